Background: an optimization exercise with open tools, aiming at small area and a short achievable clock period. Do not read the settings as production practice.
Where RTL was checked, it was by simulation tests only, not by an equivalence proof against the original.
Runs are listed by start time; runs that overlapped did not see each other's results, and the first one shown may already differ from the original design.
Not every run is shown, and edits may drop behaviour that the tests do not exercise.
Function not checked in runs 3 to 12, 14 to 16, 19 and 27: the RTL went through the layout flow alone.
Power and IR drop assume default switching activity.

**flow/run.sh**
```bash
#!/bin/bash
# synth_recipe.tcl (not shown) runs the flow's synth.tcl, then flattens the netlist and writes it again
# the make line also repeats each setting of config.mk as NAME=value (left out here)
make -C /OpenROAD-flow-scripts/flow DESIGN_CONFIG=/design/flow/config.mk WORK_HOME=/design/flow/orfs CLKGATE_MAP_FILE= SYNTH_SCRIPT=/design/flow/synth_recipe.tcl finish
```
**flow/config.mk**
```make
export PLATFORM = sky130hd
export DESIGN_NAME = vc_dds_top
export DESIGN_NICKNAME = vc_dds_top
export VERILOG_FILES = /design/flow/design.v
export SDC_FILE = /design/flow/constraint.sdc
export NUM_CORES = 4
export LEC_CHECK = 0
export CAP_MARGIN = 20
export CORE_MARGIN = 2
export CORE_UTILIZATION = 40
export SETUP_SLACK_MARGIN = 1.5
export SLEW_MARGIN = 20
```
**flow/constraint.sdc**
```tcl
create_clock -name core_clock -period 5.5 [get_ports {clk_user_bufg}]
set_input_delay 1.1000 -clock core_clock [delete_from_list [all_inputs] [get_ports {clk_user_bufg}]]
set_output_delay 1.1000 -clock core_clock [all_outputs]
set_load 0.01 [all_outputs]
```
**flow/design.v**
```verilog
`timescale 1ns/1ns
package vc_dds_pkg;
  typedef enum logic [1:0] {
    WAVE_DC       = 2'd0,              
    WAVE_TRIANGLE = 2'd1,
    WAVE_SAWTOOTH = 2'd2
  } wave_mode_e;
  typedef struct packed {
    wave_mode_e                mode;
    logic [32-1:0]    freq_word;   
    logic [10-1:0]      pcw;         
    logic [16-1:0]   amp;
    logic [16-1:0]   dc_offset;
    logic [10-1:0]      fsc;
  } vc_cfg_t;
  typedef struct packed {
    logic                      valid;
    logic [32-1:0]    phase;
    wave_mode_e                mode;
    logic [16-1:0]   amp;
    logic [16-1:0]   dc_offset;
  } phase_beat_t;
  typedef struct packed {
    logic                      valid;
    logic [16-1:0]   shape;       
    logic [16-1:0]   amp;
    logic [16-1:0]   dc_offset;
  } shape_beat_t;
  typedef struct packed {
    logic                      valid;
    logic [16-1:0]   scaled;
    logic [16-1:0]   dc_offset;
  } scaled_beat_t;
endpackage
`timescale 1ns/1ns
module vc_dds_cfg_reg
(
  input  logic                   clk_user_bufg,
  input  logic                   rst_glb,
  input  logic                   cfg_wr,        
  input  vc_dds_pkg::vc_cfg_t    cfg,
  output vc_dds_pkg::vc_cfg_t    active_cfg,
  output logic                   restart,
  output logic [10-1:0]   dac_fsc
);
  vc_dds_pkg::vc_cfg_t cfg_q;
  logic                restart_q;
  always_ff @(posedge clk_user_bufg or posedge rst_glb)
  begin
    if (rst_glb)
    begin
      cfg_q     <= '0;
      restart_q <= 1'b0;
    end
    else
    begin
      restart_q <= cfg_wr;                
      if (cfg_wr)
      begin
        cfg_q <= cfg;
      end
    end
  end
  assign active_cfg = cfg_q;
  assign restart    = restart_q;
  assign dac_fsc = (cfg_q.fsc == '0) ? {10{1'b1}} : cfg_q.fsc;
endmodule
`timescale 1ns/1ns
module vc_phase_accum
(
  input  logic                       clk_user_bufg,
  input  logic                       rst_glb,
  input  vc_dds_pkg::vc_cfg_t        active_cfg,
  input  logic                       restart,      
  output vc_dds_pkg::phase_beat_t    beat
);
  logic                       running;           
  logic [32-1:0]     phase_q;
  vc_dds_pkg::wave_mode_e     mode_q;
  logic [16-1:0]    amp_q;
  logic [16-1:0]    dc_offset_q;
  logic [32-1:0]     start_phase;
  assign start_phase = {active_cfg.pcw, {22{1'b0}}};
  always_ff @(posedge clk_user_bufg or posedge rst_glb)
  begin
    if (rst_glb)
    begin
      running <= 1'b0;
      phase_q <= '0;
    end
    else
    begin
      if (restart)
      begin
        running <= 1'b1;
        phase_q <= start_phase;
      end
      else
      begin
        phase_q <= phase_q + active_cfg.freq_word;   
      end
    end
  end
  always_ff @(posedge clk_user_bufg)
  begin
    mode_q      <= active_cfg.mode;
    amp_q       <= active_cfg.amp;
    dc_offset_q <= active_cfg.dc_offset;
  end
  assign beat.valid = running;
  assign beat.phase = phase_q;
  assign beat.mode = mode_q;
  assign beat.amp = amp_q;
  assign beat.dc_offset = dc_offset_q;
endmodule
`timescale 1ns/1ns
module vc_wave_shaper
(
  input  logic                       clk_user_bufg,
  input  logic                       rst_glb,
  input  vc_dds_pkg::phase_beat_t    beat_in,
  output vc_dds_pkg::shape_beat_t    beat_out
);
  logic                       phase_msb;
  logic [16-1:0]    tri_ramp;         
  logic [16-1:0]    saw_ramp;
  logic [16-1:0]    shape_d;
  logic                       valid_q;
  logic [16-1:0]    shape_q;
  logic [16-1:0]    amp_q;
  logic [16-1:0]    dc_offset_q;
  assign phase_msb = beat_in.phase[32-1];
  assign tri_ramp  = beat_in.phase[32-2 -: 16];
  assign saw_ramp  = beat_in.phase[32-1 -: 16];
  always_comb
  begin
    case (beat_in.mode)
      vc_dds_pkg::WAVE_TRIANGLE:
      begin
        shape_d = phase_msb ? ~tri_ramp : tri_ramp;
      end
      vc_dds_pkg::WAVE_SAWTOOTH:
      begin
        shape_d = saw_ramp;
      end
      default:
      begin
        shape_d = '0;                          
      end
    endcase
  end
  always_ff @(posedge clk_user_bufg or posedge rst_glb)
  begin
    if (rst_glb)
    begin
      valid_q <= 1'b0;
    end
    else
    begin
      valid_q <= beat_in.valid;
    end
  end
  always_ff @(posedge clk_user_bufg)
  begin
    shape_q     <= shape_d;
    amp_q       <= beat_in.amp;
    dc_offset_q <= beat_in.dc_offset;
  end
  assign beat_out.valid = valid_q;
  assign beat_out.shape = shape_q;
  assign beat_out.amp = amp_q;
  assign beat_out.dc_offset = dc_offset_q;
endmodule
`timescale 1ns/1ns
module vc_amp_offset
(
  input  logic                       clk_user_bufg,
  input  logic                       rst_glb,
  input  vc_dds_pkg::shape_beat_t    beat_in,
  output logic [16-1:0]    sample,
  output logic                       sample_valid
);
  logic [2*16-1:0]  product;           
  logic                       scale_valid_q;
  logic [16-1:0]    scaled_q;
  logic [16-1:0]    offset_q;
  vc_dds_pkg::scaled_beat_t   scaled_beat;
  logic [16:0]      sum;               
  logic                       sample_valid_q;
  logic [16-1:0]    sample_q;
  assign product = {{16{1'b0}}, beat_in.shape} * {{16{1'b0}}, beat_in.amp};
  always_ff @(posedge clk_user_bufg or posedge rst_glb)
  begin
    if (rst_glb)
    begin
      scale_valid_q <= 1'b0;
    end
    else
    begin
      scale_valid_q <= beat_in.valid;
    end
  end
  always_ff @(posedge clk_user_bufg)
  begin
    scaled_q <= product[16 +: 16];
    offset_q <= beat_in.dc_offset;
  end
  assign scaled_beat.valid = scale_valid_q;
  assign scaled_beat.scaled = scaled_q;
  assign scaled_beat.dc_offset = offset_q;
  assign sum = {1'b0, scaled_beat.dc_offset} + {1'b0, scaled_beat.scaled};
  always_ff @(posedge clk_user_bufg or posedge rst_glb)
  begin
    if (rst_glb)
    begin
      sample_valid_q <= 1'b0;
    end
    else
    begin
      sample_valid_q <= scaled_beat.valid;
    end
  end
  always_ff @(posedge clk_user_bufg)
  begin
    sample_q <= sum[16] ? {16{1'b1}} : sum[16-1:0];
  end
  assign sample       = sample_q;
  assign sample_valid = sample_valid_q;
endmodule
`timescale 1ns/1ns
module vc_dds_top
(
  input  logic                    clk_user_bufg,
  input  logic                    rst_glb,
  input  logic                    cfg_wr,           
  input  logic [85:0]             cfg,              
  output logic [16-1:0] sample,           
  output logic                    sample_valid,
  output logic [10-1:0]    dac_fsc           
);
  vc_dds_pkg::vc_cfg_t       cfg_s;            
  vc_dds_pkg::vc_cfg_t       active_cfg;
  logic                      restart;
  vc_dds_pkg::phase_beat_t   phase_beat;
  vc_dds_pkg::shape_beat_t   shape_beat;
  assign cfg_s = cfg;
  vc_dds_cfg_reg u_cfg_reg (
    .clk_user_bufg (clk_user_bufg),
    .rst_glb       (rst_glb),
    .cfg_wr        (cfg_wr),
    .cfg           (cfg_s),
    .active_cfg    (active_cfg),
    .restart       (restart),
    .dac_fsc       (dac_fsc)
  );
  vc_phase_accum u_phase_accum (
    .clk_user_bufg (clk_user_bufg),
    .rst_glb       (rst_glb),
    .active_cfg    (active_cfg),
    .restart       (restart),
    .beat          (phase_beat)
  );
  vc_wave_shaper u_wave_shaper (
    .clk_user_bufg (clk_user_bufg),
    .rst_glb       (rst_glb),
    .beat_in       (phase_beat),
    .beat_out      (shape_beat)
  );
  vc_amp_offset u_amp_offset (
    .clk_user_bufg (clk_user_bufg),
    .rst_glb       (rst_glb),
    .beat_in       (shape_beat),
    .sample        (sample),
    .sample_valid  (sample_valid)
  );
endmodule
```
==> results of run 1 <==
## critical path, stage by stage (launching register included)
cell,delay (ps)
dfxtp_4,380
buf_6,140
and2_1,170
fa_1,500
inv_1,50
fa_2,530
fa_2,450
fa_1,540
inv_1,50
fa_1,500
fa_1,460
ha_4,200
a21oi_4,140
o21ai_1,90
a221o_1,350
a2111o_1,340
nand2_4,110
o31ai_2,70
xor2_1,160
## layer usage
metal,vias up,GRT usage [%],wire length [um]
met4,0,5.50,1120
li1,6120,-,-
met5,-,0,0
met1,6557,21.0,16800
met2,189,32.1,21100
met3,75,1.93,1170
## registers in the layout, indices dropped and copies added (netlist names)
signal	cells
u_phase_accum.mode_q	2
u_amp_offset.scale_valid_q	1
u_phase_accum.phase_q	32
u_amp_offset.sample_valid_q	1
u_phase_accum.dc_offset_q	16
u_amp_offset.offset_q	16
u_wave_shaper.dc_offset_q	16
u_wave_shaper.valid_q	1
u_cfg_reg.restart_q	1
u_phase_accum.amp_q	16
u_amp_offset.scaled_q	16
u_phase_accum.running	1
u_wave_shaper.shape_q	16
u_amp_offset.sample_q	16
u_cfg_reg.cfg_q	86
u_wave_shaper.amp_q	16
## cell type report
cell class / instances / area, um2 / area share [%]
Tap cell: 600 / 751 / 3.41
Clock inverter: 8 / 53.8 / 0.245
Inverter: 253 / 953 / 4.34
Clock buffer: 40 / 796 / 3.62
Multi-Input combinational cell: 1223 / 11800 / 53.5
Timing Repair Buffer: 197 / 1910 / 8.68
Sequential cell: 253 / 5760 / 26.2
## metrics by stage
| step | hold slack [ps] | instances |
|---|---|---|
| after CTS | 324 | 2567 |
| final | 323 | 2574 |
| after global placement | 310 | 2488 |
| after floorplan | 310 | 1795 |
| after detailed placement | 312 | 2489 |
| after global routing | 327 | 2574 |
## power by group through the flow
stage                     Sequential [mW]  Combinational (mW)  Clock, mW
after floorplan                      2.47                4.96          0
after global placement               2.61                6.38          0
after detailed placement             2.62                6.51          0
after CTS                            2.57                7.03       1.79
after global routing                 2.61                8.06       1.86
final                                2.56                7.14       1.73
## synthesized netlist by cell type (33+ instances only)
| library cell | instances |
|---|---|
| clkbuf_1 | 55 |
| fa_1 | 195 |
| o21ai_0 | 42 |
| xor2_1 | 35 |
| a21o_1 | 33 |
| a21oi_1 | 57 |
| inv_1 | 253 |
| mux2_2 | 85 |
| and2_1 | 116 |
| nand2_1 | 210 |
| dfrtp_1 | 123 |
| ha_1 | 150 |
| nor2_1 | 65 |
| dfxtp_1 | 130 |
## layout by cell type (no fill, tap or decap), drive strengths merged, types with 13 or more instances in the layout
| master | Yosys | routed |
|---|---|---|
| nand2b | 13 | 13 |
| inv | 253 | 254 |
| and2 | 116 | 116 |
| a21oi | 58 | 58 |
| clkdlybuf4s50 | 0 | 114 |
| a21o | 33 | 33 |
| clkbuf | 55 | 40 |
| nand2 | 210 | 210 |
| dfxtp | 130 | 130 |
| ha | 150 | 150 |
| buf | 11 | 83 |
| xor2 | 35 | 35 |
| o21ai | 48 | 48 |
| a22oi | 17 | 17 |
| xnor2 | 25 | 25 |
| nor3 | 17 | 17 |
| a31oi | 13 | 13 |
| dfrtp | 123 | 123 |
| nor2 | 65 | 65 |
| mux2 | 86 | 86 |
| fa | 195 | 195 |
## worst paths after layout
kind                                          start                   endpoint  cells after the start  slack (ps)
max                        u_wave_shaper.shape_q[6]  u_amp_offset.scaled_q[11]                     18         140
min                         u_phase_accum.amp_q[13]    u_wave_shaper.amp_q[13]                      0         320
max reg2reg                u_wave_shaper.shape_q[6]  u_amp_offset.scaled_q[11]                     18         140
min reg2reg                 u_phase_accum.amp_q[13]    u_wave_shaper.amp_q[13]                      0         320
max in group asynchronous                   rst_glb        u_cfg_reg.cfg_q[31]                      3        3870
min in group asynchronous                   rst_glb        u_cfg_reg.cfg_q[77]                      2         920
## kinds of logic after synthesis
family                     after synthesis  share of synthesized area [%]
and+or+nand+nor                        484                           12.8
adders and majority gates              345                           31.7
buffers and inverters                  319                           6.64
DFF                                    253                           31.2
AOI/OAI and AO/OA                      243                           9.15
muxes                                   91                           5.61
xor gates and xnor gates                60                           2.88
## what timing repair did
| item | 4_1_cts | 5_1_grt |
|---|---|---|
| setup buffers | 30 | 7 |
| cloned | 0 | 0 |
| resized for setup | 84 | 32 |
| setup endpoints to repair | 16 | 16 |
| pin swaps | 38 | 15 |
==> flow_metrics.py, run 1 <==
metrics = {
    "critical_path": {
        "cp.arrival_ps": 5770,
        "path_max_fanout": 6,
        "required_ps": 5910,
        "crit_type": "flop to flop",
        "end_kind": "flop",
        "start_kind": "flop",
    },
    "synth": {
        "synth_warnings": 4,
        "synthCells": 1795,
        "synth-edff-count": 0,
        "synth_top_area_share_pct": 21.4,
        "synth_cell_types": 72,
        "synth_nets": 2229,
        "synth_area_leaders": "fa_1, dfrtp_1, dfxtp_1",
        "ys.flop_type": "dfxtp_1",
        "synth.cell_area_um2": 18200,
        "synth_area_leader_cell": "fa_1",
        "synth_seq_area_share_pct": 31.2,
        "synth_area_per_cell_um2": 10.1,
        "ys_seq_elements": 253,
        "ys_async_sr_fraction_pct": 48.6,
    },
    "pwr": {
        "total_power_mw": 11.4,
        "irDropWorstVdd_mv": 0.452,
        "combPwrFrac_pct": 62.5,
        "p_int_mw": 6.59,
        "p_sw_mw": 4.84,
        "p_leak_nw": 10.3,
        "clockPowerShare_pct": 15.1,
        "swShare_pct": 42.4,
        "power.density_nw_per_um2": 520,
        "sequentialPowerShare_pct": 22.4,
    },
    "sta": {
        "setup_slack_ps": 141,
        "tightest_slew_ps": 887,
        "finalWorstPathRequiredPeriod_ps": 5360,
        "fmax_ghz": 0.187,
        "slew_violations": 0,
        "setup_tns_ps": 0,
        "skew_ps": 19.6,
        "setup_viol_count_final": 0,
        "rsz0062_at_grt": "true",
        "slew_headroom_pct": 40.8,
        "post-route-period-util_pct": 97.4,
        "finalHoldViolations": 0,
    },
    "placed_design": {
        "preCtsSetupSlack_ps": -99.1,
        "dp_hpwl_um": 31900,
        "place_congestion": 0.862,
        "port_buffers": 115,
        "dpl-instance-area_um2": 20500,
    },
    "cells_and_area": {
        "diodes": 0,
        "area_growth_pct": 20.7,
        "final_util_pct": 48.7,
        "fin_area_um2": 22000,
        "n_fill_cell": 4177,
        "layout-drive-gt1-share_pct": 17.0,
        "num-nets-final": 2388,
    },
    "worst_hold_path": {
        "hold_path.class": "flop to flop",
    },
    "detailed_routing": {
        "drt-vias-per-instance": 5.03,
        "wl_per_cell_um": 15.6,
        "post-route-drc-count": 0,
        "postRouteAntennaNets": 0,
        "vias": 12900,
        "wirelength_um": 40200,
        "drtPass1Iterations": 4,
        "drt_iter0_drc": 439,
    },
    "die": {
        "die_h_um": 217,
        "coreArea_um2": 45200,
        "start_util_pct": 40.3,
        "io_pins": 116,
        "rows": 78,
        "dieArea_um2": 47300,
        "chipWidth_um": 217,
    },
    "global_route": {
        "grt_pass1_wl_um": 67000,
        "antenna_found_initial": 0,
        "grt_max_degree": 75,
        "overflow": 0,
        "grt_pass1_vias": 13900,
        "grt_usage_pct": 17.3,
    },
    "clock_network": {
        "clock-sinks": 253,
        "h-tree-depth": 1,
        "cts_buffer_depth": 3,
        "clk_pin_slew_worst_paths_ps": 70,
        "ctsHoldBuffers": 0,
        "cts_root_buf": "clkbuf_16",
        "cts_buffers": 26,
        "cts_tree": "built",
        "insertion_delay_ps": 550,
    },
    "run_status": {
        "status": "complete, no violations",
    },
    "flow_run": {
        "max-cap-violations": 0,
    },
}
==> run 2, diff against run 1 <==
==> flow/design.v (replaced) <==
`timescale 1ns/1ns
package vc_dds_pkg;
  typedef enum logic [1:0] {
    WAVE_DC       = 2'd0,              
    WAVE_TRIANGLE = 2'd1,
    WAVE_SAWTOOTH = 2'd2
  } wave_mode_e;
  typedef struct packed {
    wave_mode_e                mode;
    logic [32-1:0]    freq_word;   
    logic [10-1:0]      pcw;         
    logic [16-1:0]   amp;
    logic [16-1:0]   dc_offset;
    logic [10-1:0]      fsc;
  } vc_cfg_t;
  typedef struct packed {
    logic                      valid;
    logic [32-1:0]    phase;
    wave_mode_e                mode;
    logic [16-1:0]   amp;
    logic [16-1:0]   dc_offset;
  } phase_beat_t;
  typedef struct packed {
    logic                      valid;
    logic [16-1:0]   shape;       
    logic [16-1:0]   amp;
    logic [16-1:0]   dc_offset;
  } shape_beat_t;
  typedef struct packed {
    logic                      valid;
    logic [16-1:0]   scaled;
    logic [16-1:0]   dc_offset;
  } scaled_beat_t;
endpackage
`timescale 1ns/1ns
module vc_dds_cfg_reg
(
  input  logic                       clk_user_bufg,
  input  logic                       rst_glb,
  input  logic                       cfg_wr,
  input  vc_dds_pkg::vc_cfg_t        cfg,
  output logic                       tri_en,
  output logic                       saw_en,
  output logic [32-1:0]     freq_word,
  output logic [16-1:0]    amp,
  output logic [16-1:0]    dc_offset,
  output logic [10-1:0]       dac_fsc
);
  logic [10-1:0] fsc_q;
  always_ff @(posedge clk_user_bufg)
  begin
    if (cfg_wr)
    begin
      tri_en    <= cfg.mode == vc_dds_pkg::WAVE_TRIANGLE;
      saw_en    <= cfg.mode == vc_dds_pkg::WAVE_SAWTOOTH;
      freq_word <= cfg.freq_word;
      amp       <= cfg.amp;
      dc_offset <= cfg.dc_offset;
    end
  end
  always_ff @(posedge clk_user_bufg or posedge rst_glb)
  begin
    if (rst_glb)
      fsc_q <= '0;
    else if (cfg_wr)
      fsc_q <= cfg.fsc;
  end
  assign dac_fsc = (fsc_q == '0) ? {10{1'b1}} : fsc_q;
endmodule
`timescale 1ns/1ns
module vc_phase_accum
(
  input  logic                       clk_user_bufg,
  input  logic                       rst_glb,
  input  logic                       cfg_wr,
  input  logic [10-1:0]       pcw,
  input  logic [32-1:0]     freq_word,
  output logic [32-1:0]     phase
);
  always_ff @(posedge clk_user_bufg or posedge rst_glb)
  begin
    if (rst_glb)
      phase <= '0;
    else if (cfg_wr)
      phase <= {pcw, {22{1'b0}}};
    else
      phase <= phase + freq_word;
  end
endmodule
`timescale 1ns/1ns
module vc_wave_shaper
(
  input  logic                       tri_en,
  input  logic                       saw_en,
  input  logic [32-1:0]     phase,
  output logic [16-1:0]    shape
);
  logic [16-1:0] tri_ramp;
  logic [16-1:0] saw_ramp;
  assign tri_ramp = phase[32-2 -: 16] ^ {16{phase[32-1]}};
  assign saw_ramp = phase[32-1 -: 16];
  assign shape = ({16{tri_en}} & tri_ramp) | ({16{saw_en}} & saw_ramp);
endmodule
`timescale 1ns/1ns
module vc_amp_offset
(
  input  logic                       clk_user_bufg,
  input  logic [16-1:0]    shape,
  input  logic [16-1:0]    amp,
  input  logic [16-1:0]    dc_offset,
  output logic [16-1:0]    sample
);
  logic [2*16:0]   acc;
  logic [16-1:0]   s1_q, s2_q, s3_q, s4_q;
  assign acc = shape * amp + {dc_offset, {16{1'b0}}};
  always_ff @(posedge clk_user_bufg)
  begin
    s1_q <= acc[2*16] ? {16{1'b1}} : acc[16 +: 16];
    s2_q <= s1_q;
    s3_q <= s2_q;
    s4_q <= s3_q;
  end
  assign sample = s4_q;
endmodule
`timescale 1ns/1ns
module vc_dds_top
(
  input  logic                    clk_user_bufg,
  input  logic                    rst_glb,
  input  logic                    cfg_wr,           
  input  logic [85:0]             cfg,              
  output logic [16-1:0] sample,           
  output logic                    sample_valid,
  output logic [10-1:0]    dac_fsc           
);
  vc_dds_pkg::vc_cfg_t             cfg_s;
  logic                            tri_en;
  logic                            saw_en;
  logic [32-1:0]          freq_word;
  logic [16-1:0]         amp;
  logic [16-1:0]         dc_offset;
  logic [32-1:0]          phase;
  logic [16-1:0]         shape;
  logic                            written_q;       
  logic [3:0]                      valid_q;
  assign cfg_s = cfg;
  vc_dds_cfg_reg u_cfg_reg (
    .clk_user_bufg (clk_user_bufg),
    .rst_glb       (rst_glb),
    .cfg_wr        (cfg_wr),
    .cfg           (cfg_s),
    .tri_en        (tri_en),
    .saw_en        (saw_en),
    .freq_word     (freq_word),
    .amp           (amp),
    .dc_offset     (dc_offset),
    .dac_fsc       (dac_fsc)
  );
  vc_phase_accum u_phase_accum (
    .clk_user_bufg (clk_user_bufg),
    .rst_glb       (rst_glb),
    .cfg_wr        (cfg_wr),
    .pcw           (cfg_s.pcw),
    .freq_word     (freq_word),
    .phase         (phase)
  );
  vc_wave_shaper u_wave_shaper (
    .tri_en        (tri_en),
    .saw_en        (saw_en),
    .phase         (phase),
    .shape         (shape)
  );
  vc_amp_offset u_amp_offset (
    .clk_user_bufg (clk_user_bufg),
    .shape         (shape),
    .amp           (amp),
    .dc_offset     (dc_offset),
    .sample        (sample)
  );
  always_ff @(posedge clk_user_bufg or posedge rst_glb)
  begin
    if (rst_glb)
    begin
      written_q <= 1'b0;
      valid_q   <= '0;
    end
    else
    begin
      written_q <= written_q | cfg_wr;
      valid_q   <= {valid_q[2:0], written_q};
    end
  end
  assign sample_valid = valid_q[3];
endmodule
==> flow_metrics.py, run 2 <==
metrics = {
    "cells_and_area": {
        "seq_area_um2": 4440,
        "layout-drive-gt1-share_pct": 17.4,
        "multi_input_area_um2": 10300,
        "diodes": 0,
        "stdcell_count": 2331,
        "final_util_pct": 50.8,
        "final_common_cell": "inv_1",
        "reg_top3": "u_cfg_reg.freq_word x32, u_phase_accum.phase x32",
        "n_fill_cell": 3460,
        "layout_common_cells": "inv_1, nand2_1, fa_1",
        "num-nets-final": 2234,
        "area_growth_pct": 25.8,
    },
    "synth": {
        "netlist_top_cells_count": "inv_1, nand2_1, fa_1, ha_1, and2_1",
        "ys.flop_type": "edfxtp_1",
        "synth_area_leader_cell": "fa_1",
        "synth_area_per_cell_um2": 10.2,
        "synth_seq_area_share_pct": 28.6,
        "synth_cell_types": 64,
        "synth_area_leaders": "fa_1, edfxtp_1, ha_1",
        "synth.cell_area_um2": 15500,
        "synth_top_area_share_pct": 25.1,
        "synth_warnings": 4,
        "synth-edff-count": 66,
        "ys_seq_elements": 177,
        "synth_nets": 1960,
        "ys_async_sr_fraction_pct": 26.6,
        "synthCells": 1526,
        "synthMostInstantiatedCell": "inv_1",
    },
    "global_route": {
        "grt_pass1_vias": 11900,
        "grt_pass1_wl_um": 58400,
        "grt_usage_pct": 17.9,
        "grt_max_degree": 77,
        "antenna_found_initial": 1,
        "overflow": 0,
    },
    "critical_path": {
        "crit_type": "flop to flop",
        "path_max_fanout": 15,
        "cpPeakStageDelay_ps": 550,
        "start_kind": "flop",
        "slowest_stage": "fa_1",
        "cp.arrival_ps": 8360,
        "crit_top_cell": "fa_1",
        "end_kind": "flop",
        "required_ps": 5880,
        "r2r_slack_ps": -2480,
    },
    "die": {
        "rows": 72,
        "coreArea_um2": 38500,
        "chipWidth_um": 201,
        "start_util_pct": 40.4,
        "dieArea_um2": 40400,
        "die_h_um": 201,
        "io_pins": 116,
    },
    "placed_design": {
        "dp_hpwl_um": 28800,
        "dp_cells": 2286,
        "place_congestion": 0.883,
        "port_buffers": 115,
        "preCtsSetupSlack_ps": -2690,
    },
    "flow_run": {
        "max-cap-violations": 0,
    },
    "clock_network": {
        "clk_pin_slew_worst_paths_ps": 70,
        "h-tree-depth": 4,
        "cts_tree": "built",
        "clock-sinks": 177,
        "cts_buffers": 17,
        "cts_buffer_depth": 2,
        "insertion_delay_ps": 450,
        "cts_root_buf": "clkbuf_16",
    },
    "detailed_routing": {
        "drt-vias-per-instance": 4.84,
        "vias": 11300,
        "wl_per_cell_um": 15.0,
        "wirelength_um": 34900,
        "drtPass1Iterations": 5,
        "postRouteAntennaNets": 0,
        "post-route-drc-count": 0,
        "drt_iter0_drc": 505,
    },
    "sta": {
        "slew_violations": 0,
        "finalWorstPathRequiredPeriod_ps": 7980,
        "setup_slack_ps": -2480,
        "post-route-period-util_pct": 145,
        "setup_viol_count_final": 16,
        "finalHoldViolations": 0,
        "skew_ps": 12.4,
        "fmax_ghz": 0.125,
        "tightest_slew_ps": 876,
        "rsz0062_at_grt": "true",
        "slew_headroom_pct": 41.6,
    },
    "run_status": {
        "status": "finished with violations",
        "failed_checks": "negative setup slack",
    },
    "worst_hold_path": {
        "hold_path.class": "flop to flop",
    },
}
==> run 2: cell count changes after synthesis, sizes merged, moves of 15 or more <==
cell    delta
dfrtp     -76
mux2      -73
dfxtp     -66
edfxtp    +66
inv       -17
a21o      -15
a22oi     -15
==> run 2: cell type report <==
cell class	count	share of cell area, %
Tap cell	518	3.32
Multi-Input combinational cell	1064	52.8
Clock buffer	18	2.25
Clock inverter	14	0.724
Inverter	236	4.54
Timing Repair Buffer	304	13.6
Sequential cell	177	22.7
==> run 2: cells by family (layout without fill, tap and decap cells) <==
kind of cell	count (synthesis)	count (layout)	share of synthesized area, %
xor gates and xnor gates	64	64	3.61
and+or+nand+nor	448	448	13.9
buffers and inverters	285	572	6.98
AOI/OAI and AO/OA	192	192	8.63
DFF	177	177	28.6
muxes	15	15	1.07
adders and majority gates	345	345	37.2
==> run 2: what timing repair did <==
item / 4_1_cts / 5_1_grt
cloned: 0 / 0
hold buffers: 0 / 0
pin swaps: 9 / 16
setup buffers: 5 / 8
gates resized for setup: 32 / 29
endpoints found under the setup margin: 16 / 16
==> run 2: per-layer routing <==
layer | wire length [um] | GRT usage, % | up-vias
li1 | - | - | 5465
met1 | 15900 | 23.7 | 5627
met2 | 17300 | 30.3 | 168
met3 | 1220 | 3.02 | 30
met4 | 439 | 4.76 | 2
met5 | 11 | 0 | -
==> run 2: path summary, 6_finish.rpt <==
path,startpoint,to,cells after the start
worst max-delay path,u_phase_accum.phase[31],u_amp_offset.s1_q[15],33
worst min-delay path,u_amp_offset.s1_q[6],u_amp_offset.s2_q[6],0
worst max register to register,u_phase_accum.phase[31],u_amp_offset.s1_q[15],33
worst min register to register,u_amp_offset.s1_q[6],u_amp_offset.s2_q[6],0
max in group asynchronous,rst_glb,u_phase_accum.phase[21],4
min in group asynchronous,rst_glb,u_cfg_reg.fsc_q[0],2
==> run 2: critical path, delay by kind of cell, from the launching register on <==
kind                       cells  cell delay [ps]
xor gates and xnor gates       2              290
and+or+nand+nor                5              940
DFF                            1              400
buffers and inverters          7              890
adders and majority gates      8             3410
AOI/OAI and AO/OA             10             1800
muxes                          1              180
==> run 2: stage by stage <==
| step | setup TNS, ps | cell area [um2] | hold WS [ps] |
|---|---|---|---|
| 2_1_floorplan | -30850 | 15700 | 310 |
| 3_3_place_gp | -38710 | 18600 | 314 |
| 3_5_place_dp | -40270 | 18600 | 312 |
| 4_1_cts | -37950 | 19400 | 320 |
| 5_1_grt | -41990 | 19500 | 330 |
| 6_report | -36920 | 19500 | 321 |
Power of run 2 is not shown: default switching activity piles up to over one toggle a cycle in this logic, so the estimate is an artifact.
==> run 3, diff against run 2 <==
--- a/flow/design.v
+++ b/flow/design.v
@@ -47,5 +47,4 @@
   output logic [10-1:0]       dac_fsc
 );
-  logic [10-1:0] fsc_q;
   always_ff @(posedge clk_user_bufg)
   begin
@@ -62,9 +61,8 @@
   begin
     if (rst_glb)
-      fsc_q <= '0;
+      dac_fsc <= {10{1'b1}};
     else if (cfg_wr)
-      fsc_q <= cfg.fsc;
+      dac_fsc <= (cfg.fsc == '0) ? {10{1'b1}} : cfg.fsc;
   end
-  assign dac_fsc = (fsc_q == '0) ? {10{1'b1}} : fsc_q;
 endmodule
 `timescale 1ns/1ns
@@ -111,15 +109,770 @@
   output logic [16-1:0]    sample
 );
-  logic [2*16:0]   acc;
-  logic [16-1:0]   s1_q, s2_q, s3_q, s4_q;
-  assign acc = shape * amp + {dc_offset, {16{1'b0}}};
+  logic [16-1:0] pp [16];
+  logic [16-1:0] result;
+  always_comb
+    for (int i = 0; i < 16; i++)
+      for (int j = 0; j < 16; j++)
+        pp[i][j] = shape[i] & amp[j];
+  wire c1 = pp[0][1] & pp[1][0];
+  wire s2 = pp[0][2] ^ pp[1][1] ^ pp[2][0];
+  wire k3 = (pp[0][2] & pp[1][1]) | (pp[0][2] & pp[2][0]) | (pp[1][1] & pp[2][0]);
+  wire s4 = pp[0][3] ^ pp[1][2] ^ pp[2][1];
+  wire k5 = (pp[0][3] & pp[1][2]) | (pp[0][3] & pp[2][1]) | (pp[1][2] & pp[2][1]);
+  wire s6 = pp[0][4] ^ pp[1][3] ^ pp[2][2];
+  wire k7 = (pp[0][4] & pp[1][3]) | (pp[0][4] & pp[2][2]) | (pp[1][3] & pp[2][2]);
+  wire s8 = pp[3][1] ^ pp[4][0] ^ k5;
+  wire k9 = (pp[3][1] & pp[4][0]) | (pp[3][1] & k5) | (pp[4][0] & k5);
+  wire s10 = pp[0][5] ^ pp[1][4] ^ pp[2][3];
+  wire k11 = (pp[0][5] & pp[1][4]) | (pp[0][5] & pp[2][3]) | (pp[1][4] & pp[2][3]);
+  wire s12 = pp[3][2] ^ pp[4][1] ^ pp[5][0];
+  wire k13 = (pp[3][2] & pp[4][1]) | (pp[3][2] & pp[5][0]) | (pp[4][1] & pp[5][0]);
+  wire s14 = pp[0][6] ^ pp[1][5] ^ pp[2][4];
+  wire k15 = (pp[0][6] & pp[1][5]) | (pp[0][6] & pp[2][4]) | (pp[1][5] & pp[2][4]);
+  wire s16 = pp[3][3] ^ pp[4][2] ^ pp[5][1];
+  wire k17 = (pp[3][3] & pp[4][2]) | (pp[3][3] & pp[5][1]) | (pp[4][2] & pp[5][1]);
+  wire s18 = pp[6][0] ^ k11 ^ k13;
+  wire k19 = (pp[6][0] & k11) | (pp[6][0] & k13) | (k11 & k13);
+  wire s20 = pp[0][7] ^ pp[1][6] ^ pp[2][5];
+  wire k21 = (pp[0][7] & pp[1][6]) | (pp[0][7] & pp[2][5]) | (pp[1][6] & pp[2][5]);
+  wire s22 = pp[3][4] ^ pp[4][3] ^ pp[5][2];
+  wire k23 = (pp[3][4] & pp[4][3]) | (pp[3][4] & pp[5][2]) | (pp[4][3] & pp[5][2]);
+  wire s24 = pp[6][1] ^ pp[7][0] ^ k15;
+  wire k25 = (pp[6][1] & pp[7][0]) | (pp[6][1] & k15) | (pp[7][0] & k15);
+  wire s26 = pp[0][8] ^ pp[1][7] ^ pp[2][6];
+  wire k27 = (pp[0][8] & pp[1][7]) | (pp[0][8] & pp[2][6]) | (pp[1][7] & pp[2][6]);
+  wire s28 = pp[3][5] ^ pp[4][4] ^ pp[5][3];
+  wire k29 = (pp[3][5] & pp[4][4]) | (pp[3][5] & pp[5][3]) | (pp[4][4] & pp[5][3]);
+  wire s30 = pp[6][2] ^ pp[7][1] ^ pp[8][0];
+  wire k31 = (pp[6][2] & pp[7][1]) | (pp[6][2] & pp[8][0]) | (pp[7][1] & pp[8][0]);
+  wire s32 = k21 ^ k23 ^ k25;
+  wire k33 = (k21 & k23) | (k21 & k25) | (k23 & k25);
+  wire s34 = pp[0][9] ^ pp[1][8] ^ pp[2][7];
+  wire k35 = (pp[0][9] & pp[1][8]) | (pp[0][9] & pp[2][7]) | (pp[1][8] & pp[2][7]);
+  wire s36 = pp[3][6] ^ pp[4][5] ^ pp[5][4];
+  wire k37 = (pp[3][6] & pp[4][5]) | (pp[3][6] & pp[5][4]) | (pp[4][5] & pp[5][4]);
+  wire s38 = pp[6][3] ^ pp[7][2] ^ pp[8][1];
+  wire k39 = (pp[6][3] & pp[7][2]) | (pp[6][3] & pp[8][1]) | (pp[7][2] & pp[8][1]);
+  wire s40 = pp[9][0] ^ k27 ^ k29;
+  wire k41 = (pp[9][0] & k27) | (pp[9][0] & k29) | (k27 & k29);
+  wire s42 = pp[0][10] ^ pp[10][0] ^ pp[1][9];
+  wire k43 = (pp[0][10] & pp[10][0]) | (pp[0][10] & pp[1][9]) | (pp[10][0] & pp[1][9]);
+  wire s44 = pp[2][8] ^ pp[3][7] ^ pp[4][6];
+  wire k45 = (pp[2][8] & pp[3][7]) | (pp[2][8] & pp[4][6]) | (pp[3][7] & pp[4][6]);
+  wire s46 = pp[5][5] ^ pp[6][4] ^ pp[7][3];
+  wire k47 = (pp[5][5] & pp[6][4]) | (pp[5][5] & pp[7][3]) | (pp[6][4] & pp[7][3]);
+  wire s48 = pp[8][2] ^ pp[9][1] ^ k35;
+  wire k49 = (pp[8][2] & pp[9][1]) | (pp[8][2] & k35) | (pp[9][1] & k35);
+  wire s50 = k37 ^ k39 ^ k41;
+  wire k51 = (k37 & k39) | (k37 & k41) | (k39 & k41);
+  wire s52 = pp[0][11] ^ pp[10][1] ^ pp[11][0];
+  wire k53 = (pp[0][11] & pp[10][1]) | (pp[0][11] & pp[11][0]) | (pp[10][1] & pp[11][0]);
+  wire s54 = pp[1][10] ^ pp[2][9] ^ pp[3][8];
+  wire k55 = (pp[1][10] & pp[2][9]) | (pp[1][10] & pp[3][8]) | (pp[2][9] & pp[3][8]);
+  wire s56 = pp[4][7] ^ pp[5][6] ^ pp[6][5];
+  wire k57 = (pp[4][7] & pp[5][6]) | (pp[4][7] & pp[6][5]) | (pp[5][6] & pp[6][5]);
+  wire s58 = pp[7][4] ^ pp[8][3] ^ pp[9][2];
+  wire k59 = (pp[7][4] & pp[8][3]) | (pp[7][4] & pp[9][2]) | (pp[8][3] & pp[9][2]);
+  wire s60 = k43 ^ k45 ^ k47;
+  wire k61 = (k43 & k45) | (k43 & k47) | (k45 & k47);
+  wire s62 = pp[0][12] ^ pp[10][2] ^ pp[11][1];
+  wire k63 = (pp[0][12] & pp[10][2]) | (pp[0][12] & pp[11][1]) | (pp[10][2] & pp[11][1]);
+  wire s64 = pp[12][0] ^ pp[1][11] ^ pp[2][10];
+  wire k65 = (pp[12][0] & pp[1][11]) | (pp[12][0] & pp[2][10]) | (pp[1][11] & pp[2][10]);
+  wire s66 = pp[3][9] ^ pp[4][8] ^ pp[5][7];
+  wire k67 = (pp[3][9] & pp[4][8]) | (pp[3][9] & pp[5][7]) | (pp[4][8] & pp[5][7]);
+  wire s68 = pp[6][6] ^ pp[7][5] ^ pp[8][4];
+  wire k69 = (pp[6][6] & pp[7][5]) | (pp[6][6] & pp[8][4]) | (pp[7][5] & pp[8][4]);
+  wire s70 = pp[9][3] ^ k53 ^ k55;
+  wire k71 = (pp[9][3] & k53) | (pp[9][3] & k55) | (k53 & k55);
+  wire s72 = k57 ^ k59 ^ k61;
+  wire k73 = (k57 & k59) | (k57 & k61) | (k59 & k61);
+  wire s74 = pp[0][13] ^ pp[10][3] ^ pp[11][2];
+  wire k75 = (pp[0][13] & pp[10][3]) | (pp[0][13] & pp[11][2]) | (pp[10][3] & pp[11][2]);
+  wire s76 = pp[12][1] ^ pp[13][0] ^ pp[1][12];
+  wire k77 = (pp[12][1] & pp[13][0]) | (pp[12][1] & pp[1][12]) | (pp[13][0] & pp[1][12]);
+  wire s78 = pp[2][11] ^ pp[3][10] ^ pp[4][9];
+  wire k79 = (pp[2][11] & pp[3][10]) | (pp[2][11] & pp[4][9]) | (pp[3][10] & pp[4][9]);
+  wire s80 = pp[5][8] ^ pp[6][7] ^ pp[7][6];
+  wire k81 = (pp[5][8] & pp[6][7]) | (pp[5][8] & pp[7][6]) | (pp[6][7] & pp[7][6]);
+  wire s82 = pp[8][5] ^ pp[9][4] ^ k63;
+  wire k83 = (pp[8][5] & pp[9][4]) | (pp[8][5] & k63) | (pp[9][4] & k63);
+  wire s84 = k65 ^ k67 ^ k69;
+  wire k85 = (k65 & k67) | (k65 & k69) | (k67 & k69);
+  wire s86 = pp[0][14] ^ pp[10][4] ^ pp[11][3];
+  wire k87 = (pp[0][14] & pp[10][4]) | (pp[0][14] & pp[11][3]) | (pp[10][4] & pp[11][3]);
+  wire s88 = pp[12][2] ^ pp[13][1] ^ pp[14][0];
+  wire k89 = (pp[12][2] & pp[13][1]) | (pp[12][2] & pp[14][0]) | (pp[13][1] & pp[14][0]);
+  wire s90 = pp[1][13] ^ pp[2][12] ^ pp[3][11];
+  wire k91 = (pp[1][13] & pp[2][12]) | (pp[1][13] & pp[3][11]) | (pp[2][12] & pp[3][11]);
+  wire s92 = pp[4][10] ^ pp[5][9] ^ pp[6][8];
+  wire k93 = (pp[4][10] & pp[5][9]) | (pp[4][10] & pp[6][8]) | (pp[5][9] & pp[6][8]);
+  wire s94 = pp[7][7] ^ pp[8][6] ^ pp[9][5];
+  wire k95 = (pp[7][7] & pp[8][6]) | (pp[7][7] & pp[9][5]) | (pp[8][6] & pp[9][5]);
+  wire s96 = k75 ^ k77 ^ k79;
+  wire k97 = (k75 & k77) | (k75 & k79) | (k77 & k79);
+  wire s98 = k81 ^ k83 ^ k85;
+  wire k99 = (k81 & k83) | (k81 & k85) | (k83 & k85);
+  wire s100 = pp[0][15] ^ pp[10][5] ^ pp[11][4];
+  wire k101 = (pp[0][15] & pp[10][5]) | (pp[0][15] & pp[11][4]) | (pp[10][5] & pp[11][4]);
+  wire s102 = pp[12][3] ^ pp[13][2] ^ pp[14][1];
+  wire k103 = (pp[12][3] & pp[13][2]) | (pp[12][3] & pp[14][1]) | (pp[13][2] & pp[14][1]);
+  wire s104 = pp[15][0] ^ pp[1][14] ^ pp[2][13];
+  wire k105 = (pp[15][0] & pp[1][14]) | (pp[15][0] & pp[2][13]) | (pp[1][14] & pp[2][13]);
+  wire s106 = pp[3][12] ^ pp[4][11] ^ pp[5][10];
+  wire k107 = (pp[3][12] & pp[4][11]) | (pp[3][12] & pp[5][10]) | (pp[4][11] & pp[5][10]);
+  wire s108 = pp[6][9] ^ pp[7][8] ^ pp[8][7];
+  wire k109 = (pp[6][9] & pp[7][8]) | (pp[6][9] & pp[8][7]) | (pp[7][8] & pp[8][7]);
+  wire s110 = pp[9][6] ^ k87 ^ k89;
+  wire k111 = (pp[9][6] & k87) | (pp[9][6] & k89) | (k87 & k89);
+  wire s112 = k91 ^ k93 ^ k95;
+  wire k113 = (k91 & k93) | (k91 & k95) | (k93 & k95);
+  wire s114 = dc_offset[0] ^ pp[10][6] ^ pp[11][5];
+  wire k115 = (dc_offset[0] & pp[10][6]) | (dc_offset[0] & pp[11][5]) | (pp[10][6] & pp[11][5]);
+  wire s116 = pp[12][4] ^ pp[13][3] ^ pp[14][2];
+  wire k117 = (pp[12][4] & pp[13][3]) | (pp[12][4] & pp[14][2]) | (pp[13][3] & pp[14][2]);
+  wire s118 = pp[15][1] ^ pp[1][15] ^ pp[2][14];
+  wire k119 = (pp[15][1] & pp[1][15]) | (pp[15][1] & pp[2][14]) | (pp[1][15] & pp[2][14]);
+  wire s120 = pp[3][13] ^ pp[4][12] ^ pp[5][11];
+  wire k121 = (pp[3][13] & pp[4][12]) | (pp[3][13] & pp[5][11]) | (pp[4][12] & pp[5][11]);
+  wire s122 = pp[6][10] ^ pp[7][9] ^ pp[8][8];
+  wire k123 = (pp[6][10] & pp[7][9]) | (pp[6][10] & pp[8][8]) | (pp[7][9] & pp[8][8]);
+  wire s124 = pp[9][7] ^ k101 ^ k103;
+  wire k125 = (pp[9][7] & k101) | (pp[9][7] & k103) | (k101 & k103);
+  wire s126 = k105 ^ k107 ^ k109;
+  wire k127 = (k105 & k107) | (k105 & k109) | (k107 & k109);
+  wire s128 = dc_offset[1] ^ pp[10][7] ^ pp[11][6];
+  wire k129 = (dc_offset[1] & pp[10][7]) | (dc_offset[1] & pp[11][6]) | (pp[10][7] & pp[11][6]);
+  wire s130 = pp[12][5] ^ pp[13][4] ^ pp[14][3];
+  wire k131 = (pp[12][5] & pp[13][4]) | (pp[12][5] & pp[14][3]) | (pp[13][4] & pp[14][3]);
+  wire s132 = pp[15][2] ^ pp[2][15] ^ pp[3][14];
+  wire k133 = (pp[15][2] & pp[2][15]) | (pp[15][2] & pp[3][14]) | (pp[2][15] & pp[3][14]);
+  wire s134 = pp[4][13] ^ pp[5][12] ^ pp[6][11];
+  wire k135 = (pp[4][13] & pp[5][12]) | (pp[4][13] & pp[6][11]) | (pp[5][12] & pp[6][11]);
+  wire s136 = pp[7][10] ^ pp[8][9] ^ pp[9][8];
+  wire k137 = (pp[7][10] & pp[8][9]) | (pp[7][10] & pp[9][8]) | (pp[8][9] & pp[9][8]);
+  wire s138 = k115 ^ k117 ^ k119;
+  wire k139 = (k115 & k117) | (k115 & k119) | (k117 & k119);
+  wire s140 = k121 ^ k123 ^ k125;
+  wire k141 = (k121 & k123) | (k121 & k125) | (k123 & k125);
+  wire s142 = dc_offset[2] ^ pp[10][8] ^ pp[11][7];
+  wire k143 = (dc_offset[2] & pp[10][8]) | (dc_offset[2] & pp[11][7]) | (pp[10][8] & pp[11][7]);
+  wire s144 = pp[12][6] ^ pp[13][5] ^ pp[14][4];
+  wire k145 = (pp[12][6] & pp[13][5]) | (pp[12][6] & pp[14][4]) | (pp[13][5] & pp[14][4]);
+  wire s146 = pp[15][3] ^ pp[3][15] ^ pp[4][14];
+  wire k147 = (pp[15][3] & pp[3][15]) | (pp[15][3] & pp[4][14]) | (pp[3][15] & pp[4][14]);
+  wire s148 = pp[5][13] ^ pp[6][12] ^ pp[7][11];
+  wire k149 = (pp[5][13] & pp[6][12]) | (pp[5][13] & pp[7][11]) | (pp[6][12] & pp[7][11]);
+  wire s150 = pp[8][10] ^ pp[9][9] ^ k129;
+  wire k151 = (pp[8][10] & pp[9][9]) | (pp[8][10] & k129) | (pp[9][9] & k129);
+  wire s152 = k131 ^ k133 ^ k135;
+  wire k153 = (k131 & k133) | (k131 & k135) | (k133 & k135);
+  wire s154 = dc_offset[3] ^ pp[10][9] ^ pp[11][8];
+  wire k155 = (dc_offset[3] & pp[10][9]) | (dc_offset[3] & pp[11][8]) | (pp[10][9] & pp[11][8]);
+  wire s156 = pp[12][7] ^ pp[13][6] ^ pp[14][5];
+  wire k157 = (pp[12][7] & pp[13][6]) | (pp[12][7] & pp[14][5]) | (pp[13][6] & pp[14][5]);
+  wire s158 = pp[15][4] ^ pp[4][15] ^ pp[5][14];
+  wire k159 = (pp[15][4] & pp[4][15]) | (pp[15][4] & pp[5][14]) | (pp[4][15] & pp[5][14]);
+  wire s160 = pp[6][13] ^ pp[7][12] ^ pp[8][11];
+  wire k161 = (pp[6][13] & pp[7][12]) | (pp[6][13] & pp[8][11]) | (pp[7][12] & pp[8][11]);
+  wire s162 = pp[9][10] ^ k143 ^ k145;
+  wire k163 = (pp[9][10] & k143) | (pp[9][10] & k145) | (k143 & k145);
+  wire s164 = k147 ^ k149 ^ k151;
+  wire k165 = (k147 & k149) | (k147 & k151) | (k149 & k151);
+  wire s166 = dc_offset[4] ^ pp[10][10] ^ pp[11][9];
+  wire k167 = (dc_offset[4] & pp[10][10]) | (dc_offset[4] & pp[11][9]) | (pp[10][10] & pp[11][9]);
+  wire s168 = pp[12][8] ^ pp[13][7] ^ pp[14][6];
+  wire k169 = (pp[12][8] & pp[13][7]) | (pp[12][8] & pp[14][6]) | (pp[13][7] & pp[14][6]);
+  wire s170 = pp[15][5] ^ pp[5][15] ^ pp[6][14];
+  wire k171 = (pp[15][5] & pp[5][15]) | (pp[15][5] & pp[6][14]) | (pp[5][15] & pp[6][14]);
+  wire s172 = pp[7][13] ^ pp[8][12] ^ pp[9][11];
+  wire k173 = (pp[7][13] & pp[8][12]) | (pp[7][13] & pp[9][11]) | (pp[8][12] & pp[9][11]);
+  wire s174 = k155 ^ k157 ^ k159;
+  wire k175 = (k155 & k157) | (k155 & k159) | (k157 & k159);
+  wire s176 = dc_offset[5] ^ pp[10][11] ^ pp[11][10];
+  wire k177 = (dc_offset[5] & pp[10][11]) | (dc_offset[5] & pp[11][10]) | (pp[10][11] & pp[11][10]);
+  wire s178 = pp[12][9] ^ pp[13][8] ^ pp[14][7];
+  wire k179 = (pp[12][9] & pp[13][8]) | (pp[12][9] & pp[14][7]) | (pp[13][8] & pp[14][7]);
+  wire s180 = pp[15][6] ^ pp[6][15] ^ pp[7][14];
+  wire k181 = (pp[15][6] & pp[6][15]) | (pp[15][6] & pp[7][14]) | (pp[6][15] & pp[7][14]);
+  wire s182 = pp[8][13] ^ pp[9][12] ^ k167;
+  wire k183 = (pp[8][13] & pp[9][12]) | (pp[8][13] & k167) | (pp[9][12] & k167);
+  wire s184 = k169 ^ k171 ^ k173;
+  wire k185 = (k169 & k171) | (k169 & k173) | (k171 & k173);
+  wire s186 = dc_offset[6] ^ pp[10][12] ^ pp[11][11];
+  wire k187 = (dc_offset[6] & pp[10][12]) | (dc_offset[6] & pp[11][11]) | (pp[10][12] & pp[11][11]);
+  wire s188 = pp[12][10] ^ pp[13][9] ^ pp[14][8];
+  wire k189 = (pp[12][10] & pp[13][9]) | (pp[12][10] & pp[14][8]) | (pp[13][9] & pp[14][8]);
+  wire s190 = pp[15][7] ^ pp[7][15] ^ pp[8][14];
+  wire k191 = (pp[15][7] & pp[7][15]) | (pp[15][7] & pp[8][14]) | (pp[7][15] & pp[8][14]);
+  wire s192 = pp[9][13] ^ k177 ^ k179;
+  wire k193 = (pp[9][13] & k177) | (pp[9][13] & k179) | (k177 & k179);
+  wire s194 = k181 ^ k183 ^ k185;
+  wire k195 = (k181 & k183) | (k181 & k185) | (k183 & k185);
+  wire s196 = dc_offset[7] ^ pp[10][13] ^ pp[11][12];
+  wire k197 = (dc_offset[7] & pp[10][13]) | (dc_offset[7] & pp[11][12]) | (pp[10][13] & pp[11][12]);
+  wire s198 = pp[12][11] ^ pp[13][10] ^ pp[14][9];
+  wire k199 = (pp[12][11] & pp[13][10]) | (pp[12][11] & pp[14][9]) | (pp[13][10] & pp[14][9]);
+  wire s200 = pp[15][8] ^ pp[8][15] ^ pp[9][14];
+  wire k201 = (pp[15][8] & pp[8][15]) | (pp[15][8] & pp[9][14]) | (pp[8][15] & pp[9][14]);
+  wire s202 = k187 ^ k189 ^ k191;
+  wire k203 = (k187 & k189) | (k187 & k191) | (k189 & k191);
+  wire s204 = dc_offset[8] ^ pp[10][14] ^ pp[11][13];
+  wire k205 = (dc_offset[8] & pp[10][14]) | (dc_offset[8] & pp[11][13]) | (pp[10][14] & pp[11][13]);
+  wire s206 = pp[12][12] ^ pp[13][11] ^ pp[14][10];
+  wire k207 = (pp[12][12] & pp[13][11]) | (pp[12][12] & pp[14][10]) | (pp[13][11] & pp[14][10]);
+  wire s208 = pp[15][9] ^ pp[9][15] ^ k197;
+  wire k209 = (pp[15][9] & pp[9][15]) | (pp[15][9] & k197) | (pp[9][15] & k197);
+  wire s210 = k199 ^ k201 ^ k203;
+  wire k211 = (k199 & k201) | (k199 & k203) | (k201 & k203);
+  wire s212 = dc_offset[9] ^ pp[10][15] ^ pp[11][14];
+  wire k213 = (dc_offset[9] & pp[10][15]) | (dc_offset[9] & pp[11][14]) | (pp[10][15] & pp[11][14]);
+  wire s214 = pp[12][13] ^ pp[13][12] ^ pp[14][11];
+  wire k215 = (pp[12][13] & pp[13][12]) | (pp[12][13] & pp[14][11]) | (pp[13][12] & pp[14][11]);
+  wire s216 = pp[15][10] ^ k205 ^ k207;
+  wire k217 = (pp[15][10] & k205) | (pp[15][10] & k207) | (k205 & k207);
+  wire s218 = dc_offset[10] ^ pp[11][15] ^ pp[12][14];
+  wire k219 = (dc_offset[10] & pp[11][15]) | (dc_offset[10] & pp[12][14]) | (pp[11][15] & pp[12][14]);
+  wire s220 = pp[13][13] ^ pp[14][12] ^ pp[15][11];
+  wire k221 = (pp[13][13] & pp[14][12]) | (pp[13][13] & pp[15][11]) | (pp[14][12] & pp[15][11]);
+  wire s222 = k213 ^ k215 ^ k217;
+  wire k223 = (k213 & k215) | (k213 & k217) | (k215 & k217);
+  wire s224 = dc_offset[11] ^ pp[12][15] ^ pp[13][14];
+  wire k225 = (dc_offset[11] & pp[12][15]) | (dc_offset[11] & pp[13][14]) | (pp[12][15] & pp[13][14]);
+  wire s226 = pp[14][13] ^ pp[15][12] ^ k219;
+  wire k227 = (pp[14][13] & pp[15][12]) | (pp[14][13] & k219) | (pp[15][12] & k219);
+  wire s228 = dc_offset[12] ^ pp[13][15] ^ pp[14][14];
+  wire k229 = (dc_offset[12] & pp[13][15]) | (dc_offset[12] & pp[14][14]) | (pp[13][15] & pp[14][14]);
+  wire s230 = pp[15][13] ^ k225 ^ k227;
+  wire k231 = (pp[15][13] & k225) | (pp[15][13] & k227) | (k225 & k227);
+  wire s232 = dc_offset[13] ^ pp[14][15] ^ pp[15][14];
+  wire k233 = (dc_offset[13] & pp[14][15]) | (dc_offset[13] & pp[15][14]) | (pp[14][15] & pp[15][14]);
+  wire s234 = dc_offset[14] ^ pp[15][15] ^ k233;
+  wire k235 = (dc_offset[14] & pp[15][15]) | (dc_offset[14] & k233) | (pp[15][15] & k233);
+  wire c236 = c1 & s2;
+  wire s237 = pp[3][0] ^ k3 ^ s4;
+  wire k238 = (pp[3][0] & k3) | (pp[3][0] & s4) | (k3 & s4);
+  wire s239 = s6 ^ k238 ^ s8;
+  wire k240 = (s6 & k238) | (s6 & s8) | (k238 & s8);
+  wire s241 = k7 ^ s10 ^ s12;
+  wire k242 = (k7 & s10) | (k7 & s12) | (s10 & s12);
+  wire s243 = s14 ^ s16 ^ k242;
+  wire k244 = (s14 & s16) | (s14 & k242) | (s16 & k242);
+  wire s245 = k17 ^ s20 ^ s22;
+  wire k246 = (k17 & s20) | (k17 & s22) | (s20 & s22);
+  wire s247 = s26 ^ s28 ^ s30;
+  wire k248 = (s26 & s28) | (s26 & s30) | (s28 & s30);
+  wire s249 = k31 ^ s34 ^ s36;
+  wire k250 = (k31 & s34) | (k31 & s36) | (s34 & s36);
+  wire s251 = s38 ^ k248 ^ s40;
+  wire k252 = (s38 & k248) | (s38 & s40) | (k248 & s40);
+  wire s253 = s42 ^ s44 ^ s46;
+  wire k254 = (s42 & s44) | (s42 & s46) | (s44 & s46);
+  wire s255 = s52 ^ s54 ^ s56;
+  wire k256 = (s52 & s54) | (s52 & s56) | (s54 & s56);
+  wire s257 = s58 ^ k254 ^ k49;
+  wire k258 = (s58 & k254) | (s58 & k49) | (k254 & k49);
+  wire s259 = s62 ^ s64 ^ s66;
+  wire k260 = (s62 & s64) | (s62 & s66) | (s64 & s66);
+  wire s261 = s68 ^ k256 ^ s70;
+  wire k262 = (s68 & k256) | (s68 & s70) | (k256 & s70);
+  wire s263 = s74 ^ s76 ^ s78;
+  wire k264 = (s74 & s76) | (s74 & s78) | (s76 & s78);
+  wire s265 = s80 ^ k260 ^ k71;
+  wire k266 = (s80 & k260) | (s80 & k71) | (k260 & k71);
+  wire s267 = s86 ^ s88 ^ s90;
+  wire k268 = (s86 & s88) | (s86 & s90) | (s88 & s90);
+  wire s269 = s92 ^ s94 ^ k264;
+  wire k270 = (s92 & s94) | (s92 & k264) | (s94 & k264);
+  wire s271 = s100 ^ s102 ^ s104;
+  wire k272 = (s100 & s102) | (s100 & s104) | (s102 & s104);
+  wire s273 = s106 ^ s108 ^ k268;
+  wire k274 = (s106 & s108) | (s106 & k268) | (s108 & k268);
+  wire s275 = k97 ^ s110 ^ s112;
+  wire k276 = (k97 & s110) | (k97 & s112) | (s110 & s112);
+  wire s277 = s114 ^ s116 ^ s118;
+  wire k278 = (s114 & s116) | (s114 & s118) | (s116 & s118);
+  wire s279 = s120 ^ s122 ^ k111;
+  wire k280 = (s120 & s122) | (s120 & k111) | (s122 & k111);
+  wire s281 = k113 ^ k272 ^ s124;
+  wire k282 = (k113 & k272) | (k113 & s124) | (k272 & s124);
+  wire s283 = s128 ^ s130 ^ s132;
+  wire k284 = (s128 & s130) | (s128 & s132) | (s130 & s132);
+  wire s285 = s134 ^ s136 ^ k127;
+  wire k286 = (s134 & s136) | (s134 & k127) | (s136 & k127);
+  wire s287 = k137 ^ s142 ^ s144;
+  wire k288 = (k137 & s142) | (k137 & s144) | (s142 & s144);
+  wire s289 = s146 ^ s148 ^ k139;
+  wire k290 = (s146 & s148) | (s146 & k139) | (s148 & k139);
+  wire s291 = k284 ^ s150 ^ s152;
+  wire k292 = (k284 & s150) | (k284 & s152) | (s150 & s152);
+  wire s293 = s154 ^ s156 ^ s158;
+  wire k294 = (s154 & s156) | (s154 & s158) | (s156 & s158);
+  wire s295 = s160 ^ k153 ^ k288;
+  wire k296 = (s160 & k153) | (s160 & k288) | (k153 & k288);
+  wire s297 = k161 ^ s166 ^ s168;
+  wire k298 = (k161 & s166) | (k161 & s168) | (s166 & s168);
+  wire s299 = s170 ^ s172 ^ k163;
+  wire k300 = (s170 & s172) | (s170 & k163) | (s172 & k163);
+  wire s301 = s176 ^ s178 ^ s180;
+  wire k302 = (s176 & s178) | (s176 & s180) | (s178 & s180);
+  wire s303 = k175 ^ k298 ^ s182;
+  wire k304 = (k175 & k298) | (k175 & s182) | (k298 & s182);
+  wire s305 = s186 ^ s188 ^ s190;
+  wire k306 = (s186 & s188) | (s186 & s190) | (s188 & s190);
+  wire s307 = s196 ^ s198 ^ s200;
+  wire k308 = (s196 & s198) | (s196 & s200) | (s198 & s200);
+  wire s309 = k193 ^ k306 ^ s202;
+  wire k310 = (k193 & k306) | (k193 & s202) | (k306 & s202);
+  wire s311 = s204 ^ s206 ^ k308;
+  wire k312 = (s204 & s206) | (s204 & k308) | (s206 & k308);
+  wire s313 = s212 ^ s214 ^ k209;
+  wire k314 = (s212 & s214) | (s212 & k209) | (s214 & k209);
+  wire s315 = k221 ^ s224 ^ s226;
+  wire k316 = (k221 & s224) | (k221 & s226) | (s224 & s226);
+  wire c317 = c236 & s237;
+  wire s318 = k19 ^ s24 ^ s245;
+  wire k319 = (k19 & s24) | (k19 & s245) | (s24 & s245);
+  wire s320 = k250 ^ s253 ^ s48;
+  wire k321 = (k250 & s253) | (k250 & s48) | (s253 & s48);
+  wire s322 = s263 ^ s82 ^ s84;
+  wire k323 = (s263 & s82) | (s263 & s84) | (s82 & s84);
+  wire s324 = k278 ^ s138 ^ s283;
+  wire k325 = (k278 & s138) | (k278 & s283) | (s138 & s283);
+  wire s326 = k294 ^ s174 ^ s297;
+  wire k327 = (k294 & s174) | (k294 & s297) | (s174 & s297);
+  wire s328 = k302 ^ s192 ^ s305;
+  wire k329 = (k302 & s192) | (k302 & s305) | (s192 & s305);
+  logic r0_330;
+  logic r0_331;
+  logic r0_332;
+  logic r0_333;
+  logic r0_334;
+  logic r0_335;
+  logic r0_336;
+  logic r0_337;
+  logic r0_338;
+  logic r0_339;
+  logic r0_340;
+  logic r0_341;
+  logic r0_342;
+  logic r0_343;
+  logic r0_344;
+  logic r0_345;
+  logic r0_346;
+  logic r0_347;
+  logic r0_348;
+  logic r0_349;
+  logic r0_350;
+  logic r0_351;
+  logic r0_352;
+  logic r0_353;
+  logic r0_354;
+  logic r0_355;
+  logic r0_356;
+  logic r0_357;
+  logic r0_358;
+  logic r0_359;
+  logic r0_360;
+  logic r0_361;
+  logic r0_362;
+  logic r0_363;
+  logic r0_364;
+  logic r0_365;
+  logic r0_366;
+  logic r0_367;
+  logic r0_368;
+  logic r0_369;
+  logic r0_370;
+  logic r0_371;
+  logic r0_372;
+  logic r0_373;
+  logic r0_374;
+  logic r0_375;
+  logic r0_376;
+  logic r0_377;
+  logic r0_378;
+  logic r0_379;
+  logic r0_380;
+  logic r0_381;
+  logic r0_382;
+  logic r0_383;
+  logic r0_384;
+  logic r0_385;
+  logic r0_386;
+  logic r0_387;
+  logic r0_388;
+  logic r0_389;
+  logic r0_390;
+  logic r0_391;
+  logic r0_392;
+  logic r0_393;
+  logic r0_394;
+  logic r0_395;
+  logic r0_396;
+  logic r0_397;
+  logic r0_398;
+  logic r0_399;
+  logic r0_400;
+  logic r0_401;
+  logic r0_402;
+  logic r0_403;
+  logic r0_404;
+  logic r0_405;
+  logic r0_406;
+  logic r0_407;
+  logic r0_408;
+  logic r0_409;
+  logic r0_410;
+  logic r0_411;
+  logic r0_412;
+  logic r0_413;
+  logic r0_414;
+  logic r0_415;
+  logic r0_416;
+  logic r0_417;
+  logic r0_418;
+  logic r0_419;
+  logic r0_420;
+  logic r0_421;
+  logic r0_422;
+  logic r0_423;
+  logic r0_424;
+  logic r0_425;
+  logic r0_426;
+  logic r0_427;
+  logic r0_428;
+  logic r0_429;
+  logic r0_430;
+  logic r0_431;
+  logic r0_432;
+  logic r0_433;
+  logic r0_434;
   always_ff @(posedge clk_user_bufg)
   begin
-    s1_q <= acc[2*16] ? {16{1'b1}} : acc[16 +: 16];
-    s2_q <= s1_q;
-    s3_q <= s2_q;
-    s4_q <= s3_q;
+    r0_330 <= c317;
+    r0_331 <= s239;
+    r0_332 <= k9;
+    r0_333 <= s241;
+    r0_334 <= k240;
+    r0_335 <= s18;
+    r0_336 <= s243;
+    r0_337 <= k244;
+    r0_338 <= s318;
+    r0_339 <= k246;
+    r0_340 <= s247;
+    r0_341 <= k319;
+    r0_342 <= s32;
+    r0_343 <= s249;
+    r0_344 <= k33;
+    r0_345 <= s251;
+    r0_346 <= k252;
+    r0_347 <= s320;
+    r0_348 <= s50;
+    r0_349 <= s255;
+    r0_350 <= s60;
+    r0_351 <= k321;
+    r0_352 <= k51;
+    r0_353 <= s257;
+    r0_354 <= s259;
+    r0_355 <= k258;
+    r0_356 <= s261;
+    r0_357 <= s72;
+    r0_358 <= k262;
+    r0_359 <= k73;
+    r0_360 <= s265;
+    r0_361 <= s322;
+    r0_362 <= s267;
+    r0_363 <= s96;
+    r0_364 <= k266;
+    r0_365 <= k323;
+    r0_366 <= s269;
+    r0_367 <= s98;
+    r0_368 <= s271;
+    r0_369 <= k270;
+    r0_370 <= k99;
+    r0_371 <= s273;
+    r0_372 <= s275;
+    r0_373 <= s126;
+    r0_374 <= s277;
+    r0_375 <= k274;
+    r0_376 <= k276;
+    r0_377 <= s279;
+    r0_378 <= s281;
+    r0_379 <= k280;
+    r0_380 <= k282;
+    r0_381 <= s140;
+    r0_382 <= s285;
+    r0_383 <= s324;
+    r0_384 <= s287;
+    r0_385 <= k141;
+    r0_386 <= k286;
+    r0_387 <= k325;
+    r0_388 <= s289;
+    r0_389 <= s291;
+    r0_390 <= s162;
+    r0_391 <= s293;
+    r0_392 <= k290;
+    r0_393 <= k292;
+    r0_394 <= s164;
+    r0_395 <= s295;
+    r0_396 <= k165;
+    r0_397 <= k296;
+    r0_398 <= s299;
+    r0_399 <= s326;
+    r0_400 <= s184;
+    r0_401 <= s301;
+    r0_402 <= k300;
+    r0_403 <= k327;
+    r0_404 <= s303;
+    r0_405 <= k304;
+    r0_406 <= s194;
+    r0_407 <= s328;
+    r0_408 <= s307;
+    r0_409 <= k195;
+    r0_410 <= k329;
+    r0_411 <= s309;
+    r0_412 <= s208;
+    r0_413 <= k310;
+    r0_414 <= s210;
+    r0_415 <= s311;
+    r0_416 <= s216;
+    r0_417 <= k211;
+    r0_418 <= k312;
+    r0_419 <= s313;
+    r0_420 <= s218;
+    r0_421 <= s220;
+    r0_422 <= k314;
+    r0_423 <= s222;
+    r0_424 <= k223;
+    r0_425 <= s315;
+    r0_426 <= s228;
+    r0_427 <= k316;
+    r0_428 <= s230;
+    r0_429 <= k229;
+    r0_430 <= s232;
+    r0_431 <= k231;
+    r0_432 <= s234;
+    r0_433 <= dc_offset[15];
+    r0_434 <= k235;
   end
-  assign sample = s4_q;
+  wire c435 = r0_330 & r0_331;
+  wire s436 = r0_332 ^ r0_333 ^ r0_334;
+  wire k437 = (r0_332 & r0_333) | (r0_332 & r0_334) | (r0_333 & r0_334);
+  wire s438 = r0_335 ^ r0_336 ^ k437;
+  wire k439 = (r0_335 & r0_336) | (r0_335 & k437) | (r0_336 & k437);
+  wire s440 = r0_337 ^ r0_338 ^ k439;
+  wire k441 = (r0_337 & r0_338) | (r0_337 & k439) | (r0_338 & k439);
+  wire s442 = r0_339 ^ r0_340 ^ r0_341;
+  wire k443 = (r0_339 & r0_340) | (r0_339 & r0_341) | (r0_340 & r0_341);
+  wire s444 = r0_343 ^ r0_344 ^ r0_345;
+  wire k445 = (r0_343 & r0_344) | (r0_343 & r0_345) | (r0_344 & r0_345);
+  wire s446 = r0_346 ^ r0_347 ^ r0_348;
+  wire k447 = (r0_346 & r0_347) | (r0_346 & r0_348) | (r0_347 & r0_348);
+  wire s448 = r0_349 ^ r0_350 ^ r0_351;
+  wire k449 = (r0_349 & r0_350) | (r0_349 & r0_351) | (r0_350 & r0_351);
+  wire s450 = r0_352 ^ r0_353 ^ k447;
+  wire k451 = (r0_352 & r0_353) | (r0_352 & k447) | (r0_353 & k447);
+  wire s452 = r0_354 ^ r0_355 ^ r0_356;
+  wire k453 = (r0_354 & r0_355) | (r0_354 & r0_356) | (r0_355 & r0_356);
+  wire s454 = r0_357 ^ k449 ^ k451;
+  wire k455 = (r0_357 & k449) | (r0_357 & k451) | (k449 & k451);
+  wire s456 = r0_358 ^ r0_359 ^ r0_360;
+  wire k457 = (r0_358 & r0_359) | (r0_358 & r0_360) | (r0_359 & r0_360);
+  wire s458 = r0_361 ^ k453 ^ k455;
+  wire k459 = (r0_361 & k453) | (r0_361 & k455) | (k453 & k455);
+  wire s460 = r0_362 ^ r0_363 ^ r0_364;
+  wire k461 = (r0_362 & r0_363) | (r0_362 & r0_364) | (r0_363 & r0_364);
+  wire s462 = r0_365 ^ r0_366 ^ r0_367;
+  wire k463 = (r0_365 & r0_366) | (r0_365 & r0_367) | (r0_366 & r0_367);
+  wire s464 = r0_368 ^ r0_369 ^ r0_370;
+  wire k465 = (r0_368 & r0_369) | (r0_368 & r0_370) | (r0_369 & r0_370);
+  wire s466 = r0_371 ^ r0_372 ^ k461;
+  wire k467 = (r0_371 & r0_372) | (r0_371 & k461) | (r0_372 & k461);
+  wire s468 = r0_373 ^ r0_374 ^ r0_375;
+  wire k469 = (r0_373 & r0_374) | (r0_373 & r0_375) | (r0_374 & r0_375);
+  wire s470 = r0_376 ^ r0_377 ^ r0_378;
+  wire k471 = (r0_376 & r0_377) | (r0_376 & r0_378) | (r0_377 & r0_378);
+  wire s472 = r0_379 ^ r0_380 ^ r0_381;
+  wire k473 = (r0_379 & r0_380) | (r0_379 & r0_381) | (r0_380 & r0_381);
+  wire s474 = r0_382 ^ r0_383 ^ k469;
+  wire k475 = (r0_382 & r0_383) | (r0_382 & k469) | (r0_383 & k469);
+  wire s476 = r0_384 ^ r0_385 ^ r0_386;
+  wire k477 = (r0_384 & r0_385) | (r0_384 & r0_386) | (r0_385 & r0_386);
+  wire s478 = r0_387 ^ r0_388 ^ r0_389;
+  wire k479 = (r0_387 & r0_388) | (r0_387 & r0_389) | (r0_388 & r0_389);
+  wire s480 = r0_390 ^ r0_391 ^ r0_392;
+  wire k481 = (r0_390 & r0_391) | (r0_390 & r0_392) | (r0_391 & r0_392);
+  wire s482 = r0_393 ^ r0_394 ^ r0_395;
+  wire k483 = (r0_393 & r0_394) | (r0_393 & r0_395) | (r0_394 & r0_395);
+  wire s484 = r0_396 ^ r0_397 ^ r0_398;
+  wire k485 = (r0_396 & r0_397) | (r0_396 & r0_398) | (r0_397 & r0_398);
+  wire s486 = r0_399 ^ k481 ^ k483;
+  wire k487 = (r0_399 & k481) | (r0_399 & k483) | (k481 & k483);
+  wire s488 = r0_400 ^ r0_401 ^ r0_402;
+  wire k489 = (r0_400 & r0_401) | (r0_400 & r0_402) | (r0_401 & r0_402);
+  wire s490 = r0_403 ^ r0_404 ^ k485;
+  wire k491 = (r0_403 & r0_404) | (r0_403 & k485) | (r0_404 & k485);
+  wire s492 = r0_405 ^ r0_406 ^ r0_407;
+  wire k493 = (r0_405 & r0_406) | (r0_405 & r0_407) | (r0_406 & r0_407);
+  wire s494 = r0_408 ^ r0_409 ^ r0_410;
+  wire k495 = (r0_408 & r0_409) | (r0_408 & r0_410) | (r0_409 & r0_410);
+  wire s496 = r0_412 ^ r0_413 ^ r0_414;
+  wire k497 = (r0_412 & r0_413) | (r0_412 & r0_414) | (r0_413 & r0_414);
+  wire s498 = r0_416 ^ r0_417 ^ r0_418;
+  wire k499 = (r0_416 & r0_417) | (r0_416 & r0_418) | (r0_417 & r0_418);
+  wire s500 = r0_420 ^ r0_421 ^ r0_422;
+  wire k501 = (r0_420 & r0_421) | (r0_420 & r0_422) | (r0_421 & r0_422);
+  wire s502 = r0_424 ^ r0_425 ^ k501;
+  wire k503 = (r0_424 & r0_425) | (r0_424 & k501) | (r0_425 & k501);
+  wire s504 = r0_426 ^ r0_427 ^ r0_428;
+  wire k505 = (r0_426 & r0_427) | (r0_426 & r0_428) | (r0_427 & r0_428);
+  wire s506 = r0_429 ^ r0_430 ^ r0_431;
+  wire k507 = (r0_429 & r0_430) | (r0_429 & r0_431) | (r0_430 & r0_431);
+  wire c508 = c435 & s436;
+  wire c509 = c508 & s438;
+  wire c510 = c509 & s440;
+  wire s511 = r0_342 ^ s442 ^ k441;
+  wire k512 = (r0_342 & s442) | (r0_342 & k441) | (s442 & k441);
+  wire s513 = k457 ^ s460 ^ s462;
+  wire k514 = (k457 & s460) | (k457 & s462) | (s460 & s462);
+  wire s515 = k463 ^ s464 ^ k514;
+  wire k516 = (k463 & s464) | (k463 & k514) | (s464 & k514);
+  wire s517 = k465 ^ s468 ^ s470;
+  wire k518 = (k465 & s468) | (k465 & s470) | (s468 & s470);
+  wire s519 = k471 ^ s472 ^ k518;
+  wire k520 = (k471 & s472) | (k471 & k518) | (s472 & k518);
+  wire s521 = k473 ^ s476 ^ s478;
+  wire k522 = (k473 & s476) | (k473 & s478) | (s476 & s478);
+  wire s523 = k477 ^ k479 ^ s480;
+  wire k524 = (k477 & k479) | (k477 & s480) | (k479 & s480);
+  wire s525 = s484 ^ k524 ^ s486;
+  wire k526 = (s484 & k524) | (s484 & s486) | (k524 & s486);
+  wire s527 = s488 ^ k487 ^ s490;
+  wire k528 = (s488 & k487) | (s488 & s490) | (k487 & s490);
+  wire s529 = k489 ^ s492 ^ k491;
+  wire k530 = (k489 & s492) | (k489 & k491) | (s492 & k491);
+  wire s531 = r0_411 ^ k493 ^ s494;
+  wire k532 = (r0_411 & k493) | (r0_411 & s494) | (k493 & s494);
+  wire s533 = r0_415 ^ k495 ^ s496;
+  wire k534 = (r0_415 & k495) | (r0_415 & s496) | (k495 & s496);
+  wire s535 = r0_419 ^ k497 ^ s498;
+  wire k536 = (r0_419 & k497) | (r0_419 & s498) | (k497 & s498);
+  wire s537 = r0_423 ^ k499 ^ s500;
+  wire k538 = (r0_423 & k499) | (r0_423 & s500) | (k499 & s500);
+  wire c539 = c510 & s511;
+  wire s540 = k467 ^ s517 ^ k516;
+  wire k541 = (k467 & s517) | (k467 & k516) | (s517 & k516);
+  wire s542 = k475 ^ s521 ^ k520;
+  wire k543 = (k475 & s521) | (k475 & k520) | (s521 & k520);
+  wire s544 = s482 ^ k522 ^ s523;
+  wire k545 = (s482 & k522) | (s482 & s523) | (k522 & s523);
+  logic r1_546;
+  logic r1_547;
+  logic r1_548;
+  logic r1_549;
+  logic r1_550;
+  logic r1_551;
+  logic r1_552;
+  logic r1_553;
+  logic r1_554;
+  logic r1_555;
+  logic r1_556;
+  logic r1_557;
+  logic r1_558;
+  logic r1_559;
+  logic r1_560;
+  logic r1_561;
+  logic r1_562;
+  logic r1_563;
+  logic r1_564;
+  logic r1_565;
+  logic r1_566;
+  logic r1_567;
+  logic r1_568;
+  logic r1_569;
+  logic r1_570;
+  logic r1_571;
+  logic r1_572;
+  logic r1_573;
+  logic r1_574;
+  logic r1_575;
+  logic r1_576;
+  logic r1_577;
+  logic r1_578;
+  logic r1_579;
+  logic r1_580;
+  logic r1_581;
+  logic r1_582;
+  logic r1_583;
+  logic r1_584;
+  logic r1_585;
+  logic r1_586;
+  logic r1_587;
+  logic r1_588;
+  logic r1_589;
+  logic r1_590;
+  logic r1_591;
+  logic r1_592;
+  always_ff @(posedge clk_user_bufg)
+  begin
+    r1_546 <= k443;
+    r1_547 <= s444;
+    r1_548 <= k512;
+    r1_549 <= c539;
+    r1_550 <= k445;
+    r1_551 <= s446;
+    r1_552 <= s448;
+    r1_553 <= s450;
+    r1_554 <= s452;
+    r1_555 <= s454;
+    r1_556 <= s456;
+    r1_557 <= s458;
+    r1_558 <= s513;
+    r1_559 <= k459;
+    r1_560 <= s466;
+    r1_561 <= s515;
+    r1_562 <= s540;
+    r1_563 <= s474;
+    r1_564 <= s519;
+    r1_565 <= k541;
+    r1_566 <= s542;
+    r1_567 <= s544;
+    r1_568 <= k543;
+    r1_569 <= k545;
+    r1_570 <= s525;
+    r1_571 <= k526;
+    r1_572 <= s527;
+    r1_573 <= k528;
+    r1_574 <= s529;
+    r1_575 <= s531;
+    r1_576 <= k530;
+    r1_577 <= k532;
+    r1_578 <= s533;
+    r1_579 <= k534;
+    r1_580 <= s535;
+    r1_581 <= k536;
+    r1_582 <= s537;
+    r1_583 <= k538;
+    r1_584 <= s502;
+    r1_585 <= s504;
+    r1_586 <= k503;
+    r1_587 <= k505;
+    r1_588 <= s506;
+    r1_589 <= r0_432;
+    r1_590 <= k507;
+    r1_591 <= r0_433;
+    r1_592 <= r0_434;
+  end
+  wire [24:0] tot = {1'b0, 1'b0, r1_591, r1_589, r1_587, r1_585, r1_583, r1_581, r1_579, r1_577, r1_575, r1_573, r1_571, r1_569, r1_567, r1_566, r1_563, r1_562, r1_560, r1_558, r1_556, r1_554, r1_552, r1_550, r1_546} + {1'b0, 1'b0, r1_592, r1_590, r1_588, r1_586, r1_584, r1_582, r1_580, r1_578, r1_576, r1_574, r1_572, r1_570, r1_568, 1'b0, r1_564, 1'b0, r1_561, r1_559, r1_557, r1_555, r1_553, r1_551, r1_547} + {1'b0, 1'b0, 1'b0, 1'b0, 1'b0, 1'b0, 1'b0, 1'b0, 1'b0, 1'b0, 1'b0, 1'b0, 1'b0, 1'b0, 1'b0, 1'b0, r1_565, 1'b0, 1'b0, 1'b0, 1'b0, 1'b0, 1'b0, 1'b0, r1_548} + {1'b0, 1'b0, 1'b0, 1'b0, 1'b0, 1'b0, 1'b0, 1'b0, 1'b0, 1'b0, 1'b0, 1'b0, 1'b0, 1'b0, 1'b0, 1'b0, 1'b0, 1'b0, 1'b0, 1'b0, 1'b0, 1'b0, 1'b0, 1'b0, r1_549};
+  wire [16:0] hisum = tot[23:7];
+  assign result = hisum[16] ? 16'hFFFF : hisum[15:0];
+  logic [16-1:0] dly_q [2];
+  always_ff @(posedge clk_user_bufg)
+  begin
+    dly_q[0] <= result;
+    dly_q[1] <= dly_q[0];
+  end
+  assign sample = dly_q[1];
 endmodule
 `timescale 1ns/1ns
==> flow_metrics.py, run 3 <==
metrics = {
    "sta": {
        "slew_headroom_pct": 34.7,
        "fmax_ghz": 0.283,
        "tightest_slew_ps": 979,
        "skew_ps": 19.8,
        "setup_tns_ps": 0,
        "setup_viol_count_final": 0,
        "post-route-period-util_pct": 64.3,
        "finalWorstPathRequiredPeriod_ps": 3530,
        "rsz0062_at_grt": "false",
        "slew_violations": 0,
        "finalHoldViolations": 0,
    },
    "clock_network": {
        "cts_resized": 0,
        "cts_buffer_depth": 3,
        "cts_root_buf": "clkbuf_16",
        "cts_buffers": 35,
        "postCtsSetupRepairBufs": 0,
        "cts_tree": "built",
        "clock-sinks": 297,
        "ctsHoldBuffers": 0,
        "h-tree-depth": 2,
        "clk_pin_slew_worst_paths_ps": 60,
        "insertion_delay_ps": 550,
    },
    "global_route": {
        "grt_pass1_vias": 11000,
        "antenna_found_initial": 4,
        "grt_pass1_wl_um": 57200,
        "grt.busiest_layer": "met2",
        "grt_max_degree": 88,
        "met3_usage_pct": 4.45,
        "met2_usage_pct": 26.5,
        "grt_usage_pct": 16.8,
        "met1_usage_pct": 22.2,
        "overflow": 0,
    },
    "synth": {
        "synth-xor-area-share_pct": 2.81,
        "ys_async_sr_fraction_pct": 15.8,
        "synth_area_per_cell_um2": 11.7,
        "synth_mux_area_share_pct": 0.0682,
        "synth-edff-count": 66,
        "synth_nets": 1788,
        "synth_cell_types": 64,
        "netlist_top_cells_count": "fa_1, inv_1, dfxtp_1, nand2_1, and2_1",
        "synth.cell_area_um2": 16500,
        "synth_comb_area_leader": "adder cells",
        "synth_warnings": 6,
        "synth_seq_area_share_pct": 41.5,
        "synthMostInstantiatedCell": "fa_1",
        "synth_area_leaders": "fa_1, dfxtp_1, edfxtp_1",
        "synth_compound_area_share_pct": 7.08,
        "ys.flop_type": "dfxtp_1",
        "synth_top_area_share_pct": 26.5,
        "synthCells": 1410,
        "synthAdderAreaFrac_pct": 31.8,
        "synth_area_leader_cell": "fa_1",
        "ys_seq_elements": 297,
        "yosys.area_share.simple_pct": 11.3,
    },
    "detailed_routing": {
        "drtPass1Iterations": 4,
        "wirelength_um": 34100,
        "vias": 9928,
        "drt-vias-per-instance": 4.77,
        "drt_iter0_drc": 419,
        "postRouteAntennaNets": 0,
        "post-route-drc-count": 0,
        "wl_per_cell_um": 16.4,
    },
    "die": {
        "dieArea_um2": 43000,
        "chipWidth_um": 207,
        "io_pins": 116,
        "rows": 74,
        "die_h_um": 207,
        "start_util_pct": 40.5,
        "coreArea_um2": 40800,
    },
    "cells_and_area": {
        "layout-drive-gt1-share_pct": 5.56,
        "reg_top3": "u_amp_offset.dly_q x32, u_cfg_reg.freq_word x32, u_phase_accum.phase x32",
        "final_common_cell": "fa_1",
        "n_fill_cell": 3681,
        "num-nets-final": 1898,
        "layout_common_cells": "fa_1, inv_1, dfxtp_1",
        "area_growth_pct": 17.9,
    },
    "critical_path": {
        "r2r_slack_ps": 1970,
        "start_kind": "flop",
        "crit_type": "flop to flop",
        "end_kind": "flop",
        "r2r_cells": 7,
        "required_ps": 5920,
        "path_max_fanout": 18,
        "cp.arrival_ps": 3950,
    },
    "flow_run": {
        "max-cap-violations": 0,
    },
    "worst_hold_path": {
        "hold_path.class": "flop to flop",
        "hold_depth": 0,
    },
    "placed_design": {
        "place_congestion": 0.813,
        "dp_hpwl_um": 24500,
        "port_buffers": 115,
    },
    "run_status": {
        "status": "complete, no violations",
    },
}
run 3: logic make-up (layout without fill, tap and decap cells):
family / Yosys count / count (layout)
and+or+nand+nor: 371 / 371
DFF: 297 / 297
adders and majority gates: 289 / 289
buffers and inverters: 235 / 372
AOI/OAI and AO/OA: 164 / 164
xor gates and xnor gates: 53 / 53
muxes: 1 / 1
other: 0 / 2
run 3: path summary, 6_finish.rpt:
check | startpoint | end
worst max-delay path | u_phase_accum.phase[31] | u_amp_offset.r0_347
worst min-delay path | u_amp_offset.dly_q[0][3] | u_amp_offset.dly_q[1][3]
worst max register to register | u_phase_accum.phase[31] | u_amp_offset.r0_347
worst min register to register | u_amp_offset.dly_q[0][3] | u_amp_offset.dly_q[1][3]
max in group asynchronous | rst_glb | u_phase_accum.phase[20]
min in group asynchronous | rst_glb | u_phase_accum.phase[4]
run 3: cell type report:
class / count / area (um2) / area share (%)
timing repair buffer: 117 / 1160 / 5.97
clock buffer: 44 / 981 / 5.03
clock inverter: 20 / 324 / 1.66
inverter: 191 / 718 / 3.69
sequential: 297 / 6850 / 35.2
multi-input combinational: 878 / 8770 / 45.0
tap: 532 / 666 / 3.42
antenna: 2 / 5.00 / 0.0257
run 3: worst max-delay path: stages, from the launching register on:
cell	delay [ps]
dfrtp_1	840
xor2_1	200
a22o_1	630
nand2_1	180
fa_1	530
fa_1	550
inv_1	50
fa_1	430
run 3: stage by stage:
step | cell area (um2) | util (%) | hold WS (ps) | worst slack (ps) | instances
2_1_floorplan | 16500 | - | 310 | 2230 | 1410
3_3_place_gp | 18200 | 44.5 | 311 | 1950 | 2015
3_5_place_dp | 18200 | 44.5 | 312 | 1930 | 2015
4_1_cts | 19500 | 47.7 | 322 | 1910 | 2079
5_1_grt | 19500 | 47.7 | 328 | 1710 | 2079
6_report | 19500 | 47.7 | 322 | 1970 | 2081
run 3: routing by layer:
layer / share of wire (%) / vias up
met2: 46 / 258
met1: 44 / 4903
met3: 7.3 / 69
met5: 0.13 / -
met4: 2.8 / 6
li1: - / 4692
Power of run 3 is not shown: the default activity estimate is doubtful for this run.
==> run 4, diff against run 3 <==
--- a/flow/config.mk
+++ b/flow/config.mk
@@ -9,4 +9,5 @@
 export CORE_MARGIN = 2
 export CORE_UTILIZATION = 40
-export SETUP_SLACK_MARGIN = 1.5
+export CTS_BUF_LIST = sky130_fd_sc_hd__clkbuf_4 sky130_fd_sc_hd__clkbuf_8
+export SETUP_SLACK_MARGIN = 2.9
 export SLEW_MARGIN = 20
==> flow_metrics.py, run 4 <==
metrics = {
    "critical_path": {
        "crit_type": "flop to flop",
        "crit_top_cell": "fa_2",
        "required_ps": 6080,
        "path_max_fanout": 6,
        "r2r_slack_ps": 2450,
        "start_kind": "flop",
        "regToRegEndpoint": "u_amp_offset.r0_383",
        "cp.arrival_ps": 3630,
        "slowest_stage": "fa_2",
        "cp_cell_sequence": "buf_12 > xor2_4 > a22o_4 > and2_4 > fa_2 > inv_2 > fa_2 > inv_2 > fa_2",
        "r2r_cells": 9,
        "crit_start": "u_phase_accum.phase[31]",
        "end_kind": "flop",
        "worstReg2RegStart": "u_phase_accum.phase[31]",
        "cpPeakStageDelay_ps": 560,
    },
    "synth": {
        "synth_area_leaders": "fa_1, dfxtp_1, edfxtp_1",
        "synth-edff-count": 66,
        "synth_area_leader_cell": "fa_1",
        "synth_area_per_cell_um2": 11.7,
        "netlist_top_cells_count": "fa_1, inv_1, dfxtp_1, nand2_1, and2_1",
        "synthMostInstantiatedCell": "fa_1",
        "synth_cell_types": 64,
        "synth_warnings": 6,
        "synth_top_area_share_pct": 26.5,
        "ys_seq_elements": 297,
        "synth_nets": 1788,
        "ys.flop_type": "dfxtp_1",
        "synth_seq_area_share_pct": 41.5,
        "ys_async_sr_fraction_pct": 15.8,
        "synth.cell_area_um2": 16500,
        "synthCells": 1410,
    },
    "global_route": {
        "grt.busiest_layer": "met2",
        "grt_usage_pct": 18.9,
        "grt_pass1_wl_um": 63800,
        "met2_usage_pct": 30.4,
        "met3_usage_pct": 5.28,
        "met1_usage_pct": 24.1,
        "grt_max_degree": 79,
        "overflow": 0,
        "antenna_found_initial": 4,
        "grt_pass1_vias": 12200,
    },
    "die": {
        "dieArea_um2": 43000,
        "io_pins": 116,
        "start_util_pct": 40.5,
        "coreArea_um2": 40800,
        "chipWidth_um": 207,
        "die_h_um": 207,
        "rows": 74,
    },
    "cells_and_area": {
        "final_util_pct": 53.4,
        "num-nets-final": 2038,
        "area_growth_pct": 32.0,
        "layout-drive-gt1-share_pct": 33.3,
        "layout_common_cells": "dfxtp_1, inv_1, fa_2",
        "final_common_cell": "dfxtp_1",
        "reg_top3": "u_amp_offset.dly_q x32, u_cfg_reg.freq_word x32, u_phase_accum.phase x32",
    },
    "detailed_routing": {
        "drt-vias-per-instance": 4.91,
        "drtPass1Iterations": 5,
        "wirelength_um": 39500,
        "postRouteAntennaNets": 0,
        "post-route-drc-count": 0,
        "vias": 11000,
        "drt_iter0_drc": 467,
        "wl_per_cell_um": 17.7,
    },
    "worst_hold_path": {
        "hold_path.class": "flop to flop",
        "min_from": "u_amp_offset.dly_q[0][6]",
        "hold_depth": 0,
        "min_to": "u_amp_offset.dly_q[1][6]",
    },
    "sta": {
        "finalWorstPathRequiredPeriod_ps": 3050,
        "setup_slack_ps": 2450,
        "rsz0062_at_grt": "true",
        "finalHoldViolations": 0,
        "slew_violations": 0,
        "skew_ps": 15.8,
        "fmax_ghz": 0.328,
        "tightest_slew_ps": 986,
        "post-route-period-util_pct": 55.4,
        "setup_viol_count_final": 0,
        "slew_headroom_pct": 34.3,
        "setup_tns_ps": 0,
    },
    "placed_design": {
        "dp_hpwl_um": 24900,
        "place_congestion": 0.796,
        "preCtsSetupSlack_ps": 1900,
        "port_buffers": 115,
    },
    "clock_network": {
        "cts_tree": "built",
        "clk_pin_slew_worst_paths_ps": 70,
        "clock-sinks": 297,
        "cts_root_buf": "clkbuf_8",
        "h-tree-depth": 2,
        "cts_buffer_depth": 3,
        "insertion_delay_ps": 630,
        "cts_buffers": 52,
    },
    "run_status": {
        "status": "complete, no violations",
    },
    "flow_run": {
        "max-cap-violations": 0,
    },
}
run 4: changes by cell type in the layout (fill, tap and decap cells not counted), moves of 36 or more:
cell / delta
nand2_1: -40
inv_1: -43
buf_4: +65
and2_1: -48
and2_4: +48
fa_1: -120
clkbuf_16: -36
buf_6: +40
clkbuf_8: +58
inv_2: +43
fa_2: +120
run 4: cell families after synthesis:
| kind of cell | Yosys count | synth area share [%] |
|---|---|---|
| buffers and inverters | 235 | 5.43 |
| xor gates and xnor gates | 53 | 2.81 |
| muxes | 1 | 0.0681 |
| and+or+nand+nor | 371 | 11.3 |
| adders and majority gates | 289 | 31.8 |
| AOI/OAI and AO/OA | 164 | 7.08 |
| DFF | 297 | 41.5 |
run 4: final cells by class:
cell class	instances	area (um2)
inverters	191	718
clock buffers	77	972
multi-input cells	888	10200
fillers	3436	19000
flip-flops and latches	297	6870
diodes	1	2.50
well taps	532	666
repair buffers	230	2240
clock inverters	19	143
run 4: worst max path at each step:
| stage | to | slack (ps) | cells past startpoint |
|---|---|---|---|
| final | u_amp_offset.r0_383 | 2450 | 9 |
| after global routing | u_amp_offset.dly_q[0][0] | 2370 | 11 |
| after CTS | u_amp_offset.dly_q[0][0] | 2420 | 11 |
| after detailed placement | u_amp_offset.r0_407 | 1900 | 7 |
| after global placement | u_amp_offset.r0_361 | 1970 | 6 |
| after floorplan | u_amp_offset.r0_383 | 2590 | 11 |
run 4: repair_timing:
item	in CTS	in global routing
endpoints found under the setup margin	147	123
pin swaps	113	72
setup buffers	87	25
gates resized for setup	265	98
hold buffers	0	0
gates cloned	11	0
run 4: layer usage:
layer  vias up  part of all wire [%]
li1       5011                     -
met1      5506                    43
met2       361                    47
met3        99                   7.2
met4         6                   3.5
met5         -                 0.094
run 4: stage by stage:
stage | hold WS, ps | cell area, um2 | instances
after floorplan | 310 | 17000 | 1410
after global placement | 310 | 18500 | 2015
after detailed placement | 312 | 18500 | 2015
after CTS | 325 | 21300 | 2209
after global routing | 327 | 21800 | 2235
final | 324 | 21800 | 2235
run 4: critical path, delay by kind of cell (launching register included):
kind	cells	cell delay [ps]
simple gates	1	170
xor+xnor	1	150
compound gates	1	290
flops	1	550
fa+ha+maj	3	1580
buf+inv	3	260
Power of run 4 is not shown: the default activity estimate is doubtful for this run.
==> run 5, diff against run 4 <==
--- a/flow/config.mk
+++ b/flow/config.mk
@@ -9,5 +9,4 @@
 export CORE_MARGIN = 2
 export CORE_UTILIZATION = 40
-export CTS_BUF_LIST = sky130_fd_sc_hd__clkbuf_4 sky130_fd_sc_hd__clkbuf_8
 export SETUP_SLACK_MARGIN = 2.9
 export SLEW_MARGIN = 20
==> flow_metrics.py, run 5 <==
metrics = {
    "clock_network": {
        "insertion_delay_ps": 550,
        "h-tree-depth": 2,
        "cts_buffer_depth": 3,
        "cts_buffers": 35,
        "clock-sinks": 297,
        "clk_pin_slew_worst_paths_ps": 60,
        "cts_root_buf": "clkbuf_16",
        "ctsHoldBuffers": 0,
        "cts_tree": "built",
    },
    "sta": {
        "post-route-period-util_pct": 56.4,
        "fmax_ghz": 0.323,
        "tightest_slew_ps": 966,
        "slew_headroom_pct": 35.6,
        "slew_violations": 0,
        "finalWorstPathRequiredPeriod_ps": 3100,
        "finalHoldViolations": 0,
        "setup_viol_count_final": 0,
        "skew_ps": 20.5,
        "setup_slack_ps": 2400,
        "rsz0062_at_grt": "true",
        "hold-worst-slack_ps": 324,
        "setup_tns_ps": 0,
    },
    "run_status": {
        "status": "complete, no violations",
    },
    "placed_design": {
        "port_buffers": 115,
        "dpl-instance-area_um2": 18500,
        "dp_hpwl_um": 24900,
        "preCtsSetupSlack_ps": 1900,
        "place_congestion": 0.796,
    },
    "synth": {
        "ys_seq_elements": 297,
        "synth_warnings": 6,
        "netlist_top_cells_count": "fa_1, inv_1, dfxtp_1, nand2_1, and2_1",
        "synth_top_area_share_pct": 26.5,
        "synth.cell_area_um2": 16500,
        "ys.flop_type": "dfxtp_1",
        "synth_nets": 1788,
        "ys_async_sr_fraction_pct": 15.8,
        "synth_seq_area_share_pct": 41.5,
        "synth_cell_types": 64,
        "synthCells": 1410,
        "synth_area_per_cell_um2": 11.7,
        "synth_area_leader_cell": "fa_1",
        "synth_area_leaders": "fa_1, dfxtp_1, edfxtp_1",
        "synthMostInstantiatedCell": "fa_1",
        "synth-edff-count": 66,
    },
    "global_route": {
        "overflow": 0,
        "grt_pass1_vias": 12000,
        "antenna_found_initial": 3,
        "grt_pass1_wl_um": 64300,
        "grt_usage_pct": 19.2,
        "grt_max_degree": 79,
    },
    "critical_path": {
        "r2r_cells": 10,
        "r2r_slack_ps": 2400,
        "required_ps": 5990,
        "worstReg2RegStart": "u_phase_accum.phase[31]",
        "regToRegEndpoint": "u_amp_offset.r0_383",
        "start_kind": "flop",
        "crit_type": "flop to flop",
        "cp.arrival_ps": 3590,
        "path_max_fanout": 6,
        "end_kind": "flop",
    },
    "cells_and_area": {
        "layout_common_cells": "dfxtp_1, inv_1, fa_2",
        "fin_area_um2": 21900,
        "num-nets-final": 2025,
        "final_common_cell": "dfxtp_1",
        "area_growth_pct": 32.8,
        "reg_top3": "u_amp_offset.dly_q x32, u_cfg_reg.freq_word x32, u_phase_accum.phase x32",
        "layout-drive-gt1-share_pct": 31.3,
        "n_fill_cell": 3380,
        "diodes": 0,
    },
    "detailed_routing": {
        "drt_iter0_drc": 495,
        "postRouteAntennaNets": 0,
        "wl_per_cell_um": 18.1,
        "drtPass1Iterations": 4,
        "wirelength_um": 40000,
        "drt-vias-per-instance": 4.90,
        "vias": 10800,
        "post-route-drc-count": 0,
    },
    "worst_hold_path": {
        "hold_path.class": "flop to flop",
        "hold_depth": 0,
        "min_from": "u_amp_offset.dly_q[0][1]",
        "min_to": "u_amp_offset.dly_q[1][1]",
    },
    "die": {
        "io_pins": 116,
        "chipWidth_um": 207,
        "coreArea_um2": 40800,
        "start_util_pct": 40.5,
        "die_h_um": 207,
        "dieArea_um2": 43000,
        "rows": 74,
    },
    "flow_run": {
        "max-cap-violations": 0,
    },
}
## run 5: cell count changes in the layout (fill, tap and decap cells not counted), moves of 5 or more
cell and delta:
buf_12 +5, clkbuf_1 +11, buf_6 +7, clkinv_2 -5
buf_4 -9, clkdlybuf4s50_1 +17, clkbuf_16 +37, clkbuf_4 -14
clkbuf_8 -57, dlygate4sd2_1 -15
## run 5: cells by family after synthesis
logic type	after synthesis	synth area share, %
multiplexers	1	0.0681
AO/OA/AOI/OAI	164	7.08
AND/OR/NAND/NOR	371	11.3
adder cells (fa/ha/maj)	289	31.8
flip-flops	297	41.5
XOR/XNOR	53	2.81
buffers and inverters	235	5.43
## run 5: final cells by class
type	instances	area, um2	share of cell area (%)
multi-input combinational	888	10200	46.5
clock inverter	9	57.6	0.262
sequential	297	6870	31.3
timing repair buffer	234	2380	10.8
inverter	191	718	3.27
clock buffer	54	1050	4.78
tap	532	666	3.03
## run 5: through the flow
stage / cells / util (%)
after floorplan: 1410 / -
after global placement: 2015 / 45.3
after detailed placement: 2015 / 45.3
after CTS: 2174 / 52.2
after global routing: 2205 / 53.8
final: 2205 / 53.8
## run 5: how the worst max path moves through the flow
stage,cells past startpoint,from,end
finish,10,u_phase_accum.phase[31],u_amp_offset.r0_383
floorplan,11,u_phase_accum.phase[31],u_amp_offset.r0_383
detailed placement,7,u_phase_accum.phase[31],u_amp_offset.r0_407
CTS,11,u_amp_offset.r1_546,u_amp_offset.dly_q[0][0]
global placement,6,u_phase_accum.phase[31],u_amp_offset.r0_361
global route,11,u_amp_offset.r1_546,u_amp_offset.dly_q[0][0]
## run 5: worst max-delay path, cell delays in order (launching register included)
cell and delay, ps:
dfrtp_4 550, buf_12 180, xor2_4 150, a22o_4 250, buf_6 140, and2_4 160
fa_2 530, inv_2 40, fa_2 520, inv_2 40, fa_2 500
## run 5: repair_timing
item,CTS,global route
endpoints found under the setup margin,143,112
gates cloned,11,0
gates resized for setup,251,103
pin swaps,106,95
setup buffers,85,31
## run 5: per-layer routing
layer | GRT usage, % | share of wire [%] | up-vias
li1 | - | - | 4974
met5 | 0 | 0.093 | -
met1 | 24.3 | 43 | 5402
met4 | 8.28 | 3.5 | 6
met3 | 4.24 | 6.0 | 88
met2 | 31.7 | 47 | 328
Power of run 5 is not shown: the default activity estimate is doubtful for this run.
==> run 6, diff against run 5 <==
==> flow/flow/run.sh (new file) <==
#!/bin/bash
# Standard ORFS layout, except that the port buffers are the smallest plain
# buffer instead of the default delay-buffer cell. Each tool's output is kept
# by ORFS under orfs/logs/; make's own output goes to flow_make.log.
set -euo pipefail
export BUFFER_PORTS_ARGS="-buffer_cell sky130_fd_sc_hd__buf_1"
bash standard.sh finish > flow_make.log 2>&1
==> flow/standard.sh (new file) <==
#!/bin/bash
# synth_recipe.tcl (not shown) runs the flow's synth.tcl, then flattens the netlist and writes it again
# the make line also repeats each setting of config.mk as NAME=value (left out here)
make -C /OpenROAD-flow-scripts/flow DESIGN_CONFIG=/design/flow/config.mk WORK_HOME=/design/flow/orfs CLKGATE_MAP_FILE= SYNTH_SCRIPT=/design/flow/synth_recipe.tcl "${@:-finish}"
removed: flow/run.sh
==> flow_metrics.py, run 6 <==
metrics = {
    "clock_network": {
        "cts_buffer_depth": 3,
        "insertion_delay_ps": 540,
        "ctsHoldBuffers": 0,
        "clk_pin_slew_worst_paths_ps": 60,
        "cts_tree": "built",
        "cts_buffers": 35,
        "cts_root_buf": "clkbuf_16",
        "h-tree-depth": 2,
        "clock-sinks": 297,
    },
    "detailed_routing": {
        "postRouteAntennaNets": 0,
        "drtPass1Iterations": 5,
        "drt-vias-per-instance": 4.88,
        "drt_iter0_drc": 574,
        "post-route-drc-count": 0,
        "wl_per_cell_um": 17.7,
        "vias": 10800,
        "wirelength_um": 39200,
    },
    "placed_design": {
        "port_buffers": 115,
        "dp_hpwl_um": 24600,
        "preCtsSetupSlack_ps": 1870,
        "place_congestion": 0.810,
    },
    "sta": {
        "skew_ps": 15.9,
        "finalHoldViolations": 0,
        "tightest_slew_ps": 934,
        "post-route-period-util_pct": 55.5,
        "setup_tns_ps": 0,
        "fmax_ghz": 0.328,
        "hold-worst-slack_ps": 322,
        "setup_slack_ps": 2450,
        "slew_violations": 0,
        "setup_viol_count_final": 0,
        "rsz0062_at_grt": "true",
        "slew_headroom_pct": 37.0,
        "finalWorstPathRequiredPeriod_ps": 3050,
    },
    "critical_path": {
        "r2r_slack_ps": 2450,
        "worstReg2RegStart": "u_phase_accum.phase[31]",
        "r2r_cells": 9,
        "crit_type": "flop to flop",
        "regToRegEndpoint": "u_amp_offset.r0_383",
        "end_kind": "flop",
        "required_ps": 5980,
        "crit_start": "u_phase_accum.phase[31]",
        "start_kind": "flop",
        "cp.arrival_ps": 3530,
        "path_max_fanout": 7,
    },
    "worst_hold_path": {
        "hold_path.class": "flop to flop",
        "min_from": "u_amp_offset.r0_433",
        "min_to": "u_amp_offset.r1_591",
        "hold_depth": 0,
    },
    "die": {
        "chipWidth_um": 207,
        "start_util_pct": 40.5,
        "rows": 74,
        "coreArea_um2": 40800,
        "dieArea_um2": 43000,
        "die_h_um": 207,
        "io_pins": 116,
    },
    "cells_and_area": {
        "diodes": 0,
        "num-nets-final": 2030,
        "multi_input_area_um2": 10200,
        "reg_top3": "u_amp_offset.dly_q x32, u_cfg_reg.freq_word x32, u_phase_accum.phase x32",
        "layout-drive-gt1-share_pct": 32.8,
        "n_fill_cell": 3407,
        "final_common_cell": "dfxtp_1",
        "area_growth_pct": 28.9,
        "layout_common_cells": "dfxtp_1, inv_1, fa_2",
        "seq_area_um2": 6860,
    },
    "synth": {
        "synth_top_area_share_pct": 26.5,
        "synth_area_per_cell_um2": 11.7,
        "synth_cell_types": 64,
        "ys_async_sr_fraction_pct": 15.8,
        "synthMostInstantiatedCell": "fa_1",
        "synth_nets": 1788,
        "ys_seq_elements": 297,
        "synth_seq_area_share_pct": 41.5,
        "synth-edff-count": 66,
        "ys.flop_type": "dfxtp_1",
        "synth_area_leaders": "fa_1, dfxtp_1, edfxtp_1",
        "synth.cell_area_um2": 16500,
        "netlist_top_cells_count": "fa_1, inv_1, dfxtp_1, nand2_1, and2_1",
        "synth_area_leader_cell": "fa_1",
        "synth_warnings": 6,
        "synthCells": 1410,
    },
    "run_status": {
        "status": "complete, no violations",
    },
    "global_route": {
        "overflow": 0,
        "grt_usage_pct": 18.4,
        "grt_pass1_vias": 11800,
        "grt_max_degree": 75,
        "grt_pass1_wl_um": 62400,
        "antenna_found_initial": 0,
    },
    "flow_run": {
        "max-cap-violations": 0,
    },
}
-- run 6: cell types whose count changed in the layout (fill, tap and decap cells not counted), moves of 4 or more --
cell	previous run	this run
inv_1	148	142
buf_4	59	70
buf_1	0	114
inv_2	42	48
nand2_2	22	29
dlygate4sd2_1	10	0
dfrtp_1	29	34
buf_6	47	43
dfrtp_2	7	2
xor2_2	2	6
nand2_1	114	106
clkdlybuf4s50_1	104	0
-- run 6: repair_timing --
action	CTS	global route
hold endpoints to repair	0	0
gates cloned	7	0
setup endpoints to repair	125	111
pin swaps	120	102
setup buffers	102	22
gates resized for setup	238	113
-- run 6: how the worst max path moves through the flow --
stage	slack, ps	depth (start not counted)	to
finish	2450	9	u_amp_offset.r0_383
global route	2410	11	u_amp_offset.dly_q[0][0]
CTS	2390	11	u_amp_offset.dly_q[0][0]
detailed placement	1870	6	u_amp_offset.r0_361
global placement	1940	6	u_amp_offset.r0_361
floorplan	2590	11	u_amp_offset.r0_383
-- run 6: layer usage --
layer	up-vias	global-route usage, %	part of all wire [%]
met5	-	0	0
met4	0	7.61	3.2
met2	339	30.1	48
met1	5400	23.6	42
met3	87	4.42	7.0
li1	4968	-	-
-- run 6: metrics by stage --
stage                     cell area (um2)  cells  util [%]
after floorplan                     17000   1410         -
after global placement              17800   2016      43.6
after detailed placement            17800   2016      43.6
after CTS                           20800   2188      50.9
after global routing                21300   2210      52.1
final                               21300   2210      52.1
-- run 6: area by class of cell --
type,instances,area share [%]
tap,532,3.13
clock inverter,13,0.764
timing repair buffer,242,8.01
multi-input combinational,885,47.7
clock buffer,50,4.76
inverter,191,3.37
sequential,297,32.2
-- run 6: kinds of logic (layout without fill, tap and decap cells) --
group | Yosys count | after routing | synth area share (%)
and+or+nand+nor | 371 | 371 | 11.3
DFF | 297 | 297 | 41.5
adders and majority gates | 289 | 289 | 31.8
buffers and inverters | 235 | 496 | 5.43
AOI/OAI and AO/OA | 164 | 171 | 7.08
xor gates and xnor gates | 53 | 53 | 2.81
muxes | 1 | 1 | 0.0681
-- run 6: worst max-delay path: stages (launching register included) --
cell	delay, ps
dfrtp_4	510
buf_12	180
xor2_4	170
a22o_4	280
and2_4	170
fa_1	560
inv_2	50
fa_2	530
inv_2	40
fa_2	500
Power of run 6 is not shown: the default activity estimate is doubtful for this run.
==> run 7, diff against run 6 <==
==> flow/design.v (replaced) <==
`timescale 1ns/1ns
package vc_dds_pkg;
  typedef enum logic [1:0] {
    WAVE_DC       = 2'd0,              
    WAVE_TRIANGLE = 2'd1,
    WAVE_SAWTOOTH = 2'd2
  } wave_mode_e;
  typedef struct packed {
    wave_mode_e                mode;
    logic [32-1:0]    freq_word;   
    logic [10-1:0]      pcw;         
    logic [16-1:0]   amp;
    logic [16-1:0]   dc_offset;
    logic [10-1:0]      fsc;
  } vc_cfg_t;
  typedef struct packed {
    logic                      valid;
    logic [32-1:0]    phase;
    wave_mode_e                mode;
    logic [16-1:0]   amp;
    logic [16-1:0]   dc_offset;
  } phase_beat_t;
  typedef struct packed {
    logic                      valid;
    logic [16-1:0]   shape;       
    logic [16-1:0]   amp;
    logic [16-1:0]   dc_offset;
  } shape_beat_t;
  typedef struct packed {
    logic                      valid;
    logic [16-1:0]   scaled;
    logic [16-1:0]   dc_offset;
  } scaled_beat_t;
endpackage
`timescale 1ns/1ns
module vc_dds_cfg_reg
(
  input  logic                       clk_user_bufg,
  input  logic                       rst_glb,
  input  logic                       cfg_wr,
  input  vc_dds_pkg::vc_cfg_t        cfg,
  output logic                       tri_en,
  output logic                       saw_en,
  output logic [32-1:0]     freq_word,
  output logic [16-1:0]    amp,
  output logic [16-1:0]    dc_offset,
  output logic [10-1:0]       dac_fsc
);
  always_ff @(posedge clk_user_bufg)
  begin
    if (cfg_wr)
    begin
      tri_en    <= cfg.mode == vc_dds_pkg::WAVE_TRIANGLE;
      saw_en    <= cfg.mode == vc_dds_pkg::WAVE_SAWTOOTH;
      freq_word <= cfg.freq_word;
      amp       <= cfg.amp;
      dc_offset <= cfg.dc_offset;
    end
  end
  always_ff @(posedge clk_user_bufg or posedge rst_glb)
  begin
    if (rst_glb)
      dac_fsc <= {10{1'b1}};
    else if (cfg_wr)
      dac_fsc <= (cfg.fsc == '0) ? {10{1'b1}} : cfg.fsc;
  end
endmodule
`timescale 1ns/1ns
module vc_phase_accum
(
  input  logic                       clk_user_bufg,
  input  logic                       rst_glb,
  input  logic                       cfg_wr,
  input  logic [10-1:0]       pcw,
  input  logic [32-1:0]     freq_word,
  output logic [32-1:0]     phase
);
  always_ff @(posedge clk_user_bufg or posedge rst_glb)
  begin
    if (rst_glb)
      phase <= '0;
    else if (cfg_wr)
      phase <= {pcw, {22{1'b0}}};
    else
      phase <= phase + freq_word;
  end
endmodule
`timescale 1ns/1ns
module vc_wave_shaper
(
  input  logic                       tri_en,
  input  logic                       saw_en,
  input  logic [32-1:0]     phase,
  output logic [16-1:0]    shape
);
  logic [16-1:0] tri_ramp;
  logic [16-1:0] saw_ramp;
  assign tri_ramp = phase[32-2 -: 16] ^ {16{phase[32-1]}};
  assign saw_ramp = phase[32-1 -: 16];
  assign shape = ({16{tri_en}} & tri_ramp) | ({16{saw_en}} & saw_ramp);
endmodule
`timescale 1ns/1ns
module vc_amp_offset
(
  input  logic                       clk_user_bufg,
  input  logic [16-1:0]    shape,
  input  logic [16-1:0]    amp,
  input  logic [16-1:0]    dc_offset,
  output logic [16-1:0]    sample
);
  logic [16-1:0] pp [16];
  logic [16-1:0] result;
  always_comb
    for (int i = 0; i < 16; i++)
      for (int j = 0; j < 16; j++)
        pp[i][j] = shape[i] & amp[j];
  wire c1 = pp[0][1] & pp[1][0];
  wire s2 = pp[0][2] ^ pp[1][1] ^ pp[2][0];
  wire k3 = (pp[0][2] & pp[1][1]) | (pp[0][2] & pp[2][0]) | (pp[1][1] & pp[2][0]);
  wire s4 = pp[0][3] ^ pp[1][2] ^ pp[2][1];
  wire k5 = (pp[0][3] & pp[1][2]) | (pp[0][3] & pp[2][1]) | (pp[1][2] & pp[2][1]);
  wire s6 = pp[0][4] ^ pp[1][3] ^ pp[2][2];
  wire k7 = (pp[0][4] & pp[1][3]) | (pp[0][4] & pp[2][2]) | (pp[1][3] & pp[2][2]);
  wire s8 = pp[3][1] ^ pp[4][0] ^ k5;
  wire k9 = (pp[3][1] & pp[4][0]) | (pp[3][1] & k5) | (pp[4][0] & k5);
  wire s10 = pp[0][5] ^ pp[1][4] ^ pp[2][3];
  wire k11 = (pp[0][5] & pp[1][4]) | (pp[0][5] & pp[2][3]) | (pp[1][4] & pp[2][3]);
  wire s12 = pp[3][2] ^ pp[4][1] ^ pp[5][0];
  wire k13 = (pp[3][2] & pp[4][1]) | (pp[3][2] & pp[5][0]) | (pp[4][1] & pp[5][0]);
  wire s14 = pp[0][6] ^ pp[1][5] ^ pp[2][4];
  wire k15 = (pp[0][6] & pp[1][5]) | (pp[0][6] & pp[2][4]) | (pp[1][5] & pp[2][4]);
  wire s16 = pp[3][3] ^ pp[4][2] ^ pp[5][1];
  wire k17 = (pp[3][3] & pp[4][2]) | (pp[3][3] & pp[5][1]) | (pp[4][2] & pp[5][1]);
  wire s18 = pp[6][0] ^ k11 ^ k13;
  wire k19 = (pp[6][0] & k11) | (pp[6][0] & k13) | (k11 & k13);
  wire s20 = pp[0][7] ^ pp[1][6] ^ pp[2][5];
  wire k21 = (pp[0][7] & pp[1][6]) | (pp[0][7] & pp[2][5]) | (pp[1][6] & pp[2][5]);
  wire s22 = pp[3][4] ^ pp[4][3] ^ pp[5][2];
  wire k23 = (pp[3][4] & pp[4][3]) | (pp[3][4] & pp[5][2]) | (pp[4][3] & pp[5][2]);
  wire s24 = pp[6][1] ^ pp[7][0] ^ k15;
  wire k25 = (pp[6][1] & pp[7][0]) | (pp[6][1] & k15) | (pp[7][0] & k15);
  wire s26 = pp[0][8] ^ pp[1][7] ^ pp[2][6];
  wire k27 = (pp[0][8] & pp[1][7]) | (pp[0][8] & pp[2][6]) | (pp[1][7] & pp[2][6]);
  wire s28 = pp[3][5] ^ pp[4][4] ^ pp[5][3];
  wire k29 = (pp[3][5] & pp[4][4]) | (pp[3][5] & pp[5][3]) | (pp[4][4] & pp[5][3]);
  wire s30 = pp[6][2] ^ pp[7][1] ^ pp[8][0];
  wire k31 = (pp[6][2] & pp[7][1]) | (pp[6][2] & pp[8][0]) | (pp[7][1] & pp[8][0]);
  wire s32 = pp[0][9] ^ pp[1][8] ^ pp[2][7];
  wire k33 = (pp[0][9] & pp[1][8]) | (pp[0][9] & pp[2][7]) | (pp[1][8] & pp[2][7]);
  wire s34 = pp[3][6] ^ pp[4][5] ^ pp[5][4];
  wire k35 = (pp[3][6] & pp[4][5]) | (pp[3][6] & pp[5][4]) | (pp[4][5] & pp[5][4]);
  wire s36 = pp[6][3] ^ pp[7][2] ^ pp[8][1];
  wire k37 = (pp[6][3] & pp[7][2]) | (pp[6][3] & pp[8][1]) | (pp[7][2] & pp[8][1]);
  wire s38 = pp[9][0] ^ k27 ^ k29;
  wire k39 = (pp[9][0] & k27) | (pp[9][0] & k29) | (k27 & k29);
  wire s40 = pp[0][10] ^ pp[10][0] ^ pp[1][9];
  wire k41 = (pp[0][10] & pp[10][0]) | (pp[0][10] & pp[1][9]) | (pp[10][0] & pp[1][9]);
  wire s42 = pp[2][8] ^ pp[3][7] ^ pp[4][6];
  wire k43 = (pp[2][8] & pp[3][7]) | (pp[2][8] & pp[4][6]) | (pp[3][7] & pp[4][6]);
  wire s44 = pp[5][5] ^ pp[6][4] ^ pp[7][3];
  wire k45 = (pp[5][5] & pp[6][4]) | (pp[5][5] & pp[7][3]) | (pp[6][4] & pp[7][3]);
  wire s46 = pp[8][2] ^ pp[9][1] ^ k33;
  wire k47 = (pp[8][2] & pp[9][1]) | (pp[8][2] & k33) | (pp[9][1] & k33);
  wire s48 = pp[0][11] ^ pp[10][1] ^ pp[11][0];
  wire k49 = (pp[0][11] & pp[10][1]) | (pp[0][11] & pp[11][0]) | (pp[10][1] & pp[11][0]);
  wire s50 = pp[1][10] ^ pp[2][9] ^ pp[3][8];
  wire k51 = (pp[1][10] & pp[2][9]) | (pp[1][10] & pp[3][8]) | (pp[2][9] & pp[3][8]);
  wire s52 = pp[4][7] ^ pp[5][6] ^ pp[6][5];
  wire k53 = (pp[4][7] & pp[5][6]) | (pp[4][7] & pp[6][5]) | (pp[5][6] & pp[6][5]);
  wire s54 = pp[7][4] ^ pp[8][3] ^ pp[9][2];
  wire k55 = (pp[7][4] & pp[8][3]) | (pp[7][4] & pp[9][2]) | (pp[8][3] & pp[9][2]);
  wire s56 = k41 ^ k43 ^ k45;
  wire k57 = (k41 & k43) | (k41 & k45) | (k43 & k45);
  wire s58 = pp[0][12] ^ pp[10][2] ^ pp[11][1];
  wire k59 = (pp[0][12] & pp[10][2]) | (pp[0][12] & pp[11][1]) | (pp[10][2] & pp[11][1]);
  wire s60 = pp[12][0] ^ pp[1][11] ^ pp[2][10];
  wire k61 = (pp[12][0] & pp[1][11]) | (pp[12][0] & pp[2][10]) | (pp[1][11] & pp[2][10]);
  wire s62 = pp[3][9] ^ pp[4][8] ^ pp[5][7];
  wire k63 = (pp[3][9] & pp[4][8]) | (pp[3][9] & pp[5][7]) | (pp[4][8] & pp[5][7]);
  wire s64 = pp[6][6] ^ pp[7][5] ^ pp[8][4];
  wire k65 = (pp[6][6] & pp[7][5]) | (pp[6][6] & pp[8][4]) | (pp[7][5] & pp[8][4]);
  wire s66 = pp[9][3] ^ k49 ^ k51;
  wire k67 = (pp[9][3] & k49) | (pp[9][3] & k51) | (k49 & k51);
  wire s68 = pp[0][13] ^ pp[10][3] ^ pp[11][2];
  wire k69 = (pp[0][13] & pp[10][3]) | (pp[0][13] & pp[11][2]) | (pp[10][3] & pp[11][2]);
  wire s70 = pp[12][1] ^ pp[13][0] ^ pp[1][12];
  wire k71 = (pp[12][1] & pp[13][0]) | (pp[12][1] & pp[1][12]) | (pp[13][0] & pp[1][12]);
  wire s72 = pp[2][11] ^ pp[3][10] ^ pp[4][9];
  wire k73 = (pp[2][11] & pp[3][10]) | (pp[2][11] & pp[4][9]) | (pp[3][10] & pp[4][9]);
  wire s74 = pp[5][8] ^ pp[6][7] ^ pp[7][6];
  wire k75 = (pp[5][8] & pp[6][7]) | (pp[5][8] & pp[7][6]) | (pp[6][7] & pp[7][6]);
  wire s76 = pp[8][5] ^ pp[9][4] ^ k59;
  wire k77 = (pp[8][5] & pp[9][4]) | (pp[8][5] & k59) | (pp[9][4] & k59);
  wire s78 = k61 ^ k63 ^ k65;
  wire k79 = (k61 & k63) | (k61 & k65) | (k63 & k65);
  wire s80 = pp[0][14] ^ pp[10][4] ^ pp[11][3];
  wire k81 = (pp[0][14] & pp[10][4]) | (pp[0][14] & pp[11][3]) | (pp[10][4] & pp[11][3]);
  wire s82 = pp[12][2] ^ pp[13][1] ^ pp[14][0];
  wire k83 = (pp[12][2] & pp[13][1]) | (pp[12][2] & pp[14][0]) | (pp[13][1] & pp[14][0]);
  wire s84 = pp[1][13] ^ pp[2][12] ^ pp[3][11];
  wire k85 = (pp[1][13] & pp[2][12]) | (pp[1][13] & pp[3][11]) | (pp[2][12] & pp[3][11]);
  wire s86 = pp[4][10] ^ pp[5][9] ^ pp[6][8];
  wire k87 = (pp[4][10] & pp[5][9]) | (pp[4][10] & pp[6][8]) | (pp[5][9] & pp[6][8]);
  wire s88 = pp[7][7] ^ pp[8][6] ^ pp[9][5];
  wire k89 = (pp[7][7] & pp[8][6]) | (pp[7][7] & pp[9][5]) | (pp[8][6] & pp[9][5]);
  wire s90 = k69 ^ k71 ^ k73;
  wire k91 = (k69 & k71) | (k69 & k73) | (k71 & k73);
  wire s92 = pp[0][15] ^ pp[10][5] ^ pp[11][4];
  wire k93 = (pp[0][15] & pp[10][5]) | (pp[0][15] & pp[11][4]) | (pp[10][5] & pp[11][4]);
  wire s94 = pp[12][3] ^ pp[13][2] ^ pp[14][1];
  wire k95 = (pp[12][3] & pp[13][2]) | (pp[12][3] & pp[14][1]) | (pp[13][2] & pp[14][1]);
  wire s96 = pp[15][0] ^ pp[1][14] ^ pp[2][13];
  wire k97 = (pp[15][0] & pp[1][14]) | (pp[15][0] & pp[2][13]) | (pp[1][14] & pp[2][13]);
  wire s98 = pp[3][12] ^ pp[4][11] ^ pp[5][10];
  wire k99 = (pp[3][12] & pp[4][11]) | (pp[3][12] & pp[5][10]) | (pp[4][11] & pp[5][10]);
  wire s100 = pp[6][9] ^ pp[7][8] ^ pp[8][7];
  wire k101 = (pp[6][9] & pp[7][8]) | (pp[6][9] & pp[8][7]) | (pp[7][8] & pp[8][7]);
  wire s102 = pp[9][6] ^ k81 ^ k83;
  wire k103 = (pp[9][6] & k81) | (pp[9][6] & k83) | (k81 & k83);
  wire s104 = k85 ^ k87 ^ k89;
  wire k105 = (k85 & k87) | (k85 & k89) | (k87 & k89);
  wire s106 = dc_offset[0] ^ pp[10][6] ^ pp[11][5];
  wire k107 = (dc_offset[0] & pp[10][6]) | (dc_offset[0] & pp[11][5]) | (pp[10][6] & pp[11][5]);
  wire s108 = pp[12][4] ^ pp[13][3] ^ pp[14][2];
  wire k109 = (pp[12][4] & pp[13][3]) | (pp[12][4] & pp[14][2]) | (pp[13][3] & pp[14][2]);
  wire s110 = pp[15][1] ^ pp[1][15] ^ pp[2][14];
  wire k111 = (pp[15][1] & pp[1][15]) | (pp[15][1] & pp[2][14]) | (pp[1][15] & pp[2][14]);
  wire s112 = pp[3][13] ^ pp[4][12] ^ pp[5][11];
  wire k113 = (pp[3][13] & pp[4][12]) | (pp[3][13] & pp[5][11]) | (pp[4][12] & pp[5][11]);
  wire s114 = pp[6][10] ^ pp[7][9] ^ pp[8][8];
  wire k115 = (pp[6][10] & pp[7][9]) | (pp[6][10] & pp[8][8]) | (pp[7][9] & pp[8][8]);
  wire s116 = pp[9][7] ^ k101 ^ k93;
  wire k117 = (pp[9][7] & k101) | (pp[9][7] & k93) | (k101 & k93);
  wire s118 = k95 ^ k97 ^ k99;
  wire k119 = (k95 & k97) | (k95 & k99) | (k97 & k99);
  wire s120 = dc_offset[1] ^ pp[10][7] ^ pp[11][6];
  wire k121 = (dc_offset[1] & pp[10][7]) | (dc_offset[1] & pp[11][6]) | (pp[10][7] & pp[11][6]);
  wire s122 = pp[12][5] ^ pp[13][4] ^ pp[14][3];
  wire k123 = (pp[12][5] & pp[13][4]) | (pp[12][5] & pp[14][3]) | (pp[13][4] & pp[14][3]);
  wire s124 = pp[15][2] ^ pp[2][15] ^ pp[3][14];
  wire k125 = (pp[15][2] & pp[2][15]) | (pp[15][2] & pp[3][14]) | (pp[2][15] & pp[3][14]);
  wire s126 = pp[4][13] ^ pp[5][12] ^ pp[6][11];
  wire k127 = (pp[4][13] & pp[5][12]) | (pp[4][13] & pp[6][11]) | (pp[5][12] & pp[6][11]);
  wire s128 = pp[7][10] ^ pp[8][9] ^ pp[9][8];
  wire k129 = (pp[7][10] & pp[8][9]) | (pp[7][10] & pp[9][8]) | (pp[8][9] & pp[9][8]);
  wire s130 = k107 ^ k109 ^ k111;
  wire k131 = (k107 & k109) | (k107 & k111) | (k109 & k111);
  wire s132 = dc_offset[2] ^ pp[10][8] ^ pp[11][7];
  wire k133 = (dc_offset[2] & pp[10][8]) | (dc_offset[2] & pp[11][7]) | (pp[10][8] & pp[11][7]);
  wire s134 = pp[12][6] ^ pp[13][5] ^ pp[14][4];
  wire k135 = (pp[12][6] & pp[13][5]) | (pp[12][6] & pp[14][4]) | (pp[13][5] & pp[14][4]);
  wire s136 = pp[15][3] ^ pp[3][15] ^ pp[4][14];
  wire k137 = (pp[15][3] & pp[3][15]) | (pp[15][3] & pp[4][14]) | (pp[3][15] & pp[4][14]);
  wire s138 = pp[5][13] ^ pp[6][12] ^ pp[7][11];
  wire k139 = (pp[5][13] & pp[6][12]) | (pp[5][13] & pp[7][11]) | (pp[6][12] & pp[7][11]);
  wire s140 = pp[8][10] ^ pp[9][9] ^ k121;
  wire k141 = (pp[8][10] & pp[9][9]) | (pp[8][10] & k121) | (pp[9][9] & k121);
  wire s142 = k123 ^ k125 ^ k127;
  wire k143 = (k123 & k125) | (k123 & k127) | (k125 & k127);
  wire s144 = dc_offset[3] ^ pp[10][9] ^ pp[11][8];
  wire k145 = (dc_offset[3] & pp[10][9]) | (dc_offset[3] & pp[11][8]) | (pp[10][9] & pp[11][8]);
  wire s146 = pp[12][7] ^ pp[13][6] ^ pp[14][5];
  wire k147 = (pp[12][7] & pp[13][6]) | (pp[12][7] & pp[14][5]) | (pp[13][6] & pp[14][5]);
  wire s148 = pp[15][4] ^ pp[4][15] ^ pp[5][14];
  wire k149 = (pp[15][4] & pp[4][15]) | (pp[15][4] & pp[5][14]) | (pp[4][15] & pp[5][14]);
  wire s150 = pp[6][13] ^ pp[7][12] ^ pp[8][11];
  wire k151 = (pp[6][13] & pp[7][12]) | (pp[6][13] & pp[8][11]) | (pp[7][12] & pp[8][11]);
  wire s152 = pp[9][10] ^ k133 ^ k135;
  wire k153 = (pp[9][10] & k133) | (pp[9][10] & k135) | (k133 & k135);
  wire s154 = dc_offset[4] ^ pp[10][10] ^ pp[11][9];
  wire k155 = (dc_offset[4] & pp[10][10]) | (dc_offset[4] & pp[11][9]) | (pp[10][10] & pp[11][9]);
  wire s156 = pp[12][8] ^ pp[13][7] ^ pp[14][6];
  wire k157 = (pp[12][8] & pp[13][7]) | (pp[12][8] & pp[14][6]) | (pp[13][7] & pp[14][6]);
  wire s158 = pp[15][5] ^ pp[5][15] ^ pp[6][14];
  wire k159 = (pp[15][5] & pp[5][15]) | (pp[15][5] & pp[6][14]) | (pp[5][15] & pp[6][14]);
  wire s160 = pp[7][13] ^ pp[8][12] ^ pp[9][11];
  wire k161 = (pp[7][13] & pp[8][12]) | (pp[7][13] & pp[9][11]) | (pp[8][12] & pp[9][11]);
  wire s162 = k145 ^ k147 ^ k149;
  wire k163 = (k145 & k147) | (k145 & k149) | (k147 & k149);
  wire s164 = dc_offset[5] ^ pp[10][11] ^ pp[11][10];
  wire k165 = (dc_offset[5] & pp[10][11]) | (dc_offset[5] & pp[11][10]) | (pp[10][11] & pp[11][10]);
  wire s166 = pp[12][9] ^ pp[13][8] ^ pp[14][7];
  wire k167 = (pp[12][9] & pp[13][8]) | (pp[12][9] & pp[14][7]) | (pp[13][8] & pp[14][7]);
  wire s168 = pp[15][6] ^ pp[6][15] ^ pp[7][14];
  wire k169 = (pp[15][6] & pp[6][15]) | (pp[15][6] & pp[7][14]) | (pp[6][15] & pp[7][14]);
  wire s170 = pp[8][13] ^ pp[9][12] ^ k155;
  wire k171 = (pp[8][13] & pp[9][12]) | (pp[8][13] & k155) | (pp[9][12] & k155);
  wire s172 = k157 ^ k159 ^ k161;
  wire k173 = (k157 & k159) | (k157 & k161) | (k159 & k161);
  wire s174 = dc_offset[6] ^ pp[10][12] ^ pp[11][11];
  wire k175 = (dc_offset[6] & pp[10][12]) | (dc_offset[6] & pp[11][11]) | (pp[10][12] & pp[11][11]);
  wire s176 = pp[12][10] ^ pp[13][9] ^ pp[14][8];
  wire k177 = (pp[12][10] & pp[13][9]) | (pp[12][10] & pp[14][8]) | (pp[13][9] & pp[14][8]);
  wire s178 = pp[15][7] ^ pp[7][15] ^ pp[8][14];
  wire k179 = (pp[15][7] & pp[7][15]) | (pp[15][7] & pp[8][14]) | (pp[7][15] & pp[8][14]);
  wire s180 = pp[9][13] ^ k165 ^ k167;
  wire k181 = (pp[9][13] & k165) | (pp[9][13] & k167) | (k165 & k167);
  wire s182 = dc_offset[7] ^ pp[10][13] ^ pp[11][12];
  wire k183 = (dc_offset[7] & pp[10][13]) | (dc_offset[7] & pp[11][12]) | (pp[10][13] & pp[11][12]);
  wire s184 = pp[12][11] ^ pp[13][10] ^ pp[14][9];
  wire k185 = (pp[12][11] & pp[13][10]) | (pp[12][11] & pp[14][9]) | (pp[13][10] & pp[14][9]);
  wire s186 = pp[15][8] ^ pp[8][15] ^ pp[9][14];
  wire k187 = (pp[15][8] & pp[8][15]) | (pp[15][8] & pp[9][14]) | (pp[8][15] & pp[9][14]);
  wire s188 = k175 ^ k177 ^ k179;
  wire k189 = (k175 & k177) | (k175 & k179) | (k177 & k179);
  wire s190 = dc_offset[8] ^ pp[10][14] ^ pp[11][13];
  wire k191 = (dc_offset[8] & pp[10][14]) | (dc_offset[8] & pp[11][13]) | (pp[10][14] & pp[11][13]);
  wire s192 = pp[12][12] ^ pp[13][11] ^ pp[14][10];
  wire k193 = (pp[12][12] & pp[13][11]) | (pp[12][12] & pp[14][10]) | (pp[13][11] & pp[14][10]);
  wire s194 = pp[15][9] ^ pp[9][15] ^ k183;
  wire k195 = (pp[15][9] & pp[9][15]) | (pp[15][9] & k183) | (pp[9][15] & k183);
  wire s196 = dc_offset[9] ^ pp[10][15] ^ pp[11][14];
  wire k197 = (dc_offset[9] & pp[10][15]) | (dc_offset[9] & pp[11][14]) | (pp[10][15] & pp[11][14]);
  wire s198 = pp[12][13] ^ pp[13][12] ^ pp[14][11];
  wire k199 = (pp[12][13] & pp[13][12]) | (pp[12][13] & pp[14][11]) | (pp[13][12] & pp[14][11]);
  wire s200 = pp[15][10] ^ k191 ^ k193;
  wire k201 = (pp[15][10] & k191) | (pp[15][10] & k193) | (k191 & k193);
  wire s202 = dc_offset[10] ^ pp[11][15] ^ pp[12][14];
  wire k203 = (dc_offset[10] & pp[11][15]) | (dc_offset[10] & pp[12][14]) | (pp[11][15] & pp[12][14]);
  wire s204 = pp[13][13] ^ pp[14][12] ^ pp[15][11];
  wire k205 = (pp[13][13] & pp[14][12]) | (pp[13][13] & pp[15][11]) | (pp[14][12] & pp[15][11]);
  wire s206 = dc_offset[11] ^ pp[12][15] ^ pp[13][14];
  wire k207 = (dc_offset[11] & pp[12][15]) | (dc_offset[11] & pp[13][14]) | (pp[12][15] & pp[13][14]);
  wire s208 = pp[14][13] ^ pp[15][12] ^ k203;
  wire k209 = (pp[14][13] & pp[15][12]) | (pp[14][13] & k203) | (pp[15][12] & k203);
  wire s210 = dc_offset[12] ^ pp[13][15] ^ pp[14][14];
  wire k211 = (dc_offset[12] & pp[13][15]) | (dc_offset[12] & pp[14][14]) | (pp[13][15] & pp[14][14]);
  wire s212 = dc_offset[13] ^ pp[14][15] ^ pp[15][14];
  wire k213 = (dc_offset[13] & pp[14][15]) | (dc_offset[13] & pp[15][14]) | (pp[14][15] & pp[15][14]);
  wire s214 = dc_offset[14] ^ pp[15][15] ^ k213;
  wire k215 = (dc_offset[14] & pp[15][15]) | (dc_offset[14] & k213) | (pp[15][15] & k213);
  wire c216 = c1 & s2;
  wire s217 = pp[3][0] ^ k3 ^ s4;
  wire k218 = (pp[3][0] & k3) | (pp[3][0] & s4) | (k3 & s4);
  wire s219 = k7 ^ s10 ^ s12;
  wire k220 = (k7 & s10) | (k7 & s12) | (s10 & s12);
  wire s221 = k17 ^ s20 ^ s22;
  wire k222 = (k17 & s20) | (k17 & s22) | (s20 & s22);
  wire s223 = k21 ^ k23 ^ s26;
  wire k224 = (k21 & k23) | (k21 & s26) | (k23 & s26);
  wire s225 = k31 ^ s32 ^ s34;
  wire k226 = (k31 & s32) | (k31 & s34) | (s32 & s34);
  wire s227 = k35 ^ k37 ^ s40;
  wire k228 = (k35 & k37) | (k35 & s40) | (k37 & s40);
  wire s229 = s48 ^ s50 ^ s52;
  wire k230 = (s48 & s50) | (s48 & s52) | (s50 & s52);
  wire s231 = k53 ^ k55 ^ s58;
  wire k232 = (k53 & k55) | (k53 & s58) | (k55 & s58);
  wire s233 = s60 ^ s62 ^ s64;
  wire k234 = (s60 & s62) | (s60 & s64) | (s62 & s64);
  wire s235 = s68 ^ s70 ^ s72;
  wire k236 = (s68 & s70) | (s68 & s72) | (s70 & s72);
  wire s237 = k75 ^ s80 ^ s82;
  wire k238 = (k75 & s80) | (k75 & s82) | (s80 & s82);
  wire s239 = s84 ^ s86 ^ s88;
  wire k240 = (s84 & s86) | (s84 & s88) | (s86 & s88);
  wire s241 = s100 ^ s92 ^ s94;
  wire k242 = (s100 & s92) | (s100 & s94) | (s92 & s94);
  wire s243 = s106 ^ s108 ^ s110;
  wire k244 = (s106 & s108) | (s106 & s110) | (s108 & s110);
  wire s245 = k113 ^ k115 ^ s120;
  wire k246 = (k113 & k115) | (k113 & s120) | (k115 & s120);
  wire s247 = s122 ^ s124 ^ s126;
  wire k248 = (s122 & s124) | (s122 & s126) | (s124 & s126);
  wire s249 = k129 ^ s132 ^ s134;
  wire k250 = (k129 & s132) | (k129 & s134) | (s132 & s134);
  wire s251 = k137 ^ k139 ^ s144;
  wire k252 = (k137 & k139) | (k137 & s144) | (k139 & s144);
  wire s253 = s146 ^ s148 ^ s150;
  wire k254 = (s146 & s148) | (s146 & s150) | (s148 & s150);
  wire s255 = k151 ^ s154 ^ s156;
  wire k256 = (k151 & s154) | (k151 & s156) | (s154 & s156);
  wire s257 = s164 ^ s166 ^ s168;
  wire k258 = (s164 & s166) | (s164 & s168) | (s166 & s168);
  wire s259 = k169 ^ s174 ^ s176;
  wire k260 = (k169 & s174) | (k169 & s176) | (s174 & s176);
  wire s261 = s182 ^ s184 ^ s186;
  wire k262 = (s182 & s184) | (s182 & s186) | (s184 & s186);
  wire s263 = k185 ^ k187 ^ s190;
  wire k264 = (k185 & k187) | (k185 & s190) | (k187 & s190);
  wire s265 = k197 ^ k199 ^ s202;
  wire k266 = (k197 & k199) | (k197 & s202) | (k199 & s202);
  wire s267 = pp[15][13] ^ k207 ^ s210;
  wire k268 = (pp[15][13] & k207) | (pp[15][13] & s210) | (k207 & s210);
  logic r0_269;
  logic r0_270;
  logic r0_271;
  logic r0_272;
  logic r0_273;
  logic r0_274;
  logic r0_275;
  logic r0_276;
  logic r0_277;
  logic r0_278;
  logic r0_279;
  logic r0_280;
  logic r0_281;
  logic r0_282;
  logic r0_283;
  logic r0_284;
  logic r0_285;
  logic r0_286;
  logic r0_287;
  logic r0_288;
  logic r0_289;
  logic r0_290;
  logic r0_291;
  logic r0_292;
  logic r0_293;
  logic r0_294;
  logic r0_295;
  logic r0_296;
  logic r0_297;
  logic r0_298;
  logic r0_299;
  logic r0_300;
  logic r0_301;
  logic r0_302;
  logic r0_303;
  logic r0_304;
  logic r0_305;
  logic r0_306;
  logic r0_307;
  logic r0_308;
  logic r0_309;
  logic r0_310;
  logic r0_311;
  logic r0_312;
  logic r0_313;
  logic r0_314;
  logic r0_315;
  logic r0_316;
  logic r0_317;
  logic r0_318;
  logic r0_319;
  logic r0_320;
  logic r0_321;
  logic r0_322;
  logic r0_323;
  logic r0_324;
  logic r0_325;
  logic r0_326;
  logic r0_327;
  logic r0_328;
  logic r0_329;
  logic r0_330;
  logic r0_331;
  logic r0_332;
  logic r0_333;
  logic r0_334;
  logic r0_335;
  logic r0_336;
  logic r0_337;
  logic r0_338;
  logic r0_339;
  logic r0_340;
  logic r0_341;
  logic r0_342;
  logic r0_343;
  logic r0_344;
  logic r0_345;
  logic r0_346;
  logic r0_347;
  logic r0_348;
  logic r0_349;
  logic r0_350;
  logic r0_351;
  logic r0_352;
  logic r0_353;
  logic r0_354;
  logic r0_355;
  logic r0_356;
  logic r0_357;
  logic r0_358;
  logic r0_359;
  logic r0_360;
  logic r0_361;
  logic r0_362;
  logic r0_363;
  logic r0_364;
  logic r0_365;
  logic r0_366;
  logic r0_367;
  logic r0_368;
  logic r0_369;
  logic r0_370;
  logic r0_371;
  logic r0_372;
  logic r0_373;
  logic r0_374;
  logic r0_375;
  logic r0_376;
  logic r0_377;
  logic r0_378;
  logic r0_379;
  logic r0_380;
  logic r0_381;
  logic r0_382;
  logic r0_383;
  logic r0_384;
  logic r0_385;
  logic r0_386;
  logic r0_387;
  logic r0_388;
  logic r0_389;
  logic r0_390;
  logic r0_391;
  logic r0_392;
  logic r0_393;
  logic r0_394;
  logic r0_395;
  logic r0_396;
  logic r0_397;
  logic r0_398;
  logic r0_399;
  logic r0_400;
  logic r0_401;
  logic r0_402;
  logic r0_403;
  logic r0_404;
  always_ff @(posedge clk_user_bufg)
  begin
    r0_269 <= c216;
    r0_270 <= s217;
    r0_271 <= s6;
    r0_272 <= k218;
    r0_273 <= s8;
    r0_274 <= k9;
    r0_275 <= s219;
    r0_276 <= s14;
    r0_277 <= s16;
    r0_278 <= k220;
    r0_279 <= s18;
    r0_280 <= k19;
    r0_281 <= s221;
    r0_282 <= s24;
    r0_283 <= s28;
    r0_284 <= s30;
    r0_285 <= k222;
    r0_286 <= k25;
    r0_287 <= s223;
    r0_288 <= s36;
    r0_289 <= k224;
    r0_290 <= s225;
    r0_291 <= s38;
    r0_292 <= s42;
    r0_293 <= s44;
    r0_294 <= k226;
    r0_295 <= k39;
    r0_296 <= s227;
    r0_297 <= s46;
    r0_298 <= s54;
    r0_299 <= k228;
    r0_300 <= k47;
    r0_301 <= s229;
    r0_302 <= s56;
    r0_303 <= k230;
    r0_304 <= k57;
    r0_305 <= s231;
    r0_306 <= s233;
    r0_307 <= s66;
    r0_308 <= s74;
    r0_309 <= k232;
    r0_310 <= k234;
    r0_311 <= k67;
    r0_312 <= s235;
    r0_313 <= s76;
    r0_314 <= s78;
    r0_315 <= k236;
    r0_316 <= k77;
    r0_317 <= k79;
    r0_318 <= s237;
    r0_319 <= s239;
    r0_320 <= s90;
    r0_321 <= s96;
    r0_322 <= s98;
    r0_323 <= k238;
    r0_324 <= k240;
    r0_325 <= k91;
    r0_326 <= s102;
    r0_327 <= s104;
    r0_328 <= s241;
    r0_329 <= s112;
    r0_330 <= s114;
    r0_331 <= k103;
    r0_332 <= k105;
    r0_333 <= k242;
    r0_334 <= s116;
    r0_335 <= s118;
    r0_336 <= s243;
    r0_337 <= s128;
    r0_338 <= k117;
    r0_339 <= k119;
    r0_340 <= k244;
    r0_341 <= s130;
    r0_342 <= s245;
    r0_343 <= s247;
    r0_344 <= s136;
    r0_345 <= s138;
    r0_346 <= k131;
    r0_347 <= k246;
    r0_348 <= k248;
    r0_349 <= s140;
    r0_350 <= s142;
    r0_351 <= s249;
    r0_352 <= k141;
    r0_353 <= k143;
    r0_354 <= k250;
    r0_355 <= s152;
    r0_356 <= s251;
    r0_357 <= s253;
    r0_358 <= s158;
    r0_359 <= s160;
    r0_360 <= k153;
    r0_361 <= k252;
    r0_362 <= k254;
    r0_363 <= s162;
    r0_364 <= s255;
    r0_365 <= k163;
    r0_366 <= k256;
    r0_367 <= s170;
    r0_368 <= s172;
    r0_369 <= s257;
    r0_370 <= s178;
    r0_371 <= k171;
    r0_372 <= k173;
    r0_373 <= k258;
    r0_374 <= s180;
    r0_375 <= s259;
    r0_376 <= k181;
    r0_377 <= k260;
    r0_378 <= s188;
    r0_379 <= s261;
    r0_380 <= s192;
    r0_381 <= k189;
    r0_382 <= k262;
    r0_383 <= s194;
    r0_384 <= s263;
    r0_385 <= s196;
    r0_386 <= s198;
    r0_387 <= k195;
    r0_388 <= k264;
    r0_389 <= s200;
    r0_390 <= s204;
    r0_391 <= k201;
    r0_392 <= s265;
    r0_393 <= k205;
    r0_394 <= s206;
    r0_395 <= k266;
    r0_396 <= s208;
    r0_397 <= k209;
    r0_398 <= s267;
    r0_399 <= k211;
    r0_400 <= s212;
    r0_401 <= k268;
    r0_402 <= s214;
    r0_403 <= dc_offset[15];
    r0_404 <= k215;
  end
  wire c405 = r0_269 & r0_270;
  wire s406 = r0_271 ^ r0_272 ^ r0_273;
  wire k407 = (r0_271 & r0_272) | (r0_271 & r0_273) | (r0_272 & r0_273);
  wire s408 = r0_274 ^ r0_275 ^ k407;
  wire k409 = (r0_274 & r0_275) | (r0_274 & k407) | (r0_275 & k407);
  wire s410 = r0_276 ^ r0_277 ^ r0_278;
  wire k411 = (r0_276 & r0_277) | (r0_276 & r0_278) | (r0_277 & r0_278);
  wire s412 = r0_280 ^ r0_281 ^ r0_282;
  wire k413 = (r0_280 & r0_281) | (r0_280 & r0_282) | (r0_281 & r0_282);
  wire s414 = r0_283 ^ r0_284 ^ r0_285;
  wire k415 = (r0_283 & r0_284) | (r0_283 & r0_285) | (r0_284 & r0_285);
  wire s416 = r0_286 ^ r0_287 ^ k413;
  wire k417 = (r0_286 & r0_287) | (r0_286 & k413) | (r0_287 & k413);
  wire s418 = r0_288 ^ r0_289 ^ r0_290;
  wire k419 = (r0_288 & r0_289) | (r0_288 & r0_290) | (r0_289 & r0_290);
  wire s420 = r0_291 ^ k415 ^ k417;
  wire k421 = (r0_291 & k415) | (r0_291 & k417) | (k415 & k417);
  wire s422 = r0_292 ^ r0_293 ^ r0_294;
  wire k423 = (r0_292 & r0_293) | (r0_292 & r0_294) | (r0_293 & r0_294);
  wire s424 = r0_295 ^ r0_296 ^ r0_297;
  wire k425 = (r0_295 & r0_296) | (r0_295 & r0_297) | (r0_296 & r0_297);
  wire s426 = r0_298 ^ r0_299 ^ r0_300;
  wire k427 = (r0_298 & r0_299) | (r0_298 & r0_300) | (r0_299 & r0_300);
  wire s428 = r0_301 ^ r0_302 ^ k423;
  wire k429 = (r0_301 & r0_302) | (r0_301 & k423) | (r0_302 & k423);
  wire s430 = r0_303 ^ r0_304 ^ r0_305;
  wire k431 = (r0_303 & r0_304) | (r0_303 & r0_305) | (r0_304 & r0_305);
  wire s432 = r0_306 ^ r0_307 ^ k427;
  wire k433 = (r0_306 & r0_307) | (r0_306 & k427) | (r0_307 & k427);
  wire s434 = r0_308 ^ r0_309 ^ r0_310;
  wire k435 = (r0_308 & r0_309) | (r0_308 & r0_310) | (r0_309 & r0_310);
  wire s436 = r0_311 ^ r0_312 ^ r0_313;
  wire k437 = (r0_311 & r0_312) | (r0_311 & r0_313) | (r0_312 & r0_313);
  wire s438 = r0_314 ^ k431 ^ k433;
  wire k439 = (r0_314 & k431) | (r0_314 & k433) | (k431 & k433);
  wire s440 = r0_315 ^ r0_316 ^ r0_317;
  wire k441 = (r0_315 & r0_316) | (r0_315 & r0_317) | (r0_316 & r0_317);
  wire s442 = r0_318 ^ r0_319 ^ r0_320;
  wire k443 = (r0_318 & r0_319) | (r0_318 & r0_320) | (r0_319 & r0_320);
  wire s444 = r0_321 ^ r0_322 ^ r0_323;
  wire k445 = (r0_321 & r0_322) | (r0_321 & r0_323) | (r0_322 & r0_323);
  wire s446 = r0_324 ^ r0_325 ^ r0_326;
  wire k447 = (r0_324 & r0_325) | (r0_324 & r0_326) | (r0_325 & r0_326);
  wire s448 = r0_327 ^ r0_328 ^ k441;
  wire k449 = (r0_327 & r0_328) | (r0_327 & k441) | (r0_328 & k441);
  wire s450 = r0_329 ^ r0_330 ^ r0_331;
  wire k451 = (r0_329 & r0_330) | (r0_329 & r0_331) | (r0_330 & r0_331);
  wire s452 = r0_332 ^ r0_333 ^ r0_334;
  wire k453 = (r0_332 & r0_333) | (r0_332 & r0_334) | (r0_333 & r0_334);
  wire s454 = r0_335 ^ r0_336 ^ k445;
  wire k455 = (r0_335 & r0_336) | (r0_335 & k445) | (r0_336 & k445);
  wire s456 = r0_337 ^ r0_338 ^ r0_339;
  wire k457 = (r0_337 & r0_338) | (r0_337 & r0_339) | (r0_338 & r0_339);
  wire s458 = r0_340 ^ r0_341 ^ r0_342;
  wire k459 = (r0_340 & r0_341) | (r0_340 & r0_342) | (r0_341 & r0_342);
  wire s460 = r0_343 ^ k451 ^ k453;
  wire k461 = (r0_343 & k451) | (r0_343 & k453) | (k451 & k453);
  wire s462 = r0_344 ^ r0_345 ^ r0_346;
  wire k463 = (r0_344 & r0_345) | (r0_344 & r0_346) | (r0_345 & r0_346);
  wire s464 = r0_347 ^ r0_348 ^ r0_349;
  wire k465 = (r0_347 & r0_348) | (r0_347 & r0_349) | (r0_348 & r0_349);
  wire s466 = r0_350 ^ r0_351 ^ k457;
  wire k467 = (r0_350 & r0_351) | (r0_350 & k457) | (r0_351 & k457);
  wire s468 = r0_352 ^ r0_353 ^ r0_354;
  wire k469 = (r0_352 & r0_353) | (r0_352 & r0_354) | (r0_353 & r0_354);
  wire s470 = r0_355 ^ r0_356 ^ r0_357;
  wire k471 = (r0_355 & r0_356) | (r0_355 & r0_357) | (r0_356 & r0_357);
  wire s472 = k463 ^ k465 ^ k467;
  wire k473 = (k463 & k465) | (k463 & k467) | (k465 & k467);
  wire s474 = r0_358 ^ r0_359 ^ r0_360;
  wire k475 = (r0_358 & r0_359) | (r0_358 & r0_360) | (r0_359 & r0_360);
  wire s476 = r0_361 ^ r0_362 ^ r0_363;
  wire k477 = (r0_361 & r0_362) | (r0_361 & r0_363) | (r0_362 & r0_363);
  wire s478 = r0_364 ^ k469 ^ k471;
  wire k479 = (r0_364 & k469) | (r0_364 & k471) | (k469 & k471);
  wire s480 = r0_365 ^ r0_366 ^ r0_367;
  wire k481 = (r0_365 & r0_366) | (r0_365 & r0_367) | (r0_366 & r0_367);
  wire s482 = r0_368 ^ r0_369 ^ k475;
  wire k483 = (r0_368 & r0_369) | (r0_368 & k475) | (r0_369 & k475);
  wire s484 = r0_370 ^ r0_371 ^ r0_372;
  wire k485 = (r0_370 & r0_371) | (r0_370 & r0_372) | (r0_371 & r0_372);
  wire s486 = r0_373 ^ r0_374 ^ r0_375;
  wire k487 = (r0_373 & r0_374) | (r0_373 & r0_375) | (r0_374 & r0_375);
  wire s488 = r0_376 ^ r0_377 ^ r0_378;
  wire k489 = (r0_376 & r0_377) | (r0_376 & r0_378) | (r0_377 & r0_378);
  wire s490 = r0_379 ^ k485 ^ k487;
  wire k491 = (r0_379 & k485) | (r0_379 & k487) | (k485 & k487);
  wire s492 = r0_380 ^ r0_381 ^ r0_382;
  wire k493 = (r0_380 & r0_381) | (r0_380 & r0_382) | (r0_381 & r0_382);
  wire s494 = r0_383 ^ r0_384 ^ k489;
  wire k495 = (r0_383 & r0_384) | (r0_383 & k489) | (r0_384 & k489);
  wire s496 = r0_385 ^ r0_386 ^ r0_387;
  wire k497 = (r0_385 & r0_386) | (r0_385 & r0_387) | (r0_386 & r0_387);
  wire s498 = r0_388 ^ r0_389 ^ k493;
  wire k499 = (r0_388 & r0_389) | (r0_388 & k493) | (r0_389 & k493);
  wire s500 = r0_390 ^ r0_391 ^ r0_392;
  wire k501 = (r0_390 & r0_391) | (r0_390 & r0_392) | (r0_391 & r0_392);
  wire s502 = r0_393 ^ r0_394 ^ r0_395;
  wire k503 = (r0_393 & r0_394) | (r0_393 & r0_395) | (r0_394 & r0_395);
  wire s504 = r0_397 ^ r0_398 ^ k503;
  wire k505 = (r0_397 & r0_398) | (r0_397 & k503) | (r0_398 & k503);
  wire s506 = r0_399 ^ r0_400 ^ r0_401;
  wire k507 = (r0_399 & r0_400) | (r0_399 & r0_401) | (r0_400 & r0_401);
  wire c508 = c405 & s406;
  wire c509 = c508 & s408;
  wire s510 = r0_279 ^ s410 ^ k409;
  wire k511 = (r0_279 & s410) | (r0_279 & k409) | (s410 & k409);
  wire s512 = k419 ^ s422 ^ s424;
  wire k513 = (k419 & s422) | (k419 & s424) | (s422 & s424);
  wire s514 = k425 ^ s426 ^ k513;
  wire k515 = (k425 & s426) | (k425 & k513) | (s426 & k513);
  wire s516 = s430 ^ k429 ^ s432;
  wire k517 = (s430 & k429) | (s430 & s432) | (k429 & s432);
  wire s518 = k435 ^ k437 ^ s440;
  wire k519 = (k435 & k437) | (k435 & s440) | (k437 & s440);
  wire s520 = k443 ^ s444 ^ s446;
  wire k521 = (k443 & s444) | (k443 & s446) | (s444 & s446);
  wire s522 = k447 ^ s450 ^ s452;
  wire k523 = (k447 & s450) | (k447 & s452) | (s450 & s452);
  wire s524 = k449 ^ k521 ^ s454;
  wire k525 = (k449 & k521) | (k449 & s454) | (k521 & s454);
  wire s526 = s456 ^ s458 ^ k455;
  wire k527 = (s456 & s458) | (s456 & k455) | (s458 & k455);
  wire s528 = k459 ^ s462 ^ s464;
  wire k529 = (k459 & s462) | (k459 & s464) | (s462 & s464);
  wire s530 = s468 ^ s470 ^ k529;
  wire k531 = (s468 & s470) | (s468 & k529) | (s470 & k529);
  wire s532 = s474 ^ s476 ^ s478;
  wire k533 = (s474 & s476) | (s474 & s478) | (s476 & s478);
  wire s534 = k477 ^ s480 ^ k479;
  wire k535 = (k477 & s480) | (k477 & k479) | (s480 & k479);
  wire s536 = k481 ^ s484 ^ s486;
  wire k537 = (k481 & s484) | (k481 & s486) | (s484 & s486);
  wire s538 = s488 ^ k537 ^ s490;
  wire k539 = (s488 & k537) | (s488 & s490) | (k537 & s490);
  wire s540 = s492 ^ k491 ^ s494;
  wire k541 = (s492 & k491) | (s492 & s494) | (k491 & s494);
  wire s542 = s496 ^ k495 ^ s498;
  wire k543 = (s496 & k495) | (s496 & s498) | (k495 & s498);
  wire s544 = k497 ^ s500 ^ k499;
  wire k545 = (k497 & s500) | (k497 & k499) | (s500 & k499);
  wire s546 = r0_396 ^ k501 ^ s502;
  wire k547 = (r0_396 & k501) | (r0_396 & s502) | (k501 & s502);
  wire c548 = c509 & s510;
  wire s549 = k519 ^ s448 ^ s520;
  wire k550 = (k519 & s448) | (k519 & s520) | (s448 & s520);
  wire s551 = k461 ^ s466 ^ s528;
  wire k552 = (k461 & s466) | (k461 & s528) | (s466 & s528);
  logic r1_553;
  logic r1_554;
  logic r1_555;
  logic r1_556;
  logic r1_557;
  logic r1_558;
  logic r1_559;
  logic r1_560;
  logic r1_561;
  logic r1_562;
  logic r1_563;
  logic r1_564;
  logic r1_565;
  logic r1_566;
  logic r1_567;
  logic r1_568;
  logic r1_569;
  logic r1_570;
  logic r1_571;
  logic r1_572;
  logic r1_573;
  logic r1_574;
  logic r1_575;
  logic r1_576;
  logic r1_577;
  logic r1_578;
  logic r1_579;
  logic r1_580;
  logic r1_581;
  logic r1_582;
  logic r1_583;
  logic r1_584;
  logic r1_585;
  logic r1_586;
  logic r1_587;
  logic r1_588;
  logic r1_589;
  logic r1_590;
  logic r1_591;
  logic r1_592;
  logic r1_593;
  logic r1_594;
  logic r1_595;
  logic r1_596;
  logic r1_597;
  logic r1_598;
  logic r1_599;
  logic r1_600;
  logic r1_601;
  logic r1_602;
  logic r1_603;
  logic r1_604;
  logic r1_605;
  logic r1_606;
  logic r1_607;
  logic r1_608;
  logic r1_609;
  logic r1_610;
  logic r1_611;
  logic r1_612;
  always_ff @(posedge clk_user_bufg)
  begin
    r1_553 <= k411;
    r1_554 <= s412;
    r1_555 <= k511;
    r1_556 <= c548;
    r1_557 <= s414;
    r1_558 <= s416;
    r1_559 <= s418;
    r1_560 <= s420;
    r1_561 <= s512;
    r1_562 <= k421;
    r1_563 <= s428;
    r1_564 <= s514;
    r1_565 <= k515;
    r1_566 <= s516;
    r1_567 <= s434;
    r1_568 <= s436;
    r1_569 <= k517;
    r1_570 <= s438;
    r1_571 <= s442;
    r1_572 <= s518;
    r1_573 <= k439;
    r1_574 <= s549;
    r1_575 <= s522;
    r1_576 <= k550;
    r1_577 <= s524;
    r1_578 <= k523;
    r1_579 <= s460;
    r1_580 <= k525;
    r1_581 <= s526;
    r1_582 <= k527;
    r1_583 <= s551;
    r1_584 <= k552;
    r1_585 <= s472;
    r1_586 <= s530;
    r1_587 <= k473;
    r1_588 <= k531;
    r1_589 <= s532;
    r1_590 <= s482;
    r1_591 <= k533;
    r1_592 <= s534;
    r1_593 <= k483;
    r1_594 <= s536;
    r1_595 <= k535;
    r1_596 <= s538;
    r1_597 <= k539;
    r1_598 <= s540;
    r1_599 <= k541;
    r1_600 <= s542;
    r1_601 <= k543;
    r1_602 <= s544;
    r1_603 <= s546;
    r1_604 <= k545;
    r1_605 <= k547;
    r1_606 <= s504;
    r1_607 <= s506;
    r1_608 <= k505;
    r1_609 <= r0_402;
    r1_610 <= k507;
    r1_611 <= r0_403;
    r1_612 <= r0_404;
  end
  wire [26:0] tot = {1'b0, 1'b0, r1_611, r1_609, r1_607, r1_605, r1_603, r1_601, r1_599, r1_597, r1_596, r1_593, r1_590, r1_587, r1_584, r1_582, r1_578, r1_575, r1_574, r1_571, r1_567, r1_565, r1_563, r1_561, r1_559, r1_557, r1_553} + {1'b0, 1'b0, r1_612, r1_610, r1_608, r1_606, r1_604, r1_602, r1_600, r1_598, 1'b0, r1_594, r1_591, r1_588, r1_585, r1_583, r1_579, r1_576, 1'b0, r1_572, r1_568, r1_566, r1_564, r1_562, r1_560, r1_558, r1_554} + {1'b0, 1'b0, 1'b0, 1'b0, 1'b0, 1'b0, 1'b0, 1'b0, 1'b0, 1'b0, 1'b0, r1_595, r1_592, r1_589, r1_586, 1'b0, r1_580, r1_577, 1'b0, r1_573, r1_569, 1'b0, 1'b0, 1'b0, 1'b0, 1'b0, r1_555} + {1'b0, 1'b0, 1'b0, 1'b0, 1'b0, 1'b0, 1'b0, 1'b0, 1'b0, 1'b0, 1'b0, 1'b0, 1'b0, 1'b0, 1'b0, 1'b0, r1_581, 1'b0, 1'b0, 1'b0, r1_570, 1'b0, 1'b0, 1'b0, 1'b0, 1'b0, r1_556};
  wire [16:0] hisum = tot[25:9];
  assign result = hisum[16] ? 16'hFFFF : hisum[15:0];
  logic [16-1:0] dly_q [2];
  always_ff @(posedge clk_user_bufg)
  begin
    dly_q[0] <= result;
    dly_q[1] <= dly_q[0];
  end
  assign sample = dly_q[1];
endmodule
`timescale 1ns/1ns
module vc_dds_top
(
  input  logic                    clk_user_bufg,
  input  logic                    rst_glb,
  input  logic                    cfg_wr,           
  input  logic [85:0]             cfg,              
  output logic [16-1:0] sample,           
  output logic                    sample_valid,
  output logic [10-1:0]    dac_fsc           
);
  vc_dds_pkg::vc_cfg_t             cfg_s;
  logic                            tri_en;
  logic                            saw_en;
  logic [32-1:0]          freq_word;
  logic [16-1:0]         amp;
  logic [16-1:0]         dc_offset;
  logic [32-1:0]          phase;
  logic [16-1:0]         shape;
  logic                            written_q;       
  logic [3:0]                      valid_q;
  assign cfg_s = cfg;
  vc_dds_cfg_reg u_cfg_reg (
    .clk_user_bufg (clk_user_bufg),
    .rst_glb       (rst_glb),
    .cfg_wr        (cfg_wr),
    .cfg           (cfg_s),
    .tri_en        (tri_en),
    .saw_en        (saw_en),
    .freq_word     (freq_word),
    .amp           (amp),
    .dc_offset     (dc_offset),
    .dac_fsc       (dac_fsc)
  );
  vc_phase_accum u_phase_accum (
    .clk_user_bufg (clk_user_bufg),
    .rst_glb       (rst_glb),
    .cfg_wr        (cfg_wr),
    .pcw           (cfg_s.pcw),
    .freq_word     (freq_word),
    .phase         (phase)
  );
  vc_wave_shaper u_wave_shaper (
    .tri_en        (tri_en),
    .saw_en        (saw_en),
    .phase         (phase),
    .shape         (shape)
  );
  vc_amp_offset u_amp_offset (
    .clk_user_bufg (clk_user_bufg),
    .shape         (shape),
    .amp           (amp),
    .dc_offset     (dc_offset),
    .sample        (sample)
  );
  always_ff @(posedge clk_user_bufg or posedge rst_glb)
  begin
    if (rst_glb)
    begin
      written_q <= 1'b0;
      valid_q   <= '0;
    end
    else
    begin
      written_q <= written_q | cfg_wr;
      valid_q   <= {valid_q[2:0], written_q};
    end
  end
  assign sample_valid = valid_q[3];
endmodule
--- a/flow/config.mk
+++ b/flow/config.mk
@@ -9,4 +9,4 @@
 export CORE_MARGIN = 2
 export CORE_UTILIZATION = 40
-export SETUP_SLACK_MARGIN = 2.9
+export SETUP_SLACK_MARGIN = 3.1
 export SLEW_MARGIN = 20
==> flow_metrics.py, run 7 <==
metrics = {
    "sta": {
        "rsz0062_at_grt": "true",
        "tightest_slew_ps": 981,
        "post-route-period-util_pct": 60.8,
        "setup_viol_count_final": 0,
        "finalWorstPathRequiredPeriod_ps": 3340,
        "skew_ps": 23.9,
        "setup_tns_ps": 0,
        "fmax_ghz": 0.299,
        "slew_headroom_pct": 34.6,
        "hold-worst-slack_ps": 327,
        "finalHoldViolations": 0,
        "slew_violations": 0,
    },
    "cells_and_area": {
        "stdcell_count": 2442,
        "final_util_pct": 51.2,
        "reg_top3": "u_amp_offset.dly_q x32, u_cfg_reg.freq_word x32, u_phase_accum.phase x32",
        "layout-drive-gt1-share_pct": 28.5,
        "layout_common_cells": "inv_1, dfxtp_1, fa_1",
        "num-nets-final": 2203,
        "diodes": 0,
        "area_growth_pct": 27.2,
    },
    "detailed_routing": {
        "postRouteAntennaNets": 0,
        "wl_met1_um": 18500,
        "drt-vias-per-instance": 4.91,
        "post-route-drc-count": 0,
        "highest_layer": "met4",
        "drtPass1Iterations": 5,
        "vias": 12000,
        "wl_met2_um": 21900,
        "wirelength_um": 45700,
        "wl_per_cell_um": 18.7,
        "drt_iter0_drc": 860,
        "wl_met3_um": 3210,
    },
    "die": {
        "coreArea_um2": 45100,
        "rows": 78,
        "chipWidth_um": 217,
        "start_util_pct": 40.3,
        "dieArea_um2": 47100,
        "die_h_um": 217,
        "io_pins": 116,
    },
    "worst_hold_path": {
        "hold_path.class": "flop to flop",
        "min_from": "u_amp_offset.dly_q[0][4]",
    },
    "synth": {
        "synth_top_area_share_pct": 25.1,
        "ys_seq_elements": 341,
        "synth-edff-count": 66,
        "synthMostInstantiatedCell": "inv_1",
        "synth.cell_area_um2": 18200,
        "synth_area_per_cell_um2": 11.4,
        "synth_warnings": 6,
        "netlist_top_cells_count": "inv_1, dfxtp_1, fa_1, and2_1, nand2_1",
        "synth_area_leaders": "dfxtp_1, fa_1, edfxtp_1",
        "ys_async_sr_fraction_pct": 13.8,
        "synth_nets": 1980,
        "synth_area_leader_cell": "dfxtp_1",
        "synth_seq_area_share_pct": 42.6,
        "synth_cell_types": 70,
        "synthCells": 1589,
        "ys.flop_type": "dfxtp_1",
    },
    "placed_design": {
        "port_buffers": 115,
        "dp_hpwl_um": 27600,
        "dp_cells": 2256,
        "place_congestion": 0.856,
    },
    "global_route": {
        "grt_usage_pct": 19.7,
        "grt_pass1_vias": 12900,
        "antenna_found_initial": 0,
        "grt_pass1_wl_um": 71200,
        "grt_max_degree": 74,
        "overflow": 0,
    },
    "clock_network": {
        "ctsHoldBuffers": 0,
        "cts_tree": "built",
        "cts_buffer_depth": 3,
        "insertion_delay_ps": 580,
        "cts_buffers": 38,
        "cts_root_buf": "clkbuf_16",
        "h-tree-depth": 2,
        "clk_pin_slew_worst_paths_ps": 60,
        "clock-sinks": 341,
    },
    "flow_run": {
        "max-cap-violations": 0,
    },
    "critical_path": {
        "start_kind": "flop",
        "end_kind": "flop",
        "cp.arrival_ps": 3790,
        "crit_type": "flop to flop",
        "crit_start": "u_amp_offset.r1_568",
        "r2r_slack_ps": 2160,
        "worstReg2RegStart": "u_amp_offset.r1_568",
        "path_max_fanout": 5,
        "required_ps": 5940,
    },
    "run_status": {
        "status": "complete, no violations",
    },
}
-- run 7: cell type report --
| type | instances | area [um2] |
|---|---|---|
| Inverter | 256 | 962 |
| Clock buffer | 52 | 1040 |
| Multi-Input combinational cell | 952 | 10800 |
| Timing Repair Buffer | 223 | 1600 |
| Fill cell | 3918 | 22000 |
| Sequential cell | 341 | 7740 |
| Tap cell | 600 | 751 |
| Clock inverter | 18 | 224 |
-- run 7: per-stage QoR --
stage                     cell area (um2)  setup slack [ps]
after floorplan                     18300              2290
after global placement              19200              1830
after detailed placement            19200              1730
after CTS                           22600              2150
after global routing                23100              2020
final                               23100              2160
-- run 7: repair_timing --
item,4_1_cts,5_1_grt
setup buffers,93,10
endpoints found under the setup margin,170,136
resized for setup,331,101
pin swaps,111,85
gates cloned,10,3
-- run 7: final timing paths --
check | end | depth (start not counted)
max | u_amp_offset.dly_q[0][11] | 12
max in group asynchronous | u_phase_accum.phase[31] | 2
min in group asynchronous | u_phase_accum.phase[0] | 2
max reg2reg | u_amp_offset.dly_q[0][11] | 12
min reg2reg | u_amp_offset.dly_q[1][4] | 0
min | u_amp_offset.dly_q[1][4] | 0
-- run 7: kinds of logic (layout without fill, tap and decap cells) --
group                    after synthesis  count (layout)  share of synthesized area [%]
AND/OR/NAND/NOR                      415             415                           11.7
flip-flops                           341             341                           42.6
buffers and inverters                307             549                           6.39
adder cells (fa/ha/maj)              302             302                           29.8
AO/OA/AOI/OAI                        174             185                           6.99
XOR/XNOR                              48              48                           2.36
multiplexers                           2               2                          0.117
-- run 7: critical path, cell delays in order, from the launching register on --
cell,delay [ps]
dfxtp_2,320
fa_1,490
fa_2,560
ha_4,200
and4_4,140
and2_4,170
a22o_4,230
a31oi_4,170
o21ai_4,100
a221oi_4,360
xor2_4,250
buf_6,140
o2111ai_2,80
-- run 7: layer usage --
layer  vias up  track usage [%]
li1       5474                -
met1      5974             23.7
met2       411             33.4
met3       141             4.91
met4         0             9.25
met5         -                0
Power of run 7 is not shown: the default activity estimate is doubtful for this run.
## Run 8: large edit since run 7, in outline
flow/design.v: 1011 -> 794 lines; modules unchanged: 4
  vc_amp_offset: edited, 839 -> 622 lines, shown in part
==> module vc_amp_offset, changes in run 8, first 39 of 1415 lines <==
@@ -7,278 +7,290 @@
   output logic [16-1:0]    sample
 );
-  logic [16-1:0] pp [16];
   logic [16-1:0] result;
+  logic [16-1:0] shape_q, amp_q, dco_q;
+  always_ff @(posedge clk_user_bufg)
+  begin
+    shape_q <= shape;
+    amp_q   <= amp;
+    dco_q   <= dc_offset;
+  end
+  logic [8:0] b_one, b_two, b_neg;
+  wire [17:0] amp_x = {2'b00, amp_q};
+  wire [17:0] shape_x = {1'b0, shape_q, 1'b0};   
   always_comb
-    for (int i = 0; i < 16; i++)
-      for (int j = 0; j < 16; j++)
-        pp[i][j] = shape[i] & amp[j];
-  wire c1 = pp[0][1] & pp[1][0];
-  wire s2 = pp[0][2] ^ pp[1][1] ^ pp[2][0];
-  wire k3 = (pp[0][2] & pp[1][1]) | (pp[0][2] & pp[2][0]) | (pp[1][1] & pp[2][0]);
-  wire s4 = pp[0][3] ^ pp[1][2] ^ pp[2][1];
-  wire k5 = (pp[0][3] & pp[1][2]) | (pp[0][3] & pp[2][1]) | (pp[1][2] & pp[2][1]);
-  wire s6 = pp[0][4] ^ pp[1][3] ^ pp[2][2];
-  wire k7 = (pp[0][4] & pp[1][3]) | (pp[0][4] & pp[2][2]) | (pp[1][3] & pp[2][2]);
-  wire s8 = pp[3][1] ^ pp[4][0] ^ k5;
-  wire k9 = (pp[3][1] & pp[4][0]) | (pp[3][1] & k5) | (pp[4][0] & k5);
-  wire s10 = pp[0][5] ^ pp[1][4] ^ pp[2][3];
-  wire k11 = (pp[0][5] & pp[1][4]) | (pp[0][5] & pp[2][3]) | (pp[1][4] & pp[2][3]);
-  wire s12 = pp[3][2] ^ pp[4][1] ^ pp[5][0];
-  wire k13 = (pp[3][2] & pp[4][1]) | (pp[3][2] & pp[5][0]) | (pp[4][1] & pp[5][0]);
-  wire s14 = pp[0][6] ^ pp[1][5] ^ pp[2][4];
-  wire k15 = (pp[0][6] & pp[1][5]) | (pp[0][6] & pp[2][4]) | (pp[1][5] & pp[2][4]);
-  wire s16 = pp[3][3] ^ pp[4][2] ^ pp[5][1];
-  wire k17 = (pp[3][3] & pp[4][2]) | (pp[3][3] & pp[5][1]) | (pp[4][2] & pp[5][1]);
-  wire s18 = pp[6][0] ^ k11 ^ k13;
-  wire k19 = (pp[6][0] & k11) | (pp[6][0] & k13) | (k11 & k13);
-  wire s20 = pp[0][7] ^ pp[1][6] ^ pp[2][5];
--- a/flow/config.mk
+++ b/flow/config.mk
@@ -9,4 +9,4 @@
 export CORE_MARGIN = 2
 export CORE_UTILIZATION = 40
-export SETUP_SLACK_MARGIN = 3.1
+export SETUP_SLACK_MARGIN = 3.2
 export SLEW_MARGIN = 20
==> flow_metrics.py, run 8 <==
metrics = {
    "global_route": {
        "overflow": 0,
        "antenna_found_initial": 0,
        "grt_usage_pct": 21.1,
        "grt_pass1_wl_um": 85600,
        "grt_max_degree": 67,
        "grt_pass1_vias": 15800,
    },
    "cells_and_area": {
        "area_growth_pct": 27.7,
        "num-nets-final": 2668,
        "layout_common_cells": "nand2_1, dfxtp_1, nor2_1",
        "final_common_cell": "nand2_1",
        "layout-drive-gt1-share_pct": 20.9,
        "final_util_pct": 51.8,
        "reg_top3": "u_cfg_reg.freq_word x32, u_phase_accum.phase x32",
        "diodes": 0,
    },
    "critical_path": {
        "path_max_fanout": 15,
        "path_delay_family": "compound AO/OA/AOI/OAI gates",
        "cp.arrival_ps": 3250,
        "crit_type": "flop to flop",
        "slowest_stage": "fa_1",
        "crit_top_cell": "inv_2",
        "start_kind": "flop",
        "required_ps": 5940,
        "crit_buf_inv": 3,
        "end_kind": "flop",
        "cp_cell_sequence": "inv_2 > fa_1 > inv_2 > ha_4 > nand4_1 > nor3_2 > a221o_1 > a31o_4 > a2111oi_4 > a311oi_4 > buf_12 > o21bai_1",
        "cpPeakStageDelay_ps": 540,
    },
    "die": {
        "die_h_um": 227,
        "coreArea_um2": 49100,
        "dieArea_um2": 51500,
        "io_pins": 116,
        "chipWidth_um": 227,
        "rows": 81,
        "start_util_pct": 40.6,
    },
    "worst_hold_path": {
        "hold_path.class": "flop to flop",
    },
    "run_status": {
        "status": "complete, no violations",
    },
    "detailed_routing": {
        "drt-vias-per-instance": 5.51,
        "drtPass1Iterations": 8,
        "drt_iter0_drc": 1464,
        "postRouteAntennaNets": 0,
        "wirelength_um": 58200,
        "vias": 16900,
        "wl_per_cell_um": 19.0,
        "post-route-drc-count": 0,
    },
    "sta": {
        "slew_violations": 0,
        "tightest_slew_ps": 873,
        "finalHoldViolations": 0,
        "setup_viol_count_final": 0,
        "slew_headroom_pct": 41.8,
        "post-route-period-util_pct": 51.2,
        "rsz0062_at_grt": "true",
        "setup_tns_ps": 0,
        "skew_ps": 34.8,
        "fmax_ghz": 0.355,
        "finalWorstPathRequiredPeriod_ps": 2820,
    },
    "placed_design": {
        "dp_hpwl_um": 33800,
        "port_buffers": 115,
        "place_congestion": 0.861,
    },
    "synth": {
        "synth_top_area_share_pct": 22.0,
        "yosys.area_share.simple_pct": 13.4,
        "synth_warnings": 5,
        "synthMostInstantiatedCell": "nand2_1",
        "netlist_top_cells_count": "nand2_1, dfxtp_1, nor2_1, o21ai_0, inv_1",
        "synth_nets": 2527,
        "ys_seq_elements": 332,
        "synth.cell_area_um2": 19900,
        "synth_area_leaders": "dfxtp_1, fa_1, edfxtp_1",
        "synthAdderAreaFrac_pct": 20.4,
        "synth_compound_area_share_pct": 18.6,
        "synthCells": 2235,
        "synth-edff-count": 66,
        "synth_area_leader_cell": "dfxtp_1",
        "synth_mux_area_share_pct": 0.101,
        "synth-xor-area-share_pct": 2.69,
        "synth_cell_types": 72,
        "ys_async_sr_fraction_pct": 14.2,
        "synth_area_per_cell_um2": 8.90,
        "ys.flop_type": "dfxtp_1",
        "synth_seq_area_share_pct": 38.0,
        "synth_comb_area_leader": "adder cells",
    },
    "clock_network": {
        "insertion_delay_ps": 570,
        "clk_pin_slew_worst_paths_ps": 60,
        "clock-sinks": 332,
        "h-tree-depth": 2,
        "ctsHoldBuffers": 0,
        "cts_tree": "built",
        "cts_root_buf": "clkbuf_16",
        "cts_buffer_depth": 3,
        "cts_buffers": 39,
    },
    "pwr": {
        "p_leak_nw": 10.3,
        "power.density_nw_per_um2": 593,
        "irDropWorstVdd_mv": 0.336,
    },
    "flow_run": {
        "max-cap-violations": 0,
    },
}
-- run 8: cell count changes after synthesis, moves of 23 or more --
| cell | previous run | this run |
|---|---|---|
| nor2_1 | 44 | 179 |
| inv_1 | 256 | 168 |
| fa_1 | 218 | 128 |
| clkbuf_1 | 47 | 150 |
| o211ai_1 | 5 | 28 |
| nand2_1 | 141 | 324 |
| a221oi_1 | 1 | 30 |
| and2_1 | 168 | 17 |
| buf_1 | 0 | 35 |
| a21oi_1 | 38 | 167 |
| o22ai_1 | 3 | 51 |
| maj3_1 | 0 | 56 |
| o21ai_0 | 25 | 175 |
-- run 8: what timing repair did --
action,CTS,global route
setup buffers,69,55
gates resized for setup,214,221
pin swaps,46,71
setup endpoints to repair,129,86
gates cloned,5,14
-- run 8: cell families (layout without fill, tap and decap cells) --
family / Yosys count / count (layout)
xor+xnor: 61 / 61
compound gates: 594 / 594
fa+ha+maj: 259 / 259
mux: 2 / 2
buf+inv: 356 / 528
flops: 332 / 332
simple gates: 631 / 631
-- run 8: area by class of cell --
cell class | count | area [um2]
multi-input combinational | 1547 | 12300
clock buffer | 53 | 1110
fill | 4342 | 23700
sequential | 332 | 7640
timing repair buffer | 288 | 2660
inverter | 168 | 642
tap | 664 | 831
clock inverter | 19 | 255
-- run 8: where the power goes --
part           switching (mW)  internal [mW]  leakage (nW)
registers               0.580           3.50          3.05
logic                    4.60           3.64          6.62
clock network            1.08           1.67         0.665
total                    6.26           8.81          10.3
-- run 8: metrics by stage --
| step | total power, mW | cells | hold slack [ps] | setup WS (ps) | area (um2) |
|---|---|---|---|---|---|
| final | 15.1 | 3071 | 326 | 2680 | 25400 |
| after global routing | 16.3 | 3071 | 335 | 2550 | 25400 |
| after CTS | 14.4 | 3002 | 326 | 2680 | 23800 |
| after detailed placement | 10.9 | 2856 | 312 | 2350 | 20800 |
| after global placement | 10.7 | 2856 | 313 | 2440 | 20800 |
| after floorplan | 9.07 | 2235 | 310 | 2800 | 20100 |
-- run 8: worst paths after layout --
check | startpoint | to | slack (ps) | depth (start not counted)
worst max register to register | u_amp_offset.r1_399 | u_amp_offset.dly_q[0][6] | 2680 | 12
worst max-delay path | u_amp_offset.r1_399 | u_amp_offset.dly_q[0][6] | 2680 | 12
worst min register to register | u_amp_offset.r0_190 | u_amp_offset.r1_375 | 330 | 0
max in group asynchronous | rst_glb | u_phase_accum.phase[31] | 4300 | 3
worst min-delay path | u_amp_offset.r0_190 | u_amp_offset.r1_375 | 330 | 0
min in group asynchronous | rst_glb | written_q | 680 | 3
-- run 8: per-layer routing --
layer / wire [um] / global-route usage [%]
met1: 24400 / 28.0
met2: 27000 / 34.7
met3: 4790 / 4.25
met4: 2060 / 7.15
met5: 0 / 0
==> run 9, diff against run 8 <==
==> flow/design.v (replaced) <==
`timescale 1ns/1ns
package vc_dds_pkg;
  typedef enum logic [1:0] {
    WAVE_DC       = 2'd0,              
    WAVE_TRIANGLE = 2'd1,
    WAVE_SAWTOOTH = 2'd2
  } wave_mode_e;
  typedef struct packed {
    wave_mode_e                mode;
    logic [32-1:0]    freq_word;   
    logic [10-1:0]      pcw;         
    logic [16-1:0]   amp;
    logic [16-1:0]   dc_offset;
    logic [10-1:0]      fsc;
  } vc_cfg_t;
  typedef struct packed {
    logic                      valid;
    logic [32-1:0]    phase;
    wave_mode_e                mode;
    logic [16-1:0]   amp;
    logic [16-1:0]   dc_offset;
  } phase_beat_t;
  typedef struct packed {
    logic                      valid;
    logic [16-1:0]   shape;       
    logic [16-1:0]   amp;
    logic [16-1:0]   dc_offset;
  } shape_beat_t;
  typedef struct packed {
    logic                      valid;
    logic [16-1:0]   scaled;
    logic [16-1:0]   dc_offset;
  } scaled_beat_t;
endpackage
`timescale 1ns/1ns
module vc_dds_cfg_reg
(
  input  logic                       clk_user_bufg,
  input  logic                       rst_glb,
  input  logic                       cfg_wr,
  input  vc_dds_pkg::vc_cfg_t        cfg,
  output logic                       tri_en,
  output logic                       saw_en,
  output logic [32-1:0]     freq_word,
  output logic [16-1:0]    amp,
  output logic [16-1:0]    dc_offset,
  output logic [10-1:0]       dac_fsc
);
  always_ff @(posedge clk_user_bufg)
  begin
    if (cfg_wr)
    begin
      tri_en    <= cfg.mode == vc_dds_pkg::WAVE_TRIANGLE;
      saw_en    <= cfg.mode == vc_dds_pkg::WAVE_SAWTOOTH;
      freq_word <= cfg.freq_word;
      amp       <= cfg.amp;
      dc_offset <= cfg.dc_offset;
    end
  end
  always_ff @(posedge clk_user_bufg or posedge rst_glb)
  begin
    if (rst_glb)
      dac_fsc <= {10{1'b1}};
    else if (cfg_wr)
      dac_fsc <= (cfg.fsc == '0) ? {10{1'b1}} : cfg.fsc;
  end
endmodule
`timescale 1ns/1ns
module vc_phase_accum
(
  input  logic                       clk_user_bufg,
  input  logic                       rst_glb,
  input  logic                       cfg_wr,
  input  logic [10-1:0]       pcw,
  input  logic [32-1:0]     freq_word,
  output logic [32-1:0]     phase
);
  always_ff @(posedge clk_user_bufg or posedge rst_glb)
  begin
    if (rst_glb)
      phase <= '0;
    else if (cfg_wr)
      phase <= {pcw, {22{1'b0}}};
    else
      phase <= phase + freq_word;
  end
endmodule
`timescale 1ns/1ns
module vc_wave_shaper
(
  input  logic                       tri_en,
  input  logic                       saw_en,
  input  logic [32-1:0]     phase,
  output logic [16-1:0]    shape
);
  logic [16-1:0] tri_ramp;
  logic [16-1:0] saw_ramp;
  assign tri_ramp = phase[32-2 -: 16] ^ {16{phase[32-1]}};
  assign saw_ramp = phase[32-1 -: 16];
  assign shape = ({16{tri_en}} & tri_ramp) | ({16{saw_en}} & saw_ramp);
endmodule
`timescale 1ns/1ns
module vc_amp_offset
(
  input  logic                       clk_user_bufg,
  input  logic [16-1:0]    shape,
  input  logic [16-1:0]    amp,
  input  logic [16-1:0]    dc_offset,
  output logic [16-1:0]    sample
);
  logic [16-1:0] result;
  logic [16-1:0] shape_q, amp_q, dco_q;
  always_ff @(posedge clk_user_bufg)
  begin
    shape_q <= shape;
    amp_q   <= amp;
    dco_q   <= dc_offset;
  end
  wire c1 = (shape_q[0] & amp_q[1]) & (shape_q[1] & amp_q[0]);
  wire s2 = (shape_q[0] & amp_q[2]) ^ (shape_q[1] & amp_q[1]) ^ (shape_q[2] & amp_q[0]);
  wire k3 = ((shape_q[0] & amp_q[2]) & (shape_q[1] & amp_q[1])) | ((shape_q[0] & amp_q[2]) & (shape_q[2] & amp_q[0])) | ((shape_q[1] & amp_q[1]) & (shape_q[2] & amp_q[0]));
  wire s4 = (shape_q[0] & amp_q[3]) ^ (shape_q[1] & amp_q[2]) ^ (shape_q[2] & amp_q[1]);
  wire k5 = ((shape_q[0] & amp_q[3]) & (shape_q[1] & amp_q[2])) | ((shape_q[0] & amp_q[3]) & (shape_q[2] & amp_q[1])) | ((shape_q[1] & amp_q[2]) & (shape_q[2] & amp_q[1]));
  wire s6 = (shape_q[0] & amp_q[4]) ^ (shape_q[1] & amp_q[3]) ^ (shape_q[2] & amp_q[2]);
  wire k7 = ((shape_q[0] & amp_q[4]) & (shape_q[1] & amp_q[3])) | ((shape_q[0] & amp_q[4]) & (shape_q[2] & amp_q[2])) | ((shape_q[1] & amp_q[3]) & (shape_q[2] & amp_q[2]));
  wire s8 = (shape_q[3] & amp_q[1]) ^ (shape_q[4] & amp_q[0]) ^ k5;
  wire k9 = ((shape_q[3] & amp_q[1]) & (shape_q[4] & amp_q[0])) | ((shape_q[3] & amp_q[1]) & k5) | ((shape_q[4] & amp_q[0]) & k5);
  wire s10 = (shape_q[0] & amp_q[5]) ^ (shape_q[1] & amp_q[4]) ^ (shape_q[2] & amp_q[3]);
  wire k11 = ((shape_q[0] & amp_q[5]) & (shape_q[1] & amp_q[4])) | ((shape_q[0] & amp_q[5]) & (shape_q[2] & amp_q[3])) | ((shape_q[1] & amp_q[4]) & (shape_q[2] & amp_q[3]));
  wire s12 = (shape_q[3] & amp_q[2]) ^ (shape_q[4] & amp_q[1]) ^ (shape_q[5] & amp_q[0]);
  wire k13 = ((shape_q[3] & amp_q[2]) & (shape_q[4] & amp_q[1])) | ((shape_q[3] & amp_q[2]) & (shape_q[5] & amp_q[0])) | ((shape_q[4] & amp_q[1]) & (shape_q[5] & amp_q[0]));
  wire s14 = (shape_q[0] & amp_q[6]) ^ (shape_q[1] & amp_q[5]) ^ (shape_q[2] & amp_q[4]);
  wire k15 = ((shape_q[0] & amp_q[6]) & (shape_q[1] & amp_q[5])) | ((shape_q[0] & amp_q[6]) & (shape_q[2] & amp_q[4])) | ((shape_q[1] & amp_q[5]) & (shape_q[2] & amp_q[4]));
  wire s16 = (shape_q[3] & amp_q[3]) ^ (shape_q[4] & amp_q[2]) ^ (shape_q[5] & amp_q[1]);
  wire k17 = ((shape_q[3] & amp_q[3]) & (shape_q[4] & amp_q[2])) | ((shape_q[3] & amp_q[3]) & (shape_q[5] & amp_q[1])) | ((shape_q[4] & amp_q[2]) & (shape_q[5] & amp_q[1]));
  wire s18 = (shape_q[6] & amp_q[0]) ^ k11 ^ k13;
  wire k19 = ((shape_q[6] & amp_q[0]) & k11) | ((shape_q[6] & amp_q[0]) & k13) | (k11 & k13);
  wire s20 = (shape_q[0] & amp_q[7]) ^ (shape_q[1] & amp_q[6]) ^ (shape_q[2] & amp_q[5]);
  wire k21 = ((shape_q[0] & amp_q[7]) & (shape_q[1] & amp_q[6])) | ((shape_q[0] & amp_q[7]) & (shape_q[2] & amp_q[5])) | ((shape_q[1] & amp_q[6]) & (shape_q[2] & amp_q[5]));
  wire s22 = (shape_q[3] & amp_q[4]) ^ (shape_q[4] & amp_q[3]) ^ (shape_q[5] & amp_q[2]);
  wire k23 = ((shape_q[3] & amp_q[4]) & (shape_q[4] & amp_q[3])) | ((shape_q[3] & amp_q[4]) & (shape_q[5] & amp_q[2])) | ((shape_q[4] & amp_q[3]) & (shape_q[5] & amp_q[2]));
  wire s24 = (shape_q[6] & amp_q[1]) ^ (shape_q[7] & amp_q[0]) ^ k15;
  wire k25 = ((shape_q[6] & amp_q[1]) & (shape_q[7] & amp_q[0])) | ((shape_q[6] & amp_q[1]) & k15) | ((shape_q[7] & amp_q[0]) & k15);
  wire s26 = (shape_q[0] & amp_q[8]) ^ (shape_q[1] & amp_q[7]) ^ (shape_q[2] & amp_q[6]);
  wire k27 = ((shape_q[0] & amp_q[8]) & (shape_q[1] & amp_q[7])) | ((shape_q[0] & amp_q[8]) & (shape_q[2] & amp_q[6])) | ((shape_q[1] & amp_q[7]) & (shape_q[2] & amp_q[6]));
  wire s28 = (shape_q[3] & amp_q[5]) ^ (shape_q[4] & amp_q[4]) ^ (shape_q[5] & amp_q[3]);
  wire k29 = ((shape_q[3] & amp_q[5]) & (shape_q[4] & amp_q[4])) | ((shape_q[3] & amp_q[5]) & (shape_q[5] & amp_q[3])) | ((shape_q[4] & amp_q[4]) & (shape_q[5] & amp_q[3]));
  wire s30 = (shape_q[6] & amp_q[2]) ^ (shape_q[7] & amp_q[1]) ^ (shape_q[8] & amp_q[0]);
  wire k31 = ((shape_q[6] & amp_q[2]) & (shape_q[7] & amp_q[1])) | ((shape_q[6] & amp_q[2]) & (shape_q[8] & amp_q[0])) | ((shape_q[7] & amp_q[1]) & (shape_q[8] & amp_q[0]));
  wire s32 = (shape_q[0] & amp_q[9]) ^ (shape_q[1] & amp_q[8]) ^ (shape_q[2] & amp_q[7]);
  wire k33 = ((shape_q[0] & amp_q[9]) & (shape_q[1] & amp_q[8])) | ((shape_q[0] & amp_q[9]) & (shape_q[2] & amp_q[7])) | ((shape_q[1] & amp_q[8]) & (shape_q[2] & amp_q[7]));
  wire s34 = (shape_q[3] & amp_q[6]) ^ (shape_q[4] & amp_q[5]) ^ (shape_q[5] & amp_q[4]);
  wire k35 = ((shape_q[3] & amp_q[6]) & (shape_q[4] & amp_q[5])) | ((shape_q[3] & amp_q[6]) & (shape_q[5] & amp_q[4])) | ((shape_q[4] & amp_q[5]) & (shape_q[5] & amp_q[4]));
  wire s36 = (shape_q[6] & amp_q[3]) ^ (shape_q[7] & amp_q[2]) ^ (shape_q[8] & amp_q[1]);
  wire k37 = ((shape_q[6] & amp_q[3]) & (shape_q[7] & amp_q[2])) | ((shape_q[6] & amp_q[3]) & (shape_q[8] & amp_q[1])) | ((shape_q[7] & amp_q[2]) & (shape_q[8] & amp_q[1]));
  wire s38 = (shape_q[9] & amp_q[0]) ^ k27 ^ k29;
  wire k39 = ((shape_q[9] & amp_q[0]) & k27) | ((shape_q[9] & amp_q[0]) & k29) | (k27 & k29);
  wire s40 = (shape_q[0] & amp_q[10]) ^ (shape_q[10] & amp_q[0]) ^ (shape_q[1] & amp_q[9]);
  wire k41 = ((shape_q[0] & amp_q[10]) & (shape_q[10] & amp_q[0])) | ((shape_q[0] & amp_q[10]) & (shape_q[1] & amp_q[9])) | ((shape_q[10] & amp_q[0]) & (shape_q[1] & amp_q[9]));
  wire s42 = (shape_q[2] & amp_q[8]) ^ (shape_q[3] & amp_q[7]) ^ (shape_q[4] & amp_q[6]);
  wire k43 = ((shape_q[2] & amp_q[8]) & (shape_q[3] & amp_q[7])) | ((shape_q[2] & amp_q[8]) & (shape_q[4] & amp_q[6])) | ((shape_q[3] & amp_q[7]) & (shape_q[4] & amp_q[6]));
  wire s44 = (shape_q[5] & amp_q[5]) ^ (shape_q[6] & amp_q[4]) ^ (shape_q[7] & amp_q[3]);
  wire k45 = ((shape_q[5] & amp_q[5]) & (shape_q[6] & amp_q[4])) | ((shape_q[5] & amp_q[5]) & (shape_q[7] & amp_q[3])) | ((shape_q[6] & amp_q[4]) & (shape_q[7] & amp_q[3]));
  wire s46 = (shape_q[8] & amp_q[2]) ^ (shape_q[9] & amp_q[1]) ^ k33;
  wire k47 = ((shape_q[8] & amp_q[2]) & (shape_q[9] & amp_q[1])) | ((shape_q[8] & amp_q[2]) & k33) | ((shape_q[9] & amp_q[1]) & k33);
  wire s48 = (shape_q[0] & amp_q[11]) ^ (shape_q[10] & amp_q[1]) ^ (shape_q[11] & amp_q[0]);
  wire k49 = ((shape_q[0] & amp_q[11]) & (shape_q[10] & amp_q[1])) | ((shape_q[0] & amp_q[11]) & (shape_q[11] & amp_q[0])) | ((shape_q[10] & amp_q[1]) & (shape_q[11] & amp_q[0]));
  wire s50 = (shape_q[1] & amp_q[10]) ^ (shape_q[2] & amp_q[9]) ^ (shape_q[3] & amp_q[8]);
  wire k51 = ((shape_q[1] & amp_q[10]) & (shape_q[2] & amp_q[9])) | ((shape_q[1] & amp_q[10]) & (shape_q[3] & amp_q[8])) | ((shape_q[2] & amp_q[9]) & (shape_q[3] & amp_q[8]));
  wire s52 = (shape_q[4] & amp_q[7]) ^ (shape_q[5] & amp_q[6]) ^ (shape_q[6] & amp_q[5]);
  wire k53 = ((shape_q[4] & amp_q[7]) & (shape_q[5] & amp_q[6])) | ((shape_q[4] & amp_q[7]) & (shape_q[6] & amp_q[5])) | ((shape_q[5] & amp_q[6]) & (shape_q[6] & amp_q[5]));
  wire s54 = (shape_q[7] & amp_q[4]) ^ (shape_q[8] & amp_q[3]) ^ (shape_q[9] & amp_q[2]);
  wire k55 = ((shape_q[7] & amp_q[4]) & (shape_q[8] & amp_q[3])) | ((shape_q[7] & amp_q[4]) & (shape_q[9] & amp_q[2])) | ((shape_q[8] & amp_q[3]) & (shape_q[9] & amp_q[2]));
  wire s56 = k41 ^ k43 ^ k45;
  wire k57 = (k41 & k43) | (k41 & k45) | (k43 & k45);
  wire s58 = (shape_q[0] & amp_q[12]) ^ (shape_q[10] & amp_q[2]) ^ (shape_q[11] & amp_q[1]);
  wire k59 = ((shape_q[0] & amp_q[12]) & (shape_q[10] & amp_q[2])) | ((shape_q[0] & amp_q[12]) & (shape_q[11] & amp_q[1])) | ((shape_q[10] & amp_q[2]) & (shape_q[11] & amp_q[1]));
  wire s60 = (shape_q[12] & amp_q[0]) ^ (shape_q[1] & amp_q[11]) ^ (shape_q[2] & amp_q[10]);
  wire k61 = ((shape_q[12] & amp_q[0]) & (shape_q[1] & amp_q[11])) | ((shape_q[12] & amp_q[0]) & (shape_q[2] & amp_q[10])) | ((shape_q[1] & amp_q[11]) & (shape_q[2] & amp_q[10]));
  wire s62 = (shape_q[3] & amp_q[9]) ^ (shape_q[4] & amp_q[8]) ^ (shape_q[5] & amp_q[7]);
  wire k63 = ((shape_q[3] & amp_q[9]) & (shape_q[4] & amp_q[8])) | ((shape_q[3] & amp_q[9]) & (shape_q[5] & amp_q[7])) | ((shape_q[4] & amp_q[8]) & (shape_q[5] & amp_q[7]));
  wire s64 = (shape_q[6] & amp_q[6]) ^ (shape_q[7] & amp_q[5]) ^ (shape_q[8] & amp_q[4]);
  wire k65 = ((shape_q[6] & amp_q[6]) & (shape_q[7] & amp_q[5])) | ((shape_q[6] & amp_q[6]) & (shape_q[8] & amp_q[4])) | ((shape_q[7] & amp_q[5]) & (shape_q[8] & amp_q[4]));
  wire s66 = (shape_q[9] & amp_q[3]) ^ k49 ^ k51;
  wire k67 = ((shape_q[9] & amp_q[3]) & k49) | ((shape_q[9] & amp_q[3]) & k51) | (k49 & k51);
  wire s68 = (shape_q[0] & amp_q[13]) ^ (shape_q[10] & amp_q[3]) ^ (shape_q[11] & amp_q[2]);
  wire k69 = ((shape_q[0] & amp_q[13]) & (shape_q[10] & amp_q[3])) | ((shape_q[0] & amp_q[13]) & (shape_q[11] & amp_q[2])) | ((shape_q[10] & amp_q[3]) & (shape_q[11] & amp_q[2]));
  wire s70 = (shape_q[12] & amp_q[1]) ^ (shape_q[13] & amp_q[0]) ^ (shape_q[1] & amp_q[12]);
  wire k71 = ((shape_q[12] & amp_q[1]) & (shape_q[13] & amp_q[0])) | ((shape_q[12] & amp_q[1]) & (shape_q[1] & amp_q[12])) | ((shape_q[13] & amp_q[0]) & (shape_q[1] & amp_q[12]));
  wire s72 = (shape_q[2] & amp_q[11]) ^ (shape_q[3] & amp_q[10]) ^ (shape_q[4] & amp_q[9]);
  wire k73 = ((shape_q[2] & amp_q[11]) & (shape_q[3] & amp_q[10])) | ((shape_q[2] & amp_q[11]) & (shape_q[4] & amp_q[9])) | ((shape_q[3] & amp_q[10]) & (shape_q[4] & amp_q[9]));
  wire s74 = (shape_q[5] & amp_q[8]) ^ (shape_q[6] & amp_q[7]) ^ (shape_q[7] & amp_q[6]);
  wire k75 = ((shape_q[5] & amp_q[8]) & (shape_q[6] & amp_q[7])) | ((shape_q[5] & amp_q[8]) & (shape_q[7] & amp_q[6])) | ((shape_q[6] & amp_q[7]) & (shape_q[7] & amp_q[6]));
  wire s76 = (shape_q[8] & amp_q[5]) ^ (shape_q[9] & amp_q[4]) ^ k59;
  wire k77 = ((shape_q[8] & amp_q[5]) & (shape_q[9] & amp_q[4])) | ((shape_q[8] & amp_q[5]) & k59) | ((shape_q[9] & amp_q[4]) & k59);
  wire s78 = k61 ^ k63 ^ k65;
  wire k79 = (k61 & k63) | (k61 & k65) | (k63 & k65);
  wire s80 = (shape_q[0] & amp_q[14]) ^ (shape_q[10] & amp_q[4]) ^ (shape_q[11] & amp_q[3]);
  wire k81 = ((shape_q[0] & amp_q[14]) & (shape_q[10] & amp_q[4])) | ((shape_q[0] & amp_q[14]) & (shape_q[11] & amp_q[3])) | ((shape_q[10] & amp_q[4]) & (shape_q[11] & amp_q[3]));
  wire s82 = (shape_q[12] & amp_q[2]) ^ (shape_q[13] & amp_q[1]) ^ (shape_q[14] & amp_q[0]);
  wire k83 = ((shape_q[12] & amp_q[2]) & (shape_q[13] & amp_q[1])) | ((shape_q[12] & amp_q[2]) & (shape_q[14] & amp_q[0])) | ((shape_q[13] & amp_q[1]) & (shape_q[14] & amp_q[0]));
  wire s84 = (shape_q[1] & amp_q[13]) ^ (shape_q[2] & amp_q[12]) ^ (shape_q[3] & amp_q[11]);
  wire k85 = ((shape_q[1] & amp_q[13]) & (shape_q[2] & amp_q[12])) | ((shape_q[1] & amp_q[13]) & (shape_q[3] & amp_q[11])) | ((shape_q[2] & amp_q[12]) & (shape_q[3] & amp_q[11]));
  wire s86 = (shape_q[4] & amp_q[10]) ^ (shape_q[5] & amp_q[9]) ^ (shape_q[6] & amp_q[8]);
  wire k87 = ((shape_q[4] & amp_q[10]) & (shape_q[5] & amp_q[9])) | ((shape_q[4] & amp_q[10]) & (shape_q[6] & amp_q[8])) | ((shape_q[5] & amp_q[9]) & (shape_q[6] & amp_q[8]));
  wire s88 = (shape_q[7] & amp_q[7]) ^ (shape_q[8] & amp_q[6]) ^ (shape_q[9] & amp_q[5]);
  wire k89 = ((shape_q[7] & amp_q[7]) & (shape_q[8] & amp_q[6])) | ((shape_q[7] & amp_q[7]) & (shape_q[9] & amp_q[5])) | ((shape_q[8] & amp_q[6]) & (shape_q[9] & amp_q[5]));
  wire s90 = k69 ^ k71 ^ k73;
  wire k91 = (k69 & k71) | (k69 & k73) | (k71 & k73);
  wire s92 = (shape_q[0] & amp_q[15]) ^ (shape_q[10] & amp_q[5]) ^ (shape_q[11] & amp_q[4]);
  wire k93 = ((shape_q[0] & amp_q[15]) & (shape_q[10] & amp_q[5])) | ((shape_q[0] & amp_q[15]) & (shape_q[11] & amp_q[4])) | ((shape_q[10] & amp_q[5]) & (shape_q[11] & amp_q[4]));
  wire s94 = (shape_q[12] & amp_q[3]) ^ (shape_q[13] & amp_q[2]) ^ (shape_q[14] & amp_q[1]);
  wire k95 = ((shape_q[12] & amp_q[3]) & (shape_q[13] & amp_q[2])) | ((shape_q[12] & amp_q[3]) & (shape_q[14] & amp_q[1])) | ((shape_q[13] & amp_q[2]) & (shape_q[14] & amp_q[1]));
  wire s96 = (shape_q[15] & amp_q[0]) ^ (shape_q[1] & amp_q[14]) ^ (shape_q[2] & amp_q[13]);
  wire k97 = ((shape_q[15] & amp_q[0]) & (shape_q[1] & amp_q[14])) | ((shape_q[15] & amp_q[0]) & (shape_q[2] & amp_q[13])) | ((shape_q[1] & amp_q[14]) & (shape_q[2] & amp_q[13]));
  wire s98 = (shape_q[3] & amp_q[12]) ^ (shape_q[4] & amp_q[11]) ^ (shape_q[5] & amp_q[10]);
  wire k99 = ((shape_q[3] & amp_q[12]) & (shape_q[4] & amp_q[11])) | ((shape_q[3] & amp_q[12]) & (shape_q[5] & amp_q[10])) | ((shape_q[4] & amp_q[11]) & (shape_q[5] & amp_q[10]));
  wire s100 = (shape_q[6] & amp_q[9]) ^ (shape_q[7] & amp_q[8]) ^ (shape_q[8] & amp_q[7]);
  wire k101 = ((shape_q[6] & amp_q[9]) & (shape_q[7] & amp_q[8])) | ((shape_q[6] & amp_q[9]) & (shape_q[8] & amp_q[7])) | ((shape_q[7] & amp_q[8]) & (shape_q[8] & amp_q[7]));
  wire s102 = (shape_q[9] & amp_q[6]) ^ k81 ^ k83;
  wire k103 = ((shape_q[9] & amp_q[6]) & k81) | ((shape_q[9] & amp_q[6]) & k83) | (k81 & k83);
  wire s104 = k85 ^ k87 ^ k89;
  wire k105 = (k85 & k87) | (k85 & k89) | (k87 & k89);
  wire s106 = dco_q[0] ^ (shape_q[10] & amp_q[6]) ^ (shape_q[11] & amp_q[5]);
  wire k107 = (dco_q[0] & (shape_q[10] & amp_q[6])) | (dco_q[0] & (shape_q[11] & amp_q[5])) | ((shape_q[10] & amp_q[6]) & (shape_q[11] & amp_q[5]));
  wire s108 = (shape_q[12] & amp_q[4]) ^ (shape_q[13] & amp_q[3]) ^ (shape_q[14] & amp_q[2]);
  wire k109 = ((shape_q[12] & amp_q[4]) & (shape_q[13] & amp_q[3])) | ((shape_q[12] & amp_q[4]) & (shape_q[14] & amp_q[2])) | ((shape_q[13] & amp_q[3]) & (shape_q[14] & amp_q[2]));
  wire s110 = (shape_q[15] & amp_q[1]) ^ (shape_q[1] & amp_q[15]) ^ (shape_q[2] & amp_q[14]);
  wire k111 = ((shape_q[15] & amp_q[1]) & (shape_q[1] & amp_q[15])) | ((shape_q[15] & amp_q[1]) & (shape_q[2] & amp_q[14])) | ((shape_q[1] & amp_q[15]) & (shape_q[2] & amp_q[14]));
  wire s112 = (shape_q[3] & amp_q[13]) ^ (shape_q[4] & amp_q[12]) ^ (shape_q[5] & amp_q[11]);
  wire k113 = ((shape_q[3] & amp_q[13]) & (shape_q[4] & amp_q[12])) | ((shape_q[3] & amp_q[13]) & (shape_q[5] & amp_q[11])) | ((shape_q[4] & amp_q[12]) & (shape_q[5] & amp_q[11]));
  wire s114 = (shape_q[6] & amp_q[10]) ^ (shape_q[7] & amp_q[9]) ^ (shape_q[8] & amp_q[8]);
  wire k115 = ((shape_q[6] & amp_q[10]) & (shape_q[7] & amp_q[9])) | ((shape_q[6] & amp_q[10]) & (shape_q[8] & amp_q[8])) | ((shape_q[7] & amp_q[9]) & (shape_q[8] & amp_q[8]));
  wire s116 = (shape_q[9] & amp_q[7]) ^ k101 ^ k93;
  wire k117 = ((shape_q[9] & amp_q[7]) & k101) | ((shape_q[9] & amp_q[7]) & k93) | (k101 & k93);
  wire s118 = k95 ^ k97 ^ k99;
  wire k119 = (k95 & k97) | (k95 & k99) | (k97 & k99);
  wire s120 = dco_q[1] ^ (shape_q[10] & amp_q[7]) ^ (shape_q[11] & amp_q[6]);
  wire k121 = (dco_q[1] & (shape_q[10] & amp_q[7])) | (dco_q[1] & (shape_q[11] & amp_q[6])) | ((shape_q[10] & amp_q[7]) & (shape_q[11] & amp_q[6]));
  wire s122 = (shape_q[12] & amp_q[5]) ^ (shape_q[13] & amp_q[4]) ^ (shape_q[14] & amp_q[3]);
  wire k123 = ((shape_q[12] & amp_q[5]) & (shape_q[13] & amp_q[4])) | ((shape_q[12] & amp_q[5]) & (shape_q[14] & amp_q[3])) | ((shape_q[13] & amp_q[4]) & (shape_q[14] & amp_q[3]));
  wire s124 = (shape_q[15] & amp_q[2]) ^ (shape_q[2] & amp_q[15]) ^ (shape_q[3] & amp_q[14]);
  wire k125 = ((shape_q[15] & amp_q[2]) & (shape_q[2] & amp_q[15])) | ((shape_q[15] & amp_q[2]) & (shape_q[3] & amp_q[14])) | ((shape_q[2] & amp_q[15]) & (shape_q[3] & amp_q[14]));
  wire s126 = (shape_q[4] & amp_q[13]) ^ (shape_q[5] & amp_q[12]) ^ (shape_q[6] & amp_q[11]);
  wire k127 = ((shape_q[4] & amp_q[13]) & (shape_q[5] & amp_q[12])) | ((shape_q[4] & amp_q[13]) & (shape_q[6] & amp_q[11])) | ((shape_q[5] & amp_q[12]) & (shape_q[6] & amp_q[11]));
  wire s128 = (shape_q[7] & amp_q[10]) ^ (shape_q[8] & amp_q[9]) ^ (shape_q[9] & amp_q[8]);
  wire k129 = ((shape_q[7] & amp_q[10]) & (shape_q[8] & amp_q[9])) | ((shape_q[7] & amp_q[10]) & (shape_q[9] & amp_q[8])) | ((shape_q[8] & amp_q[9]) & (shape_q[9] & amp_q[8]));
  wire s130 = k107 ^ k109 ^ k111;
  wire k131 = (k107 & k109) | (k107 & k111) | (k109 & k111);
  wire s132 = dco_q[2] ^ (shape_q[10] & amp_q[8]) ^ (shape_q[11] & amp_q[7]);
  wire k133 = (dco_q[2] & (shape_q[10] & amp_q[8])) | (dco_q[2] & (shape_q[11] & amp_q[7])) | ((shape_q[10] & amp_q[8]) & (shape_q[11] & amp_q[7]));
  wire s134 = (shape_q[12] & amp_q[6]) ^ (shape_q[13] & amp_q[5]) ^ (shape_q[14] & amp_q[4]);
  wire k135 = ((shape_q[12] & amp_q[6]) & (shape_q[13] & amp_q[5])) | ((shape_q[12] & amp_q[6]) & (shape_q[14] & amp_q[4])) | ((shape_q[13] & amp_q[5]) & (shape_q[14] & amp_q[4]));
  wire s136 = (shape_q[15] & amp_q[3]) ^ (shape_q[3] & amp_q[15]) ^ (shape_q[4] & amp_q[14]);
  wire k137 = ((shape_q[15] & amp_q[3]) & (shape_q[3] & amp_q[15])) | ((shape_q[15] & amp_q[3]) & (shape_q[4] & amp_q[14])) | ((shape_q[3] & amp_q[15]) & (shape_q[4] & amp_q[14]));
  wire s138 = (shape_q[5] & amp_q[13]) ^ (shape_q[6] & amp_q[12]) ^ (shape_q[7] & amp_q[11]);
  wire k139 = ((shape_q[5] & amp_q[13]) & (shape_q[6] & amp_q[12])) | ((shape_q[5] & amp_q[13]) & (shape_q[7] & amp_q[11])) | ((shape_q[6] & amp_q[12]) & (shape_q[7] & amp_q[11]));
  wire s140 = (shape_q[8] & amp_q[10]) ^ (shape_q[9] & amp_q[9]) ^ k121;
  wire k141 = ((shape_q[8] & amp_q[10]) & (shape_q[9] & amp_q[9])) | ((shape_q[8] & amp_q[10]) & k121) | ((shape_q[9] & amp_q[9]) & k121);
  wire s142 = k123 ^ k125 ^ k127;
  wire k143 = (k123 & k125) | (k123 & k127) | (k125 & k127);
  wire s144 = dco_q[3] ^ (shape_q[10] & amp_q[9]) ^ (shape_q[11] & amp_q[8]);
  wire k145 = (dco_q[3] & (shape_q[10] & amp_q[9])) | (dco_q[3] & (shape_q[11] & amp_q[8])) | ((shape_q[10] & amp_q[9]) & (shape_q[11] & amp_q[8]));
  wire s146 = (shape_q[12] & amp_q[7]) ^ (shape_q[13] & amp_q[6]) ^ (shape_q[14] & amp_q[5]);
  wire k147 = ((shape_q[12] & amp_q[7]) & (shape_q[13] & amp_q[6])) | ((shape_q[12] & amp_q[7]) & (shape_q[14] & amp_q[5])) | ((shape_q[13] & amp_q[6]) & (shape_q[14] & amp_q[5]));
  wire s148 = (shape_q[15] & amp_q[4]) ^ (shape_q[4] & amp_q[15]) ^ (shape_q[5] & amp_q[14]);
  wire k149 = ((shape_q[15] & amp_q[4]) & (shape_q[4] & amp_q[15])) | ((shape_q[15] & amp_q[4]) & (shape_q[5] & amp_q[14])) | ((shape_q[4] & amp_q[15]) & (shape_q[5] & amp_q[14]));
  wire s150 = (shape_q[6] & amp_q[13]) ^ (shape_q[7] & amp_q[12]) ^ (shape_q[8] & amp_q[11]);
  wire k151 = ((shape_q[6] & amp_q[13]) & (shape_q[7] & amp_q[12])) | ((shape_q[6] & amp_q[13]) & (shape_q[8] & amp_q[11])) | ((shape_q[7] & amp_q[12]) & (shape_q[8] & amp_q[11]));
  wire s152 = (shape_q[9] & amp_q[10]) ^ k133 ^ k135;
  wire k153 = ((shape_q[9] & amp_q[10]) & k133) | ((shape_q[9] & amp_q[10]) & k135) | (k133 & k135);
  wire s154 = dco_q[4] ^ (shape_q[10] & amp_q[10]) ^ (shape_q[11] & amp_q[9]);
  wire k155 = (dco_q[4] & (shape_q[10] & amp_q[10])) | (dco_q[4] & (shape_q[11] & amp_q[9])) | ((shape_q[10] & amp_q[10]) & (shape_q[11] & amp_q[9]));
  wire s156 = (shape_q[12] & amp_q[8]) ^ (shape_q[13] & amp_q[7]) ^ (shape_q[14] & amp_q[6]);
  wire k157 = ((shape_q[12] & amp_q[8]) & (shape_q[13] & amp_q[7])) | ((shape_q[12] & amp_q[8]) & (shape_q[14] & amp_q[6])) | ((shape_q[13] & amp_q[7]) & (shape_q[14] & amp_q[6]));
  wire s158 = (shape_q[15] & amp_q[5]) ^ (shape_q[5] & amp_q[15]) ^ (shape_q[6] & amp_q[14]);
  wire k159 = ((shape_q[15] & amp_q[5]) & (shape_q[5] & amp_q[15])) | ((shape_q[15] & amp_q[5]) & (shape_q[6] & amp_q[14])) | ((shape_q[5] & amp_q[15]) & (shape_q[6] & amp_q[14]));
  wire s160 = (shape_q[7] & amp_q[13]) ^ (shape_q[8] & amp_q[12]) ^ (shape_q[9] & amp_q[11]);
  wire k161 = ((shape_q[7] & amp_q[13]) & (shape_q[8] & amp_q[12])) | ((shape_q[7] & amp_q[13]) & (shape_q[9] & amp_q[11])) | ((shape_q[8] & amp_q[12]) & (shape_q[9] & amp_q[11]));
  wire s162 = k145 ^ k147 ^ k149;
  wire k163 = (k145 & k147) | (k145 & k149) | (k147 & k149);
  wire s164 = dco_q[5] ^ (shape_q[10] & amp_q[11]) ^ (shape_q[11] & amp_q[10]);
  wire k165 = (dco_q[5] & (shape_q[10] & amp_q[11])) | (dco_q[5] & (shape_q[11] & amp_q[10])) | ((shape_q[10] & amp_q[11]) & (shape_q[11] & amp_q[10]));
  wire s166 = (shape_q[12] & amp_q[9]) ^ (shape_q[13] & amp_q[8]) ^ (shape_q[14] & amp_q[7]);
  wire k167 = ((shape_q[12] & amp_q[9]) & (shape_q[13] & amp_q[8])) | ((shape_q[12] & amp_q[9]) & (shape_q[14] & amp_q[7])) | ((shape_q[13] & amp_q[8]) & (shape_q[14] & amp_q[7]));
  wire s168 = (shape_q[15] & amp_q[6]) ^ (shape_q[6] & amp_q[15]) ^ (shape_q[7] & amp_q[14]);
  wire k169 = ((shape_q[15] & amp_q[6]) & (shape_q[6] & amp_q[15])) | ((shape_q[15] & amp_q[6]) & (shape_q[7] & amp_q[14])) | ((shape_q[6] & amp_q[15]) & (shape_q[7] & amp_q[14]));
  wire s170 = (shape_q[8] & amp_q[13]) ^ (shape_q[9] & amp_q[12]) ^ k155;
  wire k171 = ((shape_q[8] & amp_q[13]) & (shape_q[9] & amp_q[12])) | ((shape_q[8] & amp_q[13]) & k155) | ((shape_q[9] & amp_q[12]) & k155);
  wire s172 = k157 ^ k159 ^ k161;
  wire k173 = (k157 & k159) | (k157 & k161) | (k159 & k161);
  wire s174 = dco_q[6] ^ (shape_q[10] & amp_q[12]) ^ (shape_q[11] & amp_q[11]);
  wire k175 = (dco_q[6] & (shape_q[10] & amp_q[12])) | (dco_q[6] & (shape_q[11] & amp_q[11])) | ((shape_q[10] & amp_q[12]) & (shape_q[11] & amp_q[11]));
  wire s176 = (shape_q[12] & amp_q[10]) ^ (shape_q[13] & amp_q[9]) ^ (shape_q[14] & amp_q[8]);
  wire k177 = ((shape_q[12] & amp_q[10]) & (shape_q[13] & amp_q[9])) | ((shape_q[12] & amp_q[10]) & (shape_q[14] & amp_q[8])) | ((shape_q[13] & amp_q[9]) & (shape_q[14] & amp_q[8]));
  wire s178 = (shape_q[15] & amp_q[7]) ^ (shape_q[7] & amp_q[15]) ^ (shape_q[8] & amp_q[14]);
  wire k179 = ((shape_q[15] & amp_q[7]) & (shape_q[7] & amp_q[15])) | ((shape_q[15] & amp_q[7]) & (shape_q[8] & amp_q[14])) | ((shape_q[7] & amp_q[15]) & (shape_q[8] & amp_q[14]));
  wire s180 = (shape_q[9] & amp_q[13]) ^ k165 ^ k167;
  wire k181 = ((shape_q[9] & amp_q[13]) & k165) | ((shape_q[9] & amp_q[13]) & k167) | (k165 & k167);
  wire s182 = dco_q[7] ^ (shape_q[10] & amp_q[13]) ^ (shape_q[11] & amp_q[12]);
  wire k183 = (dco_q[7] & (shape_q[10] & amp_q[13])) | (dco_q[7] & (shape_q[11] & amp_q[12])) | ((shape_q[10] & amp_q[13]) & (shape_q[11] & amp_q[12]));
  wire s184 = (shape_q[12] & amp_q[11]) ^ (shape_q[13] & amp_q[10]) ^ (shape_q[14] & amp_q[9]);
  wire k185 = ((shape_q[12] & amp_q[11]) & (shape_q[13] & amp_q[10])) | ((shape_q[12] & amp_q[11]) & (shape_q[14] & amp_q[9])) | ((shape_q[13] & amp_q[10]) & (shape_q[14] & amp_q[9]));
  wire s186 = (shape_q[15] & amp_q[8]) ^ (shape_q[8] & amp_q[15]) ^ (shape_q[9] & amp_q[14]);
  wire k187 = ((shape_q[15] & amp_q[8]) & (shape_q[8] & amp_q[15])) | ((shape_q[15] & amp_q[8]) & (shape_q[9] & amp_q[14])) | ((shape_q[8] & amp_q[15]) & (shape_q[9] & amp_q[14]));
  wire s188 = k175 ^ k177 ^ k179;
  wire k189 = (k175 & k177) | (k175 & k179) | (k177 & k179);
  wire s190 = dco_q[8] ^ (shape_q[10] & amp_q[14]) ^ (shape_q[11] & amp_q[13]);
  wire k191 = (dco_q[8] & (shape_q[10] & amp_q[14])) | (dco_q[8] & (shape_q[11] & amp_q[13])) | ((shape_q[10] & amp_q[14]) & (shape_q[11] & amp_q[13]));
  wire s192 = (shape_q[12] & amp_q[12]) ^ (shape_q[13] & amp_q[11]) ^ (shape_q[14] & amp_q[10]);
  wire k193 = ((shape_q[12] & amp_q[12]) & (shape_q[13] & amp_q[11])) | ((shape_q[12] & amp_q[12]) & (shape_q[14] & amp_q[10])) | ((shape_q[13] & amp_q[11]) & (shape_q[14] & amp_q[10]));
  wire s194 = (shape_q[15] & amp_q[9]) ^ (shape_q[9] & amp_q[15]) ^ k183;
  wire k195 = ((shape_q[15] & amp_q[9]) & (shape_q[9] & amp_q[15])) | ((shape_q[15] & amp_q[9]) & k183) | ((shape_q[9] & amp_q[15]) & k183);
  wire s196 = dco_q[9] ^ (shape_q[10] & amp_q[15]) ^ (shape_q[11] & amp_q[14]);
  wire k197 = (dco_q[9] & (shape_q[10] & amp_q[15])) | (dco_q[9] & (shape_q[11] & amp_q[14])) | ((shape_q[10] & amp_q[15]) & (shape_q[11] & amp_q[14]));
  wire s198 = (shape_q[12] & amp_q[13]) ^ (shape_q[13] & amp_q[12]) ^ (shape_q[14] & amp_q[11]);
  wire k199 = ((shape_q[12] & amp_q[13]) & (shape_q[13] & amp_q[12])) | ((shape_q[12] & amp_q[13]) & (shape_q[14] & amp_q[11])) | ((shape_q[13] & amp_q[12]) & (shape_q[14] & amp_q[11]));
  wire s200 = (shape_q[15] & amp_q[10]) ^ k191 ^ k193;
  wire k201 = ((shape_q[15] & amp_q[10]) & k191) | ((shape_q[15] & amp_q[10]) & k193) | (k191 & k193);
  wire s202 = dco_q[10] ^ (shape_q[11] & amp_q[15]) ^ (shape_q[12] & amp_q[14]);
  wire k203 = (dco_q[10] & (shape_q[11] & amp_q[15])) | (dco_q[10] & (shape_q[12] & amp_q[14])) | ((shape_q[11] & amp_q[15]) & (shape_q[12] & amp_q[14]));
  wire s204 = (shape_q[13] & amp_q[13]) ^ (shape_q[14] & amp_q[12]) ^ (shape_q[15] & amp_q[11]);
  wire k205 = ((shape_q[13] & amp_q[13]) & (shape_q[14] & amp_q[12])) | ((shape_q[13] & amp_q[13]) & (shape_q[15] & amp_q[11])) | ((shape_q[14] & amp_q[12]) & (shape_q[15] & amp_q[11]));
  wire s206 = dco_q[11] ^ (shape_q[12] & amp_q[15]) ^ (shape_q[13] & amp_q[14]);
  wire k207 = (dco_q[11] & (shape_q[12] & amp_q[15])) | (dco_q[11] & (shape_q[13] & amp_q[14])) | ((shape_q[12] & amp_q[15]) & (shape_q[13] & amp_q[14]));
  wire s208 = (shape_q[14] & amp_q[13]) ^ (shape_q[15] & amp_q[12]) ^ k203;
  wire k209 = ((shape_q[14] & amp_q[13]) & (shape_q[15] & amp_q[12])) | ((shape_q[14] & amp_q[13]) & k203) | ((shape_q[15] & amp_q[12]) & k203);
  wire s210 = dco_q[12] ^ (shape_q[13] & amp_q[15]) ^ (shape_q[14] & amp_q[14]);
  wire k211 = (dco_q[12] & (shape_q[13] & amp_q[15])) | (dco_q[12] & (shape_q[14] & amp_q[14])) | ((shape_q[13] & amp_q[15]) & (shape_q[14] & amp_q[14]));
  wire s212 = dco_q[13] ^ (shape_q[14] & amp_q[15]) ^ (shape_q[15] & amp_q[14]);
  wire k213 = (dco_q[13] & (shape_q[14] & amp_q[15])) | (dco_q[13] & (shape_q[15] & amp_q[14])) | ((shape_q[14] & amp_q[15]) & (shape_q[15] & amp_q[14]));
  wire s214 = dco_q[14] ^ (shape_q[15] & amp_q[15]) ^ k213;
  wire k215 = (dco_q[14] & (shape_q[15] & amp_q[15])) | (dco_q[14] & k213) | ((shape_q[15] & amp_q[15]) & k213);
  wire c216 = c1 & s2;
  wire s217 = (shape_q[3] & amp_q[0]) ^ k3 ^ s4;
  wire k218 = ((shape_q[3] & amp_q[0]) & k3) | ((shape_q[3] & amp_q[0]) & s4) | (k3 & s4);
  wire s219 = k7 ^ s10 ^ s12;
  wire k220 = (k7 & s10) | (k7 & s12) | (s10 & s12);
  wire s221 = k17 ^ s20 ^ s22;
  wire k222 = (k17 & s20) | (k17 & s22) | (s20 & s22);
  wire s223 = k21 ^ k23 ^ s26;
  wire k224 = (k21 & k23) | (k21 & s26) | (k23 & s26);
  wire s225 = k31 ^ s32 ^ s34;
  wire k226 = (k31 & s32) | (k31 & s34) | (s32 & s34);
  wire s227 = k35 ^ k37 ^ s40;
  wire k228 = (k35 & k37) | (k35 & s40) | (k37 & s40);
  wire s229 = s48 ^ s50 ^ s52;
  wire k230 = (s48 & s50) | (s48 & s52) | (s50 & s52);
  wire s231 = k53 ^ k55 ^ s58;
  wire k232 = (k53 & k55) | (k53 & s58) | (k55 & s58);
  wire s233 = s60 ^ s62 ^ s64;
  wire k234 = (s60 & s62) | (s60 & s64) | (s62 & s64);
  wire s235 = s68 ^ s70 ^ s72;
  wire k236 = (s68 & s70) | (s68 & s72) | (s70 & s72);
  wire s237 = k75 ^ s80 ^ s82;
  wire k238 = (k75 & s80) | (k75 & s82) | (s80 & s82);
  wire s239 = s84 ^ s86 ^ s88;
  wire k240 = (s84 & s86) | (s84 & s88) | (s86 & s88);
  wire s241 = s100 ^ s92 ^ s94;
  wire k242 = (s100 & s92) | (s100 & s94) | (s92 & s94);
  wire s243 = s106 ^ s108 ^ s110;
  wire k244 = (s106 & s108) | (s106 & s110) | (s108 & s110);
  wire s245 = k113 ^ k115 ^ s120;
  wire k246 = (k113 & k115) | (k113 & s120) | (k115 & s120);
  wire s247 = s122 ^ s124 ^ s126;
  wire k248 = (s122 & s124) | (s122 & s126) | (s124 & s126);
  wire s249 = k129 ^ s132 ^ s134;
  wire k250 = (k129 & s132) | (k129 & s134) | (s132 & s134);
  wire s251 = k137 ^ k139 ^ s144;
  wire k252 = (k137 & k139) | (k137 & s144) | (k139 & s144);
  wire s253 = s146 ^ s148 ^ s150;
  wire k254 = (s146 & s148) | (s146 & s150) | (s148 & s150);
  wire s255 = k151 ^ s154 ^ s156;
  wire k256 = (k151 & s154) | (k151 & s156) | (s154 & s156);
  wire s257 = s164 ^ s166 ^ s168;
  wire k258 = (s164 & s166) | (s164 & s168) | (s166 & s168);
  wire s259 = k169 ^ s174 ^ s176;
  wire k260 = (k169 & s174) | (k169 & s176) | (s174 & s176);
  wire s261 = s182 ^ s184 ^ s186;
  wire k262 = (s182 & s184) | (s182 & s186) | (s184 & s186);
  wire s263 = k185 ^ k187 ^ s190;
  wire k264 = (k185 & k187) | (k185 & s190) | (k187 & s190);
  wire s265 = k197 ^ k199 ^ s202;
  wire k266 = (k197 & k199) | (k197 & s202) | (k199 & s202);
  wire s267 = (shape_q[15] & amp_q[13]) ^ k207 ^ s210;
  wire k268 = ((shape_q[15] & amp_q[13]) & k207) | ((shape_q[15] & amp_q[13]) & s210) | (k207 & s210);
  wire c269 = c216 & s217;
  logic r0_270;
  logic r0_271;
  logic r0_272;
  logic r0_273;
  logic r0_274;
  logic r0_275;
  logic r0_276;
  logic r0_277;
  logic r0_278;
  logic r0_279;
  logic r0_280;
  logic r0_281;
  logic r0_282;
  logic r0_283;
  logic r0_284;
  logic r0_285;
  logic r0_286;
  logic r0_287;
  logic r0_288;
  logic r0_289;
  logic r0_290;
  logic r0_291;
  logic r0_292;
  logic r0_293;
  logic r0_294;
  logic r0_295;
  logic r0_296;
  logic r0_297;
  logic r0_298;
  logic r0_299;
  logic r0_300;
  logic r0_301;
  logic r0_302;
  logic r0_303;
  logic r0_304;
  logic r0_305;
  logic r0_306;
  logic r0_307;
  logic r0_308;
  logic r0_309;
  logic r0_310;
  logic r0_311;
  logic r0_312;
  logic r0_313;
  logic r0_314;
  logic r0_315;
  logic r0_316;
  logic r0_317;
  logic r0_318;
  logic r0_319;
  logic r0_320;
  logic r0_321;
  logic r0_322;
  logic r0_323;
  logic r0_324;
  logic r0_325;
  logic r0_326;
  logic r0_327;
  logic r0_328;
  logic r0_329;
  logic r0_330;
  logic r0_331;
  logic r0_332;
  logic r0_333;
  logic r0_334;
  logic r0_335;
  logic r0_336;
  logic r0_337;
  logic r0_338;
  logic r0_339;
  logic r0_340;
  logic r0_341;
  logic r0_342;
  logic r0_343;
  logic r0_344;
  logic r0_345;
  logic r0_346;
  logic r0_347;
  logic r0_348;
  logic r0_349;
  logic r0_350;
  logic r0_351;
  logic r0_352;
  logic r0_353;
  logic r0_354;
  logic r0_355;
  logic r0_356;
  logic r0_357;
  logic r0_358;
  logic r0_359;
  logic r0_360;
  logic r0_361;
  logic r0_362;
  logic r0_363;
  logic r0_364;
  logic r0_365;
  logic r0_366;
  logic r0_367;
  logic r0_368;
  logic r0_369;
  logic r0_370;
  logic r0_371;
  logic r0_372;
  logic r0_373;
  logic r0_374;
  logic r0_375;
  logic r0_376;
  logic r0_377;
  logic r0_378;
  logic r0_379;
  logic r0_380;
  logic r0_381;
  logic r0_382;
  logic r0_383;
  logic r0_384;
  logic r0_385;
  logic r0_386;
  logic r0_387;
  logic r0_388;
  logic r0_389;
  logic r0_390;
  logic r0_391;
  logic r0_392;
  logic r0_393;
  logic r0_394;
  logic r0_395;
  logic r0_396;
  logic r0_397;
  logic r0_398;
  logic r0_399;
  logic r0_400;
  logic r0_401;
  logic r0_402;
  logic r0_403;
  logic r0_404;
  always_ff @(posedge clk_user_bufg)
  begin
    r0_270 <= s6;
    r0_271 <= k218;
    r0_272 <= s8;
    r0_273 <= c269;
    r0_274 <= k9;
    r0_275 <= s219;
    r0_276 <= s14;
    r0_277 <= s16;
    r0_278 <= k220;
    r0_279 <= s18;
    r0_280 <= k19;
    r0_281 <= s221;
    r0_282 <= s24;
    r0_283 <= s28;
    r0_284 <= s30;
    r0_285 <= k222;
    r0_286 <= k25;
    r0_287 <= s223;
    r0_288 <= s36;
    r0_289 <= k224;
    r0_290 <= s225;
    r0_291 <= s38;
    r0_292 <= s42;
    r0_293 <= s44;
    r0_294 <= k226;
    r0_295 <= k39;
    r0_296 <= s227;
    r0_297 <= s46;
    r0_298 <= s54;
    r0_299 <= k228;
    r0_300 <= k47;
    r0_301 <= s229;
    r0_302 <= s56;
    r0_303 <= k230;
    r0_304 <= k57;
    r0_305 <= s231;
    r0_306 <= s233;
    r0_307 <= s66;
    r0_308 <= s74;
    r0_309 <= k232;
    r0_310 <= k234;
    r0_311 <= k67;
    r0_312 <= s235;
    r0_313 <= s76;
    r0_314 <= s78;
    r0_315 <= k236;
    r0_316 <= k77;
    r0_317 <= k79;
    r0_318 <= s237;
    r0_319 <= s239;
    r0_320 <= s90;
    r0_321 <= s96;
    r0_322 <= s98;
    r0_323 <= k238;
    r0_324 <= k240;
    r0_325 <= k91;
    r0_326 <= s102;
    r0_327 <= s104;
    r0_328 <= s241;
    r0_329 <= s112;
    r0_330 <= s114;
    r0_331 <= k103;
    r0_332 <= k105;
    r0_333 <= k242;
    r0_334 <= s116;
    r0_335 <= s118;
    r0_336 <= s243;
    r0_337 <= s128;
    r0_338 <= k117;
    r0_339 <= k119;
    r0_340 <= k244;
    r0_341 <= s130;
    r0_342 <= s245;
    r0_343 <= s247;
    r0_344 <= s136;
    r0_345 <= s138;
    r0_346 <= k131;
    r0_347 <= k246;
    r0_348 <= k248;
    r0_349 <= s140;
    r0_350 <= s142;
    r0_351 <= s249;
    r0_352 <= k141;
    r0_353 <= k143;
    r0_354 <= k250;
    r0_355 <= s152;
    r0_356 <= s251;
    r0_357 <= s253;
    r0_358 <= s158;
    r0_359 <= s160;
    r0_360 <= k153;
    r0_361 <= k252;
    r0_362 <= k254;
    r0_363 <= s162;
    r0_364 <= s255;
    r0_365 <= k163;
    r0_366 <= k256;
    r0_367 <= s170;
    r0_368 <= s172;
    r0_369 <= s257;
    r0_370 <= s178;
    r0_371 <= k171;
    r0_372 <= k173;
    r0_373 <= k258;
    r0_374 <= s180;
    r0_375 <= s259;
    r0_376 <= k181;
    r0_377 <= k260;
    r0_378 <= s188;
    r0_379 <= s261;
    r0_380 <= s192;
    r0_381 <= k189;
    r0_382 <= k262;
    r0_383 <= s194;
    r0_384 <= s263;
    r0_385 <= s196;
    r0_386 <= s198;
    r0_387 <= k195;
    r0_388 <= k264;
    r0_389 <= s200;
    r0_390 <= s204;
    r0_391 <= k201;
    r0_392 <= s265;
    r0_393 <= k205;
    r0_394 <= s206;
    r0_395 <= k266;
    r0_396 <= s208;
    r0_397 <= k209;
    r0_398 <= s267;
    r0_399 <= k211;
    r0_400 <= s212;
    r0_401 <= k268;
    r0_402 <= s214;
    r0_403 <= dco_q[15];
    r0_404 <= k215;
  end
  wire s405 = r0_270 ^ r0_271 ^ r0_272;
  wire k406 = (r0_270 & r0_271) | (r0_270 & r0_272) | (r0_271 & r0_272);
  wire s407 = r0_274 ^ r0_275 ^ k406;
  wire k408 = (r0_274 & r0_275) | (r0_274 & k406) | (r0_275 & k406);
  wire s409 = r0_276 ^ r0_277 ^ r0_278;
  wire k410 = (r0_276 & r0_277) | (r0_276 & r0_278) | (r0_277 & r0_278);
  wire s411 = r0_280 ^ r0_281 ^ r0_282;
  wire k412 = (r0_280 & r0_281) | (r0_280 & r0_282) | (r0_281 & r0_282);
  wire s413 = r0_283 ^ r0_284 ^ r0_285;
  wire k414 = (r0_283 & r0_284) | (r0_283 & r0_285) | (r0_284 & r0_285);
  wire s415 = r0_286 ^ r0_287 ^ k412;
  wire k416 = (r0_286 & r0_287) | (r0_286 & k412) | (r0_287 & k412);
  wire s417 = r0_288 ^ r0_289 ^ r0_290;
  wire k418 = (r0_288 & r0_289) | (r0_288 & r0_290) | (r0_289 & r0_290);
  wire s419 = r0_291 ^ k414 ^ k416;
  wire k420 = (r0_291 & k414) | (r0_291 & k416) | (k414 & k416);
  wire s421 = r0_292 ^ r0_293 ^ r0_294;
  wire k422 = (r0_292 & r0_293) | (r0_292 & r0_294) | (r0_293 & r0_294);
  wire s423 = r0_295 ^ r0_296 ^ r0_297;
  wire k424 = (r0_295 & r0_296) | (r0_295 & r0_297) | (r0_296 & r0_297);
  wire s425 = r0_298 ^ r0_299 ^ r0_300;
  wire k426 = (r0_298 & r0_299) | (r0_298 & r0_300) | (r0_299 & r0_300);
  wire s427 = r0_301 ^ r0_302 ^ k422;
  wire k428 = (r0_301 & r0_302) | (r0_301 & k422) | (r0_302 & k422);
  wire s429 = r0_303 ^ r0_304 ^ r0_305;
  wire k430 = (r0_303 & r0_304) | (r0_303 & r0_305) | (r0_304 & r0_305);
  wire s431 = r0_306 ^ r0_307 ^ k426;
  wire k432 = (r0_306 & r0_307) | (r0_306 & k426) | (r0_307 & k426);
  wire s433 = r0_308 ^ r0_309 ^ r0_310;
  wire k434 = (r0_308 & r0_309) | (r0_308 & r0_310) | (r0_309 & r0_310);
  wire s435 = r0_311 ^ r0_312 ^ r0_313;
  wire k436 = (r0_311 & r0_312) | (r0_311 & r0_313) | (r0_312 & r0_313);
  wire s437 = r0_314 ^ k430 ^ k432;
  wire k438 = (r0_314 & k430) | (r0_314 & k432) | (k430 & k432);
  wire s439 = r0_315 ^ r0_316 ^ r0_317;
  wire k440 = (r0_315 & r0_316) | (r0_315 & r0_317) | (r0_316 & r0_317);
  wire s441 = r0_318 ^ r0_319 ^ r0_320;
  wire k442 = (r0_318 & r0_319) | (r0_318 & r0_320) | (r0_319 & r0_320);
  wire s443 = r0_321 ^ r0_322 ^ r0_323;
  wire k444 = (r0_321 & r0_322) | (r0_321 & r0_323) | (r0_322 & r0_323);
  wire s445 = r0_324 ^ r0_325 ^ r0_326;
  wire k446 = (r0_324 & r0_325) | (r0_324 & r0_326) | (r0_325 & r0_326);
  wire s447 = r0_327 ^ r0_328 ^ k440;
  wire k448 = (r0_327 & r0_328) | (r0_327 & k440) | (r0_328 & k440);
  wire s449 = r0_329 ^ r0_330 ^ r0_331;
  wire k450 = (r0_329 & r0_330) | (r0_329 & r0_331) | (r0_330 & r0_331);
  wire s451 = r0_332 ^ r0_333 ^ r0_334;
  wire k452 = (r0_332 & r0_333) | (r0_332 & r0_334) | (r0_333 & r0_334);
  wire s453 = r0_335 ^ r0_336 ^ k444;
  wire k454 = (r0_335 & r0_336) | (r0_335 & k444) | (r0_336 & k444);
  wire s455 = r0_337 ^ r0_338 ^ r0_339;
  wire k456 = (r0_337 & r0_338) | (r0_337 & r0_339) | (r0_338 & r0_339);
  wire s457 = r0_340 ^ r0_341 ^ r0_342;
  wire k458 = (r0_340 & r0_341) | (r0_340 & r0_342) | (r0_341 & r0_342);
  wire s459 = r0_343 ^ k450 ^ k452;
  wire k460 = (r0_343 & k450) | (r0_343 & k452) | (k450 & k452);
  wire s461 = r0_344 ^ r0_345 ^ r0_346;
  wire k462 = (r0_344 & r0_345) | (r0_344 & r0_346) | (r0_345 & r0_346);
  wire s463 = r0_347 ^ r0_348 ^ r0_349;
  wire k464 = (r0_347 & r0_348) | (r0_347 & r0_349) | (r0_348 & r0_349);
  wire s465 = r0_350 ^ r0_351 ^ k456;
  wire k466 = (r0_350 & r0_351) | (r0_350 & k456) | (r0_351 & k456);
  wire s467 = r0_352 ^ r0_353 ^ r0_354;
  wire k468 = (r0_352 & r0_353) | (r0_352 & r0_354) | (r0_353 & r0_354);
  wire s469 = r0_355 ^ r0_356 ^ r0_357;
  wire k470 = (r0_355 & r0_356) | (r0_355 & r0_357) | (r0_356 & r0_357);
  wire s471 = k462 ^ k464 ^ k466;
  wire k472 = (k462 & k464) | (k462 & k466) | (k464 & k466);
  wire s473 = r0_358 ^ r0_359 ^ r0_360;
  wire k474 = (r0_358 & r0_359) | (r0_358 & r0_360) | (r0_359 & r0_360);
  wire s475 = r0_361 ^ r0_362 ^ r0_363;
  wire k476 = (r0_361 & r0_362) | (r0_361 & r0_363) | (r0_362 & r0_363);
  wire s477 = r0_364 ^ k468 ^ k470;
  wire k478 = (r0_364 & k468) | (r0_364 & k470) | (k468 & k470);
  wire s479 = r0_365 ^ r0_366 ^ r0_367;
  wire k480 = (r0_365 & r0_366) | (r0_365 & r0_367) | (r0_366 & r0_367);
  wire s481 = r0_368 ^ r0_369 ^ k474;
  wire k482 = (r0_368 & r0_369) | (r0_368 & k474) | (r0_369 & k474);
  wire s483 = r0_370 ^ r0_371 ^ r0_372;
  wire k484 = (r0_370 & r0_371) | (r0_370 & r0_372) | (r0_371 & r0_372);
  wire s485 = r0_373 ^ r0_374 ^ r0_375;
  wire k486 = (r0_373 & r0_374) | (r0_373 & r0_375) | (r0_374 & r0_375);
  wire s487 = r0_376 ^ r0_377 ^ r0_378;
  wire k488 = (r0_376 & r0_377) | (r0_376 & r0_378) | (r0_377 & r0_378);
  wire s489 = r0_379 ^ k484 ^ k486;
  wire k490 = (r0_379 & k484) | (r0_379 & k486) | (k484 & k486);
  wire s491 = r0_380 ^ r0_381 ^ r0_382;
  wire k492 = (r0_380 & r0_381) | (r0_380 & r0_382) | (r0_381 & r0_382);
  wire s493 = r0_383 ^ r0_384 ^ k488;
  wire k494 = (r0_383 & r0_384) | (r0_383 & k488) | (r0_384 & k488);
  wire s495 = r0_385 ^ r0_386 ^ r0_387;
  wire k496 = (r0_385 & r0_386) | (r0_385 & r0_387) | (r0_386 & r0_387);
  wire s497 = r0_388 ^ r0_389 ^ k492;
  wire k498 = (r0_388 & r0_389) | (r0_388 & k492) | (r0_389 & k492);
  wire s499 = r0_390 ^ r0_391 ^ r0_392;
  wire k500 = (r0_390 & r0_391) | (r0_390 & r0_392) | (r0_391 & r0_392);
  wire s501 = r0_393 ^ r0_394 ^ r0_395;
  wire k502 = (r0_393 & r0_394) | (r0_393 & r0_395) | (r0_394 & r0_395);
  wire s503 = r0_397 ^ r0_398 ^ k502;
  wire k504 = (r0_397 & r0_398) | (r0_397 & k502) | (r0_398 & k502);
  wire s505 = r0_399 ^ r0_400 ^ r0_401;
  wire k506 = (r0_399 & r0_400) | (r0_399 & r0_401) | (r0_400 & r0_401);
  wire c507 = r0_273 & s405;
  wire c508 = c507 & s407;
  wire s509 = r0_279 ^ s409 ^ k408;
  wire k510 = (r0_279 & s409) | (r0_279 & k408) | (s409 & k408);
  wire s511 = k418 ^ s421 ^ s423;
  wire k512 = (k418 & s421) | (k418 & s423) | (s421 & s423);
  wire s513 = k424 ^ s425 ^ k512;
  wire k514 = (k424 & s425) | (k424 & k512) | (s425 & k512);
  wire s515 = s429 ^ k428 ^ s431;
  wire k516 = (s429 & k428) | (s429 & s431) | (k428 & s431);
  wire s517 = k434 ^ k436 ^ s439;
  wire k518 = (k434 & k436) | (k434 & s439) | (k436 & s439);
  wire s519 = k442 ^ s443 ^ s445;
  wire k520 = (k442 & s443) | (k442 & s445) | (s443 & s445);
  wire s521 = k446 ^ s449 ^ s451;
  wire k522 = (k446 & s449) | (k446 & s451) | (s449 & s451);
  wire s523 = k448 ^ k520 ^ s453;
  wire k524 = (k448 & k520) | (k448 & s453) | (k520 & s453);
  wire s525 = s455 ^ s457 ^ k454;
  wire k526 = (s455 & s457) | (s455 & k454) | (s457 & k454);
  wire s527 = k458 ^ s461 ^ s463;
  wire k528 = (k458 & s461) | (k458 & s463) | (s461 & s463);
  wire s529 = s467 ^ s469 ^ k528;
  wire k530 = (s467 & s469) | (s467 & k528) | (s469 & k528);
  wire s531 = s473 ^ s475 ^ s477;
  wire k532 = (s473 & s475) | (s473 & s477) | (s475 & s477);
  wire s533 = k476 ^ s479 ^ k478;
  wire k534 = (k476 & s479) | (k476 & k478) | (s479 & k478);
  wire s535 = k480 ^ s483 ^ s485;
  wire k536 = (k480 & s483) | (k480 & s485) | (s483 & s485);
  wire s537 = s487 ^ k536 ^ s489;
  wire k538 = (s487 & k536) | (s487 & s489) | (k536 & s489);
  wire s539 = s491 ^ k490 ^ s493;
  wire k540 = (s491 & k490) | (s491 & s493) | (k490 & s493);
  wire s541 = s495 ^ k494 ^ s497;
  wire k542 = (s495 & k494) | (s495 & s497) | (k494 & s497);
  wire s543 = k496 ^ s499 ^ k498;
  wire k544 = (k496 & s499) | (k496 & k498) | (s499 & k498);
  wire s545 = r0_396 ^ k500 ^ s501;
  wire k546 = (r0_396 & k500) | (r0_396 & s501) | (k500 & s501);
  wire s547 = k518 ^ s447 ^ s519;
  wire k548 = (k518 & s447) | (k518 & s519) | (s447 & s519);
  wire s549 = k460 ^ s465 ^ s527;
  wire k550 = (k460 & s465) | (k460 & s527) | (s465 & s527);
  logic r1_551;
  logic r1_552;
  logic r1_553;
  logic r1_554;
  logic r1_555;
  logic r1_556;
  logic r1_557;
  logic r1_558;
  logic r1_559;
  logic r1_560;
  logic r1_561;
  logic r1_562;
  logic r1_563;
  logic r1_564;
  logic r1_565;
  logic r1_566;
  logic r1_567;
  logic r1_568;
  logic r1_569;
  logic r1_570;
  logic r1_571;
  logic r1_572;
  logic r1_573;
  logic r1_574;
  logic r1_575;
  logic r1_576;
  logic r1_577;
  logic r1_578;
  logic r1_579;
  logic r1_580;
  logic r1_581;
  logic r1_582;
  logic r1_583;
  logic r1_584;
  logic r1_585;
  logic r1_586;
  logic r1_587;
  logic r1_588;
  logic r1_589;
  logic r1_590;
  logic r1_591;
  logic r1_592;
  logic r1_593;
  logic r1_594;
  logic r1_595;
  logic r1_596;
  logic r1_597;
  logic r1_598;
  logic r1_599;
  logic r1_600;
  logic r1_601;
  logic r1_602;
  logic r1_603;
  logic r1_604;
  logic r1_605;
  logic r1_606;
  logic r1_607;
  logic r1_608;
  logic r1_609;
  logic r1_610;
  logic r1_611;
  always_ff @(posedge clk_user_bufg)
  begin
    r1_551 <= c508;
    r1_552 <= s509;
    r1_553 <= k410;
    r1_554 <= s411;
    r1_555 <= k510;
    r1_556 <= s413;
    r1_557 <= s415;
    r1_558 <= s417;
    r1_559 <= s419;
    r1_560 <= s511;
    r1_561 <= k420;
    r1_562 <= s427;
    r1_563 <= s513;
    r1_564 <= k514;
    r1_565 <= s515;
    r1_566 <= s433;
    r1_567 <= s435;
    r1_568 <= k516;
    r1_569 <= s437;
    r1_570 <= s441;
    r1_571 <= s517;
    r1_572 <= k438;
    r1_573 <= s547;
    r1_574 <= s521;
    r1_575 <= k548;
    r1_576 <= s523;
    r1_577 <= k522;
    r1_578 <= s459;
    r1_579 <= k524;
    r1_580 <= s525;
    r1_581 <= k526;
    r1_582 <= s549;
    r1_583 <= k550;
    r1_584 <= s471;
    r1_585 <= s529;
    r1_586 <= k472;
    r1_587 <= k530;
    r1_588 <= s531;
    r1_589 <= s481;
    r1_590 <= k532;
    r1_591 <= s533;
    r1_592 <= k482;
    r1_593 <= s535;
    r1_594 <= k534;
    r1_595 <= s537;
    r1_596 <= k538;
    r1_597 <= s539;
    r1_598 <= k540;
    r1_599 <= s541;
    r1_600 <= k542;
    r1_601 <= s543;
    r1_602 <= s545;
    r1_603 <= k544;
    r1_604 <= k546;
    r1_605 <= s503;
    r1_606 <= s505;
    r1_607 <= k504;
    r1_608 <= r0_402;
    r1_609 <= k506;
    r1_610 <= r0_403;
    r1_611 <= r0_404;
  end
  wire [26:0] tot = {1'b0, r1_610, r1_608, r1_606, r1_604, r1_602, r1_600, r1_598, r1_596, r1_595, r1_592, r1_589, r1_586, r1_583, r1_581, r1_577, r1_574, r1_573, r1_570, r1_566, r1_564, r1_562, r1_560, r1_558, r1_556, r1_553, r1_551} + {1'b0, r1_611, r1_609, r1_607, r1_605, r1_603, r1_601, r1_599, r1_597, 1'b0, r1_593, r1_590, r1_587, r1_584, r1_582, r1_578, r1_575, 1'b0, r1_571, r1_567, r1_565, r1_563, r1_561, r1_559, r1_557, r1_554, r1_552} + {1'b0, 1'b0, 1'b0, 1'b0, 1'b0, 1'b0, 1'b0, 1'b0, 1'b0, 1'b0, r1_594, r1_591, r1_588, r1_585, 1'b0, r1_579, r1_576, 1'b0, r1_572, r1_568, 1'b0, 1'b0, 1'b0, 1'b0, 1'b0, r1_555, 1'b0} + {1'b0, 1'b0, 1'b0, 1'b0, 1'b0, 1'b0, 1'b0, 1'b0, 1'b0, 1'b0, 1'b0, 1'b0, 1'b0, 1'b0, 1'b0, r1_580, 1'b0, 1'b0, 1'b0, r1_569, 1'b0, 1'b0, 1'b0, 1'b0, 1'b0, 1'b0, 1'b0};
  wire [16:0] hisum = tot[26:10];
  assign result = hisum[16] ? 16'hFFFF : hisum[15:0];
  logic [16-1:0] dly_q [1];
  always_ff @(posedge clk_user_bufg)
  begin
    dly_q[0] <= result;
  end
  assign sample = dly_q[0];
endmodule
`timescale 1ns/1ns
module vc_dds_top
(
  input  logic                    clk_user_bufg,
  input  logic                    rst_glb,
  input  logic                    cfg_wr,           
  input  logic [85:0]             cfg,              
  output logic [16-1:0] sample,           
  output logic                    sample_valid,
  output logic [10-1:0]    dac_fsc           
);
  vc_dds_pkg::vc_cfg_t             cfg_s;
  logic                            tri_en;
  logic                            saw_en;
  logic [32-1:0]          freq_word;
  logic [16-1:0]         amp;
  logic [16-1:0]         dc_offset;
  logic [32-1:0]          phase;
  logic [16-1:0]         shape;
  logic                            written_q;       
  logic [3:0]                      valid_q;
  assign cfg_s = cfg;
  vc_dds_cfg_reg u_cfg_reg (
    .clk_user_bufg (clk_user_bufg),
    .rst_glb       (rst_glb),
    .cfg_wr        (cfg_wr),
    .cfg           (cfg_s),
    .tri_en        (tri_en),
    .saw_en        (saw_en),
    .freq_word     (freq_word),
    .amp           (amp),
    .dc_offset     (dc_offset),
    .dac_fsc       (dac_fsc)
  );
  vc_phase_accum u_phase_accum (
    .clk_user_bufg (clk_user_bufg),
    .rst_glb       (rst_glb),
    .cfg_wr        (cfg_wr),
    .pcw           (cfg_s.pcw),
    .freq_word     (freq_word),
    .phase         (phase)
  );
  vc_wave_shaper u_wave_shaper (
    .tri_en        (tri_en),
    .saw_en        (saw_en),
    .phase         (phase),
    .shape         (shape)
  );
  vc_amp_offset u_amp_offset (
    .clk_user_bufg (clk_user_bufg),
    .shape         (shape),
    .amp           (amp),
    .dc_offset     (dc_offset),
    .sample        (sample)
  );
  always_ff @(posedge clk_user_bufg or posedge rst_glb)
  begin
    if (rst_glb)
    begin
      written_q <= 1'b0;
      valid_q   <= '0;
    end
    else
    begin
      written_q <= written_q | cfg_wr;
      valid_q   <= {valid_q[2:0], written_q};
    end
  end
  assign sample_valid = valid_q[3];
endmodule
==> flow_metrics.py, run 9 <==
metrics = {
    "global_route": {
        "overflow": 0,
        "antenna_found_initial": 1,
        "grt_pass1_vias": 12400,
        "grt_usage_pct": 17.2,
        "grt_max_degree": 65,
        "grt_pass1_wl_um": 64200,
    },
    "run_status": {
        "status": "complete, no violations",
    },
    "placed_design": {
        "dp_hpwl_um": 27200,
        "dp_cells": 2260,
        "place_congestion": 0.837,
        "port_buffers": 115,
        "dpl-instance-area_um2": 19800,
    },
    "sta": {
        "finalHoldViolations": 0,
        "slew_violations": 0,
        "finalWorstPathRequiredPeriod_ps": 3260,
        "fmax_ghz": 0.307,
        "rsz0062_at_grt": "true",
        "slew_headroom_pct": 43.1,
        "setup_tns_ps": 0,
        "skew_ps": 20.9,
        "post-route-period-util_pct": 59.2,
        "tightest_slew_ps": 853,
        "setup_viol_count_final": 0,
    },
    "detailed_routing": {
        "drt_iter0_drc": 459,
        "postRouteAntennaNets": 0,
        "drtPass1Iterations": 5,
        "wirelength_um": 39400,
        "vias": 11200,
        "wl_per_cell_um": 16.6,
        "post-route-drc-count": 0,
        "drt-vias-per-instance": 4.75,
    },
    "die": {
        "chipWidth_um": 220,
        "start_util_pct": 40.2,
        "die_h_um": 220,
        "rows": 79,
        "dieArea_um2": 48200,
        "coreArea_um2": 46300,
        "io_pins": 116,
    },
    "synth": {
        "synthMostInstantiatedCell": "dfxtp_1",
        "netlist_top_cells_count": "dfxtp_1, inv_1, fa_1, and2_1, nand2_1",
        "synth_top_area_share_pct": 28.0,
        "synth_warnings": 5,
        "synth_seq_area_share_pct": 45.0,
        "synth_area_leaders": "dfxtp_1, fa_1, edfxtp_1",
        "synth.cell_area_um2": 18600,
        "ys_async_sr_fraction_pct": 12.6,
        "synth_area_per_cell_um2": 11.7,
        "synth_nets": 1974,
        "synthCells": 1583,
        "synth-edff-count": 66,
        "synth_area_leader_cell": "dfxtp_1",
        "synth_cell_types": 64,
        "ys_seq_elements": 373,
        "ys.flop_type": "dfxtp_1",
    },
    "cells_and_area": {
        "final_util_pct": 47.7,
        "diodes": 0,
        "num-nets-final": 2120,
        "fin_area_um2": 22100,
        "area_growth_pct": 18.7,
        "final_common_cell": "inv_1",
        "n_fill_cell": 4181,
        "reg_top3": "u_cfg_reg.freq_word x32, u_phase_accum.phase x32",
        "layout_common_cells": "inv_1, dfxtp_1, fa_1",
        "layout-drive-gt1-share_pct": 13.0,
        "stdcell_count": 2370,
    },
    "worst_hold_path": {
        "hold_path.class": "flop to flop",
    },
    "clock_network": {
        "cts_buffer_depth": 3,
        "cts_tree": "built",
        "clock-sinks": 373,
        "cts_root_buf": "clkbuf_16",
        "insertion_delay_ps": 570,
        "h-tree-depth": 2,
        "cts_buffers": 42,
        "clk_pin_slew_worst_paths_ps": 60,
    },
    "critical_path": {
        "crit_type": "flop to flop",
        "end_kind": "flop",
        "start_kind": "flop",
        "path_max_fanout": 14,
        "required_ps": 5950,
        "cp.arrival_ps": 3700,
    },
    "flow_run": {
        "max-cap-violations": 0,
    },
}
run 9: cell count changes after synthesis, moves of 90 or more:
cell | before | now
nand2_1 | 324 | 133
o21ai_0 | 175 | 23
and2_1 | 17 | 164
nor2_1 | 179 | 38
a21oi_1 | 167 | 34
clkbuf_1 | 150 | 44
fa_1 | 128 | 218
run 9: repair_timing:
item	4_1_cts	5_1_grt
pin swaps	27	27
setup buffers	22	10
setup endpoints to repair	56	72
gates resized for setup	60	60
hold buffers	0	0
run 9: cell families after synthesis:
logic type | after synthesis | synth area share [%]
AOI/OAI and AO/OA | 157 | 6.08
xor gates and xnor gates | 53 | 2.50
adders and majority gates | 302 | 29.1
buffers and inverters | 301 | 6.08
DFF | 373 | 45.0
muxes | 1 | 0.0538
and+or+nand+nor | 396 | 11.1
run 9: final cells by class:
cell class                      count  area (um2)  area share [%]
Sequential cell                   373        8400            38.0
Clock buffer                       56        1190            5.37
Tap cell                          607         759            3.44
Clock inverter                     22         313            1.42
Inverter                          253         950            4.30
Timing Repair Buffer              150         827            3.75
Multi-Input combinational cell    909        9640            43.7
run 9: worst paths after layout:
check	from	to	slack, ps	cells past startpoint
setup / recovery	u_amp_offset.r1_567	u_amp_offset.dly_q[0][1]	2240	12
hold / removal	u_amp_offset.r0_404	u_amp_offset.r1_611	330	0
setup reg to reg	u_amp_offset.r1_567	u_amp_offset.dly_q[0][1]	2240	12
hold reg to reg	u_amp_offset.r0_404	u_amp_offset.r1_611	330	0
max in group asynchronous	rst_glb	u_phase_accum.phase[26]	4380	3
min in group asynchronous	rst_glb	u_phase_accum.phase[1]	690	3
run 9: critical path, stage by stage (launching register included):
cell,delay (ps)
dfxtp_2,320
fa_1,540
fa_1,420
ha_1,300
and4_1,200
o21ai_2,60
or3_4,350
o2111ai_4,130
nand4_1,220
a31oi_4,240
xnor2_4,160
buf_12,160
nand2_1,50
run 9: through the flow:
step	hold WS, ps	setup slack, ps
floorplan	310	2330
global placement	316	2010
detailed placement	318	1870
CTS	331	2220
global route	335	2130
finish	328	2240
run 9: per-layer routing:
layer,track usage (%),wire length [um],vias to the layer above,share of wire (%)
met5,0,13,-,0.033
met4,6.09,1130,2,2.9
met3,3.95,2560,84,6.5
met2,29.0,18900,304,48
met1,21.7,16800,5592,43
li1,-,-,5265,-
Power of run 9 is not shown: the default activity estimate is doubtful for this run.
--- run 10: outline of the changes from run 9 ---
flow/design.v: 1011 -> 837 lines; modules unchanged: 2
  vc_phase_accum: edited, 19 -> 16 lines
  vc_amp_offset: edited, 839 -> 669 lines, shown in part
  vc_dds_top: edited, 69 -> 68 lines
==> module vc_phase_accum as of run 10 <==
module vc_phase_accum
(
  input  logic                       clk_user_bufg,
  input  logic                       cfg_wr,
  input  logic [10-1:0]       pcw,
  input  logic [32-1:0]     freq_word,
  output logic [32-1:0]     phase
);
  always_ff @(posedge clk_user_bufg)
  begin
    if (cfg_wr)
      phase <= {pcw, {22{1'b0}}};
    else
      phase <= phase + freq_word;
  end
endmodule
==> module vc_amp_offset as of run 10, first 30 of 669 lines <==
module vc_amp_offset
(
  input  logic                       clk_user_bufg,
  input  logic [16-1:0]    shape,
  input  logic [16-1:0]    amp,
  input  logic [16-1:0]    dc_offset,
  output logic [16-1:0]    sample
);
  logic [16-1:0] result;
  logic [16-1:0] shape_q, amp_q, dco_q;
  always_ff @(posedge clk_user_bufg)
  begin
    shape_q <= shape;
    amp_q   <= amp;
    dco_q   <= dc_offset;
  end
  logic [8:0] b_one, b_two, b_neg;
  wire [17:0] amp_x = {2'b00, amp_q};
  wire [17:0] shape_x = {1'b0, shape_q, 1'b0};   
  always_comb
    for (int k = 0; k < 9; k++) begin
      b_one[k] = amp_x[2*k] ^ ((k == 0) ? 1'b0 : amp_x[2*k-1]);
      b_two[k] = (amp_x[2*k+1] & ~amp_x[2*k] & ~((k == 0) ? 1'b0 : amp_x[2*k-1])) |
                 (~amp_x[2*k+1] & amp_x[2*k] & ((k == 0) ? 1'b0 : amp_x[2*k-1]));
      b_neg[k] = amp_x[2*k+1];
    end
  wire s1 = b_neg[1] ^ (((b_one[0] & shape_x[3]) | (b_two[0] & shape_x[2])) ^ b_neg[0]) ^ (((b_one[1] & shape_x[1]) | (b_two[1] & shape_x[0])) ^ b_neg[1]);
  wire k2 = (b_neg[1] & (((b_one[0] & shape_x[3]) | (b_two[0] & shape_x[2])) ^ b_neg[0])) | (b_neg[1] & (((b_one[1] & shape_x[1]) | (b_two[1] & shape_x[0])) ^ b_neg[1])) | ((((b_one[0] & shape_x[3]) | (b_two[0] & shape_x[2])) ^ b_neg[0]) & (((b_one[1] & shape_x[1]) | (b_two[1] & shape_x[0])) ^ b_neg[1]));
  wire s3 = b_neg[2] ^ (((b_one[0] & shape_x[5]) | (b_two[0] & shape_x[4])) ^ b_neg[0]) ^ (((b_one[1] & shape_x[3]) | (b_two[1] & shape_x[2])) ^ b_neg[1]);
  wire k4 = (b_neg[2] & (((b_one[0] & shape_x[5]) | (b_two[0] & shape_x[4])) ^ b_neg[0])) | (b_neg[2] & (((b_one[1] & shape_x[3]) | (b_two[1] & shape_x[2])) ^ b_neg[1])) | ((((b_one[0] & shape_x[5]) | (b_two[0] & shape_x[4])) ^ b_neg[0]) & (((b_one[1] & shape_x[3]) | (b_two[1] & shape_x[2])) ^ b_neg[1]));
==> module vc_dds_top, changes in run 10 <==
@@ -34,5 +34,4 @@
   vc_phase_accum u_phase_accum (
     .clk_user_bufg (clk_user_bufg),
-    .rst_glb       (rst_glb),
     .cfg_wr        (cfg_wr),
     .pcw           (cfg_s.pcw),
==> flow_metrics.py, run 10 <==
metrics = {
    "synth": {
        "ys.flop_type": "dfxtp_1",
        "ys_seq_elements": 338,
        "synth_cell_types": 71,
        "synth_seq_area_share_pct": 38.1,
        "synth_top_area_share_pct": 26.1,
        "synth_warnings": 5,
        "synth.cell_area_um2": 19700,
        "ys_async_sr_fraction_pct": 4.44,
        "synth-edff-count": 66,
        "synth_area_per_cell_um2": 8.87,
        "synthMostInstantiatedCell": "nand2_1",
        "synth_area_leader_cell": "dfxtp_1",
        "synth_nets": 2525,
        "synth_area_leaders": "dfxtp_1, fa_1, edfxtp_1",
        "synthCells": 2227,
        "netlist_top_cells_count": "nand2_1, dfxtp_1, nor2_1, a21oi_1, o21ai_0",
    },
    "clock_network": {
        "cts_buffer_depth": 3,
        "h-tree-depth": 2,
        "clk_pin_slew_worst_paths_ps": 60,
        "cts_root_buf": "clkbuf_16",
        "clock-sinks": 338,
        "cts_tree": "built",
        "cts_buffers": 40,
        "insertion_delay_ps": 580,
    },
    "pwr": {
        "p_leak_nw": 10.2,
        "power.density_nw_per_um2": 606,
        "p_sw_mw": 6.21,
        "irDropWorstVdd_mv": 0.312,
        "swShare_pct": 41.5,
        "p_int_mw": 8.76,
        "clockPowerShare_pct": 17.6,
        "sequentialPowerShare_pct": 27.4,
        "combPwrFrac_pct": 55.1,
    },
    "cells_and_area": {
        "reg_top3": "u_cfg_reg.freq_word x32, u_phase_accum.phase x32",
        "diodes": 0,
        "fin_area_um2": 24700,
        "layout-drive-gt1-share_pct": 18.7,
        "area_growth_pct": 25.2,
        "layout_common_cells": "nand2_1, dfxtp_1, nor2_1",
        "num-nets-final": 2661,
        "n_fill_cell": 4516,
        "final_common_cell": "nand2_1",
    },
    "critical_path": {
        "slowest_stage": "fa_2",
        "cp.arrival_ps": 2960,
        "required_ps": 5980,
        "crit_type": "flop to flop",
        "start_kind": "flop",
        "end_kind": "flop",
        "path_max_fanout": 4,
        "cp_cell_sequence": "ha_2 > inv_2 > fa_2 > nor2b_4 > o31ai_4 > a21oi_2 > nor2_4 > o31a_1 > o32a_1 > and3_1 > o31ai_1",
        "cpPeakStageDelay_ps": 350,
    },
    "die": {
        "chipWidth_um": 226,
        "dieArea_um2": 51200,
        "rows": 81,
        "io_pins": 116,
        "start_util_pct": 40.4,
        "die_h_um": 226,
        "coreArea_um2": 48800,
    },
    "sta": {
        "setup_viol_count_final": 0,
        "fmax_ghz": 0.405,
        "post-route-period-util_pct": 44.9,
        "hold-worst-slack_ps": 318,
        "finalWorstPathRequiredPeriod_ps": 2470,
        "tightest_slew_ps": 873,
        "skew_ps": 31.9,
        "setup_tns_ps": 0,
        "slew_violations": 0,
        "finalHoldViolations": 0,
        "rsz0062_at_grt": "true",
        "slew_headroom_pct": 41.7,
    },
    "global_route": {
        "grt_pass1_wl_um": 81700,
        "antenna_found_initial": 0,
        "grt_pass1_vias": 15600,
        "grt_max_degree": 63,
        "overflow": 0,
        "grt_usage_pct": 20.0,
    },
    "flow_run": {
        "max-cap-violations": 0,
    },
    "detailed_routing": {
        "drt_iter0_drc": 1389,
        "postRouteAntennaNets": 0,
        "post-route-drc-count": 0,
        "wirelength_um": 54300,
        "drtPass1Iterations": 7,
        "vias": 16600,
        "drt-vias-per-instance": 5.42,
        "wl_per_cell_um": 17.8,
    },
    "placed_design": {
        "dp_hpwl_um": 32800,
        "port_buffers": 115,
        "place_congestion": 0.883,
        "dpl-instance-area_um2": 20600,
    },
    "run_status": {
        "status": "complete, no violations",
    },
    "worst_hold_path": {
        "hold_path.class": "flop to flop",
    },
}
==> run 10: final timing paths <==
path	start	end	slack, ps	cells past startpoint
min in group asynchronous	rst_glb	valid_q[0]	550	2
max in group asynchronous	rst_glb	u_cfg_reg.dac_fsc[6]	4580	2
worst min register to register	u_amp_offset.r0_180	u_amp_offset.r1_407	320	0
worst max register to register	u_cfg_reg.freq_word[0]	u_phase_accum.phase[28]	3030	11
worst min-delay path	u_amp_offset.r0_180	u_amp_offset.r1_407	320	0
worst max-delay path	u_cfg_reg.freq_word[0]	u_phase_accum.phase[28]	3030	11
==> run 10: final cells by class <==
type / count / area, um2 / share of cell area, %
Clock inverter: 26 / 245 / 0.992
Inverter: 150 / 574 / 2.32
Timing Repair Buffer: 276 / 2510 / 10.2
Multi-Input combinational cell: 1557 / 11900 / 48.1
Tap cell: 664 / 831 / 3.36
Clock buffer: 48 / 1070 / 4.34
Sequential cell: 338 / 7590 / 30.7
==> run 10: logic make-up after synthesis <==
| logic type | share of synthesized area [%] |
|---|---|
| flip-flops | 38.1 |
| adder cells (fa/ha/maj) | 20.4 |
| multiplexers | 0.260 |
| AND/OR/NAND/NOR | 13.2 |
| buffers and inverters | 6.33 |
| XOR/XNOR | 2.84 |
| AO/OA/AOI/OAI | 18.9 |
==> run 10: stage by stage <==
step / power, mW / setup WS [ps] / std cells / util [%]
floorplan: 8.93 / 3030 / 2227 / -
global route: 16.2 / 2860 / 3059 / 50.6
finish: 15.0 / 3030 / 3059 / 50.6
CTS: 14.2 / 2980 / 2990 / 47.5
global placement: 10.6 / 2230 / 2857 / 42.2
detailed placement: 10.9 / 2240 / 2857 / 42.2
==> run 10: what timing repair did <==
action | 4_1_cts | 5_1_grt
gates resized for setup | 168 | 195
cloned | 5 | 12
endpoints found under the setup margin | 125 | 86
setup buffers | 54 | 57
pin swaps | 21 | 55
hold buffers | 0 | 0
==> run 10: power by group through the flow <==
stage	logic, mW	clock network, mW	registers (mW)
floorplan	5.04	0	3.90
global placement	6.53	0	4.12
detailed placement	6.72	0	4.13
CTS	7.42	2.70	4.07
global route	9.25	2.80	4.18
finish	8.24	2.63	4.09
==> run 10: metal layers <==
metal | share of wire, % | vias up | track usage (%) | wire length, um
li1 | - | 7895 | - | -
met1 | 42 | 7849 | 26.7 | 23000
met3 | 8.0 | 136 | 3.36 | 4370
met5 | 0 | - | 0 | 0
met2 | 46 | 714 | 32.2 | 24700
met4 | 4.1 | 0 | 8.36 | 2230
==> run 10: critical path, delay by kind of cell (launching register included) <==
| kind | cells | cell delay, ps |
|---|---|---|
| AO/OA/AOI/OAI | 5 | 1090 |
| adder cells (fa/ha/maj) | 2 | 540 |
| buffers and inverters | 1 | 40 |
| flip-flops | 1 | 330 |
| AND/OR/NAND/NOR | 3 | 390 |
==> run 11, diff against run 10 <==
--- a/flow/config.mk
+++ b/flow/config.mk
@@ -9,4 +9,4 @@
 export CORE_MARGIN = 2
 export CORE_UTILIZATION = 40
-export SETUP_SLACK_MARGIN = 3.2
+export SETUP_SLACK_MARGIN = 2.7
 export SLEW_MARGIN = 20
==> flow_metrics.py, run 11 <==
metrics = {
    "run_status": {
        "status": "complete, no violations",
    },
    "synth": {
        "synth_seq_area_share_pct": 38.1,
        "synth-edff-count": 66,
        "ys.flop_type": "dfxtp_1",
        "synth_warnings": 5,
        "ys_async_sr_fraction_pct": 4.44,
        "netlist_top_cells_count": "nand2_1, dfxtp_1, nor2_1, a21oi_1, o21ai_0",
        "synthMostInstantiatedCell": "nand2_1",
        "synth_area_leader_cell": "dfxtp_1",
        "synth_nets": 2525,
        "synth_area_leaders": "dfxtp_1, fa_1, edfxtp_1",
        "synth.cell_area_um2": 19700,
        "synth_top_area_share_pct": 26.1,
        "ys_seq_elements": 338,
        "synth_cell_types": 71,
        "synthCells": 2227,
        "synth_area_per_cell_um2": 8.87,
    },
    "detailed_routing": {
        "wl_per_cell_um": 16.0,
        "drt-vias-per-instance": 5.26,
        "drtPass1Iterations": 8,
        "vias": 15500,
        "drt_iter0_drc": 1317,
        "postRouteAntennaNets": 0,
        "wl_met2_um": 21400,
        "wirelength_um": 47100,
        "highest_layer": "met4",
        "wl_met3_um": 2660,
        "wl_met1_um": 21800,
        "post-route-drc-count": 0,
    },
    "critical_path": {
        "end_kind": "flop",
        "start_kind": "flop",
        "regToRegEndpoint": "u_amp_offset.r0_205",
        "r2r_cells": 8,
        "path_max_fanout": 69,
        "r2r_slack_ps": 2830,
        "required_ps": 5920,
        "crit_type": "flop to flop",
        "cp.arrival_ps": 3090,
        "worstReg2RegStart": "u_amp_offset.amp_q[7]",
    },
    "sta": {
        "tightest_slew_ps": 1030,
        "finalWorstPathRequiredPeriod_ps": 2670,
        "hold-worst-slack_ps": 330,
        "skew_ps": 32.3,
        "slew_violations": 0,
        "setup_tns_ps": 0,
        "fmax_ghz": 0.375,
        "slew_headroom_pct": 31.5,
        "post-route-period-util_pct": 48.5,
        "setup_slack_ps": 2830,
        "finalHoldViolations": 0,
        "setup_viol_count_final": 0,
        "rsz0062_at_grt": "true",
    },
    "die": {
        "rows": 81,
        "io_pins": 116,
        "dieArea_um2": 51200,
        "coreArea_um2": 48800,
        "die_h_um": 226,
        "chipWidth_um": 226,
        "start_util_pct": 40.4,
    },
    "pwr": {
        "p_sw_mw": 5.59,
        "swShare_pct": 41.2,
        "p_leak_nw": 9.16,
        "clockPowerShare_pct": 19.3,
        "p_int_mw": 7.97,
        "combPwrFrac_pct": 49.8,
        "irDropWorstVdd_mv": 0.298,
        "total_power_mw": 13.6,
        "sequentialPowerShare_pct": 30.8,
        "power.density_nw_per_um2": 612,
    },
    "worst_hold_path": {
        "hold_path.class": "flop to flop",
        "min_to": "u_amp_offset.r1_407",
        "min_from": "u_amp_offset.r0_180",
        "hold_depth": 0,
    },
    "cells_and_area": {
        "area_growth_pct": 12.2,
        "num-nets-final": 2542,
        "diodes": 0,
        "stdcell_count": 2938,
        "layout_common_cells": "nand2_1, dfxtp_1, nor2_1",
        "reg_top3": "u_cfg_reg.freq_word x32, u_phase_accum.phase x32",
        "final_common_cell": "nand2_1",
        "layout-drive-gt1-share_pct": 7.12,
        "final_util_pct": 45.4,
        "fin_area_um2": 22200,
    },
    "clock_network": {
        "cts_buffer_depth": 3,
        "cts_tree": "built",
        "clock-sinks": 338,
        "insertion_delay_ps": 570,
        "h-tree-depth": 2,
        "cts_root_buf": "clkbuf_16",
        "cts_buffers": 39,
        "ctsHoldBuffers": 0,
        "clk_pin_slew_worst_paths_ps": 60,
    },
    "placed_design": {
        "dp_cells": 2853,
        "dp_hpwl_um": 32700,
        "place_congestion": 0.876,
        "preCtsSetupSlack_ps": 2230,
        "port_buffers": 115,
        "dpl-instance-area_um2": 20600,
    },
    "global_route": {
        "grt_pass1_wl_um": 74600,
        "grt_usage_pct": 18.2,
        "grt_pass1_vias": 14600,
        "antenna_found_initial": 0,
        "grt_max_degree": 75,
        "overflow": 0,
    },
    "flow_run": {
        "max-cap-violations": 0,
    },
}
[run 11: worst max-delay path by stage]
stage                                      start                  endpoint  slack, ps  cells after the start
after floorplan           u_amp_offset.amp_q[11]       u_amp_offset.r0_241       2800                      8
after global placement       u_amp_offset.r1_452  u_amp_offset.dly_q[0][9]       2270                      8
after detailed placement     u_amp_offset.r1_449  u_amp_offset.dly_q[0][9]       2230                      8
after CTS                 u_cfg_reg.freq_word[0]   u_phase_accum.phase[28]       2700                     11
after global routing       u_amp_offset.amp_q[5]       u_amp_offset.r0_237       2680                      9
final                      u_amp_offset.amp_q[7]       u_amp_offset.r0_205       2830                      8
[run 11: power by group through the flow]
| stage | registers, mW | logic (mW) | clock network, mW |
|---|---|---|---|
| finish | 4.18 | 6.76 | 2.62 |
| global route | 4.27 | 7.77 | 2.80 |
| CTS | 4.19 | 6.70 | 2.71 |
| detailed placement | 4.24 | 6.60 | 0 |
| global placement | 4.22 | 6.43 | 0 |
| floorplan | 3.90 | 5.02 | 0 |
[run 11: worst max-delay path, stage by stage, from the launching register on]
cell and delay (ps):
dfxtp_2 550, buf_12 320, xor2_1 130, and2_1 250
a22oi_1 140, o21ai_0 120, fa_1 500, inv_1 50
fa_1 420
[run 11: cells by family after synthesis]
group / count (synthesis) / share of synthesized area (%)
compound gates: 609 / 18.9
xor+xnor: 64 / 2.84
fa+ha+maj: 259 / 20.4
buf+inv: 332 / 6.33
flops: 338 / 38.1
mux: 5 / 0.260
simple gates: 620 / 13.2
[run 11: final cells by class]
cell class / count / area [um2]
clock inverter: 18 / 219
timing repair buffer: 158 / 850
sequential: 338 / 7560
multi-input combinational: 1557 / 11000
inverter: 150 / 567
clock buffer: 53 / 1090
tap: 664 / 831
fill: 4702 / 26700
[run 11: metal layers]
layer / track usage, % / vias to the layer above
met4: 6.01 / 0
met2: 29.1 / 458
met5: 0 / -
li1: - / 7646
met3: 3.25 / 78
met1: 24.8 / 7269
[run 11: timing repair]
action | CTS | global route
gates resized for setup | 19 | 21
cloned | 0 | 0
setup buffers | 3 | 11
pin swaps | 1 | 4
setup endpoints to repair | 59 | 43
--- run 12: outline of the changes from run 11 ---
flow/design.v: 837 -> 852 lines; modules unchanged: 3
  vc_phase_accum: edited, 16 -> 22 lines
  vc_amp_offset: edited, 669 -> 678 lines, shown in part
==> module vc_phase_accum as of run 12 <==
module vc_phase_accum
(
  input  logic                       clk_user_bufg,
  input  logic                       cfg_wr,
  input  logic [10-1:0]       pcw,
  input  logic [32-1:0]     freq_word,
  output logic [32-1:0]     phase
);
  localparam int H = 32 / 2;
  logic [H:0]   sum_lo;
  logic [H-1:0] sum_hi0, sum_hi1;
  assign sum_lo  = {1'b0, phase[H-1:0]} + {1'b0, freq_word[H-1:0]};
  assign sum_hi0 = phase[32-1:H] + freq_word[32-1:H];
  assign sum_hi1 = phase[32-1:H] + freq_word[32-1:H] + 1'b1;
  always_ff @(posedge clk_user_bufg)
  begin
    if (cfg_wr)
      phase <= {pcw, {22{1'b0}}};
    else
      phase <= {sum_lo[H] ? sum_hi1 : sum_hi0, sum_lo[H-1:0]};
  end
endmodule
==> module vc_amp_offset, changes in run 12, first 35 of 667 lines <==
@@ -7,14 +7,23 @@
   output logic [16-1:0]    sample
 );
-  logic [16-1:0] result;
-  logic [16-1:0] shape_q, amp_q, dco_q;
+  localparam int RW = 1;    
+  logic [16+RW-1:0] result;
+  logic [16-1:0] shape_q;
+  logic [16-1:0] dco_q;
   always_ff @(posedge clk_user_bufg)
   begin
     shape_q <= shape;
-    amp_q   <= amp;
     dco_q   <= dc_offset;
   end
   logic [8:0] b_one, b_two, b_neg;
-  wire [17:0] amp_x = {2'b00, amp_q};
+  logic [8:0] bq_one;
+  logic [7:0] bq_two, bq_neg;
+  always_ff @(posedge clk_user_bufg)
+  begin
+    bq_one <= b_one;
+    bq_two <= b_two[7:0];
+    bq_neg <= b_neg[7:0];
+  end
+  wire [17:0] amp_x = {2'b00, amp};
   wire [17:0] shape_x = {1'b0, shape_q, 1'b0};   
   always_comb
@@ -25,148 +34,148 @@
       b_neg[k] = amp_x[2*k+1];
     end
-  wire s1 = b_neg[1] ^ (((b_one[0] & shape_x[3]) | (b_two[0] & shape_x[2])) ^ b_neg[0]) ^ (((b_one[1] & shape_x[1]) | (b_two[1] & shape_x[0])) ^ b_neg[1]);
-  wire k2 = (b_neg[1] & (((b_one[0] & shape_x[3]) | (b_two[0] & shape_x[2])) ^ b_neg[0])) | (b_neg[1] & (((b_one[1] & shape_x[1]) | (b_two[1] & shape_x[0])) ^ b_neg[1])) | ((((b_one[0] & shape_x[3]) | (b_two[0] & shape_x[2])) ^ b_neg[0]) & (((b_one[1] & shape_x[1]) | (b_two[1] & shape_x[0])) ^ b_neg[1]));
-  wire s3 = b_neg[2] ^ (((b_one[0] & shape_x[5]) | (b_two[0] & shape_x[4])) ^ b_neg[0]) ^ (((b_one[1] & shape_x[3]) | (b_two[1] & shape_x[2])) ^ b_neg[1]);
-  wire k4 = (b_neg[2] & (((b_one[0] & shape_x[5]) | (b_two[0] & shape_x[4])) ^ b_neg[0])) | (b_neg[2] & (((b_one[1] & shape_x[3]) | (b_two[1] & shape_x[2])) ^ b_neg[1])) | ((((b_one[0] & shape_x[5]) | (b_two[0] & shape_x[4])) ^ b_neg[0]) & (((b_one[1] & shape_x[3]) | (b_two[1] & shape_x[2])) ^ b_neg[1]));
--- a/flow/config.mk
+++ b/flow/config.mk
@@ -9,4 +9,6 @@
 export CORE_MARGIN = 2
 export CORE_UTILIZATION = 40
-export SETUP_SLACK_MARGIN = 2.7
+export CTS_CLUSTER_DIAMETER = 100
+export CTS_CLUSTER_SIZE = 25
+export SETUP_SLACK_MARGIN = 3.0
 export SLEW_MARGIN = 20
==> flow_metrics.py, run 12 <==
metrics = {
    "sta": {
        "post-route-period-util_pct": 55.4,
        "fmax_ghz": 0.328,
        "skew_ps": 20.6,
        "setup_tns_ps": 0,
        "rsz0062_at_grt": "true",
        "slew_violations": 0,
        "slew_headroom_pct": 29.1,
        "tightest_slew_ps": 1060,
        "finalHoldViolations": 0,
        "finalWorstPathRequiredPeriod_ps": 3040,
        "setup_viol_count_final": 0,
    },
    "clock_network": {
        "ctsHoldBuffers": 0,
        "cts_root_buf": "clkbuf_16",
        "clock-sinks": 347,
        "clk_pin_slew_worst_paths_ps": 100,
        "h-tree-depth": 1,
        "cts_buffer_depth": 3,
        "cts_tree": "built",
        "cts_buffers": 18,
        "insertion_delay_ps": 540,
    },
    "global_route": {
        "grt_usage_pct": 16.9,
        "grt_pass1_vias": 11200,
        "antenna_found_initial": 2,
        "overflow": 0,
        "grt_pass1_wl_um": 59700,
        "grt_max_degree": 65,
    },
    "detailed_routing": {
        "drt-vias-per-instance": 5.11,
        "wl_per_cell_um": 17.7,
        "postRouteAntennaNets": 0,
        "wirelength_um": 38100,
        "post-route-drc-count": 0,
        "vias": 11000,
        "drtPass1Iterations": 5,
        "drt_iter0_drc": 795,
    },
    "cells_and_area": {
        "layout-drive-gt1-share_pct": 12.3,
        "num-nets-final": 1894,
        "diodes": 0,
        "final_common_cell": "dfxtp_1",
        "area_growth_pct": 12.7,
        "layout_common_cells": "dfxtp_1, xnor2_1, inv_1",
        "reg_top3": "u_cfg_reg.freq_word x32, u_phase_accum.phase x32, u_amp_offset.dly_q x17",
        "fin_area_um2": 19400,
    },
    "synth": {
        "synthCells": 1510,
        "synth_top_area_share_pct": 30.9,
        "synth_warnings": 5,
        "synth_area_per_cell_um2": 11.4,
        "netlist_top_cells_count": "dfxtp_1, xnor2_1, inv_1, fa_1, a22oi_1",
        "ys.flop_type": "dfxtp_1",
        "synth.cell_area_um2": 17200,
        "ys_seq_elements": 347,
        "synth_nets": 1810,
        "synth-edff-count": 66,
        "synth_area_leader_cell": "dfxtp_1",
        "synth_cell_types": 76,
        "synthMostInstantiatedCell": "dfxtp_1",
        "synth_seq_area_share_pct": 44.7,
        "ys_async_sr_fraction_pct": 4.32,
        "synth_area_leaders": "dfxtp_1, fa_1, edfxtp_1",
    },
    "pwr": {
        "irDropWorstVdd_mv": 0.435,
        "power.density_nw_per_um2": 637,
        "p_leak_nw": 7.87,
    },
    "critical_path": {
        "required_ps": 5970,
        "cp.arrival_ps": 3520,
        "crit_type": "flop to flop",
        "start_kind": "flop",
        "slowest_stage": "or4_1",
        "crit_buf_inv": 0,
        "path_delay_family": "simple AND/OR/NAND/NOR gates",
        "cpPeakStageDelay_ps": 520,
        "path_max_fanout": 4,
        "cp_cell_sequence": "ha_2 > fa_2 > a211o_4 > a21boi_4 > o211ai_1 > nand4_1 > or3b_2 > or4_1 > a31oi_1",
        "end_kind": "flop",
    },
    "die": {
        "coreArea_um2": 42800,
        "start_util_pct": 40.2,
        "io_pins": 116,
        "die_h_um": 211,
        "chipWidth_um": 211,
        "dieArea_um2": 44700,
        "rows": 76,
    },
    "placed_design": {
        "dp_hpwl_um": 26200,
        "place_congestion": 0.839,
        "dpl-instance-area_um2": 18000,
        "port_buffers": 115,
    },
    "flow_run": {
        "max-cap-violations": 0,
    },
    "worst_hold_path": {
        "hold_path.class": "flop to flop",
    },
    "run_status": {
        "status": "complete, no violations",
    },
}
## run 12: cell types whose count changed in the layout (fill, tap and decap cells not counted), moves of 17 or more
cell / before / now
nand2_1: 309 / 54
o21ai_0: 178 / 20
a21oi_1: 180 / 28
nor2_1: 185 / 51
xnor2_1: 22 / 139
a22oi_1: 4 / 119
maj3_1: 50 / 0
o22ai_1: 48 / 0
a221oi_1: 32 / 1
nand3_1: 31 / 6
buf_6: 3 / 27
clkbuf_16: 40 / 19
xor2_1: 41 / 59
o211ai_1: 25 / 8
## run 12: cell families after synthesis
family,synth area share (%)
adders and majority gates,20.7
and+or+nand+nor,6.79
AOI/OAI and AO/OA,12.5
xor gates and xnor gates,10.2
buffers and inverters,5.11
muxes,0.0581
DFF,44.7
## run 12: report_power, final
| group | total, mW | switching (mW) | leakage, nW | internal [mW] |
|---|---|---|---|---|
| combinational | 6.28 | 3.28 | 4.58 | 3.00 |
| sequential | 4.61 | 0.922 | 3.04 | 3.69 |
| clock | 1.48 | 0.823 | 0.258 | 0.656 |
## run 12: per-layer routing
| layer | GRT usage [%] | up-vias | part of all wire (%) |
|---|---|---|---|
| met5 | 0 | - | 0.071 |
| met4 | 5.51 | 4 | 2.5 |
| met3 | 2.58 | 71 | 6.1 |
| met2 | 29.0 | 322 | 48 |
| met1 | 21.8 | 5343 | 43 |
| li1 | - | 5252 | - |
## run 12: repair_timing
action | 4_1_cts | 5_1_grt
endpoints found under the hold margin | 0 | 0
endpoints found under the setup margin | 63 | 62
resized for setup | 80 | 77
pin swaps | 33 | 41
setup buffers | 25 | 12
## run 12: worst reg2reg max path, stage by stage (launching register included)
cell      delay (ps)
edfxtp_1         380
ha_2             210
fa_2             350
a211o_4          380
a21boi_4         190
o211ai_1         180
nand4_1          120
or3b_2           480
or4_1            520
a31oi_1          160
## run 12: cell type report
cell class                 count  area, um2
fill                        3934      23400
clock buffer                  27        505
tap                          546        683
sequential                   347       7730
timing repair buffer         156        925
inverter                     142        533
clock inverter                 2       32.5
multi-input combinational    929       9000
## run 12: stage by stage
| stage | instances | utilization (%) | setup slack (ps) | hold slack (ps) | total power, mW |
|---|---|---|---|---|---|
| 4_1_cts | 2137 | 44.6 | 2470 | 333 | 12.2 |
| 6_report | 2149 | 45.4 | 2460 | 333 | 12.4 |
| 3_5_place_dp | 2083 | 42.2 | 2300 | 312 | 10.3 |
| 2_1_floorplan | 1510 | - | 2500 | 310 | 8.58 |
| 3_3_place_gp | 2083 | 42.2 | 2320 | 316 | 10.2 |
| 5_1_grt | 2149 | 45.4 | 2300 | 350 | 13.5 |
## run 12: worst paths after layout
check,from,endpoint,slack [ps],depth (start not counted)
max,u_cfg_reg.freq_word[16],u_phase_accum.phase[30],2460,9
min,u_amp_offset.r0_180,u_amp_offset.r1_407,330,0
max reg2reg,u_cfg_reg.freq_word[16],u_phase_accum.phase[30],2460,9
min reg2reg,u_amp_offset.r0_180,u_amp_offset.r1_407,330,0
max in group asynchronous,rst_glb,u_cfg_reg.dac_fsc[1],4560,2
min in group asynchronous,rst_glb,valid_q[2],560,2
==> run 13, diff against run 12 <==
--- a/flow/design.v
+++ b/flow/design.v
@@ -75,10 +75,4 @@
   output logic [32-1:0]     phase
 );
-  localparam int H = 32 / 2;
-  logic [H:0]   sum_lo;
-  logic [H-1:0] sum_hi0, sum_hi1;
-  assign sum_lo  = {1'b0, phase[H-1:0]} + {1'b0, freq_word[H-1:0]};
-  assign sum_hi0 = phase[32-1:H] + freq_word[32-1:H];
-  assign sum_hi1 = phase[32-1:H] + freq_word[32-1:H] + 1'b1;
   always_ff @(posedge clk_user_bufg)
   begin
@@ -86,5 +80,5 @@
       phase <= {pcw, {22{1'b0}}};
     else
-      phase <= {sum_lo[H] ? sum_hi1 : sum_hi0, sum_lo[H-1:0]};
+      phase <= phase + freq_word;
   end
 endmodule
@@ -112,8 +106,6 @@
   output logic [16-1:0]    sample
 );
-  localparam int RW = 1;    
-  logic [16+RW-1:0] result;
-  logic [16-1:0] shape_q;
-  logic [16-1:0] dco_q;
+  logic [16-1:0] result;
+  logic [16-1:0] shape_q, dco_q;
   always_ff @(posedge clk_user_bufg)
   begin
@@ -523,124 +515,124 @@
     r0_280 <= k106;
   end
-  wire s281 = r0_182 ^ r0_183;
-  wire k282 = r0_182 & r0_183;
-  wire s283 = r0_185 ^ r0_186;
-  wire k284 = r0_185 & r0_186;
-  wire s285 = r0_187 ^ r0_188;
-  wire k286 = r0_187 & r0_188;
-  wire s287 = r0_189 ^ r0_190;
-  wire k288 = r0_189 & r0_190;
-  wire s289 = r0_191 ^ r0_192;
-  wire k290 = r0_191 & r0_192;
-  wire s291 = r0_193 ^ r0_194 ^ r0_195;
-  wire k292 = (r0_193 & r0_194) | (r0_193 & r0_195) | (r0_194 & r0_195);
-  wire s293 = r0_197 ^ r0_198 ^ r0_199;
-  wire k294 = (r0_197 & r0_198) | (r0_197 & r0_199) | (r0_198 & r0_199);
-  wire s295 = r0_200 ^ r0_201 ^ r0_202;
-  wire k296 = (r0_200 & r0_201) | (r0_200 & r0_202) | (r0_201 & r0_202);
-  wire s297 = r0_203 ^ r0_204 ^ r0_205;
-  wire k298 = (r0_203 & r0_204) | (r0_203 & r0_205) | (r0_204 & r0_205);
-  wire s299 = r0_206 ^ r0_207 ^ r0_208;
-  wire k300 = (r0_206 & r0_207) | (r0_206 & r0_208) | (r0_207 & r0_208);
-  wire s301 = r0_209 ^ r0_210;
-  wire k302 = r0_209 & r0_210;
-  wire s303 = r0_211 ^ r0_212 ^ r0_213;
-  wire k304 = (r0_211 & r0_212) | (r0_211 & r0_213) | (r0_212 & r0_213);
-  wire s305 = r0_215 ^ r0_216 ^ r0_217;
-  wire k306 = (r0_215 & r0_216) | (r0_215 & r0_217) | (r0_216 & r0_217);
-  wire s307 = r0_219 ^ r0_220;
-  wire k308 = r0_219 & r0_220;
-  wire s309 = r0_223 ^ r0_224 ^ r0_225;
-  wire k310 = (r0_223 & r0_224) | (r0_223 & r0_225) | (r0_224 & r0_225);
-  wire s311 = r0_226 ^ r0_227;
-  wire k312 = r0_226 & r0_227;
-  wire s313 = r0_229 ^ r0_230 ^ r0_231;
-  wire k314 = (r0_229 & r0_230) | (r0_229 & r0_231) | (r0_230 & r0_231);
-  wire s315 = r0_232 ^ r0_233;
-  wire k316 = r0_232 & r0_233;
-  wire s317 = r0_234 ^ r0_235 ^ r0_236;
-  wire k318 = (r0_234 & r0_235) | (r0_234 & r0_236) | (r0_235 & r0_236);
-  wire s319 = r0_238 ^ r0_239;
-  wire k320 = r0_238 & r0_239;
-  wire s321 = r0_242 ^ r0_243 ^ r0_244;
-  wire k322 = (r0_242 & r0_243) | (r0_242 & r0_244) | (r0_243 & r0_244);
-  wire s323 = r0_247 ^ r0_248;
-  wire k324 = r0_247 & r0_248;
-  wire s325 = r0_251 ^ r0_252 ^ r0_253;
-  wire k326 = (r0_251 & r0_252) | (r0_251 & r0_253) | (r0_252 & r0_253);
-  wire s327 = r0_256 ^ r0_257;
-  wire k328 = r0_256 & r0_257;
-  wire s329 = r0_196 ^ k290;
-  wire k330 = r0_196 & k290;
-  wire s331 = k292 ^ s293;
-  wire k332 = k292 & s293;
-  wire s333 = k294 ^ s295;
-  wire k334 = k294 & s295;
-  wire s335 = k296 ^ s297;
-  wire k336 = k296 & s297;
-  wire s337 = s301 ^ k298 ^ s299;
-  wire k338 = (s301 & k298) | (s301 & s299) | (k298 & s299);
-  wire s339 = r0_214 ^ k302 ^ k300;
-  wire k340 = (r0_214 & k302) | (r0_214 & k300) | (k302 & k300);
-  wire s341 = r0_218 ^ k304 ^ s305;
-  wire k342 = (r0_218 & k304) | (r0_218 & s305) | (k304 & s305);
-  wire s343 = r0_221 ^ r0_222 ^ s307;
-  wire k344 = (r0_221 & r0_222) | (r0_221 & s307) | (r0_222 & s307);
-  wire s345 = r0_228 ^ k308 ^ s311;
-  wire k346 = (r0_228 & k308) | (r0_228 & s311) | (k308 & s311);
-  wire s347 = k312 ^ s315 ^ k310;
-  wire k348 = (k312 & s315) | (k312 & k310) | (s315 & k310);
-  wire s349 = r0_237 ^ k316 ^ k314;
-  wire k350 = (r0_237 & k316) | (r0_237 & k314) | (k316 & k314);
-  wire s351 = r0_240 ^ r0_241 ^ s319;
-  wire k352 = (r0_240 & r0_241) | (r0_240 & s319) | (r0_241 & s319);
-  wire s353 = r0_245 ^ r0_246 ^ k320;
-  wire k354 = (r0_245 & r0_246) | (r0_245 & k320) | (r0_246 & k320);
-  wire s355 = r0_249 ^ r0_250 ^ s323;
-  wire k356 = (r0_249 & r0_250) | (r0_249 & s323) | (r0_250 & s323);
-  wire s357 = r0_254 ^ r0_255 ^ k324;
-  wire k358 = (r0_254 & r0_255) | (r0_254 & k324) | (r0_255 & k324);
-  wire s359 = r0_258 ^ r0_259 ^ s327;
-  wire k360 = (r0_258 & r0_259) | (r0_258 & s327) | (r0_259 & s327);
-  wire s361 = r0_260 ^ r0_261 ^ r0_262;
-  wire k362 = (r0_260 & r0_261) | (r0_260 & r0_262) | (r0_261 & r0_262);
-  wire s363 = r0_263 ^ r0_264;
-  wire k364 = r0_263 & r0_264;
-  wire s365 = r0_266 ^ r0_267 ^ r0_268;
-  wire k366 = (r0_266 & r0_267) | (r0_266 & r0_268) | (r0_267 & r0_268);
-  wire s367 = r0_270 ^ r0_271;
-  wire k368 = r0_270 & r0_271;
-  wire s369 = s303 ^ k338;
-  wire k370 = s303 & k338;
-  wire s371 = k340 ^ s341;
-  wire k372 = k340 & s341;
-  wire s373 = k306 ^ s343 ^ k342;
-  wire k374 = (k306 & s343) | (k306 & k342) | (s343 & k342);
-  wire s375 = s309 ^ k344 ^ s345;
-  wire k376 = (s309 & k344) | (s309 & s345) | (k344 & s345);
-  wire s377 = s313 ^ k346 ^ s347;
-  wire k378 = (s313 & k346) | (s313 & s347) | (k346 & s347);
-  wire s379 = s317 ^ k348 ^ s349;
-  wire k380 = (s317 & k348) | (s317 & s349) | (k348 & s349);
-  wire s381 = k318 ^ s351 ^ k350;
-  wire k382 = (k318 & s351) | (k318 & k350) | (s351 & k350);
-  wire s383 = s321 ^ k352 ^ s353;
-  wire k384 = (s321 & k352) | (s321 & s353) | (k352 & s353);
-  wire s385 = k322 ^ k354 ^ s355;
-  wire k386 = (k322 & k354) | (k322 & s355) | (k354 & s355);
-  wire s387 = s325 ^ k356 ^ s357;
-  wire k388 = (s325 & k356) | (s325 & s357) | (k356 & s357);
-  wire s389 = k326 ^ k358 ^ s359;
-  wire k390 = (k326 & k358) | (k326 & s359) | (k358 & s359);
-  wire s391 = k328 ^ s361 ^ k360;
-  wire k392 = (k328 & s361) | (k328 & k360) | (s361 & k360);
-  wire s393 = r0_265 ^ s363 ^ k362;
-  wire k394 = (r0_265 & s363) | (r0_265 & k362) | (s363 & k362);
-  wire s395 = r0_269 ^ k364 ^ s365;
-  wire k396 = (r0_269 & k364) | (r0_269 & s365) | (k364 & s365);
-  wire s397 = r0_272 ^ s367 ^ k366;
-  wire k398 = (r0_272 & s367) | (r0_272 & k366) | (s367 & k366);
-  wire s399 = r0_273 ^ r0_274 ^ k368;
-  wire k400 = (r0_273 & r0_274) | (r0_273 & k368) | (r0_274 & k368);
+  wire s281 = r0_206 ^ r0_207;
+  wire k282 = r0_206 & r0_207;
+  wire s283 = r0_211 ^ r0_212;
+  wire k284 = r0_211 & r0_212;
+  wire s285 = r0_215 ^ r0_216;
+  wire k286 = r0_215 & r0_216;
+  wire s287 = r0_219 ^ r0_220;
+  wire k288 = r0_219 & r0_220;
+  wire s289 = r0_223 ^ r0_224 ^ r0_225;
+  wire k290 = (r0_223 & r0_224) | (r0_223 & r0_225) | (r0_224 & r0_225);
+  wire s291 = r0_226 ^ r0_227;
+  wire k292 = r0_226 & r0_227;
+  wire s293 = r0_229 ^ r0_230 ^ r0_231;
+  wire k294 = (r0_229 & r0_230) | (r0_229 & r0_231) | (r0_230 & r0_231);
+  wire s295 = r0_232 ^ r0_233;
+  wire k296 = r0_232 & r0_233;
+  wire s297 = r0_234 ^ r0_235 ^ r0_236;
+  wire k298 = (r0_234 & r0_235) | (r0_234 & r0_236) | (r0_235 & r0_236);
+  wire s299 = r0_238 ^ r0_239;
+  wire k300 = r0_238 & r0_239;
+  wire s301 = r0_242 ^ r0_243 ^ r0_244;
+  wire k302 = (r0_242 & r0_243) | (r0_242 & r0_244) | (r0_243 & r0_244);
+  wire s303 = r0_247 ^ r0_248;
+  wire k304 = r0_247 & r0_248;
+  wire s305 = r0_251 ^ r0_252 ^ r0_253;
+  wire k306 = (r0_251 & r0_252) | (r0_251 & r0_253) | (r0_252 & r0_253);
+  wire s307 = r0_256 ^ r0_257;
+  wire k308 = r0_256 & r0_257;
+  wire s309 = r0_193 ^ r0_194;
+  wire k310 = r0_193 & r0_194;
+  wire s311 = r0_197 ^ r0_198;
+  wire k312 = r0_197 & r0_198;
+  wire s313 = r0_200 ^ r0_201;
+  wire k314 = r0_200 & r0_201;
+  wire s315 = r0_203 ^ r0_204;
+  wire k316 = r0_203 & r0_204;
+  wire s317 = r0_208 ^ r0_209 ^ r0_210;
+  wire k318 = (r0_208 & r0_209) | (r0_208 & r0_210) | (r0_209 & r0_210);
+  wire s319 = r0_213 ^ r0_214 ^ k282;
+  wire k320 = (r0_213 & r0_214) | (r0_213 & k282) | (r0_214 & k282);
+  wire s321 = r0_217 ^ r0_218 ^ k284;
+  wire k322 = (r0_217 & r0_218) | (r0_217 & k284) | (r0_218 & k284);
+  wire s323 = r0_221 ^ r0_222 ^ k286;
+  wire k324 = (r0_221 & r0_222) | (r0_221 & k286) | (r0_222 & k286);
+  wire s325 = r0_228 ^ k288 ^ s291;
+  wire k326 = (r0_228 & k288) | (r0_228 & s291) | (k288 & s291);
+  wire s327 = k292 ^ s295 ^ k290;
+  wire k328 = (k292 & s295) | (k292 & k290) | (s295 & k290);
+  wire s329 = r0_237 ^ k296 ^ k294;
+  wire k330 = (r0_237 & k296) | (r0_237 & k294) | (k296 & k294);
+  wire s331 = r0_240 ^ r0_241 ^ s299;
+  wire k332 = (r0_240 & r0_241) | (r0_240 & s299) | (r0_241 & s299);
+  wire s333 = r0_245 ^ r0_246 ^ k300;
+  wire k334 = (r0_245 & r0_246) | (r0_245 & k300) | (r0_246 & k300);
+  wire s335 = r0_249 ^ r0_250 ^ s303;
+  wire k336 = (r0_249 & r0_250) | (r0_249 & s303) | (r0_250 & s303);
+  wire s337 = r0_254 ^ r0_255 ^ k304;
+  wire k338 = (r0_254 & r0_255) | (r0_254 & k304) | (r0_255 & k304);
+  wire s339 = r0_258 ^ r0_259 ^ s307;
+  wire k340 = (r0_258 & r0_259) | (r0_258 & s307) | (r0_259 & s307);
+  wire s341 = r0_260 ^ r0_261 ^ r0_262;
+  wire k342 = (r0_260 & r0_261) | (r0_260 & r0_262) | (r0_261 & r0_262);
+  wire s343 = r0_263 ^ r0_264;
+  wire k344 = r0_263 & r0_264;
+  wire s345 = r0_266 ^ r0_267 ^ r0_268;
+  wire k346 = (r0_266 & r0_267) | (r0_266 & r0_268) | (r0_267 & r0_268);
+  wire s347 = r0_270 ^ r0_271;
+  wire k348 = r0_270 & r0_271;
+  wire s349 = r0_182 ^ r0_183;
+  wire k350 = r0_182 & r0_183;
+  wire s351 = r0_185 ^ r0_186;
+  wire k352 = r0_185 & r0_186;
+  wire s353 = r0_187 ^ r0_188;
+  wire k354 = r0_187 & r0_188;
+  wire s355 = r0_189 ^ r0_190;
+  wire k356 = r0_189 & r0_190;
+  wire s357 = r0_191 ^ r0_192;
+  wire k358 = r0_191 & r0_192;
+  wire s359 = r0_195 ^ r0_196 ^ s309;
+  wire k360 = (r0_195 & r0_196) | (r0_195 & s309) | (r0_196 & s309);
+  wire s361 = r0_199 ^ k310 ^ s311;
+  wire k362 = (r0_199 & k310) | (r0_199 & s311) | (k310 & s311);
+  wire s363 = r0_202 ^ k312 ^ s313;
+  wire k364 = (r0_202 & k312) | (r0_202 & s313) | (k312 & s313);
+  wire s365 = r0_205 ^ k314 ^ s315;
+  wire k366 = (r0_205 & k314) | (r0_205 & s315) | (k314 & s315);
+  wire s367 = k316 ^ s281 ^ s317;
+  wire k368 = (k316 & s281) | (k316 & s317) | (s281 & s317);
+  wire s369 = s283 ^ k318 ^ s319;
+  wire k370 = (s283 & k318) | (s283 & s319) | (k318 & s319);
+  wire s371 = s285 ^ k320 ^ s321;
+  wire k372 = (s285 & k320) | (s285 & s321) | (k320 & s321);
+  wire s373 = s287 ^ k322 ^ s323;
+  wire k374 = (s287 & k322) | (s287 & s323) | (k322 & s323);
+  wire s375 = s289 ^ k324 ^ s325;
+  wire k376 = (s289 & k324) | (s289 & s325) | (k324 & s325);
+  wire s377 = s293 ^ k326 ^ s327;
+  wire k378 = (s293 & k326) | (s293 & s327) | (k326 & s327);
+  wire s379 = s297 ^ k328 ^ s329;
+  wire k380 = (s297 & k328) | (s297 & s329) | (k328 & s329);
+  wire s381 = k298 ^ s331 ^ k330;
+  wire k382 = (k298 & s331) | (k298 & k330) | (s331 & k330);
+  wire s383 = s301 ^ k332 ^ s333;
+  wire k384 = (s301 & k332) | (s301 & s333) | (k332 & s333);
+  wire s385 = k302 ^ k334 ^ s335;
+  wire k386 = (k302 & k334) | (k302 & s335) | (k334 & s335);
+  wire s387 = s305 ^ k336 ^ s337;
+  wire k388 = (s305 & k336) | (s305 & s337) | (k336 & s337);
+  wire s389 = k306 ^ k338 ^ s339;
+  wire k390 = (k306 & k338) | (k306 & s339) | (k338 & s339);
+  wire s391 = k308 ^ s341 ^ k340;
+  wire k392 = (k308 & s341) | (k308 & k340) | (s341 & k340);
+  wire s393 = r0_265 ^ s343 ^ k342;
+  wire k394 = (r0_265 & s343) | (r0_265 & k342) | (s343 & k342);
+  wire s395 = r0_269 ^ k344 ^ s345;
+  wire k396 = (r0_269 & k344) | (r0_269 & s345) | (k344 & s345);
+  wire s397 = r0_272 ^ s347 ^ k346;
+  wire k398 = (r0_272 & s347) | (r0_272 & k346) | (s347 & k346);
+  wire s399 = r0_273 ^ r0_274 ^ k348;
+  wire k400 = (r0_273 & r0_274) | (r0_273 & k348) | (r0_274 & k348);
   wire s401 = r0_275 ^ r0_276;
   wire k402 = r0_275 & r0_276;
@@ -713,26 +705,26 @@
     r1_407 <= r0_180;
     r1_408 <= r0_181;
-    r1_409 <= r0_184;
-    r1_410 <= s281;
-    r1_411 <= k282;
-    r1_412 <= s283;
-    r1_413 <= k284;
-    r1_414 <= s285;
-    r1_415 <= k286;
-    r1_416 <= s287;
-    r1_417 <= k288;
-    r1_418 <= s289;
-    r1_419 <= s291;
-    r1_420 <= s329;
-    r1_421 <= k330;
-    r1_422 <= s331;
-    r1_423 <= k332;
-    r1_424 <= s333;
-    r1_425 <= k334;
-    r1_426 <= s335;
-    r1_427 <= k336;
-    r1_428 <= s337;
-    r1_429 <= s369;
-    r1_430 <= s339;
+    r1_409 <= s349;
+    r1_410 <= r0_184;
+    r1_411 <= k350;
+    r1_412 <= s351;
+    r1_413 <= k352;
+    r1_414 <= s353;
+    r1_415 <= k354;
+    r1_416 <= s355;
+    r1_417 <= k356;
+    r1_418 <= s357;
+    r1_419 <= k358;
+    r1_420 <= s359;
+    r1_421 <= k360;
+    r1_422 <= s361;
+    r1_423 <= k362;
+    r1_424 <= s363;
+    r1_425 <= k364;
+    r1_426 <= s365;
+    r1_427 <= k366;
+    r1_428 <= s367;
+    r1_429 <= k368;
+    r1_430 <= s369;
     r1_431 <= k370;
     r1_432 <= s371;
@@ -774,11 +766,11 @@
   wire [29:0] tot = {r1_465, r1_463, r1_461, r1_459, r1_457, r1_455, r1_453, r1_451, r1_449, r1_447, r1_445, r1_443, r1_441, r1_439, r1_437, r1_435, r1_433, r1_431, r1_429, r1_427, r1_425, r1_423, r1_421, r1_419, r1_417, r1_415, r1_413, r1_411, r1_409, r1_407} + {r1_466, r1_464, r1_462, r1_460, r1_458, r1_456, r1_454, r1_452, r1_450, r1_448, r1_446, r1_444, r1_442, r1_440, r1_438, r1_436, r1_434, r1_432, r1_430, r1_428, r1_426, r1_424, r1_422, r1_420, r1_418, r1_416, r1_414, r1_412, r1_410, r1_408};
   wire [16:0] hisum = tot[29:13];
-  assign result = hisum;
-  logic [16+RW-1:0] dly_q [1];
+  assign result = hisum[16] ? 16'hFFFF : hisum[15:0];
+  logic [16-1:0] dly_q [1];
   always_ff @(posedge clk_user_bufg)
   begin
     dly_q[0] <= result;
   end
-  assign sample = dly_q[0][16] ? {16{1'b1}} : dly_q[0][16-1:0];
+  assign sample = dly_q[0];
 endmodule
 `timescale 1ns/1ns
--- a/flow/config.mk
+++ b/flow/config.mk
@@ -10,5 +10,5 @@
 export CORE_UTILIZATION = 40
 export CTS_CLUSTER_DIAMETER = 100
-export CTS_CLUSTER_SIZE = 25
-export SETUP_SLACK_MARGIN = 3.0
+export CTS_CLUSTER_SIZE = 30
+export SETUP_SLACK_MARGIN = 2.8
 export SLEW_MARGIN = 20
==> flow_metrics.py, run 13 <==
metrics = {
    "run_status": {
        "status": "complete, no violations",
    },
    "synth": {
        "synth_seq_area_share_pct": 44.5,
        "ys_seq_elements": 346,
        "synthMostInstantiatedCell": "dfxtp_1",
        "synth_top_area_share_pct": 30.8,
        "synthCells": 1524,
        "synth_area_leader_cell": "dfxtp_1",
        "ys.flop_type": "dfxtp_1",
        "netlist_top_cells_count": "dfxtp_1, inv_1, xnor2_1, a22oi_1, fa_1",
        "synth_nets": 1822,
        "ys_async_sr_fraction_pct": 4.34,
        "synth_cell_types": 73,
        "synth-edff-count": 66,
        "synth_area_per_cell_um2": 11.3,
        "synth.cell_area_um2": 17200,
        "synth_warnings": 5,
        "synth_area_leaders": "dfxtp_1, fa_1, edfxtp_1",
    },
    "die": {
        "chipWidth_um": 212,
        "io_pins": 116,
        "start_util_pct": 40.3,
        "die_h_um": 212,
        "rows": 76,
        "coreArea_um2": 42800,
        "dieArea_um2": 44800,
    },
    "pwr": {
        "p_sw_mw": 4.82,
        "irDropWorstVdd_mv": 0.235,
        "total_power_mw": 11.7,
        "p_leak_nw": 7.55,
        "power.density_nw_per_um2": 626,
        "p_int_mw": 6.85,
        "sequentialPowerShare_pct": 39.0,
        "clockPowerShare_pct": 11.2,
        "swShare_pct": 41.3,
        "combPwrFrac_pct": 49.8,
    },
    "detailed_routing": {
        "post-route-drc-count": 0,
        "wl_per_cell_um": 17.3,
        "wirelength_um": 36800,
        "drt-vias-per-instance": 5.14,
        "drtPass1Iterations": 6,
        "vias": 10900,
        "drt_iter0_drc": 719,
        "postRouteAntennaNets": 0,
    },
    "cells_and_area": {
        "num-nets-final": 1871,
        "fin_area_um2": 18700,
        "final_util_pct": 43.6,
        "layout_common_cells": "dfxtp_1, inv_1, xnor2_1",
        "diodes": 0,
        "layout-drive-gt1-share_pct": 5.95,
        "area_growth_pct": 8.21,
        "n_fill_cell": 4058,
        "final_common_cell": "dfxtp_1",
        "reg_top3": "u_cfg_reg.freq_word x32, u_phase_accum.phase x32",
    },
    "sta": {
        "skew_ps": 27.5,
        "setup_slack_ps": 2850,
        "finalHoldViolations": 0,
        "post-route-period-util_pct": 48.2,
        "slew_headroom_pct": 28.7,
        "rsz0062_at_grt": "true",
        "finalWorstPathRequiredPeriod_ps": 2650,
        "slew_violations": 0,
        "tightest_slew_ps": 1070,
        "setup_viol_count_final": 0,
        "fmax_ghz": 0.377,
        "setup_tns_ps": 0,
    },
    "flow_run": {
        "max-cap-violations": 0,
    },
    "critical_path": {
        "end_kind": "flop",
        "cp_cell_sequence": "ha_1 > a21o_1 > a21oi_1 > a21boi_4 > o31ai_2 > a21oi_1 > nand2b_1 > a41oi_1 > mux2_1",
        "required_ps": 5930,
        "crit_top_cell": "a21oi_1",
        "start_kind": "flop",
        "crit_type": "flop to flop",
        "path_max_fanout": 4,
        "cpPeakStageDelay_ps": 390,
        "slowest_stage": "edfxtp_1",
        "path_delay_family": "compound AO/OA/AOI/OAI gates",
        "crit_buf_inv": 0,
        "cp.arrival_ps": 3090,
    },
    "global_route": {
        "overflow": 0,
        "grt_pass1_wl_um": 59100,
        "grt_usage_pct": 16.6,
        "met3_usage_pct": 2.69,
        "met2_usage_pct": 27.5,
        "grt.busiest_layer": "met2",
        "antenna_found_initial": 0,
        "met1_usage_pct": 22.3,
        "grt_pass1_vias": 11100,
        "grt_max_degree": 47,
    },
    "clock_network": {
        "clk_pin_slew_worst_paths_ps": 120,
        "clock-sinks": 346,
        "insertion_delay_ps": 540,
        "h-tree-depth": 1,
        "cts_root_buf": "clkbuf_16",
        "cts_tree": "built",
        "cts_buffer_depth": 3,
        "cts_buffers": 15,
    },
    "worst_hold_path": {
        "hold_path.class": "flop to flop",
    },
    "placed_design": {
        "place_congestion": 0.858,
        "preCtsSetupSlack_ps": 2490,
        "dp_hpwl_um": 26200,
        "port_buffers": 115,
        "dpl-instance-area_um2": 18000,
    },
}
[run 13: cell types whose count changed after synthesis, sizes merged, moves of 10 or more]
| cell | before | now |
|---|---|---|
| nand3 | 8 | 22 |
| xor2 | 59 | 43 |
| nor2b | 7 | 17 |
| or2 | 19 | 3 |
| a21oi | 33 | 45 |
| inv | 142 | 160 |
[run 13: worst paths after layout]
check	cells past startpoint	startpoint	slack (ps)	end
worst max register to register	9	u_cfg_reg.freq_word[3]	2850	u_phase_accum.phase[19]
worst min-delay path	0	u_amp_offset.r0_184	340	u_amp_offset.r1_410
max in group asynchronous	2	rst_glb	4580	u_cfg_reg.dac_fsc[7]
worst max-delay path	9	u_cfg_reg.freq_word[3]	2850	u_phase_accum.phase[19]
worst min register to register	0	u_amp_offset.r0_184	340	u_amp_offset.r1_410
min in group asynchronous	2	rst_glb	560	written_q
[run 13: power groups by stage]
stage               clock network (mW)  logic, mW  registers [mW]
detailed placement                   0       5.65            4.58
floorplan                            0       4.65            3.97
global placement                     0       5.54            4.56
finish                            1.31       5.81            4.55
CTS                               1.38       5.71            4.51
global route                      1.46       6.74            4.64
[run 13: metal layers]
| layer | share of wire, % | vias up | routed length [um] |
|---|---|---|---|
| li1 | - | 5241 | - |
| met1 | 45 | 5238 | 16500 |
| met2 | 46 | 372 | 17000 |
| met3 | 6.4 | 71 | 2350 |
| met4 | 2.5 | 0 | 923 |
| met5 | 0 | - | 0 |
[run 13: worst reg2reg max path, cell delays in order, from the launching register on]
cell and delay, ps:
edfxtp_1 390, ha_1 360, a21o_1 190, a21oi_1 280
a21boi_4 120, o31ai_2 320, a21oi_1 130, nand2b_1 180
a41oi_1 240, mux2_1 330
[run 13: timing repair]
| action | in CTS | in global routing |
|---|---|---|
| cloned | 0 | 1 |
| setup buffers | 1 | 5 |
| gates resized for setup | 5 | 31 |
| hold buffers | 0 | 0 |
| endpoints found under the setup margin | 20 | 32 |
| endpoints found under the hold margin | 0 | 0 |
| pin swaps | 1 | 10 |
[run 13: logic make-up after synthesis]
family,Yosys count,synth area share [%]
muxes,6,0.363
DFF,346,44.5
and+or+nand+nor,218,6.75
xor gates and xnor gates,178,9.04
adders and majority gates,209,20.4
buffers and inverters,255,5.71
AOI/OAI and AO/OA,312,13.2
[run 13: cell type report]
type                    count  area (um2)  area share [%]
multi-input cells         924        8740            46.9
inverters                 161         604            3.24
repair buffers            125         510            2.74
well taps                 546         683            3.66
flip-flops and latches    346        7680            41.2
clock buffers              19         390            2.09
clock inverters             4        42.5           0.228
[run 13: through the flow]
stage / cells / hold slack (ps)
2_1_floorplan: 1524 / 310
3_3_place_gp: 2095 / 317
5_1_grt: 2125 / 349
6_report: 2125 / 337
3_5_place_dp: 2095 / 314
4_1_cts: 2119 / 340
==> run 14, diff against run 13 <==
--- a/flow/design.v
+++ b/flow/design.v
@@ -106,6 +106,8 @@
   output logic [16-1:0]    sample
 );
-  logic [16-1:0] result;
-  logic [16-1:0] shape_q, dco_q;
+  localparam int RW = 1;    
+  logic [16+RW-1:0] result;
+  logic [16-1:0] shape_q;
+  logic [16-1:0] dco_q;
   always_ff @(posedge clk_user_bufg)
   begin
@@ -515,124 +517,124 @@
     r0_280 <= k106;
   end
-  wire s281 = r0_206 ^ r0_207;
-  wire k282 = r0_206 & r0_207;
-  wire s283 = r0_211 ^ r0_212;
-  wire k284 = r0_211 & r0_212;
-  wire s285 = r0_215 ^ r0_216;
-  wire k286 = r0_215 & r0_216;
-  wire s287 = r0_219 ^ r0_220;
-  wire k288 = r0_219 & r0_220;
-  wire s289 = r0_223 ^ r0_224 ^ r0_225;
-  wire k290 = (r0_223 & r0_224) | (r0_223 & r0_225) | (r0_224 & r0_225);
-  wire s291 = r0_226 ^ r0_227;
-  wire k292 = r0_226 & r0_227;
-  wire s293 = r0_229 ^ r0_230 ^ r0_231;
-  wire k294 = (r0_229 & r0_230) | (r0_229 & r0_231) | (r0_230 & r0_231);
-  wire s295 = r0_232 ^ r0_233;
-  wire k296 = r0_232 & r0_233;
-  wire s297 = r0_234 ^ r0_235 ^ r0_236;
-  wire k298 = (r0_234 & r0_235) | (r0_234 & r0_236) | (r0_235 & r0_236);
-  wire s299 = r0_238 ^ r0_239;
-  wire k300 = r0_238 & r0_239;
-  wire s301 = r0_242 ^ r0_243 ^ r0_244;
-  wire k302 = (r0_242 & r0_243) | (r0_242 & r0_244) | (r0_243 & r0_244);
-  wire s303 = r0_247 ^ r0_248;
-  wire k304 = r0_247 & r0_248;
-  wire s305 = r0_251 ^ r0_252 ^ r0_253;
-  wire k306 = (r0_251 & r0_252) | (r0_251 & r0_253) | (r0_252 & r0_253);
-  wire s307 = r0_256 ^ r0_257;
-  wire k308 = r0_256 & r0_257;
-  wire s309 = r0_193 ^ r0_194;
-  wire k310 = r0_193 & r0_194;
-  wire s311 = r0_197 ^ r0_198;
-  wire k312 = r0_197 & r0_198;
-  wire s313 = r0_200 ^ r0_201;
-  wire k314 = r0_200 & r0_201;
-  wire s315 = r0_203 ^ r0_204;
-  wire k316 = r0_203 & r0_204;
-  wire s317 = r0_208 ^ r0_209 ^ r0_210;
-  wire k318 = (r0_208 & r0_209) | (r0_208 & r0_210) | (r0_209 & r0_210);
-  wire s319 = r0_213 ^ r0_214 ^ k282;
-  wire k320 = (r0_213 & r0_214) | (r0_213 & k282) | (r0_214 & k282);
-  wire s321 = r0_217 ^ r0_218 ^ k284;
-  wire k322 = (r0_217 & r0_218) | (r0_217 & k284) | (r0_218 & k284);
-  wire s323 = r0_221 ^ r0_222 ^ k286;
-  wire k324 = (r0_221 & r0_222) | (r0_221 & k286) | (r0_222 & k286);
-  wire s325 = r0_228 ^ k288 ^ s291;
-  wire k326 = (r0_228 & k288) | (r0_228 & s291) | (k288 & s291);
-  wire s327 = k292 ^ s295 ^ k290;
-  wire k328 = (k292 & s295) | (k292 & k290) | (s295 & k290);
-  wire s329 = r0_237 ^ k296 ^ k294;
-  wire k330 = (r0_237 & k296) | (r0_237 & k294) | (k296 & k294);
-  wire s331 = r0_240 ^ r0_241 ^ s299;
-  wire k332 = (r0_240 & r0_241) | (r0_240 & s299) | (r0_241 & s299);
-  wire s333 = r0_245 ^ r0_246 ^ k300;
-  wire k334 = (r0_245 & r0_246) | (r0_245 & k300) | (r0_246 & k300);
-  wire s335 = r0_249 ^ r0_250 ^ s303;
-  wire k336 = (r0_249 & r0_250) | (r0_249 & s303) | (r0_250 & s303);
-  wire s337 = r0_254 ^ r0_255 ^ k304;
-  wire k338 = (r0_254 & r0_255) | (r0_254 & k304) | (r0_255 & k304);
-  wire s339 = r0_258 ^ r0_259 ^ s307;
-  wire k340 = (r0_258 & r0_259) | (r0_258 & s307) | (r0_259 & s307);
-  wire s341 = r0_260 ^ r0_261 ^ r0_262;
-  wire k342 = (r0_260 & r0_261) | (r0_260 & r0_262) | (r0_261 & r0_262);
-  wire s343 = r0_263 ^ r0_264;
-  wire k344 = r0_263 & r0_264;
-  wire s345 = r0_266 ^ r0_267 ^ r0_268;
-  wire k346 = (r0_266 & r0_267) | (r0_266 & r0_268) | (r0_267 & r0_268);
-  wire s347 = r0_270 ^ r0_271;
-  wire k348 = r0_270 & r0_271;
-  wire s349 = r0_182 ^ r0_183;
-  wire k350 = r0_182 & r0_183;
-  wire s351 = r0_185 ^ r0_186;
-  wire k352 = r0_185 & r0_186;
-  wire s353 = r0_187 ^ r0_188;
-  wire k354 = r0_187 & r0_188;
-  wire s355 = r0_189 ^ r0_190;
-  wire k356 = r0_189 & r0_190;
-  wire s357 = r0_191 ^ r0_192;
-  wire k358 = r0_191 & r0_192;
-  wire s359 = r0_195 ^ r0_196 ^ s309;
-  wire k360 = (r0_195 & r0_196) | (r0_195 & s309) | (r0_196 & s309);
-  wire s361 = r0_199 ^ k310 ^ s311;
-  wire k362 = (r0_199 & k310) | (r0_199 & s311) | (k310 & s311);
-  wire s363 = r0_202 ^ k312 ^ s313;
-  wire k364 = (r0_202 & k312) | (r0_202 & s313) | (k312 & s313);
-  wire s365 = r0_205 ^ k314 ^ s315;
-  wire k366 = (r0_205 & k314) | (r0_205 & s315) | (k314 & s315);
-  wire s367 = k316 ^ s281 ^ s317;
-  wire k368 = (k316 & s281) | (k316 & s317) | (s281 & s317);
-  wire s369 = s283 ^ k318 ^ s319;
-  wire k370 = (s283 & k318) | (s283 & s319) | (k318 & s319);
-  wire s371 = s285 ^ k320 ^ s321;
-  wire k372 = (s285 & k320) | (s285 & s321) | (k320 & s321);
-  wire s373 = s287 ^ k322 ^ s323;
-  wire k374 = (s287 & k322) | (s287 & s323) | (k322 & s323);
-  wire s375 = s289 ^ k324 ^ s325;
-  wire k376 = (s289 & k324) | (s289 & s325) | (k324 & s325);
-  wire s377 = s293 ^ k326 ^ s327;
-  wire k378 = (s293 & k326) | (s293 & s327) | (k326 & s327);
-  wire s379 = s297 ^ k328 ^ s329;
-  wire k380 = (s297 & k328) | (s297 & s329) | (k328 & s329);
-  wire s381 = k298 ^ s331 ^ k330;
-  wire k382 = (k298 & s331) | (k298 & k330) | (s331 & k330);
-  wire s383 = s301 ^ k332 ^ s333;
-  wire k384 = (s301 & k332) | (s301 & s333) | (k332 & s333);
-  wire s385 = k302 ^ k334 ^ s335;
-  wire k386 = (k302 & k334) | (k302 & s335) | (k334 & s335);
-  wire s387 = s305 ^ k336 ^ s337;
-  wire k388 = (s305 & k336) | (s305 & s337) | (k336 & s337);
-  wire s389 = k306 ^ k338 ^ s339;
-  wire k390 = (k306 & k338) | (k306 & s339) | (k338 & s339);
-  wire s391 = k308 ^ s341 ^ k340;
-  wire k392 = (k308 & s341) | (k308 & k340) | (s341 & k340);
-  wire s393 = r0_265 ^ s343 ^ k342;
-  wire k394 = (r0_265 & s343) | (r0_265 & k342) | (s343 & k342);
-  wire s395 = r0_269 ^ k344 ^ s345;
-  wire k396 = (r0_269 & k344) | (r0_269 & s345) | (k344 & s345);
-  wire s397 = r0_272 ^ s347 ^ k346;
-  wire k398 = (r0_272 & s347) | (r0_272 & k346) | (s347 & k346);
-  wire s399 = r0_273 ^ r0_274 ^ k348;
-  wire k400 = (r0_273 & r0_274) | (r0_273 & k348) | (r0_274 & k348);
+  wire s281 = r0_182 ^ r0_183;
+  wire k282 = r0_182 & r0_183;
+  wire s283 = r0_185 ^ r0_186;
+  wire k284 = r0_185 & r0_186;
+  wire s285 = r0_187 ^ r0_188;
+  wire k286 = r0_187 & r0_188;
+  wire s287 = r0_189 ^ r0_190;
+  wire k288 = r0_189 & r0_190;
+  wire s289 = r0_191 ^ r0_192;
+  wire k290 = r0_191 & r0_192;
+  wire s291 = r0_193 ^ r0_194 ^ r0_195;
+  wire k292 = (r0_193 & r0_194) | (r0_193 & r0_195) | (r0_194 & r0_195);
+  wire s293 = r0_197 ^ r0_198 ^ r0_199;
+  wire k294 = (r0_197 & r0_198) | (r0_197 & r0_199) | (r0_198 & r0_199);
+  wire s295 = r0_200 ^ r0_201 ^ r0_202;
+  wire k296 = (r0_200 & r0_201) | (r0_200 & r0_202) | (r0_201 & r0_202);
+  wire s297 = r0_203 ^ r0_204 ^ r0_205;
+  wire k298 = (r0_203 & r0_204) | (r0_203 & r0_205) | (r0_204 & r0_205);
+  wire s299 = r0_206 ^ r0_207 ^ r0_208;
+  wire k300 = (r0_206 & r0_207) | (r0_206 & r0_208) | (r0_207 & r0_208);
+  wire s301 = r0_209 ^ r0_210;
+  wire k302 = r0_209 & r0_210;
+  wire s303 = r0_211 ^ r0_212 ^ r0_213;
+  wire k304 = (r0_211 & r0_212) | (r0_211 & r0_213) | (r0_212 & r0_213);
+  wire s305 = r0_215 ^ r0_216 ^ r0_217;
+  wire k306 = (r0_215 & r0_216) | (r0_215 & r0_217) | (r0_216 & r0_217);
+  wire s307 = r0_219 ^ r0_220;
+  wire k308 = r0_219 & r0_220;
+  wire s309 = r0_223 ^ r0_224 ^ r0_225;
+  wire k310 = (r0_223 & r0_224) | (r0_223 & r0_225) | (r0_224 & r0_225);
+  wire s311 = r0_226 ^ r0_227;
+  wire k312 = r0_226 & r0_227;
+  wire s313 = r0_229 ^ r0_230 ^ r0_231;
+  wire k314 = (r0_229 & r0_230) | (r0_229 & r0_231) | (r0_230 & r0_231);
+  wire s315 = r0_232 ^ r0_233;
+  wire k316 = r0_232 & r0_233;
+  wire s317 = r0_234 ^ r0_235 ^ r0_236;
+  wire k318 = (r0_234 & r0_235) | (r0_234 & r0_236) | (r0_235 & r0_236);
+  wire s319 = r0_238 ^ r0_239;
+  wire k320 = r0_238 & r0_239;
+  wire s321 = r0_242 ^ r0_243 ^ r0_244;
+  wire k322 = (r0_242 & r0_243) | (r0_242 & r0_244) | (r0_243 & r0_244);
+  wire s323 = r0_247 ^ r0_248;
+  wire k324 = r0_247 & r0_248;
+  wire s325 = r0_251 ^ r0_252 ^ r0_253;
+  wire k326 = (r0_251 & r0_252) | (r0_251 & r0_253) | (r0_252 & r0_253);
+  wire s327 = r0_256 ^ r0_257;
+  wire k328 = r0_256 & r0_257;
+  wire s329 = r0_196 ^ k290;
+  wire k330 = r0_196 & k290;
+  wire s331 = k292 ^ s293;
+  wire k332 = k292 & s293;
+  wire s333 = k294 ^ s295;
+  wire k334 = k294 & s295;
+  wire s335 = k296 ^ s297;
+  wire k336 = k296 & s297;
+  wire s337 = s301 ^ k298 ^ s299;
+  wire k338 = (s301 & k298) | (s301 & s299) | (k298 & s299);
+  wire s339 = r0_214 ^ k302 ^ k300;
+  wire k340 = (r0_214 & k302) | (r0_214 & k300) | (k302 & k300);
+  wire s341 = r0_218 ^ k304 ^ s305;
+  wire k342 = (r0_218 & k304) | (r0_218 & s305) | (k304 & s305);
+  wire s343 = r0_221 ^ r0_222 ^ s307;
+  wire k344 = (r0_221 & r0_222) | (r0_221 & s307) | (r0_222 & s307);
+  wire s345 = r0_228 ^ k308 ^ s311;
+  wire k346 = (r0_228 & k308) | (r0_228 & s311) | (k308 & s311);
+  wire s347 = k312 ^ s315 ^ k310;
+  wire k348 = (k312 & s315) | (k312 & k310) | (s315 & k310);
+  wire s349 = r0_237 ^ k316 ^ k314;
+  wire k350 = (r0_237 & k316) | (r0_237 & k314) | (k316 & k314);
+  wire s351 = r0_240 ^ r0_241 ^ s319;
+  wire k352 = (r0_240 & r0_241) | (r0_240 & s319) | (r0_241 & s319);
+  wire s353 = r0_245 ^ r0_246 ^ k320;
+  wire k354 = (r0_245 & r0_246) | (r0_245 & k320) | (r0_246 & k320);
+  wire s355 = r0_249 ^ r0_250 ^ s323;
+  wire k356 = (r0_249 & r0_250) | (r0_249 & s323) | (r0_250 & s323);
+  wire s357 = r0_254 ^ r0_255 ^ k324;
+  wire k358 = (r0_254 & r0_255) | (r0_254 & k324) | (r0_255 & k324);
+  wire s359 = r0_258 ^ r0_259 ^ s327;
+  wire k360 = (r0_258 & r0_259) | (r0_258 & s327) | (r0_259 & s327);
+  wire s361 = r0_260 ^ r0_261 ^ r0_262;
+  wire k362 = (r0_260 & r0_261) | (r0_260 & r0_262) | (r0_261 & r0_262);
+  wire s363 = r0_263 ^ r0_264;
+  wire k364 = r0_263 & r0_264;
+  wire s365 = r0_266 ^ r0_267 ^ r0_268;
+  wire k366 = (r0_266 & r0_267) | (r0_266 & r0_268) | (r0_267 & r0_268);
+  wire s367 = r0_270 ^ r0_271;
+  wire k368 = r0_270 & r0_271;
+  wire s369 = s303 ^ k338;
+  wire k370 = s303 & k338;
+  wire s371 = k340 ^ s341;
+  wire k372 = k340 & s341;
+  wire s373 = k306 ^ s343 ^ k342;
+  wire k374 = (k306 & s343) | (k306 & k342) | (s343 & k342);
+  wire s375 = s309 ^ k344 ^ s345;
+  wire k376 = (s309 & k344) | (s309 & s345) | (k344 & s345);
+  wire s377 = s313 ^ k346 ^ s347;
+  wire k378 = (s313 & k346) | (s313 & s347) | (k346 & s347);
+  wire s379 = s317 ^ k348 ^ s349;
+  wire k380 = (s317 & k348) | (s317 & s349) | (k348 & s349);
+  wire s381 = k318 ^ s351 ^ k350;
+  wire k382 = (k318 & s351) | (k318 & k350) | (s351 & k350);
+  wire s383 = s321 ^ k352 ^ s353;
+  wire k384 = (s321 & k352) | (s321 & s353) | (k352 & s353);
+  wire s385 = k322 ^ k354 ^ s355;
+  wire k386 = (k322 & k354) | (k322 & s355) | (k354 & s355);
+  wire s387 = s325 ^ k356 ^ s357;
+  wire k388 = (s325 & k356) | (s325 & s357) | (k356 & s357);
+  wire s389 = k326 ^ k358 ^ s359;
+  wire k390 = (k326 & k358) | (k326 & s359) | (k358 & s359);
+  wire s391 = k328 ^ s361 ^ k360;
+  wire k392 = (k328 & s361) | (k328 & k360) | (s361 & k360);
+  wire s393 = r0_265 ^ s363 ^ k362;
+  wire k394 = (r0_265 & s363) | (r0_265 & k362) | (s363 & k362);
+  wire s395 = r0_269 ^ k364 ^ s365;
+  wire k396 = (r0_269 & k364) | (r0_269 & s365) | (k364 & s365);
+  wire s397 = r0_272 ^ s367 ^ k366;
+  wire k398 = (r0_272 & s367) | (r0_272 & k366) | (s367 & k366);
+  wire s399 = r0_273 ^ r0_274 ^ k368;
+  wire k400 = (r0_273 & r0_274) | (r0_273 & k368) | (r0_274 & k368);
   wire s401 = r0_275 ^ r0_276;
   wire k402 = r0_275 & r0_276;
@@ -705,26 +707,26 @@
     r1_407 <= r0_180;
     r1_408 <= r0_181;
-    r1_409 <= s349;
-    r1_410 <= r0_184;
-    r1_411 <= k350;
-    r1_412 <= s351;
-    r1_413 <= k352;
-    r1_414 <= s353;
-    r1_415 <= k354;
-    r1_416 <= s355;
-    r1_417 <= k356;
-    r1_418 <= s357;
-    r1_419 <= k358;
-    r1_420 <= s359;
-    r1_421 <= k360;
-    r1_422 <= s361;
-    r1_423 <= k362;
-    r1_424 <= s363;
-    r1_425 <= k364;
-    r1_426 <= s365;
-    r1_427 <= k366;
-    r1_428 <= s367;
-    r1_429 <= k368;
-    r1_430 <= s369;
+    r1_409 <= r0_184;
+    r1_410 <= s281;
+    r1_411 <= k282;
+    r1_412 <= s283;
+    r1_413 <= k284;
+    r1_414 <= s285;
+    r1_415 <= k286;
+    r1_416 <= s287;
+    r1_417 <= k288;
+    r1_418 <= s289;
+    r1_419 <= s291;
+    r1_420 <= s329;
+    r1_421 <= k330;
+    r1_422 <= s331;
+    r1_423 <= k332;
+    r1_424 <= s333;
+    r1_425 <= k334;
+    r1_426 <= s335;
+    r1_427 <= k336;
+    r1_428 <= s337;
+    r1_429 <= s369;
+    r1_430 <= s339;
     r1_431 <= k370;
     r1_432 <= s371;
@@ -766,11 +768,11 @@
   wire [29:0] tot = {r1_465, r1_463, r1_461, r1_459, r1_457, r1_455, r1_453, r1_451, r1_449, r1_447, r1_445, r1_443, r1_441, r1_439, r1_437, r1_435, r1_433, r1_431, r1_429, r1_427, r1_425, r1_423, r1_421, r1_419, r1_417, r1_415, r1_413, r1_411, r1_409, r1_407} + {r1_466, r1_464, r1_462, r1_460, r1_458, r1_456, r1_454, r1_452, r1_450, r1_448, r1_446, r1_444, r1_442, r1_440, r1_438, r1_436, r1_434, r1_432, r1_430, r1_428, r1_426, r1_424, r1_422, r1_420, r1_418, r1_416, r1_414, r1_412, r1_410, r1_408};
   wire [16:0] hisum = tot[29:13];
-  assign result = hisum[16] ? 16'hFFFF : hisum[15:0];
-  logic [16-1:0] dly_q [1];
+  assign result = hisum;
+  logic [16+RW-1:0] dly_q [1];
   always_ff @(posedge clk_user_bufg)
   begin
     dly_q[0] <= result;
   end
-  assign sample = dly_q[0];
+  assign sample = dly_q[0][16] ? {16{1'b1}} : dly_q[0][16-1:0];
 endmodule
 `timescale 1ns/1ns
--- a/flow/config.mk
+++ b/flow/config.mk
@@ -10,5 +10,5 @@
 export CORE_UTILIZATION = 40
 export CTS_CLUSTER_DIAMETER = 100
-export CTS_CLUSTER_SIZE = 30
-export SETUP_SLACK_MARGIN = 2.8
+export CTS_CLUSTER_SIZE = 25
+export SETUP_SLACK_MARGIN = 3.0
 export SLEW_MARGIN = 20
==> flow_metrics.py, run 14 <==
metrics = {
    "detailed_routing": {
        "wirelength_um": 36200,
        "wl_per_cell_um": 17.1,
        "postRouteAntennaNets": 0,
        "post-route-drc-count": 0,
        "vias": 10800,
        "drt_iter0_drc": 663,
        "drtPass1Iterations": 5,
        "drt-vias-per-instance": 5.08,
    },
    "worst_hold_path": {
        "hold_depth": 0,
        "hold_path.class": "flop to flop",
        "min_to": "u_amp_offset.r1_409",
        "min_from": "u_amp_offset.r0_184",
    },
    "global_route": {
        "grt_pass1_vias": 11400,
        "antenna_found_initial": 0,
        "grt_max_degree": 63,
        "overflow": 0,
        "grt_pass1_wl_um": 59400,
        "grt_usage_pct": 16.7,
    },
    "sta": {
        "slew_violations": 0,
        "tightest_slew_ps": 968,
        "skew_ps": 29.2,
        "finalWorstPathRequiredPeriod_ps": 2620,
        "setup_tns_ps": 0,
        "slew_headroom_pct": 35.4,
        "post-route-period-util_pct": 47.6,
        "rsz0062_at_grt": "true",
        "fmax_ghz": 0.382,
        "finalHoldViolations": 0,
        "setup_viol_count_final": 0,
    },
    "cells_and_area": {
        "diodes": 0,
        "layout_common_cells": "dfxtp_1, xnor2_1, inv_1",
        "num-nets-final": 1870,
        "stdcell_count": 2121,
        "layout-drive-gt1-share_pct": 11.3,
        "reg_top3": "u_cfg_reg.freq_word x32, u_phase_accum.phase x32, u_amp_offset.dly_q x17",
        "area_growth_pct": 11.6,
        "final_util_pct": 45.3,
        "final_common_cell": "dfxtp_1",
    },
    "synth": {
        "ys.flop_type": "dfxtp_1",
        "ys_async_sr_fraction_pct": 4.32,
        "synth_area_leader_cell": "dfxtp_1",
        "synth-edff-count": 66,
        "synth_seq_area_share_pct": 45.0,
        "synthMostInstantiatedCell": "dfxtp_1",
        "synth.cell_area_um2": 17100,
        "synth_top_area_share_pct": 31.1,
        "synth_area_per_cell_um2": 11.4,
        "synth_warnings": 5,
        "synth_area_leaders": "dfxtp_1, fa_1, edfxtp_1",
        "ys_seq_elements": 347,
        "synthCells": 1506,
        "netlist_top_cells_count": "dfxtp_1, xnor2_1, inv_1, fa_1, a22oi_1",
        "synth_nets": 1804,
        "synth_cell_types": 59,
    },
    "critical_path": {
        "start_kind": "flop",
        "required_ps": 5930,
        "r2r_cells": 12,
        "cp.arrival_ps": 3050,
        "end_kind": "flop",
        "crit_type": "flop to flop",
        "regToRegEndpoint": "u_phase_accum.phase[30]",
        "r2r_slack_ps": 2880,
        "path_max_fanout": 6,
        "worstReg2RegStart": "u_cfg_reg.freq_word[0]",
    },
    "clock_network": {
        "cts_buffer_depth": 3,
        "cts_tree": "built",
        "h-tree-depth": 1,
        "clk_pin_slew_worst_paths_ps": 110,
        "cts_buffers": 18,
        "clock-sinks": 347,
        "cts_root_buf": "clkbuf_16",
        "insertion_delay_ps": 540,
    },
    "placed_design": {
        "port_buffers": 115,
        "dp_hpwl_um": 26100,
        "dp_cells": 2070,
        "place_congestion": 0.832,
    },
    "pwr": {
        "swShare_pct": 39.9,
        "p_leak_nw": 7.78,
        "clockPowerShare_pct": 12.2,
        "power.density_nw_per_um2": 634,
        "irDropWorstVdd_mv": 0.309,
        "combPwrFrac_pct": 50.1,
        "p_sw_mw": 4.83,
        "sequentialPowerShare_pct": 37.7,
        "p_int_mw": 7.29,
    },
    "die": {
        "coreArea_um2": 42100,
        "dieArea_um2": 44500,
        "io_pins": 116,
        "die_h_um": 211,
        "rows": 75,
        "chipWidth_um": 211,
        "start_util_pct": 40.6,
    },
    "flow_run": {
        "max-cap-violations": 0,
    },
    "run_status": {
        "status": "complete, no violations",
    },
}
run 14: cell count changes after synthesis, moves of 6 or more:
| cell | previous run | this run |
|---|---|---|
| nand3_2 | 10 | 0 |
| clkbuf_1 | 82 | 88 |
| nor3_1 | 15 | 7 |
| a21o_1 | 20 | 26 |
| inv_1 | 156 | 138 |
| xnor2_1 | 135 | 150 |
| or2_2 | 3 | 19 |
| nor2b_1 | 17 | 11 |
run 14: through the flow:
stage / instance area (um2) / setup slack [ps] / power [mW] / hold WS [ps]
after floorplan: 17100 / 3010 / 8.57 / 310
after global placement: 17900 / 2660 / 10.1 / 314
after detailed placement: 17900 / 2620 / 10.2 / 312
after CTS: 18800 / 2840 / 12.0 / 334
after global routing: 19100 / 2730 / 13.4 / 339
final: 19100 / 2880 / 12.1 / 332
run 14: how the worst max path moves through the flow:
| stage | startpoint | to | cells after the start |
|---|---|---|---|
| 6_report | u_cfg_reg.freq_word[0] | u_phase_accum.phase[30] | 12 |
| 5_1_grt | u_cfg_reg.freq_word[0] | u_phase_accum.phase[30] | 12 |
| 4_1_cts | u_cfg_reg.freq_word[0] | u_phase_accum.phase[28] | 11 |
| 3_5_place_dp | cfg_wr | u_phase_accum.phase[28] | 6 |
| 3_3_place_gp | cfg_wr | u_phase_accum.phase[28] | 6 |
| 2_1_floorplan | u_cfg_reg.freq_word[0] | u_phase_accum.phase[30] | 12 |
run 14: power groups by stage:
stage	clock network [mW]	registers (mW)	logic (mW)
floorplan	0	3.99	4.59
global placement	0	4.58	5.54
detailed placement	0	4.59	5.65
CTS	1.54	4.54	5.93
global route	1.63	4.68	7.05
finish	1.48	4.57	6.07
run 14: worst max-delay path, stage by stage, from the launching register on:
cell,delay [ps]
edfxtp_1,380
ha_4,150
inv_2,40
fa_2,320
and2b_1,220
o21a_1,160
o21ai_2,60
a211o_1,310
a21oi_4,230
a31oi_4,160
o311ai_2,260
xnor2_1,150
o21ai_1,70
run 14: logic make-up after synthesis:
kind of cell	share of synthesized area, %
AOI/OAI and AO/OA	13.1
xor gates and xnor gates	10.1
adders and majority gates	20.6
buffers and inverters	5.20
DFF	45.0
muxes	0.190
and+or+nand+nor	5.89
run 14: timing repair:
action / in CTS / in global routing
hold buffers: 0 / 0
setup endpoints to repair: 42 / 56
setup buffers: 16 / 5
pin swaps: 46 / 39
resized for setup: 60 / 72
endpoints found under the hold margin: 0 / 0
gates cloned: 0 / 0
run 14: metal layers:
metal | share of wire, % | wire [um] | vias up | GRT usage (%)
met5 | 0 | 0 | - | 0
met4 | 2.0 | 740 | 0 | 5.51
met3 | 5.5 | 1990 | 47 | 2.35
met2 | 47 | 17100 | 304 | 27.9
met1 | 45 | 16400 | 5242 | 22.5
li1 | - | - | 5180 | -
run 14: area by class of cell:
cell class              instances  area [um2]
clock buffers                  27         505
clock inverters                 3        33.8
fillers                      3888       23000
inverters                     142         533
multi-input cells             922        8860
flip-flops and latches        347        7730
well taps                     539         674
repair buffers                141         769
==> run 15, diff against run 14 <==
--- a/flow/design.v
+++ b/flow/design.v
@@ -643,4 +643,6 @@
   wire s405 = 1'b1 ^ r0_280;
   wire k406 = 1'b1 & r0_280;
+  wire [10:0] plow_sum = {1'b0, k334, k332, k330, s291, k288, k286, k284, k282, r0_184, r0_180} + {1'b0, s335, s333, s331, s329, s289, s287, s285, s283, s281, r0_181};
+  logic cin_q;
   logic r1_407;
   logic r1_408;
@@ -683,89 +685,50 @@
   logic r1_445;
   logic r1_446;
-  logic r1_447;
-  logic r1_448;
-  logic r1_449;
-  logic r1_450;
-  logic r1_451;
-  logic r1_452;
-  logic r1_453;
-  logic r1_454;
-  logic r1_455;
-  logic r1_456;
-  logic r1_457;
-  logic r1_458;
-  logic r1_459;
-  logic r1_460;
-  logic r1_461;
-  logic r1_462;
-  logic r1_463;
-  logic r1_464;
-  logic r1_465;
-  logic r1_466;
   always_ff @(posedge clk_user_bufg)
   begin
-    r1_407 <= r0_180;
-    r1_408 <= r0_181;
-    r1_409 <= r0_184;
-    r1_410 <= s281;
-    r1_411 <= k282;
-    r1_412 <= s283;
-    r1_413 <= k284;
-    r1_414 <= s285;
-    r1_415 <= k286;
-    r1_416 <= s287;
-    r1_417 <= k288;
-    r1_418 <= s289;
-    r1_419 <= s291;
-    r1_420 <= s329;
-    r1_421 <= k330;
-    r1_422 <= s331;
-    r1_423 <= k332;
-    r1_424 <= s333;
-    r1_425 <= k334;
-    r1_426 <= s335;
-    r1_427 <= k336;
-    r1_428 <= s337;
-    r1_429 <= s369;
-    r1_430 <= s339;
-    r1_431 <= k370;
-    r1_432 <= s371;
-    r1_433 <= k372;
-    r1_434 <= s373;
-    r1_435 <= k374;
-    r1_436 <= s375;
-    r1_437 <= k376;
-    r1_438 <= s377;
-    r1_439 <= k378;
-    r1_440 <= s379;
-    r1_441 <= k380;
-    r1_442 <= s381;
-    r1_443 <= k382;
-    r1_444 <= s383;
-    r1_445 <= k384;
-    r1_446 <= s385;
-    r1_447 <= k386;
-    r1_448 <= s387;
-    r1_449 <= k388;
-    r1_450 <= s389;
-    r1_451 <= k390;
-    r1_452 <= s391;
-    r1_453 <= k392;
-    r1_454 <= s393;
-    r1_455 <= k394;
-    r1_456 <= s395;
-    r1_457 <= k396;
-    r1_458 <= s397;
-    r1_459 <= k398;
-    r1_460 <= s399;
-    r1_461 <= k400;
-    r1_462 <= s401;
-    r1_463 <= k402;
-    r1_464 <= s403;
-    r1_465 <= k404;
-    r1_466 <= s405;
+    cin_q <= plow_sum[10];
+    r1_407 <= k336;
+    r1_408 <= s337;
+    r1_409 <= s369;
+    r1_410 <= s339;
+    r1_411 <= k370;
+    r1_412 <= s371;
+    r1_413 <= k372;
+    r1_414 <= s373;
+    r1_415 <= k374;
+    r1_416 <= s375;
+    r1_417 <= k376;
+    r1_418 <= s377;
+    r1_419 <= k378;
+    r1_420 <= s379;
+    r1_421 <= k380;
+    r1_422 <= s381;
+    r1_423 <= k382;
+    r1_424 <= s383;
+    r1_425 <= k384;
+    r1_426 <= s385;
+    r1_427 <= k386;
+    r1_428 <= s387;
+    r1_429 <= k388;
+    r1_430 <= s389;
+    r1_431 <= k390;
+    r1_432 <= s391;
+    r1_433 <= k392;
+    r1_434 <= s393;
+    r1_435 <= k394;
+    r1_436 <= s395;
+    r1_437 <= k396;
+    r1_438 <= s397;
+    r1_439 <= k398;
+    r1_440 <= s399;
+    r1_441 <= k400;
+    r1_442 <= s401;
+    r1_443 <= k402;
+    r1_444 <= s403;
+    r1_445 <= k404;
+    r1_446 <= s405;
   end
-  wire [29:0] tot = {r1_465, r1_463, r1_461, r1_459, r1_457, r1_455, r1_453, r1_451, r1_449, r1_447, r1_445, r1_443, r1_441, r1_439, r1_437, r1_435, r1_433, r1_431, r1_429, r1_427, r1_425, r1_423, r1_421, r1_419, r1_417, r1_415, r1_413, r1_411, r1_409, r1_407} + {r1_466, r1_464, r1_462, r1_460, r1_458, r1_456, r1_454, r1_452, r1_450, r1_448, r1_446, r1_444, r1_442, r1_440, r1_438, r1_436, r1_434, r1_432, r1_430, r1_428, r1_426, r1_424, r1_422, r1_420, r1_418, r1_416, r1_414, r1_412, r1_410, r1_408};
-  wire [16:0] hisum = tot[29:13];
+  wire [19:0] tot = {r1_445, r1_443, r1_441, r1_439, r1_437, r1_435, r1_433, r1_431, r1_429, r1_427, r1_425, r1_423, r1_421, r1_419, r1_417, r1_415, r1_413, r1_411, r1_409, r1_407} + {r1_446, r1_444, r1_442, r1_440, r1_438, r1_436, r1_434, r1_432, r1_430, r1_428, r1_426, r1_424, r1_422, r1_420, r1_418, r1_416, r1_414, r1_412, r1_410, r1_408} + cin_q;
+  wire [16:0] hisum = tot[19:3];
   assign result = hisum;
   logic [16+RW-1:0] dly_q [1];
==> flow_metrics.py, run 15 <==
metrics = {
    "die": {
        "coreArea_um2": 41100,
        "die_h_um": 209,
        "rows": 74,
        "start_util_pct": 40.8,
        "dieArea_um2": 43500,
        "io_pins": 116,
        "chipWidth_um": 209,
    },
    "pwr": {
        "p_int_mw": 6.79,
        "p_sw_mw": 4.70,
        "sequentialPowerShare_pct": 37.8,
        "swShare_pct": 40.9,
        "clockPowerShare_pct": 12.1,
        "p_leak_nw": 7.40,
        "total_power_mw": 11.5,
        "power.density_nw_per_um2": 630,
        "irDropWorstVdd_mv": 0.252,
        "combPwrFrac_pct": 50.1,
    },
    "detailed_routing": {
        "drtPass1Iterations": 6,
        "vias": 10600,
        "drt-vias-per-instance": 5.10,
        "post-route-drc-count": 0,
        "wl_per_cell_um": 17.0,
        "postRouteAntennaNets": 0,
        "drt_iter0_drc": 753,
        "wirelength_um": 35300,
    },
    "synth": {
        "synth_nets": 1791,
        "synth_area_per_cell_um2": 11.2,
        "ys_async_sr_fraction_pct": 4.57,
        "synth.cell_area_um2": 16800,
        "ys_seq_elements": 328,
        "synth_seq_area_share_pct": 43.7,
        "synth-edff-count": 66,
        "synthCells": 1493,
        "synth_area_leader_cell": "dfxtp_1",
        "netlist_top_cells_count": "dfxtp_1, xnor2_1, inv_1, fa_1, a22oi_1",
        "synth_top_area_share_pct": 29.5,
        "synth_cell_types": 68,
        "synthMostInstantiatedCell": "dfxtp_1",
        "synth_area_leaders": "dfxtp_1, fa_1, edfxtp_1",
        "ys.flop_type": "dfxtp_1",
        "synth_warnings": 5,
    },
    "placed_design": {
        "port_buffers": 115,
        "preCtsSetupSlack_ps": 2610,
        "place_congestion": 0.871,
        "dp_hpwl_um": 25300,
    },
    "sta": {
        "finalWorstPathRequiredPeriod_ps": 2490,
        "slew_headroom_pct": 39.8,
        "setup_slack_ps": 3010,
        "finalHoldViolations": 0,
        "setup_tns_ps": 0,
        "slew_violations": 0,
        "rsz0062_at_grt": "true",
        "setup_viol_count_final": 0,
        "fmax_ghz": 0.402,
        "post-route-period-util_pct": 45.3,
        "skew_ps": 23.5,
        "tightest_slew_ps": 901,
    },
    "cells_and_area": {
        "n_fill_cell": 3876,
        "diodes": 0,
        "area_growth_pct": 8.84,
        "layout-drive-gt1-share_pct": 8.02,
        "reg_top3": "u_cfg_reg.freq_word x32, u_phase_accum.phase x32, u_amp_offset.dly_q x17",
        "final_common_cell": "dfxtp_1",
        "layout_common_cells": "dfxtp_1, xnor2_1, inv_1",
        "num-nets-final": 1837,
    },
    "critical_path": {
        "slowest_stage": "fa_2",
        "cp.arrival_ps": 2900,
        "end_kind": "flop",
        "required_ps": 5910,
        "cp_cell_sequence": "ha_2 > inv_2 > fa_2 > nand2b_4 > a21oi_4 > o21ai_2 > nor2b_4 > o311ai_4 > a221oi_4 > o211a_1 > a2111oi_2",
        "crit_type": "flop to flop",
        "cpPeakStageDelay_ps": 360,
        "path_max_fanout": 5,
        "start_kind": "flop",
    },
    "worst_hold_path": {
        "hold_path.class": "flop to flop",
    },
    "global_route": {
        "antenna_found_initial": 0,
        "grt_pass1_wl_um": 57100,
        "grt_pass1_vias": 10900,
        "grt_usage_pct": 16.2,
        "overflow": 0,
        "grt_max_degree": 64,
    },
    "run_status": {
        "status": "complete, no violations",
    },
    "flow_run": {
        "max-cap-violations": 0,
    },
    "clock_network": {
        "cts_tree": "built",
        "insertion_delay_ps": 520,
        "cts_buffer_depth": 3,
        "clock-sinks": 328,
        "cts_root_buf": "clkbuf_16",
        "clk_pin_slew_worst_paths_ps": 100,
        "cts_buffers": 17,
        "h-tree-depth": 1,
    },
}
==> run 15: cell count changes after synthesis, sizes merged, moves of 4 or more <==
cell    delta
nand2b     +5
o21ai      +8
nor2       +7
o31ai      -4
a21oi      -6
nand2      -4
xnor2      -5
dfxtp     -19
and3       -4
==> run 15: worst max-delay path: cells and delay by family, from the launching register on <==
kind                       cells  cell delay, ps
DFF                            1             340
adders and majority gates      2             550
and+or+nand+nor                2             300
buffers and inverters          1              40
AOI/OAI and AO/OA              6            1130
==> run 15: power groups by stage <==
stage	clock [mW]	combinational, mW	sequential (mW)
after floorplan	0	4.61	3.75
after global placement	0	5.52	4.35
after detailed placement	0	5.66	4.37
after CTS	1.45	5.73	4.32
after global routing	1.53	6.72	4.44
final	1.39	5.75	4.34
==> run 15: area by class of cell <==
type / count / area, um2 / area share (%)
tap: 532 / 666 / 3.65
sequential: 328 / 7340 / 40.3
clock inverter: 1 / 20.0 / 0.110
multi-input combinational: 924 / 8680 / 47.6
clock buffer: 25 / 477 / 2.61
timing repair buffer: 126 / 518 / 2.84
inverter: 142 / 533 / 2.92
==> run 15: stage by stage <==
step	cells	hold WS, ps	instance area (um2)	utilization, %
global route	2078	354	18200	44.4
floorplan	1493	323	16800	-
detailed placement	2045	327	17500	42.6
global placement	2045	327	17500	42.6
finish	2078	347	18200	44.4
CTS	2073	346	18100	44.0
==> run 15: kinds of logic after synthesis <==
kind of cell / count (synthesis) / share of synthesized area [%]
AOI/OAI and AO/OA: 315 / 13.5
xor gates and xnor gates: 194 / 10.1
adders and majority gates: 209 / 21.0
buffers and inverters: 241 / 5.42
DFF: 328 / 43.7
muxes: 3 / 0.194
and+or+nand+nor: 203 / 6.06
==> run 15: routing by layer <==
metal	vias up	track usage (%)	part of all wire [%]
li1	5101	-	-
met1	5097	21.2	45
met2	335	27.2	47
met3	73	2.78	6.1
met4	0	5.52	2.6
met5	-	0	0
==> run 15: path summary, 6_finish.rpt <==
| kind | endpoint | slack (ps) | from | cells past startpoint |
|---|---|---|---|---|
| min | u_amp_offset.dco_q[10] | 350 | u_cfg_reg.dc_offset[10] | 0 |
| max in group asynchronous | u_cfg_reg.dac_fsc[9] | 4540 | rst_glb | 2 |
| max | u_phase_accum.phase[26] | 3010 | u_cfg_reg.freq_word[0] | 11 |
| min reg2reg | u_amp_offset.dco_q[10] | 350 | u_cfg_reg.dc_offset[10] | 0 |
| max reg2reg | u_phase_accum.phase[26] | 3010 | u_cfg_reg.freq_word[0] | 11 |
| min in group asynchronous | valid_q[3] | 590 | rst_glb | 2 |
==> run 15: what timing repair did <==
| item | in CTS | in global routing |
|---|---|---|
| endpoints found under the setup margin | 29 | 51 |
| gates resized for setup | 16 | 38 |
| setup buffers | 2 | 5 |
| hold buffers | 0 | 0 |
| gates cloned | 0 | 0 |
| pin swaps | 3 | 14 |
==> run 16, diff against run 15 <==
--- a/flow/design.v
+++ b/flow/design.v
@@ -72,14 +72,35 @@
   input  logic                       cfg_wr,
   input  logic [10-1:0]       pcw,
-  input  logic [32-1:0]     freq_word,
-  output logic [32-1:0]     phase
+  input  logic [32/2-1:0]   cfg_freq_lo,   
+  input  logic [32-1:0]     freq_word,     
+  output logic [32/2:0]     phase_top      
 );
+  localparam int H = 32 / 2;
+  logic [H-1:0] phase_hi;
+  logic [H-1:0] step_lo;
+  logic         carry_q;
+  logic         phase_b15;
+  logic [H:0]   step_next;
+  logic [H:0]   hi_next;      
+  assign step_next = {1'b0, step_lo} + {1'b0, freq_word[H-1:0]};
+  assign hi_next   = {phase_hi, 1'b1} + {freq_word[32-1:H], carry_q};
   always_ff @(posedge clk_user_bufg)
   begin
     if (cfg_wr)
-      phase <= {pcw, {22{1'b0}}};
+    begin
+      phase_hi  <= {pcw, {(22 - H){1'b0}}};
+      step_lo   <= cfg_freq_lo;
+      carry_q   <= 1'b0;
+      phase_b15 <= 1'b0;
+    end
     else
-      phase <= phase + freq_word;
+    begin
+      phase_hi  <= hi_next[H:1];
+      step_lo   <= step_next[H-1:0];
+      carry_q   <= step_next[H];
+      phase_b15 <= step_lo[H-1];
+    end
   end
+  assign phase_top = {phase_hi, phase_b15};
 endmodule
 `timescale 1ns/1ns
@@ -88,11 +109,11 @@
   input  logic                       tri_en,
   input  logic                       saw_en,
-  input  logic [32-1:0]     phase,
+  input  logic [32/2:0]     phase_top,    
   output logic [16-1:0]    shape
 );
   logic [16-1:0] tri_ramp;
   logic [16-1:0] saw_ramp;
-  assign tri_ramp = phase[32-2 -: 16] ^ {16{phase[32-1]}};
-  assign saw_ramp = phase[32-1 -: 16];
+  assign tri_ramp = phase_top[16-1:0] ^ {16{phase_top[16]}};
+  assign saw_ramp = phase_top[16:1];
   assign shape = ({16{tri_en}} & tri_ramp) | ({16{saw_en}} & saw_ramp);
 endmodule
@@ -756,5 +777,5 @@
   logic [16-1:0]         amp;
   logic [16-1:0]         dc_offset;
-  logic [32-1:0]          phase;
+  logic [32/2:0]          phase_top;       
   logic [16-1:0]         shape;
   logic                            written_q;       
@@ -777,11 +798,12 @@
     .cfg_wr        (cfg_wr),
     .pcw           (cfg_s.pcw),
+    .cfg_freq_lo   (cfg_s.freq_word[32/2-1:0]),
     .freq_word     (freq_word),
-    .phase         (phase)
+    .phase_top     (phase_top)
   );
   vc_wave_shaper u_wave_shaper (
     .tri_en        (tri_en),
     .saw_en        (saw_en),
-    .phase         (phase),
+    .phase_top     (phase_top),
     .shape         (shape)
   );
--- a/flow/config.mk
+++ b/flow/config.mk
@@ -11,4 +11,4 @@
 export CTS_CLUSTER_DIAMETER = 100
 export CTS_CLUSTER_SIZE = 25
-export SETUP_SLACK_MARGIN = 3.0
+export SETUP_SLACK_MARGIN = 3.1
 export SLEW_MARGIN = 20
==> flow_metrics.py, run 16 <==
metrics = {
    "synth": {
        "synth-edff-count": 66,
        "synth_mux_area_share_pct": 0.510,
        "synth_compound_area_share_pct": 13.4,
        "ys_seq_elements": 330,
        "synth_top_area_share_pct": 29.9,
        "synth_area_leaders": "dfxtp_1, fa_1, edfxtp_1",
        "synth_warnings": 5,
        "netlist_top_cells_count": "dfxtp_1, xnor2_1, inv_1, fa_1, a22oi_1",
        "synth_area_leader_cell": "dfxtp_1",
        "ys.flop_type": "dfxtp_1",
        "synthMostInstantiatedCell": "dfxtp_1",
        "synth_nets": 1768,
        "synth.cell_area_um2": 16700,
        "synth_cell_types": 67,
        "yosys.area_share.simple_pct": 5.39,
        "synth_seq_area_share_pct": 44.1,
        "ys_async_sr_fraction_pct": 4.55,
        "synth-xor-area-share_pct": 9.98,
        "synth_comb_area_leader": "adder cells",
        "synthAdderAreaFrac_pct": 21.2,
        "synthCells": 1469,
        "synth_area_per_cell_um2": 11.4,
    },
    "clock_network": {
        "cts_root_buf": "clkbuf_16",
        "cts_tree": "built",
        "cts_buffers": 17,
        "insertion_delay_ps": 530,
        "h-tree-depth": 1,
        "clk_pin_slew_worst_paths_ps": 100,
        "ctsHoldBuffers": 0,
        "clock-sinks": 330,
        "cts_buffer_depth": 3,
    },
    "global_route": {
        "antenna_found_initial": 1,
        "grt_usage_pct": 16.2,
        "overflow": 0,
        "grt_max_degree": 76,
        "grt_pass1_wl_um": 57100,
        "grt_pass1_vias": 10800,
    },
    "placed_design": {
        "dpl-instance-area_um2": 17500,
        "place_congestion": 0.846,
        "port_buffers": 115,
        "dp_hpwl_um": 25600,
    },
    "critical_path": {
        "required_ps": 4400,
        "path_max_fanout": 16,
        "cp.arrival_ps": 1350,
        "crit_type": "flop to output port",
        "start_kind": "flop",
        "end_kind": "output port",
    },
    "cells_and_area": {
        "diodes": 0,
        "area_growth_pct": 8.30,
        "fin_area_um2": 18100,
        "reg_top3": "u_cfg_reg.freq_word x32, u_amp_offset.dly_q x17",
        "layout-drive-gt1-share_pct": 7.29,
        "largest_register_ff_count": 32,
        "num-nets-final": 1816,
        "final_common_cell": "dfxtp_1",
        "layout_common_cells": "dfxtp_1, xnor2_1, inv_1",
        "top_register": "u_cfg_reg.freq_word",
    },
    "run_status": {
        "status": "complete, no violations",
    },
    "sta": {
        "tightest_slew_ps": 904,
        "slew_headroom_pct": 39.7,
        "setup_viol_count_final": 0,
        "slew_violations": 0,
        "skew_ps": 24.2,
        "post-route-period-util_pct": 44.5,
        "setup_tns_ps": 0,
        "finalWorstPathRequiredPeriod_ps": 2450,
        "hold-worst-slack_ps": 345,
        "rsz0062_at_grt": "true",
        "fmax_ghz": 0.409,
        "finalHoldViolations": 0,
    },
    "detailed_routing": {
        "drt_iter0_drc": 758,
        "wirelength_um": 34900,
        "drt-vias-per-instance": 5.12,
        "vias": 10500,
        "postRouteAntennaNets": 0,
        "wl_per_cell_um": 17.0,
        "post-route-drc-count": 0,
        "drtPass1Iterations": 8,
    },
    "die": {
        "coreArea_um2": 41000,
        "io_pins": 116,
        "start_util_pct": 40.7,
        "rows": 74,
        "chipWidth_um": 208,
        "dieArea_um2": 43400,
        "die_h_um": 208,
    },
    "worst_hold_path": {
        "hold_path.class": "flop to flop",
    },
    "pwr": {
        "irDropWorstVdd_mv": 0.221,
        "power.density_nw_per_um2": 629,
        "p_leak_nw": 7.30,
    },
    "flow_run": {
        "max-cap-violations": 0,
    },
}
-- run 16: changes by cell type after synthesis, moves of 7 or more --
cell and delta:
clkbuf_1 -7, a21o_1 -9, o21bai_1 +8, nand2_1 +7, a21oi_1 -11, inv_1 +7, nor2_1 -12
-- run 16: kinds of logic after synthesis --
| kind of cell | Yosys count |
|---|---|
| flip-flops | 330 |
| AND/OR/NAND/NOR | 185 |
| XOR/XNOR | 190 |
| multiplexers | 8 |
| adder cells (fa/ha/maj) | 210 |
| AO/OA/AOI/OAI | 305 |
| buffers and inverters | 241 |
-- run 16: worst max-delay path, stage by stage (launching register included) --
cell and delay (ps):
dfxtp_4 390, or2_2 290, buf_1 140
-- run 16: per-stage QoR --
| stage | std cells | setup slack, ps | power [mW] | utilization (%) |
|---|---|---|---|---|
| 6_report | 2055 | 3050 | 11.4 | 44.0 |
| 5_1_grt | 2055 | 2970 | 12.6 | 44.0 |
| 3_3_place_gp | 2028 | 2310 | 9.83 | 42.6 |
| 2_1_floorplan | 1469 | 3080 | 8.36 | - |
| 3_5_place_dp | 2028 | 2300 | 10.0 | 42.6 |
| 4_1_cts | 2053 | 3010 | 11.5 | 43.9 |
-- run 16: worst paths after layout --
check / start / endpoint / slack (ps) / cells after the start
hold / removal: u_cfg_reg.dc_offset[3] / u_amp_offset.dco_q[3] / 350 / 0
setup / recovery: u_amp_offset.dly_q[0][16] / sample[9] / 3050 / 2
setup reg to reg: u_cfg_reg.freq_word[4] / u_phase_accum.step_lo[14] / 3160 / 7
max in group asynchronous: rst_glb / u_cfg_reg.dac_fsc[3] / 4560 / 2
min in group asynchronous: rst_glb / valid_q[0] / 580 / 2
hold reg to reg: u_cfg_reg.dc_offset[3] / u_amp_offset.dco_q[3] / 350 / 0
-- run 16: routing by layer --
layer / GRT usage [%] / wire (um)
met4: 4.79 / 832
met1: 21.2 / 15500
met5: 0 / 13
met3: 2.55 / 1880
met2: 27.8 / 16700
-- run 16: what timing repair did --
item / 4_1_cts / 5_1_grt
pin swaps: 0 / 4
gates resized for setup: 22 / 26
endpoints found under the setup margin: 57 / 50
setup buffers: 0 / 2
-- run 16: report_power, final --
group / internal, mW / switching, mW / leakage, nW / total (mW)
combinational: 2.64 / 2.98 / 4.17 / 5.62
sequential: 3.49 / 0.880 / 2.90 / 4.37
clock: 0.600 / 0.777 / 0.237 / 1.38
-- run 16: cell type report --
class / instances / area [um2]
repair buffers: 121 / 490
clock inverters: 2 / 28.8
multi-input cells: 898 / 8460
clock buffers: 23 / 458
fillers: 3838 / 23000
well taps: 532 / 666
flip-flops and latches: 330 / 7400
inverters: 149 / 559
==> run 17, diff against run 16 <==
--- a/flow/design.v
+++ b/flow/design.v
@@ -756,7 +756,7 @@
   always_ff @(posedge clk_user_bufg)
   begin
-    dly_q[0] <= result;
+    dly_q[0] <= ~result;
   end
-  assign sample = dly_q[0][16] ? {16{1'b1}} : dly_q[0][16-1:0];
+  assign sample = ~(dly_q[0][16-1:0] & {16{dly_q[0][16]}});
 endmodule
 `timescale 1ns/1ns
==> flow_metrics.py, run 17 <==
metrics = {
    "die": {
        "rows": 74,
        "chipWidth_um": 208,
        "die_h_um": 208,
        "io_pins": 116,
        "coreArea_um2": 41000,
        "start_util_pct": 40.7,
        "dieArea_um2": 43300,
    },
    "synth": {
        "synth_cell_types": 67,
        "synthMostInstantiatedCell": "dfxtp_1",
        "synth_warnings": 5,
        "synth_area_per_cell_um2": 11.3,
        "netlist_top_cells_count": "dfxtp_1, xnor2_1, inv_1, fa_1, a22oi_1",
        "ys_async_sr_fraction_pct": 4.55,
        "synth_area_leaders": "dfxtp_1, fa_1, edfxtp_1",
        "synth_seq_area_share_pct": 44.1,
        "synth_nets": 1769,
        "synth.cell_area_um2": 16700,
        "synth_area_leader_cell": "dfxtp_1",
        "synthCells": 1470,
        "ys.flop_type": "dfxtp_1",
        "synth-edff-count": 66,
        "synth_top_area_share_pct": 29.9,
        "ys_seq_elements": 330,
    },
    "pwr": {
        "irDropWorstVdd_mv": 0.285,
        "clockPowerShare_pct": 12.3,
        "p_leak_nw": 7.32,
        "sequentialPowerShare_pct": 38.8,
        "combPwrFrac_pct": 48.9,
        "p_int_mw": 6.69,
        "swShare_pct": 40.6,
        "p_sw_mw": 4.58,
        "power.density_nw_per_um2": 623,
    },
    "clock_network": {
        "h-tree-depth": 1,
        "ctsHoldBuffers": 0,
        "cts_buffer_depth": 3,
        "cts_tree": "built",
        "insertion_delay_ps": 520,
        "clk_pin_slew_worst_paths_ps": 100,
        "cts_buffers": 17,
        "clock-sinks": 330,
        "cts_root_buf": "clkbuf_16",
    },
    "cells_and_area": {
        "reg_top3": "u_cfg_reg.freq_word x32, u_amp_offset.dly_q x17",
        "area_growth_pct": 8.39,
        "final_common_cell": "dfxtp_1",
        "diodes": 0,
        "layout_common_cells": "dfxtp_1, xnor2_1, inv_1",
        "top_register": "u_cfg_reg.freq_word",
        "num-nets-final": 1816,
        "layout-drive-gt1-share_pct": 6.69,
        "largest_register_ff_count": 32,
        "n_fill_cell": 3860,
    },
    "detailed_routing": {
        "vias": 10400,
        "drtPass1Iterations": 5,
        "drt_iter0_drc": 660,
        "wl_per_cell_um": 16.7,
        "drt-vias-per-instance": 5.07,
        "post-route-drc-count": 0,
        "postRouteAntennaNets": 0,
        "wirelength_um": 34300,
    },
    "global_route": {
        "grt_pass1_wl_um": 56400,
        "grt_usage_pct": 16.0,
        "grt_pass1_vias": 10800,
        "grt_max_degree": 63,
        "antenna_found_initial": 0,
        "overflow": 0,
    },
    "worst_hold_path": {
        "hold_path.class": "flop to flop",
    },
    "sta": {
        "setup_tns_ps": 0,
        "finalWorstPathRequiredPeriod_ps": 2330,
        "fmax_ghz": 0.429,
        "tightest_slew_ps": 947,
        "finalHoldViolations": 0,
        "slew_violations": 0,
        "hold-worst-slack_ps": 345,
        "rsz0062_at_grt": "true",
        "setup_viol_count_final": 0,
        "slew_headroom_pct": 36.8,
        "skew_ps": 14.0,
        "post-route-period-util_pct": 42.4,
    },
    "placed_design": {
        "place_congestion": 0.829,
        "dp_hpwl_um": 25000,
        "port_buffers": 115,
    },
    "critical_path": {
        "crit_type": "flop to flop",
        "cpPeakStageDelay_ps": 450,
        "path_max_fanout": 3,
        "end_kind": "flop",
        "crit_buf_inv": 0,
        "cp_cell_sequence": "ha_4 > a211o_1 > a2111oi_4 > o211ai_2 > a311oi_2 > xor2_1 > o21ai_1",
        "cp.arrival_ps": 2710,
        "slowest_stage": "a2111oi_4",
        "required_ps": 5880,
        "path_delay_family": "compound AO/OA/AOI/OAI gates",
        "start_kind": "flop",
    },
    "flow_run": {
        "max-cap-violations": 0,
    },
    "run_status": {
        "status": "complete, no violations",
    },
}
==> run 17: kinds of logic (layout without fill, tap and decap cells) <==
logic type / after synthesis / in the layout / share of synthesized area (%)
fa+ha+maj: 210 / 210 / 21.2
buf+inv: 240 / 295 / 5.42
xor+xnor: 196 / 196 / 10.3
mux: 3 / 3 / 0.195
simple gates: 191 / 191 / 5.52
flops: 330 / 330 / 44.1
compound gates: 300 / 300 / 13.2
==> run 17: power by group through the flow <==
stage | clock (mW) | sequential [mW] | combinational [mW]
2_1_floorplan | 0 | 3.78 | 4.56
3_3_place_gp | 0 | 4.39 | 5.41
3_5_place_dp | 0 | 4.40 | 5.55
4_1_cts | 1.44 | 4.35 | 5.58
5_1_grt | 1.53 | 4.47 | 6.47
6_report | 1.39 | 4.37 | 5.51
==> run 17: per-stage QoR <==
step	cell area (um2)	worst slack [ps]	instances	utilization (%)	power, mW
floorplan	16700	3110	1470	-	8.34
finish	18100	3170	2057	44.1	11.3
detailed placement	17500	2610	2028	42.6	9.95
CTS	18000	3100	2055	43.9	11.4
global placement	17500	2670	2028	42.6	9.80
global route	18100	3080	2057	44.1	12.5
==> run 17: final cells by class <==
cell class / instances / area (um2) / area share [%]
clock buffers: 25 / 487 / 2.69
clock inverters: 2 / 17.5 / 0.0969
inverters: 145 / 544 / 3.01
multi-input cells: 900 / 8470 / 46.8
flip-flops and latches: 330 / 7400 / 40.9
well taps: 532 / 666 / 3.68
repair buffers: 123 / 499 / 2.76
==> run 17: worst reg2reg max path: cells and delay by family, from the launching register on <==
kind / cells / cell delay (ps)
AOI/OAI and AO/OA: 5 / 1340
DFF: 1 / 440
adders and majority gates: 1 / 240
xor gates and xnor gates: 1 / 170
==> run 17: layer usage <==
layer	track usage (%)	share of wire, %
met1	21.7	46
met2	26.9	46
met3	2.28	5.9
met4	4.42	2.1
met5	0	0
==> run 17: final timing paths <==
check                      cells past startpoint  slack [ps]                    from                   endpoint
max in group asynchronous                      2        4550                 rst_glb       u_cfg_reg.dac_fsc[0]
min in group asynchronous                      2         580                 rst_glb                 valid_q[3]
min reg2reg                                    0         340              valid_q[2]                 valid_q[3]
max                                            7        3170  u_cfg_reg.freq_word[1]  u_phase_accum.step_lo[15]
max reg2reg                                    7        3170  u_cfg_reg.freq_word[1]  u_phase_accum.step_lo[15]
min                                            0         340              valid_q[2]                 valid_q[3]
==> run 17: repair_timing <==
action	CTS	global route
setup buffers	0	2
hold endpoints to repair	0	0
cloned	0	0
gates resized for setup	20	22
pin swaps	0	6
endpoints found under the setup margin	44	35
==> run 18, diff against run 17 <==
--- a/flow/config.mk
+++ b/flow/config.mk
@@ -11,4 +11,4 @@
 export CTS_CLUSTER_DIAMETER = 100
 export CTS_CLUSTER_SIZE = 25
-export SETUP_SLACK_MARGIN = 3.1
+export SETUP_SLACK_MARGIN = 3.3
 export SLEW_MARGIN = 20
==> flow_metrics.py, run 18 <==
metrics = {
    "cells_and_area": {
        "num-nets-final": 1827,
        "diodes": 0,
        "top_register": "u_cfg_reg.freq_word",
        "reg_top3": "u_cfg_reg.freq_word x32, u_amp_offset.dly_q x17",
        "final_common_cell": "dfxtp_1",
        "layout_common_cells": "dfxtp_1, inv_1, xnor2_1",
        "area_growth_pct": 11.8,
        "layout-drive-gt1-share_pct": 12.0,
        "largest_register_ff_count": 32,
    },
    "clock_network": {
        "cts_buffer_depth": 3,
        "clk_pin_slew_worst_paths_ps": 100,
        "cts_tree": "built",
        "clock-sinks": 330,
        "insertion_delay_ps": 520,
        "cts_root_buf": "clkbuf_16",
        "cts_buffers": 17,
        "h-tree-depth": 1,
    },
    "pwr": {
        "irDropWorstVdd_mv": 0.287,
        "p_leak_nw": 7.56,
        "power.density_nw_per_um2": 626,
    },
    "synth": {
        "synth.cell_area_um2": 16700,
        "synth_warnings": 5,
        "synth_area_leader_cell": "dfxtp_1",
        "synth_nets": 1769,
        "synthCells": 1470,
        "ys_async_sr_fraction_pct": 4.55,
        "synth_cell_types": 67,
        "synth_area_per_cell_um2": 11.3,
        "synth_area_leaders": "dfxtp_1, fa_1, edfxtp_1",
        "netlist_top_cells_count": "dfxtp_1, xnor2_1, inv_1, fa_1, a22oi_1",
        "synth-edff-count": 66,
        "ys.flop_type": "dfxtp_1",
        "synthMostInstantiatedCell": "dfxtp_1",
        "ys_seq_elements": 330,
        "synth_top_area_share_pct": 29.9,
        "synth_seq_area_share_pct": 44.1,
    },
    "detailed_routing": {
        "wirelength_um": 35200,
        "drtPass1Iterations": 5,
        "drt_iter0_drc": 629,
        "post-route-drc-count": 0,
        "vias": 10400,
        "postRouteAntennaNets": 0,
        "drt-vias-per-instance": 5.05,
        "wl_per_cell_um": 17.1,
    },
    "sta": {
        "slew_violations": 0,
        "setup_tns_ps": 0,
        "fmax_ghz": 0.433,
        "setup_slack_ps": 3190,
        "tightest_slew_ps": 939,
        "post-route-period-util_pct": 42.0,
        "rsz0062_at_grt": "true",
        "skew_ps": 23.6,
        "setup_viol_count_final": 0,
        "slew_headroom_pct": 37.3,
        "finalHoldViolations": 0,
        "finalWorstPathRequiredPeriod_ps": 2310,
    },
    "critical_path": {
        "cp.arrival_ps": 1210,
        "r2r_slack_ps": 3330,
        "slowest_stage": "dfxtp_4",
        "cp_cell_sequence": "buf_12 > nand2_2 > buf_6",
        "crit_path_end": "sample[15]",
        "path_max_fanout": 8,
        "crit_start": "u_amp_offset.dly_q[0][16]",
        "worstReg2RegStart": "u_amp_offset.shape_q[3]",
        "required_ps": 4400,
        "r2r_cells": 5,
        "cpPeakStageDelay_ps": 380,
        "crit_type": "flop to output port",
        "start_kind": "flop",
        "regToRegEndpoint": "u_amp_offset.r0_192",
        "end_kind": "output port",
    },
    "global_route": {
        "antenna_found_initial": 0,
        "grt_pass1_wl_um": 57400,
        "overflow": 0,
        "grt_pass1_vias": 10800,
        "grt_usage_pct": 16.4,
        "grt_max_degree": 57,
    },
    "die": {
        "io_pins": 116,
        "dieArea_um2": 43300,
        "rows": 74,
        "start_util_pct": 40.7,
        "coreArea_um2": 41000,
        "chipWidth_um": 208,
        "die_h_um": 208,
    },
    "placed_design": {
        "dp_hpwl_um": 25000,
        "place_congestion": 0.834,
        "preCtsSetupSlack_ps": 2870,
        "port_buffers": 115,
    },
    "flow_run": {
        "max-cap-violations": 0,
    },
    "worst_hold_path": {
        "hold_path.class": "flop to flop",
    },
    "run_status": {
        "status": "complete, no violations",
    },
}
==> run 18: per-layer routing <==
layer / vias up / track usage, % / wire, um
met1: 5040 / 22.2 / 16100
met3: 51 / 2.48 / 1980
met2: 311 / 27.4 / 16300
met4: 0 / 4.99 / 804
li1: 5043 / - / -
met5: - / 0 / 0
==> run 18: final cells by class <==
cell class	instances	area [um2]
multi-input cells	900	8680
repair buffers	134	817
well taps	532	666
clock inverters	4	52.6
clock buffers	22	444
flip-flops and latches	330	7440
fillers	3823	22400
inverters	145	548
==> run 18: kinds of logic (layout without fill, tap and decap cells) <==
group	after synthesis	in the layout	synth area share, %
adders and majority gates	210	210	21.2
xor gates and xnor gates	196	196	10.3
DFF	330	330	44.1
buffers and inverters	240	305	5.42
AOI/OAI and AO/OA	300	300	13.2
muxes	3	3	0.195
and+or+nand+nor	191	191	5.52
==> run 18: timing repair <==
action,4_1_cts,5_1_grt
gates resized for setup,70,119
setup buffers,4,9
hold endpoints to repair,0,0
pin swaps,11,14
endpoints found under the setup margin,88,66
cloned,0,0
hold buffers,0,0
==> run 18: power by group <==
group	internal (mW)	switching, mW	total (mW)
combinational	2.81	3.07	5.88
clock	0.628	0.768	1.40
sequential	3.51	0.891	4.40
==> run 18: metrics by stage <==
step | std cells | hold slack [ps] | power, mW | util, % | cell area, um2
floorplan | 1470 | 323 | 8.34 | - | 16700
detailed placement | 2028 | 327 | 9.94 | 42.6 | 17500
global route | 2067 | 358 | 12.9 | 45.5 | 18700
CTS | 2058 | 351 | 11.4 | 44.3 | 18200
global placement | 2028 | 326 | 9.79 | 42.6 | 17500
finish | 2067 | 349 | 11.7 | 45.5 | 18700
==> run 18: worst max-delay path: cells and delay by family, from the launching register on <==
| family | cells | cell delay (ps) |
|---|---|---|
| buffers and inverters | 2 | 250 |
| and+or+nand+nor | 1 | 60 |
| DFF | 1 | 380 |
==> run 18: how the worst min path moves through the flow <==
stage	from	end	slack, ps	depth (start not counted)
floorplan	u_cfg_reg.dc_offset[0]	u_amp_offset.dco_q[0]	320	0
global placement	u_cfg_reg.dc_offset[2]	u_amp_offset.dco_q[2]	330	0
detailed placement	u_cfg_reg.dc_offset[2]	u_amp_offset.dco_q[2]	330	0
CTS	u_cfg_reg.dc_offset[2]	u_amp_offset.dco_q[2]	350	0
global route	u_cfg_reg.dc_offset[1]	u_amp_offset.dco_q[1]	360	0
finish	u_cfg_reg.dc_offset[2]	u_amp_offset.dco_q[2]	350	0
==> run 19, diff against run 18 <==
--- a/flow/design.v
+++ b/flow/design.v
@@ -664,5 +664,5 @@
   wire s405 = 1'b1 ^ r0_280;
   wire k406 = 1'b1 & r0_280;
-  wire [10:0] plow_sum = {1'b0, k334, k332, k330, s291, k288, k286, k284, k282, r0_184, r0_180} + {1'b0, s335, s333, s331, s329, s289, s287, s285, s283, s281, r0_181};
+  wire [13:0] plow_sum = {1'b0, k370, s369, k336, k334, k332, k330, s291, k288, k286, k284, k282, r0_184, r0_180} + {1'b0, s371, s339, s337, s335, s333, s331, s329, s289, s287, s285, s283, s281, r0_181};
   logic cin_q;
   logic r1_407;
@@ -700,56 +700,44 @@
   logic r1_439;
   logic r1_440;
-  logic r1_441;
-  logic r1_442;
-  logic r1_443;
-  logic r1_444;
-  logic r1_445;
-  logic r1_446;
   always_ff @(posedge clk_user_bufg)
   begin
-    cin_q <= plow_sum[10];
-    r1_407 <= k336;
-    r1_408 <= s337;
-    r1_409 <= s369;
-    r1_410 <= s339;
-    r1_411 <= k370;
-    r1_412 <= s371;
-    r1_413 <= k372;
-    r1_414 <= s373;
-    r1_415 <= k374;
-    r1_416 <= s375;
-    r1_417 <= k376;
-    r1_418 <= s377;
-    r1_419 <= k378;
-    r1_420 <= s379;
-    r1_421 <= k380;
-    r1_422 <= s381;
-    r1_423 <= k382;
-    r1_424 <= s383;
-    r1_425 <= k384;
-    r1_426 <= s385;
-    r1_427 <= k386;
-    r1_428 <= s387;
-    r1_429 <= k388;
-    r1_430 <= s389;
-    r1_431 <= k390;
-    r1_432 <= s391;
-    r1_433 <= k392;
-    r1_434 <= s393;
-    r1_435 <= k394;
-    r1_436 <= s395;
-    r1_437 <= k396;
-    r1_438 <= s397;
-    r1_439 <= k398;
-    r1_440 <= s399;
-    r1_441 <= k400;
-    r1_442 <= s401;
-    r1_443 <= k402;
-    r1_444 <= s403;
-    r1_445 <= k404;
-    r1_446 <= s405;
+    cin_q <= plow_sum[13];
+    r1_407 <= k372;
+    r1_408 <= s373;
+    r1_409 <= k374;
+    r1_410 <= s375;
+    r1_411 <= k376;
+    r1_412 <= s377;
+    r1_413 <= k378;
+    r1_414 <= s379;
+    r1_415 <= k380;
+    r1_416 <= s381;
+    r1_417 <= k382;
+    r1_418 <= s383;
+    r1_419 <= k384;
+    r1_420 <= s385;
+    r1_421 <= k386;
+    r1_422 <= s387;
+    r1_423 <= k388;
+    r1_424 <= s389;
+    r1_425 <= k390;
+    r1_426 <= s391;
+    r1_427 <= k392;
+    r1_428 <= s393;
+    r1_429 <= k394;
+    r1_430 <= s395;
+    r1_431 <= k396;
+    r1_432 <= s397;
+    r1_433 <= k398;
+    r1_434 <= s399;
+    r1_435 <= k400;
+    r1_436 <= s401;
+    r1_437 <= k402;
+    r1_438 <= s403;
+    r1_439 <= k404;
+    r1_440 <= s405;
   end
-  wire [19:0] tot = {r1_445, r1_443, r1_441, r1_439, r1_437, r1_435, r1_433, r1_431, r1_429, r1_427, r1_425, r1_423, r1_421, r1_419, r1_417, r1_415, r1_413, r1_411, r1_409, r1_407} + {r1_446, r1_444, r1_442, r1_440, r1_438, r1_436, r1_434, r1_432, r1_430, r1_428, r1_426, r1_424, r1_422, r1_420, r1_418, r1_416, r1_414, r1_412, r1_410, r1_408} + cin_q;
-  wire [16:0] hisum = tot[19:3];
+  wire [16:0] tot = {r1_439, r1_437, r1_435, r1_433, r1_431, r1_429, r1_427, r1_425, r1_423, r1_421, r1_419, r1_417, r1_415, r1_413, r1_411, r1_409, r1_407} + {r1_440, r1_438, r1_436, r1_434, r1_432, r1_430, r1_428, r1_426, r1_424, r1_422, r1_420, r1_418, r1_416, r1_414, r1_412, r1_410, r1_408} + cin_q;
+  wire [16:0] hisum = tot[16:0];
   assign result = hisum;
   logic [16+RW-1:0] dly_q [1];
--- a/flow/config.mk
+++ b/flow/config.mk
@@ -8,7 +8,8 @@
 export CAP_MARGIN = 20
 export CORE_MARGIN = 2
-export CORE_UTILIZATION = 40
+export CORE_UTILIZATION = 60
 export CTS_CLUSTER_DIAMETER = 100
 export CTS_CLUSTER_SIZE = 25
-export SETUP_SLACK_MARGIN = 3.3
+export PLACE_DENSITY = 0.75
+export SETUP_SLACK_MARGIN = 3.1
 export SLEW_MARGIN = 20
==> flow_metrics.py, run 19 <==
metrics = {
    "sta": {
        "rsz0062_at_grt": "true",
        "setup_viol_count_final": 0,
        "skew_ps": 16.2,
        "slew_headroom_pct": 37.6,
        "setup_tns_ps": 0,
        "slew_violations": 0,
        "finalWorstPathRequiredPeriod_ps": 2360,
        "finalHoldViolations": 0,
        "fmax_ghz": 0.423,
        "post-route-period-util_pct": 43.0,
        "tightest_slew_ps": 935,
    },
    "critical_path": {
        "worstReg2RegStart": "u_amp_offset.r0_217",
        "cpPeakStageDelay_ps": 530,
        "r2r_slack_ps": 3140,
        "crit_type": "flop to flop",
        "regToRegEndpoint": "u_amp_offset.cin_q",
        "cp.arrival_ps": 2760,
        "required_ps": 5890,
        "start_kind": "flop",
        "slowest_stage": "fa_1",
        "end_kind": "flop",
        "cp_cell_sequence": "inv_2 > fa_1 > inv_1 > fa_1 > ha_4 > ha_4 > nand4_1 > nor2_1 > a21oi_1 > o21ai_1",
        "crit_buf_inv": 2,
        "path_max_fanout": 2,
        "r2r_cells": 10,
        "path_delay_family": "adder cells",
    },
    "cells_and_area": {
        "fin_area_um2": 18000,
        "num-nets-final": 1865,
        "stdcell_count": 1949,
        "area_growth_pct": 7.35,
        "layout-drive-gt1-share_pct": 7.32,
        "top_register": "u_cfg_reg.freq_word",
        "reg_top3": "u_cfg_reg.freq_word x32, u_amp_offset.dly_q x17",
        "layout_common_cells": "dfxtp_1, inv_1, xnor2_1",
        "largest_register_ff_count": 32,
        "final_common_cell": "dfxtp_1",
        "diodes": 0,
    },
    "synth": {
        "synth_area_per_cell_um2": 11.0,
        "synth_top_area_share_pct": 29.0,
        "synth_area_leader_cell": "dfxtp_1",
        "synth_cell_types": 63,
        "synth.cell_area_um2": 16800,
        "synth_seq_area_share_pct": 43.2,
        "ys.flop_type": "dfxtp_1",
        "synthMostInstantiatedCell": "dfxtp_1",
        "synth_nets": 1821,
        "netlist_top_cells_count": "dfxtp_1, inv_1, xnor2_1, fa_1, a22oi_1",
        "ys_seq_elements": 324,
        "ys_async_sr_fraction_pct": 4.63,
        "synthCells": 1521,
        "synth_warnings": 5,
        "synth-edff-count": 66,
        "synth_area_leaders": "dfxtp_1, fa_1, edfxtp_1",
    },
    "die": {
        "die_h_um": 171,
        "chipWidth_um": 171,
        "io_pins": 116,
        "dieArea_um2": 29300,
        "start_util_pct": 60.6,
        "coreArea_um2": 27600,
        "rows": 61,
    },
    "clock_network": {
        "cts_root_buf": "clkbuf_16",
        "cts_buffers": 16,
        "insertion_delay_ps": 510,
        "clk_pin_slew_worst_paths_ps": 90,
        "cts_buffer_depth": 3,
        "cts_tree": "built",
        "h-tree-depth": 1,
        "clock-sinks": 324,
    },
    "worst_hold_path": {
        "hold_path.class": "flop to flop",
        "min_from": "u_cfg_reg.dc_offset[3]",
        "min_to": "u_amp_offset.dco_q[3]",
        "hold_depth": 0,
    },
    "global_route": {
        "overflow": 0,
        "grt_pass1_vias": 10900,
        "grt_max_degree": 70,
        "antenna_found_initial": 0,
        "grt_pass1_wl_um": 54300,
        "grt_usage_pct": 23.3,
    },
    "placed_design": {
        "place_congestion": 0.892,
        "dpl-instance-area_um2": 17300,
        "port_buffers": 115,
        "dp_hpwl_um": 23800,
        "dp_cells": 1914,
    },
    "run_status": {
        "status": "complete, no violations",
    },
    "detailed_routing": {
        "drt-vias-per-instance": 5.54,
        "wl_per_cell_um": 17.2,
        "vias": 10800,
        "postRouteAntennaNets": 0,
        "wirelength_um": 33500,
        "drt_iter0_drc": 1005,
        "drtPass1Iterations": 6,
        "post-route-drc-count": 0,
    },
    "flow_run": {
        "max-cap-violations": 0,
    },
}
## run 19: cell count changes in the layout (fill, tap and decap cells not counted), sizes merged, moves of 7 or more
cell	previous run	this run
inv	145	173
nor3	15	8
o21ai	40	52
a21oi	31	45
a211oi	13	4
nand3	5	13
## run 19: logic make-up (layout without fill, tap and decap cells)
| family | Yosys count | count (layout) | share of synthesized area, % |
|---|---|---|---|
| buf+inv | 281 | 331 | 6.37 |
| mux | 4 | 4 | 0.269 |
| compound gates | 305 | 305 | 12.9 |
| xor+xnor | 197 | 197 | 10.3 |
| fa+ha+maj | 211 | 211 | 21.3 |
| simple gates | 199 | 199 | 5.67 |
| flops | 324 | 324 | 43.2 |
## run 19: per-layer routing
layer  track usage [%]  vias up  wire length [um]
met3              4.37       64              2920
met2              39.1      437             15900
met1              30.7     5190             13800
met5                 0        -                 0
met4              7.70        0               836
li1                  -     5116                 -
## run 19: worst max-delay path by stage
stage	slack [ps]	cells after the start	end	from
global route	3040	10	u_amp_offset.cin_q	u_amp_offset.r0_217
detailed placement	2500	3	u_phase_accum.step_lo[0]	cfg_wr
floorplan	3080	7	u_amp_offset.r0_241	u_amp_offset.bq_neg[3]
CTS	3100	10	u_amp_offset.dly_q[0][12]	u_amp_offset.r1_408
finish	3140	10	u_amp_offset.cin_q	u_amp_offset.r0_217
global placement	2550	3	u_phase_accum.step_lo[1]	cfg_wr
## run 19: stage by stage
step           hold WS (ps)  worst slack, ps  utilization (%)
2_1_floorplan           323             3080                -
3_5_place_dp            327             2500             62.6
3_3_place_gp            327             2550             62.6
4_1_cts                 349             3100             64.7
5_1_grt                 355             3040             65.1
6_report                348             3140             65.1
## run 19: layout make-up
type | instances | area, um2
inverter | 178 | 684
sequential | 324 | 7280
clock buffer | 23 | 448
multi-input combinational | 916 | 8530
fill | 2199 | 9650
tap | 378 | 473
clock inverter | 1 | 17.5
timing repair buffer | 129 | 548
## run 19: timing repair
action                                  in CTS  in global routing
hold buffers                                 0                  0
cloned                                       0                  0
gates resized for setup                     25                 38
setup buffers                                9                  2
endpoints found under the setup margin      57                 42
pin swaps                                    3                  2
## run 19: worst register-to-register path, delay by kind of cell (launching register included)
kind,cells,cell delay (ps)
simple gates,2,100
compound gates,2,210
fa+ha+maj,4,1520
flops,1,340
buf+inv,2,90
Power of run 19 is not shown: the default activity estimate is doubtful for this run.
==> run 20, diff against run 19 <==
==> flow/design.v: back to that of run 17 <==
==> flow_metrics.py, run 20 <==
metrics = {
    "sta": {
        "finalHoldViolations": 0,
        "slew_violations": 0,
        "finalWorstPathRequiredPeriod_ps": 2330,
        "skew_ps": 25.6,
        "setup_slack_ps": 3170,
        "setup_tns_ps": 0,
        "slew_headroom_pct": 37.4,
        "post-route-period-util_pct": 42.3,
        "fmax_ghz": 0.430,
        "tightest_slew_ps": 937,
        "setup_viol_count_final": 0,
        "rsz0062_at_grt": "false",
        "hold-worst-slack_ps": 348,
    },
    "cells_and_area": {
        "final_common_cell": "dfxtp_1",
        "layout-drive-gt1-share_pct": 6.63,
        "top_register": "u_cfg_reg.freq_word",
        "diodes": 0,
        "area_growth_pct": 7.05,
        "num-nets-final": 1815,
        "largest_register_ff_count": 32,
        "stdcell_count": 1901,
        "layout_common_cells": "dfxtp_1, xnor2_1, inv_1",
        "reg_top3": "u_cfg_reg.freq_word x32, u_amp_offset.dly_q x17",
        "final_util_pct": 64.8,
        "n_fill_cell": 2192,
        "fin_area_um2": 17900,
    },
    "synth": {
        "synth_seq_area_share_pct": 44.1,
        "ys_seq_elements": 330,
        "synth-edff-count": 66,
        "synth_area_leaders": "dfxtp_1, fa_1, edfxtp_1",
        "synth_cell_types": 67,
        "synth_area_leader_cell": "dfxtp_1",
        "synth.cell_area_um2": 16700,
        "ys.flop_type": "dfxtp_1",
        "synthMostInstantiatedCell": "dfxtp_1",
        "synth_warnings": 5,
        "ys_async_sr_fraction_pct": 4.55,
        "netlist_top_cells_count": "dfxtp_1, xnor2_1, inv_1, fa_1, a22oi_1",
        "synth_nets": 1769,
        "synth_top_area_share_pct": 29.9,
        "synth_area_per_cell_um2": 11.3,
        "synthCells": 1470,
    },
    "critical_path": {
        "worstReg2RegStart": "u_amp_offset.bq_one[4]",
        "required_ps": 4400,
        "slowest_stage": "dfstp_2",
        "r2r_cells": 5,
        "cp_cell_sequence": "buf_1",
        "path_delay_family": "flip-flops",
        "cp.arrival_ps": 1230,
        "regToRegEndpoint": "u_amp_offset.r0_241",
        "worstSetupPathDepth": 1,
        "cpPeakStageDelay_ps": 550,
        "end_kind": "output port",
        "crit_buf_inv": 1,
        "crit_path_end": "dac_fsc[0]",
        "path_max_fanout": 2,
        "start_kind": "flop",
        "crit_type": "flop to output port",
        "crit_start": "u_cfg_reg.dac_fsc[0]",
        "r2r_slack_ps": 3210,
    },
    "global_route": {
        "overflow": 0,
        "grt_pass1_vias": 10700,
        "grt_usage_pct": 23.2,
        "grt_max_degree": 53,
        "grt_pass1_wl_um": 53800,
        "antenna_found_initial": 0,
    },
    "pwr": {
        "total_power_mw": 11.3,
        "p_leak_nw": 7.30,
        "sequentialPowerShare_pct": 38.9,
        "p_sw_mw": 4.60,
        "clockPowerShare_pct": 12.0,
        "p_int_mw": 6.66,
        "power.density_nw_per_um2": 630,
        "swShare_pct": 40.8,
        "irDropWorstVdd_mv": 0.335,
        "combPwrFrac_pct": 49.1,
    },
    "detailed_routing": {
        "vias": 10500,
        "post-route-drc-count": 0,
        "drtPass1Iterations": 5,
        "postRouteAntennaNets": 0,
        "wirelength_um": 32800,
        "drt-vias-per-instance": 5.54,
        "drt_iter0_drc": 700,
        "wl_per_cell_um": 17.2,
    },
    "die": {
        "io_pins": 116,
        "rows": 61,
        "die_h_um": 171,
        "start_util_pct": 60.5,
        "coreArea_um2": 27600,
        "chipWidth_um": 171,
        "dieArea_um2": 29100,
    },
    "clock_network": {
        "cts_tree": "built",
        "clock-sinks": 330,
        "insertion_delay_ps": 520,
        "cts_root_buf": "clkbuf_16",
        "cts_buffers": 17,
        "h-tree-depth": 1,
        "ctsHoldBuffers": 0,
        "cts_buffer_depth": 3,
        "clk_pin_slew_worst_paths_ps": 100,
    },
    "flow_run": {
        "max-cap-violations": 0,
    },
    "run_status": {
        "status": "complete, no violations",
    },
    "placed_design": {
        "place_congestion": 0.867,
        "preCtsSetupSlack_ps": 2760,
        "port_buffers": 115,
        "dpl-instance-area_um2": 17300,
        "dp_hpwl_um": 23600,
        "dp_cells": 1872,
    },
    "worst_hold_path": {
        "hold_path.class": "flop to flop",
    },
}
run 20: cell types whose count changed in the layout (fill, tap and decap cells not counted), moves of 7 or more:
cell / before / now
a211oi_1: 2 / 9
a21oi_1: 41 / 30
dfxtp_1: 208 / 215
inv_1: 171 / 141
nand3_1: 13 / 5
o21ai_0: 45 / 32
run 20: cells by family (layout without fill, tap and decap cells):
family	Yosys count	in the layout	share of synthesized area, %
compound gates	300	300	13.2
xor+xnor	196	196	10.3
fa+ha+maj	210	210	21.2
buf+inv	240	293	5.42
flops	330	330	44.1
mux	3	3	0.195
simple gates	191	191	5.52
run 20: cell type report:
| type | instances | area, um2 | share of cell area (%) |
|---|---|---|---|
| Clock buffer | 24 | 452 | 2.53 |
| Clock inverter | 2 | 28.8 | 0.161 |
| Inverter | 145 | 544 | 3.05 |
| Multi-Input combinational cell | 900 | 8470 | 47.4 |
| Sequential cell | 330 | 7400 | 41.5 |
| Tap cell | 378 | 473 | 2.65 |
| Timing Repair Buffer | 122 | 488 | 2.73 |
run 20: what timing repair did:
item | CTS | global route
resized for setup | 12 | 32
pin swaps | 0 | 9
endpoints found under the setup margin | 41 | 51
setup buffers | 0 | 3
run 20: worst min path at each step:
| stage | start | to | slack, ps | cells after the start |
|---|---|---|---|---|
| after CTS | u_cfg_reg.dc_offset[1] | u_amp_offset.dco_q[1] | 340 | 0 |
| final | u_cfg_reg.dc_offset[7] | u_amp_offset.dco_q[7] | 350 | 0 |
| after detailed placement | u_cfg_reg.dc_offset[3] | u_amp_offset.dco_q[3] | 330 | 0 |
| after global routing | u_cfg_reg.dc_offset[15] | u_amp_offset.dco_q[15] | 350 | 0 |
| after global placement | u_cfg_reg.dc_offset[3] | u_amp_offset.dco_q[3] | 320 | 0 |
| after floorplan | u_cfg_reg.dc_offset[0] | u_amp_offset.dco_q[0] | 320 | 0 |
run 20: routing by layer:
layer	vias to the layer above	routed length, um	global-route usage [%]
met1	5048	14100	32.0
met5	-	0	0
met3	64	2470	3.33
li1	5012	-	-
met4	0	725	6.21
met2	416	15500	38.7
run 20: power groups by stage:
stage                     registers [mW]  clock network [mW]  logic [mW]
after floorplan                     3.78                   0        4.56
after global placement              4.38                   0        5.21
final                               4.38                1.35        5.53
after global routing                4.46                1.47        6.46
after CTS                           4.35                1.39        5.54
after detailed placement            4.39                   0        5.51
==> run 21, diff against run 20 <==
--- a/flow/config.mk
+++ b/flow/config.mk
@@ -12,4 +12,4 @@
 export CTS_CLUSTER_SIZE = 25
 export PLACE_DENSITY = 0.75
-export SETUP_SLACK_MARGIN = 3.1
+export SETUP_SLACK_MARGIN = 3.2
 export SLEW_MARGIN = 20
==> flow_metrics.py, run 21 <==
metrics = {
    "run_status": {
        "status": "complete, no violations",
    },
    "cells_and_area": {
        "top_register": "u_cfg_reg.freq_word",
        "layout-drive-gt1-share_pct": 8.44,
        "multi_input_area_um2": 8490,
        "num-nets-final": 1821,
        "n_fill_cell": 2085,
        "area_growth_pct": 7.94,
        "largest_register_ff_count": 32,
        "reg_top3": "u_cfg_reg.freq_word x32, u_amp_offset.dly_q x17",
        "fin_area_um2": 18000,
        "seq_area_um2": 7410,
        "final_common_cell": "dfxtp_1",
        "diodes": 0,
        "layout_common_cells": "dfxtp_1, xnor2_1, inv_1",
    },
    "synth": {
        "synthMostInstantiatedCell": "dfxtp_1",
        "synth_area_leaders": "dfxtp_1, fa_1, edfxtp_1",
        "ys_seq_elements": 330,
        "synthCells": 1470,
        "synth_area_leader_cell": "dfxtp_1",
        "synth_top_area_share_pct": 29.9,
        "synth_nets": 1769,
        "synth.cell_area_um2": 16700,
        "synth_seq_area_share_pct": 44.1,
        "synth_cell_types": 67,
        "synth-edff-count": 66,
        "netlist_top_cells_count": "dfxtp_1, xnor2_1, inv_1, fa_1, a22oi_1",
        "synth_warnings": 5,
        "synth_area_per_cell_um2": 11.3,
        "ys_async_sr_fraction_pct": 4.55,
        "ys.flop_type": "dfxtp_1",
    },
    "placed_design": {
        "dpl-instance-area_um2": 17300,
        "place_congestion": 0.872,
        "port_buffers": 115,
        "dp_hpwl_um": 23400,
    },
    "sta": {
        "setup_viol_count_final": 0,
        "hold-worst-slack_ps": 346,
        "finalHoldViolations": 0,
        "rsz0062_at_grt": "true",
        "slew_violations": 0,
        "finalWorstPathRequiredPeriod_ps": 2270,
        "slew_headroom_pct": 37.9,
        "fmax_ghz": 0.441,
        "skew_ps": 14.1,
        "setup_tns_ps": 0,
        "post-route-period-util_pct": 41.3,
        "tightest_slew_ps": 930,
    },
    "pwr": {
        "p_int_mw": 6.70,
        "sequentialPowerShare_pct": 38.6,
        "clockPowerShare_pct": 11.8,
        "p_sw_mw": 4.58,
        "power.density_nw_per_um2": 627,
        "swShare_pct": 40.6,
        "p_leak_nw": 7.38,
        "irDropWorstVdd_mv": 0.351,
        "combPwrFrac_pct": 49.6,
    },
    "detailed_routing": {
        "drtPass1Iterations": 6,
        "vias": 10600,
        "post-route-drc-count": 0,
        "wirelength_um": 32400,
        "postRouteAntennaNets": 0,
        "drt-vias-per-instance": 5.55,
        "drt_iter0_drc": 758,
        "wl_per_cell_um": 17.0,
    },
    "die": {
        "start_util_pct": 60.5,
        "dieArea_um2": 29100,
        "io_pins": 116,
        "rows": 61,
        "die_h_um": 171,
        "chipWidth_um": 171,
        "coreArea_um2": 27600,
    },
    "global_route": {
        "overflow": 0,
        "antenna_found_initial": 0,
        "grt_pass1_wl_um": 52700,
        "grt_pass1_vias": 10600,
        "grt_max_degree": 57,
        "grt_usage_pct": 22.7,
    },
    "critical_path": {
        "cp_cell_sequence": "buf_6",
        "required_ps": 4400,
        "crit_buf_inv": 1,
        "start_kind": "flop",
        "end_kind": "output port",
        "path_delay_family": "flip-flops",
        "crit_type": "flop to output port",
        "path_max_fanout": 2,
        "slowest_stage": "dfstp_2",
        "cp.arrival_ps": 1170,
        "cpPeakStageDelay_ps": 560,
    },
    "clock_network": {
        "clk_pin_slew_worst_paths_ps": 100,
        "cts_buffers": 17,
        "h-tree-depth": 1,
        "ctsHoldBuffers": 0,
        "cts_tree": "built",
        "clock-sinks": 330,
        "cts_root_buf": "clkbuf_16",
        "insertion_delay_ps": 510,
        "cts_buffer_depth": 3,
    },
    "flow_run": {
        "max-cap-violations": 0,
    },
    "worst_hold_path": {
        "hold_path.class": "flop to flop",
    },
}
[run 21: cell count changes in the layout (fill, tap and decap cells not counted), sizes merged]
cell    before  now
buf        121  127
clkbuf      25   24
[run 21: final timing paths]
| check | start | end | slack [ps] | cells after the start |
|---|---|---|---|---|
| min in group asynchronous | rst_glb | written_q | 590 | 2 |
| hold / removal | u_cfg_reg.dc_offset[9] | u_amp_offset.dco_q[9] | 350 | 0 |
| hold reg to reg | u_cfg_reg.dc_offset[9] | u_amp_offset.dco_q[9] | 350 | 0 |
| setup reg to reg | u_amp_offset.bq_neg[5] | u_amp_offset.r0_241 | 3240 | 6 |
| setup / recovery | u_cfg_reg.dac_fsc[5] | dac_fsc[5] | 3230 | 1 |
| max in group asynchronous | rst_glb | u_cfg_reg.dac_fsc[0] | 4560 | 2 |
[run 21: routing by layer]
layer / GRT usage [%] / vias to the layer above / part of all wire, %
met4: 6.47 / 0 / 2.0
met1: 29.8 / 5094 / 42
li1: - / 5035 / -
met5: 0 / - / 0
met2: 38.6 / 394 / 48
met3: 4.37 / 64 / 8.0
[run 21: logic make-up after synthesis]
group | after synthesis | synth area share [%]
compound gates | 300 | 13.2
simple gates | 191 | 5.52
mux | 3 | 0.195
buf+inv | 240 | 5.42
flops | 330 | 44.1
fa+ha+maj | 210 | 21.2
xor+xnor | 196 | 10.3
[run 21: layout make-up]
cell class / count / share of cell area, %
Sequential cell: 330 / 41.1
Timing Repair Buffer: 128 / 3.42
Clock buffer: 23 / 2.49
Clock inverter: 2 / 0.125
Inverter: 145 / 3.02
Tap cell: 378 / 2.63
Multi-Input combinational cell: 900 / 47.2
[run 21: power groups by stage]
stage	sequential (mW)	combinational [mW]	clock [mW]
floorplan	3.78	4.56	0
CTS	4.34	5.60	1.37
global placement	4.34	5.26	0
global route	4.45	6.51	1.46
finish	4.36	5.60	1.33
detailed placement	4.37	5.54	0
[run 21: stage by stage]
| stage | total power [mW] | setup WS (ps) | util (%) | instances |
|---|---|---|---|---|
| 2_1_floorplan | 8.34 | 3110 | - | 1470 |
| 3_3_place_gp | 9.60 | 2800 | 62.7 | 1873 |
| 3_5_place_dp | 9.92 | 2740 | 62.7 | 1873 |
| 4_1_cts | 11.3 | 3200 | 64.8 | 1903 |
| 5_1_grt | 12.4 | 3130 | 65.3 | 1906 |
| 6_report | 11.3 | 3230 | 65.3 | 1906 |
[run 21: what timing repair did]
item / in CTS / in global routing
setup buffers: 5 / 3
hold endpoints to repair: 0 / 0
pin swaps: 8 / 11
endpoints found under the setup margin: 61 / 58
resized for setup: 42 / 35
==> run 22, diff against run 21 <==
--- a/flow/config.mk
+++ b/flow/config.mk
@@ -12,4 +12,4 @@
 export CTS_CLUSTER_SIZE = 25
 export PLACE_DENSITY = 0.75
-export SETUP_SLACK_MARGIN = 3.2
+export SETUP_SLACK_MARGIN = 3.35
 export SLEW_MARGIN = 20
==> flow_metrics.py, run 22 <==
metrics = {
    "clock_network": {
        "cts_buffer_depth": 3,
        "cts_buffers": 17,
        "cts_tree": "built",
        "insertion_delay_ps": 510,
        "cts_root_buf": "clkbuf_16",
        "ctsHoldBuffers": 0,
        "clk_pin_slew_worst_paths_ps": 90,
        "h-tree-depth": 1,
        "clock-sinks": 330,
    },
    "synth": {
        "synth_comb_area_leader": "adder cells",
        "synthCells": 1470,
        "synth-xor-area-share_pct": 10.3,
        "synth_area_leaders": "dfxtp_1, fa_1, edfxtp_1",
        "ys_async_sr_fraction_pct": 4.55,
        "ys_seq_elements": 330,
        "synth_seq_area_share_pct": 44.1,
        "yosys.area_share.simple_pct": 5.52,
        "synth_area_per_cell_um2": 11.3,
        "synth.cell_area_um2": 16700,
        "synth-edff-count": 66,
        "synthMostInstantiatedCell": "dfxtp_1",
        "synth_area_leader_cell": "dfxtp_1",
        "synthAdderAreaFrac_pct": 21.2,
        "synth_cell_types": 67,
        "synth_compound_area_share_pct": 13.2,
        "synth_top_area_share_pct": 29.9,
        "netlist_top_cells_count": "dfxtp_1, xnor2_1, inv_1, fa_1, a22oi_1",
        "synth_nets": 1769,
        "synth_warnings": 5,
        "ys.flop_type": "dfxtp_1",
        "synth_mux_area_share_pct": 0.195,
    },
    "placed_design": {
        "dpl-instance-area_um2": 17300,
        "place_congestion": 0.877,
        "dp_hpwl_um": 23400,
        "dp_cells": 1873,
        "port_buffers": 115,
    },
    "critical_path": {
        "slowest_stage": "dfxtp_4",
        "path_delay_family": "flip-flops",
        "required_ps": 4400,
        "crit_type": "flop to output port",
        "r2r_slack_ps": 3300,
        "cpPeakStageDelay_ps": 370,
        "start_kind": "flop",
        "cp_cell_sequence": "buf_6 > nand2_1 > buf_2",
        "end_kind": "output port",
        "cp.arrival_ps": 1190,
        "crit_buf_inv": 2,
        "path_max_fanout": 8,
    },
    "sta": {
        "setup_tns_ps": 0,
        "finalHoldViolations": 0,
        "setup_viol_count_final": 0,
        "skew_ps": 20.7,
        "fmax_ghz": 0.437,
        "slew_headroom_pct": 62.2,
        "rsz0062_at_grt": "true",
        "post-route-period-util_pct": 41.6,
        "tightest_slew_ps": 566,
        "finalWorstPathRequiredPeriod_ps": 2290,
        "slew_violations": 0,
    },
    "cells_and_area": {
        "diodes": 0,
        "final_common_cell": "dfxtp_1",
        "stdcell_count": 1922,
        "layout_common_cells": "dfxtp_1, inv_1, xnor2_1",
        "n_fill_cell": 2075,
        "area_growth_pct": 10.4,
        "layout-drive-gt1-share_pct": 11.6,
        "reg_top3": "u_cfg_reg.freq_word x32, u_amp_offset.dly_q x17",
        "num-nets-final": 1836,
        "fin_area_um2": 18400,
        "top_register": "u_cfg_reg.freq_word",
        "largest_register_ff_count": 32,
    },
    "global_route": {
        "grt_pass1_vias": 10700,
        "grt_max_degree": 58,
        "grt_pass1_wl_um": 53200,
        "antenna_found_initial": 0,
        "overflow": 0,
        "grt_usage_pct": 23.0,
    },
    "detailed_routing": {
        "drt_iter0_drc": 812,
        "wirelength_um": 33600,
        "wl_per_cell_um": 17.5,
        "vias": 10800,
        "post-route-drc-count": 0,
        "drtPass1Iterations": 6,
        "postRouteAntennaNets": 0,
        "drt-vias-per-instance": 5.60,
    },
    "die": {
        "start_util_pct": 60.5,
        "dieArea_um2": 29100,
        "coreArea_um2": 27600,
        "io_pins": 116,
        "chipWidth_um": 171,
        "die_h_um": 171,
        "rows": 61,
    },
    "run_status": {
        "status": "complete, no violations",
    },
    "flow_run": {
        "max-cap-violations": 0,
    },
    "worst_hold_path": {
        "hold_path.class": "flop to flop",
    },
}
[run 22: cell counts after synthesis]
No cell type changed its count.
[run 22: layout make-up]
cell class / instances / area, um2 / area share [%]
Clock buffer: 25 / 465 / 2.53
Clock inverter: 1 / 20.0 / 0.109
Inverter: 145 / 548 / 2.97
Multi-Input combinational cell: 900 / 8640 / 46.9
Sequential cell: 330 / 7480 / 40.6
Tap cell: 378 / 473 / 2.57
Timing Repair Buffer: 143 / 801 / 4.35
[run 22: cells by family after synthesis]
| group | after synthesis |
|---|---|
| compound gates | 300 |
| xor+xnor | 196 |
| fa+ha+maj | 210 |
| buf+inv | 240 |
| flops | 330 |
| mux | 3 |
| simple gates | 191 |
[run 22: stage by stage]
stage / utilization [%] / hold WS (ps) / setup WS, ps
5_1_grt: 66.9 / 354 / 3160
2_1_floorplan: - / 323 / 3110
6_report: 66.9 / 340 / 3210
3_3_place_gp: 62.7 / 324 / 2840
3_5_place_dp: 62.7 / 327 / 2780
4_1_cts: 65.4 / 346 / 3200
[run 22: final timing paths]
check / startpoint / cells past startpoint / to
worst min-delay path: valid_q[1] / 0 / valid_q[2]
worst max register to register: u_cfg_reg.freq_word[16] / 8 / u_phase_accum.phase_hi[11]
worst max-delay path: u_amp_offset.dly_q[0][16] / 3 / sample[3]
worst min register to register: valid_q[1] / 0 / valid_q[2]
min in group asynchronous: rst_glb / 2 / valid_q[2]
max in group asynchronous: rst_glb / 2 / u_cfg_reg.dac_fsc[0]
[run 22: per-layer routing]
metal / track usage (%) / vias to the layer above / routed length, um
li1: - / 5062 / -
met1: 30.6 / 5190 / 14100
met2: 38.2 / 448 / 15900
met3: 4.60 / 68 / 2840
met4: 6.76 / 0 / 777
met5: 0 / - / 0
[run 22: what timing repair did]
item,in CTS,in global routing
gates resized for setup,81,88
setup endpoints to repair,97,67
setup buffers,5,18
pin swaps,15,17
Power of run 22 is not shown: the default activity estimate is doubtful for this run.
==> run 23, diff against run 22 <==
--- a/flow/config.mk
+++ b/flow/config.mk
@@ -12,4 +12,5 @@
 export CTS_CLUSTER_SIZE = 25
 export PLACE_DENSITY = 0.75
-export SETUP_SLACK_MARGIN = 3.35
+export SETUP_SLACK_MARGIN = 3.2
 export SLEW_MARGIN = 20
+export TNS_END_PERCENT = 10
==> flow_metrics.py, run 23 <==
metrics = {
    "run_status": {
        "status": "complete, no violations",
    },
    "sta": {
        "finalHoldViolations": 0,
        "slew_headroom_pct": 37.2,
        "finalWorstPathRequiredPeriod_ps": 2320,
        "fmax_ghz": 0.431,
        "tightest_slew_ps": 941,
        "setup_viol_count_final": 0,
        "setup_tns_ps": 0,
        "slew_violations": 0,
        "skew_ps": 28.6,
        "post-route-period-util_pct": 42.2,
        "rsz0062_at_grt": "true",
    },
    "synth": {
        "synthCells": 1470,
        "ys_async_sr_fraction_pct": 4.55,
        "synth_seq_area_share_pct": 44.1,
        "synthMostInstantiatedCell": "dfxtp_1",
        "netlist_top_cells_count": "dfxtp_1, xnor2_1, inv_1, fa_1, a22oi_1",
        "synth.cell_area_um2": 16700,
        "synth_area_per_cell_um2": 11.3,
        "synth_top_area_share_pct": 29.9,
        "synth_warnings": 5,
        "synth_area_leaders": "dfxtp_1, fa_1, edfxtp_1",
        "synth_nets": 1769,
        "synth_cell_types": 67,
        "ys_seq_elements": 330,
        "ys.flop_type": "dfxtp_1",
        "synth-edff-count": 66,
        "synth_area_leader_cell": "dfxtp_1",
    },
    "cells_and_area": {
        "seq_area_um2": 7400,
        "largest_register_ff_count": 32,
        "area_growth_pct": 7.25,
        "top_register": "u_cfg_reg.freq_word",
        "reg_top3": "u_cfg_reg.freq_word x32, u_amp_offset.dly_q x17",
        "multi_input_area_um2": 8480,
        "final_common_cell": "dfxtp_1",
        "diodes": 0,
        "num-nets-final": 1818,
        "layout_common_cells": "dfxtp_1, xnor2_1, inv_1",
        "layout-drive-gt1-share_pct": 7.08,
        "n_fill_cell": 2191,
    },
    "placed_design": {
        "port_buffers": 115,
        "dp_hpwl_um": 23500,
        "place_congestion": 0.866,
    },
    "critical_path": {
        "crit_type": "flop to output port",
        "slowest_stage": "dfstp_2",
        "start_kind": "flop",
        "cp.arrival_ps": 1220,
        "cp_cell_sequence": "buf_1",
        "cpPeakStageDelay_ps": 550,
        "end_kind": "output port",
        "path_max_fanout": 2,
        "path_delay_family": "flip-flops",
        "crit_buf_inv": 1,
        "required_ps": 4400,
    },
    "global_route": {
        "overflow": 0,
        "grt_max_degree": 53,
        "antenna_found_initial": 0,
        "grt_usage_pct": 23.0,
        "grt_pass1_vias": 10700,
        "grt_pass1_wl_um": 53400,
    },
    "clock_network": {
        "insertion_delay_ps": 520,
        "cts_tree": "built",
        "cts_root_buf": "clkbuf_16",
        "h-tree-depth": 1,
        "clk_pin_slew_worst_paths_ps": 100,
        "ctsHoldBuffers": 0,
        "cts_buffer_depth": 3,
        "clock-sinks": 330,
        "cts_buffers": 17,
    },
    "die": {
        "start_util_pct": 60.5,
        "die_h_um": 171,
        "dieArea_um2": 29100,
        "chipWidth_um": 171,
        "io_pins": 116,
        "coreArea_um2": 27600,
        "rows": 61,
    },
    "pwr": {
        "power.density_nw_per_um2": 629,
        "total_power_mw": 11.3,
        "irDropWorstVdd_mv": 0.304,
        "p_leak_nw": 7.32,
    },
    "worst_hold_path": {
        "hold_path.class": "flop to flop",
    },
    "detailed_routing": {
        "drt_iter0_drc": 839,
        "drt-vias-per-instance": 5.55,
        "wl_met1_um": 14100,
        "drtPass1Iterations": 5,
        "vias": 10600,
        "wl_met3_um": 2480,
        "wl_met2_um": 15300,
        "wl_per_cell_um": 17.2,
        "highest_layer": "met4",
        "postRouteAntennaNets": 0,
        "post-route-drc-count": 0,
        "wirelength_um": 32700,
    },
    "flow_run": {
        "max-cap-violations": 0,
    },
}
## run 23: cell families after synthesis
logic type / share of synthesized area (%)
flip-flops: 44.1
AO/OA/AOI/OAI: 13.2
buffers and inverters: 5.42
adder cells (fa/ha/maj): 21.2
XOR/XNOR: 10.3
AND/OR/NAND/NOR: 5.52
multiplexers: 0.195
## run 23: power breakdown
group	internal, mW	total (mW)	leakage, nW	switching [mW]
Combinational	2.58	5.52	4.19	2.94
Sequential	3.49	4.38	2.90	0.892
Clock	0.590	1.35	0.232	0.761
## run 23: path summary, 6_finish.rpt
kind	slack, ps	start	to	cells past startpoint
worst min-delay path	350	u_cfg_reg.dc_offset[7]	u_amp_offset.dco_q[7]	0
min in group asynchronous	590	rst_glb	valid_q[0]	2
worst max-delay path	3180	u_cfg_reg.dac_fsc[9]	dac_fsc[9]	1
worst min register to register	350	u_cfg_reg.dc_offset[7]	u_amp_offset.dco_q[7]	0
worst max register to register	3210	u_amp_offset.bq_two[5]	u_amp_offset.r0_237	4
max in group asynchronous	4530	rst_glb	u_cfg_reg.dac_fsc[8]	2
## run 23: area by class of cell
cell class	instances	area share (%)
multi-input cells	900	47.4
flip-flops and latches	330	41.4
inverters	145	3.04
repair buffers	125	2.85
well taps	378	2.64
clock buffers	24	2.52
clock inverters	2	0.161
## run 23: per-stage QoR
| step | instances | area (um2) | setup slack, ps | hold slack (ps) | util (%) |
|---|---|---|---|---|---|
| floorplan | 1470 | 16700 | 3110 | 323 | - |
| CTS | 1898 | 17800 | 3140 | 349 | 64.5 |
| finish | 1904 | 17900 | 3180 | 348 | 64.9 |
| detailed placement | 1872 | 17300 | 2810 | 327 | 62.6 |
| global placement | 1872 | 17300 | 2850 | 324 | 62.6 |
| global route | 1904 | 17900 | 3100 | 362 | 64.9 |
## run 23: layer usage
| layer | GRT usage, % | up-vias |
|---|---|---|
| met5 | 0 | - |
| met4 | 5.87 | 0 |
| met3 | 4.14 | 60 |
| met2 | 38.5 | 407 |
| met1 | 31.1 | 5085 |
| li1 | - | 5020 |
## run 23: timing repair
item                                    in CTS  in global routing
gates resized for setup                     24                 22
gates cloned                                 0                  0
pin swaps                                    0                 11
endpoints found under the setup margin      61                 69
setup buffers                                0                  6
==> run 24, diff against run 23 <==
==> flow/flow/run.sh (replaced) <==
#!/bin/bash
# Standard ORFS layout with two changes:
#  - the port buffers are the smallest plain buffer instead of the default
#    delay-buffer cell;
#  - Yosys's generic synthesis skips its quick ABC pass before the full adders
#    are extracted, so that the adder cells are not surrounded by polarity
#    inverters (the flip-flops are unaffected; ABC still maps the logic).
# Each tool's output is kept by ORFS under orfs/logs/; make's own output goes
# to flow_make.log.
set -euo pipefail
export BUFFER_PORTS_ARGS="-buffer_cell sky130_fd_sc_hd__buf_1"
bash standard.sh finish SYNTH_ARGS=-noabc > flow_make.log 2>&1
--- a/flow/config.mk
+++ b/flow/config.mk
@@ -14,3 +14,2 @@
 export SETUP_SLACK_MARGIN = 3.2
 export SLEW_MARGIN = 20
-export TNS_END_PERCENT = 10
==> flow_metrics.py, run 24 <==
metrics = {
    "global_route": {
        "met1_usage_pct": 29.0,
        "grt_pass1_wl_um": 51400,
        "grt_usage_pct": 22.5,
        "grt_max_degree": 58,
        "met3_usage_pct": 4.84,
        "met2_usage_pct": 38.6,
        "overflow": 0,
        "antenna_found_initial": 0,
        "grt_pass1_vias": 10400,
        "grt.busiest_layer": "met2",
    },
    "sta": {
        "skew_ps": 23.3,
        "slew_headroom_pct": 39.2,
        "finalHoldViolations": 0,
        "finalWorstPathRequiredPeriod_ps": 2350,
        "slew_violations": 0,
        "setup_viol_count_final": 0,
        "setup_tns_ps": 0,
        "tightest_slew_ps": 911,
        "rsz0062_at_grt": "true",
        "fmax_ghz": 0.426,
        "post-route-period-util_pct": 42.7,
    },
    "detailed_routing": {
        "post-route-drc-count": 0,
        "drtPass1Iterations": 7,
        "wl_per_cell_um": 18.0,
        "postRouteAntennaNets": 0,
        "wirelength_um": 32100,
        "drt-vias-per-instance": 5.78,
        "drt_iter0_drc": 862,
        "vias": 10300,
    },
    "critical_path": {
        "path_max_fanout": 6,
        "slowest_stage": "dfxtp_4",
        "end_kind": "output port",
        "cp.arrival_ps": 1250,
        "required_ps": 4400,
        "cpPeakStageDelay_ps": 370,
        "cp_cell_sequence": "buf_4 > nand2_1 > buf_1",
        "crit_type": "flop to output port",
        "start_kind": "flop",
    },
    "die": {
        "io_pins": 116,
        "coreArea_um2": 26800,
        "rows": 60,
        "chipWidth_um": 169,
        "dieArea_um2": 28500,
        "start_util_pct": 60.8,
        "die_h_um": 169,
    },
    "cells_and_area": {
        "stdcell_count": 1782,
        "area_growth_pct": 10.1,
        "largest_register_ff_count": 32,
        "top_register": "u_cfg_reg.freq_word",
        "fin_area_um2": 17900,
        "seq_area_um2": 7400,
        "layout_common_cells": "dfxtp_1, xnor2_1, fa_1",
        "reg_top3": "u_cfg_reg.freq_word x32, u_amp_offset.dly_q x17",
        "layout-drive-gt1-share_pct": 11.9,
        "diodes": 0,
        "n_fill_cell": 1913,
        "final_common_cell": "dfxtp_1",
        "num-nets-final": 1737,
        "multi_input_area_um2": 8610,
    },
    "clock_network": {
        "cts_buffer_depth": 3,
        "cts_tree": "built",
        "clock-sinks": 330,
        "insertion_delay_ps": 520,
        "clk_pin_slew_worst_paths_ps": 90,
        "h-tree-depth": 1,
        "ctsHoldBuffers": 0,
        "cts_buffers": 17,
        "cts_root_buf": "clkbuf_16",
    },
    "synth": {
        "synth_cell_types": 67,
        "ys.flop_type": "dfxtp_1",
        "synth_area_per_cell_um2": 11.9,
        "ys_async_sr_fraction_pct": 4.55,
        "synth_warnings": 5,
        "synth_top_area_share_pct": 30.6,
        "netlist_top_cells_count": "dfxtp_1, xnor2_1, fa_1, a22oi_1, clkbuf_1",
        "synthMostInstantiatedCell": "dfxtp_1",
        "synthCells": 1371,
        "synth_seq_area_share_pct": 45.1,
        "synth_area_leaders": "dfxtp_1, fa_1, edfxtp_1",
        "synth_nets": 1674,
        "synth-edff-count": 66,
        "synth_area_leader_cell": "dfxtp_1",
        "synth.cell_area_um2": 16300,
        "ys_seq_elements": 330,
    },
    "placed_design": {
        "dp_hpwl_um": 21700,
        "place_congestion": 0.862,
        "port_buffers": 115,
        "dpl-instance-area_um2": 16800,
        "dp_cells": 1734,
    },
    "worst_hold_path": {
        "hold_path.class": "flop to flop",
    },
    "run_status": {
        "status": "complete, no violations",
    },
    "flow_run": {
        "max-cap-violations": 0,
    },
}
run 24: cell types whose count changed after synthesis, sizes merged, moves of 5 or more:
cell | before | now
a211oi | 13 | 6
clkbuf | 88 | 97
inv | 145 | 56
nand2 | 87 | 82
nand2b | 8 | 15
nor2 | 32 | 23
o21ai | 40 | 51
xnor2 | 142 | 155
xor2 | 54 | 40
run 24: worst paths after layout:
kind / endpoint / cells after the start / from / slack [ps]
min reg2reg: u_amp_offset.dco_q[8] / 0 / u_cfg_reg.dc_offset[8] / 350
min: u_amp_offset.dco_q[8] / 0 / u_cfg_reg.dc_offset[8] / 350
min in group asynchronous: valid_q[0] / 2 / rst_glb / 570
max: sample[11] / 3 / u_amp_offset.dly_q[0][16] / 3150
max in group asynchronous: u_cfg_reg.dac_fsc[4] / 2 / rst_glb / 4560
max reg2reg: u_phase_accum.phase_hi[13] / 8 / u_cfg_reg.freq_word[16] / 3190
run 24: metrics by stage:
stage | hold slack, ps | worst slack [ps] | util, %
floorplan | 323 | 3110 | -
global placement | 325 | 2720 | 62.9
detailed placement | 328 | 2720 | 62.9
CTS | 348 | 3140 | 65.4
global route | 360 | 3050 | 67.0
finish | 346 | 3150 | 67.0
run 24: cell families (layout without fill, tap and decap cells):
logic type / Yosys count / in the layout / synth area share [%]
mux: 5 / 5 / 0.338
xor+xnor: 195 / 195 / 10.5
fa+ha+maj: 214 / 214 / 22.1
simple gates: 179 / 179 / 5.33
flops: 330 / 330 / 45.1
compound gates: 292 / 292 / 13.1
buf+inv: 156 / 226 / 3.60
run 24: area by class of cell:
type	instances	share of cell area [%]
inverter	56	1.17
multi-input combinational	885	48.0
clock inverter	3	0.174
tap	341	2.38
timing repair buffer	144	4.50
clock buffer	23	2.50
sequential	330	41.3
run 24: layer usage:
| metal | vias to the layer above | wire (um) |
|---|---|---|
| met2 | 441 | 15400 |
| met1 | 4974 | 13200 |
| met3 | 64 | 2840 |
| li1 | 4817 | - |
| met4 | 0 | 657 |
| met5 | - | 0 |
run 24: critical path: cells and delay by family, from the launching register on:
family	cells	cell delay, ps
and+or+nand+nor	1	50
DFF	1	370
buffers and inverters	2	310
run 24: repair_timing:
| item | CTS | global route |
|---|---|---|
| setup endpoints to repair | 89 | 69 |
| pin swaps | 17 | 17 |
| setup buffers | 7 | 15 |
| gates resized for setup | 64 | 78 |
Power of run 24 is not shown: the default activity estimate is doubtful for this run.
==> run 25, diff against run 24 <==
--- a/flow/design.v
+++ b/flow/design.v
@@ -58,11 +58,13 @@
     end
   end
+  logic [10-1:0] dac_fsc_n;
   always_ff @(posedge clk_user_bufg or posedge rst_glb)
   begin
     if (rst_glb)
-      dac_fsc <= {10{1'b1}};
+      dac_fsc_n <= '0;
     else if (cfg_wr)
-      dac_fsc <= (cfg.fsc == '0) ? {10{1'b1}} : cfg.fsc;
+      dac_fsc_n <= (cfg.fsc == '0) ? '0 : ~cfg.fsc;
   end
+  assign dac_fsc = ~dac_fsc_n;
 endmodule
 `timescale 1ns/1ns
==> flow/flow/run.sh (replaced) <==
#!/bin/bash
# Standard ORFS layout, except that the port buffers are the smallest plain
# buffer instead of the default delay-buffer cell. Each tool's output is kept
# by ORFS under orfs/logs/; make's own output goes to flow_make.log.
set -euo pipefail
export BUFFER_PORTS_ARGS="-buffer_cell sky130_fd_sc_hd__buf_1"
bash standard.sh finish > flow_make.log 2>&1
--- a/flow/config.mk
+++ b/flow/config.mk
@@ -12,4 +12,4 @@
 export CTS_CLUSTER_SIZE = 25
 export PLACE_DENSITY = 0.75
-export SETUP_SLACK_MARGIN = 3.2
+export SETUP_SLACK_MARGIN = 3.3
 export SLEW_MARGIN = 20
==> flow_metrics.py, run 25 <==
metrics = {
    "clock_network": {
        "cts_root_buf": "clkbuf_16",
        "h-tree-depth": 1,
        "cts_buffers": 17,
        "ctsHoldBuffers": 0,
        "insertion_delay_ps": 520,
        "cts_buffer_depth": 3,
        "clock-sinks": 330,
        "cts_tree": "built",
        "clk_pin_slew_worst_paths_ps": 90,
    },
    "synth": {
        "synthCells": 1477,
        "ys.flop_type": "dfxtp_1",
        "synth_compound_area_share_pct": 14.0,
        "synth_top_area_share_pct": 29.9,
        "synthMostInstantiatedCell": "dfxtp_1",
        "synth_area_leaders": "dfxtp_1, fa_1, edfxtp_1",
        "synth.cell_area_um2": 16700,
        "synth_seq_area_share_pct": 44.0,
        "ys_seq_elements": 330,
        "synth_nets": 1776,
        "synth_mux_area_share_pct": 0.195,
        "synthAdderAreaFrac_pct": 21.2,
        "yosys.area_share.simple_pct": 4.96,
        "synth-xor-area-share_pct": 10.1,
        "synth_area_per_cell_um2": 11.3,
        "synth_cell_types": 65,
        "ys_async_sr_fraction_pct": 4.55,
        "synth-edff-count": 66,
        "synth_area_leader_cell": "dfxtp_1",
        "synth_warnings": 5,
        "netlist_top_cells_count": "dfxtp_1, inv_1, xnor2_1, fa_1, a22oi_1",
        "synth_comb_area_leader": "adder cells",
    },
    "cells_and_area": {
        "largest_register_ff_count": 32,
        "diodes": 0,
        "final_common_cell": "dfxtp_1",
        "reg_top3": "u_cfg_reg.freq_word x32, u_amp_offset.dly_q x17",
        "layout_common_cells": "dfxtp_1, xnor2_1, inv_1",
        "stdcell_count": 1924,
        "top_register": "u_cfg_reg.freq_word",
        "num-nets-final": 1839,
        "area_growth_pct": 9.13,
        "layout-drive-gt1-share_pct": 9.57,
    },
    "flow_run": {
        "max-cap-violations": 0,
    },
    "critical_path": {
        "cp.arrival_ps": 1140,
        "start_kind": "flop",
        "crit_type": "flop to output port",
        "r2r_cells": 8,
        "path_max_fanout": 16,
        "required_ps": 4400,
        "end_kind": "output port",
    },
    "detailed_routing": {
        "vias": 10800,
        "wl_per_cell_um": 17.4,
        "drt_iter0_drc": 922,
        "wirelength_um": 33600,
        "drt-vias-per-instance": 5.63,
        "drtPass1Iterations": 6,
        "postRouteAntennaNets": 0,
        "post-route-drc-count": 0,
    },
    "placed_design": {
        "port_buffers": 115,
        "place_congestion": 0.844,
        "dp_cells": 1881,
        "dp_hpwl_um": 23400,
    },
    "sta": {
        "slew_violations": 0,
        "setup_tns_ps": 0,
        "fmax_ghz": 0.446,
        "skew_ps": 23.8,
        "rsz0062_at_grt": "true",
        "post-route-period-util_pct": 40.8,
        "finalHoldViolations": 0,
        "setup_viol_count_final": 0,
        "tightest_slew_ps": 899,
        "slew_headroom_pct": 40.0,
        "finalWorstPathRequiredPeriod_ps": 2240,
    },
    "global_route": {
        "grt_max_degree": 78,
        "grt_usage_pct": 23.3,
        "antenna_found_initial": 0,
        "grt_pass1_wl_um": 54000,
        "overflow": 0,
        "grt_pass1_vias": 10900,
    },
    "run_status": {
        "status": "complete, no violations",
    },
    "die": {
        "coreArea_um2": 27600,
        "rows": 61,
        "io_pins": 116,
        "die_h_um": 171,
        "dieArea_um2": 29200,
        "chipWidth_um": 171,
        "start_util_pct": 60.6,
    },
    "worst_hold_path": {
        "hold_depth": 0,
        "hold_path.class": "flop to flop",
    },
}
## run 25: cell types whose count changed after synthesis, moves of 11 or more
cell and change:
clkbuf_1 -12, inv_1 +89, o21ai_1 +15, o22ai_1 +12, xnor2_1 -11
## run 25: routing by layer
layer  global-route usage, %  wire length, um
met3                    2.98             2630
met1                    31.1            14100
met5                       0                0
met2                    39.9            16000
met4                    7.06              867
## run 25: worst max-delay path, cell delays in order (launching register included)
cell     delay, ps
dfxtp_4        440
nand2_1         70
buf_1          130
## run 25: cell type report
type	count	area, um2
inverters	149	563
fillers	2104	9340
multi-input cells	905	8570
clock inverters	2	28.8
clock buffers	23	448
well taps	378	473
repair buffers	137	703
flip-flops and latches	330	7420
## run 25: what timing repair did
| item | 4_1_cts | 5_1_grt |
|---|---|---|
| setup buffers | 2 | 16 |
| resized for setup | 72 | 43 |
| pin swaps | 13 | 17 |
| gates cloned | 0 | 0 |
| setup endpoints to repair | 141 | 59 |
## run 25: path summary, 6_finish.rpt
kind / start / endpoint / slack (ps)
setup / recovery: u_amp_offset.dly_q[0][16] / sample[9] / 3260
hold / removal: u_cfg_reg.dc_offset[5] / u_amp_offset.dco_q[5] / 350
setup reg to reg: u_cfg_reg.freq_word[0] / u_phase_accum.step_lo[14] / 3320
hold reg to reg: u_cfg_reg.dc_offset[5] / u_amp_offset.dco_q[5] / 350
max in group asynchronous: rst_glb / u_cfg_reg.dac_fsc_n[2] / 4540
min in group asynchronous: rst_glb / u_cfg_reg.dac_fsc_n[4] / 590
## run 25: cells by family (layout without fill, tap and decap cells)
group / after synthesis / after routing
XOR/XNOR: 193 / 193
flip-flops: 330 / 330
adder cells (fa/ha/maj): 210 / 210
multiplexers: 3 / 3
AO/OA/AOI/OAI: 322 / 322
AND/OR/NAND/NOR: 177 / 177
buffers and inverters: 242 / 311
## run 25: through the flow
stage | utilization (%) | instance area [um2] | hold slack (ps) | setup WS (ps)
floorplan | - | 16700 | 323 | 3100
global placement | 62.7 | 17300 | 327 | 2470
detailed placement | 62.7 | 17300 | 327 | 2380
CTS | 65.1 | 17900 | 349 | 3220
global route | 66.1 | 18200 | 354 | 3180
finish | 66.1 | 18200 | 346 | 3260
Power of run 25 is not shown: the default activity estimate is doubtful for this run.
==> run 26, diff against run 25 <==
--- a/flow/config.mk
+++ b/flow/config.mk
@@ -8,8 +8,8 @@
 export CAP_MARGIN = 20
 export CORE_MARGIN = 2
-export CORE_UTILIZATION = 60
+export CORE_UTILIZATION = 72
 export CTS_CLUSTER_DIAMETER = 100
 export CTS_CLUSTER_SIZE = 25
-export PLACE_DENSITY = 0.75
+export PLACE_DENSITY = 0.85
 export SETUP_SLACK_MARGIN = 3.3
 export SLEW_MARGIN = 20
==> flow_metrics.py, run 26 <==
metrics = {
    "critical_path": {
        "cp.arrival_ps": 2730,
        "required_ps": 5920,
        "crit_buf_inv": 1,
        "cp_cell_sequence": "ha_4 > fa_2 > a21oi_4 > o21ai_2 > o41ai_2 > buf_4 > a31oi_4 > o21a_1 > o31ai_2",
        "slowest_stage": "edfxtp_1",
        "crit_type": "flop to flop",
        "cpPeakStageDelay_ps": 420,
        "start_kind": "flop",
        "end_kind": "flop",
        "r2r_slack_ps": 3190,
        "path_max_fanout": 3,
        "path_delay_family": "compound AO/OA/AOI/OAI gates",
    },
    "detailed_routing": {
        "postRouteAntennaNets": 0,
        "drt-vias-per-instance": 6.03,
        "wirelength_um": 34400,
        "wl_met2_um": 16800,
        "drtPass1Iterations": 6,
        "vias": 11000,
        "wl_met1_um": 13300,
        "post-route-drc-count": 0,
        "drt_iter0_drc": 853,
        "highest_layer": "met4",
        "wl_per_cell_um": 18.8,
        "wl_met3_um": 3170,
    },
    "synth": {
        "synth_warnings": 5,
        "synth_area_per_cell_um2": 11.3,
        "ys_async_sr_fraction_pct": 4.55,
        "ys.flop_type": "dfxtp_1",
        "synthMostInstantiatedCell": "dfxtp_1",
        "synth_area_leaders": "dfxtp_1, fa_1, edfxtp_1",
        "synth.cell_area_um2": 16700,
        "synthCells": 1477,
        "synth-edff-count": 66,
        "netlist_top_cells_count": "dfxtp_1, inv_1, xnor2_1, fa_1, a22oi_1",
        "ys_seq_elements": 330,
        "synth_area_leader_cell": "dfxtp_1",
        "synth_top_area_share_pct": 29.9,
        "synth_seq_area_share_pct": 44.0,
        "synth_nets": 1776,
        "synth_cell_types": 65,
    },
    "global_route": {
        "grt_pass1_wl_um": 54900,
        "grt_pass1_vias": 11300,
        "antenna_found_initial": 0,
        "grt_max_degree": 88,
        "overflow": 0,
        "grt_usage_pct": 28.3,
    },
    "clock_network": {
        "ctsHoldBuffers": 0,
        "cts_buffer_depth": 3,
        "cts_tree": "built",
        "clk_pin_slew_worst_paths_ps": 100,
        "insertion_delay_ps": 510,
        "cts_buffers": 17,
        "cts_root_buf": "clkbuf_16",
        "h-tree-depth": 1,
        "clock-sinks": 330,
    },
    "sta": {
        "rsz0062_at_grt": "true",
        "fmax_ghz": 0.433,
        "skew_ps": 18.6,
        "finalWorstPathRequiredPeriod_ps": 2310,
        "slew_violations": 0,
        "slew_headroom_pct": 40.1,
        "setup_viol_count_final": 0,
        "post-route-period-util_pct": 42.0,
        "tightest_slew_ps": 897,
        "setup_tns_ps": 0,
        "finalHoldViolations": 0,
    },
    "cells_and_area": {
        "diodes": 0,
        "largest_register_ff_count": 32,
        "layout-drive-gt1-share_pct": 10.2,
        "reg_top3": "u_cfg_reg.freq_word x32, u_amp_offset.dly_q x17",
        "final_common_cell": "dfxtp_1",
        "area_growth_pct": 8.43,
        "top_register": "u_cfg_reg.freq_word",
        "num-nets-final": 1833,
        "stdcell_count": 1825,
        "layout_common_cells": "dfxtp_1, xnor2_1, inv_1",
    },
    "placed_design": {
        "dp_hpwl_um": 23300,
        "dp_cells": 1788,
        "place_congestion": 0.932,
        "port_buffers": 115,
    },
    "die": {
        "coreArea_um2": 22700,
        "chipWidth_um": 156,
        "start_util_pct": 73.5,
        "dieArea_um2": 24400,
        "rows": 55,
        "io_pins": 116,
        "die_h_um": 156,
    },
    "run_status": {
        "status": "complete, no violations",
    },
    "flow_run": {
        "max-cap-violations": 0,
    },
    "worst_hold_path": {
        "hold_path.class": "flop to flop",
    },
}
[run 26: changes by cell type in the layout (fill, tap and decap cells not counted), moves of 4 or more]
cell	change
buf_1	-13
buf_2	+16
buf_4	-8
dfxtp_2	-5
dfxtp_4	+5
nand2_1	-4
[run 26: per-layer routing]
metal | global-route usage, % | vias up
li1 | - | 5080
met1 | 36.6 | 5233
met2 | 48.9 | 579
met3 | 4.85 | 114
met4 | 9.17 | 0
met5 | 0 | -
[run 26: cell type report]
type,instances,area (um2)
Tap cell,285,357
Multi-Input combinational cell,905,8630
Clock inverter,1,20.0
Clock buffer,24,452
Sequential cell,330,7430
Timing Repair Buffer,131,641
Inverter,149,559
Fill cell,1305,4620
[run 26: kinds of logic after synthesis]
group	Yosys count	synth area share, %
buffers and inverters	242	5.47
flip-flops	330	44.0
XOR/XNOR	193	10.1
adder cells (fa/ha/maj)	210	21.2
multiplexers	3	0.195
AND/OR/NAND/NOR	177	4.96
AO/OA/AOI/OAI	322	14.0
[run 26: repair_timing]
item                                    4_1_cts  5_1_grt
endpoints found under the setup margin      124       62
resized for setup                            80       56
setup buffers                                 7        5
pin swaps                                     9       26
gates cloned                                  0        0
[run 26: per-stage QoR]
stage | cell area, um2 | utilization [%] | hold WS (ps) | worst slack, ps
finish | 18100 | 79.7 | 347 | 3190
detailed placement | 17200 | 75.6 | 327 | 2470
CTS | 17900 | 78.6 | 349 | 3170
floorplan | 16700 | - | 323 | 3100
global placement | 17200 | 75.6 | 324 | 2540
global route | 18100 | 79.7 | 356 | 3110
[run 26: final timing paths]
path | startpoint | end | cells past startpoint
worst max-delay path | u_cfg_reg.freq_word[0] | u_phase_accum.step_lo[14] | 9
worst max register to register | u_cfg_reg.freq_word[0] | u_phase_accum.step_lo[14] | 9
max in group asynchronous | rst_glb | u_cfg_reg.dac_fsc_n[8] | 2
worst min register to register | u_cfg_reg.dc_offset[11] | u_amp_offset.dco_q[11] | 0
min in group asynchronous | rst_glb | valid_q[1] | 2
worst min-delay path | u_cfg_reg.dc_offset[11] | u_amp_offset.dco_q[11] | 0
Power of run 26 is not shown: the default activity estimate is doubtful for this run.
==> run 27, diff against run 26 <==
--- a/flow/design.v
+++ b/flow/design.v
@@ -666,5 +666,5 @@
   wire s405 = 1'b1 ^ r0_280;
   wire k406 = 1'b1 & r0_280;
-  wire [10:0] plow_sum = {1'b0, k334, k332, k330, s291, k288, k286, k284, k282, r0_184, r0_180} + {1'b0, s335, s333, s331, s329, s289, s287, s285, s283, s281, r0_181};
+  wire [11:0] plow_sum = {1'b0, k336, k334, k332, k330, s291, k288, k286, k284, k282, r0_184, r0_180} + {1'b0, s337, s335, s333, s331, s329, s289, s287, s285, s283, s281, r0_181};
   logic cin_q;
   logic r1_407;
@@ -706,52 +706,48 @@
   logic r1_443;
   logic r1_444;
-  logic r1_445;
-  logic r1_446;
   always_ff @(posedge clk_user_bufg)
   begin
-    cin_q <= plow_sum[10];
-    r1_407 <= k336;
-    r1_408 <= s337;
-    r1_409 <= s369;
-    r1_410 <= s339;
-    r1_411 <= k370;
-    r1_412 <= s371;
-    r1_413 <= k372;
-    r1_414 <= s373;
-    r1_415 <= k374;
-    r1_416 <= s375;
-    r1_417 <= k376;
-    r1_418 <= s377;
-    r1_419 <= k378;
-    r1_420 <= s379;
-    r1_421 <= k380;
-    r1_422 <= s381;
-    r1_423 <= k382;
-    r1_424 <= s383;
-    r1_425 <= k384;
-    r1_426 <= s385;
-    r1_427 <= k386;
-    r1_428 <= s387;
-    r1_429 <= k388;
-    r1_430 <= s389;
-    r1_431 <= k390;
-    r1_432 <= s391;
-    r1_433 <= k392;
-    r1_434 <= s393;
-    r1_435 <= k394;
-    r1_436 <= s395;
-    r1_437 <= k396;
-    r1_438 <= s397;
-    r1_439 <= k398;
-    r1_440 <= s399;
-    r1_441 <= k400;
-    r1_442 <= s401;
-    r1_443 <= k402;
-    r1_444 <= s403;
-    r1_445 <= k404;
-    r1_446 <= s405;
+    cin_q <= plow_sum[11];
+    r1_407 <= s369;
+    r1_408 <= s339;
+    r1_409 <= k370;
+    r1_410 <= s371;
+    r1_411 <= k372;
+    r1_412 <= s373;
+    r1_413 <= k374;
+    r1_414 <= s375;
+    r1_415 <= k376;
+    r1_416 <= s377;
+    r1_417 <= k378;
+    r1_418 <= s379;
+    r1_419 <= k380;
+    r1_420 <= s381;
+    r1_421 <= k382;
+    r1_422 <= s383;
+    r1_423 <= k384;
+    r1_424 <= s385;
+    r1_425 <= k386;
+    r1_426 <= s387;
+    r1_427 <= k388;
+    r1_428 <= s389;
+    r1_429 <= k390;
+    r1_430 <= s391;
+    r1_431 <= k392;
+    r1_432 <= s393;
+    r1_433 <= k394;
+    r1_434 <= s395;
+    r1_435 <= k396;
+    r1_436 <= s397;
+    r1_437 <= k398;
+    r1_438 <= s399;
+    r1_439 <= k400;
+    r1_440 <= s401;
+    r1_441 <= k402;
+    r1_442 <= s403;
+    r1_443 <= k404;
+    r1_444 <= s405;
   end
-  wire [19:0] tot = {r1_445, r1_443, r1_441, r1_439, r1_437, r1_435, r1_433, r1_431, r1_429, r1_427, r1_425, r1_423, r1_421, r1_419, r1_417, r1_415, r1_413, r1_411, r1_409, r1_407} + {r1_446, r1_444, r1_442, r1_440, r1_438, r1_436, r1_434, r1_432, r1_430, r1_428, r1_426, r1_424, r1_422, r1_420, r1_418, r1_416, r1_414, r1_412, r1_410, r1_408} + cin_q;
-  wire [16:0] hisum = tot[19:3];
+  wire [18:0] tot = {r1_443, r1_441, r1_439, r1_437, r1_435, r1_433, r1_431, r1_429, r1_427, r1_425, r1_423, r1_421, r1_419, r1_417, r1_415, r1_413, r1_411, r1_409, r1_407} + {r1_444, r1_442, r1_440, r1_438, r1_436, r1_434, r1_432, r1_430, r1_428, r1_426, r1_424, r1_422, r1_420, r1_418, r1_416, r1_414, r1_412, r1_410, r1_408} + cin_q;
+  wire [16:0] hisum = tot[18:2];
   assign result = hisum;
   logic [16+RW-1:0] dly_q [1];
--- a/flow/config.mk
+++ b/flow/config.mk
@@ -8,8 +8,8 @@
 export CAP_MARGIN = 20
 export CORE_MARGIN = 2
-export CORE_UTILIZATION = 72
+export CORE_UTILIZATION = 60
 export CTS_CLUSTER_DIAMETER = 100
 export CTS_CLUSTER_SIZE = 25
-export PLACE_DENSITY = 0.85
+export PLACE_DENSITY = 0.75
 export SETUP_SLACK_MARGIN = 3.3
 export SLEW_MARGIN = 20
==> flow_metrics.py, run 27 <==
metrics = {
    "synth": {
        "synth_compound_area_share_pct": 14.4,
        "synth-xor-area-share_pct": 9.44,
        "netlist_top_cells_count": "dfxtp_1, inv_1, xnor2_1, fa_1, a22oi_1",
        "ys_async_sr_fraction_pct": 4.57,
        "synthCells": 1564,
        "synth_cell_types": 77,
        "synth_area_leader_cell": "dfxtp_1",
        "synth_area_leaders": "dfxtp_1, fa_1, edfxtp_1",
        "ys.flop_type": "dfxtp_1",
        "ys_seq_elements": 328,
        "synth_warnings": 5,
        "yosys.area_share.simple_pct": 6.49,
        "synth_mux_area_share_pct": 0.510,
        "synth_comb_area_leader": "adder cells",
        "synth_top_area_share_pct": 28.8,
        "synthAdderAreaFrac_pct": 20.7,
        "synthMostInstantiatedCell": "dfxtp_1",
        "synth_nets": 1863,
        "synth-edff-count": 66,
        "synth.cell_area_um2": 17200,
        "synth_area_per_cell_um2": 11.0,
        "synth_seq_area_share_pct": 42.6,
    },
    "detailed_routing": {
        "drtPass1Iterations": 5,
        "post-route-drc-count": 0,
        "wl_per_cell_um": 17.6,
        "vias": 11500,
        "wirelength_um": 35300,
        "drt-vias-per-instance": 5.73,
        "postRouteAntennaNets": 0,
        "drt_iter0_drc": 820,
    },
    "worst_hold_path": {
        "hold_depth": 0,
        "min_to": "u_amp_offset.dco_q[10]",
        "min_from": "u_cfg_reg.dc_offset[10]",
        "hold_path.class": "flop to flop",
    },
    "critical_path": {
        "start_kind": "flop",
        "path_max_fanout": 8,
        "r2r_cells": 8,
        "worstReg2RegStart": "u_cfg_reg.freq_word[16]",
        "required_ps": 4400,
        "r2r_slack_ps": 3260,
        "end_kind": "output port",
        "cp.arrival_ps": 1190,
        "crit_type": "flop to output port",
        "regToRegEndpoint": "u_phase_accum.phase_hi[11]",
    },
    "cells_and_area": {
        "diodes": 0,
        "reg_top3": "u_cfg_reg.freq_word x32, u_amp_offset.dly_q x17",
        "final_common_cell": "dfxtp_1",
        "top_register": "u_cfg_reg.freq_word",
        "largest_register_ff_count": 32,
        "n_fill_cell": 2132,
        "area_growth_pct": 9.32,
        "num-nets-final": 1917,
        "layout_common_cells": "dfxtp_1, inv_1, xnor2_1",
        "layout-drive-gt1-share_pct": 11.0,
    },
    "global_route": {
        "grt_pass1_wl_um": 56900,
        "grt_max_degree": 90,
        "met1_usage_pct": 31.3,
        "overflow": 0,
        "grt_usage_pct": 23.1,
        "antenna_found_initial": 0,
        "met3_usage_pct": 3.21,
        "grt_pass1_vias": 11600,
        "met2_usage_pct": 39.0,
        "grt.busiest_layer": "met2",
    },
    "sta": {
        "rsz0062_at_grt": "true",
        "setup_tns_ps": 0,
        "finalWorstPathRequiredPeriod_ps": 2290,
        "slew_violations": 0,
        "skew_ps": 24.8,
        "finalHoldViolations": 0,
        "tightest_slew_ps": 896,
        "fmax_ghz": 0.437,
        "slew_headroom_pct": 40.2,
        "post-route-period-util_pct": 41.6,
        "setup_viol_count_final": 0,
    },
    "die": {
        "dieArea_um2": 30000,
        "start_util_pct": 61.4,
        "rows": 61,
        "die_h_um": 173,
        "io_pins": 116,
        "coreArea_um2": 27900,
        "chipWidth_um": 173,
    },
    "flow_run": {
        "max-cap-violations": 0,
    },
    "clock_network": {
        "ctsHoldBuffers": 0,
        "cts_tree": "built",
        "cts_buffer_depth": 3,
        "h-tree-depth": 1,
        "cts_buffers": 17,
        "cts_root_buf": "clkbuf_16",
        "clk_pin_slew_worst_paths_ps": 90,
        "clock-sinks": 328,
        "insertion_delay_ps": 510,
    },
    "placed_design": {
        "port_buffers": 115,
        "place_congestion": 0.871,
        "dp_hpwl_um": 24300,
    },
    "run_status": {
        "status": "complete, no violations",
    },
}
## run 27: cell count changes after synthesis, moves of 6 or more
cell      delta
a21oi_1     +14
nand2_1      +8
nor2_1      +11
nor3_1       -6
o21ai_0     +17
inv_1       +14
a211oi_1     -6
o21ai_1     -24
## run 27: what timing repair did
action / in CTS / in global routing
gates cloned: 1 / 1
endpoints found under the setup margin: 155 / 54
pin swaps: 6 / 26
resized for setup: 68 / 98
setup buffers: 1 / 16
hold endpoints to repair: 0 / 0
## run 27: worst max-delay path, stage by stage, from the launching register on
cell,delay (ps)
dfxtp_4,360
buf_6,130
nand2_1,60
clkbuf_2,120
## run 27: cell type report
type                       instances  area, um2  share of cell area, %
sequential                       328       7380                   39.4
timing repair inverter             1       5.00                 0.0267
tap                              378        473                   2.52
multi-input combinational        970       9010                   48.0
clock inverter                     1       20.0                  0.107
inverter                         163        616                   3.28
timing repair buffer             137        785                   4.18
clock buffer                      25        465                   2.48
## run 27: layer usage
layer	part of all wire (%)	wire length (um)
met1	42	15000
met4	2.5	883
met5	0	0
met2	48	16900
met3	7.2	2540
## run 27: worst max-delay path by stage
stage	cells after the start	slack, ps	to	from
final	3	3210	sample[15]	u_amp_offset.dly_q[0][16]
after global routing	6	3100	u_phase_accum.phase_hi[14]	u_cfg_reg.freq_word[16]
after CTS	7	3210	u_phase_accum.step_lo[14]	u_cfg_reg.freq_word[0]
after detailed placement	6	2190	u_phase_accum.step_lo[14]	cfg_wr
after global placement	6	2310	u_phase_accum.step_lo[14]	cfg_wr
after floorplan	3	3100	u_cfg_reg.dac_fsc_n[0]	cfg[7]
## run 27: cell families (layout without fill, tap and decap cells)
| family | after synthesis | in the layout |
|---|---|---|
| buffers and inverters | 266 | 327 |
| AO/OA/AOI/OAI | 341 | 341 |
| XOR/XNOR | 185 | 185 |
| multiplexers | 8 | 8 |
| adder cells (fa/ha/maj) | 210 | 210 |
| flip-flops | 328 | 328 |
| AND/OR/NAND/NOR | 226 | 226 |
## run 27: through the flow
stage / instance area (um2) / hold WS, ps / util (%) / setup slack (ps) / instances
2_1_floorplan: 17200 / 323 / - / 3100 / 1564
3_3_place_gp: 17700 / 325 / 63.3 / 2310 / 1958
3_5_place_dp: 17700 / 328 / 63.3 / 2190 / 1958
4_1_cts: 18300 / 353 / 65.5 / 3210 / 1986
5_1_grt: 18800 / 359 / 67.2 / 3100 / 2003
6_report: 18800 / 352 / 67.2 / 3210 / 2003
Power of run 27 is not shown: the default activity estimate is doubtful for this run.

[port drivers added, routing unchanged]
How much do the figures lean on ideal ports? The routed layouts below were timed once more, with nothing changed but the port constraints.
Step 1, drivers: a clkbuf_16 drives clk_user_bufg and a buf_2 each remaining input, both assumed.
Step 2, shift: input delay + t, output delay - t, t = (earliest + latest rising clock arrival at the registers) / 2. This alone moves slack from input paths to output paths.
Three values: ideal ports, drivers, drivers and shift; two values: the first two.
run	shift t [ns]	slack for setup (ns)	worst slew at a driven data input, ns	pins driven straight from the clock port
run 1	0.593	0.141 / 0.141 / 0.141	0.05	1
run 2	0.499	-2.482 / -2.482 / -2.482	0.07	1
run 3	0.593	1.965 / 1.965 / 1.965	0.07	1
run 4	0.675	2.450 / 2.450 / 2.450	0.06	1
run 5	0.593	2.399 / 2.399 / 2.399	0.07	1
run 6	0.585	2.448 / 2.448 / 2.448	0.06	1
run 7	0.627	2.155 / 2.155 / 2.155	0.06	1
run 8	0.613	2.685 / 2.685 / 2.685	0.05	1
run 9	0.609	2.243 / 2.243 / 2.243	0.06	1
run 10	0.614	3.029 / 3.029 / 2.871	0.05	1
run 11	0.605	2.830 / 2.830 / 2.630	0.06	1
run 12	0.578	2.456 / 2.456 / 2.456	0.06	1
run 13	0.581	2.847 / 2.847 / 2.494	0.05	1
run 14	0.577	2.884 / 2.884 / 2.615	0.06	1
run 15	0.561	3.010 / 3.010 / 2.635	0.07	1
run 16	0.573	3.053 / 2.999 / 2.819	0.07	1
run 17	0.561	3.170 / 3.131 / 2.877	0.05	1
run 18	0.563	3.190 / 3.138 / 2.861	0.06	1
run 19	0.557	3.135 / 3.133 / 2.689	0.05	1
run 20	0.558	3.175 / 3.125 / 2.818	0.04	1
run 21	0.558	3.231 / 3.178 / 2.824	0.04	1
run 22	0.551	3.214 / 3.162 / 2.878	0.04	1
run 23	0.559	3.177 / 3.126 / 2.823	0.04	1
run 24	0.561	3.152 / 3.103 / 2.848	0.07	1
run 25	0.561	3.255 / 3.206 / 2.823	0.04	1
run 26	0.544	3.192 / 3.178 / 2.911	0.05	1
run 27	0.546	3.210 / 3.162 / 2.816	0.05	1
For run 19, which loses most, drivers alone change the setup slack by -0.002 ns; drivers and shift together by -0.446 ns.
